Background: an optimization exercise with open tools, aiming at small area, a short achievable clock period and few clock cycles per item. Do not read the settings as production practice.
At most, simulation tests tie the RTL to the original design; equivalence was not proved.
Order is by start time. A run may have started before the one above it ended, and the first run may already hold edits.
Not every run is shown, and edits may drop behaviour that the tests do not exercise.
For runs 2, 8 to 10, 12, 13, 19, 26 to 30 and 36, only the layout was checked, not whether the RTL still works.
Power figures rest on the tool's default switching activity, not on a simulated workload.

==> flow/design.v <==
package dadda_pkg;
  localparam int op_width   = 16;
  localparam int prod_width = 2 * op_width;
  localparam int max_height = op_width;
  localparam int num_levels = 6;
  localparam int mid_level  = 3;
  function automatic int dadda_heights(int lvl);
    dadda_heights = (lvl == 0) ? 13 :
                    (lvl == 1) ? 9  :
                    (lvl == 2) ? 6  :
                    (lvl == 3) ? 4  :
                    (lvl == 4) ? 3  : 2;
  endfunction
  typedef logic [max_height-1:0][prod_width-1:0] dot_matrix_t;
  typedef logic [1:0][prod_width-1:0] two_rows_t;
  function automatic int column_height(int col_idx);
    if (col_idx < 0 || col_idx >= prod_width) begin
      column_height = 0;
    end else if (col_idx < op_width) begin
      column_height = col_idx + 1;
    end else begin
      column_height = prod_width - 1 - col_idx;
    end
  endfunction
  localparam logic [5*prod_width-1:0] HIN_13 = {5'd0, 5'd1, 5'd2, 5'd3, 5'd4, 5'd5, 5'd6, 5'd7, 5'd8, 5'd9, 5'd10, 5'd11, 5'd12, 5'd13, 5'd14, 5'd15, 5'd16, 5'd15, 5'd14, 5'd13, 5'd12, 5'd11, 5'd10, 5'd9, 5'd8, 5'd7, 5'd6, 5'd5, 5'd4, 5'd3, 5'd2, 5'd1};
  localparam logic [5*prod_width-1:0] NFA_13 = {5'd0, 5'd0, 5'd0, 5'd0, 5'd0, 5'd0, 5'd0, 5'd0, 5'd0, 5'd0, 5'd0, 5'd0, 5'd0, 5'd1, 5'd2, 5'd2, 5'd2, 5'd1, 5'd0, 5'd0, 5'd0, 5'd0, 5'd0, 5'd0, 5'd0, 5'd0, 5'd0, 5'd0, 5'd0, 5'd0, 5'd0, 5'd0};
  localparam logic [5*prod_width-1:0] NHA_13 = {5'd0, 5'd0, 5'd0, 5'd0, 5'd0, 5'd0, 5'd0, 5'd0, 5'd0, 5'd0, 5'd0, 5'd0, 5'd0, 5'd0, 5'd0, 5'd1, 5'd1, 5'd1, 5'd1, 5'd0, 5'd0, 5'd0, 5'd0, 5'd0, 5'd0, 5'd0, 5'd0, 5'd0, 5'd0, 5'd0, 5'd0, 5'd0};
  localparam logic [5*prod_width-1:0] HIN_9 = {5'd0, 5'd1, 5'd2, 5'd3, 5'd4, 5'd5, 5'd6, 5'd7, 5'd8, 5'd9, 5'd10, 5'd11, 5'd13, 5'd13, 5'd13, 5'd13, 5'd13, 5'd13, 5'd13, 5'd13, 5'd12, 5'd11, 5'd10, 5'd9, 5'd8, 5'd7, 5'd6, 5'd5, 5'd4, 5'd3, 5'd2, 5'd1};
  localparam logic [5*prod_width-1:0] NFA_9 = {5'd0, 5'd0, 5'd0, 5'd0, 5'd0, 5'd0, 5'd0, 5'd0, 5'd0, 5'd1, 5'd2, 5'd3, 5'd4, 5'd4, 5'd4, 5'd4, 5'd4, 5'd4, 5'd4, 5'd3, 5'd2, 5'd1, 5'd0, 5'd0, 5'd0, 5'd0, 5'd0, 5'd0, 5'd0, 5'd0, 5'd0, 5'd0};
  localparam logic [5*prod_width-1:0] NHA_9 = {5'd0, 5'd0, 5'd0, 5'd0, 5'd0, 5'd0, 5'd0, 5'd0, 5'd0, 5'd0, 5'd0, 5'd0, 5'd0, 5'd0, 5'd0, 5'd0, 5'd0, 5'd0, 5'd0, 5'd1, 5'd1, 5'd1, 5'd1, 5'd0, 5'd0, 5'd0, 5'd0, 5'd0, 5'd0, 5'd0, 5'd0, 5'd0};
  localparam logic [5*prod_width-1:0] HIN_6 = {5'd0, 5'd1, 5'd2, 5'd3, 5'd4, 5'd5, 5'd6, 5'd7, 5'd9, 5'd9, 5'd9, 5'd9, 5'd9, 5'd9, 5'd9, 5'd9, 5'd9, 5'd9, 5'd9, 5'd9, 5'd9, 5'd9, 5'd9, 5'd9, 5'd8, 5'd7, 5'd6, 5'd5, 5'd4, 5'd3, 5'd2, 5'd1};
  localparam logic [5*prod_width-1:0] NFA_6 = {5'd0, 5'd0, 5'd0, 5'd0, 5'd0, 5'd0, 5'd1, 5'd2, 5'd3, 5'd3, 5'd3, 5'd3, 5'd3, 5'd3, 5'd3, 5'd3, 5'd3, 5'd3, 5'd3, 5'd3, 5'd3, 5'd3, 5'd3, 5'd2, 5'd1, 5'd0, 5'd0, 5'd0, 5'd0, 5'd0, 5'd0, 5'd0};
  localparam logic [5*prod_width-1:0] NHA_6 = {5'd0, 5'd0, 5'd0, 5'd0, 5'd0, 5'd0, 5'd0, 5'd0, 5'd0, 5'd0, 5'd0, 5'd0, 5'd0, 5'd0, 5'd0, 5'd0, 5'd0, 5'd0, 5'd0, 5'd0, 5'd0, 5'd0, 5'd0, 5'd1, 5'd1, 5'd1, 5'd0, 5'd0, 5'd0, 5'd0, 5'd0, 5'd0};
  localparam logic [5*prod_width-1:0] HIN_4 = {5'd0, 5'd1, 5'd2, 5'd3, 5'd4, 5'd6, 5'd6, 5'd6, 5'd6, 5'd6, 5'd6, 5'd6, 5'd6, 5'd6, 5'd6, 5'd6, 5'd6, 5'd6, 5'd6, 5'd6, 5'd6, 5'd6, 5'd6, 5'd6, 5'd6, 5'd6, 5'd6, 5'd5, 5'd4, 5'd3, 5'd2, 5'd1};
  localparam logic [5*prod_width-1:0] NFA_4 = {5'd0, 5'd0, 5'd0, 5'd0, 5'd1, 5'd2, 5'd2, 5'd2, 5'd2, 5'd2, 5'd2, 5'd2, 5'd2, 5'd2, 5'd2, 5'd2, 5'd2, 5'd2, 5'd2, 5'd2, 5'd2, 5'd2, 5'd2, 5'd2, 5'd2, 5'd2, 5'd1, 5'd0, 5'd0, 5'd0, 5'd0, 5'd0};
  localparam logic [5*prod_width-1:0] NHA_4 = {5'd0, 5'd0, 5'd0, 5'd0, 5'd0, 5'd0, 5'd0, 5'd0, 5'd0, 5'd0, 5'd0, 5'd0, 5'd0, 5'd0, 5'd0, 5'd0, 5'd0, 5'd0, 5'd0, 5'd0, 5'd0, 5'd0, 5'd0, 5'd0, 5'd0, 5'd0, 5'd1, 5'd1, 5'd0, 5'd0, 5'd0, 5'd0};
  localparam logic [5*prod_width-1:0] HIN_3 = {5'd0, 5'd1, 5'd2, 5'd4, 5'd4, 5'd4, 5'd4, 5'd4, 5'd4, 5'd4, 5'd4, 5'd4, 5'd4, 5'd4, 5'd4, 5'd4, 5'd4, 5'd4, 5'd4, 5'd4, 5'd4, 5'd4, 5'd4, 5'd4, 5'd4, 5'd4, 5'd4, 5'd4, 5'd4, 5'd3, 5'd2, 5'd1};
  localparam logic [5*prod_width-1:0] NFA_3 = {5'd0, 5'd0, 5'd0, 5'd1, 5'd1, 5'd1, 5'd1, 5'd1, 5'd1, 5'd1, 5'd1, 5'd1, 5'd1, 5'd1, 5'd1, 5'd1, 5'd1, 5'd1, 5'd1, 5'd1, 5'd1, 5'd1, 5'd1, 5'd1, 5'd1, 5'd1, 5'd1, 5'd1, 5'd0, 5'd0, 5'd0, 5'd0};
  localparam logic [5*prod_width-1:0] NHA_3 = {5'd0, 5'd0, 5'd0, 5'd0, 5'd0, 5'd0, 5'd0, 5'd0, 5'd0, 5'd0, 5'd0, 5'd0, 5'd0, 5'd0, 5'd0, 5'd0, 5'd0, 5'd0, 5'd0, 5'd0, 5'd0, 5'd0, 5'd0, 5'd0, 5'd0, 5'd0, 5'd0, 5'd0, 5'd1, 5'd0, 5'd0, 5'd0};
  localparam logic [5*prod_width-1:0] HIN_2 = {5'd0, 5'd1, 5'd3, 5'd3, 5'd3, 5'd3, 5'd3, 5'd3, 5'd3, 5'd3, 5'd3, 5'd3, 5'd3, 5'd3, 5'd3, 5'd3, 5'd3, 5'd3, 5'd3, 5'd3, 5'd3, 5'd3, 5'd3, 5'd3, 5'd3, 5'd3, 5'd3, 5'd3, 5'd3, 5'd3, 5'd2, 5'd1};
  localparam logic [5*prod_width-1:0] NFA_2 = {5'd0, 5'd0, 5'd1, 5'd1, 5'd1, 5'd1, 5'd1, 5'd1, 5'd1, 5'd1, 5'd1, 5'd1, 5'd1, 5'd1, 5'd1, 5'd1, 5'd1, 5'd1, 5'd1, 5'd1, 5'd1, 5'd1, 5'd1, 5'd1, 5'd1, 5'd1, 5'd1, 5'd1, 5'd1, 5'd0, 5'd0, 5'd0};
  localparam logic [5*prod_width-1:0] NHA_2 = {5'd0, 5'd0, 5'd0, 5'd0, 5'd0, 5'd0, 5'd0, 5'd0, 5'd0, 5'd0, 5'd0, 5'd0, 5'd0, 5'd0, 5'd0, 5'd0, 5'd0, 5'd0, 5'd0, 5'd0, 5'd0, 5'd0, 5'd0, 5'd0, 5'd0, 5'd0, 5'd0, 5'd0, 5'd0, 5'd1, 5'd0, 5'd0};
endpackage
`timescale 1ns/1ps
import dadda_pkg::*;
module pp_gen (
  input  logic [op_width-1:0] a,
  input  logic [op_width-1:0] b,
  output logic [max_height-1:0][prod_width-1:0]         dots
);
  always_comb begin
    dots = '0;
    for (int i = 0; i < op_width; i++) begin
      for (int j = 0; j < op_width; j++) begin
        if (i + j < op_width) begin
          dots[i][i+j] = a[i] & b[j];
        end else begin
          dots[op_width-1-j][i+j] = a[i] & b[j];
        end
      end
    end
  end
endmodule
`timescale 1ns/1ps
import dadda_pkg::*;
module dadda_stage #(
  parameter int in_height     = max_height,
  parameter int target_height = 13
) (
  input  logic [max_height-1:0][prod_width-1:0] dots_in,
  output logic [max_height-1:0][prod_width-1:0] dots_out
);
  localparam logic [5*prod_width-1:0] hin_tab =
    (target_height == 13) ? HIN_13 : (target_height == 9) ? HIN_9 :
    (target_height == 6)  ? HIN_6  : (target_height == 4) ? HIN_4 :
    (target_height == 3)  ? HIN_3  : HIN_2;
  localparam logic [5*prod_width-1:0] nfa_tab =
    (target_height == 13) ? NFA_13 : (target_height == 9) ? NFA_9 :
    (target_height == 6)  ? NFA_6  : (target_height == 4) ? NFA_4 :
    (target_height == 3)  ? NFA_3  : NFA_2;
  localparam logic [5*prod_width-1:0] nha_tab =
    (target_height == 13) ? NHA_13 : (target_height == 9) ? NHA_9 :
    (target_height == 6)  ? NHA_6  : (target_height == 4) ? NHA_4 :
    (target_height == 3)  ? NHA_3  : NHA_2;
  logic [prod_width-1:0][max_height-1:0] col_out;
  logic [prod_width-1:0][max_height-1:0] carry_out;
  logic [prod_width-1:0][max_height-1:0] carry_in;
  for (genvar c = 0; c < prod_width; c++) begin : g_col
    localparam int c_lo   = (c > 0) ? c - 1 : 0;
    localparam int h_in   = int'(hin_tab[5*c +: 5]);
    localparam int n_fa   = int'(nfa_tab[5*c +: 5]);
    localparam int n_ha   = int'(nha_tab[5*c +: 5]);
    localparam int n_cin  = (c > 0) ? int'(nfa_tab[5*c_lo +: 5]) + int'(nha_tab[5*c_lo +: 5]) : 0;
    localparam int n_add  = n_fa + n_ha;
    localparam int n_pass = h_in - 3 * n_fa - 2 * n_ha;
    if (c == 0) begin : g_lsb
      assign carry_in[c] = '0;
    end else begin : g_upper
      assign carry_in[c] = carry_out[c-1];
    end
    logic [max_height-1:0] col_o;
    logic [max_height-1:0] carry_o;
    assign col_out[c]   = col_o;
    assign carry_out[c] = carry_o;
    always_comb begin
      col_o   = '0;
      carry_o = '0;
      for (int k = 0; k < n_fa; k++) begin
        col_o[k] = dots_in[3*k][c] ^ dots_in[3*k+1][c] ^ dots_in[3*k+2][c];
        carry_o[k] = (dots_in[3*k][c] & dots_in[3*k+1][c]) |
                          (dots_in[3*k+2][c] & (dots_in[3*k][c] ^ dots_in[3*k+1][c]));
      end
      for (int k = 0; k < n_ha; k++) begin
        col_o[n_fa+k]   = dots_in[3*n_fa+2*k][c] ^ dots_in[3*n_fa+2*k+1][c];
        carry_o[n_fa+k] = dots_in[3*n_fa+2*k][c] & dots_in[3*n_fa+2*k+1][c];
      end
      for (int k = 0; k < n_pass; k++) begin
        col_o[n_add+k] = dots_in[3*n_fa+2*n_ha+k][c];
      end
      for (int k = 0; k < n_cin; k++) begin
        col_o[n_add+n_pass+k] = carry_in[c][k];
      end
    end
  end
  always_comb begin
    for (int r = 0; r < max_height; r++) begin
      for (int c = 0; c < prod_width; c++) begin
        dots_out[r][c] = col_out[c][r];
      end
    end
  end
endmodule
`timescale 1ns/1ps
import dadda_pkg::*;
module dadda_tree (
  input  logic        clk,
  input  logic        rst_n,
  input  logic        mid_load,
  input  logic [max_height-1:0][prod_width-1:0] dots,
  output logic [1:0][prod_width-1:0]   rows
);
  function automatic int level_target(int l);
    level_target = (l == 0) ? 13 : (l == 1) ? 9 : (l == 2) ? 6 : (l == 3) ? 4 : (l == 4) ? 3 : 2;
  endfunction
  function automatic int level_in_height(int l);
    if (l == 0) begin
      level_in_height = max_height;
    end else begin
      level_in_height = (l == 1) ? 13 : (l == 2) ? 9 : (l == 3) ? 6 : (l == 4) ? 4 : (l == 5) ? 3 : 2;
    end
  endfunction
  logic [num_levels-1:0][max_height-1:0][prod_width-1:0] lvl_in;
  logic [num_levels-1:0][max_height-1:0][prod_width-1:0] lvl_out;
  logic [max_height-1:0][prod_width-1:0] mid_q;
  for (genvar l = 0; l < num_levels; l++) begin : g_level
    if (l == 0) begin : g_first
      assign lvl_in[l] = dots;
    end else if (l == mid_level) begin : g_after_reg
      assign lvl_in[l] = mid_q;
    end else begin : g_chain
      assign lvl_in[l] = lvl_out[l-1];
    end
    dadda_stage #(
      .in_height    (level_in_height(l)),
      .target_height(level_target(l))
    ) i_dadda_stage (
      .dots_in (lvl_in[l]),
      .dots_out(lvl_out[l])
    );
  end
  always_ff @(posedge clk) begin
    if (!rst_n) begin
      mid_q <= '0;
    end else if (mid_load) begin
      mid_q <= lvl_out[mid_level-1];
    end
  end
  assign rows[0] = lvl_out[num_levels-1][0];
  assign rows[1] = lvl_out[num_levels-1][1];
endmodule
`timescale 1ns/1ps
import dadda_pkg::*;
module prefix_adder (
  input  logic [1:0][prod_width-1:0]             rows,
  output logic [prod_width-1:0] sum
);
  localparam int ks_levels = $clog2(prod_width);
  logic [ks_levels:0][prod_width-1:0] gen;
  logic [ks_levels:0][prod_width-1:0] prop;
  assign gen[0]  = rows[0] & rows[1];
  assign prop[0] = rows[0] ^ rows[1];
  for (genvar l = 0; l < ks_levels; l++) begin : g_level
    localparam int span = 1 << l;
    always_comb begin
      for (int i = 0; i < prod_width; i++) begin
        if (i >= span) begin
          gen[l+1][i]  = gen[l][i] | (prop[l][i] & gen[l][i-span]);
          prop[l+1][i] = prop[l][i] & prop[l][i-span];
        end else begin
          gen[l+1][i]  = gen[l][i];
          prop[l+1][i] = prop[l][i];
        end
      end
    end
  end
  assign sum = prop[0] ^ {gen[ks_levels][prod_width-2:0], 1'b0};
endmodule
`timescale 1ns/1ps
import dadda_pkg::*;
module mult_16x16 (
  input  logic                  clk,
  input  logic                  rst_n,
  input  logic                  in_valid,
  output logic                  in_ready,
  input  logic [op_width-1:0]   in_a,
  input  logic [op_width-1:0]   in_b,
  output logic                  out_valid,
  input  logic                  out_ready,
  output logic [prod_width-1:0] out_product
);
  logic [2:0] slot_valid;
  logic       load0;
  logic       load1;
  logic       load2;
  logic       mid_load;
  logic [op_width-1:0]   a_q;
  logic [op_width-1:0]   b_q;
  logic [prod_width-1:0] product_q;
  logic [max_height-1:0][prod_width-1:0]           pp_dots;
  logic [1:0][prod_width-1:0]             tree_rows;
  logic [prod_width-1:0] sum;
  assign load2 = !slot_valid[2] || out_ready;
  assign load1 = !slot_valid[1] || load2;
  assign load0 = !slot_valid[0] || load1;
  assign in_ready = load0;
  assign mid_load = load1 && slot_valid[0];
  always_ff @(posedge clk) begin
    if (!rst_n) begin
      slot_valid <= '0;
    end else begin
      if (load0) begin
        slot_valid[0] <= in_valid;
      end
      if (load1) begin
        slot_valid[1] <= slot_valid[0];
      end
      if (load2) begin
        slot_valid[2] <= slot_valid[1];
      end
    end
  end
  always_ff @(posedge clk) begin
    if (load0 && in_valid) begin
      a_q <= in_a;
      b_q <= in_b;
    end
  end
  pp_gen i_pp_gen (
    .a   (a_q),
    .b   (b_q),
    .dots(pp_dots)
  );
  dadda_tree i_dadda_tree (
    .clk     (clk),
    .rst_n   (rst_n),
    .mid_load(mid_load),
    .dots    (pp_dots),
    .rows    (tree_rows)
  );
  prefix_adder i_prefix_adder (
    .rows(tree_rows),
    .sum (sum)
  );
  always_ff @(posedge clk) begin
    if (load2 && slot_valid[1]) begin
      product_q <= sum;
    end
  end
  assign out_valid   = slot_valid[2];
  assign out_product = product_q;
endmodule
==> flow/run.sh <==
#!/bin/bash
# synth_recipe.tcl (not shown) runs the flow's synth.tcl, then flattens the netlist and writes it again
# the make line also repeats each setting of config.mk as NAME=value (left out here)
make -C /OpenROAD-flow-scripts/flow DESIGN_CONFIG=/design/flow/config.mk WORK_HOME=/design/flow/orfs CLKGATE_MAP_FILE= SYNTH_SCRIPT=/design/flow/synth_recipe.tcl finish
==> flow/config.mk <==
export PLATFORM = sky130hd
export DESIGN_NAME = mult_16x16
export DESIGN_NICKNAME = mult_16x16
export VERILOG_FILES = /design/flow/design.v
export SDC_FILE = /design/flow/constraint.sdc
export NUM_CORES = 4
export LEC_CHECK = 0
export CAP_MARGIN = 20
export CORE_MARGIN = 2
export CORE_UTILIZATION = 40
export SLEW_MARGIN = 20
==> flow/constraint.sdc <==
create_clock -name core_clock -period 4.0 [get_ports {clk}]
set_input_delay 0.8000 -clock core_clock [delete_from_list [all_inputs] [get_ports {clk}]]
set_output_delay 0.8000 -clock core_clock [all_outputs]
set_load 0.01 [all_outputs]
==> results of run 1 <==
-- worst max-delay path, stage by stage, from the launching register on --
cell,delay (ps)
dfxtp_2,330
fa_1,530
inv_1,50
fa_1,480
fa_1,550
inv_1,70
ha_4,320
a21oi_1,90
nor2b_1,170
o31a_1,180
a21oi_2,60
o311a_4,340
o31a_1,330
xnor2_1,130
-- cells by family after synthesis --
kind of cell	count (synthesis)	synth area share
adder cells (fa/ha/maj)	241	0.2875
flip-flops	224	0.3284
AND/OR/NAND/NOR	566	0.1706
XOR/XNOR	26	0.01459
AO/OA/AOI/OAI	263	0.1267
buffers and inverters	298	0.07216
-- layer usage --
metal  global-route usage  up-vias
li1                     -     5285
met1               0.3039     5667
met2               0.3429      290
met3              0.02543       62
met4              0.05699        0
met5                    0        -
-- through the flow --
step / instance area (um^2) / hold slack [ps] / setup TNS (ps) / worst slack (ps) / power (uW)
floorplan: 15610 / 408.1 / 0 / 167.6 / 4284
global placement: 17180 / 416.6 / -260.2 / -137.3 / 5288
detailed placement: 17180 / 415.6 / -335.7 / -150.4 / 5322
CTS: 18150 / 430.2 / 0 / 1.154 / 7900
global route: 18430 / 437.2 / -41.07 / -14.47 / 8484
finish: 18430 / 431.0 / 0 / 108.0 / 8005
-- cells in the final DEF, fill, tap and decap left out, types with 6 or more instances in the layout --
cell             instances
nor2b_1                  6
xnor2_1                 19
o21ai_0                  9
o211a_1                 20
nor2_1                  12
clkdlybuf4s50_1         68
clkbuf_16               27
o21ai_1                 12
a211oi_1                 7
a21oi_2                  6
a21o_1                  16
nand3_1                 57
o21a_1                   6
edfxtp_1                64
ha_4                    15
a21boi_0                79
a21boi_1                60
and2_1                 151
dfxtp_1                155
clkinv_2                 6
fa_1                   194
inv_1                  198
a21oi_1                 20
xor2_1                   7
ha_1                    30
buf_4                   74
nand2_1                317
-- worst min path at each step --
| stage | cells past startpoint | start | end | slack, ps |
|---|---|---|---|---|
| CTS | 0 | i_dadda_tree.mid_q[0]$_SDFFE_PN0P_ | product_q[0]$_DFFE_PP_ | 430 |
| detailed placement | 0 | i_dadda_tree.mid_q[0]$_SDFFE_PN0P_ | product_q[0]$_DFFE_PP_ | 420 |
| global placement | 0 | i_dadda_tree.mid_q[0]$_SDFFE_PN0P_ | product_q[0]$_DFFE_PP_ | 420 |
| floorplan | 0 | i_dadda_tree.mid_q[0]$_SDFFE_PN0P_ | product_q[0]$_DFFE_PP_ | 410 |
| finish | 0 | i_dadda_tree.mid_q[0]$_SDFFE_PN0P_ | product_q[0]$_DFFE_PP_ | 430 |
| global route | 0 | i_dadda_tree.mid_q[0]$_SDFFE_PN0P_ | product_q[0]$_DFFE_PP_ | 440 |
-- layout make-up --
type | count | share of cell area
antenna | 2 | 0.0002715
clock inverter | 14 | 0.008350
clock buffer | 35 | 0.04100
multi-input combinational | 1096 | 0.5249
tap | 518 | 0.03516
inverter | 201 | 0.04093
timing repair buffer | 146 | 0.07094
sequential | 224 | 0.2784
-- state kept, by name (all words and copies together) (netlist names) --
| name | flops |
|---|---|
| i_dadda_tree.mid_q | 157 |
| product_q | 32 |
| a_q | 16 |
| b_q | 16 |
| slot_valid | 3 |
-- what timing repair did --
| item | 4_1_cts | 5_1_grt |
|---|---|---|
| gates resized for setup | 12 | 42 |
| endpoints found under the setup margin | 6 | 13 |
| setup buffers | 0 | 6 |
| pin swaps | 5 | 36 |
-- where the power goes --
group	total, uW	switching [uW]	internal [uW]
combinational	2730	1500	1230
clock	2530	1010	1520
sequential	2750	202	2540
==> metrics.cfg, run 1 <==
[floorplanning]
die_area_um2 = 40610
die_x_um = 201.5
io_pins = 70
start_util = 0.4047
fp.dieH_um = 201.5
num_rows = 72
coreArea_um2 = 38560

[power_and_ir_drop]
vdd_drop_max_uv = 333.6
powerDensity_nw_per_um2 = 434.3
p_leak_uw = 0.007686

[synth]
synth_area_leaders = fa_1, dfxtp_1, edfxtp_1
synth_commonest_cells = nand2_1, inv_1, fa_1
yosys_most_used_dff = dfxtp_1
synth_top_cell_area_share = 0.2514
syn-cell-area_um2 = 15600
yosysSeqAreaShare = 0.3284
synth-async-reset-ratio = 0
synth_seq_cells = 224
syn_area_per_cell_um2 = 9.645
synthCells = 1618
synth_edf_count = 64
synth_warnings = 10
synth_nets = 1895
yosysTopAreaCell = fa_1
yosysMostFrequentCell = nand2_1
synthDistinctLibCells = 47

[clock_tree]
cts_num_sinks = 224
clk_pin_slew_ps = 60
clk_latency_ps = 550
ctsLongestPathBuffers = 3
htree_levels = 1
cts_root_buffer = clkbuf_16
cts_buffers = 27
cts_tree = done
cts_hold_buf = 0

[timing]
tightest_slew_ps = 1049
setup_viol = 0
timing_hold_violations_final = 0
period_minus_slack_ps = 3892
relSlewSlack = 0.3008
post-route-period-util = 0.9730
drv_slew = 0
fmax_mhz = 256.9
clock-skew-final_ps = 19.69

[global_route]
grt_util_all_layers = 0.2127
grt_max_degree = 89
overflow = 0
first_global_vias = 11690
grt_pass1_wl_mm = 67.05
antenna_found_initial = 1

[critical_path]
arrival_ps = 4180
timing.rr.end = product_q[27]$_DFFE_PP_
worst-path-max-fanout = 7
worstSetupStartpointType = register
regToRegSetupSlack_ps = 110
crit_path_start = i_dadda_tree.mid_q[104]$_SDFFE_PN0P_
r2r-start = i_dadda_tree.mid_q[104]$_SDFFE_PN0P_
reg2reg_depth = 13
required_ps = 4290
cp-end-kind = register
endpoint = product_q[27]$_DFFE_PP_
critPathKind = register to register

[finish]
register_area_um2 = 5131
post-route-util = 0.4780
syn2layout_area_growth_pct = 18.11
fill_cells = 3729
multi_input_area_um2 = 9676
fin_cells = 2236
drive_gt1_frac = 0.1061
nNetsFinal = 1973

[detailed_routing]
route.met3.wl_mm = 2.137
viasPerCell = 5.055
drtIter0Drc = 791
wl_met1_mm = 19.64
top_layer = met4
drc = 0
ant_nets = 0
drtPass1Iterations = 5
wire_per_inst_um = 19.20
drt_wl_total_mm = 42.92
vias = 11300
met2_length_mm = 20.12

[place]
hpwl_mm = 31.66
post-place-cells = 2180
gp_congestion = 0.8406
portBuffers = 69

[run_status]
status = complete, no violations

[job]
maxCapViolCount = 0

[worst_hold_path]
hold_class = register to register

Testbench counts, summed over its fixed seeds: cycles 32,024, items 32,000.
==> inputs of run 2 (changes only) <==
==> flow/design.v (replaced) <==
package dadda_pkg;
  localparam int op_width = 16;
endpackage
`timescale 1ns/1ps
module mult_16x16 (
  input  logic        clk,
  input  logic        rst_n,
  input  logic        in_valid,
  output logic        in_ready,
  input  logic [15:0] in_a,
  input  logic [15:0] in_b,
  output logic        out_valid,
  input  logic        out_ready,
  output logic [31:0] out_product
);
  logic [0:0] v;
  logic [0:0] ld;
  logic [15:0] a, b;
  assign a = in_a;
  assign b = in_b;
  assign ld[0] = !v[0] || out_ready;
  assign in_ready  = ld[0];
  assign out_valid = v[0];
  always_ff @(posedge clk) begin
    if (!rst_n) begin
      v <= '0;
    end else begin
      if (ld[0]) v[0] <= in_valid;
    end
  end
  logic pp1;
  logic pp2;
  logic pp3;
  logic pp4;
  logic pp5;
  logic pp6;
  logic pp7;
  logic pp8;
  logic pp9;
  logic pp10;
  logic pp11;
  logic pp12;
  logic pp13;
  logic pp14;
  logic pp15;
  logic pp16;
  logic pp17;
  logic pp18;
  logic pp19;
  logic pp20;
  logic pp21;
  logic pp22;
  logic pp23;
  logic pp24;
  logic pp25;
  logic pp26;
  logic pp27;
  logic pp28;
  logic pp29;
  logic pp30;
  logic pp31;
  logic pp32;
  logic pp33;
  logic pp34;
  logic pp35;
  logic pp36;
  logic pp37;
  logic pp38;
  logic pp39;
  logic pp40;
  logic pp41;
  logic pp42;
  logic pp43;
  logic pp44;
  logic pp45;
  logic pp46;
  logic pp47;
  logic pp48;
  logic pp49;
  logic pp50;
  logic pp51;
  logic pp52;
  logic pp53;
  logic pp54;
  logic pp55;
  logic pp56;
  logic pp57;
  logic pp58;
  logic pp59;
  logic pp60;
  logic pp61;
  logic pp62;
  logic pp63;
  logic pp64;
  logic pp65;
  logic pp66;
  logic pp67;
  logic pp68;
  logic pp69;
  logic pp70;
  logic pp71;
  logic pp72;
  logic pp73;
  logic pp74;
  logic pp75;
  logic pp76;
  logic pp77;
  logic pp78;
  logic pp79;
  logic pp80;
  logic pp81;
  logic pp82;
  logic pp83;
  logic pp84;
  logic pp85;
  logic pp86;
  logic pp87;
  logic pp88;
  logic pp89;
  logic pp90;
  logic pp91;
  logic pp92;
  logic pp93;
  logic pp94;
  logic pp95;
  logic pp96;
  logic pp97;
  logic pp98;
  logic pp99;
  logic pp100;
  logic pp101;
  logic pp102;
  logic pp103;
  logic pp104;
  logic pp105;
  logic pp106;
  logic pp107;
  logic pp108;
  logic pp109;
  logic pp110;
  logic pp111;
  logic pp112;
  logic pp113;
  logic pp114;
  logic pp115;
  logic pp116;
  logic pp117;
  logic pp118;
  logic pp119;
  logic pp120;
  logic pp121;
  logic pp122;
  logic pp123;
  logic pp124;
  logic pp125;
  logic pp126;
  logic pp127;
  logic pp128;
  logic pp129;
  logic pp130;
  logic pp131;
  logic pp132;
  logic pp133;
  logic pp134;
  logic pp135;
  logic pp136;
  logic pp137;
  logic pp138;
  logic pp139;
  logic pp140;
  logic pp141;
  logic pp142;
  logic pp143;
  logic pp144;
  logic pp145;
  logic pp146;
  logic pp147;
  logic pp148;
  logic pp149;
  logic pp150;
  logic pp151;
  logic pp152;
  logic pp153;
  logic pp154;
  logic pp155;
  logic pp156;
  logic pp157;
  logic pp158;
  logic pp159;
  logic pp160;
  logic pp161;
  logic pp162;
  logic pp163;
  logic pp164;
  logic pp165;
  logic pp166;
  logic pp167;
  logic pp168;
  logic pp169;
  logic pp170;
  logic pp171;
  logic pp172;
  logic pp173;
  logic pp174;
  logic pp175;
  logic pp176;
  logic pp177;
  logic pp178;
  logic pp179;
  logic pp180;
  logic pp181;
  logic pp182;
  logic pp183;
  logic pp184;
  logic pp185;
  logic pp186;
  logic pp187;
  logic pp188;
  logic pp189;
  logic pp190;
  logic pp191;
  logic pp192;
  logic pp193;
  logic pp194;
  logic pp195;
  logic pp196;
  logic pp197;
  logic pp198;
  logic pp199;
  logic pp200;
  logic pp201;
  logic pp202;
  logic pp203;
  logic pp204;
  logic pp205;
  logic pp206;
  logic pp207;
  logic pp208;
  logic pp209;
  logic pp210;
  logic pp211;
  logic pp212;
  logic pp213;
  logic pp214;
  logic pp215;
  logic pp216;
  logic pp217;
  logic pp218;
  logic pp219;
  logic pp220;
  logic pp221;
  logic pp222;
  logic pp223;
  logic pp224;
  logic pp225;
  logic pp226;
  logic pp227;
  logic pp228;
  logic pp229;
  logic pp230;
  logic pp231;
  logic pp232;
  logic pp233;
  logic pp234;
  logic pp235;
  logic pp236;
  logic pp237;
  logic pp238;
  logic pp239;
  logic pp240;
  logic pp241;
  logic pp242;
  logic pp243;
  logic pp244;
  logic pp245;
  logic pp246;
  logic pp247;
  logic pp248;
  logic pp249;
  logic pp250;
  logic pp251;
  logic pp252;
  logic pp253;
  logic pp254;
  logic pp255;
  logic pp256;
  logic s257;
  logic c258;
  logic s259;
  logic c260;
  logic s261;
  logic c262;
  logic s263;
  logic c264;
  logic s265;
  logic c266;
  logic s267;
  logic c268;
  logic s269;
  logic c270;
  logic s271;
  logic c272;
  logic s273;
  logic c274;
  logic s275;
  logic c276;
  logic s277;
  logic c278;
  logic s279;
  logic c280;
  logic s281;
  logic c282;
  logic s283;
  logic c284;
  logic s285;
  logic c286;
  logic s287;
  logic c288;
  logic s289;
  logic c290;
  logic s291;
  logic c292;
  logic s293;
  logic c294;
  logic s295;
  logic c296;
  logic s297;
  logic c298;
  logic s299;
  logic c300;
  logic s301;
  logic c302;
  logic s303;
  logic c304;
  logic s305;
  logic c306;
  logic s307;
  logic c308;
  logic s309;
  logic c310;
  logic s311;
  logic c312;
  logic s313;
  logic c314;
  logic s315;
  logic c316;
  logic s317;
  logic c318;
  logic s319;
  logic c320;
  logic s321;
  logic c322;
  logic s323;
  logic c324;
  logic s325;
  logic c326;
  logic s327;
  logic c328;
  logic s329;
  logic c330;
  logic s331;
  logic c332;
  logic s333;
  logic c334;
  logic s335;
  logic c336;
  logic s337;
  logic c338;
  logic s339;
  logic c340;
  logic s341;
  logic c342;
  logic s343;
  logic c344;
  logic s345;
  logic c346;
  logic s347;
  logic c348;
  logic s349;
  logic c350;
  logic s351;
  logic c352;
  logic s353;
  logic c354;
  logic s355;
  logic c356;
  logic s357;
  logic c358;
  logic s359;
  logic c360;
  logic s361;
  logic c362;
  logic s363;
  logic c364;
  logic s365;
  logic c366;
  logic s367;
  logic c368;
  logic s369;
  logic c370;
  logic s371;
  logic c372;
  logic s373;
  logic c374;
  logic s375;
  logic c376;
  logic s377;
  logic c378;
  logic s379;
  logic c380;
  logic s381;
  logic c382;
  logic s383;
  logic c384;
  logic s385;
  logic c386;
  logic s387;
  logic c388;
  logic s389;
  logic c390;
  logic s391;
  logic c392;
  logic s393;
  logic c394;
  logic s395;
  logic c396;
  logic s397;
  logic c398;
  logic s399;
  logic c400;
  logic s401;
  logic c402;
  logic s403;
  logic c404;
  logic s405;
  logic c406;
  logic s407;
  logic c408;
  logic s409;
  logic c410;
  logic s411;
  logic c412;
  logic s413;
  logic c414;
  logic s415;
  logic c416;
  logic s417;
  logic c418;
  logic s419;
  logic c420;
  logic s421;
  logic c422;
  logic s423;
  logic c424;
  logic s425;
  logic c426;
  logic s427;
  logic c428;
  logic s429;
  logic c430;
  logic s431;
  logic c432;
  logic s433;
  logic c434;
  logic s435;
  logic c436;
  logic s437;
  logic c438;
  logic s439;
  logic c440;
  logic s441;
  logic c442;
  logic s443;
  logic c444;
  logic s445;
  logic c446;
  logic s447;
  logic c448;
  logic s449;
  logic c450;
  logic s451;
  logic c452;
  logic s453;
  logic c454;
  logic s455;
  logic c456;
  logic s457;
  logic c458;
  logic s459;
  logic c460;
  logic s461;
  logic c462;
  logic s463;
  logic c464;
  logic s465;
  logic c466;
  logic s467;
  logic c468;
  logic s469;
  logic c470;
  logic s471;
  logic c472;
  logic s473;
  logic c474;
  logic s475;
  logic c476;
  logic s477;
  logic c478;
  logic s479;
  logic c480;
  logic s481;
  logic c482;
  logic s483;
  logic c484;
  logic s485;
  logic c486;
  logic s487;
  logic c488;
  logic s489;
  logic c490;
  logic s491;
  logic c492;
  logic s493;
  logic c494;
  logic s495;
  logic c496;
  logic s497;
  logic c498;
  logic s499;
  logic c500;
  logic s501;
  logic c502;
  logic s503;
  logic c504;
  logic s505;
  logic c506;
  logic s507;
  logic c508;
  logic s509;
  logic c510;
  logic s511;
  logic c512;
  logic s513;
  logic c514;
  logic s515;
  logic c516;
  logic s517;
  logic c518;
  logic s519;
  logic c520;
  logic s521;
  logic c522;
  logic s523;
  logic c524;
  logic s525;
  logic c526;
  logic s527;
  logic c528;
  logic s529;
  logic c530;
  logic s531;
  logic c532;
  logic s533;
  logic c534;
  logic s535;
  logic c536;
  logic s537;
  logic c538;
  logic s539;
  logic c540;
  logic s541;
  logic c542;
  logic s543;
  logic c544;
  logic s545;
  logic c546;
  logic s547;
  logic c548;
  logic s549;
  logic c550;
  logic s551;
  logic c552;
  logic s553;
  logic c554;
  logic s555;
  logic c556;
  logic s557;
  logic c558;
  logic s559;
  logic c560;
  logic s561;
  logic c562;
  logic s563;
  logic c564;
  logic s565;
  logic c566;
  logic s567;
  logic c568;
  logic s569;
  logic c570;
  logic s571;
  logic c572;
  logic s573;
  logic c574;
  logic s575;
  logic c576;
  logic s577;
  logic c578;
  logic s579;
  logic c580;
  logic s581;
  logic c582;
  logic s583;
  logic c584;
  logic s585;
  logic c586;
  logic s587;
  logic c588;
  logic s589;
  logic c590;
  logic s591;
  logic c592;
  logic s593;
  logic c594;
  logic s595;
  logic c596;
  logic s597;
  logic c598;
  logic s599;
  logic c600;
  logic s601;
  logic c602;
  logic s603;
  logic c604;
  logic s605;
  logic c606;
  logic s607;
  logic c608;
  logic s609;
  logic c610;
  logic s611;
  logic c612;
  logic s613;
  logic c614;
  logic s615;
  logic c616;
  logic s617;
  logic c618;
  logic s619;
  logic c620;
  logic s621;
  logic c622;
  logic s623;
  logic c624;
  logic s625;
  logic c626;
  logic s627;
  logic c628;
  logic s629;
  logic c630;
  logic s631;
  logic c632;
  logic s633;
  logic c634;
  logic s635;
  logic c636;
  logic s637;
  logic c638;
  logic s639;
  logic c640;
  logic s641;
  logic c642;
  logic s643;
  logic c644;
  logic s645;
  logic c646;
  logic s647;
  logic c648;
  logic s649;
  logic c650;
  logic s651;
  logic c652;
  logic s653;
  logic c654;
  logic s655;
  logic c656;
  logic s657;
  logic c658;
  logic s659;
  logic c660;
  logic s661;
  logic c662;
  logic s663;
  logic c664;
  logic s665;
  logic c666;
  logic s667;
  logic c668;
  logic s669;
  logic c670;
  logic s671;
  logic c672;
  logic s673;
  logic c674;
  logic s675;
  logic c676;
  logic h677;
  logic g678;
  logic h680;
  logic g681;
  logic p682;
  logic h683;
  logic g684;
  logic p685;
  logic h686;
  logic g687;
  logic p688;
  logic h689;
  logic g690;
  logic p691;
  logic h692;
  logic g693;
  logic p694;
  logic h695;
  logic g696;
  logic p697;
  logic h698;
  logic g699;
  logic p700;
  logic h701;
  logic g702;
  logic p703;
  logic h704;
  logic g705;
  logic p706;
  logic h707;
  logic g708;
  logic p709;
  logic h710;
  logic g711;
  logic p712;
  logic h713;
  logic g714;
  logic p715;
  logic h716;
  logic g717;
  logic p718;
  logic h719;
  logic g720;
  logic p721;
  logic h722;
  logic g723;
  logic p724;
  logic h725;
  logic g726;
  logic p727;
  logic h728;
  logic g729;
  logic p730;
  logic h731;
  logic g732;
  logic p733;
  logic h734;
  logic g735;
  logic p736;
  logic h737;
  logic g738;
  logic p739;
  logic h740;
  logic g741;
  logic p742;
  logic h743;
  logic g744;
  logic p745;
  logic h746;
  logic g747;
  logic p748;
  logic h749;
  logic g750;
  logic p751;
  logic h752;
  logic g753;
  logic p754;
  logic h755;
  logic g756;
  logic p757;
  logic h758;
  logic g759;
  logic p760;
  logic h761;
  logic g762;
  logic p763;
  logic h764;
  logic g765;
  logic p766;
  logic G768;
  logic P769;
  logic G770;
  logic P771;
  logic G772;
  logic P773;
  logic G774;
  logic P775;
  logic G776;
  logic P777;
  logic G778;
  logic P779;
  logic G780;
  logic P781;
  logic G782;
  logic P783;
  logic G784;
  logic P785;
  logic G786;
  logic P787;
  logic G788;
  logic P789;
  logic G790;
  logic P791;
  logic G792;
  logic P793;
  logic G794;
  logic P795;
  logic G796;
  logic G798;
  logic G800;
  logic P801;
  logic G802;
  logic P803;
  logic G804;
  logic P805;
  logic G806;
  logic P807;
  logic G808;
  logic P809;
  logic G810;
  logic P811;
  logic G812;
  logic P813;
  logic G814;
  logic P815;
  logic G816;
  logic P817;
  logic G818;
  logic P819;
  logic G820;
  logic P821;
  logic G822;
  logic P823;
  logic G824;
  logic P825;
  logic G826;
  logic G828;
  logic G830;
  logic G832;
  logic G834;
  logic P835;
  logic G836;
  logic P837;
  logic G838;
  logic P839;
  logic G840;
  logic P841;
  logic G842;
  logic P843;
  logic G844;
  logic P845;
  logic G846;
  logic P847;
  logic G848;
  logic P849;
  logic G850;
  logic P851;
  logic G852;
  logic P853;
  logic G854;
  logic P855;
  logic G856;
  logic G858;
  logic G860;
  logic G862;
  logic G864;
  logic G866;
  logic G868;
  logic G870;
  logic G872;
  logic P873;
  logic G874;
  logic P875;
  logic G876;
  logic P877;
  logic G878;
  logic P879;
  logic G880;
  logic P881;
  logic G882;
  logic P883;
  logic G884;
  logic P885;
  logic G886;
  logic G888;
  logic G890;
  logic G892;
  logic G894;
  logic G896;
  logic G898;
  logic G900;
  logic G902;
  logic G904;
  logic G906;
  logic G908;
  logic G910;
  logic G912;
  logic G914;
  logic y916;
  logic y917;
  logic y918;
  logic y919;
  logic y920;
  logic y921;
  logic y922;
  logic y923;
  logic y924;
  logic y925;
  logic y926;
  logic y927;
  logic y928;
  logic y929;
  logic y930;
  logic y931;
  logic y932;
  logic y933;
  logic y934;
  logic y935;
  logic y936;
  logic y937;
  logic y938;
  logic y939;
  logic y940;
  logic y941;
  logic y942;
  logic y943;
  logic y944;
  logic G794_q1;
  logic G798_q1;
  logic G802_q1;
  logic P795_q1;
  logic P803_q1;
  logic P825_q1;
  logic c328_q1;
  logic c344_q1;
  logic c346_q1;
  logic c362_q1;
  logic c364_q1;
  logic c384_q1;
  logic c386_q1;
  logic c408_q1;
  logic c434_q1;
  logic c462_q1;
  logic c488_q1;
  logic c490_q1;
  logic c514_q1;
  logic c516_q1;
  logic c538_q1;
  logic c540_q1;
  logic c542_q1;
  logic c564_q1;
  logic c582_q1;
  logic c584_q1;
  logic c602_q1;
  logic c618_q1;
  logic c632_q1;
  logic c634_q1;
  logic c646_q1;
  logic c656_q1;
  logic g699_q1;
  logic g702_q1;
  logic g756_q1;
  logic g759_q1;
  logic g765_q1;
  logic h677_q1;
  logic h698_q1;
  logic h755_q1;
  logic h758_q1;
  logic h761_q1;
  logic h764_q1;
  logic p700_q1;
  logic p703_q1;
  logic p757_q1;
  logic p760_q1;
  logic p766_q1;
  logic pp1_q1;
  logic s325_q1;
  logic s327_q1;
  logic s345_q1;
  logic s363_q1;
  logic s381_q1;
  logic s383_q1;
  logic s405_q1;
  logic s407_q1;
  logic s431_q1;
  logic s433_q1;
  logic s459_q1;
  logic s461_q1;
  logic s487_q1;
  logic s489_q1;
  logic s513_q1;
  logic s515_q1;
  logic s537_q1;
  logic s539_q1;
  logic s559_q1;
  logic s561_q1;
  logic s581_q1;
  logic s583_q1;
  logic s601_q1;
  logic s615_q1;
  logic s617_q1;
  logic s629_q1;
  logic s631_q1;
  logic s641_q1;
  logic s643_q1;
  logic s655_q1;
  logic s663_q1;
  logic y916_q1;
  logic y917_q1;
  logic y918_q1;
  logic y919_q1;
  logic y920_q1;
  logic y921_q1;
  assign pp1 = a[0] & b[0];
  assign pp2 = a[0] & b[1];
  assign pp3 = a[0] & b[2];
  assign pp4 = a[0] & b[3];
  assign pp5 = a[0] & b[4];
  assign pp6 = a[0] & b[5];
  assign pp7 = a[0] & b[6];
  assign pp8 = a[0] & b[7];
  assign pp9 = a[0] & b[8];
  assign pp10 = a[0] & b[9];
  assign pp11 = a[0] & b[10];
  assign pp12 = a[0] & b[11];
  assign pp13 = a[0] & b[12];
  assign pp14 = a[0] & b[13];
  assign pp15 = a[0] & b[14];
  assign pp16 = a[0] & b[15];
  assign pp17 = a[1] & b[0];
  assign pp18 = a[1] & b[1];
  assign pp19 = a[1] & b[2];
  assign pp20 = a[1] & b[3];
  assign pp21 = a[1] & b[4];
  assign pp22 = a[1] & b[5];
  assign pp23 = a[1] & b[6];
  assign pp24 = a[1] & b[7];
  assign pp25 = a[1] & b[8];
  assign pp26 = a[1] & b[9];
  assign pp27 = a[1] & b[10];
  assign pp28 = a[1] & b[11];
  assign pp29 = a[1] & b[12];
  assign pp30 = a[1] & b[13];
  assign pp31 = a[1] & b[14];
  assign pp32 = a[1] & b[15];
  assign pp33 = a[2] & b[0];
  assign pp34 = a[2] & b[1];
  assign pp35 = a[2] & b[2];
  assign pp36 = a[2] & b[3];
  assign pp37 = a[2] & b[4];
  assign pp38 = a[2] & b[5];
  assign pp39 = a[2] & b[6];
  assign pp40 = a[2] & b[7];
  assign pp41 = a[2] & b[8];
  assign pp42 = a[2] & b[9];
  assign pp43 = a[2] & b[10];
  assign pp44 = a[2] & b[11];
  assign pp45 = a[2] & b[12];
  assign pp46 = a[2] & b[13];
  assign pp47 = a[2] & b[14];
  assign pp48 = a[2] & b[15];
  assign pp49 = a[3] & b[0];
  assign pp50 = a[3] & b[1];
  assign pp51 = a[3] & b[2];
  assign pp52 = a[3] & b[3];
  assign pp53 = a[3] & b[4];
  assign pp54 = a[3] & b[5];
  assign pp55 = a[3] & b[6];
  assign pp56 = a[3] & b[7];
  assign pp57 = a[3] & b[8];
  assign pp58 = a[3] & b[9];
  assign pp59 = a[3] & b[10];
  assign pp60 = a[3] & b[11];
  assign pp61 = a[3] & b[12];
  assign pp62 = a[3] & b[13];
  assign pp63 = a[3] & b[14];
  assign pp64 = a[3] & b[15];
  assign pp65 = a[4] & b[0];
  assign pp66 = a[4] & b[1];
  assign pp67 = a[4] & b[2];
  assign pp68 = a[4] & b[3];
  assign pp69 = a[4] & b[4];
  assign pp70 = a[4] & b[5];
  assign pp71 = a[4] & b[6];
  assign pp72 = a[4] & b[7];
  assign pp73 = a[4] & b[8];
  assign pp74 = a[4] & b[9];
  assign pp75 = a[4] & b[10];
  assign pp76 = a[4] & b[11];
  assign pp77 = a[4] & b[12];
  assign pp78 = a[4] & b[13];
  assign pp79 = a[4] & b[14];
  assign pp80 = a[4] & b[15];
  assign pp81 = a[5] & b[0];
  assign pp82 = a[5] & b[1];
  assign pp83 = a[5] & b[2];
  assign pp84 = a[5] & b[3];
  assign pp85 = a[5] & b[4];
  assign pp86 = a[5] & b[5];
  assign pp87 = a[5] & b[6];
  assign pp88 = a[5] & b[7];
  assign pp89 = a[5] & b[8];
  assign pp90 = a[5] & b[9];
  assign pp91 = a[5] & b[10];
  assign pp92 = a[5] & b[11];
  assign pp93 = a[5] & b[12];
  assign pp94 = a[5] & b[13];
  assign pp95 = a[5] & b[14];
  assign pp96 = a[5] & b[15];
  assign pp97 = a[6] & b[0];
  assign pp98 = a[6] & b[1];
  assign pp99 = a[6] & b[2];
  assign pp100 = a[6] & b[3];
  assign pp101 = a[6] & b[4];
  assign pp102 = a[6] & b[5];
  assign pp103 = a[6] & b[6];
  assign pp104 = a[6] & b[7];
  assign pp105 = a[6] & b[8];
  assign pp106 = a[6] & b[9];
  assign pp107 = a[6] & b[10];
  assign pp108 = a[6] & b[11];
  assign pp109 = a[6] & b[12];
  assign pp110 = a[6] & b[13];
  assign pp111 = a[6] & b[14];
  assign pp112 = a[6] & b[15];
  assign pp113 = a[7] & b[0];
  assign pp114 = a[7] & b[1];
  assign pp115 = a[7] & b[2];
  assign pp116 = a[7] & b[3];
  assign pp117 = a[7] & b[4];
  assign pp118 = a[7] & b[5];
  assign pp119 = a[7] & b[6];
  assign pp120 = a[7] & b[7];
  assign pp121 = a[7] & b[8];
  assign pp122 = a[7] & b[9];
  assign pp123 = a[7] & b[10];
  assign pp124 = a[7] & b[11];
  assign pp125 = a[7] & b[12];
  assign pp126 = a[7] & b[13];
  assign pp127 = a[7] & b[14];
  assign pp128 = a[7] & b[15];
  assign pp129 = a[8] & b[0];
  assign pp130 = a[8] & b[1];
  assign pp131 = a[8] & b[2];
  assign pp132 = a[8] & b[3];
  assign pp133 = a[8] & b[4];
  assign pp134 = a[8] & b[5];
  assign pp135 = a[8] & b[6];
  assign pp136 = a[8] & b[7];
  assign pp137 = a[8] & b[8];
  assign pp138 = a[8] & b[9];
  assign pp139 = a[8] & b[10];
  assign pp140 = a[8] & b[11];
  assign pp141 = a[8] & b[12];
  assign pp142 = a[8] & b[13];
  assign pp143 = a[8] & b[14];
  assign pp144 = a[8] & b[15];
  assign pp145 = a[9] & b[0];
  assign pp146 = a[9] & b[1];
  assign pp147 = a[9] & b[2];
  assign pp148 = a[9] & b[3];
  assign pp149 = a[9] & b[4];
  assign pp150 = a[9] & b[5];
  assign pp151 = a[9] & b[6];
  assign pp152 = a[9] & b[7];
  assign pp153 = a[9] & b[8];
  assign pp154 = a[9] & b[9];
  assign pp155 = a[9] & b[10];
  assign pp156 = a[9] & b[11];
  assign pp157 = a[9] & b[12];
  assign pp158 = a[9] & b[13];
  assign pp159 = a[9] & b[14];
  assign pp160 = a[9] & b[15];
  assign pp161 = a[10] & b[0];
  assign pp162 = a[10] & b[1];
  assign pp163 = a[10] & b[2];
  assign pp164 = a[10] & b[3];
  assign pp165 = a[10] & b[4];
  assign pp166 = a[10] & b[5];
  assign pp167 = a[10] & b[6];
  assign pp168 = a[10] & b[7];
  assign pp169 = a[10] & b[8];
  assign pp170 = a[10] & b[9];
  assign pp171 = a[10] & b[10];
  assign pp172 = a[10] & b[11];
  assign pp173 = a[10] & b[12];
  assign pp174 = a[10] & b[13];
  assign pp175 = a[10] & b[14];
  assign pp176 = a[10] & b[15];
  assign pp177 = a[11] & b[0];
  assign pp178 = a[11] & b[1];
  assign pp179 = a[11] & b[2];
  assign pp180 = a[11] & b[3];
  assign pp181 = a[11] & b[4];
  assign pp182 = a[11] & b[5];
  assign pp183 = a[11] & b[6];
  assign pp184 = a[11] & b[7];
  assign pp185 = a[11] & b[8];
  assign pp186 = a[11] & b[9];
  assign pp187 = a[11] & b[10];
  assign pp188 = a[11] & b[11];
  assign pp189 = a[11] & b[12];
  assign pp190 = a[11] & b[13];
  assign pp191 = a[11] & b[14];
  assign pp192 = a[11] & b[15];
  assign pp193 = a[12] & b[0];
  assign pp194 = a[12] & b[1];
  assign pp195 = a[12] & b[2];
  assign pp196 = a[12] & b[3];
  assign pp197 = a[12] & b[4];
  assign pp198 = a[12] & b[5];
  assign pp199 = a[12] & b[6];
  assign pp200 = a[12] & b[7];
  assign pp201 = a[12] & b[8];
  assign pp202 = a[12] & b[9];
  assign pp203 = a[12] & b[10];
  assign pp204 = a[12] & b[11];
  assign pp205 = a[12] & b[12];
  assign pp206 = a[12] & b[13];
  assign pp207 = a[12] & b[14];
  assign pp208 = a[12] & b[15];
  assign pp209 = a[13] & b[0];
  assign pp210 = a[13] & b[1];
  assign pp211 = a[13] & b[2];
  assign pp212 = a[13] & b[3];
  assign pp213 = a[13] & b[4];
  assign pp214 = a[13] & b[5];
  assign pp215 = a[13] & b[6];
  assign pp216 = a[13] & b[7];
  assign pp217 = a[13] & b[8];
  assign pp218 = a[13] & b[9];
  assign pp219 = a[13] & b[10];
  assign pp220 = a[13] & b[11];
  assign pp221 = a[13] & b[12];
  assign pp222 = a[13] & b[13];
  assign pp223 = a[13] & b[14];
  assign pp224 = a[13] & b[15];
  assign pp225 = a[14] & b[0];
  assign pp226 = a[14] & b[1];
  assign pp227 = a[14] & b[2];
  assign pp228 = a[14] & b[3];
  assign pp229 = a[14] & b[4];
  assign pp230 = a[14] & b[5];
  assign pp231 = a[14] & b[6];
  assign pp232 = a[14] & b[7];
  assign pp233 = a[14] & b[8];
  assign pp234 = a[14] & b[9];
  assign pp235 = a[14] & b[10];
  assign pp236 = a[14] & b[11];
  assign pp237 = a[14] & b[12];
  assign pp238 = a[14] & b[13];
  assign pp239 = a[14] & b[14];
  assign pp240 = a[14] & b[15];
  assign pp241 = a[15] & b[0];
  assign pp242 = a[15] & b[1];
  assign pp243 = a[15] & b[2];
  assign pp244 = a[15] & b[3];
  assign pp245 = a[15] & b[4];
  assign pp246 = a[15] & b[5];
  assign pp247 = a[15] & b[6];
  assign pp248 = a[15] & b[7];
  assign pp249 = a[15] & b[8];
  assign pp250 = a[15] & b[9];
  assign pp251 = a[15] & b[10];
  assign pp252 = a[15] & b[11];
  assign pp253 = a[15] & b[12];
  assign pp254 = a[15] & b[13];
  assign pp255 = a[15] & b[14];
  assign pp256 = a[15] & b[15];
  assign s257 = pp3 ^ pp18;
  assign c258 = pp3 & pp18;
  assign s259 = pp4 ^ pp19 ^ pp34;
  assign c260 = (pp4 & pp19) | (pp4 & pp34) | (pp19 & pp34);
  assign s261 = pp49 ^ c258;
  assign c262 = pp49 & c258;
  assign s263 = pp5 ^ pp20 ^ pp35;
  assign c264 = (pp5 & pp20) | (pp5 & pp35) | (pp20 & pp35);
  assign s265 = pp50 ^ pp65 ^ c260;
  assign c266 = (pp50 & pp65) | (pp50 & c260) | (pp65 & c260);
  assign s267 = c262 ^ s263;
  assign c268 = c262 & s263;
  assign s269 = pp6 ^ pp21 ^ pp36;
  assign c270 = (pp6 & pp21) | (pp6 & pp36) | (pp21 & pp36);
  assign s271 = pp51 ^ pp66 ^ pp81;
  assign c272 = (pp51 & pp66) | (pp51 & pp81) | (pp66 & pp81);
  assign s273 = c264 ^ s269 ^ s271;
  assign c274 = (c264 & s269) | (c264 & s271) | (s269 & s271);
  assign s275 = c268 ^ c266;
  assign c276 = c268 & c266;
  assign s277 = pp7 ^ pp22 ^ pp37;
  assign c278 = (pp7 & pp22) | (pp7 & pp37) | (pp22 & pp37);
  assign s279 = pp52 ^ pp67 ^ pp82;
  assign c280 = (pp52 & pp67) | (pp52 & pp82) | (pp67 & pp82);
  assign s281 = pp97 ^ c270 ^ c272;
  assign c282 = (pp97 & c270) | (pp97 & c272) | (c270 & c272);
  assign s283 = s277 ^ s279 ^ c274;
  assign c284 = (s277 & s279) | (s277 & c274) | (s279 & c274);
  assign s285 = s281 ^ c276;
  assign c286 = s281 & c276;
  assign s287 = pp8 ^ pp23 ^ pp38;
  assign c288 = (pp8 & pp23) | (pp8 & pp38) | (pp23 & pp38);
  assign s289 = pp53 ^ pp68 ^ pp83;
  assign c290 = (pp53 & pp68) | (pp53 & pp83) | (pp68 & pp83);
  assign s291 = pp98 ^ pp113 ^ c278;
  assign c292 = (pp98 & pp113) | (pp98 & c278) | (pp113 & c278);
  assign s293 = c280 ^ s287 ^ s289;
  assign c294 = (c280 & s287) | (c280 & s289) | (s287 & s289);
  assign s295 = c282 ^ s291 ^ s293;
  assign c296 = (c282 & s291) | (c282 & s293) | (s291 & s293);
  assign s297 = c286 ^ c284;
  assign c298 = c286 & c284;
  assign s299 = pp9 ^ pp24 ^ pp39;
  assign c300 = (pp9 & pp24) | (pp9 & pp39) | (pp24 & pp39);
  assign s301 = pp54 ^ pp69 ^ pp84;
  assign c302 = (pp54 & pp69) | (pp54 & pp84) | (pp69 & pp84);
  assign s303 = pp99 ^ pp114 ^ pp129;
  assign c304 = (pp99 & pp114) | (pp99 & pp129) | (pp114 & pp129);
  assign s305 = c288 ^ c290 ^ s299;
  assign c306 = (c288 & c290) | (c288 & s299) | (c290 & s299);
  assign s307 = s301 ^ s303 ^ c292;
  assign c308 = (s301 & s303) | (s301 & c292) | (s303 & c292);
  assign s309 = c294 ^ s305 ^ s307;
  assign c310 = (c294 & s305) | (c294 & s307) | (s305 & s307);
  assign s311 = c296 ^ c298;
  assign c312 = c296 & c298;
  assign s313 = pp10 ^ pp25 ^ pp40;
  assign c314 = (pp10 & pp25) | (pp10 & pp40) | (pp25 & pp40);
  assign s315 = pp55 ^ pp70 ^ pp85;
  assign c316 = (pp55 & pp70) | (pp55 & pp85) | (pp70 & pp85);
  assign s317 = pp100 ^ pp115 ^ pp130;
  assign c318 = (pp100 & pp115) | (pp100 & pp130) | (pp115 & pp130);
  assign s319 = pp145 ^ c300 ^ c302;
  assign c320 = (pp145 & c300) | (pp145 & c302) | (c300 & c302);
  assign s321 = c304 ^ s313 ^ s315;
  assign c322 = (c304 & s313) | (c304 & s315) | (s313 & s315);
  assign s323 = s317 ^ c306 ^ s319;
  assign c324 = (s317 & c306) | (s317 & s319) | (c306 & s319);
  assign s325 = s321 ^ c308 ^ s323;
  assign c326 = (s321 & c308) | (s321 & s323) | (c308 & s323);
  assign s327 = c310 ^ c312;
  assign c328 = c310 & c312;
  assign s329 = pp11 ^ pp26 ^ pp41;
  assign c330 = (pp11 & pp26) | (pp11 & pp41) | (pp26 & pp41);
  assign s331 = pp56 ^ pp71 ^ pp86;
  assign c332 = (pp56 & pp71) | (pp56 & pp86) | (pp71 & pp86);
  assign s333 = pp101 ^ pp116 ^ pp131;
  assign c334 = (pp101 & pp116) | (pp101 & pp131) | (pp116 & pp131);
  assign s335 = pp146 ^ pp161 ^ c314;
  assign c336 = (pp146 & pp161) | (pp146 & c314) | (pp161 & c314);
  assign s337 = c316 ^ c318 ^ s329;
  assign c338 = (c316 & c318) | (c316 & s329) | (c318 & s329);
  assign s339 = s331 ^ s333 ^ c320;
  assign c340 = (s331 & s333) | (s331 & c320) | (s333 & c320);
  assign s341 = c322 ^ s335 ^ s337;
  assign c342 = (c322 & s335) | (c322 & s337) | (s335 & s337);
  assign s343 = s339 ^ c324 ^ s341;
  assign c344 = (s339 & c324) | (s339 & s341) | (c324 & s341);
  assign s345 = c326 ^ s343;
  assign c346 = c326 & s343;
  assign s347 = pp12 ^ pp27 ^ pp42;
  assign c348 = (pp12 & pp27) | (pp12 & pp42) | (pp27 & pp42);
  assign s349 = pp57 ^ pp72 ^ pp87;
  assign c350 = (pp57 & pp72) | (pp57 & pp87) | (pp72 & pp87);
  assign s351 = pp102 ^ pp117 ^ pp132;
  assign c352 = (pp102 & pp117) | (pp102 & pp132) | (pp117 & pp132);
  assign s353 = pp147 ^ pp162 ^ pp177;
  assign c354 = (pp147 & pp162) | (pp147 & pp177) | (pp162 & pp177);
  assign s355 = c330 ^ c332 ^ c334;
  assign c356 = (c330 & c332) | (c330 & c334) | (c332 & c334);
  assign s357 = s347 ^ s349 ^ s351;
  assign c358 = (s347 & s349) | (s347 & s351) | (s349 & s351);
  assign s359 = s353 ^ c336 ^ c338;
  assign c360 = (s353 & c336) | (s353 & c338) | (c336 & c338);
  assign s361 = s355 ^ s357 ^ c340;
  assign c362 = (s355 & s357) | (s355 & c340) | (s357 & c340);
  assign s363 = c342 ^ s359 ^ s361;
  assign c364 = (c342 & s359) | (c342 & s361) | (s359 & s361);
  assign s365 = c344_q1 ^ c346_q1;
  assign c366 = c344_q1 & c346_q1;
  assign s367 = pp13 ^ pp28 ^ pp43;
  assign c368 = (pp13 & pp28) | (pp13 & pp43) | (pp28 & pp43);
  assign s369 = pp58 ^ pp73 ^ pp88;
  assign c370 = (pp58 & pp73) | (pp58 & pp88) | (pp73 & pp88);
  assign s371 = pp103 ^ pp118 ^ pp133;
  assign c372 = (pp103 & pp118) | (pp103 & pp133) | (pp118 & pp133);
  assign s373 = pp148 ^ pp163 ^ pp178;
  assign c374 = (pp148 & pp163) | (pp148 & pp178) | (pp163 & pp178);
  assign s375 = pp193 ^ c348 ^ c350;
  assign c376 = (pp193 & c348) | (pp193 & c350) | (c348 & c350);
  assign s377 = c352 ^ c354 ^ s367;
  assign c378 = (c352 & c354) | (c352 & s367) | (c354 & s367);
  assign s379 = s369 ^ s371 ^ s373;
  assign c380 = (s369 & s371) | (s369 & s373) | (s371 & s373);
  assign s381 = c356 ^ c358 ^ s375;
  assign c382 = (c356 & c358) | (c356 & s375) | (c358 & s375);
  assign s383 = s377 ^ s379 ^ c360;
  assign c384 = (s377 & s379) | (s377 & c360) | (s379 & c360);
  assign s385 = s381_q1 ^ c362_q1 ^ s383_q1;
  assign c386 = (s381 & c362) | (s381 & s383) | (c362 & s383);
  assign s387 = c364_q1 ^ s385;
  assign c388 = c364_q1 & s385;
  assign s389 = pp14 ^ pp29 ^ pp44;
  assign c390 = (pp14 & pp29) | (pp14 & pp44) | (pp29 & pp44);
  assign s391 = pp59 ^ pp74 ^ pp89;
  assign c392 = (pp59 & pp74) | (pp59 & pp89) | (pp74 & pp89);
  assign s393 = pp104 ^ pp119 ^ pp134;
  assign c394 = (pp104 & pp119) | (pp104 & pp134) | (pp119 & pp134);
  assign s395 = pp149 ^ pp164 ^ pp179;
  assign c396 = (pp149 & pp164) | (pp149 & pp179) | (pp164 & pp179);
  assign s397 = pp194 ^ pp209 ^ c368;
  assign c398 = (pp194 & pp209) | (pp194 & c368) | (pp209 & c368);
  assign s399 = c370 ^ c372 ^ c374;
  assign c400 = (c370 & c372) | (c370 & c374) | (c372 & c374);
  assign s401 = s389 ^ s391 ^ s393;
  assign c402 = (s389 & s391) | (s389 & s393) | (s391 & s393);
  assign s403 = s395 ^ c376 ^ c378;
  assign c404 = (s395 & c376) | (s395 & c378) | (c376 & c378);
  assign s405 = c380 ^ s397 ^ s399;
  assign c406 = (c380 & s397) | (c380 & s399) | (s397 & s399);
  assign s407 = s401 ^ c382 ^ s403;
  assign c408 = (s401 & c382) | (s401 & s403) | (c382 & s403);
  assign s409 = s405_q1 ^ c384_q1 ^ s407_q1;
  assign c410 = (s405_q1 & c384_q1) | (s405_q1 & s407_q1) | (c384_q1 & s407_q1);
  assign s411 = c386_q1 ^ s409;
  assign c412 = c386_q1 & s409;
  assign s413 = pp15 ^ pp30 ^ pp45;
  assign c414 = (pp15 & pp30) | (pp15 & pp45) | (pp30 & pp45);
  assign s415 = pp60 ^ pp75 ^ pp90;
  assign c416 = (pp60 & pp75) | (pp60 & pp90) | (pp75 & pp90);
  assign s417 = pp105 ^ pp120 ^ pp135;
  assign c418 = (pp105 & pp120) | (pp105 & pp135) | (pp120 & pp135);
  assign s419 = pp150 ^ pp165 ^ pp180;
  assign c420 = (pp150 & pp165) | (pp150 & pp180) | (pp165 & pp180);
  assign s421 = pp195 ^ pp210 ^ pp225;
  assign c422 = (pp195 & pp210) | (pp195 & pp225) | (pp210 & pp225);
  assign s423 = c390 ^ c392 ^ c394;
  assign c424 = (c390 & c392) | (c390 & c394) | (c392 & c394);
  assign s425 = c396 ^ s413 ^ s415;
  assign c426 = (c396 & s413) | (c396 & s415) | (s413 & s415);
  assign s427 = s417 ^ s419 ^ s421;
  assign c428 = (s417 & s419) | (s417 & s421) | (s419 & s421);
  assign s429 = c398 ^ c400 ^ c402;
  assign c430 = (c398 & c400) | (c398 & c402) | (c400 & c402);
  assign s431 = s423 ^ s425 ^ s427;
  assign c432 = (s423 & s425) | (s423 & s427) | (s425 & s427);
  assign s433 = c404 ^ c406 ^ s429;
  assign c434 = (c404 & c406) | (c404 & s429) | (c406 & s429);
  assign s435 = s431_q1 ^ c408_q1 ^ s433_q1;
  assign c436 = (s431_q1 & c408_q1) | (s431_q1 & s433_q1) | (c408_q1 & s433_q1);
  assign s437 = c410 ^ s435;
  assign c438 = c410 & s435;
  assign s439 = pp16 ^ pp31 ^ pp46;
  assign c440 = (pp16 & pp31) | (pp16 & pp46) | (pp31 & pp46);
  assign s441 = pp61 ^ pp76 ^ pp91;
  assign c442 = (pp61 & pp76) | (pp61 & pp91) | (pp76 & pp91);
  assign s443 = pp106 ^ pp121 ^ pp136;
  assign c444 = (pp106 & pp121) | (pp106 & pp136) | (pp121 & pp136);
  assign s445 = pp151 ^ pp166 ^ pp181;
  assign c446 = (pp151 & pp166) | (pp151 & pp181) | (pp166 & pp181);
  assign s447 = pp196 ^ pp211 ^ pp226;
  assign c448 = (pp196 & pp211) | (pp196 & pp226) | (pp211 & pp226);
  assign s449 = pp241 ^ c414 ^ c416;
  assign c450 = (pp241 & c414) | (pp241 & c416) | (c414 & c416);
  assign s451 = c418 ^ c420 ^ c422;
  assign c452 = (c418 & c420) | (c418 & c422) | (c420 & c422);
  assign s453 = s439 ^ s441 ^ s443;
  assign c454 = (s439 & s441) | (s439 & s443) | (s441 & s443);
  assign s455 = s445 ^ s447 ^ c424;
  assign c456 = (s445 & s447) | (s445 & c424) | (s447 & c424);
  assign s457 = c426 ^ c428 ^ s449;
  assign c458 = (c426 & c428) | (c426 & s449) | (c428 & s449);
  assign s459 = s451 ^ s453 ^ c430;
  assign c460 = (s451 & s453) | (s451 & c430) | (s453 & c430);
  assign s461 = s455 ^ c432 ^ s457;
  assign c462 = (s455 & c432) | (s455 & s457) | (c432 & s457);
  assign s463 = c434_q1 ^ s459_q1 ^ s461_q1;
  assign c464 = (c434_q1 & s459_q1) | (c434_q1 & s461_q1) | (s459_q1 & s461_q1);
  assign s465 = c436 ^ s463;
  assign c466 = c436 & s463;
  assign s467 = pp32 ^ pp47 ^ pp62;
  assign c468 = (pp32 & pp47) | (pp32 & pp62) | (pp47 & pp62);
  assign s469 = pp77 ^ pp92 ^ pp107;
  assign c470 = (pp77 & pp92) | (pp77 & pp107) | (pp92 & pp107);
  assign s471 = pp122 ^ pp137 ^ pp152;
  assign c472 = (pp122 & pp137) | (pp122 & pp152) | (pp137 & pp152);
  assign s473 = pp167 ^ pp182 ^ pp197;
  assign c474 = (pp167 & pp182) | (pp167 & pp197) | (pp182 & pp197);
  assign s475 = pp212 ^ pp227 ^ pp242;
  assign c476 = (pp212 & pp227) | (pp212 & pp242) | (pp227 & pp242);
  assign s477 = c440 ^ c442 ^ c444;
  assign c478 = (c440 & c442) | (c440 & c444) | (c442 & c444);
  assign s479 = c446 ^ c448 ^ s467;
  assign c480 = (c446 & c448) | (c446 & s467) | (c448 & s467);
  assign s481 = s469 ^ s471 ^ s473;
  assign c482 = (s469 & s471) | (s469 & s473) | (s471 & s473);
  assign s483 = s475 ^ c450 ^ c452;
  assign c484 = (s475 & c450) | (s475 & c452) | (c450 & c452);
  assign s485 = c454 ^ s477 ^ s479;
  assign c486 = (c454 & s477) | (c454 & s479) | (s477 & s479);
  assign s487 = s481 ^ c456 ^ s483;
  assign c488 = (s481 & c456) | (s481 & s483) | (c456 & s483);
  assign s489 = c458 ^ s485 ^ c460;
  assign c490 = (c458 & s485) | (c458 & c460) | (s485 & c460);
  assign s491 = s487_q1 ^ c462_q1 ^ s489_q1;
  assign c492 = (s487_q1 & c462_q1) | (s487_q1 & s489_q1) | (c462_q1 & s489_q1);
  assign s493 = c464 ^ c466;
  assign c494 = c464 & c466;
  assign s495 = pp48 ^ pp63 ^ pp78;
  assign c496 = (pp48 & pp63) | (pp48 & pp78) | (pp63 & pp78);
  assign s497 = pp93 ^ pp108 ^ pp123;
  assign c498 = (pp93 & pp108) | (pp93 & pp123) | (pp108 & pp123);
  assign s499 = pp138 ^ pp153 ^ pp168;
  assign c500 = (pp138 & pp153) | (pp138 & pp168) | (pp153 & pp168);
  assign s501 = pp183 ^ pp198 ^ pp213;
  assign c502 = (pp183 & pp198) | (pp183 & pp213) | (pp198 & pp213);
  assign s503 = pp228 ^ pp243 ^ c468;
  assign c504 = (pp228 & pp243) | (pp228 & c468) | (pp243 & c468);
  assign s505 = c470 ^ c472 ^ c474;
  assign c506 = (c470 & c472) | (c470 & c474) | (c472 & c474);
  assign s507 = c476 ^ s495 ^ s497;
  assign c508 = (c476 & s495) | (c476 & s497) | (s495 & s497);
  assign s509 = s499 ^ s501 ^ c478;
  assign c510 = (s499 & s501) | (s499 & c478) | (s501 & c478);
  assign s511 = c480 ^ c482 ^ s503;
  assign c512 = (c480 & c482) | (c480 & s503) | (c482 & s503);
  assign s513 = s505 ^ s507 ^ c484;
  assign c514 = (s505 & s507) | (s505 & c484) | (s507 & c484);
  assign s515 = s509 ^ c486 ^ s511;
  assign c516 = (s509 & c486) | (s509 & s511) | (c486 & s511);
  assign s517 = c488_q1 ^ s513_q1 ^ s515_q1;
  assign c518 = (c488_q1 & s513_q1) | (c488_q1 & s515_q1) | (s513_q1 & s515_q1);
  assign s519 = c490_q1 ^ s517 ^ c492;
  assign c520 = (c490_q1 & s517) | (c490_q1 & c492) | (s517 & c492);
  assign s521 = pp64 ^ pp79 ^ pp94;
  assign c522 = (pp64 & pp79) | (pp64 & pp94) | (pp79 & pp94);
  assign s523 = pp109 ^ pp124 ^ pp139;
  assign c524 = (pp109 & pp124) | (pp109 & pp139) | (pp124 & pp139);
  assign s525 = pp154 ^ pp169 ^ pp184;
  assign c526 = (pp154 & pp169) | (pp154 & pp184) | (pp169 & pp184);
  assign s527 = pp199 ^ pp214 ^ pp229;
  assign c528 = (pp199 & pp214) | (pp199 & pp229) | (pp214 & pp229);
  assign s529 = pp244 ^ c496 ^ c498;
  assign c530 = (pp244 & c496) | (pp244 & c498) | (c496 & c498);
  assign s531 = c500 ^ c502 ^ s521;
  assign c532 = (c500 & c502) | (c500 & s521) | (c502 & s521);
  assign s533 = s523 ^ s525 ^ s527;
  assign c534 = (s523 & s525) | (s523 & s527) | (s525 & s527);
  assign s535 = c504 ^ c506 ^ c508;
  assign c536 = (c504 & c506) | (c504 & c508) | (c506 & c508);
  assign s537 = s529 ^ s531 ^ s533;
  assign c538 = (s529 & s531) | (s529 & s533) | (s531 & s533);
  assign s539 = c510 ^ c512 ^ s535;
  assign c540 = (c510 & c512) | (c510 & s535) | (c512 & s535);
  assign s541 = s537_q1 ^ c514_q1 ^ c516_q1;
  assign c542 = (s537 & c514) | (s537 & c516) | (c514 & c516);
  assign s543 = s539_q1 ^ c518 ^ s541;
  assign c544 = (s539_q1 & c518) | (s539_q1 & s541) | (c518 & s541);
  assign s545 = pp80 ^ pp95 ^ pp110;
  assign c546 = (pp80 & pp95) | (pp80 & pp110) | (pp95 & pp110);
  assign s547 = pp125 ^ pp140 ^ pp155;
  assign c548 = (pp125 & pp140) | (pp125 & pp155) | (pp140 & pp155);
  assign s549 = pp170 ^ pp185 ^ pp200;
  assign c550 = (pp170 & pp185) | (pp170 & pp200) | (pp185 & pp200);
  assign s551 = pp215 ^ pp230 ^ pp245;
  assign c552 = (pp215 & pp230) | (pp215 & pp245) | (pp230 & pp245);
  assign s553 = c522 ^ c524 ^ c526;
  assign c554 = (c522 & c524) | (c522 & c526) | (c524 & c526);
  assign s555 = c528 ^ s545 ^ s547;
  assign c556 = (c528 & s545) | (c528 & s547) | (s545 & s547);
  assign s557 = s549 ^ s551 ^ c530;
  assign c558 = (s549 & s551) | (s549 & c530) | (s551 & c530);
  assign s559 = c532 ^ c534 ^ s553;
  assign c560 = (c532 & c534) | (c532 & s553) | (c534 & s553);
  assign s561 = s555 ^ c536 ^ s557;
  assign c562 = (s555 & c536) | (s555 & s557) | (c536 & s557);
  assign s563 = c538_q1 ^ s559_q1 ^ c540_q1;
  assign c564 = (c538 & s559) | (c538 & c540) | (s559 & c540);
  assign s565 = s561_q1 ^ c542_q1 ^ s563;
  assign c566 = (s561_q1 & c542_q1) | (s561_q1 & s563) | (c542_q1 & s563);
  assign s567 = pp96 ^ pp111 ^ pp126;
  assign c568 = (pp96 & pp111) | (pp96 & pp126) | (pp111 & pp126);
  assign s569 = pp141 ^ pp156 ^ pp171;
  assign c570 = (pp141 & pp156) | (pp141 & pp171) | (pp156 & pp171);
  assign s571 = pp186 ^ pp201 ^ pp216;
  assign c572 = (pp186 & pp201) | (pp186 & pp216) | (pp201 & pp216);
  assign s573 = pp231 ^ pp246 ^ c546;
  assign c574 = (pp231 & pp246) | (pp231 & c546) | (pp246 & c546);
  assign s575 = c548 ^ c550 ^ c552;
  assign c576 = (c548 & c550) | (c548 & c552) | (c550 & c552);
  assign s577 = s567 ^ s569 ^ s571;
  assign c578 = (s567 & s569) | (s567 & s571) | (s569 & s571);
  assign s579 = c554 ^ c556 ^ s573;
  assign c580 = (c554 & c556) | (c554 & s573) | (c556 & s573);
  assign s581 = s575 ^ s577 ^ c558;
  assign c582 = (s575 & s577) | (s575 & c558) | (s577 & c558);
  assign s583 = c560 ^ s579 ^ c562;
  assign c584 = (c560 & s579) | (c560 & c562) | (s579 & c562);
  assign s585 = s581_q1 ^ c564_q1 ^ s583_q1;
  assign c586 = (s581_q1 & c564_q1) | (s581_q1 & s583_q1) | (c564_q1 & s583_q1);
  assign s587 = pp112 ^ pp127 ^ pp142;
  assign c588 = (pp112 & pp127) | (pp112 & pp142) | (pp127 & pp142);
  assign s589 = pp157 ^ pp172 ^ pp187;
  assign c590 = (pp157 & pp172) | (pp157 & pp187) | (pp172 & pp187);
  assign s591 = pp202 ^ pp217 ^ pp232;
  assign c592 = (pp202 & pp217) | (pp202 & pp232) | (pp217 & pp232);
  assign s593 = pp247 ^ c568 ^ c570;
  assign c594 = (pp247 & c568) | (pp247 & c570) | (c568 & c570);
  assign s595 = c572 ^ s587 ^ s589;
  assign c596 = (c572 & s587) | (c572 & s589) | (s587 & s589);
  assign s597 = s591 ^ c574 ^ c576;
  assign c598 = (s591 & c574) | (s591 & c576) | (c574 & c576);
  assign s599 = c578 ^ s593 ^ s595;
  assign c600 = (c578 & s593) | (c578 & s595) | (s593 & s595);
  assign s601 = s597 ^ c580 ^ s599;
  assign c602 = (s597 & c580) | (s597 & s599) | (c580 & s599);
  assign s603 = c582_q1 ^ s601_q1 ^ c584_q1;
  assign c604 = (c582_q1 & s601_q1) | (c582_q1 & c584_q1) | (s601_q1 & c584_q1);
  assign s605 = pp128 ^ pp143 ^ pp158;
  assign c606 = (pp128 & pp143) | (pp128 & pp158) | (pp143 & pp158);
  assign s607 = pp173 ^ pp188 ^ pp203;
  assign c608 = (pp173 & pp188) | (pp173 & pp203) | (pp188 & pp203);
  assign s609 = pp218 ^ pp233 ^ pp248;
  assign c610 = (pp218 & pp233) | (pp218 & pp248) | (pp233 & pp248);
  assign s611 = c588 ^ c590 ^ c592;
  assign c612 = (c588 & c590) | (c588 & c592) | (c590 & c592);
  assign s613 = s605 ^ s607 ^ s609;
  assign c614 = (s605 & s607) | (s605 & s609) | (s607 & s609);
  assign s615 = c594 ^ c596 ^ s611;
  assign c616 = (c594 & c596) | (c594 & s611) | (c596 & s611);
  assign s617 = s613 ^ c598 ^ c600;
  assign c618 = (s613 & c598) | (s613 & c600) | (c598 & c600);
  assign s619 = s615_q1 ^ c602_q1 ^ s617_q1;
  assign c620 = (s615_q1 & c602_q1) | (s615_q1 & s617_q1) | (c602_q1 & s617_q1);
  assign s621 = pp144 ^ pp159 ^ pp174;
  assign c622 = (pp144 & pp159) | (pp144 & pp174) | (pp159 & pp174);
  assign s623 = pp189 ^ pp204 ^ pp219;
  assign c624 = (pp189 & pp204) | (pp189 & pp219) | (pp204 & pp219);
  assign s625 = pp234 ^ pp249 ^ c606;
  assign c626 = (pp234 & pp249) | (pp234 & c606) | (pp249 & c606);
  assign s627 = c608 ^ c610 ^ s621;
  assign c628 = (c608 & c610) | (c608 & s621) | (c610 & s621);
  assign s629 = s623 ^ c612 ^ c614;
  assign c630 = (s623 & c612) | (s623 & c614) | (c612 & c614);
  assign s631 = s625 ^ s627 ^ c616;
  assign c632 = (s625 & s627) | (s625 & c616) | (s627 & c616);
  assign s633 = s629_q1 ^ c618_q1 ^ s631_q1;
  assign c634 = (s629 & c618) | (s629 & s631) | (c618 & s631);
  assign s635 = pp160 ^ pp175 ^ pp190;
  assign c636 = (pp160 & pp175) | (pp160 & pp190) | (pp175 & pp190);
  assign s637 = pp205 ^ pp220 ^ pp235;
  assign c638 = (pp205 & pp220) | (pp205 & pp235) | (pp220 & pp235);
  assign s639 = pp250 ^ c622 ^ c624;
  assign c640 = (pp250 & c622) | (pp250 & c624) | (c622 & c624);
  assign s641 = s635 ^ s637 ^ c626;
  assign c642 = (s635 & s637) | (s635 & c626) | (s637 & c626);
  assign s643 = c628 ^ s639 ^ c630;
  assign c644 = (c628 & s639) | (c628 & c630) | (s639 & c630);
  assign s645 = s641_q1 ^ c632_q1 ^ s643_q1;
  assign c646 = (s641 & c632) | (s641 & s643) | (c632 & s643);
  assign s647 = pp176 ^ pp191 ^ pp206;
  assign c648 = (pp176 & pp191) | (pp176 & pp206) | (pp191 & pp206);
  assign s649 = pp221 ^ pp236 ^ pp251;
  assign c650 = (pp221 & pp236) | (pp221 & pp251) | (pp236 & pp251);
  assign s651 = c636 ^ c638 ^ s647;
  assign c652 = (c636 & c638) | (c636 & s647) | (c638 & s647);
  assign s653 = s649 ^ c640 ^ s651;
  assign c654 = (s649 & c640) | (s649 & s651) | (c640 & s651);
  assign s655 = c642 ^ s653 ^ c644;
  assign c656 = (c642 & s653) | (c642 & c644) | (s653 & c644);
  assign s657 = pp192 ^ pp207 ^ pp222;
  assign c658 = (pp192 & pp207) | (pp192 & pp222) | (pp207 & pp222);
  assign s659 = pp237 ^ pp252 ^ c648;
  assign c660 = (pp237 & pp252) | (pp237 & c648) | (pp252 & c648);
  assign s661 = c650 ^ s657 ^ c652;
  assign c662 = (c650 & s657) | (c650 & c652) | (s657 & c652);
  assign s663 = s659 ^ c654 ^ s661;
  assign c664 = (s659 & c654) | (s659 & s661) | (c654 & s661);
  assign s665 = pp208 ^ pp223 ^ pp238;
  assign c666 = (pp208 & pp223) | (pp208 & pp238) | (pp223 & pp238);
  assign s667 = pp253 ^ c658 ^ s665;
  assign c668 = (pp253 & c658) | (pp253 & s665) | (c658 & s665);
  assign s669 = c660 ^ s667 ^ c662;
  assign c670 = (c660 & s667) | (c660 & c662) | (s667 & c662);
  assign s671 = pp224 ^ pp239 ^ pp254;
  assign c672 = (pp224 & pp239) | (pp224 & pp254) | (pp239 & pp254);
  assign s673 = c666 ^ s671 ^ c668;
  assign c674 = (c666 & s671) | (c666 & c668) | (s671 & c668);
  assign s675 = pp240 ^ pp255 ^ c672;
  assign c676 = (pp240 & pp255) | (pp240 & c672) | (pp255 & c672);
  assign h677 = pp2 ^ pp17;
  assign g678 = pp2 & pp17;
  assign h680 = pp33 ^ s257;
  assign g681 = pp33 & s257;
  assign p682 = pp33 | s257;
  assign h683 = s259 ^ s261;
  assign g684 = s259 & s261;
  assign p685 = s259 | s261;
  assign h686 = s265 ^ s267;
  assign g687 = s265 & s267;
  assign p688 = s265 | s267;
  assign h689 = s273 ^ s275;
  assign g690 = s273 & s275;
  assign p691 = s273 | s275;
  assign h692 = s283 ^ s285;
  assign g693 = s283 & s285;
  assign p694 = s283 | s285;
  assign h695 = s295 ^ s297;
  assign g696 = s295 & s297;
  assign p697 = s295 | s297;
  assign h698 = s309 ^ s311;
  assign g699 = s309 & s311;
  assign p700 = s309 | s311;
  assign h701 = s325_q1 ^ s327_q1;
  assign g702 = s325 & s327;
  assign p703 = s325 | s327;
  assign h704 = c328_q1 ^ s345_q1;
  assign g705 = c328_q1 & s345_q1;
  assign p706 = c328_q1 | s345_q1;
  assign h707 = s363_q1 ^ s365;
  assign g708 = s363_q1 & s365;
  assign p709 = s363_q1 | s365;
  assign h710 = c366 ^ s387;
  assign g711 = c366 & s387;
  assign p712 = c366 | s387;
  assign h713 = c388 ^ s411;
  assign g714 = c388 & s411;
  assign p715 = c388 | s411;
  assign h716 = c412 ^ s437;
  assign g717 = c412 & s437;
  assign p718 = c412 | s437;
  assign h719 = c438 ^ s465;
  assign g720 = c438 & s465;
  assign p721 = c438 | s465;
  assign h722 = s491 ^ s493;
  assign g723 = s491 & s493;
  assign p724 = s491 | s493;
  assign h725 = c494 ^ s519;
  assign g726 = c494 & s519;
  assign p727 = c494 | s519;
  assign h728 = c520 ^ s543;
  assign g729 = c520 & s543;
  assign p730 = c520 | s543;
  assign h731 = c544 ^ s565;
  assign g732 = c544 & s565;
  assign p733 = c544 | s565;
  assign h734 = c566 ^ s585;
  assign g735 = c566 & s585;
  assign p736 = c566 | s585;
  assign h737 = c586 ^ s603;
  assign g738 = c586 & s603;
  assign p739 = c586 | s603;
  assign h740 = c604 ^ s619;
  assign g741 = c604 & s619;
  assign p742 = c604 | s619;
  assign h743 = c620 ^ s633;
  assign g744 = c620 & s633;
  assign p745 = c620 | s633;
  assign h746 = c634_q1 ^ s645;
  assign g747 = c634_q1 & s645;
  assign p748 = c634_q1 | s645;
  assign h749 = c646_q1 ^ s655_q1;
  assign g750 = c646_q1 & s655_q1;
  assign p751 = c646_q1 | s655_q1;
  assign h752 = c656_q1 ^ s663_q1;
  assign g753 = c656_q1 & s663_q1;
  assign p754 = c656_q1 | s663_q1;
  assign h755 = c664 ^ s669;
  assign g756 = c664 & s669;
  assign p757 = c664 | s669;
  assign h758 = c670 ^ s673;
  assign g759 = c670 & s673;
  assign p760 = c670 | s673;
  assign h761 = c674 ^ s675;
  assign g762 = c674 & s675;
  assign p763 = c674 | s675;
  assign h764 = pp256 ^ c676;
  assign g765 = pp256 & c676;
  assign p766 = pp256 | c676;
  assign G768 = g684 | (p685 & g681);
  assign P769 = p685 & p682;
  assign G770 = g690 | (p691 & g687);
  assign P771 = p691 & p688;
  assign G772 = g696 | (p697 & g693);
  assign P773 = p697 & p694;
  assign G774 = g702_q1 | (p703_q1 & g699_q1);
  assign P775 = p703_q1 & p700_q1;
  assign G776 = g708 | (p709 & g705);
  assign P777 = p709 & p706;
  assign G778 = g714 | (p715 & g711);
  assign P779 = p715 & p712;
  assign G780 = g720 | (p721 & g717);
  assign P781 = p721 & p718;
  assign G782 = g726 | (p727 & g723);
  assign P783 = p727 & p724;
  assign G784 = g732 | (p733 & g729);
  assign P785 = p733 & p730;
  assign G786 = g738 | (p739 & g735);
  assign P787 = p739 & p736;
  assign G788 = g744 | (p745 & g741);
  assign P789 = p745 & p742;
  assign G790 = g750 | (p751 & g747);
  assign P791 = p751 & p748;
  assign G792 = g756_q1 | (p757_q1 & g753);
  assign P793 = p757_q1 & p754;
  assign G794 = g762 | (p763 & g759);
  assign P795 = p763 & p760;
  assign G796 = g681 | (p682 & g678);
  assign G798 = G768 | (P769 & g678);
  assign G800 = g693 | (p694 & G770);
  assign P801 = p694 & P771;
  assign G802 = G772 | (P773 & G770);
  assign P803 = P773 & P771;
  assign G804 = g705 | (p706 & G774);
  assign P805 = p706 & P775;
  assign G806 = G776 | (P777 & G774);
  assign P807 = P777 & P775;
  assign G808 = g717 | (p718 & G778);
  assign P809 = p718 & P779;
  assign G810 = G780 | (P781 & G778);
  assign P811 = P781 & P779;
  assign G812 = g729 | (p730 & G782);
  assign P813 = p730 & P783;
  assign G814 = G784 | (P785 & G782);
  assign P815 = P785 & P783;
  assign G816 = g741 | (p742 & G786);
  assign P817 = p742 & P787;
  assign G818 = G788 | (P789 & G786);
  assign P819 = P789 & P787;
  assign G820 = g753 | (p754 & G790);
  assign P821 = p754 & P791;
  assign G822 = G792 | (P793 & G790);
  assign P823 = P793 & P791;
  assign G824 = g765_q1 | (p766_q1 & G794_q1);
  assign P825 = p766 & P795;
  assign G826 = g687 | (p688 & G798);
  assign G828 = G770 | (P771 & G798);
  assign G830 = G800 | (P801 & G798);
  assign G832 = G802_q1 | (P803_q1 & G798_q1);
  assign G834 = g711 | (p712 & G806);
  assign P835 = p712 & P807;
  assign G836 = G778 | (P779 & G806);
  assign P837 = P779 & P807;
  assign G838 = G808 | (P809 & G806);
  assign P839 = P809 & P807;
  assign G840 = G810 | (P811 & G806);
  assign P841 = P811 & P807;
  assign G842 = g735 | (p736 & G814);
  assign P843 = p736 & P815;
  assign G844 = G786 | (P787 & G814);
  assign P845 = P787 & P815;
  assign G846 = G816 | (P817 & G814);
  assign P847 = P817 & P815;
  assign G848 = G818 | (P819 & G814);
  assign P849 = P819 & P815;
  assign G850 = g759_q1 | (p760_q1 & G822);
  assign P851 = p760_q1 & P823;
  assign G852 = G794_q1 | (P795_q1 & G822);
  assign P853 = P795_q1 & P823;
  assign G854 = G824 | (P825_q1 & G822);
  assign P855 = P825_q1 & P823;
  assign G856 = g699_q1 | (p700_q1 & G832);
  assign G858 = G774 | (P775 & G832);
  assign G860 = G804 | (P805 & G832);
  assign G862 = G806 | (P807 & G832);
  assign G864 = G834 | (P835 & G832);
  assign G866 = G836 | (P837 & G832);
  assign G868 = G838 | (P839 & G832);
  assign G870 = G840 | (P841 & G832);
  assign G872 = g747 | (p748 & G848);
  assign P873 = p748 & P849;
  assign G874 = G790 | (P791 & G848);
  assign P875 = P791 & P849;
  assign G876 = G820 | (P821 & G848);
  assign P877 = P821 & P849;
  assign G878 = G822 | (P823 & G848);
  assign P879 = P823 & P849;
  assign G880 = G850 | (P851 & G848);
  assign P881 = P851 & P849;
  assign G882 = G852 | (P853 & G848);
  assign P883 = P853 & P849;
  assign G884 = G854 | (P855 & G848);
  assign P885 = P855 & P849;
  assign G886 = g723 | (p724 & G870);
  assign G888 = G782 | (P783 & G870);
  assign G890 = G812 | (P813 & G870);
  assign G892 = G814 | (P815 & G870);
  assign G894 = G842 | (P843 & G870);
  assign G896 = G844 | (P845 & G870);
  assign G898 = G846 | (P847 & G870);
  assign G900 = G848 | (P849 & G870);
  assign G902 = G872 | (P873 & G870);
  assign G904 = G874 | (P875 & G870);
  assign G906 = G876 | (P877 & G870);
  assign G908 = G878 | (P879 & G870);
  assign G910 = G880 | (P881 & G870);
  assign G912 = G882 | (P883 & G870);
  assign G914 = G884 | (P885 & G870);
  assign y916 = h680 ^ g678;
  assign y917 = h683 ^ G796;
  assign y918 = h686 ^ G798;
  assign y919 = h689 ^ G826;
  assign y920 = h692 ^ G828;
  assign y921 = h695 ^ G830;
  assign y922 = h698_q1 ^ G832;
  assign y923 = h701 ^ G856;
  assign y924 = h704 ^ G858;
  assign y925 = h707 ^ G860;
  assign y926 = h710 ^ G862;
  assign y927 = h713 ^ G864;
  assign y928 = h716 ^ G866;
  assign y929 = h719 ^ G868;
  assign y930 = h722 ^ G870;
  assign y931 = h725 ^ G886;
  assign y932 = h728 ^ G888;
  assign y933 = h731 ^ G890;
  assign y934 = h734 ^ G892;
  assign y935 = h737 ^ G894;
  assign y936 = h740 ^ G896;
  assign y937 = h743 ^ G898;
  assign y938 = h746 ^ G900;
  assign y939 = h749 ^ G902;
  assign y940 = h752 ^ G904;
  assign y941 = h755_q1 ^ G906;
  assign y942 = h758_q1 ^ G908;
  assign y943 = h761_q1 ^ G910;
  assign y944 = h764_q1 ^ G912;
  always_ff @(posedge clk) begin
    if (ld[0]) begin
      G794_q1 <= G794;
      G798_q1 <= G798;
      G802_q1 <= G802;
      P795_q1 <= P795;
      P803_q1 <= P803;
      P825_q1 <= P825;
      c328_q1 <= c328;
      c344_q1 <= c344;
      c346_q1 <= c346;
      c362_q1 <= c362;
      c364_q1 <= c364;
      c384_q1 <= c384;
      c386_q1 <= c386;
      c408_q1 <= c408;
      c434_q1 <= c434;
      c462_q1 <= c462;
      c488_q1 <= c488;
      c490_q1 <= c490;
      c514_q1 <= c514;
      c516_q1 <= c516;
      c538_q1 <= c538;
      c540_q1 <= c540;
      c542_q1 <= c542;
      c564_q1 <= c564;
      c582_q1 <= c582;
      c584_q1 <= c584;
      c602_q1 <= c602;
      c618_q1 <= c618;
      c632_q1 <= c632;
      c634_q1 <= c634;
      c646_q1 <= c646;
      c656_q1 <= c656;
      g699_q1 <= g699;
      g702_q1 <= g702;
      g756_q1 <= g756;
      g759_q1 <= g759;
      g765_q1 <= g765;
      h677_q1 <= h677;
      h698_q1 <= h698;
      h755_q1 <= h755;
      h758_q1 <= h758;
      h761_q1 <= h761;
      h764_q1 <= h764;
      p700_q1 <= p700;
      p703_q1 <= p703;
      p757_q1 <= p757;
      p760_q1 <= p760;
      p766_q1 <= p766;
      pp1_q1 <= pp1;
      s325_q1 <= s325;
      s327_q1 <= s327;
      s345_q1 <= s345;
      s363_q1 <= s363;
      s381_q1 <= s381;
      s383_q1 <= s383;
      s405_q1 <= s405;
      s407_q1 <= s407;
      s431_q1 <= s431;
      s433_q1 <= s433;
      s459_q1 <= s459;
      s461_q1 <= s461;
      s487_q1 <= s487;
      s489_q1 <= s489;
      s513_q1 <= s513;
      s515_q1 <= s515;
      s537_q1 <= s537;
      s539_q1 <= s539;
      s559_q1 <= s559;
      s561_q1 <= s561;
      s581_q1 <= s581;
      s583_q1 <= s583;
      s601_q1 <= s601;
      s615_q1 <= s615;
      s617_q1 <= s617;
      s629_q1 <= s629;
      s631_q1 <= s631;
      s641_q1 <= s641;
      s643_q1 <= s643;
      s655_q1 <= s655;
      s663_q1 <= s663;
      y916_q1 <= y916;
      y917_q1 <= y917;
      y918_q1 <= y918;
      y919_q1 <= y919;
      y920_q1 <= y920;
      y921_q1 <= y921;
    end
  end
  assign out_product = {G914, y944, y943, y942, y941, y940, y939, y938, y937, y936, y935, y934, y933, y932, y931, y930, y929, y928, y927, y926, y925, y924, y923, y922, y921_q1, y920_q1, y919_q1, y918_q1, y917_q1, y916_q1, h677_q1, pp1_q1};
endmodule
==> metrics.cfg, run 2 <==
[run_status]
status = complete, but fails checks
so_faults = setup timing

[timing]
setup_ws_ps = -342.4
fmax_mhz = 230.3
tightest_slew_ps = 557.1
setup_viol = 15
drv_slew = 0
relSlewSlack = 0.6286
post-route-period-util = 1.086
rsz0062_at_grt = yes
timing_hold_violations_final = 0
period_minus_slack_ps = 4342
clock-skew-final_ps = 8.786

[detailed_routing]
drtPass1Iterations = 5
drc = 0
viasPerCell = 4.603
ant_nets = 0
wire_per_inst_um = 15.22
vias = 7425
drtIter0Drc = 267
drt_wl_total_mm = 24.55

[finish]
nNetsFinal = 1531
fill_cells = 2629
num_antenna_cells = 0
syn2layout_area_growth_pct = 20.23
drive_gt1_frac = 0.1571
fin_cells = 1613
layout_common_cells = inv_1, fa_1, and2_1
mostFrequentLayoutCell = inv_1

[clock_tree]
clk_latency_ps = 360
cts_tree = done
cts_buffers = 9
cts_hold_buf = 0
ctsLongestPathBuffers = 2
htree_levels = 3
cts_num_sinks = 87
cts_root_buffer = clkbuf_16
clk_pin_slew_ps = 60

[global_route]
overflow = 0
grt_max_degree = 46
antenna_found_initial = 0
first_global_vias = 8197
grt_pass1_wl_mm = 41.24
grt_util_all_layers = 0.1822

[synth]
yosysTopAreaCell = fa_1
synthDistinctLibCells = 49
syn-cell-area_um2 = 11160
synth_area_leaders = fa_1, edfxtp_1, inv_1
synth-async-reset-ratio = 0
yosysSeqAreaShare = 0.2332
synth_seq_cells = 87
synth_nets = 1402
yosys_most_used_dff = edfxtp_1
synth_commonest_cells = inv_1, fa_1, and2_1
syn_area_per_cell_um2 = 10.14
synth_warnings = 1
synth_top_cell_area_share = 0.3462
synthCells = 1101
synth_edf_count = 86
yosysMostFrequentCell = inv_1

[worst_hold_path]
hold_class = input port to register

[place]
portBuffers = 69
gp_congestion = 0.8649
post-place-ws_ps = -518.1
post-place-cells = 1586
hpwl_mm = 20.31

[job]
maxCapViolCount = 0

[critical_path]
required_ps = 3200
arrival_ps = 3540
critPathKind = register to primary output
worstSetupStartpointType = register
worst-path-max-fanout = 3
cp-end-kind = primary output

[power_and_ir_drop]
p_leak_uw = 0.006457
total_power_uw = 11510
vdd_drop_max_uv = 468.9
powerDensity_nw_per_um2 = 858.0

[floorplanning]
coreArea_um2 = 27630
die_area_um2 = 29250
io_pins = 70
num_rows = 61
die_x_um = 171.0
start_util = 0.4039
fp.dieH_um = 171.0

[run 2: cell types whose count changed in the layout (fill, tap and decap cells not counted), sizes merged, moves of 22 or more]
cell and change:
nand3 -59, a21boi -135, clkbuf -23, ha +27, buf +52, inv +85
edfxtp +22, nand2 -211, dfxtp -159
[run 2: kinds of logic after synthesis]
logic type | synth area share
buffers and inverters | 0.1285
AO/OA/AOI/OAI | 0.03386
AND/OR/NAND/NOR | 0.1470
multiplexers | 0.0008970
flip-flops | 0.2332
adder cells (fa/ha/maj) | 0.4314
XOR/XNOR | 0.02511
[run 2: through the flow]
| step | TNS, ps | util | hold WS [ps] | instance area, um^2 |
|---|---|---|---|---|
| final | -3280 | 0.4856 | 1002 | 13420 |
| after global routing | -6065 | 0.4856 | 1018 | 13420 |
| after CTS | -3965 | 0.4828 | 992.6 | 13340 |
| after detailed placement | -9645 | 0.4646 | 1010 | 12840 |
| after global placement | -8163 | 0.4646 | 994.7 | 12840 |
| after floorplan | 0 | - | 938.8 | 11160 |
[run 2: worst paths after layout]
kind,depth (start not counted),from,slack (ps),to
max,14,c488_q1$_DFFE_PP_,-340,out_product[29]
min,3,in_valid,1000,v$_SDFFE_PN0P_
max reg2reg,3,v$_SDFFE_PN0P_,2110,g765_q1$_DFFE_PP_
min reg2reg,2,v$_SDFFE_PN0P_,1010,c362_q1$_DFFE_PP_
[run 2: timing repair]
action | 4_1_cts | 5_1_grt
setup endpoints to repair | 17 | 18
cloned | 0 | 0
resized for setup | 117 | 16
setup buffers | 9 | 3
pin swaps | 30 | 12
[run 2: final cells by class]
class / count / area (um^2) / share of cell area
Multi-Input combinational cell: 664 / 7347 / 0.5476
Sequential cell: 87 / 2603 / 0.1940
Timing Repair Buffer: 182 / 1585 / 0.1182
Inverter: 286 / 1076 / 0.08020
Tap cell: 378 / 473.0 / 0.03525
Clock buffer: 12 / 256.5 / 0.01912
Clock inverter: 4 / 76.32 / 0.005689
[run 2: per-layer routing]
metal	routed length, um	GRT usage	vias up
met5	0	0	-
met4	299	0.04532	0
met3	1044	0.02568	18
met2	12160	0.3177	181
met1	11050	0.2396	3765
li1	-	-	3461
[run 2: critical path, stage by stage, from the launching register on]
cell and delay [ps]:
edfxtp_1 340, inv_2 40, fa_2 560, inv_2 30, fa_1 520, inv_2 50
ha_4 170, nor4_4 370, buf_4 200, o211ai_4 100, a21boi_4 220, buf_6 130
o31ai_1 50, a311o_1 270, buf_2 140
[run 2: power breakdown]
| group | switching, uW | internal, uW | total [uW] |
|---|---|---|---|
| clock | 373 | 585 | 958 |
| combinational | 4390 | 4470 | 8860 |
| sequential | 163 | 1530 | 1690 |
| total | 4930 | 6580 | 11500 |
## Run 3: large edit since run 2, in outline
flow/design.v: 2034 -> 2216 lines; modules unchanged: 0
  mult_16x16: edited, 2030 -> 2212 lines, shown in part
==> module mult_16x16, changes in run 3, first 47 of 1090 lines <==
@@ -10,12 +10,13 @@
   output logic [31:0] out_product
 );
-  logic [0:0] v;
-  logic [0:0] ld;
+  logic [1:0] v;
+  logic [1:0] ld;
   logic [15:0] a, b;
   assign a = in_a;
   assign b = in_b;
-  assign ld[0] = !v[0] || out_ready;
+  assign ld[1] = !v[1] || out_ready;
+  assign ld[0] = !v[0] || ld[1];
   assign in_ready  = ld[0];
-  assign out_valid = v[0];
+  assign out_valid = v[1];
   always_ff @(posedge clk) begin
     if (!rst_n) begin
@@ -23,4 +24,5 @@
     end else begin
       if (ld[0]) v[0] <= in_valid;
+      if (ld[1]) v[1] <= v[0];
     end
   end
@@ -938,90 +940,178 @@
   logic y943;
   logic y944;
-  logic G794_q1;
+  logic G770_q1;
+  logic G782_q2;
+  logic G784_q2;
+  logic G786_q2;
+  logic G790_q2;
   logic G798_q1;
-  logic G802_q1;
-  logic P795_q1;
-  logic P803_q1;
-  logic P825_q1;
-  logic c328_q1;
-  logic c344_q1;
-  logic c346_q1;
-  logic c362_q1;
-  logic c364_q1;
-  logic c384_q1;
-  logic c386_q1;
-  logic c408_q1;
-  logic c434_q1;
==> metrics.cfg, run 3 <==
[power_and_ir_drop]
powerDensity_nw_per_um2 = 683.5
cell_internal_pwr_uw = 6585
p_leak_uw = 0.007060
sw_frac_of_total = 0.3757
pwr-share-comb = 0.511
vdd_drop_max_uv = 392.1
p_seq_frac = 0.327
power_frac_clock = 0.161
power.switching_uw = 3964

[synth]
synth_commonest_cells = inv_1, fa_1, edfxtp_1
synth_edf_count = 174
synth_warnings = 1
syn_area_per_cell_um2 = 11.77
yosys_most_used_dff = edfxtp_1
yosysTopAreaCell = edfxtp_1
yosysMostFrequentCell = inv_1
synth_area_leaders = edfxtp_1, fa_1, inv_1
synth-async-reset-ratio = 0
syn-cell-area_um2 = 13720
yosysSeqAreaShare = 0.3836
synth_seq_cells = 176
synth_top_cell_area_share = 0.3807
synthCells = 1166
synthDistinctLibCells = 40
synth_nets = 1473

[critical_path]
cp-end-kind = primary output
path_cells = a21o_1, a2111oi_0, nor2_1, xor2_1, clkdlybuf4s50_1
arrival_ps = 2660
worst-path-max-fanout = 11
r2r-start = c430_q1$_DFFE_PP_
critPathMaxStageDelay_ps = 590
required_ps = 3200
cp_num_buf_inv = 1
crit_family = compound AO/OA/AOI/OAI gates
crit_path_start = G832_q2$_DFFE_PP_
critPathKind = register to primary output
worstSetupStartpointType = register
slowest_stage = clkdlybuf4s50_1

[timing]
setup_ws_ps = 540.3
rsz0062_at_grt = no
clock-skew-final_ps = 14.50
relSlewSlack = 0.3715
timing_hold_violations_final = 0
fmax_mhz = 289.0
setup_viol = 0
tightest_slew_ps = 942.7
drv_slew = 0
tns_ps = 0
period_minus_slack_ps = 3460
post-route-period-util = 0.8649

[job]
maxCapViolCount = 0

[worst_hold_path]
worstHoldStart = h761_q1$_DFFE_PP_
hold_class = register to register

[finish]
layout_common_cells = inv_1, fa_1, edfxtp_1
post-route-util = 0.4580
mostFrequentLayoutCell = inv_1
regMostFlops = v
syn2layout_area_growth_pct = 12.45
num_antenna_cells = 0
drive_gt1_frac = 0.06006
nNetsFinal = 1526
largest_register_ffs = 2

[clock_tree]
htree_levels = 4
cts_resized = 0
cts_num_sinks = 176
cts_tree = done
clk_pin_slew_ps = 80
clk_latency_ps = 450
cts_buffers = 17
cts_root_buffer = clkbuf_16
post_cts_buffers = 0
ctsLongestPathBuffers = 2
cts_hold_buf = 0

[place]
portBuffers = 69
hpwl_mm = 20.90
gp_congestion = 0.8370
post-place-ws_ps = 213.8

[floorplanning]
coreArea_um2 = 33700
fp.dieH_um = 189.2
start_util = 0.4073
die_x_um = 189.2
die_area_um2 = 35810
io_pins = 70
num_rows = 67

[detailed_routing]
drtIter0Drc = 389
ant_nets = 0
drtPass1Iterations = 5
viasPerCell = 4.650
vias = 7812
drt_wl_total_mm = 27.53
wire_per_inst_um = 16.38
drc = 0

[global_route]
grt_util_all_layers = 0.1671
first_global_vias = 8687
antenna_found_initial = 0
overflow = 0
grt_max_degree = 56
grt_pass1_wl_mm = 45.63

[run_status]
status = complete, no violations

[run 3: final cells by class]
cell class | count | area [um^2]
Clock inverter | 15 | 167.7
Multi-Input combinational cell | 661 | 7104
Timing Repair Buffer | 100 | 923.4
Tap cell | 448 | 560.5
Fill cell | 3129 | 18270
Inverter | 263 | 987.2
Clock buffer | 17 | 425.4
Sequential cell | 176 | 5265
[run 3: cell families after synthesis]
family	share of synthesized area
AND/OR/NAND/NOR	0.1152
flip-flops	0.3836
AO/OA/AOI/OAI	0.02926
XOR/XNOR	0.01723
buffers and inverters	0.09928
adder cells (fa/ha/maj)	0.3554
[run 3: power by group through the flow]
stage / Combinational (uW) / Sequential, uW / Clock (uW)
CTS: 5560 / 3470 / 1750
floorplan: 4060 / 3420 / 0
detailed placement: 5490 / 3500 / 0
global placement: 5370 / 3490 / 0
global route: 6270 / 3530 / 1820
finish: 5390 / 3450 / 1700
[run 3: per-stage QoR]
step	cell area, um^2	instances	total power (uW)	hold WS (ps)
final	15430	1680	10550	422.4
after global routing	15430	1680	11620	431.2
after CTS	15430	1680	10780	424.7
after detailed placement	14840	1648	8997	405.7
after global placement	14840	1648	8854	402.3
after floorplan	13720	1166	7478	400.3
[run 3: metal layers]
metal  share of wire  GRT usage  up-vias  wire length (um)
met4           0.011    0.03846        0               309
met3           0.055    0.04115       24              1507
met5               0          0        -                 0
li1                -          -     3614                 -
met1            0.46     0.2239     4009             12620
met2            0.48     0.2756      165             13080
[run 3: worst reg2reg max path: stages (launching register included)]
cell and delay (ps):
edfxtp_1 330, inv_1 60, fa_1 420, inv_1 80
fa_1 440, fa_1 420, inv_1 90, fa_1 410
ha_1 240, nor4_1 360
[run 3: path summary, 6_finish.rpt]
check,endpoint,slack [ps],cells past startpoint
worst min-delay path,h761_q2$_DFFE_PP_,420,0
worst max-delay path,out_product[30],540,5
worst min register to register,h761_q2$_DFFE_PP_,420,0
worst max register to register,P815_q2$_DFFE_PP_,930,9
Testbench counts for the RTL of run 3, summed over its fixed seeds: cycles 32,016, items 32,000.
==> inputs of run 4 (changes only) <==
--- a/flow/config.mk
+++ b/flow/config.mk
@@ -9,3 +9,4 @@
 export CORE_MARGIN = 2
 export CORE_UTILIZATION = 40
+export SETUP_SLACK_MARGIN = 0.6
 export SLEW_MARGIN = 20
==> metrics.cfg, run 4 <==
[detailed_routing]
viasPerCell = 4.683
vias = 7867
drtPass1Iterations = 5
wire_per_inst_um = 16.50
drtIter0Drc = 478
drt_wl_total_mm = 27.73
ant_nets = 0
drc = 0

[synth]
yosys_most_used_dff = edfxtp_1
synthCells = 1166
syn_area_per_cell_um2 = 11.77
yosysTopAreaCell = edfxtp_1
synth_edf_count = 174
synth_area_leaders = edfxtp_1, fa_1, inv_1
synth_commonest_cells = inv_1, fa_1, edfxtp_1
yosysMostFrequentCell = inv_1
synth_warnings = 1
synthDistinctLibCells = 40
synth_seq_cells = 176
synth-async-reset-ratio = 0
synth_nets = 1473
syn-cell-area_um2 = 13720
synth_top_cell_area_share = 0.3807
yosysSeqAreaShare = 0.3836

[finish]
num_antenna_cells = 0
layout_common_cells = inv_1, fa_1, edfxtp_1
fill_cells = 3131
largest_register_ffs = 2
regMostFlops = v
syn2layout_area_growth_pct = 12.69
drive_gt1_frac = 0.06250
mostFrequentLayoutCell = inv_1
post-route-util = 0.4589
nNetsFinal = 1528

[clock_tree]
cts_root_buffer = clkbuf_16
cts_tree = done
cts_buffers = 17
clk_latency_ps = 450
cts_hold_buf = 0
htree_levels = 4
post_cts_buffers = 0
ctsLongestPathBuffers = 2
cts_num_sinks = 176
clk_pin_slew_ps = 60

[global_route]
grt_util_all_layers = 0.1681
first_global_vias = 8613
antenna_found_initial = 0
overflow = 0
grt_max_degree = 64
grt_pass1_wl_mm = 45.85

[timing]
clock-skew-final_ps = 10.41
tns_ps = 0
tightest_slew_ps = 841.2
setup_viol = 0
relSlewSlack = 0.4392
period_minus_slack_ps = 3309
post-route-period-util = 0.8273
drv_slew = 0
hold_slack_ps = 420.2
rsz0062_at_grt = yes
fmax_mhz = 302.2
timing_hold_violations_final = 0

[power_and_ir_drop]
cell_internal_pwr_uw = 6622
power.switching_uw = 3925
p_seq_frac = 0.329
power_frac_clock = 0.157
sw_frac_of_total = 0.3721
p_leak_uw = 0.007084
pwr-share-comb = 0.514
vdd_drop_max_uv = 319.6
powerDensity_nw_per_um2 = 682.0

[floorplanning]
start_util = 0.4073
die_area_um2 = 35810
die_x_um = 189.2
coreArea_um2 = 33700
io_pins = 70
fp.dieH_um = 189.2
num_rows = 67

[critical_path]
cp-end-kind = primary output
cp_num_buf_inv = 1
worstSetupStartpointType = register
path_cells = a21o_4, a2111oi_1, nor2_1, xor2_1, clkdlybuf4s50_1
arrival_ps = 2510
crit_family = compound AO/OA/AOI/OAI gates
slowest_stage = clkdlybuf4s50_1
worst-path-max-fanout = 11
critPathMaxStageDelay_ps = 580
required_ps = 3200
critPathKind = register to primary output

[place]
gp_congestion = 0.8583
portBuffers = 69
hpwl_mm = 20.97

[run_status]
status = complete, no violations

[job]
maxCapViolCount = 0

[worst_hold_path]
hold_class = register to register

==> run 4: cell counts after synthesis <==
No cell type changed its count.
==> run 4: layer usage <==
metal,part of all wire,global-route usage
met1,0.45,0.2297
met3,0.060,0.04226
met5,0,0
met4,0.016,0.04502
met2,0.47,0.2687
==> run 4: final timing paths <==
path / from / to / slack [ps] / depth (start not counted)
hold reg to reg: y918_q1$_DFFE_PP_ / y918_q2$_DFFE_PP_ / 420 / 0
setup reg to reg: c430_q1$_DFFE_PP_ / P815_q2$_DFFE_PP_ / 900 / 9
hold / removal: y918_q1$_DFFE_PP_ / y918_q2$_DFFE_PP_ / 420 / 0
setup / recovery: G832_q2$_DFFE_PP_ / out_product[28] / 690 / 5
==> run 4: stage by stage <==
stage	setup WS (ps)	instances	total power [uW]	area, um^2
global placement	315.4	1650	8860	14870
CTS	615.2	1680	10740	15450
floorplan	1053	1166	7478	13730
finish	690.8	1680	10550	15470
detailed placement	281.7	1650	8994	14870
global route	570.8	1680	11680	15470
==> run 4: power groups by stage <==
stage | clock network, uW | registers, uW | logic (uW)
finish | 1660 | 3470 | 5420
global route | 1770 | 3540 | 6360
CTS | 1690 | 3470 | 5570
detailed placement | 0 | 3500 | 5490
global placement | 0 | 3490 | 5370
floorplan | 0 | 3410 | 4060
==> run 4: area by class of cell <==
cell class / instances / area (um^2) / area share
clock buffer: 18 / 429.2 / 0.02775
clock inverter: 12 / 135.1 / 0.008737
inverter: 263 / 987.2 / 0.06383
multi-input combinational: 661 / 7133 / 0.4612
sequential: 176 / 5265 / 0.3404
tap: 448 / 560.5 / 0.03624
timing repair buffer: 102 / 955.9 / 0.06181
==> run 4: kinds of logic (layout without fill, tap and decap cells) <==
family / count (synthesis) / in the layout / synth area share
AO/OA/AOI/OAI: 54 / 54 / 0.02926
XOR/XNOR: 27 / 27 / 0.01723
adder cells (fa/ha/maj): 271 / 271 / 0.3554
buffers and inverters: 329 / 395 / 0.09928
AND/OR/NAND/NOR: 309 / 309 / 0.1152
flip-flops: 176 / 176 / 0.3836
==> run 4: repair_timing <==
| item | in CTS | in global routing |
|---|---|---|
| pin swaps | 0 | 1 |
| gates cloned | 0 | 0 |
| setup endpoints to repair | 7 | 5 |
| resized for setup | 5 | 8 |
==> inputs of run 5 (changes only) <==
--- a/flow/config.mk
+++ b/flow/config.mk
@@ -9,4 +9,4 @@
 export CORE_MARGIN = 2
 export CORE_UTILIZATION = 40
-export SETUP_SLACK_MARGIN = 0.6
+export SETUP_SLACK_MARGIN = 1.6
 export SLEW_MARGIN = 20
==> metrics.cfg, run 5 <==
[synth]
yosysSeqAreaShare = 0.3836
yosysMostFrequentCell = inv_1
synth_area_leaders = edfxtp_1, fa_1, inv_1
syn-cell-area_um2 = 13720
synth_edf_count = 174
yosys_most_used_dff = edfxtp_1
synth-async-reset-ratio = 0
synth_commonest_cells = inv_1, fa_1, edfxtp_1
synth_warnings = 1
syn_area_per_cell_um2 = 11.77
synth_seq_cells = 176
synth_nets = 1473
synth_top_cell_area_share = 0.3807
synthCells = 1166
yosysTopAreaCell = edfxtp_1
synthDistinctLibCells = 40

[critical_path]
worstSetupStartpointType = register
path_cells = a21o_4, buf_6, a2111oi_4, nor2_2, xor2_1, buf_2
reg2reg_depth = 9
required_ps = 3200
worst-path-max-fanout = 3
critPathKind = register to primary output
timing.rr.end = G818_q2$_DFFE_PP_
slowest_stage = edfxtp_1
regToRegSetupSlack_ps = 1250
cp-end-kind = primary output
critPathMaxStageDelay_ps = 510
arrival_ps = 2160
r2r-start = c536_q1$_DFFE_PP_

[clock_tree]
htree_levels = 4
clk_latency_ps = 450
cts_root_buffer = clkbuf_16
cts_buffers = 17
cts_hold_buf = 0
cts_num_sinks = 176
cts_tree = done
clk_pin_slew_ps = 70
ctsLongestPathBuffers = 2

[timing]
tightest_slew_ps = 736.9
relSlewSlack = 0.5088
clock-skew-final_ps = 12.33
fmax_mhz = 337.9
tns_ps = 0
timing_hold_violations_final = 0
setup_viol = 0
drv_slew = 0
setup_ws_ps = 1041
post-route-period-util = 0.7398
period_minus_slack_ps = 2959
rsz0062_at_grt = yes

[detailed_routing]
vias = 8437
drc = 0
drtIter0Drc = 452
drt_wl_total_mm = 32.61
viasPerCell = 4.721
wire_per_inst_um = 18.25
drtPass1Iterations = 4
ant_nets = 0

[place]
gp_congestion = 0.8264
post-place-cells = 1663
hpwl_mm = 21.46
post-place-ws_ps = 230.5
portBuffers = 69

[finish]
largest_register_ffs = 2
regMostFlops = v
layout_common_cells = edfxtp_1, inv_1, fa_2
fin_cells = 1787
nNetsFinal = 1634
post-route-util = 0.5376
num_antenna_cells = 0
syn2layout_area_growth_pct = 32.02
drive_gt1_frac = 0.4563

[power_and_ir_drop]
total_power_uw = 13300
powerDensity_nw_per_um2 = 733.9
p_leak_uw = 0.007892
vdd_drop_max_uv = 398.6

[global_route]
grt_pass1_wl_mm = 51.58
overflow = 0
first_global_vias = 9398
grt_util_all_layers = 0.1928
antenna_found_initial = 0
grt_max_degree = 105

[job]
maxCapViolCount = 0

[floorplanning]
num_rows = 67
fp.dieH_um = 189.2
die_x_um = 189.2
io_pins = 70
start_util = 0.4073
coreArea_um2 = 33700
die_area_um2 = 35810

[worst_hold_path]
whs_path_depth = 0
hold_class = register to register
worstHoldStart = h761_q1$_DFFE_PP_
hold_end = h761_q2$_DFFE_PP_

[run_status]
status = complete, no violations

==> run 5: cell count changes in the layout (fill, tap and decap cells not counted), moves of 30 or more <==
cell,change
nand2_2,+32
ha_4,+30
nand2_1,-44
inv_2,+86
clkdlybuf4s50_1,-50
and2_1,-54
fa_2,+107
and2_4,+54
buf_6,+59
buf_4,+35
fa_1,-107
inv_1,-88
ha_1,-35
==> run 5: how the worst max path moves through the flow <==
stage	to	start	cells past startpoint
final	out_product[28]	G832_q2$_DFFE_PP_	6
after floorplan	s431_q1$_DFFE_PP_	in_a[9]	7
after detailed placement	s537_q1$_DFFE_PP_	in_b[13]	7
after global placement	s537_q1$_DFFE_PP_	in_b[13]	7
after CTS	out_product[28]	G832_q2$_DFFE_PP_	6
after global routing	out_product[29]	G832_q2$_DFFE_PP_	6
==> run 5: worst max-delay path, delay by kind of cell (launching register included) <==
kind	cells	cell delay [ps]
buffers and inverters	2	310
and+or+nand+nor	1	80
DFF	1	510
AOI/OAI and AO/OA	2	600
xor gates and xnor gates	1	210
==> run 5: area by class of cell <==
class                   count  area (um^2)
multi-input cells         662         8533
well taps                 448        560.5
repair buffers            207         2232
fillers                  2877        15580
inverters                 263        993.5
clock inverters            14        108.9
flip-flops and latches    176         5265
clock buffers              17        425.4
==> run 5: per-stage QoR <==
step | cell area [um^2] | hold slack [ps]
2_1_floorplan | 14930 | 400.3
3_3_place_gp | 15620 | 402.1
3_5_place_dp | 15620 | 413.1
4_1_cts | 17540 | 427.0
5_1_grt | 18120 | 432.5
6_report | 18120 | 424.0
==> run 5: routing by layer <==
| layer | track usage | share of wire |
|---|---|---|
| met1 | 0.2552 | 0.44 |
| met3 | 0.04059 | 0.045 |
| met2 | 0.3183 | 0.49 |
| met4 | 0.06291 | 0.024 |
| met5 | 0 | 0 |
==> run 5: what timing repair did <==
action | in CTS | in global routing
setup buffers | 60 | 20
hold endpoints to repair | 0 | 0
resized for setup | 488 | 143
gates cloned | 13 | 0
endpoints found under the setup margin | 157 | 95
pin swaps | 126 | 93
==> run 5: power breakdown <==
part           internal [uW]  switching [uW]  total [uW]
sequential              3190             338        3530
combinational           4130            4070        8210
clock                    800             765        1560
total                   8120            5170       13300
==> run 5: kinds of logic (layout without fill, tap and decap cells) <==
family,after synthesis,in the layout,share of synthesized area
fa+ha+maj,271,271,0.3554
buf+inv,329,501,0.09928
xor+xnor,27,27,0.01723
flops,176,176,0.3836
simple gates,309,309,0.1152
compound gates,54,55,0.02926
==> inputs of run 6 (changes only) <==
--- a/flow/config.mk
+++ b/flow/config.mk
@@ -9,4 +9,4 @@
 export CORE_MARGIN = 2
 export CORE_UTILIZATION = 40
-export SETUP_SLACK_MARGIN = 1.6
+export SETUP_SLACK_MARGIN = 2.0
 export SLEW_MARGIN = 20
==> metrics.cfg, run 6 <==
[synth]
syn-cell-area_um2 = 13720
yosysSeqAreaShare = 0.3836
synth_area_leaders = edfxtp_1, fa_1, inv_1
yosysMostFrequentCell = inv_1
synth_edf_count = 174
synthCells = 1166
synth_top_cell_area_share = 0.3807
yosysTopAreaCell = edfxtp_1
synthDistinctLibCells = 40
synth_nets = 1473
synth-async-reset-ratio = 0
syn_area_per_cell_um2 = 11.77
synth_commonest_cells = inv_1, fa_1, edfxtp_1
synth_warnings = 1
synth_seq_cells = 176
yosys_most_used_dff = edfxtp_1

[critical_path]
regToRegSetupSlack_ps = 1210
slowest_stage = edfxtp_1
path_cells = a21o_4, buf_6, buf_4, a2111oi_4, nor2_1, xor2_1, buf_2
worst-path-max-fanout = 4
r2r-start = s557_q1$_DFFE_PP_
reg2reg_depth = 9
critPathKind = register to primary output
critPathMaxStageDelay_ps = 440
timing.rr.end = G818_q2$_DFFE_PP_
worstSetupStartpointType = register
required_ps = 3200
arrival_ps = 2110
crit_path_start = G832_q2$_DFFE_PP_
cp-end-kind = primary output

[finish]
mostFrequentLayoutCell = edfxtp_1
largest_register_ffs = 2
regMostFlops = v
post-route-util = 0.5861
syn2layout_area_growth_pct = 43.91
num_antenna_cells = 0
drive_gt1_frac = 0.5674
fill_cells = 2629
nNetsFinal = 1711
layout_common_cells = edfxtp_1, inv_1, fa_2

[timing]
timing_hold_violations_final = 0
tns_ps = 0
rsz0062_at_grt = yes
period_minus_slack_ps = 2911
relSlewSlack = 0.6075
setup_viol = 0
drv_slew = 0
clock-skew-final_ps = 10.96
post-route-period-util = 0.7278
fmax_mhz = 343.5
tightest_slew_ps = 588.8

[detailed_routing]
drt_wl_total_mm = 35.74
vias = 8937
wire_per_inst_um = 19.16
ant_nets = 0
drtPass1Iterations = 5
drc = 0
viasPerCell = 4.792
drtIter0Drc = 446

[place]
hpwl_mm = 22.35
gp_congestion = 0.8530
portBuffers = 69

[power_and_ir_drop]
power.switching_uw = 5374
cell_internal_pwr_uw = 8747
sw_frac_of_total = 0.3806
powerDensity_nw_per_um2 = 715.0
p_leak_uw = 0.008590
vdd_drop_max_uv = 434.5
total_power_uw = 14120
power_frac_clock = 0.123
p_seq_frac = 0.250
pwr-share-comb = 0.627

[clock_tree]
clk_pin_slew_ps = 70
ctsLongestPathBuffers = 2
htree_levels = 4
cts_tree = done
cts_hold_buf = 0
clk_latency_ps = 450
cts_root_buffer = clkbuf_16
cts_num_sinks = 176
cts_buffers = 17

[job]
maxCapViolCount = 0

[worst_hold_path]
whs_path_depth = 0
hold_end = h677_q2$_DFFE_PP_
hold_class = register to register
worstHoldStart = h677_q1$_DFFE_PP_

[global_route]
grt_util_all_layers = 0.2113
grt_max_degree = 105
overflow = 0
antenna_found_initial = 0
first_global_vias = 10070
grt_pass1_wl_mm = 55.81

[floorplanning]
io_pins = 70
num_rows = 67
start_util = 0.4073
die_x_um = 189.2
coreArea_um2 = 33700
fp.dieH_um = 189.2
die_area_um2 = 35810

[run_status]
status = complete, no violations

[run 6: cell counts after synthesis]
No cell type changed its count.
[run 6: layout make-up]
class	count	area, um^2	area share
Multi-Input combinational cell	662	9034	0.4574
Sequential cell	176	5265	0.2666
Timing Repair Buffer	283	3294	0.1668
Inverter	263	996.0	0.05043
Tap cell	448	560.5	0.02838
Clock buffer	19	432.9	0.02192
Clock inverter	13	162.7	0.008236
Timing Repair inverter	1	5.005	0.0002534
[run 6: repair_timing]
item,CTS,global route
cloned,20,0
gates resized for setup,604,111
setup endpoints to repair,260,169
setup buffers,123,25
pin swaps,143,126
[run 6: worst max-delay path by stage]
stage | end | slack (ps) | cells past startpoint
after floorplan | s431_q1$_DFFE_PP_ | 1220 | 7
after global placement | s431_q1$_DFFE_PP_ | 370 | 6
after detailed placement | s537_q1$_DFFE_PP_ | 340 | 7
after CTS | out_product[26] | 1040 | 7
after global routing | out_product[25] | 960 | 7
final | out_product[25] | 1090 | 7
[run 6: metrics by stage]
stage / instance area [um^2] / setup slack [ps] / std cells / hold WS, ps
floorplan: 15420 / 1215 / 1166 / 400.3
global placement: 16130 / 369.3 / 1665 / 401.1
detailed placement: 16130 / 335.3 / 1665 / 405.9
CTS: 19140 / 1042 / 1840 / 421.8
global route: 19750 / 955.0 / 1865 / 435.8
finish: 19750 / 1089 / 1865 / 419.9
[run 6: cells by family after synthesis]
family          count (synthesis)  synth area share
compound gates                 54           0.02926
xor+xnor                       27           0.01723
fa+ha+maj                     271            0.3554
buf+inv                       329           0.09928
flops                         176            0.3836
simple gates                  309            0.1152
[run 6: metal layers]
| metal | vias up | routed length, um | track usage |
|---|---|---|---|
| li1 | 4005 | - | - |
| met1 | 4639 | 15180 | 0.2729 |
| met2 | 236 | 17690 | 0.3508 |
| met3 | 57 | 2013 | 0.05023 |
| met4 | 0 | 846 | 0.07185 |
| met5 | - | 0 | 0 |
[run 6: power by group through the flow]
stage	Clock [uW]	Combinational [uW]	Sequential [uW]
detailed placement	0	6800	3570
finish	1730	8860	3530
global route	1860	9830	3600
CTS	1780	8340	3520
global placement	0	6650	3540
floorplan	0	5210	3470
[run 6: critical path, delay by kind of cell, from the launching register on]
kind | cells | cell delay (ps)
xor gates and xnor gates | 1 | 140
buffers and inverters | 3 | 420
DFF | 1 | 440
AOI/OAI and AO/OA | 2 | 560
and+or+nand+nor | 1 | 100
==> inputs of run 7 (changes only) <==
--- a/flow/config.mk
+++ b/flow/config.mk
@@ -9,4 +9,4 @@
 export CORE_MARGIN = 2
 export CORE_UTILIZATION = 40
-export SETUP_SLACK_MARGIN = 2.0
+export SETUP_SLACK_MARGIN = 1.2
 export SLEW_MARGIN = 20
==> metrics.cfg, run 7 <==
[run_status]
status = complete, no violations

[critical_path]
critPathKind = register to primary output
critPathMaxStageDelay_ps = 430
cp_num_buf_inv = 2
path_cells = buf_6, a21o_4, a2111oi_4, nor2_1, xor2_1, buf_2
crit_family = compound AO/OA/AOI/OAI gates
regToRegSetupSlack_ps = 1260
worstSetupStartpointType = register
slowest_stage = edfxtp_1
path_depth = 6
arrival_ps = 2090
worst-path-max-fanout = 4
required_ps = 3200
cp-end-kind = primary output
reg2reg_depth = 9

[place]
hpwl_mm = 21.40
placed_cell_area_um2 = 14870
gp_congestion = 0.8526
post-place-ws_ps = 254.4
portBuffers = 69

[timing]
tightest_slew_ps = 954.1
rsz0062_at_grt = yes
tns_ps = 0
clock-skew-final_ps = 13.72
post-route-period-util = 0.7215
setup_viol = 0
setup_ws_ps = 1114
relSlewSlack = 0.3639
fmax_mhz = 346.5
drv_slew = 0
period_minus_slack_ps = 2886
timing_hold_violations_final = 0

[power_and_ir_drop]
vdd_drop_max_uv = 356.3
p_leak_uw = 0.007373
powerDensity_nw_per_um2 = 717.9

[clock_tree]
htree_levels = 4
cts_tree = done
cts_buffers = 17
clk_latency_ps = 450
ctsLongestPathBuffers = 2
clk_pin_slew_ps = 70
cts_root_buffer = clkbuf_16
cts_num_sinks = 176
cts_hold_buf = 0

[detailed_routing]
drc = 0
viasPerCell = 4.743
drt_wl_total_mm = 30.49
wire_per_inst_um = 17.70
vias = 8168
drtIter0Drc = 497
ant_nets = 0
drtPass1Iterations = 5

[synth]
synth-compound-area-share = 0.02926
synth_commonest_cells = inv_1, fa_1, edfxtp_1
synth_warnings = 1
synth_comb_area_leader = adder cells
synthDistinctLibCells = 40
synth_seq_cells = 176
synthCells = 1166
synth-async-reset-ratio = 0
yosysTopAreaCell = edfxtp_1
synth_edf_count = 174
yosysSeqAreaShare = 0.3836
synth_xor_area_frac = 0.01723
synth_top_cell_area_share = 0.3807
syn-cell-area_um2 = 13720
synth_simple_gate_area_share = 0.1152
synth_area_leaders = edfxtp_1, fa_1, inv_1
syn_area_per_cell_um2 = 11.77
synthMuxAreaShare = 0
yosysMostFrequentCell = inv_1
yosys_most_used_dff = edfxtp_1
synth-adder-area-share = 0.3554
synth_nets = 1473

[floorplanning]
fp.dieH_um = 189.2
start_util = 0.4073
coreArea_um2 = 33700
die_area_um2 = 35810
num_rows = 67
io_pins = 70
die_x_um = 189.2

[finish]
regMostFlops = v
layout_common_cells = inv_1, fa_1, edfxtp_1
syn2layout_area_growth_pct = 17.44
mostFrequentLayoutCell = inv_1
post-route-util = 0.4783
drive_gt1_frac = 0.1658
nNetsFinal = 1567
stdcell_area_um2 = 16120
largest_register_ffs = 2
fill_cells = 3073

[global_route]
grt_pass1_wl_mm = 48.57
first_global_vias = 8827
grt_max_degree = 65
overflow = 0
grt_util_all_layers = 0.1820
antenna_found_initial = 1

[job]
maxCapViolCount = 0

[worst_hold_path]
whs_path_depth = 0
hold_class = register to register

## run 7: cell counts after synthesis
Identical to the previous run, type by type.
## run 7: per-layer routing
| metal | up-vias | global-route usage | part of all wire |
|---|---|---|---|
| li1 | 3709 | - | - |
| met1 | 4171 | 0.2341 | 0.42 |
| met2 | 240 | 0.2964 | 0.48 |
| met3 | 48 | 0.04708 | 0.068 |
| met4 | 0 | 0.07036 | 0.030 |
| met5 | - | 0 | 0 |
## run 7: kinds of logic after synthesis
| group | count (synthesis) |
|---|---|
| buffers and inverters | 329 |
| and+or+nand+nor | 309 |
| adders and majority gates | 271 |
| xor gates and xnor gates | 27 |
| DFF | 176 |
| AOI/OAI and AO/OA | 54 |
## run 7: metrics by stage
step	hold slack, ps	total power (uW)	instances
finish	420.9	11570	1722
global route	433.3	12700	1722
CTS	424.6	11250	1712
detailed placement	408.0	9034	1650
global placement	401.6	8865	1650
floorplan	400.3	7493	1166
## run 7: layout make-up
class                   count  area [um^2]  area share
clock buffers              17        425.4     0.02639
well taps                 448        560.5     0.03478
diodes                      1        2.502   0.0001553
repair buffers            140         1215     0.07538
flip-flops and latches    176         5265      0.3267
inverters                 263        987.2     0.06125
clock inverters            15        160.2    0.009936
multi-input cells         662         7502      0.4655
## run 7: path summary, 6_finish.rpt
kind	start	endpoint
max	G832_q2$_DFFE_PP_	out_product[27]
min	h761_q1$_DFFE_PP_	h761_q2$_DFFE_PP_
max reg2reg	s557_q1$_DFFE_PP_	G818_q2$_DFFE_PP_
min reg2reg	h761_q1$_DFFE_PP_	h761_q2$_DFFE_PP_
## run 7: repair_timing
item	in CTS	in global routing
cloned	10	0
gates resized for setup	166	108
setup buffers	20	9
pin swaps	24	39
setup endpoints to repair	96	46
## run 7: report_power, final
group          switching, uW  internal, uW  total [uW]  leakage (uW)
Clock                    756           925        1680      0.000288
Sequential               292          3190        3480       0.00193
Combinational           3400          3010        6410       0.00515
Total                   4450          7120       11600       0.00737
## Run 8: large edit since run 7, in outline
flow/design.v: 2216 -> 2142 lines; modules unchanged: 0
  mult_16x16: edited, 2212 -> 2138 lines, not shown
removed: flow/run.sh
==> flow/flow/run.sh (new file) <==
#!/bin/bash
# Own flow: the standard layout (standard.sh), with Yosys's synth run with -noabc so the
# pre-mapping "abc -fast" pass does not run before ORFS extracts full/half adders (it leaves
# the adders with inverted polarity and an inverter on most adder-to-adder nets). The rest of
# synthesis (-nofsm -noshare via synth_recipe.tcl, flatten, rename) and every later step are the
# standard ones. Each tool's output goes to a log file in the work folder.
set -euo pipefail
extra=()
if [[ -f flow/extra.mk ]]; then
  while read -r line; do [[ -n "$line" && "$line" != \#* ]] && extra+=("$line"); done < flow/extra.mk
fi
bash standard.sh SYNTH_ARGS=-noabc "${extra[@]}" finish > standard_flow.log 2>&1
==> flow/standard.sh (new file) <==
#!/bin/bash
# synth_recipe.tcl (not shown) runs the flow's synth.tcl, then flattens the netlist and writes it again
# the make line also repeats each setting of config.mk as NAME=value (left out here)
make -C /OpenROAD-flow-scripts/flow DESIGN_CONFIG=/design/flow/config.mk WORK_HOME=/design/flow/orfs CLKGATE_MAP_FILE= SYNTH_SCRIPT=/design/flow/synth_recipe.tcl "${@:-finish}"
==> metrics.cfg, run 8 <==
[global_route]
first_global_vias = 7874
grt_util_all_layers = 0.2024
antenna_found_initial = 1
grt_max_degree = 103
grt_pass1_wl_mm = 48.30
overflow = 0

[synth]
synth_edf_count = 166
synth_seq_cells = 168
yosysMostFrequentCell = and2_1
synth-async-reset-ratio = 0
synthCells = 856
syn-cell-area_um2 = 12340
synth_warnings = 1
synth_xor_area_frac = 0.01774
yosysSeqAreaShare = 0.4071
yosysTopAreaCell = edfxtp_1
synth-adder-area-share = 0.3668
synthMuxAreaShare = 0
synthDistinctLibCells = 34
yosys_most_used_dff = edfxtp_1
synth_comb_area_leader = adder cells
synth_nets = 1135
synth_area_leaders = edfxtp_1, fa_1, and2_1
syn_area_per_cell_um2 = 14.42
synth_commonest_cells = and2_1, fa_1, edfxtp_1
synth-compound-area-share = 0.03051
synth_simple_gate_area_share = 0.1469
synth_top_cell_area_share = 0.4039

[critical_path]
required_ps = 3200
arrival_ps = 2070
cp-end-kind = primary output
worst-path-max-fanout = 4
worstSetupStartpointType = register
critPathKind = register to primary output

[timing]
clock-skew-final_ps = 7.750
drv_slew = 0
tns_ps = 0
setup_viol = 0
tightest_slew_ps = 580.0
post-route-period-util = 0.7182
period_minus_slack_ps = 2873
timing_hold_violations_final = 0
relSlewSlack = 0.6134
fmax_mhz = 348.1
rsz0062_at_grt = yes

[power_and_ir_drop]
powerDensity_nw_per_um2 = 665.1
p_leak_uw = 0.006275
vdd_drop_max_uv = 331.0

[clock_tree]
htree_levels = 4
cts_buffers = 17
cts_tree = done
cts_num_sinks = 168
cts_root_buffer = clkbuf_16
clk_latency_ps = 430
ctsLongestPathBuffers = 2
clk_pin_slew_ps = 70
cts_hold_buf = 0

[worst_hold_path]
hold_class = register to register

[finish]
layout_common_cells = and2_1, fa_1, edfxtp_1
drive_gt1_frac = 0.2136
fin_cells = 1381
syn2layout_area_growth_pct = 21.37
largest_register_ffs = 2
fill_cells = 2615
regMostFlops = v
mostFrequentLayoutCell = and2_1
nNetsFinal = 1249

[detailed_routing]
top_layer = met4
drtIter0Drc = 435
drt_wl_total_mm = 31.30
drc = 0
drtPass1Iterations = 5
wl_met1_mm = 12.95
route.met3.wl_mm = 2.315
ant_nets = 0
vias = 7162
viasPerCell = 5.186
met2_length_mm = 15.17
wire_per_inst_um = 22.66

[run_status]
status = complete, no violations

[floorplanning]
die_x_um = 179.7
coreArea_um2 = 30510
fp.dieH_um = 179.7
num_rows = 64
start_util = 0.4046
die_area_um2 = 32280
io_pins = 70

[place]
hpwl_mm = 18.59
post-place-cells = 1285
gp_congestion = 0.7851
portBuffers = 69

[job]
maxCapViolCount = 0

==> run 8: cell count changes in the layout (fill, tap and decap cells not counted), sizes merged, moves of 8 or more <==
cell         delta
nor2           -11
edfxtp          -8
inv           -255
and2          +128
buf             +9
a31oi           +9
ha             -28
dlygate4sd2    +14
a21oi          -10
nand2         -118
==> run 8: stage by stage <==
stage	setup WS (ps)	hold slack [ps]	power (uW)	utilization	area, um^2
after floorplan	1201	400.3	6488	-	12410
after global placement	298.4	406.6	7649	0.4406	13440
after detailed placement	321.2	408.9	7720	0.4406	13440
after CTS	978.4	426.5	9809	0.4858	14820
after global routing	1008	426.8	10780	0.4909	14980
final	1127	427.2	9963	0.4910	14980
==> run 8: final timing paths <==
check / startpoint / to / slack (ps) / cells past startpoint
worst min-delay path: pp1_q1$_DFFE_PP_ / pp1_q2$_DFFE_PP_ / 430 / 0
worst max register to register: c430_q1$_DFFE_PP_ / G752_q2$_DFFE_PP_ / 1220 / 6
worst min register to register: pp1_q1$_DFFE_PP_ / pp1_q2$_DFFE_PP_ / 430 / 0
worst max-delay path: G802_q2$_DFFE_PP_ / out_product[30] / 1130 / 7
==> run 8: kinds of logic after synthesis <==
kind of cell,after synthesis
buffers and inverters,70
flip-flops,168
AO/OA/AOI/OAI,55
adder cells (fa/ha/maj),243
XOR/XNOR,25
AND/OR/NAND/NOR,295
==> run 8: area by class of cell <==
type                       instances  area [um^2]  area share
clock inverter                    14        137.6    0.009187
clock buffer                      18        429.2     0.02865
inverter                           5        18.77    0.001253
sequential                       168         5025      0.3354
multi-input combinational        619         7284      0.4863
timing repair buffer             159         1585      0.1058
tap                              396        495.5     0.03307
antenna                            2        5.005   0.0003341
==> run 8: layer usage <==
layer / global-route usage / vias up
met1: 0.2664 / 3723
met3: 0.04194 / 61
li1: - / 3063
met5: 0 / -
met2: 0.3310 / 315
met4: 0.07805 / 0
==> run 8: worst max-delay path: stages, from the launching register on <==
cell and delay, ps:
edfxtp_1 440, a211oi_4 300, buf_12 150, o211ai_4 140, buf_4 180, a31oi_2 130
xnor2_1 140, buf_2 160
==> run 8: timing repair <==
item / in CTS / in global routing
gates resized for setup: 169 / 51
setup buffers: 34 / 8
hold endpoints to repair: 0 / 0
endpoints found under the setup margin: 92 / 38
pin swaps: 30 / 35
cloned: 20 / 0
==> run 8: power breakdown <==
part | leakage, uW | switching [uW] | internal, uW | total [uW]
sequential | 0.00186 | 308 | 2990 | 3300
combinational | 0.00416 | 2440 | 2610 | 5050
clock | 0.000261 | 746 | 872 | 1620
total | 0.00628 | 3500 | 6470 | 9960
==> inputs of run 9 (changes only) <==
==> flow/run.sh (new file) <==
#!/bin/bash
# synth_recipe.tcl (not shown) runs the flow's synth.tcl, then flattens the netlist and writes it again
# the make line also repeats each setting of config.mk as NAME=value (left out here)
make -C /OpenROAD-flow-scripts/flow DESIGN_CONFIG=/design/flow/config.mk WORK_HOME=/design/flow/orfs CLKGATE_MAP_FILE= SYNTH_SCRIPT=/design/flow/synth_recipe.tcl finish
removed: flow/flow/run.sh
removed: flow/standard.sh
==> metrics.cfg, run 9 <==
[synth]
synth_comb_area_leader = adder cells
synth_warnings = 1
synth_seq_cells = 168
synth-compound-area-share = 0.03045
synth-adder-area-share = 0.3543
synthMuxAreaShare = 0
synthDistinctLibCells = 35
yosysTopAreaCell = edfxtp_1
synth_commonest_cells = inv_1, fa_1, edfxtp_1
yosysMostFrequentCell = inv_1
synth_edf_count = 166
yosysSeqAreaShare = 0.3932
synth-async-reset-ratio = 0
syn_area_per_cell_um2 = 12.18
synth_simple_gate_area_share = 0.1174
synth_nets = 1328
syn-cell-area_um2 = 12780
synthCells = 1049
synth_area_leaders = edfxtp_1, fa_1, and2_1
synth_xor_area_frac = 0.01714
synth_top_cell_area_share = 0.3901
yosys_most_used_dff = edfxtp_1

[critical_path]
timing.rr.end = G788_q2$_DFFE_PP_
path_cells = a211oi_4, buf_12, buf_6, buf_12, o211ai_4, buf_12, a31o_2, buf_6
arrival_ps = 2080
reg2reg_depth = 9
crit_family = buffers and inverters
slowest_stage = edfxtp_1
regToRegSetupSlack_ps = 1190
r2r-start = s557_q1$_DFFE_PP_
critPathMaxStageDelay_ps = 430
critPathKind = register to primary output
worstSetupStartpointType = register
cp_num_buf_inv = 5
required_ps = 3200
worst-path-max-fanout = 4
crit_top_cell = buf_12
cp-end-kind = primary output

[detailed_routing]
drtPass1Iterations = 8
vias = 7870
drt_wl_total_mm = 31.23
ant_nets = 0
viasPerCell = 4.947
drtIter0Drc = 512
drc = 0
wire_per_inst_um = 19.63

[floorplanning]
coreArea_um2 = 31470
io_pins = 70
fp.dieH_um = 182.7
die_x_um = 182.7
start_util = 0.4060
num_rows = 65
die_area_um2 = 33390

[global_route]
antenna_found_initial = 1
grt_util_all_layers = 0.1983
grt_pass1_wl_mm = 48.97
first_global_vias = 8464
grt_max_degree = 103
overflow = 0

[place]
gp_congestion = 0.8427
placed_cell_area_um2 = 13900
portBuffers = 69
post-place-ws_ps = 223.9
hpwl_mm = 19.79

[finish]
syn2layout_area_growth_pct = 22.53
largest_register_ffs = 2
nNetsFinal = 1455
regMostFlops = v
multi_input_area_um2 = 6973
layout_common_cells = fa_1, inv_1, edfxtp_1
stdcell_area_um2 = 15660
mostFrequentLayoutCell = fa_1
register_area_um2 = 5025
fill_cells = 2744
drive_gt1_frac = 0.2094
num_antenna_cells = 0

[power_and_ir_drop]
total_power_uw = 10330
power_frac_clock = 0.161
powerDensity_nw_per_um2 = 659.9
power.switching_uw = 3747
sw_frac_of_total = 0.3626
p_leak_uw = 0.007145
cell_internal_pwr_uw = 6586
pwr-share-comb = 0.524
vdd_drop_max_uv = 326.9
p_seq_frac = 0.315

[timing]
period_minus_slack_ps = 2883
clock-skew-final_ps = 11.71
drv_slew = 0
post-route-period-util = 0.7208
tns_ps = 0
rsz0062_at_grt = yes
fmax_mhz = 346.8
relSlewSlack = 0.5360
timing_hold_violations_final = 0
setup_ws_ps = 1117
setup_viol = 0
tightest_slew_ps = 695.0

[clock_tree]
cts_tree = done
cts_buffers = 17
clk_latency_ps = 450
htree_levels = 4
cts_num_sinks = 168
cts_root_buffer = clkbuf_16
clk_pin_slew_ps = 80
ctsLongestPathBuffers = 2

[worst_hold_path]
whs_path_depth = 0
hold_end = pp1_q2$_DFFE_PP_
worstHoldStart = pp1_q1$_DFFE_PP_
hold_class = register to register

[job]
maxCapViolCount = 0

[run_status]
status = complete, no violations

## run 9: cell count changes after synthesis, sizes merged, moves of 2 or more
cell,before,now
inv,5,201
nand2,3,123
a31o,1,3
nor2b,3,5
nor2,8,6
or3,3,1
a31oi,10,7
and2,266,145
## run 9: layer usage
metal  vias up  global-route usage  wire (um)  part of all wire
met4         0             0.07645       1103             0.035
met3        74             0.03336       2050             0.066
met2       295              0.3252      14980              0.48
li1       3472                   -          -                 -
met5         -                   0          0                 0
met1      4029              0.2659      13100              0.42
## run 9: repair_timing
action | in CTS | in global routing
cloned | 15 | 0
hold buffers | 0 | 0
gates resized for setup | 189 | 74
pin swaps | 28 | 34
endpoints found under the setup margin | 94 | 40
setup buffers | 41 | 16
## run 9: area by class of cell
cell class	instances	share of cell area
Inverter	201	0.04819
Clock inverter	15	0.01039
Sequential cell	168	0.3209
Tap cell	402	0.03212
Timing Repair Buffer	172	0.1159
Clock buffer	17	0.02717
Multi-Input combinational cell	616	0.4453
## run 9: through the flow
step                      utilization  cells  hold slack, ps
final                          0.4975   1591           424.0
after global routing           0.4975   1591           433.7
after CTS                      0.4916   1575           425.1
after detailed placement       0.4417   1487           407.0
after global placement         0.4417   1487           405.8
after floorplan                     -   1049           400.3
## run 9: worst max path at each step
| stage | startpoint | end | cells past startpoint |
|---|---|---|---|
| global placement | in_a[2] | y888_q1$_DFFE_PP_ | 9 |
| floorplan | in_b[8] | s537_q1$_DFFE_PP_ | 7 |
| global route | G752_q2$_DFFE_PP_ | out_product[29] | 6 |
| CTS | G752_q2$_DFFE_PP_ | out_product[29] | 6 |
| finish | P811_q2$_DFFE_PP_ | out_product[31] | 8 |
| detailed placement | in_a[2] | y888_q1$_DFFE_PP_ | 9 |
## run 9: cell families (layout without fill, tap and decap cells)
group / Yosys count / in the layout
DFF: 168 / 168
AOI/OAI and AO/OA: 55 / 56
buffers and inverters: 266 / 405
and+or+nand+nor: 292 / 292
xor gates and xnor gates: 25 / 25
adders and majority gates: 243 / 243
## run 9: power groups by stage
stage / registers, uW / clock network [uW] / logic [uW]
after floorplan: 3190 / 0 / 3390
after global placement: 3270 / 0 / 4510
after detailed placement: 3280 / 0 / 4610
after CTS: 3260 / 1700 / 5100
after global routing: 3320 / 1760 / 6160
final: 3260 / 1660 / 5420
--- run 10: outline of the changes from run 9 ---
flow/design.v: 2142 -> 2181 lines; modules unchanged: 0
  mult_16x16: edited, 2138 -> 2177 lines, not shown
removed: flow/run.sh
==> flow/flow/run.sh (new file) <==
#!/bin/bash
# Own flow: the standard layout (standard.sh), with Yosys's synth run with -noabc so the
# pre-mapping "abc -fast" pass does not run before ORFS extracts full/half adders (it leaves
# the adders with inverted polarity and an inverter on most adder-to-adder nets). The rest of
# synthesis (-nofsm -noshare via synth_recipe.tcl, flatten, rename) and every later step are the
# standard ones. Each tool's output goes to a log file in the work folder.
set -euo pipefail
extra=()
if [[ -f flow/extra.mk ]]; then
  while read -r line; do [[ -n "$line" && "$line" != \#* ]] && extra+=("$line"); done < flow/extra.mk
fi
bash standard.sh SYNTH_ARGS=-noabc "${extra[@]}" finish > standard_flow.log 2>&1
==> flow/standard.sh (new file) <==
#!/bin/bash
# synth_recipe.tcl (not shown) runs the flow's synth.tcl, then flattens the netlist and writes it again
# the make line also repeats each setting of config.mk as NAME=value (left out here)
make -C /OpenROAD-flow-scripts/flow DESIGN_CONFIG=/design/flow/config.mk WORK_HOME=/design/flow/orfs CLKGATE_MAP_FILE= SYNTH_SCRIPT=/design/flow/synth_recipe.tcl "${@:-finish}"
==> metrics.cfg, run 10 <==
[run_status]
status = complete, no violations

[timing]
setup_ws_ps = 943.3
fmax_mhz = 327.1
drv_slew = 0
period_minus_slack_ps = 3057
tightest_slew_ps = 608.0
setup_viol = 0
relSlewSlack = 0.5922
post-route-period-util = 0.7642
rsz0062_at_grt = yes
clock-skew-final_ps = 10.89
timing_hold_violations_final = 0
tns_ps = 0

[place]
gp_congestion = 0.7949
post-place-ws_ps = 237.5
placed_cell_area_um2 = 13090
portBuffers = 69
hpwl_mm = 18.77

[detailed_routing]
viasPerCell = 5.046
met2_length_mm = 13.89
drc = 0
vias = 6651
top_layer = met4
drtIter0Drc = 448
ant_nets = 0
wire_per_inst_um = 21.62
drtPass1Iterations = 5
drt_wl_total_mm = 28.50
route.met3.wl_mm = 1.483
wl_met1_mm = 12.38

[power_and_ir_drop]
p_leak_uw = 0.005917
cell_internal_pwr_uw = 5942
sw_frac_of_total = 0.3478
power.switching_uw = 3169
power_frac_clock = 0.185
p_seq_frac = 0.340
vdd_drop_max_uv = 269.9
powerDensity_nw_per_um2 = 644.3
pwr-share-comb = 0.475

[clock_tree]
htree_levels = 4
cts_hold_buf = 0
clk_latency_ps = 430
ctsLongestPathBuffers = 2
clk_pin_slew_ps = 70
cts_buffers = 17
cts_tree = done
cts_num_sinks = 157
cts_root_buffer = clkbuf_16

[critical_path]
required_ps = 3200
path_cells = and2_4, a221oi_4, buf_4, a21boi_4, a311oi_2, xnor2_1, buf_2
reg2reg_depth = 6
arrival_ps = 2260
path_depth = 7
cp-end-kind = primary output
worst-path-max-fanout = 3
critPathMaxStageDelay_ps = 410
cp_num_buf_inv = 2
crit_family = compound AO/OA/AOI/OAI gates
slowest_stage = edfxtp_1
critPathKind = register to primary output
worstSetupStartpointType = register

[synth]
synthDistinctLibCells = 36
synth_area_leaders = edfxtp_1, fa_1, and2_1
yosysMostFrequentCell = and2_1
synth_seq_cells = 157
synth_top_cell_area_share = 0.3891
yosysTopAreaCell = edfxtp_1
syn-cell-area_um2 = 11960
yosysSeqAreaShare = 0.3925
synth_warnings = 1
synth-async-reset-ratio = 0
yosys_most_used_dff = edfxtp_1
synth_nets = 1109
syn_area_per_cell_um2 = 14.38
synthCells = 832
synth_edf_count = 155
synth_commonest_cells = and2_1, fa_1, edfxtp_1

[finish]
largest_register_ffs = 2
num_antenna_cells = 0
nNetsFinal = 1192
layout_common_cells = and2_1, fa_1, edfxtp_1
regMostFlops = v
stdcell_area_um2 = 14140
drive_gt1_frac = 0.2252
syn2layout_area_growth_pct = 18.23
mostFrequentLayoutCell = and2_1

[floorplanning]
die_area_um2 = 31300
num_rows = 63
start_util = 0.4047
io_pins = 70
fp.dieH_um = 176.9
coreArea_um2 = 29560
die_x_um = 176.9

[global_route]
grt_pass1_wl_mm = 44.24
antenna_found_initial = 1
grt_max_degree = 99
grt_util_all_layers = 0.1955
overflow = 0
first_global_vias = 7397

[job]
maxCapViolCount = 0

[worst_hold_path]
hold_class = register to register
whs_path_depth = 0

==> run 10: through the flow <==
stage | hold slack [ps] | cells | power (uW) | util
floorplan | 400.3 | 832 | 6035 | -
global placement | 401.2 | 1250 | 7106 | 0.4430
detailed placement | 407.3 | 1250 | 7174 | 0.4430
CTS | 432.0 | 1317 | 8990 | 0.4791
global route | 437.3 | 1318 | 9861 | 0.4784
finish | 425.3 | 1318 | 9112 | 0.4784
==> run 10: repair_timing <==
item                                    4_1_cts  5_1_grt
gates cloned                                 10        0
resized for setup                           164       67
setup buffers                                25        1
pin swaps                                    25       24
endpoints found under the setup margin       94       40
==> run 10: layer usage <==
layer / GRT usage / vias to the layer above
met3: 0.03565 / 56
met1: 0.2646 / 3495
li1: - / 2895
met5: 0 / -
met4: 0.07231 / 0
met2: 0.3161 / 205
==> run 10: power groups by stage <==
stage / registers [uW] / clock network [uW] / logic [uW]
floorplan: 3030 / 0 / 3000
global placement: 3110 / 0 / 4000
detailed placement: 3120 / 0 / 4050
CTS: 3100 / 1720 / 4170
global route: 3160 / 1780 / 4930
finish: 3090 / 1690 / 4330
==> run 10: worst paths after layout <==
path                           from                end  slack (ps)
hold / removal    c708_q1$_DFFE_PP_  c708_q2$_DFFE_PP_         430
setup / recovery  P789_q2$_DFFE_PP_    out_product[30]         940
setup reg to reg  s485_q1$_DFFE_PP_  G784_q2$_DFFE_PP_        1140
hold reg to reg   c708_q1$_DFFE_PP_  c708_q2$_DFFE_PP_         430
==> run 10: layout make-up <==
class                           instances  area (um^2)
Fill cell                            2589        15420
Multi-Input combinational cell        607         7179
Sequential cell                       157         4695
Timing Repair Buffer                  128         1161
Tap cell                              390        488.0
Clock buffer                           18        429.2
Clock inverter                         14        175.2
Inverter                                4        15.01
==> run 10: logic make-up (layout without fill, tap and decap cells) <==
family	count (synthesis)	after routing	synth area share
AO/OA/AOI/OAI	48	48	0.03065
flip-flops	157	157	0.3925
XOR/XNOR	28	28	0.02050
buffers and inverters	68	164	0.03138
adder cells (fa/ha/maj)	242	242	0.3753
AND/OR/NAND/NOR	289	289	0.1497
==> run 11: too many edits to list; what changed since run 10 <==
flow/design.v: 2181 -> 2263 lines; modules unchanged: 0
  mult_16x16: edited, 2177 -> 2259 lines, shown in part
==> module mult_16x16, changes in run 11, first 34 of 1022 lines <==
@@ -10,10 +10,11 @@
   output logic [31:0] out_product
 );
-  logic [1:0] v;
-  logic [1:0] ld;
-  assign ld[1] = !v[1] || out_ready;
+  logic [2:0] v;
+  logic [2:0] ld;
+  assign ld[2] = !v[2] || out_ready;
+  assign ld[1] = !v[1] || ld[2];
   assign ld[0] = !v[0] || ld[1];
   assign in_ready  = ld[0];
-  assign out_valid = v[1];
+  assign out_valid = v[2];
   always_ff @(posedge clk) begin
     if (!rst_n) begin
@@ -22,4 +23,5 @@
       if (ld[0]) v[0] <= in_valid;
       if (ld[1]) v[1] <= v[0];
+      if (ld[2]) v[2] <= v[1];
     end
   end
@@ -942,31 +944,39 @@
   logic pp33_q1;
   logic pp33_q2;
-  logic pp288_q1;
-  logic pp288_q2;
+  logic pp33_q3;
+  logic s297_q1;
+  logic s299_q1;
+  logic c314_q1;
   logic s315_q1;
+  logic c316_q1;
   logic s317_q1;
--- a/flow/config.mk
+++ b/flow/config.mk
@@ -9,4 +9,4 @@
 export CORE_MARGIN = 2
 export CORE_UTILIZATION = 40
-export SETUP_SLACK_MARGIN = 1.2
+export SETUP_SLACK_MARGIN = 1.6
 export SLEW_MARGIN = 20
==> metrics.cfg, run 11 <==
[run_status]
status = complete, no violations

[floorplanning]
io_pins = 70
die_area_um2 = 34430
start_util = 0.4052
die_x_um = 185.6
fp.dieH_um = 185.6
coreArea_um2 = 32540
num_rows = 66

[place]
portBuffers = 69
hpwl_mm = 19.75
gp_congestion = 0.8070
post-place-cells = 1353

[detailed_routing]
drtIter0Drc = 391
drtPass1Iterations = 4
drc = 0
vias = 7042
drt_wl_total_mm = 30.73
ant_nets = 0
wire_per_inst_um = 21.62
viasPerCell = 4.956

[synth]
synthDistinctLibCells = 43
synthCells = 881
synth-async-reset-ratio = 0
synth_seq_cells = 196
synth_commonest_cells = and2_1, fa_1, edfxtp_1
synth_top_cell_area_share = 0.4396
synth_warnings = 1
yosysMostFrequentCell = and2_1
syn-cell-area_um2 = 13190
yosys_most_used_dff = edfxtp_1
synth_edf_count = 193
synth_area_leaders = edfxtp_1, fa_1, and2_1
syn_area_per_cell_um2 = 14.97
yosysSeqAreaShare = 0.4441
yosysTopAreaCell = edfxtp_1
synth_nets = 1159

[global_route]
grt_max_degree = 110
grt_pass1_wl_mm = 47.68
overflow = 0
first_global_vias = 7980
antenna_found_initial = 0
grt_util_all_layers = 0.1934

[finish]
layout_common_cells = edfxtp_1, and2_1, fa_2
regMostFlops = v
fin_cells = 1421
mostFrequentLayoutCell = edfxtp_1
drive_gt1_frac = 0.3667
fill_cells = 2806
nNetsFinal = 1244
syn2layout_area_growth_pct = 22.34
num_antenna_cells = 0
largest_register_ffs = 3

[clock_tree]
cts_buffers = 17
cts_num_sinks = 196
cts_root_buffer = clkbuf_16
clk_latency_ps = 440
htree_levels = 4
cts_tree = done
clk_pin_slew_ps = 80
ctsLongestPathBuffers = 2

[timing]
rsz0062_at_grt = yes
fmax_mhz = 399.4
relSlewSlack = 0.5369
clock-skew-final_ps = 8.377
post-route-period-util = 0.6259
timing_hold_violations_final = 0
tightest_slew_ps = 692.1
tns_ps = 0
setup_viol = 0
period_minus_slack_ps = 2504
drv_slew = 0

[critical_path]
worstSetupStartpointType = register
required_ps = 4200
reg2reg_depth = 5
critPathKind = register to register
crit_path_start = s511_q1$_DFFE_PP_
cp_num_buf_inv = 0
worst-path-max-fanout = 1
slowest_stage = fa_1
regToRegSetupSlack_ps = 1500
arrival_ps = 2700
endpoint = h745_q2$_DFFE_PP_
crit_family = adder cells
timing.rr.end = h745_q2$_DFFE_PP_
crit_top_cell = fa_2
critPathMaxStageDelay_ps = 540
r2r-start = s511_q1$_DFFE_PP_
path_depth = 5
cp-end-kind = register
path_cells = fa_2, fa_2, fa_2, fa_1, ha_4

[power_and_ir_drop]
powerDensity_nw_per_um2 = 572.1
vdd_drop_max_uv = 281.9
p_leak_uw = 0.006380

[job]
maxCapViolCount = 0

[worst_hold_path]
hold_class = register to register

[run 11: cell types whose count changed in the layout (fill, tap and decap cells not counted), sizes merged, moves of 3 or more]
cell,previous run,this run
clkdlybuf4s15,8,0
a311oi,3,0
and2,267,256
o21bai,6,3
buf,82,90
dlygate4sd2,8,1
clkinv,3,6
nor3b,0,3
nand2,4,7
edfxtp,155,193
clkdlybuf4s50,20,35
inv,11,14
[run 11: worst reg2reg max path: cells and delay by family, from the launching register on]
family                   cells  cell delay (ps)
adder cells (fa/ha/maj)      5             1860
flip-flops                   1              410
[run 11: layer usage]
| layer | share of wire | global-route usage | vias up |
|---|---|---|---|
| met5 | 0 | 0 | - |
| met3 | 0.051 | 0.04383 | 46 |
| met2 | 0.48 | 0.3154 | 179 |
| met4 | 0.031 | 0.07307 | 0 |
| met1 | 0.44 | 0.2536 | 3719 |
| li1 | - | - | 3098 |
[run 11: worst min-delay path by stage]
stage	startpoint	endpoint	slack (ps)	cells after the start
after floorplan	c706_q1$_DFFE_PP_	c706_q2$_DFFE_PP_	400	0
after global placement	y922_q2$_DFFE_PP_	y922_q3$_DFFE_PP_	400	0
after detailed placement	pp33_q2$_DFFE_PP_	pp33_q3$_DFFE_PP_	400	0
after CTS	s705_q1$_DFFE_PP_	s705_q2$_DFFE_PP_	420	0
after global routing	s707_q1$_DFFE_PP_	s707_q2$_DFFE_PP_	430	0
final	pp33_q2$_DFFE_PP_	pp33_q3$_DFFE_PP_	420	0
[run 11: logic make-up (layout without fill, tap and decap cells)]
kind of cell | after synthesis | in the layout | synth area share
adders and majority gates | 243 | 243 | 0.3426
AOI/OAI and AO/OA | 45 | 45 | 0.02752
DFF | 196 | 196 | 0.4441
buffers and inverters | 73 | 171 | 0.02989
xor gates and xnor gates | 25 | 25 | 0.01661
and+or+nand+nor | 299 | 299 | 0.1393
[run 11: what timing repair did]
| action | 4_1_cts | 5_1_grt |
|---|---|---|
| setup endpoints to repair | 126 | 40 |
| gates cloned | 13 | 0 |
| gates resized for setup | 272 | 39 |
| hold buffers | 0 | 0 |
| setup buffers | 22 | 1 |
| pin swaps | 40 | 39 |
[run 11: cell type report]
class | instances | area, um^2 | area share
clock buffer | 18 | 429.2 | 0.02661
timing repair buffer | 131 | 1491 | 0.09246
sequential | 196 | 5856 | 0.3630
tap | 442 | 553.0 | 0.03428
clock inverter | 14 | 121.4 | 0.007524
inverter | 8 | 30.03 | 0.001862
multi-input combinational | 612 | 7650 | 0.4742
[run 11: per-stage QoR]
| stage | area (um^2) | utilization | setup WS [ps] | power (uW) | hold WS [ps] |
|---|---|---|---|---|---|
| after detailed placement | 14720 | 0.4525 | 301.3 | 7230 | 404.5 |
| after CTS | 15930 | 0.4896 | 1489 | 9108 | 422.8 |
| after global routing | 16130 | 0.4958 | 1460 | 10000 | 428.7 |
| after floorplan | 13890 | - | 1332 | 6215 | 400.3 |
| final | 16130 | 0.4958 | 1496 | 9228 | 421.2 |
| after global placement | 14720 | 0.4525 | 378.1 | 7151 | 403.4 |
[run 11: power breakdown]
part	internal [uW]	leakage, uW	total [uW]	switching, uW
registers	3330	0.00215	3680	350
clock network	817	0.000269	1640	819
logic	2050	0.00396	3910	1860
Testbench counts for the RTL of run 11, summed over its fixed seeds: cycles 32,024, items 32,000.
==> inputs of run 12 (changes only) <==
--- a/flow/design.v
+++ b/flow/design.v
@@ -949,15 +949,16 @@
   logic pp33_q2;
   logic pp33_q3;
+  logic pp288_q1;
+  logic pp288_q2;
   logic s297_q1;
   logic s299_q1;
+  logic c308_q1;
+  logic s313_q1;
   logic c314_q1;
   logic s315_q1;
   logic c316_q1;
-  logic s317_q1;
-  logic c318_q1;
   logic s323_q1;
   logic s325_q1;
   logic c326_q1;
-  logic c328_q1;
   logic s337_q1;
   logic s339_q1;
@@ -975,12 +976,9 @@
   logic s391_q1;
   logic c392_q1;
-  logic c396_q2;
-  logic c398_q2;
   logic s409_q1;
   logic s411_q1;
   logic s413_q1;
   logic c414_q1;
-  logic s417_q2;
-  logic c418_q2;
+  logic c420_q2;
   logic s433_q1;
   logic s435_q1;
@@ -988,6 +986,6 @@
   logic s437_q1;
   logic c438_q1;
-  logic s441_q2;
-  logic c442_q2;
+  logic s443_q2;
+  logic c444_q2;
   logic s455_q1;
   logic s457_q1;
@@ -995,5 +993,6 @@
   logic s461_q1;
   logic c462_q1;
-  logic s467_q2;
+  logic s469_q2;
+  logic c470_q2;
   logic s483_q1;
   logic s485_q1;
@@ -1009,5 +1008,7 @@
   logic s515_q1;
   logic c516_q1;
+  logic c522_q2;
   logic s523_q2;
+  logic c524_q2;
   logic s525_q2;
   logic c526_q2;
@@ -1018,6 +1019,5 @@
   logic s543_q1;
   logic c544_q1;
-  logic s551_q2;
-  logic c552_q2;
+  logic s549_q2;
   logic s561_q1;
   logic s563_q1;
@@ -1026,4 +1026,5 @@
   logic c568_q1;
   logic s575_q2;
+  logic c576_q2;
   logic s587_q1;
   logic s589_q1;
@@ -1031,4 +1032,5 @@
   logic s591_q1;
   logic c592_q1;
+  logic s597_q2;
   logic c598_q2;
   logic s607_q1;
@@ -1038,11 +1040,15 @@
   logic c612_q1;
   logic s617_q2;
+  logic c618_q2;
   logic s625_q1;
   logic s627_q1;
   logic s629_q1;
   logic c630_q1;
+  logic s635_q2;
+  logic c636_q2;
   logic s645_q1;
   logic s647_q1;
   logic c648_q1;
+  logic s651_q2;
   logic c652_q2;
   logic s657_q1;
@@ -1070,4 +1076,6 @@
   logic s707_q1;
   logic s707_q2;
+  logic c708_q1;
+  logic c708_q2;
   logic h709_q1;
   logic h709_q2;
@@ -1076,27 +1084,53 @@
   logic g718_q1;
   logic h723_q2;
-  logic h745_q2;
-  logic g746_q2;
-  logic h749_q2;
-  logic g750_q2;
-  logic h751_q2;
-  logic g752_q2;
+  logic h725_q2;
+  logic h727_q2;
+  logic g728_q2;
+  logic h729_q2;
+  logic h731_q2;
+  logic g732_q2;
+  logic h739_q3;
+  logic h749_q3;
+  logic h751_q3;
+  logic h753_q3;
   logic h755_q2;
+  logic h755_q3;
   logic g756_q2;
   logic h757_q2;
+  logic h757_q3;
   logic h759_q2;
+  logic h759_q3;
   logic g760_q2;
   logic h761_q2;
-  logic h767_q1;
-  logic h767_q2;
-  logic g768_q1;
-  logic g768_q2;
+  logic h761_q3;
+  logic h763_q3;
+  logic h765_q3;
+  logic h767_q3;
+  logic G776_q2;
+  logic G778_q2;
   logic G792_q2;
   logic G794_q2;
   logic G800_q1;
-  logic G808_q2;
-  logic P809_q2;
   logic G834_q2;
-  logic G916_q3;
+  logic G858_q2;
+  logic G872_q3;
+  logic G874_q3;
+  logic P875_q3;
+  logic G876_q3;
+  logic P877_q3;
+  logic G878_q3;
+  logic P879_q3;
+  logic G880_q3;
+  logic P881_q3;
+  logic G882_q3;
+  logic P883_q3;
+  logic G884_q3;
+  logic P885_q3;
+  logic G886_q3;
+  logic P887_q3;
+  logic G896_q3;
+  logic G898_q3;
+  logic G900_q3;
+  logic G902_q3;
   logic y918_q1;
   logic y918_q2;
@@ -1114,9 +1148,6 @@
   logic y923_q3;
   logic y924_q3;
-  logic y925_q2;
   logic y925_q3;
-  logic y926_q2;
   logic y926_q3;
-  logic y927_q2;
   logic y927_q3;
   logic y928_q3;
@@ -1124,19 +1155,8 @@
   logic y930_q3;
   logic y931_q3;
-  logic y932_q3;
   logic y933_q3;
   logic y934_q3;
   logic y935_q3;
   logic y936_q3;
-  logic y937_q3;
-  logic y938_q3;
-  logic y939_q3;
-  logic y940_q3;
-  logic y941_q3;
-  logic y942_q3;
-  logic y943_q3;
-  logic y944_q3;
-  logic y945_q3;
-  logic y946_q3;
   assign xa1 = in_a[0];
   assign xa2 = in_a[1];
@@ -1435,8 +1455,8 @@
   assign s295 = pp37 ^ pp52 ^ pp67;
   assign c296 = (pp37 & pp52) | (pp37 & pp67) | (pp52 & pp67);
-  assign s297 = pp82 ^ pp97 ^ c294;
-  assign c298 = (pp82 & pp97) | (pp82 & c294) | (pp97 & c294);
-  assign s299 = c292 ^ s295;
-  assign c300 = c292 & s295;
+  assign s297 = pp82 ^ pp97 ^ c292;
+  assign c298 = (pp82 & pp97) | (pp82 & c292) | (pp97 & c292);
+  assign s299 = c294 ^ s295;
+  assign c300 = c294 & s295;
   assign s301 = pp38 ^ pp53 ^ pp68;
   assign c302 = (pp38 & pp53) | (pp38 & pp68) | (pp53 & pp68);
@@ -1455,6 +1475,6 @@
   assign s315 = s309 ^ s311 ^ c306;
   assign c316 = (s309 & s311) | (s309 & c306) | (s311 & c306);
-  assign s317 = s313 ^ c308;
-  assign c318 = s313 & c308;
+  assign s317 = s313_q1 ^ c308_q1;
+  assign c318 = s313_q1 & c308_q1;
   assign s319 = pp40 ^ pp55 ^ pp70;
   assign c320 = (pp40 & pp55) | (pp40 & pp70) | (pp55 & pp70);
@@ -1466,7 +1486,7 @@
   assign c326 = (c312 & s319) | (c312 & s321) | (s319 & s321);
   assign s327 = c314_q1 ^ s323_q1 ^ s325_q1;
-  assign c328 = (c314 & s323) | (c314 & s325) | (s323 & s325);
-  assign s329 = c318_q1 ^ c316_q1;
-  assign c330 = c318_q1 & c316_q1;
+  assign c328 = (c314_q1 & s323_q1) | (c314_q1 & s325_q1) | (s323_q1 & s325_q1);
+  assign s329 = c318 ^ c316_q1;
+  assign c330 = c318 & c316_q1;
   assign s331 = pp41 ^ pp56 ^ pp71;
   assign c332 = (pp41 & pp56) | (pp41 & pp71) | (pp56 & pp71);
@@ -1481,6 +1501,6 @@
   assign s341 = c326_q1 ^ s337_q1 ^ s339_q1;
   assign c342 = (c326_q1 & s337_q1) | (c326_q1 & s339_q1) | (s337_q1 & s339_q1);
-  assign s343 = c328_q1 ^ c330;
-  assign c344 = c328_q1 & c330;
+  assign s343 = c328 ^ c330;
+  assign c344 = c328 & c330;
   assign s345 = pp42 ^ pp57 ^ pp72;
   assign c346 = (pp42 & pp57) | (pp42 & pp72) | (pp57 & pp72);
@@ -1497,6 +1517,6 @@
   assign s357 = s353_q1 ^ c340_q1 ^ s355_q1;
   assign c358 = (s353_q1 & c340_q1) | (s353_q1 & s355_q1) | (c340_q1 & s355_q1);
-  assign s359 = c344 ^ c342;
-  assign c360 = c344 & c342;
+  assign s359 = c342 ^ c344;
+  assign c360 = c342 & c344;
   assign s361 = pp43 ^ pp58 ^ pp73;
   assign c362 = (pp43 & pp58) | (pp43 & pp73) | (pp58 & pp73);
@@ -1557,6 +1577,6 @@
   assign s417 = s413_q1 ^ c394 ^ s415;
   assign c418 = (s413_q1 & c394) | (s413_q1 & s415) | (c394 & s415);
-  assign s419 = c396_q2 ^ c398_q2;
-  assign c420 = c396_q2 & c398_q2;
+  assign s419 = c396 ^ s417;
+  assign c420 = c396 & s417;
   assign s421 = pp46 ^ pp61 ^ pp76;
   assign c422 = (pp46 & pp61) | (pp46 & pp76) | (pp61 & pp76);
@@ -1581,6 +1601,6 @@
   assign s441 = s437_q1 ^ c416 ^ s439;
   assign c442 = (s437_q1 & c416) | (s437_q1 & s439) | (c416 & s439);
-  assign s443 = c418_q2 ^ s441_q2;
-  assign c444 = c418_q2 & s441_q2;
+  assign s443 = c418 ^ s441;
+  assign c444 = c418 & s441;
   assign s445 = pp47 ^ pp62 ^ pp77;
   assign c446 = (pp47 & pp62) | (pp47 & pp77) | (pp62 & pp77);
@@ -1607,6 +1627,6 @@
   assign s467 = s463 ^ c440 ^ s465;
   assign c468 = (s463 & c440) | (s463 & s465) | (c440 & s465);
-  assign s469 = c442_q2 ^ s467_q2;
-  assign c470 = c442_q2 & s467_q2;
+  assign s469 = c442 ^ s467;
+  assign c470 = c442 & s467;
   assign s471 = pp48 ^ pp63 ^ pp78;
   assign c472 = (pp48 & pp63) | (pp48 & pp78) | (pp63 & pp78);
@@ -1689,6 +1709,6 @@
   assign s549 = c520 ^ s545 ^ s547;
   assign c550 = (c520 & s545) | (c520 & s547) | (s545 & s547);
-  assign s551 = c522 ^ s549 ^ c524;
-  assign c552 = (c522 & s549) | (c522 & c524) | (s549 & c524);
+  assign s551 = c522_q2 ^ s549_q2 ^ c524_q2;
+  assign c552 = (c522_q2 & s549_q2) | (c522_q2 & c524_q2) | (s549_q2 & c524_q2);
   assign s553 = pp96 ^ pp111 ^ pp126;
   assign c554 = (pp96 & pp111) | (pp96 & pp126) | (pp111 & pp126);
@@ -1789,6 +1809,6 @@
   assign s649 = s645_q1 ^ c630_q1 ^ c632;
   assign c650 = (s645_q1 & c630_q1) | (s645_q1 & c632) | (c630_q1 & c632);
-  assign s651 = s647_q1 ^ s649 ^ c634;
-  assign c652 = (s647_q1 & s649) | (s647_q1 & c634) | (s649 & c634);
+  assign s651 = s647_q1 ^ c634 ^ s649;
+  assign c652 = (s647_q1 & c634) | (s647_q1 & s649) | (c634 & s649);
   assign s653 = pp176 ^ pp191 ^ pp206;
   assign c654 = (pp176 & pp191) | (pp176 & pp206) | (pp191 & pp206);
@@ -1857,6 +1877,6 @@
   assign h717 = s305 ^ s307;
   assign g718 = s305 & s307;
-  assign h719 = s315_q1 ^ s317_q1;
-  assign g720 = s315_q1 & s317_q1;
+  assign h719 = s315_q1 ^ s317;
+  assign g720 = s315_q1 & s317;
   assign h721 = s327 ^ s329;
   assign g722 = s327 & s329;
@@ -1869,26 +1889,26 @@
   assign h729 = s395 ^ s397;
   assign g730 = s395 & s397;
-  assign h731 = s417_q2 ^ s419;
-  assign g732 = s417_q2 & s419;
-  assign h733 = c420 ^ s443;
-  assign g734 = c420 & s443;
-  assign h735 = c444 ^ s469;
-  assign g736 = c444 & s469;
-  assign h737 = c470 ^ s497_q2;
-  assign g738 = c470 & s497_q2;
+  assign h731 = c398 ^ s419;
+  assign g732 = c398 & s419;
+  assign h733 = c420_q2 ^ s443_q2;
+  assign g734 = c420_q2 & s443_q2;
+  assign h735 = c444_q2 ^ s469_q2;
+  assign g736 = c444_q2 & s469_q2;
+  assign h737 = c470_q2 ^ s497_q2;
+  assign g738 = c470_q2 & s497_q2;
   assign h739 = s523_q2 ^ s525_q2;
   assign g740 = s523_q2 & s525_q2;
-  assign h741 = c526_q2 ^ s551_q2;
-  assign g742 = c526_q2 & s551_q2;
-  assign h743 = c552_q2 ^ s575_q2;
-  assign g744 = c552_q2 & s575_q2;
-  assign h745 = c576 ^ s597;
-  assign g746 = c576 & s597;
+  assign h741 = c526_q2 ^ s551;
+  assign g742 = c526_q2 & s551;
+  assign h743 = c552 ^ s575_q2;
+  assign g744 = c552 & s575_q2;
+  assign h745 = c576_q2 ^ s597_q2;
+  assign g746 = c576_q2 & s597_q2;
   assign h747 = c598_q2 ^ s617_q2;
   assign g748 = c598_q2 & s617_q2;
-  assign h749 = c618 ^ s635;
-  assign g750 = c618 & s635;
-  assign h751 = c636 ^ s651;
-  assign g752 = c636 & s651;
+  assign h749 = c618_q2 ^ s635_q2;
+  assign g750 = c618_q2 & s635_q2;
+  assign h751 = c636_q2 ^ s651_q2;
+  assign g752 = c636_q2 & s651_q2;
   assign h753 = c652_q2 ^ s665_q2;
   assign g754 = c652_q2 & s665_q2;
@@ -1905,6 +1925,6 @@
   assign h765 = c706_q2 ^ s707_q2;
   assign g766 = c706_q2 & s707_q2;
-  assign h767 = pp288 ^ c708;
-  assign g768 = pp288 & c708;
+  assign h767 = pp288_q2 ^ c708_q2;
+  assign g768 = pp288_q2 & c708_q2;
   assign G770 = g714 | (h713 & g712);
   assign P771 = h713 & h711;
@@ -1914,19 +1934,19 @@
   assign P775 = h721 & h719;
   assign G776 = g726 | (h725 & g724);
-  assign P777 = h725 & h723;
+  assign P777 = h725_q2 & h723_q2;
   assign G778 = g730 | (h729 & g728);
-  assign P779 = h729 & h727;
-  assign G780 = g734 | (h733 & g732);
-  assign P781 = h733 & h731;
+  assign P779 = h729_q2 & h727_q2;
+  assign G780 = g734 | (h733 & g732_q2);
+  assign P781 = h733 & h731_q2;
   assign G782 = g738 | (h737 & g736);
   assign P783 = h737 & h735;
   assign G784 = g742 | (h741 & g740);
   assign P785 = h741 & h739;
-  assign G786 = g746_q2 | (h745_q2 & g744);
-  assign P787 = h745_q2 & h743;
-  assign G788 = g750_q2 | (h749_q2 & g748);
-  assign P789 = h749_q2 & h747;
-  assign G790 = g754 | (h753 & g752_q2);
-  assign P791 = h753 & h751_q2;
+  assign G786 = g746 | (h745 & g744);
+  assign P787 = h745 & h743;
+  assign G788 = g750 | (h749 & g748);
+  assign P789 = h749 & h747;
+  assign G790 = g754 | (h753 & g752);
+  assign P791 = h753 & h751;
   assign G792 = g758 | (h757 & g756);
   assign P793 = h757_q2 & h755_q2;
@@ -1941,7 +1961,7 @@
   assign G804 = G774 | (P775 & G772);
   assign P805 = P775 & P773;
-  assign G806 = g728 | (h727 & G776);
-  assign P807 = h727 & P777;
-  assign G808 = G778 | (P779 & G776);
+  assign G806 = g728_q2 | (h727_q2 & G776_q2);
+  assign P807 = h727_q2 & P777;
+  assign G808 = G778_q2 | (P779 & G776_q2);
   assign P809 = P779 & P777;
   assign G810 = g736 | (h735 & G780);
@@ -1953,6 +1973,6 @@
   assign G816 = G786 | (P787 & G784);
   assign P817 = P787 & P785;
-  assign G818 = g752_q2 | (h751_q2 & G788);
-  assign P819 = h751_q2 & P789;
+  assign G818 = g752 | (h751 & G788);
+  assign P819 = h751 & P789;
   assign G820 = G790 | (P791 & G788);
   assign P821 = P791 & P789;
@@ -1961,18 +1981,18 @@
   assign G824 = G794_q2 | (P795 & G792_q2);
   assign P825 = P795 & P793;
-  assign G826 = g768_q2 | (h767_q2 & G796);
-  assign P827 = h767_q2 & P797;
+  assign G826 = g768 | (h767 & G796);
+  assign P827 = h767 & P797;
   assign G828 = g716 | (h715 & G800_q1);
   assign G830 = G772 | (P773 & G800_q1);
   assign G832 = G802 | (P803 & G800_q1);
   assign G834 = G804 | (P805 & G800_q1);
-  assign G836 = g732 | (h731 & G808_q2);
-  assign P837 = h731 & P809_q2;
-  assign G838 = G780 | (P781 & G808_q2);
-  assign P839 = P781 & P809_q2;
-  assign G840 = G810 | (P811 & G808_q2);
-  assign P841 = P811 & P809_q2;
-  assign G842 = G812 | (P813 & G808_q2);
-  assign P843 = P813 & P809_q2;
+  assign G836 = g732_q2 | (h731_q2 & G808);
+  assign P837 = h731_q2 & P809;
+  assign G838 = G780 | (P781 & G808);
+  assign P839 = P781 & P809;
+  assign G840 = G810 | (P811 & G808);
+  assign P841 = P811 & P809;
+  assign G842 = G812 | (P813 & G808);
+  assign P843 = P813 & P809;
   assign G844 = g748 | (h747 & G816);
   assign P845 = h747 & P817;
@@ -1990,7 +2010,7 @@
   assign P857 = P827 & P825;
   assign G858 = g724 | (h723 & G834);
-  assign G860 = G776 | (P777 & G834);
-  assign G862 = G806 | (P807 & G834);
-  assign G864 = G808_q2 | (P809_q2 & G834_q2);
+  assign G860 = G776_q2 | (P777 & G834_q2);
+  assign G862 = G806 | (P807 & G834_q2);
+  assign G864 = G808 | (P809 & G834_q2);
   assign G866 = G836 | (P837 & G834_q2);
   assign G868 = G838 | (P839 & G834_q2);
@@ -2019,11 +2039,11 @@
   assign G900 = G848 | (P849 & G872);
   assign G902 = G850 | (P851 & G872);
-  assign G904 = G874 | (P875 & G872);
-  assign G906 = G876 | (P877 & G872);
-  assign G908 = G878 | (P879 & G872);
-  assign G910 = G880 | (P881 & G872);
-  assign G912 = G882 | (P883 & G872);
-  assign G914 = G884 | (P885 & G872);
-  assign G916 = G886 | (P887 & G872);
+  assign G904 = G874_q3 | (P875_q3 & G872_q3);
+  assign G906 = G876_q3 | (P877_q3 & G872_q3);
+  assign G908 = G878_q3 | (P879_q3 & G872_q3);
+  assign G910 = G880_q3 | (P881_q3 & G872_q3);
+  assign G912 = G882_q3 | (P883_q3 & G872_q3);
+  assign G914 = G884_q3 | (P885_q3 & G872_q3);
+  assign G916 = G886_q3 | (P887_q3 & G872_q3);
   assign y918 = h711 ^ g710;
   assign y919 = h713 ^ G798;
@@ -2033,40 +2053,40 @@
   assign y923 = h721 ^ G832;
   assign y924 = h723_q2 ^ G834_q2;
-  assign y925 = h725 ^ G858;
-  assign y926 = h727 ^ G860;
-  assign y927 = h729 ^ G862;
-  assign y928 = h731 ^ G864;
+  assign y925 = h725_q2 ^ G858_q2;
+  assign y926 = h727_q2 ^ G860;
+  assign y927 = h729_q2 ^ G862;
+  assign y928 = h731_q2 ^ G864;
   assign y929 = h733 ^ G866;
   assign y930 = h735 ^ G868;
   assign y931 = h737 ^ G870;
-  assign y932 = h739 ^ G872;
+  assign y932 = h739_q3 ^ G872_q3;
   assign y933 = h741 ^ G888;
   assign y934 = h743 ^ G890;
-  assign y935 = h745_q2 ^ G892;
+  assign y935 = h745 ^ G892;
   assign y936 = h747 ^ G894;
-  assign y937 = h749_q2 ^ G896;
-  assign y938 = h751_q2 ^ G898;
-  assign y939 = h753 ^ G900;
-  assign y940 = h755_q2 ^ G902;
-  assign y941 = h757_q2 ^ G904;
-  assign y942 = h759_q2 ^ G906;
-  assign y943 = h761_q2 ^ G908;
-  assign y944 = h763 ^ G910;
-  assign y945 = h765 ^ G912;
-  assign y946 = h767_q2 ^ G914;
+  assign y937 = h749_q3 ^ G896_q3;
+  assign y938 = h751_q3 ^ G898_q3;
+  assign y939 = h753_q3 ^ G900_q3;
+  assign y940 = h755_q3 ^ G902_q3;
+  assign y941 = h757_q3 ^ G904;
+  assign y942 = h759_q3 ^ G906;
+  assign y943 = h761_q3 ^ G908;
+  assign y944 = h763_q3 ^ G910;
+  assign y945 = h765_q3 ^ G912;
+  assign y946 = h767_q3 ^ G914;
   always_ff @(posedge clk) begin
     if (ld[0]) begin
       pp33_q1 <= pp33;
+      pp288_q1 <= pp288;
       s297_q1 <= s297;
       s299_q1 <= s299;
+      c308_q1 <= c308;
+      s313_q1 <= s313;
       c314_q1 <= c314;
       s315_q1 <= s315;
       c316_q1 <= c316;
-      s317_q1 <= s317;
-      c318_q1 <= c318;
       s323_q1 <= s323;
       s325_q1 <= s325;
       c326_q1 <= c326;
-      c328_q1 <= c328;
       s337_q1 <= s337;
       s339_q1 <= s339;
@@ -2157,9 +2177,8 @@
       c706_q1 <= c706;
       s707_q1 <= s707;
+      c708_q1 <= c708;
       h709_q1 <= h709;
       h717_q1 <= h717;
       g718_q1 <= g718;
-      h767_q1 <= h767;
-      g768_q1 <= g768;
       G800_q1 <= G800;
       y918_q1 <= y918;
@@ -2170,20 +2189,26 @@
     if (ld[1]) begin
       pp33_q2 <= pp33_q1;
-      c396_q2 <= c396;
-      c398_q2 <= c398;
-      s417_q2 <= s417;
-      c418_q2 <= c418;
-      s441_q2 <= s441;
-      c442_q2 <= c442;
-      s467_q2 <= s467;
+      pp288_q2 <= pp288_q1;
+      c420_q2 <= c420;
+      s443_q2 <= s443;
+      c444_q2 <= c444;
+      s469_q2 <= s469;
+      c470_q2 <= c470;
       s497_q2 <= s497;
+      c522_q2 <= c522;
       s523_q2 <= s523;
+      c524_q2 <= c524;
       s525_q2 <= s525;
       c526_q2 <= c526;
-      s551_q2 <= s551;
-      c552_q2 <= c552;
+      s549_q2 <= s549;
       s575_q2 <= s575;
+      c576_q2 <= c576;
+      s597_q2 <= s597;
       c598_q2 <= c598;
       s617_q2 <= s617;
+      c618_q2 <= c618;
+      s635_q2 <= s635;
+      c636_q2 <= c636;
+      s651_q2 <= s651;
       c652_q2 <= c652;
       s665_q2 <= s665;
@@ -2192,12 +2217,13 @@
       c706_q2 <= c706_q1;
       s707_q2 <= s707_q1;
+      c708_q2 <= c708_q1;
       h709_q2 <= h709_q1;
       h723_q2 <= h723;
-      h745_q2 <= h745;
-      g746_q2 <= g746;
-      h749_q2 <= h749;
-      g750_q2 <= g750;
-      h751_q2 <= h751;
-      g752_q2 <= g752;
+      h725_q2 <= h725;
+      h727_q2 <= h727;
+      g728_q2 <= g728;
+      h729_q2 <= h729;
+      h731_q2 <= h731;
+      g732_q2 <= g732;
       h755_q2 <= h755;
       g756_q2 <= g756;
@@ -2206,11 +2232,10 @@
       g760_q2 <= g760;
       h761_q2 <= h761;
-      h767_q2 <= h767_q1;
-      g768_q2 <= g768_q1;
+      G776_q2 <= G776;
+      G778_q2 <= G778;
       G792_q2 <= G792;
       G794_q2 <= G794;
-      G808_q2 <= G808;
-      P809_q2 <= P809;
       G834_q2 <= G834;
+      G858_q2 <= G858;
       y918_q2 <= y918_q1;
       y919_q2 <= y919_q1;
@@ -2219,7 +2244,4 @@
       y922_q2 <= y922;
       y923_q2 <= y923;
-      y925_q2 <= y925;
-      y926_q2 <= y926;
-      y927_q2 <= y927;
     end
   end
@@ -2228,5 +2250,34 @@
       pp33_q3 <= pp33_q2;
       h709_q3 <= h709_q2;
-      G916_q3 <= G916;
+      h739_q3 <= h739;
+      h749_q3 <= h749;
+      h751_q3 <= h751;
+      h753_q3 <= h753;
+      h755_q3 <= h755_q2;
+      h757_q3 <= h757_q2;
+      h759_q3 <= h759_q2;
+      h761_q3 <= h761_q2;
+      h763_q3 <= h763;
+      h765_q3 <= h765;
+      h767_q3 <= h767;
+      G872_q3 <= G872;
+      G874_q3 <= G874;
+      P875_q3 <= P875;
+      G876_q3 <= G876;
+      P877_q3 <= P877;
+      G878_q3 <= G878;
+      P879_q3 <= P879;
+      G880_q3 <= G880;
+      P881_q3 <= P881;
+      G882_q3 <= G882;
+      P883_q3 <= P883;
+      G884_q3 <= G884;
+      P885_q3 <= P885;
+      G886_q3 <= G886;
+      P887_q3 <= P887;
+      G896_q3 <= G896;
+      G898_q3 <= G898;
+      G900_q3 <= G900;
+      G902_q3 <= G902;
       y918_q3 <= y918_q2;
       y919_q3 <= y919_q2;
@@ -2236,28 +2287,17 @@
       y923_q3 <= y923_q2;
       y924_q3 <= y924;
-      y925_q3 <= y925_q2;
-      y926_q3 <= y926_q2;
-      y927_q3 <= y927_q2;
+      y925_q3 <= y925;
+      y926_q3 <= y926;
+      y927_q3 <= y927;
       y928_q3 <= y928;
       y929_q3 <= y929;
       y930_q3 <= y930;
       y931_q3 <= y931;
-      y932_q3 <= y932;
       y933_q3 <= y933;
       y934_q3 <= y934;
       y935_q3 <= y935;
       y936_q3 <= y936;
-      y937_q3 <= y937;
-      y938_q3 <= y938;
-      y939_q3 <= y939;
-      y940_q3 <= y940;
-      y941_q3 <= y941;
-      y942_q3 <= y942;
-      y943_q3 <= y943;
-      y944_q3 <= y944;
-      y945_q3 <= y945;
-      y946_q3 <= y946;
     end
   end
-  assign out_product = {G916_q3, y946_q3, y945_q3, y944_q3, y943_q3, y942_q3, y941_q3, y940_q3, y939_q3, y938_q3, y937_q3, y936_q3, y935_q3, y934_q3, y933_q3, y932_q3, y931_q3, y930_q3, y929_q3, y928_q3, y927_q3, y926_q3, y925_q3, y924_q3, y923_q3, y922_q3, y921_q3, y920_q3, y919_q3, y918_q3, h709_q3, pp33_q3};
+  assign out_product = {G916, y946, y945, y944, y943, y942, y941, y940, y939, y938, y937, y936_q3, y935_q3, y934_q3, y933_q3, y932, y931_q3, y930_q3, y929_q3, y928_q3, y927_q3, y926_q3, y925_q3, y924_q3, y923_q3, y922_q3, y921_q3, y920_q3, y919_q3, y918_q3, h709_q3, pp33_q3};
 endmodule
--- a/flow/config.mk
+++ b/flow/config.mk
@@ -9,4 +9,4 @@
 export CORE_MARGIN = 2
 export CORE_UTILIZATION = 40
-export SETUP_SLACK_MARGIN = 1.6
+export SETUP_SLACK_MARGIN = 1.7
 export SLEW_MARGIN = 20
==> metrics.cfg, run 12 <==
[synth]
synth_commonest_cells = and2_1, edfxtp_1, fa_1
synth_simple_gate_area_share = 0.1315
synthDistinctLibCells = 41
synth-adder-area-share = 0.3253
synthCells = 920
yosys_most_used_dff = edfxtp_1
synth_nets = 1198
synth-compound-area-share = 0.03378
synth_area_leaders = edfxtp_1, fa_1, and2_1
yosysTopAreaCell = edfxtp_1
synth_xor_area_frac = 0.01517
synth_warnings = 1
synth-async-reset-ratio = 0
yosysSeqAreaShare = 0.4660
synthMuxAreaShare = 0
syn_area_per_cell_um2 = 15.06
synth_edf_count = 213
synth_top_cell_area_share = 0.4617
synth_comb_area_leader = adder cells
yosysMostFrequentCell = and2_1
synth_seq_cells = 216
syn-cell-area_um2 = 13850

[clock_tree]
cts_tree = done
clk_latency_ps = 500
cts_buffers = 25
cts_root_buffer = clkbuf_16
ctsLongestPathBuffers = 3
cts_hold_buf = 0
clk_pin_slew_ps = 60
cts_num_sinks = 216
htree_levels = 1

[power_and_ir_drop]
pwr-share-comb = 0.389
power.switching_uw = 3200
power_frac_clock = 0.219
cell_internal_pwr_uw = 6919
sw_frac_of_total = 0.3162
p_seq_frac = 0.392
vdd_drop_max_uv = 357.8
powerDensity_nw_per_um2 = 596.1
total_power_uw = 10120
p_leak_uw = 0.006771

[floorplanning]
coreArea_um2 = 34290
start_util = 0.4040
io_pins = 70
die_x_um = 190.1
num_rows = 68
fp.dieH_um = 190.1
die_area_um2 = 36140

[detailed_routing]
drtIter0Drc = 526
drc = 0
top_layer = met4
viasPerCell = 4.886
vias = 7280
met2_length_mm = 14.45
drtPass1Iterations = 5
ant_nets = 0
route.met3.wl_mm = 1.781
wire_per_inst_um = 21.04
wl_met1_mm = 14.52
drt_wl_total_mm = 31.36

[timing]
fmax_mhz = 410.7
period_minus_slack_ps = 2435
tightest_slew_ps = 597.9
setup_viol = 0
post-route-period-util = 0.6087
drv_slew = 0
relSlewSlack = 0.6014
hold_slack_ps = 415.2
clock-skew-final_ps = 7.184
rsz0062_at_grt = yes
tns_ps = 0
timing_hold_violations_final = 0

[critical_path]
required_ps = 4260
worst-path-max-fanout = 1
cp-end-kind = register
critPathKind = register to register
worstSetupStartpointType = register
arrival_ps = 2690
reg2reg_depth = 5

[global_route]
antenna_found_initial = 1
first_global_vias = 8066
overflow = 0
grt_pass1_wl_mm = 48.80
grt_max_degree = 109
grt_util_all_layers = 0.1812

[finish]
syn2layout_area_growth_pct = 22.54
nNetsFinal = 1296
regMostFlops = v
stdcell_area_um2 = 16980
largest_register_ffs = 3
mostFrequentLayoutCell = edfxtp_1
fill_cells = 2893
drive_gt1_frac = 0.3739
num_antenna_cells = 0
layout_common_cells = edfxtp_1, and2_1, fa_2

[job]
maxCapViolCount = 0

[place]
gp_congestion = 0.8200
placed_cell_area_um2 = 15500
hpwl_mm = 20.83
portBuffers = 69

[run_status]
status = complete, no violations

[worst_hold_path]
hold_class = register to register
whs_path_depth = 0

[run 12: critical path, stage by stage (launching register included)]
cell and delay (ps):
edfxtp_1 400, fa_2 410, fa_1 520, fa_1 470, ha_4 190, ha_4 200
[run 12: stage by stage]
stage	setup WS, ps	util	instances
finish	1565	0.4951	1490
global route	1519	0.4951	1490
CTS	1574	0.4895	1486
detailed placement	256.4	0.4521	1414
global placement	240.5	0.4521	1414
floorplan	1314	-	920
[run 12: final timing paths]
kind,from,end,slack [ps]
setup / recovery,s455_q1$_DFFE_PP_,s525_q2$_DFFE_PP_,1570
hold / removal,c706_q1$_DFFE_PP_,c706_q2$_DFFE_PP_,420
setup reg to reg,s455_q1$_DFFE_PP_,s525_q2$_DFFE_PP_,1570
hold reg to reg,c706_q1$_DFFE_PP_,c706_q2$_DFFE_PP_,420
[run 12: logic make-up after synthesis]
family,Yosys count
adder cells (fa/ha/maj),242
buffers and inverters,72
AO/OA/AOI/OAI,63
XOR/XNOR,24
flip-flops,216
AND/OR/NAND/NOR,303
[run 12: repair_timing]
item	CTS	global route
pin swaps	56	43
hold endpoints to repair	0	0
gates resized for setup	311	49
setup buffers	17	4
cloned	11	0
endpoints found under the setup margin	131	46
[run 12: layout make-up]
cell class	instances	area [um^2]	share of cell area
well taps	455	569.3	0.03353
multi-input cells	632	7741	0.4560
clock inverters	16	160.2	0.009434
repair buffers	136	1386	0.08166
flip-flops and latches	216	6456	0.3803
clock buffers	28	636.9	0.03751
inverters	7	26.28	0.001548
[run 12: power groups by stage]
stage                     Sequential [uW]  Combinational [uW]  Clock [uW]
after floorplan                      3890                2630           0
after global placement               3990                3520           0
after global routing                 4050                4480        2360
after detailed placement             4020                3600           0
final                                3970                3930        2220
after CTS                            3980                3840        2270
[run 12: metal layers]
metal	up-vias	global-route usage
met2	196	0.2847
met5	-	0
met4	0	0.04651
met3	37	0.03339
li1	3266	-
met1	3781	0.2613
==> run 13: too many edits to list; what changed since run 12 <==
flow/design.v: 2303 -> 2435 lines; modules unchanged: 0
  mult_16x16: edited, 2299 -> 2431 lines, shown in part
==> module mult_16x16, changes in run 13, first 34 of 1545 lines <==
@@ -10,11 +10,12 @@
   output logic [31:0] out_product
 );
-  logic [2:0] v;
-  logic [2:0] ld;
-  assign ld[2] = !v[2] || out_ready;
+  logic [3:0] v;
+  logic [3:0] ld;
+  assign ld[3] = !v[3] || out_ready;
+  assign ld[2] = !v[2] || ld[3];
   assign ld[1] = !v[1] || ld[2];
   assign ld[0] = !v[0] || ld[1];
   assign in_ready  = ld[0];
-  assign out_valid = v[2];
+  assign out_valid = v[3];
   always_ff @(posedge clk) begin
     if (!rst_n) begin
@@ -24,4 +25,5 @@
       if (ld[1]) v[1] <= v[0];
       if (ld[2]) v[2] <= v[1];
+      if (ld[3]) v[3] <= v[2];
     end
   end
@@ -945,214 +947,277 @@
   logic pp33_q2;
   logic pp33_q3;
+  logic pp33_q4;
   logic pp288_q1;
   logic pp288_q2;
-  logic s297_q1;
-  logic s299_q1;
+  logic pp288_q3;
+  logic s305_q1;
+  logic c306_q1;
--- a/flow/config.mk
+++ b/flow/config.mk
@@ -9,4 +9,4 @@
 export CORE_MARGIN = 2
 export CORE_UTILIZATION = 40
-export SETUP_SLACK_MARGIN = 1.7
+export SETUP_SLACK_MARGIN = 2.0
 export SLEW_MARGIN = 20
==> metrics.cfg, run 13 <==
[run_status]
status = complete, no violations

[power_and_ir_drop]
vdd_drop_max_uv = 330.4
powerDensity_nw_per_um2 = 575.7
p_leak_uw = 0.007255

[detailed_routing]
drc = 0
drt_wl_total_mm = 32.54
ant_nets = 0
wire_per_inst_um = 20.44
drtIter0Drc = 463
viasPerCell = 4.829
vias = 7687
drtPass1Iterations = 4

[synth]
yosysMostFrequentCell = edfxtp_1
synthDistinctLibCells = 51
synth_comb_area_leader = adder cells
synth_commonest_cells = edfxtp_1, and2_1, fa_1
synthMuxAreaShare = 0
synthCells = 980
synth_area_leaders = edfxtp_1, fa_1, and2_1
synth_warnings = 1
synth_top_cell_area_share = 0.5255
synth_edf_count = 276
synth_simple_gate_area_share = 0.1200
syn-cell-area_um2 = 15770
yosysTopAreaCell = edfxtp_1
synth_nets = 1259
synth-async-reset-ratio = 0
synth_xor_area_frac = 0.008885
syn_area_per_cell_um2 = 16.09
synth-adder-area-share = 0.2861
yosysSeqAreaShare = 0.5305
yosys_most_used_dff = edfxtp_1
synth-compound-area-share = 0.02919
synth_seq_cells = 280

[finish]
drive_gt1_frac = 0.3678
fill_cells = 3310
regMostFlops = v
nNetsFinal = 1334
syn2layout_area_growth_pct = 17.87
largest_register_ffs = 4
num_antenna_cells = 0
multi_input_area_um2 = 7776
register_area_um2 = 8369
fin_cells = 1592
mostFrequentLayoutCell = edfxtp_1
layout_common_cells = edfxtp_1, and2_1, fa_2

[floorplanning]
io_pins = 70
num_rows = 72
fp.dieH_um = 202.6
start_util = 0.4062
die_x_um = 202.6
die_area_um2 = 41040
coreArea_um2 = 38830

[global_route]
grt_pass1_wl_mm = 51.28
antenna_found_initial = 0
grt_util_all_layers = 0.1652
grt_max_degree = 134
overflow = 0
first_global_vias = 8441

[clock_tree]
clk_latency_ps = 550
htree_levels = 1
cts_num_sinks = 280
ctsLongestPathBuffers = 3
clk_pin_slew_ps = 60
cts_tree = done
cts_buffers = 29
cts_root_buffer = clkbuf_16

[timing]
timing_hold_violations_final = 0
period_minus_slack_ps = 2257
tns_ps = 0
tightest_slew_ps = 750.8
clock-skew-final_ps = 10.78
fmax_mhz = 443.2
post-route-period-util = 0.5641
relSlewSlack = 0.4994
setup_viol = 0
rsz0062_at_grt = yes
drv_slew = 0

[place]
hpwl_mm = 22.44
portBuffers = 69
post-place-cells = 1527
gp_congestion = 0.8114

[critical_path]
required_ps = 3200
critPathMaxStageDelay_ps = 220
slowest_stage = and3_4
path_cells = buf_2, nor2b_4, and3_4, nand2_8, buf_6
cp_num_buf_inv = 2
cp-end-kind = primary output
worst-path-max-fanout = 2
worstSetupStartpointType = input port
crit_family = simple AND/OR/NAND/NOR gates
arrival_ps = 1460
critPathKind = input port to primary output

[job]
maxCapViolCount = 0

[worst_hold_path]
hold_class = register to register

## run 13: changes by cell type in the layout (fill, tap and decap cells not counted), moves of 9 or more
cell	before	now
clkbuf_2	0	10
edfxtp_1	213	276
fa_2	125	149
buf_6	26	8
clkbuf_4	0	9
buf_2	11	20
clkdlybuf4s15_1	1	10
buf_4	51	36
clkdlybuf4s50_1	23	2
fa_1	72	47
## run 13: logic make-up after synthesis
| group | Yosys count |
|---|---|
| simple gates | 308 |
| flops | 280 |
| fa+ha+maj | 243 |
| buf+inv | 74 |
| compound gates | 59 |
| xor+xnor | 16 |
## run 13: report_power, final
part	internal, uW	switching [uW]
combinational	1600	1580
clock	1450	1080
sequential	4530	470
total	7580	3120
## run 13: stage by stage
stage / area, um^2 / setup slack (ps) / hold slack (ps) / power (uW) / utilization
finish: 18590 / 1743 / 415.8 / 10700 / 0.4788
floorplan: 16690 / 1526 / 400.3 / 7092 / -
detailed placement: 17580 / 632.3 / 405.4 / 8173 / 0.4527
CTS: 18520 / 1688 / 417.5 / 10760 / 0.4769
global placement: 17580 / 646.5 / 404.0 / 8084 / 0.4527
global route: 18590 / 1678 / 419.7 / 11500 / 0.4788
## run 13: final cells by class
| type | count | area share |
|---|---|---|
| Sequential cell | 280 | 0.4502 |
| Multi-Input combinational cell | 626 | 0.4183 |
| Timing Repair Buffer | 108 | 0.04765 |
| Clock buffer | 38 | 0.04085 |
| Tap cell | 518 | 0.03486 |
| Clock inverter | 12 | 0.005788 |
| Inverter | 9 | 0.002019 |
| Timing Repair inverter | 1 | 0.0004038 |
## run 13: path summary, 6_finish.rpt
path                     startpoint           endpoint  slack (ps)  cells after the start
setup / recovery          out_ready           in_ready        1740                      5
hold / removal    h709_q2$_DFFE_PP_  h709_q3$_DFFE_PP_         420                      0
setup reg to reg  c510_q1$_DFFE_PP_  s549_q2$_DFFE_PP_        1830                      3
hold reg to reg   h709_q2$_DFFE_PP_  h709_q3$_DFFE_PP_         420                      0
## run 13: timing repair
| item | in CTS | in global routing |
|---|---|---|
| endpoints found under the setup margin | 437 | 71 |
| gates resized for setup | 285 | 48 |
| setup buffers | 9 | 2 |
| gates cloned | 4 | 0 |
| hold buffers | 0 | 0 |
| pin swaps | 35 | 17 |
## run 13: per-layer routing
layer	part of all wire	track usage	vias to the layer above
met3	0.050	0.02665	42
met2	0.42	0.2401	161
met5	0	0	-
li1	-	-	3489
met1	0.51	0.2594	3995
met4	0.020	0.04015	0
==> inputs of run 14 (changes only) <==
==> flow/design.v: back to that of run 11 <==
--- a/flow/config.mk
+++ b/flow/config.mk
@@ -8,5 +8,5 @@
 export CAP_MARGIN = 20
 export CORE_MARGIN = 2
-export CORE_UTILIZATION = 40
-export SETUP_SLACK_MARGIN = 2.0
+export CORE_UTILIZATION = 60
+export SETUP_SLACK_MARGIN = 1.6
 export SLEW_MARGIN = 20
==> metrics.cfg, run 14 <==
[floorplanning]
die_x_um = 152.2
io_pins = 70
start_util = 0.6079
num_rows = 54
die_area_um2 = 23180
fp.dieH_um = 152.2
coreArea_um2 = 21690

[timing]
period_minus_slack_ps = 2513
timing_hold_violations_final = 0
clock-skew-final_ps = 18.48
tightest_slew_ps = 858.6
rsz0062_at_grt = yes
relSlewSlack = 0.4276
setup_viol = 0
post-route-period-util = 0.6282
drv_slew = 0
fmax_mhz = 398.0
tns_ps = 0

[critical_path]
crit_top_cell = fa_2
arrival_ps = 2700
cp-end-kind = register
worstSetupStartpointType = register
critPathKind = register to register
required_ps = 4190
path_cells = fa_2, fa_2, fa_2, fa_1, ha_2
worst-path-max-fanout = 1
reg2reg_depth = 5
critPathMaxStageDelay_ps = 500
slowest_stage = fa_1

[synth]
synthDistinctLibCells = 43
yosys_most_used_dff = edfxtp_1
synth_area_leaders = edfxtp_1, fa_1, and2_1
syn-cell-area_um2 = 13190
synth_warnings = 1
yosysTopAreaCell = edfxtp_1
syn_area_per_cell_um2 = 14.97
synth_commonest_cells = and2_1, fa_1, edfxtp_1
synth_edf_count = 193
synth-async-reset-ratio = 0
synth_seq_cells = 196
yosysMostFrequentCell = and2_1
synthCells = 881
synth_nets = 1159
yosysSeqAreaShare = 0.4441
synth_top_cell_area_share = 0.4396

[clock_tree]
ctsLongestPathBuffers = 2
cts_root_buffer = clkbuf_16
htree_levels = 4
cts_num_sinks = 196
clk_pin_slew_ps = 70
cts_buffers = 17
cts_hold_buf = 0
cts_tree = done
clk_latency_ps = 440

[worst_hold_path]
whs_path_depth = 0
hold_class = register to register

[finish]
nNetsFinal = 1206
regMostFlops = v
drive_gt1_frac = 0.3177
largest_register_ffs = 3
post-route-util = 0.7032
layout_common_cells = edfxtp_1, and2_1, fa_2
num_antenna_cells = 0
fill_cells = 1473
syn2layout_area_growth_pct = 15.68

[global_route]
grt_pass1_wl_mm = 45.47
overflow = 0
first_global_vias = 7995
use_met1 = 0.3916
grt.met3_usage = 0.06200
grt_util_all_layers = 0.2632
antenna_found_initial = 0
use_met2 = 0.3915
grt.busiest_layer = met1
grt_max_degree = 67

[run_status]
status = complete, no violations

[job]
maxCapViolCount = 0

[power_and_ir_drop]
powerDensity_nw_per_um2 = 606.4
pwr-share-comb = 0.418
cell_internal_pwr_uw = 6178
p_leak_uw = 0.006075
p_seq_frac = 0.396
power_frac_clock = 0.186
vdd_drop_max_uv = 295.7
sw_frac_of_total = 0.3320
power.switching_uw = 3070

[place]
gp_congestion = 0.8609
hpwl_mm = 20.13
portBuffers = 69

[detailed_routing]
vias = 7004
drtPass1Iterations = 5
viasPerCell = 5.736
drc = 0
ant_nets = 0
drt_wl_total_mm = 28.55
drtIter0Drc = 680
wire_per_inst_um = 23.38

## run 14: cell types whose count changed after synthesis, sizes merged, moves of 3 or more
cell    before  now
xnor2       11   16
a31oi        1    4
xor2         5    9
nor3         7    3
and2       259  256
o21a         5    1
edfxtp     276  193
a21oi       18   11
## run 14: final timing paths
kind                           from                end  slack, ps
hold / removal    c706_q1$_DFFE_PP_  c706_q2$_DFFE_PP_        410
setup reg to reg  c486_q1$_DFFE_PP_  h745_q2$_DFFE_PP_       1490
setup / recovery  c486_q1$_DFFE_PP_  h745_q2$_DFFE_PP_       1490
hold reg to reg   c706_q1$_DFFE_PP_  c706_q2$_DFFE_PP_        410
## run 14: layout make-up
type | count | area [um^2] | area share
flip-flops and latches | 196 | 5856 | 0.3839
repair buffers | 93 | 917.1 | 0.06013
inverters | 8 | 30.03 | 0.001969
clock inverters | 14 | 163.9 | 0.01075
well taps | 280 | 350.3 | 0.02297
clock buffers | 18 | 429.2 | 0.02814
multi-input cells | 612 | 7506 | 0.4921
## run 14: power groups by stage
stage | Sequential (uW) | Clock (uW) | Combinational (uW)
detailed placement | 3710 | 0 | 3600
finish | 3660 | 1720 | 3870
global route | 3740 | 1840 | 4330
global placement | 3670 | 0 | 3460
CTS | 3670 | 1760 | 3760
floorplan | 3590 | 0 | 2620
## run 14: timing repair
action	4_1_cts	5_1_grt
pin swaps	22	28
setup buffers	6	2
setup endpoints to repair	125	33
gates cloned	4	0
hold endpoints to repair	0	0
resized for setup	232	25
## run 14: metal layers
metal / part of all wire / vias to the layer above
li1: - / 3012
met3: 0.074 / 60
met4: 0.026 / 0
met2: 0.45 / 303
met1: 0.45 / 3629
met5: 0 / -
## run 14: logic make-up after synthesis
logic type / share of synthesized area
AND/OR/NAND/NOR: 0.1393
flip-flops: 0.4441
AO/OA/AOI/OAI: 0.02752
XOR/XNOR: 0.01661
adder cells (fa/ha/maj): 0.3426
buffers and inverters: 0.02989
## run 14: critical path, delay by kind of cell, from the launching register on
family	cells	cell delay (ps)
DFF	1	410
adders and majority gates	5	1870
## run 14: stage by stage
stage | hold slack, ps | setup slack, ps | area, um^2 | total power, uW | std cells
2_1_floorplan | 400.3 | 1332 | 13890 | 6215 | 881
3_3_place_gp | 401.3 | 351.0 | 14390 | 7134 | 1177
3_5_place_dp | 404.5 | 293.3 | 14390 | 7308 | 1177
4_1_cts | 412.5 | 1468 | 15130 | 9189 | 1219
5_1_grt | 429.1 | 1423 | 15250 | 9913 | 1221
6_report | 413.5 | 1487 | 15250 | 9249 | 1221
Testbench counts for the RTL of run 14, summed over its fixed seeds: cycles 32,024, items 32,000.
==> inputs of run 15 (changes only) <==
--- a/flow/config.mk
+++ b/flow/config.mk
@@ -8,5 +8,6 @@
 export CAP_MARGIN = 20
 export CORE_MARGIN = 2
-export CORE_UTILIZATION = 60
+export CORE_UTILIZATION = 40
+export CTS_BUF_LIST = sky130_fd_sc_hd__clkbuf_4 sky130_fd_sc_hd__clkbuf_8
 export SETUP_SLACK_MARGIN = 1.6
 export SLEW_MARGIN = 20
==> metrics.cfg, run 15 <==
[clock_tree]
htree_levels = 4
cts_buffers = 17
cts_root_buffer = clkbuf_8
clk_latency_ps = 480
cts_hold_buf = 0
cts_num_sinks = 196
ctsLongestPathBuffers = 2
clk_pin_slew_ps = 100
cts_tree = done

[detailed_routing]
drtPass1Iterations = 5
vias = 7058
wire_per_inst_um = 21.59
ant_nets = 0
drt_wl_total_mm = 30.56
drc = 0
drtIter0Drc = 395
viasPerCell = 4.988

[critical_path]
worstSetupStartpointType = register
slowest_stage = fa_1
path_cells = fa_2, fa_2, fa_2, fa_1, ha_4
regToRegSetupSlack_ps = 1500
critPathMaxStageDelay_ps = 540
reg2reg_depth = 5
critPathKind = register to register
timing.rr.end = h745_q2$_DFFE_PP_
r2r-start = s511_q1$_DFFE_PP_
required_ps = 4240
crit_top_cell = fa_2
worst-path-max-fanout = 1
cp-end-kind = register
arrival_ps = 2750

[timing]
relSlewSlack = 0.5230
tightest_slew_ps = 713.0
timing_hold_violations_final = 0
setup_ws_ps = 1496
fmax_mhz = 399.3
clock-skew-final_ps = 17.91
drv_slew = 0
period_minus_slack_ps = 2504
rsz0062_at_grt = yes
tns_ps = 0
post-route-period-util = 0.6261
setup_viol = 0

[synth]
syn-cell-area_um2 = 13190
synthDistinctLibCells = 43
synth_top_cell_area_share = 0.4396
synth_commonest_cells = and2_1, fa_1, edfxtp_1
yosysSeqAreaShare = 0.4441
yosysTopAreaCell = edfxtp_1
synth_seq_cells = 196
synth_edf_count = 193
synth_warnings = 1
synth-async-reset-ratio = 0
synth_area_leaders = edfxtp_1, fa_1, and2_1
synth_nets = 1159
syn_area_per_cell_um2 = 14.97
yosys_most_used_dff = edfxtp_1
synthCells = 881
yosysMostFrequentCell = and2_1

[finish]
largest_register_ffs = 3
regMostFlops = v
layout_common_cells = and2_1, edfxtp_1, fa_2
nNetsFinal = 1237
mostFrequentLayoutCell = and2_1
stdcell_area_um2 = 15710
syn2layout_area_growth_pct = 19.17
fin_cells = 1415
drive_gt1_frac = 0.3467

[power_and_ir_drop]
vdd_drop_max_uv = 270.1
p_leak_uw = 0.006184
power.switching_uw = 2995
cell_internal_pwr_uw = 5836
power_frac_clock = 0.138
sw_frac_of_total = 0.3391
total_power_uw = 8831
pwr-share-comb = 0.445
p_seq_frac = 0.417
powerDensity_nw_per_um2 = 562.0

[global_route]
grt_pass1_wl_mm = 47.64
grt_max_degree = 110
first_global_vias = 7874
antenna_found_initial = 0
overflow = 0
grt_util_all_layers = 0.1926

[worst_hold_path]
hold_end = s705_q2$_DFFE_PP_
hold_class = register to register
whs_path_depth = 0
worstHoldStart = s705_q1$_DFFE_PP_

[job]
maxCapViolCount = 0

[place]
post-place-cells = 1353
portBuffers = 69
hpwl_mm = 19.75
placed_cell_area_um2 = 14720
gp_congestion = 0.8070
post-place-ws_ps = 301.3

[floorplanning]
fp.dieH_um = 185.6
die_area_um2 = 34430
io_pins = 70
num_rows = 66
start_util = 0.4052
die_x_um = 185.6
coreArea_um2 = 32540

[run_status]
status = complete, no violations

==> run 15: final cells by class <==
| type | instances | area [um^2] |
|---|---|---|
| Antenna cell | 1 | 2.502 |
| Clock buffer | 18 | 241.5 |
| Sequential cell | 196 | 5856 |
| Inverter | 8 | 30.03 |
| Fill cell | 2851 | 16820 |
| Clock inverter | 14 | 121.4 |
| Multi-Input combinational cell | 612 | 7631 |
| Timing Repair Buffer | 124 | 1277 |
| Tap cell | 442 | 553.0 |
==> run 15: power groups by stage <==
stage / logic, uW / registers (uW) / clock network (uW)
after floorplan: 2620 / 3590 / 0
after global placement: 3460 / 3690 / 0
after detailed placement: 3520 / 3710 / 0
after CTS: 3730 / 3660 / 1270
after global routing: 4490 / 3760 / 1350
final: 3930 / 3680 / 1220
==> run 15: metal layers <==
layer,track usage,share of wire
met1,0.2588,0.44
met5,0,0
met4,0.07433,0.033
met3,0.03639,0.045
met2,0.3116,0.48
==> run 15: how the worst max path moves through the flow <==
| stage | startpoint | end | slack [ps] | cells after the start |
|---|---|---|---|---|
| 2_1_floorplan | in_a[8] | s437_q1$_DFFE_PP_ | 1330 | 5 |
| 3_3_place_gp | in_a[2] | s355_q1$_DFFE_PP_ | 380 | 5 |
| 3_5_place_dp | in_a[6] | s437_q1$_DFFE_PP_ | 300 | 5 |
| 4_1_cts | s511_q1$_DFFE_PP_ | h745_q2$_DFFE_PP_ | 1490 | 5 |
| 5_1_grt | s511_q1$_DFFE_PP_ | h745_q2$_DFFE_PP_ | 1460 | 5 |
| 6_report | s511_q1$_DFFE_PP_ | h745_q2$_DFFE_PP_ | 1500 | 5 |
==> run 15: cells by family (layout without fill, tap and decap cells) <==
group                    Yosys count  after routing  synth area share
buffers and inverters             73            164           0.02989
AO/OA/AOI/OAI                     45             45           0.02752
flip-flops                       196            196            0.4441
adder cells (fa/ha/maj)          243            243            0.3426
XOR/XNOR                          25             25           0.01661
other                              0              1                 0
AND/OR/NAND/NOR                  299            299            0.1393
==> run 15: what timing repair did <==
action,4_1_cts,5_1_grt
pin swaps,27,27
cloned,13,0
endpoints found under the setup margin,126,35
setup buffers,14,2
gates resized for setup,221,37
==> run 15: through the flow <==
| step | hold slack (ps) | utilization |
|---|---|---|
| finish | 427.3 | 0.4829 |
| global route | 439.7 | 0.4828 |
| CTS | 428.1 | 0.4768 |
| detailed placement | 404.5 | 0.4525 |
| global placement | 403.4 | 0.4525 |
| floorplan | 400.3 | - |
==> run 15: worst max-delay path: cells and delay by family, from the launching register on <==
| family | cells | cell delay (ps) |
|---|---|---|
| flip-flops | 1 | 420 |
| adder cells (fa/ha/maj) | 5 | 1860 |
==> inputs of run 16 (changes only) <==
--- a/flow/config.mk
+++ b/flow/config.mk
@@ -6,7 +6,8 @@
 export NUM_CORES = 4
 export LEC_CHECK = 0
+export ABC_AREA = 1
 export CAP_MARGIN = 20
 export CORE_MARGIN = 2
-export CORE_UTILIZATION = 40
+export CORE_UTILIZATION = 60
 export CTS_BUF_LIST = sky130_fd_sc_hd__clkbuf_4 sky130_fd_sc_hd__clkbuf_8
 export SETUP_SLACK_MARGIN = 1.6
==> metrics.cfg, run 16 <==
[run_status]
status = complete, no violations

[critical_path]
arrival_ps = 2770
critPathKind = register to register
cp-end-kind = register
worst-path-max-fanout = 1
worstSetupStartpointType = register
required_ps = 4240

[global_route]
first_global_vias = 9119
grt_util_all_layers = 0.2850
overflow = 0
grt_max_degree = 110
antenna_found_initial = 2
grt_pass1_wl_mm = 50.29

[synth]
synthDistinctLibCells = 30
synthCells = 1279
synth_area_leaders = edfxtp_1, fa_1, nand2_1
yosysMostFrequentCell = nand2_1
syn-cell-area_um2 = 13910
synth_nets = 1557
yosysSeqAreaShare = 0.4211
synth-async-reset-ratio = 0
synth_commonest_cells = nand2_1, inv_1, fa_1
synth_seq_cells = 196
syn_area_per_cell_um2 = 10.87
yosys_most_used_dff = edfxtp_1
synth_warnings = 1
synth_edf_count = 193
yosysTopAreaCell = edfxtp_1
synth_top_cell_area_share = 0.4168

[timing]
tightest_slew_ps = 719.4
tns_ps = 0
fmax_mhz = 395.2
clock-skew-final_ps = 21.42
drv_slew = 0
post-route-period-util = 0.6326
rsz0062_at_grt = yes
relSlewSlack = 0.5194
period_minus_slack_ps = 2531
timing_hold_violations_final = 0
setup_viol = 0

[clock_tree]
htree_levels = 4
ctsLongestPathBuffers = 2
clk_latency_ps = 490
cts_hold_buf = 0
cts_root_buffer = clkbuf_8
cts_num_sinks = 196
clk_pin_slew_ps = 110
cts_tree = done
cts_buffers = 17

[power_and_ir_drop]
p_leak_uw = 0.008585
total_power_uw = 9127
powerDensity_nw_per_um2 = 548.0
vdd_drop_max_uv = 266.0

[floorplanning]
start_util = 0.6123
die_x_um = 156.2
die_area_um2 = 24410
fp.dieH_um = 156.2
io_pins = 70
num_rows = 55
coreArea_um2 = 22710

[finish]
syn2layout_area_growth_pct = 19.77
largest_register_ffs = 3
layout_common_cells = nand2_1, inv_1, edfxtp_1
nNetsFinal = 1658
mostFrequentLayoutCell = nand2_1
num_antenna_cells = 0
drive_gt1_frac = 0.2879
regMostFlops = v

[place]
portBuffers = 69
hpwl_mm = 21.06
gp_congestion = 0.8540

[detailed_routing]
wire_per_inst_um = 19.06
drt_wl_total_mm = 31.98
drtPass1Iterations = 5
vias = 8796
drtIter0Drc = 807
ant_nets = 0
viasPerCell = 5.242
drc = 0

[worst_hold_path]
hold_class = register to register

[job]
maxCapViolCount = 0

[run 16: layout make-up]
cell class / count / area, um^2
Multi-Input combinational cell: 685 / 6974
Fill cell: 1537 / 6055
Inverter: 303 / 1147
Clock buffer: 17 / 234.0
Sequential cell: 196 / 5857
Clock inverter: 15 / 170.2
Tap cell: 285 / 356.6
Timing Repair Buffer: 177 / 1916
[run 16: routing by layer]
metal,wire length [um],vias to the layer above,part of all wire,global-route usage
li1,-,3982,-,-
met1,13720,4288,0.43,0.4079
met2,14100,463,0.44,0.4317
met3,3358,61,0.10,0.08114
met4,784,2,0.025,0.08694
met5,13,-,0.00041,0
[run 16: logic make-up after synthesis]
group                    after synthesis  synth area share
flip-flops                           196            0.4211
AND/OR/NAND/NOR                      400            0.1169
buffers and inverters                399            0.1163
AO/OA/AOI/OAI                         29           0.01332
XOR/XNOR                              12          0.007558
adder cells (fa/ha/maj)              243            0.3248
[run 16: per-stage QoR]
stage	worst slack (ps)	cells	utilization	cell area, um^2	hold slack, ps
2_1_floorplan	1229	1279	-	14890	400.3
4_1_cts	1468	1669	0.7254	16470	412.2
3_5_place_dp	386.2	1574	0.6671	15150	404.5
5_1_grt	1429	1678	0.7334	16650	408.3
3_3_place_gp	390.6	1574	0.6671	15150	401.4
6_report	1469	1678	0.7334	16650	414.7
[run 16: critical path, stage by stage (launching register included)]
cell and delay, ps:
edfxtp_1 420, fa_2 420, fa_2 360, fa_2 350, fa_1 540, ha_4 210
[run 16: what timing repair did]
| action | in CTS | in global routing |
|---|---|---|
| setup buffers | 48 | 9 |
| gates cloned | 15 | 0 |
| pin swaps | 39 | 49 |
| endpoints found under the setup margin | 170 | 57 |
| gates resized for setup | 231 | 62 |
[run 16: worst paths after layout]
check / slack [ps] / cells after the start / from / endpoint
worst min-delay path: 410 / 0 / h767_q1$_DFFE_PP_ / h767_q2$_DFFE_PP_
worst max-delay path: 1470 / 5 / c486_q1$_DFFE_PP_ / h745_q2$_DFFE_PP_
worst max register to register: 1470 / 5 / c486_q1$_DFFE_PP_ / h745_q2$_DFFE_PP_
worst min register to register: 410 / 0 / h767_q1$_DFFE_PP_ / h767_q2$_DFFE_PP_
[run 16: power breakdown]
group / total [uW] / switching [uW] / internal (uW) / leakage, uW
combinational: 4220 / 2250 / 1970 / 0.00623
sequential: 3600 / 302 / 3300 / 0.00216
clock: 1300 / 779 / 521 / 0.000199
==> inputs of run 17 (changes only) <==
--- a/flow/config.mk
+++ b/flow/config.mk
@@ -6,8 +6,7 @@
 export NUM_CORES = 4
 export LEC_CHECK = 0
-export ABC_AREA = 1
 export CAP_MARGIN = 20
 export CORE_MARGIN = 2
-export CORE_UTILIZATION = 60
+export CORE_UTILIZATION = 80
 export CTS_BUF_LIST = sky130_fd_sc_hd__clkbuf_4 sky130_fd_sc_hd__clkbuf_8
 export SETUP_SLACK_MARGIN = 1.6
==> metrics.cfg, run 17 <==
[place]
portBuffers = 69
post-place-ws_ps = 349.9
hpwl_mm = 22.47
placed_cell_area_um2 = 14260
post-place-cells = 1105
gp_congestion = 0.9462

[finish]
register_area_um2 = 5856
multi_input_area_um2 = 7684
largest_register_ffs = 3
fill_cells = 402
stdcell_area_um2 = 14990
layout_common_cells = and2_1, edfxtp_1, fa_2
regMostFlops = v
nNetsFinal = 1195
syn2layout_area_growth_pct = 13.67
drive_gt1_frac = 0.3151
fin_cells = 1149
mostFrequentLayoutCell = and2_1

[synth]
synth_seq_cells = 196
syn-cell-area_um2 = 13190
synth_area_leaders = edfxtp_1, fa_1, and2_1
synth_nets = 1159
yosysSeqAreaShare = 0.4441
synth_top_cell_area_share = 0.4396
synth-async-reset-ratio = 0
synth_commonest_cells = and2_1, fa_1, edfxtp_1
yosysTopAreaCell = edfxtp_1
synth_warnings = 1
synthDistinctLibCells = 43
yosysMostFrequentCell = and2_1
syn_area_per_cell_um2 = 14.97
synthCells = 881
synth_edf_count = 193
yosys_most_used_dff = edfxtp_1

[floorplanning]
io_pins = 70
num_rows = 46
coreArea_um2 = 16000
fp.dieH_um = 132.4
die_area_um2 = 17520
start_util = 0.8241
die_x_um = 132.4

[critical_path]
crit_path_start = s509_q1$_DFFE_PP_
slowest_stage = fa_2
timing.rr.end = s551_q2$_DFFE_PP_
arrival_ps = 2930
endpoint = s551_q2$_DFFE_PP_
r2r-start = s509_q1$_DFFE_PP_
path_cells = fa_2, fa_2, fa_2, fa_2
cp-end-kind = register
worst-path-max-fanout = 1
crit_family = adder cells
critPathMaxStageDelay_ps = 630
path_depth = 4
worstSetupStartpointType = register
crit_top_cell = fa_2
critPathKind = register to register
cp_num_buf_inv = 0
regToRegSetupSlack_ps = 1320
reg2reg_depth = 4
required_ps = 4240

[power_and_ir_drop]
powerDensity_nw_per_um2 = 704.4
vdd_drop_max_uv = 578.2
p_leak_uw = 0.005922

[timing]
rsz0062_at_grt = yes
period_minus_slack_ps = 2683
fmax_mhz = 372.7
hold_slack_ps = 430.1
clock-skew-final_ps = 18.24
drv_slew = 0
post-route-period-util = 0.6708
timing_hold_violations_final = 0
setup_ws_ps = 1317
tns_ps = 0
relSlewSlack = 0.4767
tightest_slew_ps = 785.0
setup_viol = 0

[clock_tree]
cts_buffers = 17
clk_latency_ps = 500
cts_tree = done
cts_root_buffer = clkbuf_8
htree_levels = 4
ctsLongestPathBuffers = 2
clk_pin_slew_ps = 110
cts_num_sinks = 196

[worst_hold_path]
hold_class = register to register

[global_route]
grt_util_all_layers = 0.4551
grt_pass1_wl_mm = 56.12
first_global_vias = 8881
grt_max_degree = 110
antenna_found_initial = 2
overflow = 0

[detailed_routing]
wire_per_inst_um = 36.85
vias = 8784
drtIter0Drc = 1765
drc = 0
drtPass1Iterations = 6
drt_wl_total_mm = 42.34
ant_nets = 0
viasPerCell = 7.645

[run_status]
status = complete, no violations

[job]
maxCapViolCount = 0

[run 17: changes by cell type after synthesis, moves of 6 or more]
cell,change
inv_1,-295
nand2_2,-6
nand2_1,-332
and2_1,+256
clkbuf_1,-31
a21oi_1,-10
xnor2_1,+11
a21o_1,+10
nand3_1,-21
[run 17: area by class of cell]
type	count	area share
clock buffers	19	0.01703
well taps	216	0.01803
clock inverters	13	0.009517
inverters	8	0.002004
diodes	3	0.0005009
repair buffers	82	0.04951
flip-flops and latches	196	0.3907
multi-input cells	612	0.5127
[run 17: repair_timing]
item | CTS | global route
setup endpoints to repair | 134 | 45
hold endpoints to repair | 0 | 0
setup buffers | 5 | 4
pin swaps | 13 | 22
hold buffers | 0 | 0
gates resized for setup | 204 | 50
[run 17: logic make-up after synthesis]
kind of cell,Yosys count,share of synthesized area
AND/OR/NAND/NOR,299,0.1393
adder cells (fa/ha/maj),243,0.3426
flip-flops,196,0.4441
buffers and inverters,73,0.02989
AO/OA/AOI/OAI,45,0.02752
XOR/XNOR,25,0.01661
[run 17: worst min path at each step]
| stage | slack, ps | depth (start not counted) | startpoint | endpoint |
|---|---|---|---|---|
| finish | 430 | 0 | y918_q2$_DFFE_PP_ | y918_q3$_DFFE_PP_ |
| global placement | 400 | 0 | y925_q2$_DFFE_PP_ | y925_q3$_DFFE_PP_ |
| CTS | 420 | 0 | y921_q2$_DFFE_PP_ | y921_q3$_DFFE_PP_ |
| global route | 430 | 0 | y918_q2$_DFFE_PP_ | y918_q3$_DFFE_PP_ |
| floorplan | 400 | 0 | c706_q1$_DFFE_PP_ | c706_q2$_DFFE_PP_ |
| detailed placement | 400 | 0 | s705_q1$_DFFE_PP_ | s705_q2$_DFFE_PP_ |
[run 17: routing by layer]
layer	share of wire	track usage
met1	0.30	0.5531
met2	0.45	0.7239
met3	0.16	0.1580
met4	0.093	0.2539
met5	0.0011	0
[run 17: worst reg2reg max path: stages, from the launching register on]
cell and delay (ps):
edfxtp_1 440, fa_2 440, fa_2 630, fa_2 500, fa_2 420
[run 17: where the power goes]
group,leakage (uW),internal (uW),switching [uW]
sequential,0.00215,3340,527
combinational,0.00357,2480,2870
clock,0.000195,538,804
total,0.00592,6360,4200
[run 17: stage by stage]
stage / total power, uW / utilization
6_report: 10560 / 0.9367
5_1_grt: 10750 / 0.9362
4_1_cts: 9382 / 0.9224
3_5_place_dp: 7583 / 0.8913
3_3_place_gp: 7000 / 0.8913
2_1_floorplan: 6215 / -
==> inputs of run 18 (changes only) <==
==> flow/flow/extra.mk (new file) <==
ADDER_MAP_FILE=
--- a/flow/config.mk
+++ b/flow/config.mk
@@ -8,5 +8,5 @@
 export CAP_MARGIN = 20
 export CORE_MARGIN = 2
-export CORE_UTILIZATION = 80
+export CORE_UTILIZATION = 70
 export CTS_BUF_LIST = sky130_fd_sc_hd__clkbuf_4 sky130_fd_sc_hd__clkbuf_8
 export SETUP_SLACK_MARGIN = 1.6
==> metrics.cfg, run 18 <==
[run_status]
status = complete, no violations

[finish]
layout_common_cells = nand2_1, xnor2_1, edfxtp_1
syn2layout_area_growth_pct = 13.99
nNetsFinal = 1594
num_antenna_cells = 0
largest_register_ffs = 3
regMostFlops = v
drive_gt1_frac = 0.1426
mostFrequentLayoutCell = nand2_1
stdcell_area_um2 = 16620

[floorplanning]
start_util = 0.7158
io_pins = 70
die_area_um2 = 22000
die_x_um = 148.3
fp.dieH_um = 148.3
num_rows = 52
coreArea_um2 = 20360

[detailed_routing]
drtPass1Iterations = 5
drt_wl_total_mm = 32.69
vias = 10510
wire_per_inst_um = 17.76
drtIter0Drc = 1052
viasPerCell = 5.707
ant_nets = 0
drc = 0

[critical_path]
worstSetupStartpointType = input port
required_ps = 4230
critPathKind = input port to register
cp-end-kind = register
arrival_ps = 2670
worst-path-max-fanout = 7

[synth]
synth_seq_cells = 196
yosysSeqAreaShare = 0.4017
synthCells = 1472
yosysMostFrequentCell = nand2_1
syn-cell-area_um2 = 14580
synth_area_leaders = edfxtp_1, xnor2_1, maj3_1
synth_top_cell_area_share = 0.3976
synth-async-reset-ratio = 0
synth_commonest_cells = nand2_1, xnor2_1, edfxtp_1
yosys_most_used_dff = edfxtp_1
synth_edf_count = 193
synthDistinctLibCells = 51
syn_area_per_cell_um2 = 9.903
synth_warnings = 1
yosysTopAreaCell = edfxtp_1
synth_nets = 1508

[global_route]
grt_max_degree = 110
overflow = 0
grt_util_all_layers = 0.3012
first_global_vias = 10010
grt_pass1_wl_mm = 51.13
antenna_found_initial = 0

[place]
hpwl_mm = 23.24
portBuffers = 69
post-place-ws_ps = 530.0
placed_cell_area_um2 = 15500
gp_congestion = 0.9393

[power_and_ir_drop]
p_leak_uw = 0.006217
vdd_drop_max_uv = 264.7
powerDensity_nw_per_um2 = 598.3

[timing]
period_minus_slack_ps = 2436
timing_hold_violations_final = 0
clock-skew-final_ps = 19.29
rsz0062_at_grt = yes
setup_viol = 0
hold_slack_ps = 421.8
tightest_slew_ps = 715.0
drv_slew = 0
tns_ps = 0
post-route-period-util = 0.6091
setup_ws_ps = 1564
fmax_mhz = 410.5
relSlewSlack = 0.5199

[clock_tree]
cts_root_buffer = clkbuf_8
cts_hold_buf = 0
clk_pin_slew_ps = 110
cts_buffers = 17
clk_latency_ps = 470
cts_tree = done
ctsLongestPathBuffers = 2
cts_num_sinks = 196
htree_levels = 4

[job]
maxCapViolCount = 0

[worst_hold_path]
hold_class = register to register

==> run 18: final cells by class <==
cell class,count,area [um^2]
clock buffers,18,241.5
repair buffers,165,1570
fillers,1293,3747
inverters,37,138.9
well taps,270,337.8
flip-flops and latches,196,5856
multi-input cells,1141,8290
clock inverters,14,182.7
==> run 18: per-layer routing <==
metal,vias up,GRT usage,share of wire
li1,5078,-,-
met1,4886,0.4417,0.44
met2,459,0.4597,0.44
met3,84,0.05920,0.095
met4,0,0.08667,0.028
met5,-,0,0
==> run 18: cell families (layout without fill, tap and decap cells) <==
group / count (synthesis) / in the layout / synth area share
muxes: 4 / 4 / 0.002747
buffers and inverters: 135 / 234 / 0.04300
AOI/OAI and AO/OA: 132 / 132 / 0.05785
DFF: 196 / 196 / 0.4017
and+or+nand+nor: 387 / 387 / 0.1075
adders and majority gates: 168 / 168 / 0.1159
xor gates and xnor gates: 450 / 450 / 0.2714
==> run 18: path summary, 6_finish.rpt <==
check	endpoint	slack, ps	start	cells after the start
worst max-delay path	c462_q1$_DFFE_PP_	1560	in_b[7]	8
worst min-delay path	g768_q2$_DFFE_PP_	420	g768_q1$_DFFE_PP_	0
worst max register to register	y941_q3$_DFFE_PP_	1570	G834_q2$_DFFE_PP_	8
worst min register to register	g768_q2$_DFFE_PP_	420	g768_q1$_DFFE_PP_	0
==> run 18: timing repair <==
item | 4_1_cts | 5_1_grt
setup buffers | 31 | 17
cloned | 4 | 1
pin swaps | 13 | 15
gates resized for setup | 105 | 44
setup endpoints to repair | 92 | 47
==> run 18: metrics by stage <==
step,std cells,total power (uW),util
floorplan,1472,7419,-
global placement,1756,8098,0.7614
detailed placement,1756,8308,0.7614
CTS,1823,9786,0.8056
global route,1841,10570,0.8160
finish,1841,9942,0.8160
==> run 18: report_power, final <==
group,internal [uW],switching (uW)
logic,2490,2380
registers,3310,465
clock network,494,809
total,6290,3650
==> run 18: worst max-delay path, stage by stage <==
cell and delay, ps:
clkdlybuf4s50_1 500, buf_6 160, buf_4 120, nand2_1 70, xor2_1 180, xnor2_1 160, maj3_2 340, maj3_1 340
==> run 19: too many edits to list; what changed since run 18 <==
flow/design.v: 2263 -> 2247 lines; modules unchanged: 0
  mult_16x16: edited, 2259 -> 2243 lines, shown in part
==> module mult_16x16, changes in run 19, first 54 of 790 lines <==
@@ -945,38 +945,34 @@
   logic pp33_q2;
   logic pp33_q3;
-  logic s297_q1;
-  logic s299_q1;
-  logic c314_q1;
+  logic pp288_q1;
+  logic pp288_q2;
+  logic s305_q1;
+  logic s307_q1;
   logic s315_q1;
-  logic c316_q1;
   logic s317_q1;
-  logic c318_q1;
-  logic s323_q1;
-  logic s325_q1;
   logic c326_q1;
+  logic s327_q1;
   logic c328_q1;
+  logic s329_q1;
+  logic c330_q1;
   logic s337_q1;
   logic s339_q1;
   logic c340_q1;
   logic s353_q1;
-  logic c354_q1;
   logic s355_q1;
   logic c356_q1;
-  logic s367_q1;
-  logic s369_q1;
   logic s371_q1;
   logic c372_q1;
+  logic s373_q1;
+  logic c374_q1;
   logic s387_q1;
   logic s389_q1;
   logic s391_q1;
   logic c392_q1;
-  logic c396_q2;
-  logic c398_q2;
   logic s409_q1;
   logic s411_q1;
   logic s413_q1;
   logic c414_q1;
-  logic s417_q2;
-  logic c418_q2;
+  logic c420_q2;
   logic s433_q1;
   logic s435_q1;
@@ -984,27 +980,22 @@
   logic s437_q1;
   logic c438_q1;
-  logic s441_q2;
-  logic c442_q2;
removed: flow/flow/extra.mk
==> metrics.cfg, run 19 <==
[worst_hold_path]
whs_path_depth = 0
worstHoldStart = pp288_q1$_DFFE_PP_
hold_class = register to register
hold_end = pp288_q2$_DFFE_PP_

[floorplanning]
die_area_um2 = 19610
die_x_um = 140.0
num_rows = 49
fp.dieH_um = 140.0
io_pins = 70
coreArea_um2 = 18090
start_util = 0.7162

[synth]
synthCells = 883
synthDistinctLibCells = 41
synth_edf_count = 185
synth_seq_cells = 188
syn-cell-area_um2 = 12950
synth_warnings = 1
yosys_most_used_dff = edfxtp_1
synth_nets = 1162
yosysTopAreaCell = edfxtp_1
yosysSeqAreaShare = 0.4335
syn_area_per_cell_um2 = 14.67
synth_area_leaders = edfxtp_1, fa_1, and2_1
yosysMostFrequentCell = and2_1
synth_commonest_cells = and2_1, fa_1, edfxtp_1
synth_top_cell_area_share = 0.4289
synth-async-reset-ratio = 0

[finish]
regMostFlops = v
largest_register_ffs = 3
drive_gt1_frac = 0.3706
num_antenna_cells = 0
syn2layout_area_growth_pct = 18.06
nNetsFinal = 1224
fill_cells = 751
layout_common_cells = edfxtp_1, and2_1, fa_2
mostFrequentLayoutCell = edfxtp_1

[timing]
period_minus_slack_ps = 2560
rsz0062_at_grt = yes
fmax_mhz = 390.7
tns_ps = 0
tightest_slew_ps = 717.0
clock-skew-final_ps = 18.19
setup_viol = 0
drv_slew = 0
timing_hold_violations_final = 0
post-route-period-util = 0.6399
relSlewSlack = 0.5220

[run_status]
status = complete, no violations

[detailed_routing]
drtIter0Drc = 839
wire_per_inst_um = 29.88
viasPerCell = 6.630
vias = 7870
ant_nets = 0
drtPass1Iterations = 18
drt_wl_total_mm = 35.47
drc = 0

[power_and_ir_drop]
vdd_drop_max_uv = 340.4
total_power_uw = 9631
powerDensity_nw_per_um2 = 629.7
p_leak_uw = 0.006088

[clock_tree]
clk_latency_ps = 480
cts_hold_buf = 0
clk_pin_slew_ps = 110
cts_root_buffer = clkbuf_8
ctsLongestPathBuffers = 2
cts_buffers = 17
htree_levels = 4
cts_num_sinks = 188
cts_tree = done

[place]
gp_congestion = 0.8728
hpwl_mm = 21.37
portBuffers = 69

[critical_path]
critPathKind = register to register
required_ps = 4250
reg2reg_depth = 5
worstSetupStartpointType = register
cp-end-kind = register
r2r-start = c462_q1$_DFFE_PP_
arrival_ps = 2810
timing.rr.end = h743_q2$_DFFE_PP_
regToRegSetupSlack_ps = 1440
worst-path-max-fanout = 1

[global_route]
grt_util_all_layers = 0.3648
overflow = 0
grt_max_degree = 102
grt_pass1_wl_mm = 51.13
antenna_found_initial = 0
first_global_vias = 8557

[job]
maxCapViolCount = 0

[run 19: metal layers]
layer	vias up	wire (um)	GRT usage	part of all wire
met4	0	1404	0.1409	0.040
met5	-	0	0	0
met2	634	17660	0.6023	0.50
met3	133	3634	0.1005	0.10
li1	3062	-	-	-
met1	4041	12770	0.4704	0.36
[run 19: logic make-up (layout without fill, tap and decap cells)]
| family | count (synthesis) | after routing | share of synthesized area |
|---|---|---|---|
| fa+ha+maj | 243 | 243 | 0.3483 |
| buf+inv | 69 | 144 | 0.02927 |
| simple gates | 309 | 309 | 0.1449 |
| compound gates | 53 | 53 | 0.02985 |
| xor+xnor | 21 | 21 | 0.01420 |
| flops | 188 | 188 | 0.4335 |
[run 19: critical path, stage by stage, from the launching register on]
cell	delay (ps)
edfxtp_1	440
fa_2	410
fa_2	480
fa_2	400
fa_2	380
ha_4	230
[run 19: what timing repair did]
action,in CTS,in global routing
setup endpoints to repair,104,31
cloned,6,1
pin swaps,41,41
resized for setup,274,40
setup buffers,9,1
[run 19: layout make-up]
cell class              count  area (um^2)  area share
clock buffers              18        241.5     0.01579
clock inverters            14        168.9     0.01104
inverters                   5        18.77    0.001227
multi-input cells         626         7732      0.5056
flip-flops and latches    188         5615      0.3672
well taps                 229        286.5     0.01874
repair buffers            107         1230     0.08042
[run 19: power by group]
group          internal [uW]  switching (uW)  total (uW)
Combinational           2280            2390        4670
Clock                    537             785        1320
Sequential              3250             397        3640
Total                   6060            3570        9630
[run 19: worst max path at each step]
stage                       from                 to
2_1_floorplan            in_a[8]  s463_q1$_DFFE_PP_
3_3_place_gp            in_a[12]  s463_q1$_DFFE_PP_
3_5_place_dp            in_b[11]  s631_q1$_DFFE_PP_
4_1_cts        c462_q1$_DFFE_PP_  h743_q2$_DFFE_PP_
5_1_grt        c462_q1$_DFFE_PP_  h743_q2$_DFFE_PP_
6_report       c462_q1$_DFFE_PP_  h743_q2$_DFFE_PP_
[run 19: stage by stage]
step | instances | worst slack [ps] | instance area (um^2) | util | hold WS [ps]
6_report | 1187 | 1440 | 15290 | 0.8456 | 422.7
5_1_grt | 1187 | 1410 | 15290 | 0.8456 | 424.2
4_1_cts | 1185 | 1493 | 15120 | 0.8363 | 425.7
3_5_place_dp | 1138 | 247.3 | 14260 | 0.7882 | 404.5
3_3_place_gp | 1138 | 328.1 | 14260 | 0.7882 | 400.2
2_1_floorplan | 883 | 1235 | 13730 | - | 400.3
==> inputs of run 20 (changes only) <==
==> flow/design.v: back to that of run 11 <==
==> flow/flow/run.sh (replaced) <==
#!/bin/bash
set -euo pipefail
extra=()
if [[ -f flow/extra.mk ]]; then
  while read -r line; do [[ -n "$line" && "$line" != \#* ]] && extra+=("$line"); done < flow/extra.mk
fi
res=orfs/results/${FLOW_PLATFORM:-sky130hd}/mult_16x16/base
bash standard.sh SYNTH_ARGS=-noabc "${extra[@]}" synth > synth_flow.log 2>&1
cp $res/1_2_yosys.v synth_netlist.v
cp synth_netlist.v nor_netlist.v
python3 flow/nor_pp.py nor_netlist.v > nor_pp.log 2>&1
cat > nor_equiv.ys <<EOY
read_liberty -ignore_miss_func $FLOW_HOME/platforms/sky130hd/lib/sky130_fd_sc_hd__tt_025C_1v80.lib
read_verilog synth_netlist.v
rename $FLOW_TOP gold
read_verilog nor_netlist.v
rename $FLOW_TOP gate
flatten
opt_clean -purge
equiv_make gold gate eq
hierarchy -top eq
equiv_simple -seq 2
equiv_induct -seq 2
equiv_status -assert
EOY
if yosys -q nor_equiv.ys > nor_equiv.log 2>&1; then
  echo "equivalent: using nor_netlist.v" >> nor_pp.log
  cp nor_netlist.v $res/1_2_yosys.v
  rm -f $res/1_synth.odb $res/1_synth.sdc
  bash standard.sh SYNTH_ARGS=-noabc "${extra[@]}" synth > synth_odb_flow.log 2>&1
else
  echo "not proven equivalent: keeping the synthesized netlist" >> nor_pp.log
fi
bash standard.sh SYNTH_ARGS=-noabc "${extra[@]}" finish > standard_flow.log 2>&1
==> flow/flow/nor_pp.py (new file) <==
#!/usr/bin/env python3
"""Rewrite the synthesized netlist so each partial product in_a[i] & in_b[j] is a nor2 of the
inverted operands (one inverter per operand bit) instead of an and2: the same function, with a
smaller and faster cell per product.  Buffers that only fed rewritten and2s are dropped.
usage: nor_pp.py NETLIST (rewritten in place)"""
import re, sys

path = sys.argv[1]
txt = open(path).read()
cell_re = re.compile(r'^(\s*)(sky130_fd_sc_hd__\w+)\s+(\S+)\s*\((.*?)\);\n', re.S | re.M)
pin_re = re.compile(r'\.(\w+)\(\s*(.*?)\s*\)(?=\s*,|\s*$)', re.S)

cells = []
for m in cell_re.finditer(txt):
    pins = dict((p, n.strip()) for p, n in pin_re.findall(m.group(4)))
    cells.append(dict(start=m.start(), end=m.end(), typ=m.group(2), name=m.group(3), pins=pins,
                      indent=m.group(1)))

def is_buf(t):
    return re.match(r'sky130_fd_sc_hd__(clk)?buf_\d+$', t) is not None

pi_re = re.compile(r'^(in_a|in_b)\[(\d+)\]$')
# net -> PI bit, through buffers
src = {}
for c in cells:
    if is_buf(c['typ']):
        pass
changed = True
bufs = [c for c in cells if is_buf(c['typ'])]
def resolve(n):
    if pi_re.match(n):
        return n
    return src.get(n)
while changed:
    changed = False
    for c in bufs:
        o = c['pins'].get('X')
        if o in src:
            continue
        r = resolve(c['pins'].get('A', ''))
        if r:
            src[o] = r
            changed = True

loads = {}
for c in cells:
    for p, n in c['pins'].items():
        if p not in ('X', 'Y', 'Q', 'SUM', 'COUT', 'HI', 'LO'):
            loads.setdefault(n, []).append(c)

invs = {}
def inv_of(pi):
    m = pi_re.match(pi)
    nm = f'norpp_n{m.group(1)[-1]}{m.group(2)}'
    invs[pi] = nm
    return nm

rewritten = 0
for c in cells:
    if not re.match(r'sky130_fd_sc_hd__and2_\d+$', c['typ']):
        continue
    a = resolve(c['pins']['A'])
    b = resolve(c['pins']['B'])
    if not a or not b:
        continue
    c['new'] = (f"{c['indent']}sky130_fd_sc_hd__nor2_1 {c['name']} (\n"
                f"    .A({inv_of(a)}),\n    .B({inv_of(b)}),\n    .Y({c['pins']['X']})\n  );\n")
    c['dropped_inputs'] = [c['pins']['A'], c['pins']['B']]
    rewritten += 1

# drop buffers left without loads (repeat through chains)
def live_loads(n):
    return [l for l in loads.get(n, []) if 'new' not in l and not l.get('drop')]
port_re = re.compile(r'^\s*output\b.*?;', re.M)
outputs = set()
for m in re.finditer(r'^\s*output\s+(\[[^\]]*\]\s*)?([^;]+);', txt, re.M):
    for n in m.group(2).split(','):
        outputs.add(n.strip())
changed = True
dropped = 0
while changed:
    changed = False
    for c in bufs:
        if c.get('drop'):
            continue
        o = c['pins']['X']
        base = re.sub(r'\[\d+\]$', '', o)
        if o in outputs or base in outputs:
            continue
        if not live_loads(o):
            c['drop'] = True
            dropped += 1
            changed = True

out = []
pos = 0
first = None
for c in cells:
    out.append(txt[pos:c['start']])
    if first is None:
        first = len(out)
    if 'new' in c:
        out.append(c['new'])
    elif c.get('drop'):
        pass
    else:
        out.append(txt[c['start']:c['end']])
    pos = c['end']
out.append(txt[pos:])
decl = ''.join(f'  wire {n};\n' for n in sorted(invs.values()))
inst = ''.join(f'  sky130_fd_sc_hd__inv_1 {n}_inv (\n    .A({pi}),\n    .Y({n})\n  );\n'
               for pi, n in sorted(invs.items()))
out.insert(first, decl + inst)
open(path, 'w').write(''.join(out))
print(f'nor_pp: {rewritten} and2 -> nor2, {len(invs)} inverters, {dropped} buffers dropped')
==> metrics.cfg, run 20 <==
[place]
hpwl_mm = 21.22
gp_congestion = 0.8704
portBuffers = 69
post-place-cells = 1151

[clock_tree]
cts_root_buffer = clkbuf_8
ctsLongestPathBuffers = 2
htree_levels = 4
cts_buffers = 17

[timing]
endpoint_type = register data pin
grt_worst_setup_endpoint = h745_q2$_DFFE_PP_/D

[floorplanning]
fp.dieH_um = 137.9
die_x_um = 137.9
num_rows = 48
io_pins = 70
start_util = 0.7203

[run_status]
lastStage = global routing (5_1_grt)
firstError = [ERROR DPL-0038] Utilization greater than 100%, impossible to legalize
status = did not finish

[synth]
synth_warnings = 1
synthCells = 881
syn-cell-area_um2 = 12540
synth_nets = 1159
syn_area_per_cell_um2 = 14.24

[global_route]
grt_max_degree = 110

-- run 20: what timing repair did --
item / in CTS
cloned: 18
hold buffers: 0
setup buffers: 136
resized for setup: 362
pin swaps: 132
endpoints found under the setup margin: 131
-- run 20: power groups by stage --
stage	logic, uW	clock network [uW]	registers (uW)
floorplan	2570	0	3590
global placement	3350	0	3660
detailed placement	3760	0	3740
CTS	4610	1250	3730
-- run 20: through the flow --
step / utilization / setup slack (ps) / hold WS [ps] / cell area, um^2
CTS: 0.9649 / 1441 / 418.5 / 16800
detailed placement: 0.7940 / 378.3 / 404.5 / 13830
global placement: 0.7940 / 412.3 / 400.4 / 13830
floorplan: - / 1271 / 400.3 / 13020
-- run 20: worst max path at each step --
| stage | slack (ps) | end | start | depth (start not counted) |
|---|---|---|---|---|
| after floorplan | 1270 | s591_q1$_DFFE_PP_ | in_b[9] | 5 |
| after global placement | 410 | s355_q1$_DFFE_PP_ | in_a[2] | 6 |
| after CTS | 1440 | h745_q2$_DFFE_PP_ | s509_q1$_DFFE_PP_ | 5 |
| after detailed placement | 380 | s567_q1$_DFFE_PP_ | in_a[2] | 6 |
Testbench counts for the RTL of run 20, summed over its fixed seeds: cycles 32,024, items 32,000.
==> inputs of run 21 (changes only) <==
==> flow/flow/run.sh (replaced) <==
#!/bin/bash
# Own flow: the standard layout (standard.sh), with Yosys's synth run with -noabc so the
# pre-mapping "abc -fast" pass does not run before ORFS extracts full/half adders (it leaves
# the adders with inverted polarity and an inverter on most adder-to-adder nets). The rest of
# synthesis (-nofsm -noshare via synth_recipe.tcl, flatten, rename) and every later step are the
# standard ones. Each tool's output goes to a log file in the work folder.
set -euo pipefail
extra=()
if [[ -f flow/extra.mk ]]; then
  while read -r line; do [[ -n "$line" && "$line" != \#* ]] && extra+=("$line"); done < flow/extra.mk
fi
bash standard.sh SYNTH_ARGS=-noabc "${extra[@]}" finish > standard_flow.log 2>&1
removed: flow/flow/nor_pp.py
==> metrics.cfg, run 21 <==
[floorplanning]
die_area_um2 = 19950
num_rows = 50
die_x_um = 141.2
start_util = 0.7096
fp.dieH_um = 141.2
io_pins = 70
coreArea_um2 = 18580

[timing]
post-route-period-util = 0.6292
tightest_slew_ps = 889.4
hold_slack_ps = 421.9
tns_ps = 0
relSlewSlack = 0.4064
clock-skew-final_ps = 12.69
period_minus_slack_ps = 2517
drv_slew = 0
timing_hold_violations_final = 0
fmax_mhz = 397.3
setup_viol = 0
rsz0062_at_grt = yes

[synth]
synthCells = 881
synth_nets = 1159
yosys_most_used_dff = edfxtp_1
synth_warnings = 1
synth_edf_count = 193
synth-async-reset-ratio = 0
syn-cell-area_um2 = 13190
synth_area_leaders = edfxtp_1, fa_1, and2_1
synth_seq_cells = 196
synthDistinctLibCells = 43
synth_top_cell_area_share = 0.4396
synth_commonest_cells = and2_1, fa_1, edfxtp_1
yosysSeqAreaShare = 0.4441
yosysTopAreaCell = edfxtp_1
syn_area_per_cell_um2 = 14.97
yosysMostFrequentCell = and2_1

[critical_path]
worst-path-max-fanout = 1
critPathKind = register to register
cp-end-kind = register
required_ps = 4230
worstSetupStartpointType = register
arrival_ps = 2750

[power_and_ir_drop]
p_leak_uw = 0.005943
powerDensity_nw_per_um2 = 603.0
vdd_drop_max_uv = 281.9

[finish]
drive_gt1_frac = 0.3009
layout_common_cells = and2_1, edfxtp_1, fa_2
nNetsFinal = 1199
mostFrequentLayoutCell = and2_1
regMostFlops = v
fill_cells = 1016
post-route-util = 0.8007
largest_register_ffs = 3
fin_cells = 1169
syn2layout_area_growth_pct = 12.83

[run_status]
status = complete, no violations

[detailed_routing]
viasPerCell = 6.144
drc = 0
drtPass1Iterations = 5
wire_per_inst_um = 24.53
ant_nets = 0
vias = 7182
drt_wl_total_mm = 28.67
drtIter0Drc = 589

[global_route]
grt_max_degree = 63
first_global_vias = 7947
grt_util_all_layers = 0.3041
antenna_found_initial = 1
grt_pass1_wl_mm = 43.90
overflow = 0

[clock_tree]
cts_buffers = 17
clk_pin_slew_ps = 100
cts_num_sinks = 196
cts_root_buffer = clkbuf_8
htree_levels = 4
cts_tree = done
clk_latency_ps = 470
ctsLongestPathBuffers = 2

[place]
hpwl_mm = 19.81
gp_congestion = 0.9016
post-place-cells = 1126
portBuffers = 69

[job]
maxCapViolCount = 0

[worst_hold_path]
hold_class = register to register

[run 21: report_power, final]
group | leakage [uW] | switching, uW | internal (uW)
registers | 0.00215 | 356 | 3330
clock network | 0.000213 | 751 | 595
logic | 0.00358 | 1960 | 1990
[run 21: worst max-delay path: stages, from the launching register on]
cell and delay [ps]:
edfxtp_1 420, fa_2 410, fa_2 350, fa_2 430, fa_2 390, ha_1 270
[run 21: final timing paths]
check / slack [ps] / startpoint / end / cells after the start
worst max-delay path: 1480 / s511_q1$_DFFE_PP_ / h745_q2$_DFFE_PP_ / 5
worst min-delay path: 420 / h709_q2$_DFFE_PP_ / h709_q3$_DFFE_PP_ / 0
worst max register to register: 1480 / s511_q1$_DFFE_PP_ / h745_q2$_DFFE_PP_ / 5
worst min register to register: 420 / h709_q2$_DFFE_PP_ / h709_q3$_DFFE_PP_ / 0
[run 21: final cells by class]
class                      count  area (um^2)  area share
multi-input combinational    612         7503      0.5044
sequential                   196         5856      0.3936
timing repair buffer          86        773.2     0.05198
tap                          234        292.8     0.01968
clock buffer                  19        249.0     0.01674
clock inverter                13        170.2     0.01144
inverter                       8        30.03    0.002018
antenna                        1        2.502   0.0001682
[run 21: cells by family (layout without fill, tap and decap cells)]
family          after synthesis  after routing  synth area share
simple gates                299            299            0.1393
fa+ha+maj                   243            243            0.3426
flops                       196            196            0.4441
buf+inv                      73            126           0.02989
compound gates               45             45           0.02752
xor+xnor                     25             25           0.01661
other cells                   0              1                 0
[run 21: per-layer routing]
layer	up-vias	global-route usage	wire, um	part of all wire
met1	3785	0.4251	11710	0.41
met5	-	0	0	0
met4	0	0.1042	512	0.018
met2	367	0.4727	13660	0.48
li1	2988	-	-	-
met3	42	0.08458	2788	0.097
[run 21: timing repair]
action,CTS,global route
cloned,2,0
pin swaps,15,13
hold buffers,0,0
endpoints found under the setup margin,122,30
setup buffers,8,0
gates resized for setup,201,25
[run 21: metrics by stage]
step                power, uW  worst slack [ps]  instance area (um^2)
finish                   8971              1483                 14880
global route             9513              1407                 14870
CTS                      8838              1477                 14780
detailed placement       7347             264.6                 14290
global placement         7060             299.1                 14290
floorplan                6215              1332                 13890
==> inputs of run 22 (changes only) <==
==> flow/flow/run.sh (replaced) <==
#!/bin/bash
set -euo pipefail
extra=()
if [[ -f flow/extra.mk ]]; then
  while read -r line; do [[ -n "$line" && "$line" != \#* ]] && extra+=("$line"); done < flow/extra.mk
fi
res=orfs/results/${FLOW_PLATFORM:-sky130hd}/mult_16x16/base
bash standard.sh SYNTH_ARGS=-noabc "${extra[@]}" synth > synth_flow.log 2>&1
cp $res/1_2_yosys.v synth_netlist.v
cp synth_netlist.v nor_netlist.v
python3 flow/nor_pp.py nor_netlist.v > nor_pp.log 2>&1
cat > nor_equiv.ys <<EOY
read_liberty -ignore_miss_func $FLOW_HOME/platforms/sky130hd/lib/sky130_fd_sc_hd__tt_025C_1v80.lib
read_verilog synth_netlist.v
rename $FLOW_TOP gold
read_verilog nor_netlist.v
rename $FLOW_TOP gate
flatten
opt_clean -purge
equiv_make gold gate eq
hierarchy -top eq
equiv_simple -seq 2
equiv_induct -seq 2
equiv_status -assert
EOY
if yosys -q nor_equiv.ys > nor_equiv.log 2>&1; then
  echo "equivalent: using nor_netlist.v" >> nor_pp.log
  cp nor_netlist.v $res/1_2_yosys.v
  rm -f $res/1_synth.odb $res/1_synth.sdc
  bash standard.sh SYNTH_ARGS=-noabc "${extra[@]}" synth > synth_odb_flow.log 2>&1
else
  echo "not proven equivalent: keeping the synthesized netlist" >> nor_pp.log
fi
bash standard.sh SYNTH_ARGS=-noabc "${extra[@]}" finish > standard_flow.log 2>&1
==> flow/flow/nor_pp.py: back to that of run 20 <==
--- a/flow/config.mk
+++ b/flow/config.mk
@@ -8,5 +8,5 @@
 export CAP_MARGIN = 20
 export CORE_MARGIN = 2
-export CORE_UTILIZATION = 70
+export CORE_UTILIZATION = 60
 export CTS_BUF_LIST = sky130_fd_sc_hd__clkbuf_4 sky130_fd_sc_hd__clkbuf_8
 export SETUP_SLACK_MARGIN = 1.6
==> metrics.cfg, run 22 <==
[detailed_routing]
drtIter0Drc = 1087
wire_per_inst_um = 30.18
vias = 9051
viasPerCell = 6.497
drc = 0
drt_wl_total_mm = 42.04
drtPass1Iterations = 6
ant_nets = 0

[synth]
synth_warnings = 1
syn-cell-area_um2 = 12540
syn_area_per_cell_um2 = 14.24
synthCells = 881
synth_nets = 1159

[critical_path]
cp-end-kind = register
required_ps = 4220
critPathKind = input port to register
worst-path-max-fanout = 7
slowest_stage = fa_2
crit_top_cell = fa_2
path_cells = buf_8, clkinvlp_4, buf_6, buf_12, nor2_4, fa_2, fa_2, fa_2
worstSetupStartpointType = input port
regToRegSetupSlack_ps = 1440
arrival_ps = 2840
critPathMaxStageDelay_ps = 480

[timing]
post-route-period-util = 0.6561
relSlewSlack = 0.5814
timing_hold_violations_final = 0
clock-skew-final_ps = 14.98
tns_ps = 0
setup_viol = 0
fmax_mhz = 381.0
tightest_slew_ps = 627.9
period_minus_slack_ps = 2624
drv_slew = 0
rsz0062_at_grt = yes

[clock_tree]
clk_latency_ps = 470
htree_levels = 4
cts_buffers = 17
cts_hold_buf = 0
ctsLongestPathBuffers = 2
cts_tree = done
cts_root_buffer = clkbuf_8
clk_pin_slew_ps = 120
cts_num_sinks = 196

[power_and_ir_drop]
powerDensity_nw_per_um2 = 548.2
p_leak_uw = 0.006892
vdd_drop_max_uv = 322.6

[global_route]
grt_util_all_layers = 0.3616
grt_max_degree = 110
antenna_found_initial = 2
first_global_vias = 9495
overflow = 0
grt_pass1_wl_mm = 56.99

[floorplanning]
start_util = 0.6160
num_rows = 52
coreArea_um2 = 20360
die_area_um2 = 22080
die_x_um = 148.6
fp.dieH_um = 148.6
io_pins = 70

[finish]
regMostFlops = v
mostFrequentLayoutCell = edfxtp_1
layout_common_cells = edfxtp_1, nor2_1, fa_2
syn2layout_area_growth_pct = 39.91
drive_gt1_frac = 0.4862
nNetsFinal = 1386
fin_cells = 1393
fill_cells = 815
largest_register_ffs = 3

[place]
post-place-cells = 1192
hpwl_mm = 19.36
gp_congestion = 0.8744
portBuffers = 69

[job]
maxCapViolCount = 0

[worst_hold_path]
hold_class = register to register

[run_status]
status = complete, no violations

## run 22: changes by cell type in the layout (fill, tap and decap cells not counted), sizes merged
cell / delta
clkbuf: -2
diode: +1
clkinvlp: +33
inv: +4
buf: +151
clkdlybuf4s15: +2
and2: -256
nor2: +256
bufinv: -1
## run 22: timing repair
| item | in CTS | in global routing |
|---|---|---|
| endpoints found under the setup margin | 121 | 71 |
| setup buffers | 131 | 14 |
| pin swaps | 143 | 87 |
| resized for setup | 361 | 91 |
| gates cloned | 22 | 0 |
## run 22: path summary, 6_finish.rpt
path / from / cells after the start / endpoint
worst max-delay path: in_a[3] / 8 / s591_q1$_DFFE_PP_
worst min-delay path: pp33_q1$_DFFE_PP_ / 0 / pp33_q2$_DFFE_PP_
worst max register to register: s367_q1$_DFFE_PP_ / 6 / y927_q2$_DFFE_PP_
worst min register to register: pp33_q1$_DFFE_PP_ / 0 / pp33_q2$_DFFE_PP_
## run 22: critical path, delay by kind of cell
family                   cells  cell delay [ps]
adder cells (fa/ha/maj)      3             1350
buffers and inverters        4              550
AND/OR/NAND/NOR              1              120
## run 22: power breakdown
group	internal, uW	total [uW]	switching [uW]
clock network	548	1370	820
registers	3330	3690	363
logic	2280	4560	2290
## run 22: area by class of cell
cell class / count / area, um^2 / area share
Sequential cell: 196 / 5856 / 0.3336
Clock buffer: 17 / 234.0 / 0.01333
Clock inverter: 15 / 200.2 / 0.01141
Multi-Input combinational cell: 612 / 7584 / 0.4321
Tap cell: 270 / 337.8 / 0.01925
Timing Repair Buffer: 239 / 3049 / 0.1737
Antenna cell: 2 / 5.005 / 0.0002852
Timing Repair inverter: 2 / 15.01 / 0.0008555
Inverter: 40 / 270.3 / 0.01540
## run 22: stage by stage
step,hold WS [ps],utilization,instance area (um^2),total power (uW),setup WS (ps)
after CTS,425.1,0.8374,17050,9164,1485
after floorplan,400.3,-,13020,6162,1271
after global routing,431.4,0.8616,17550,10190,1420
after detailed placement,405.2,0.6809,13870,7311,370.4
after global placement,401.9,0.6800,13850,7092,413.1
final,422.0,0.8618,17550,9621,1376
## run 22: layer usage
| metal | vias to the layer above | track usage | wire length, um | share of wire |
|---|---|---|---|---|
| li1 | 3390 | - | - | - |
| met1 | 4475 | 0.4693 | 14090 | 0.34 |
| met2 | 866 | 0.5662 | 18380 | 0.44 |
| met3 | 318 | 0.1083 | 5666 | 0.13 |
| met4 | 2 | 0.1771 | 3857 | 0.092 |
| met5 | - | 0 | 46 | 0.0011 |
==> inputs of run 23 (changes only) <==
==> flow/flow/run.sh (replaced) <==
#!/bin/bash
# Own flow: the standard layout (standard.sh), with Yosys's synth run with -noabc so the
# pre-mapping "abc -fast" pass does not run before ORFS extracts full/half adders (it leaves
# the adders with inverted polarity and an inverter on most adder-to-adder nets). The rest of
# synthesis (-nofsm -noshare via synth_recipe.tcl, flatten, rename) and every later step are the
# standard ones. Each tool's output goes to a log file in the work folder.
set -euo pipefail
extra=()
if [[ -f flow/extra.mk ]]; then
  while read -r line; do [[ -n "$line" && "$line" != \#* ]] && extra+=("$line"); done < flow/extra.mk
fi
bash standard.sh SYNTH_ARGS=-noabc "${extra[@]}" finish > standard_flow.log 2>&1
--- a/flow/config.mk
+++ b/flow/config.mk
@@ -8,6 +8,6 @@
 export CAP_MARGIN = 20
 export CORE_MARGIN = 2
-export CORE_UTILIZATION = 60
+export CORE_UTILIZATION = 70
 export CTS_BUF_LIST = sky130_fd_sc_hd__clkbuf_4 sky130_fd_sc_hd__clkbuf_8
-export SETUP_SLACK_MARGIN = 1.6
+export SETUP_SLACK_MARGIN = 1.4
 export SLEW_MARGIN = 20
removed: flow/flow/nor_pp.py
==> metrics.cfg, run 23 <==
[power_and_ir_drop]
power_frac_clock = 0.149
sw_frac_of_total = 0.3482
cell_internal_pwr_uw = 5659
vdd_drop_max_uv = 254.1
powerDensity_nw_per_um2 = 599.0
p_leak_uw = 0.005873
power.switching_uw = 3023
p_seq_frac = 0.423
pwr-share-comb = 0.428

[timing]
relSlewSlack = 0.4058
clock-skew-final_ps = 18.63
drv_slew = 0
hold_slack_ps = 417.1
tightest_slew_ps = 888.2
timing_hold_violations_final = 0
period_minus_slack_ps = 2630
setup_viol = 0
rsz0062_at_grt = yes
post-route-period-util = 0.6576
tns_ps = 0
setup_ws_ps = 1370
fmax_mhz = 380.2

[synth]
yosysTopAreaCell = edfxtp_1
syn-cell-area_um2 = 13190
synth_seq_cells = 196
synth_warnings = 1
synth_edf_count = 193
synth-async-reset-ratio = 0
synth_nets = 1159
synth_area_leaders = edfxtp_1, fa_1, and2_1
syn_area_per_cell_um2 = 14.97
yosysSeqAreaShare = 0.4441
synthDistinctLibCells = 43
synthCells = 881
synth_top_cell_area_share = 0.4396
synth_commonest_cells = and2_1, fa_1, edfxtp_1
yosys_most_used_dff = edfxtp_1
yosysMostFrequentCell = and2_1

[critical_path]
crit_top_cell = fa_2
critPathMaxStageDelay_ps = 490
required_ps = 4200
arrival_ps = 2830
worst-path-max-fanout = 9
critPathKind = input port to register
slowest_stage = fa_1
cp-end-kind = register
path_cells = clkdlybuf4s15_2, buf_4, and2_4, fa_2, fa_2, fa_1
worstSetupStartpointType = input port

[place]
hpwl_mm = 19.71
portBuffers = 69
gp_congestion = 0.9483
post-place-cells = 1127
post-place-ws_ps = 348.9
placed_cell_area_um2 = 14150

[clock_tree]
cts_tree = done
cts_hold_buf = 0
cts_num_sinks = 196
clk_pin_slew_ps = 110
htree_levels = 4
clk_latency_ps = 480
cts_buffers = 17
ctsLongestPathBuffers = 2
cts_root_buffer = clkbuf_8

[finish]
nNetsFinal = 1191
stdcell_area_um2 = 14500
drive_gt1_frac = 0.2138
num_antenna_cells = 0
layout_common_cells = and2_1, edfxtp_1, fa_1
fill_cells = 1034
fin_cells = 1160
regMostFlops = v
mostFrequentLayoutCell = and2_1
syn2layout_area_growth_pct = 9.936
largest_register_ffs = 3

[worst_hold_path]
hold_class = register to register

[floorplanning]
die_area_um2 = 19950
start_util = 0.7096
io_pins = 70
fp.dieH_um = 141.2
num_rows = 50
die_x_um = 141.2
coreArea_um2 = 18580

[global_route]
grt_util_all_layers = 0.2989
grt_pass1_wl_mm = 43.53
antenna_found_initial = 1
grt_max_degree = 110
overflow = 0
first_global_vias = 7717

[detailed_routing]
wire_per_inst_um = 24.03
ant_nets = 0
drc = 0
drt_wl_total_mm = 27.87
viasPerCell = 6.067
vias = 7038
drtIter0Drc = 544
drtPass1Iterations = 5

[run_status]
status = complete, no violations

[job]
maxCapViolCount = 0

run 23: cell type report:
| cell class | instances | area, um^2 | area share |
|---|---|---|---|
| Multi-Input combinational cell | 612 | 7237 | 0.4993 |
| Sequential cell | 196 | 5856 | 0.4040 |
| Timing Repair Buffer | 78 | 674.4 | 0.04653 |
| Tap cell | 234 | 292.8 | 0.02020 |
| Clock buffer | 18 | 241.5 | 0.01666 |
| Clock inverter | 14 | 163.9 | 0.01131 |
| Inverter | 8 | 30.03 | 0.002072 |
run 23: logic make-up (layout without fill, tap and decap cells):
logic type,Yosys count,in the layout,share of synthesized area
AND/OR/NAND/NOR,299,299,0.1393
adder cells (fa/ha/maj),243,243,0.3426
flip-flops,196,196,0.4441
buffers and inverters,73,118,0.02989
AO/OA/AOI/OAI,45,45,0.02752
XOR/XNOR,25,25,0.01661
run 23: critical path, delay by kind of cell:
kind	cells	cell delay, ps
and+or+nand+nor	1	170
adders and majority gates	3	1370
buffers and inverters	2	480
run 23: stage by stage:
stage               utilization  power (uW)
floorplan                     -        6138
detailed placement       0.7616        7338
finish                   0.7801        8683
CTS                      0.7848        8658
global placement         0.7616        7015
global route             0.7801        9272
run 23: final timing paths:
path                                         from                end  slack (ps)  cells after the start
worst max-delay path                      in_b[3]  s413_q1$_DFFE_PP_        1370                      6
worst min-delay path            s707_q1$_DFFE_PP_  s707_q2$_DFFE_PP_         420                      0
worst max register to register  c326_q1$_DFFE_PP_  y927_q2$_DFFE_PP_        1430                      7
worst min register to register  s707_q1$_DFFE_PP_  s707_q2$_DFFE_PP_         420                      0
run 23: what timing repair did:
item                                    in CTS  in global routing
cloned                                       0                  0
setup buffers                                1                  0
endpoints found under the setup margin      95                 21
gates resized for setup                    106                 41
pin swaps                                    5                  4
run 23: power by group through the flow:
stage               Combinational (uW)  Clock [uW]  Sequential (uW)
finish                            3720        1290             3670
global route                      4150        1380             3740
CTS                               3670        1310             3680
detailed placement                3620           0             3720
global placement                  3350           0             3660
floorplan                         2550           0             3590
run 23: layer usage:
| layer | vias up | track usage | wire length (um) |
|---|---|---|---|
| li1 | 2978 | - | - |
| met1 | 3712 | 0.4392 | 11720 |
| met2 | 302 | 0.4612 | 13510 |
| met3 | 44 | 0.07133 | 2168 |
| met4 | 2 | 0.08211 | 451 |
| met5 | - | 0 | 13 |
==> inputs of run 24 (changes only) <==
--- a/flow/config.mk
+++ b/flow/config.mk
@@ -10,4 +10,4 @@
 export CORE_UTILIZATION = 70
 export CTS_BUF_LIST = sky130_fd_sc_hd__clkbuf_4 sky130_fd_sc_hd__clkbuf_8
-export SETUP_SLACK_MARGIN = 1.4
+export SETUP_SLACK_MARGIN = 1.8
 export SLEW_MARGIN = 20
==> metrics.cfg, run 24 <==
[floorplanning]
die_area_um2 = 19950
io_pins = 70
die_x_um = 141.2
start_util = 0.7096
coreArea_um2 = 18580
num_rows = 50
fp.dieH_um = 141.2

[clock_tree]
cts_hold_buf = 0
clk_pin_slew_ps = 100
ctsLongestPathBuffers = 2
clk_latency_ps = 460
cts_tree = done
cts_buffers = 17
cts_root_buffer = clkbuf_8
htree_levels = 4
cts_num_sinks = 196

[synth]
synth_top_cell_area_share = 0.4396
synth_area_leaders = edfxtp_1, fa_1, and2_1
yosysTopAreaCell = edfxtp_1
synth_edf_count = 193
syn_area_per_cell_um2 = 14.97
yosysSeqAreaShare = 0.4441
synthCells = 881
synthDistinctLibCells = 43
synth_nets = 1159
syn-cell-area_um2 = 13190
synth-async-reset-ratio = 0
yosys_most_used_dff = edfxtp_1
synth_seq_cells = 196
synth_commonest_cells = and2_1, fa_1, edfxtp_1
yosysMostFrequentCell = and2_1
synth_warnings = 1

[critical_path]
arrival_ps = 2760
worstSetupStartpointType = register
critPathKind = register to register
required_ps = 4220
cp-end-kind = register
worst-path-max-fanout = 1

[timing]
fmax_mhz = 394.0
relSlewSlack = 0.5447
hold_slack_ps = 420.6
setup_viol = 0
clock-skew-final_ps = 13.92
tns_ps = 0
post-route-period-util = 0.6345
period_minus_slack_ps = 2538
tightest_slew_ps = 683.0
rsz0062_at_grt = yes
timing_hold_violations_final = 0
drv_slew = 0

[global_route]
antenna_found_initial = 1
grt_pass1_wl_mm = 46.47
grt_max_degree = 110
overflow = 0
grt_util_all_layers = 0.3223
first_global_vias = 7911

[finish]
syn2layout_area_growth_pct = 20.19
mostFrequentLayoutCell = edfxtp_1
post-route-util = 0.8529
num_antenna_cells = 0
drive_gt1_frac = 0.4139
fin_cells = 1186
layout_common_cells = edfxtp_1, and2_1, fa_2
nNetsFinal = 1217
largest_register_ffs = 3
regMostFlops = v

[power_and_ir_drop]
power.switching_uw = 3256
power_frac_clock = 0.143
pwr-share-comb = 0.469
p_seq_frac = 0.388
cell_internal_pwr_uw = 6323
sw_frac_of_total = 0.3399
p_leak_uw = 0.006298
vdd_drop_max_uv = 305.1
total_power_uw = 9579
powerDensity_nw_per_um2 = 604.4

[run_status]
status = complete, no violations

[detailed_routing]
vias = 7319
drt_wl_total_mm = 30.43
ant_nets = 0
wire_per_inst_um = 25.65
viasPerCell = 6.171
drtPass1Iterations = 5
drtIter0Drc = 651
drc = 0

[job]
maxCapViolCount = 0

[place]
gp_congestion = 0.9293
post-place-cells = 1126
portBuffers = 69
hpwl_mm = 20.20

[worst_hold_path]
hold_class = register to register

## run 24: cell counts after synthesis
No cell type changed its count.
## run 24: cell families after synthesis
| logic type | synth area share |
|---|---|
| AOI/OAI and AO/OA | 0.02752 |
| adders and majority gates | 0.3426 |
| xor gates and xnor gates | 0.01661 |
| and+or+nand+nor | 0.1393 |
| DFF | 0.4441 |
| buffers and inverters | 0.02989 |
## run 24: power by group through the flow
stage               Sequential (uW)  Clock [uW]  Combinational (uW)
floorplan                      3590           0                2770
global placement               3670           0                3540
detailed placement             3730           0                3760
global route                   3780        1450                4920
CTS                            3700        1380                4160
finish                         3720        1370                4490
## run 24: per-stage QoR
step,setup WS [ps],instance area (um^2)
2_1_floorplan,1332,14070
3_3_place_gp,313.9,14440
3_5_place_dp,293.9,14440
4_1_cts,1481,15610
5_1_grt,1411,15850
6_report,1462,15850
## run 24: per-layer routing
layer / global-route usage / vias up / wire length [um]
met5: 0 / - / 17
met4: 0.08895 / 2 / 653
met3: 0.09783 / 62 / 3262
met2: 0.4895 / 423 / 14270
met1: 0.4658 / 3791 / 12230
li1: - / 3041 / -
## run 24: final cells by class
| cell class | count | area, um^2 |
|---|---|---|
| timing repair buffer | 104 | 1343 |
| multi-input combinational | 612 | 7890 |
| clock buffer | 18 | 241.5 |
| tap | 234 | 292.8 |
| sequential | 196 | 5857 |
| inverter | 8 | 30.03 |
| fill | 796 | 2733 |
| clock inverter | 14 | 193.9 |
## run 24: timing repair
item	in CTS	in global routing
setup buffers	17	6
pin swaps	95	41
gates resized for setup	332	50
hold endpoints to repair	0	0
setup endpoints to repair	180	75
cloned	5	0
## run 24: worst max-delay path, stage by stage, from the launching register on
cell,delay [ps]
edfxtp_1,420
fa_2,410
fa_2,360
fa_2,350
fa_1,500
ha_2,270
## run 24: final timing paths
| path | startpoint | end | slack, ps | depth (start not counted) |
|---|---|---|---|---|
| min reg2reg | h709_q2$_DFFE_PP_ | h709_q3$_DFFE_PP_ | 420 | 0 |
| max | c486_q1$_DFFE_PP_ | h745_q2$_DFFE_PP_ | 1460 | 5 |
| min | h709_q2$_DFFE_PP_ | h709_q3$_DFFE_PP_ | 420 | 0 |
| max reg2reg | c486_q1$_DFFE_PP_ | h745_q2$_DFFE_PP_ | 1460 | 5 |
==> inputs of run 25 (changes only) <==
--- a/flow/config.mk
+++ b/flow/config.mk
@@ -6,8 +6,8 @@
 export NUM_CORES = 4
 export LEC_CHECK = 0
-export CAP_MARGIN = 20
+export CAP_MARGIN = 0
 export CORE_MARGIN = 2
 export CORE_UTILIZATION = 70
 export CTS_BUF_LIST = sky130_fd_sc_hd__clkbuf_4 sky130_fd_sc_hd__clkbuf_8
-export SETUP_SLACK_MARGIN = 1.8
-export SLEW_MARGIN = 20
+export SETUP_SLACK_MARGIN = 1.6
+export SLEW_MARGIN = 0
==> metrics.cfg, run 25 <==
[place]
gp_congestion = 0.9016
portBuffers = 69
post-place-ws_ps = 264.6
post-place-cells = 1126
hpwl_mm = 19.81

[timing]
setup_ws_ps = 1479
tightest_slew_ps = 1185
drv_slew = 0
post-route-period-util = 0.6302
hold_slack_ps = 420.1
relSlewSlack = 0.2075
rsz0062_at_grt = yes
setup_viol = 0
clock-skew-final_ps = 11.43
period_minus_slack_ps = 2521
tns_ps = 0
timing_hold_violations_final = 0
fmax_mhz = 396.7

[synth]
synth_simple_gate_area_share = 0.1393
yosysMostFrequentCell = and2_1
synth-compound-area-share = 0.02752
synth_edf_count = 193
synth_comb_area_leader = adder cells
synthCells = 881
synth-adder-area-share = 0.3426
synth_seq_cells = 196
synth_commonest_cells = and2_1, fa_1, edfxtp_1
synth_top_cell_area_share = 0.4396
syn-cell-area_um2 = 13190
yosysTopAreaCell = edfxtp_1
synth_warnings = 1
synthDistinctLibCells = 43
synth_xor_area_frac = 0.01661
synth_nets = 1159
yosysSeqAreaShare = 0.4441
synth-async-reset-ratio = 0
synthMuxAreaShare = 0
yosys_most_used_dff = edfxtp_1
synth_area_leaders = edfxtp_1, fa_1, and2_1
syn_area_per_cell_um2 = 14.97

[floorplanning]
num_rows = 50
fp.dieH_um = 141.2
die_x_um = 141.2
io_pins = 70
die_area_um2 = 19950
coreArea_um2 = 18580
start_util = 0.7096

[clock_tree]
cts_num_sinks = 196
clk_latency_ps = 460
cts_buffers = 17
cts_root_buffer = clkbuf_8
htree_levels = 4
cts_tree = done
cts_hold_buf = 0
ctsLongestPathBuffers = 2
clk_pin_slew_ps = 100

[critical_path]
critPathKind = register to register
reg2reg_depth = 5
regToRegSetupSlack_ps = 1480
required_ps = 4220
worstSetupStartpointType = register
r2r-start = s511_q1$_DFFE_PP_
timing.rr.end = h745_q2$_DFFE_PP_
cp-end-kind = register
worst-path-max-fanout = 1
arrival_ps = 2740

[finish]
multi_input_area_um2 = 7498
drive_gt1_frac = 0.3009
largest_register_ffs = 3
register_area_um2 = 5856
layout_common_cells = and2_1, edfxtp_1, fa_2
regMostFlops = v
syn2layout_area_growth_pct = 12.79
nNetsFinal = 1199
fin_cells = 1169
mostFrequentLayoutCell = and2_1
fill_cells = 1017

[worst_hold_path]
hold_class = register to register
worstHoldStart = h709_q2$_DFFE_PP_
whs_path_depth = 0
hold_end = h709_q3$_DFFE_PP_

[job]
maxCapViolCount = 0

[detailed_routing]
drtIter0Drc = 640
ant_nets = 0
wire_per_inst_um = 24.56
drc = 0
drtPass1Iterations = 5
viasPerCell = 6.172
vias = 7215
drt_wl_total_mm = 28.71

[power_and_ir_drop]
vdd_drop_max_uv = 282.1
p_leak_uw = 0.005930
powerDensity_nw_per_um2 = 602.9
total_power_uw = 8966

[run_status]
status = complete, no violations

[global_route]
first_global_vias = 7947
antenna_found_initial = 1
grt_max_degree = 63
grt_pass1_wl_mm = 43.90
grt_util_all_layers = 0.3041
overflow = 0

-- run 25: cell types whose count changed in the layout (fill, tap and decap cells not counted), moves of 4 or more --
cell / delta
and2_1: +49
fa_1: +26
ha_4: -11
buf_4: +20
clkdlybuf4s50_1: +4
fa_2: -26
buf_12: -12
clkbuf_4: +6
ha_1: +12
buf_8: -13
dlymetal6s2s_1: -4
buf_6: -17
and2_4: -49
-- run 25: cell type report --
cell class / instances / area share
multi-input cells: 612 / 0.5042
flip-flops and latches: 196 / 0.3937
repair buffers: 86 / 0.05199
inverters: 8 / 0.002019
clock buffers: 19 / 0.01674
clock inverters: 13 / 0.01144
diodes: 1 / 0.0001683
well taps: 234 / 0.01969
-- run 25: kinds of logic (layout without fill, tap and decap cells) --
logic type               after synthesis  after routing
flip-flops                           196            196
AND/OR/NAND/NOR                      299            299
XOR/XNOR                              25             25
adder cells (fa/ha/maj)              243            243
AO/OA/AOI/OAI                         45             45
buffers and inverters                 73            126
other                                  0              1
-- run 25: worst max-delay path by stage --
stage	startpoint	to	slack, ps	cells past startpoint
3_3_place_gp	in_b[4]	s437_q1$_DFFE_PP_	300	5
5_1_grt	s511_q1$_DFFE_PP_	h745_q2$_DFFE_PP_	1410	5
6_report	s511_q1$_DFFE_PP_	h745_q2$_DFFE_PP_	1480	5
3_5_place_dp	in_a[6]	s437_q1$_DFFE_PP_	260	5
4_1_cts	s511_q1$_DFFE_PP_	h745_q2$_DFFE_PP_	1480	5
2_1_floorplan	in_a[8]	s437_q1$_DFFE_PP_	1330	5
-- run 25: timing repair --
| action | in CTS | in global routing |
|---|---|---|
| setup endpoints to repair | 122 | 30 |
| setup buffers | 8 | 0 |
| resized for setup | 201 | 25 |
| pin swaps | 15 | 13 |
| cloned | 2 | 0 |
-- run 25: where the power goes --
group	internal, uW	total (uW)	switching, uW	leakage (uW)
clock	595	1340	747	0.000213
combinational	1990	3940	1960	0.00356
sequential	3330	3680	356	0.00215
total	5910	8970	3060	0.00593
-- run 25: critical path, stage by stage (launching register included) --
cell and delay (ps):
edfxtp_1 420, fa_2 410, fa_2 350, fa_2 350, fa_1 450, ha_1 300
-- run 25: metrics by stage --
stage                     instance area [um^2]  utilization
after global placement                   14290       0.7693
after floorplan                          13890            -
final                                    14870       0.8004
after CTS                                14780       0.7954
after global routing                     14870       0.8003
after detailed placement                 14290       0.7693
-- run 25: metal layers --
layer | up-vias | GRT usage | wire length [um]
met3 | 54 | 0.08458 | 2671
met5 | - | 0 | 0
li1 | 2988 | - | -
met1 | 3796 | 0.4251 | 11840
met4 | 0 | 0.1042 | 598
met2 | 377 | 0.4727 | 13600
==> inputs of run 26 (changes only) <==
==> flow/design.v: back to that of run 10 <==
--- a/flow/config.mk
+++ b/flow/config.mk
@@ -6,8 +6,8 @@
 export NUM_CORES = 4
 export LEC_CHECK = 0
-export CAP_MARGIN = 0
+export CAP_MARGIN = 20
 export CORE_MARGIN = 2
 export CORE_UTILIZATION = 70
 export CTS_BUF_LIST = sky130_fd_sc_hd__clkbuf_4 sky130_fd_sc_hd__clkbuf_8
-export SETUP_SLACK_MARGIN = 1.6
-export SLEW_MARGIN = 0
+export SETUP_SLACK_MARGIN = 1.1
+export SLEW_MARGIN = 20
==> metrics.cfg, run 26 <==
[finish]
mostFrequentLayoutCell = and2_1
num_antenna_cells = 0
multi_input_area_um2 = 7156
nNetsFinal = 1173
regMostFlops = v
syn2layout_area_growth_pct = 12.29
layout_common_cells = and2_1, fa_1, edfxtp_1
fill_cells = 906
drive_gt1_frac = 0.1848
largest_register_ffs = 2
register_area_um2 = 4695

[detailed_routing]
met2_length_mm = 14.01
drtIter0Drc = 423
wl_met1_mm = 11.22
vias = 6722
ant_nets = 0
route.met3.wl_mm = 1.433
viasPerCell = 5.954
top_layer = met4
drc = 0
wire_per_inst_um = 24.17
drt_wl_total_mm = 27.29
drtPass1Iterations = 5

[synth]
synthCells = 832
synthDistinctLibCells = 36
yosysSeqAreaShare = 0.3925
yosys_most_used_dff = edfxtp_1
syn_area_per_cell_um2 = 14.38
synth_nets = 1109
synth_commonest_cells = and2_1, fa_1, edfxtp_1
syn-cell-area_um2 = 11960
synth_top_cell_area_share = 0.3891
yosysMostFrequentCell = and2_1
synth_warnings = 1
synth_edf_count = 155
yosysTopAreaCell = edfxtp_1
synth-async-reset-ratio = 0
synth_seq_cells = 157
synth_area_leaders = edfxtp_1, fa_1, and2_1

[run_status]
status = complete, no violations

[global_route]
overflow = 0
first_global_vias = 7682
grt_util_all_layers = 0.3177
grt_max_degree = 61
antenna_found_initial = 0
grt_pass1_wl_mm = 41.67

[place]
hpwl_mm = 18.95
gp_congestion = 0.8638
portBuffers = 69
post-place-ws_ps = 265.7

[clock_tree]
clk_latency_ps = 480
cts_num_sinks = 157
cts_buffers = 17
htree_levels = 4
cts_root_buffer = clkbuf_8
clk_pin_slew_ps = 90
ctsLongestPathBuffers = 2
cts_tree = done
cts_hold_buf = 0

[timing]
clock-skew-final_ps = 18.63
tightest_slew_ps = 774.4
period_minus_slack_ps = 3134
post-route-period-util = 0.7835
relSlewSlack = 0.4837
fmax_mhz = 319.1
tns_ps = 0
rsz0062_at_grt = yes
setup_ws_ps = 866.1
drv_slew = 0
timing_hold_violations_final = 0
setup_viol = 0

[floorplanning]
io_pins = 70
fp.dieH_um = 134.7
die_area_um2 = 18150
coreArea_um2 = 16640
start_util = 0.7187
die_x_um = 134.7
num_rows = 47

[worst_hold_path]
hold_class = register to register

[job]
maxCapViolCount = 0

[power_and_ir_drop]
vdd_drop_max_uv = 618.0
p_leak_uw = 0.005712
powerDensity_nw_per_um2 = 674.3

[critical_path]
required_ps = 3200
worstSetupStartpointType = register
arrival_ps = 2330
critPathKind = register to primary output
cp-end-kind = primary output
worst-path-max-fanout = 3

run 26: cell count changes after synthesis, moves of 3 or more:
cell	delta
a21oi_1	+3
a21oi_2	-3
nand2_1	-4
inv_1	-4
edfxtp_1	-38
a211oi_1	+3
o21bai_1	+3
nor3b_1	-3
and2_1	+10
run 26: logic make-up after synthesis:
group / after synthesis / synth area share
AO/OA/AOI/OAI: 48 / 0.03065
XOR/XNOR: 28 / 0.02050
adder cells (fa/ha/maj): 242 / 0.3753
buffers and inverters: 68 / 0.03138
flip-flops: 157 / 0.3925
AND/OR/NAND/NOR: 289 / 0.1497
run 26: path summary, 6_finish.rpt:
path                     start           endpoint  slack [ps]  depth (start not counted)
max          G834_q2$_DFFE_PP_    out_product[23]         870                          8
min          c708_q1$_DFFE_PP_  c708_q2$_DFFE_PP_         430                          0
max reg2reg  s485_q1$_DFFE_PP_  G784_q2$_DFFE_PP_        1180                          6
min reg2reg  c708_q1$_DFFE_PP_  c708_q2$_DFFE_PP_         430                          0
run 26: area by class of cell:
type	count	share of cell area
clock buffers	17	0.01742
inverters	4	0.001118
clock inverters	15	0.01202
flip-flops and latches	157	0.3495
repair buffers	109	0.06670
multi-input cells	607	0.5327
well taps	220	0.02049
run 26: what timing repair did:
action	4_1_cts	5_1_grt
endpoints found under the setup margin	83	41
gates resized for setup	104	65
pin swaps	16	18
gates cloned	1	0
setup buffers	14	9
run 26: metal layers:
metal  global-route usage  up-vias
li1                     -     2865
met1               0.4343     3548
met2               0.5262      258
met3              0.05218       51
met4               0.1164        0
met5                    0        -
run 26: power by group:
group / switching, uW / leakage, uW / internal (uW)
registers: 335 / 0.00173 / 2790
logic: 2430 / 0.00379 / 2280
clock network: 662 / 0.000198 / 564
run 26: metrics by stage:
stage	util	hold WS (ps)	cells	instance area, um^2	total power (uW)
final	0.8071	427.3	1129	13430	9056
after floorplan	-	400.3	832	12080	6009
after global routing	0.8071	430.3	1129	13430	9608
after global placement	0.7684	403.8	1073	12790	6975
after CTS	0.8023	427.5	1120	13350	8738
after detailed placement	0.7684	406.2	1073	12790	7379
run 26: worst max-delay path, cell delays in order, from the launching register on:
cell	delay, ps
edfxtp_1	450
a211o_4	400
buf_6	130
a31oi_4	170
buf_6	130
o21bai_4	70
a21oi_2	200
xnor2_2	140
buf_2	170
==> inputs of run 27 (changes only) <==
==> flow/design.v: back to that of run 12 <==
--- a/flow/config.mk
+++ b/flow/config.mk
@@ -10,4 +10,4 @@
 export CORE_UTILIZATION = 70
 export CTS_BUF_LIST = sky130_fd_sc_hd__clkbuf_4 sky130_fd_sc_hd__clkbuf_8
-export SETUP_SLACK_MARGIN = 1.1
+export SETUP_SLACK_MARGIN = 1.7
 export SLEW_MARGIN = 20
==> metrics.cfg, run 27 <==
[run_status]
status = complete, no violations

[synth]
yosys_most_used_dff = edfxtp_1
syn_area_per_cell_um2 = 15.06
synth_warnings = 1
yosysMostFrequentCell = and2_1
syn-cell-area_um2 = 13850
synth-async-reset-ratio = 0
synth_commonest_cells = and2_1, edfxtp_1, fa_1
synth_top_cell_area_share = 0.4617
synth_seq_cells = 216
synth_area_leaders = edfxtp_1, fa_1, and2_1
synthCells = 920
yosysSeqAreaShare = 0.4660
synthDistinctLibCells = 41
synth_nets = 1198
synth_edf_count = 213
yosysTopAreaCell = edfxtp_1

[critical_path]
path_cells = fa_1, ha_4, a21oi_4, o21ai_4, a221oi_4, o21ai_2, a31o_2
worst-path-max-fanout = 4
crit_family = compound AO/OA/AOI/OAI gates
critPathMaxStageDelay_ps = 610
worstSetupStartpointType = register
required_ps = 4270
critPathKind = register to register
cp_num_buf_inv = 0
arrival_ps = 2740
slowest_stage = fa_1
cp-end-kind = register

[finish]
post-route-util = 0.8224
drive_gt1_frac = 0.3419
largest_register_ffs = 3
mostFrequentLayoutCell = edfxtp_1
syn2layout_area_growth_pct = 15.54
layout_common_cells = edfxtp_1, and2_1, fa_2
nNetsFinal = 1264
regMostFlops = v

[global_route]
overflow = 0
first_global_vias = 8443
grt_pass1_wl_mm = 46.63
antenna_found_initial = 2
grt_max_degree = 109
grt_util_all_layers = 0.3092

[timing]
rsz0062_at_grt = yes
setup_viol = 0
tns_ps = 0
hold_slack_ps = 420.4
timing_hold_violations_final = 0
clock-skew-final_ps = 23.83
post-route-period-util = 0.6182
relSlewSlack = 0.3786
fmax_mhz = 404.4
drv_slew = 0
tightest_slew_ps = 932.1
period_minus_slack_ps = 2473

[place]
gp_congestion = 0.9901
portBuffers = 69
hpwl_mm = 20.99

[power_and_ir_drop]
p_seq_frac = 0.403
pwr-share-comb = 0.415
cell_internal_pwr_uw = 6549
sw_frac_of_total = 0.3407
powerDensity_nw_per_um2 = 620.6
vdd_drop_max_uv = 423.7
power.switching_uw = 3385
power_frac_clock = 0.182
p_leak_uw = 0.006437

[detailed_routing]
drtIter0Drc = 629
vias = 7589
wire_per_inst_um = 24.19
drt_wl_total_mm = 30.87
viasPerCell = 5.947
drc = 0
ant_nets = 0
drtPass1Iterations = 5

[clock_tree]
cts_root_buffer = clkbuf_8
ctsLongestPathBuffers = 3
clk_pin_slew_ps = 60
htree_levels = 2
cts_tree = done
cts_num_sinks = 216
cts_buffers = 36
clk_latency_ps = 530

[floorplanning]
coreArea_um2 = 19460
num_rows = 51
start_util = 0.7118
die_x_um = 144.7
fp.dieH_um = 144.7
io_pins = 70
die_area_um2 = 20930

[job]
maxCapViolCount = 0

[worst_hold_path]
hold_class = register to register

==> run 27: cell types whose count changed after synthesis, sizes merged, moves of 4 or more <==
| cell | before | now |
|---|---|---|
| a21oi | 10 | 19 |
| and2 | 267 | 259 |
| edfxtp | 155 | 213 |
| nand2 | 4 | 12 |
| nor2 | 8 | 15 |
| o21ai | 4 | 8 |
| xnor2 | 18 | 13 |
==> run 27: cell families after synthesis <==
logic type                 share of synthesized area
and+or+nand+nor                               0.1315
xor gates and xnor gates                     0.01517
adders and majority gates                     0.3253
AOI/OAI and AO/OA                            0.03378
DFF                                           0.4660
buffers and inverters                        0.02818
==> run 27: final timing paths <==
kind / startpoint / endpoint / slack (ps) / depth (start not counted)
setup reg to reg: c522_q2$_DFFE_PP_ / G886_q3$_DFFE_PP_ / 1530 / 7
setup / recovery: c522_q2$_DFFE_PP_ / G886_q3$_DFFE_PP_ / 1530 / 7
hold / removal: pp33_q2$_DFFE_PP_ / pp33_q3$_DFFE_PP_ / 420 / 0
hold reg to reg: pp33_q2$_DFFE_PP_ / pp33_q3$_DFFE_PP_ / 420 / 0
==> run 27: through the flow <==
| stage | power, uW | instances | instance area (um^2) | setup slack [ps] |
|---|---|---|---|---|
| floorplan | 6512 | 920 | 14550 | 1314 |
| global placement | 7388 | 1199 | 15080 | 399.7 |
| detailed placement | 7666 | 1199 | 15080 | 349.8 |
| CTS | 9668 | 1273 | 15850 | 1603 |
| global route | 10500 | 1274 | 16000 | 1452 |
| finish | 9934 | 1276 | 16010 | 1527 |
==> run 27: layer usage <==
| layer | GRT usage | up-vias | part of all wire |
|---|---|---|---|
| li1 | - | 3209 | - |
| met1 | 0.4302 | 3999 | 0.41 |
| met2 | 0.4901 | 334 | 0.49 |
| met3 | 0.09641 | 47 | 0.088 |
| met4 | 0.07409 | 0 | 0.016 |
| met5 | 0 | - | 0 |
==> run 27: power groups by stage <==
stage / clock network (uW) / logic (uW) / registers, uW
2_1_floorplan: 0 / 2630 / 3890
3_3_place_gp: 0 / 3420 / 3970
3_5_place_dp: 0 / 3640 / 4020
4_1_cts: 1820 / 3860 / 3990
5_1_grt: 1910 / 4500 / 4090
6_report: 1810 / 4120 / 4000
==> run 27: what timing repair did <==
item | in CTS | in global routing
pin swaps | 25 | 24
setup buffers | 12 | 1
endpoints found under the setup margin | 134 | 42
gates resized for setup | 266 | 41
hold buffers | 0 | 0
cloned | 1 | 0
endpoints found under the hold margin | 0 | 0
==> run 27: final cells by class <==
cell class / count / area [um^2]
inverters: 7 / 27.53
flip-flops and latches: 216 / 6456
multi-input cells: 632 / 7704
well taps: 265 / 331.6
diodes: 2 / 5.005
repair buffers: 93 / 833.3
clock inverters: 13 / 62.56
clock buffers: 48 / 585.6
fillers: 1007 / 3457
==> run 28: too many edits to list; what changed since run 27 <==
flow/design.v: 2303 -> 2233 lines; modules unchanged: 0
  mult_16x16: edited, 2299 -> 2229 lines, not shown
--- a/flow/config.mk
+++ b/flow/config.mk
@@ -10,4 +10,4 @@
 export CORE_UTILIZATION = 70
 export CTS_BUF_LIST = sky130_fd_sc_hd__clkbuf_4 sky130_fd_sc_hd__clkbuf_8
-export SETUP_SLACK_MARGIN = 1.7
+export SETUP_SLACK_MARGIN = 1.5
 export SLEW_MARGIN = 20
==> metrics.cfg, run 28 <==
[floorplanning]
die_area_um2 = 19230
coreArea_um2 = 17900
start_util = 0.7092
io_pins = 70
die_x_um = 138.7
num_rows = 49
fp.dieH_um = 138.7

[power_and_ir_drop]
p_leak_uw = 0.006410
powerDensity_nw_per_um2 = 629.0
vdd_drop_max_uv = 710.5
total_power_uw = 9791

[clock_tree]
cts_root_buffer = clkbuf_8
htree_levels = 4
cts_buffers = 17
cts_tree = done
clk_pin_slew_ps = 100
ctsLongestPathBuffers = 2
cts_num_sinks = 181
clk_latency_ps = 490
cts_hold_buf = 0

[finish]
regMostFlops = v
syn2layout_area_growth_pct = 22.61
num_antenna_cells = 0
nNetsFinal = 1279
layout_common_cells = and2_1, edfxtp_1, fa_2
drive_gt1_frac = 0.3982
post-route-util = 0.8695
mostFrequentLayoutCell = and2_1
stdcell_area_um2 = 15570
largest_register_ffs = 3

[timing]
period_minus_slack_ps = 2981
drv_slew = 0
setup_viol = 0
timing_hold_violations_final = 0
post-route-period-util = 0.7454
clock-skew-final_ps = 14.49
fmax_mhz = 335.4
tns_ps = 0
rsz0062_at_grt = yes
relSlewSlack = 0.2628
setup_ws_ps = 1019
tightest_slew_ps = 1106

[worst_hold_path]
hold_class = register to register
whs_path_depth = 0
worstHoldStart = y918_q2$_DFFE_PP_
hold_end = y918_q3$_DFFE_PP_

[critical_path]
r2r-start = xa12_q1$_DFFE_PP_
worstSetupStartpointType = register
regToRegSetupSlack_ps = 1020
cp-end-kind = register
reg2reg_depth = 6
path_cells = buf_12, and2_1, fa_1, fa_2, fa_2, fa_2
worst-path-max-fanout = 15
timing.rr.end = s695_q2$_DFFE_PP_
crit_top_cell = fa_2
required_ps = 4240
slowest_stage = fa_2
cp_num_buf_inv = 1
crit_family = adder cells
critPathMaxStageDelay_ps = 570
arrival_ps = 3220
critPathKind = register to register

[global_route]
overflow = 0
grt_pass1_wl_mm = 45.11
antenna_found_initial = 1
first_global_vias = 8435
grt_util_all_layers = 0.3126
grt_max_degree = 81

[synth]
syn_area_per_cell_um2 = 14.71
synth_top_cell_area_share = 0.4210
yosysMostFrequentCell = and2_1
synth-async-reset-ratio = 0
synthDistinctLibCells = 38
yosys_most_used_dff = edfxtp_1
synth_seq_cells = 181
yosysTopAreaCell = edfxtp_1
synth_commonest_cells = and2_1, fa_1, edfxtp_1
synth_warnings = 1
synth_nets = 1143
syn-cell-area_um2 = 12700
yosysSeqAreaShare = 0.4257
synthCells = 863
synth_edf_count = 178
synth_area_leaders = edfxtp_1, fa_1, and2_1

[place]
hpwl_mm = 18.08
portBuffers = 69
gp_congestion = 0.9409
placed_cell_area_um2 = 13650
post-place-ws_ps = 835.8

[detailed_routing]
viasPerCell = 6.071
drtIter0Drc = 583
drc = 0
wire_per_inst_um = 24.14
ant_nets = 0
drtPass1Iterations = 5
vias = 7534
drt_wl_total_mm = 29.96

[job]
maxCapViolCount = 0

[run_status]
status = complete, no violations

-- run 28: cell count changes after synthesis, sizes merged, moves of 3 or more --
cell / before / now
edfxtp: 213 / 178
o21ai: 8 / 3
xor2: 11 / 8
a21o: 13 / 19
nand2: 12 / 5
a31oi: 2 / 5
a21oi: 19 / 11
nor2: 15 / 11
a31o: 3 / 0
-- run 28: cell type report --
type,instances,area (um^2)
Multi-Input combinational cell,610,7740
Timing Repair Buffer,181,1712
Sequential cell,181,5405
Tap cell,229,286.5
Clock inverter,15,158.9
Fill cell,765,2336
Clock buffer,17,234.0
Inverter,8,30.03
-- run 28: how the worst max path moves through the flow --
stage,cells past startpoint,to,start
after CTS,5,s521_q2$_DFFE_PP_,xb25_q1$_DFFE_PP_
final,6,s695_q2$_DFFE_PP_,xa12_q1$_DFFE_PP_
after detailed placement,5,s461_q1$_DFFE_PP_,in_a[8]
after global placement,5,s461_q1$_DFFE_PP_,in_a[8]
after global routing,6,s695_q2$_DFFE_PP_,xa12_q1$_DFFE_PP_
after floorplan,6,s493_q2$_DFFE_PP_,xa5_q1$_DFFE_PP_
-- run 28: cells by family (layout without fill, tap and decap cells) --
kind of cell | Yosys count | after routing | share of synthesized area
AOI/OAI and AO/OA | 52 | 52 | 0.02907
and+or+nand+nor | 291 | 291 | 0.1410
buffers and inverters | 72 | 221 | 0.03075
adders and majority gates | 244 | 244 | 0.3575
xor gates and xnor gates | 23 | 23 | 0.01587
DFF | 181 | 181 | 0.4257
-- run 28: routing by layer --
| layer | track usage | share of wire | wire (um) | vias up |
|---|---|---|---|---|
| met4 | 0.1031 | 0.028 | 832 | 2 |
| met5 | 0 | 0.00043 | 13 | - |
| li1 | - | - | - | 3133 |
| met2 | 0.5234 | 0.51 | 15220 | 385 |
| met1 | 0.4133 | 0.39 | 11810 | 3941 |
| met3 | 0.07424 | 0.069 | 2077 | 73 |
-- run 28: through the flow --
stage                     cells  hold WS (ps)
after floorplan             863         400.3
after global placement     1099         403.0
after detailed placement   1099         407.2
after CTS                  1225         440.4
after global routing       1241         445.5
final                      1241         439.5
-- run 28: timing repair --
item	CTS	global route
gates resized for setup	199	75
gates cloned	1	2
setup buffers	93	14
endpoints found under the setup margin	93	85
pin swaps	54	56
-- run 28: where the power goes --
part / total, uW / leakage, uW / internal, uW / switching [uW]
Clock: 1260 / 0.000197 / 519 / 741
Combinational: 5080 / 0.00424 / 2590 / 2490
Sequential: 3450 / 0.00198 / 3100 / 354
Total: 9790 / 0.00641 / 6210 / 3580
--- run 29: outline of the changes from run 28 ---
flow/design.v: 2233 -> 2145 lines; modules unchanged: 0
  mult_16x16: edited, 2229 -> 2141 lines, shown in part
==> module mult_16x16, changes in run 29, first 48 of 2087 lines <==
@@ -795,329 +795,285 @@
   logic g768;
   logic G770;
-  logic P771;
   logic G772;
-  logic P773;
   logic G774;
-  logic P775;
   logic G776;
-  logic P777;
   logic G778;
-  logic P779;
   logic G780;
-  logic P781;
   logic G782;
-  logic P783;
   logic G784;
-  logic P785;
   logic G786;
-  logic P787;
   logic G788;
-  logic P789;
   logic G790;
-  logic P791;
-  logic G792;
-  logic P793;
-  logic G794;
-  logic P795;
-  logic G796;
-  logic P797;
-  logic G798;
-  logic G800;
-  logic G802;
-  logic P803;
-  logic G804;
-  logic P805;
-  logic G806;
-  logic P807;
-  logic G808;
-  logic P809;
+  logic G791;
+  logic P792;
+  logic G793;
+  logic P794;
+  logic G795;
+  logic P796;
+  logic G797;
+  logic P798;
--- a/flow/config.mk
+++ b/flow/config.mk
@@ -10,4 +10,4 @@
 export CORE_UTILIZATION = 70
 export CTS_BUF_LIST = sky130_fd_sc_hd__clkbuf_4 sky130_fd_sc_hd__clkbuf_8
-export SETUP_SLACK_MARGIN = 1.5
+export SETUP_SLACK_MARGIN = 1.6
 export SLEW_MARGIN = 20
==> metrics.cfg, run 29 <==
[synth]
synth-async-reset-ratio = 0
synth_area_leaders = edfxtp_1, fa_1, and2_1
synthDistinctLibCells = 38
synth_edf_count = 182
syn_area_per_cell_um2 = 14.98
synth_seq_cells = 185
synth_nets = 1132
yosysMostFrequentCell = and2_1
yosysTopAreaCell = edfxtp_1
yosysSeqAreaShare = 0.4340
syn-cell-area_um2 = 12730
yosys_most_used_dff = edfxtp_1
synth_top_cell_area_share = 0.4293
synthCells = 850
synth_commonest_cells = and2_1, fa_1, edfxtp_1
synth_warnings = 1

[clock_tree]
clk_pin_slew_ps = 110
clk_latency_ps = 470
cts_root_buffer = clkbuf_8
ctsLongestPathBuffers = 2
htree_levels = 4
cts_tree = done
cts_num_sinks = 185
cts_buffers = 17

[floorplanning]
coreArea_um2 = 17900
start_util = 0.7111
fp.dieH_um = 138.9
num_rows = 49
die_x_um = 138.9
die_area_um2 = 19280
io_pins = 70

[finish]
drive_gt1_frac = 0.3801
syn2layout_area_growth_pct = 16.95
mostFrequentLayoutCell = and2_1
num_antenna_cells = 0
fill_cells = 891
layout_common_cells = and2_1, edfxtp_1, fa_2
largest_register_ffs = 3
nNetsFinal = 1195
regMostFlops = v

[power_and_ir_drop]
powerDensity_nw_per_um2 = 578.3
p_leak_uw = 0.005852
vdd_drop_max_uv = 497.2

[worst_hold_path]
hold_class = register to register

[critical_path]
required_ps = 4230
regToRegSetupSlack_ps = 730
timing.rr.end = y860_q2$_DFFE_PP_
reg2reg_depth = 8
cp-end-kind = register
worstSetupStartpointType = register
worst-path-max-fanout = 1
r2r-start = h717_q1$_DFFE_PP_
endpoint = y860_q2$_DFFE_PP_
arrival_ps = 3500
critPathKind = register to register
crit_path_start = h717_q1$_DFFE_PP_

[timing]
rsz0062_at_grt = yes
setup_viol = 0
period_minus_slack_ps = 3273
timing_hold_violations_final = 0
tightest_slew_ps = 647.2
clock-skew-final_ps = 14.26
hold_slack_ps = 423.0
relSlewSlack = 0.5685
fmax_mhz = 305.5
drv_slew = 0
tns_ps = 0
post-route-period-util = 0.8183

[global_route]
first_global_vias = 7977
grt_pass1_wl_mm = 45.18
grt_max_degree = 101
antenna_found_initial = 1
grt_util_all_layers = 0.3179
overflow = 0

[detailed_routing]
drc = 0
drt_wl_total_mm = 29.18
ant_nets = 0
viasPerCell = 6.209
route.met3.wl_mm = 2.552
met2_length_mm = 14.35
vias = 7171
wire_per_inst_um = 25.26
wl_met1_mm = 11.51
drtPass1Iterations = 6
drtIter0Drc = 559
top_layer = met4

[place]
portBuffers = 69
gp_congestion = 0.8721
hpwl_mm = 20.13

[job]
maxCapViolCount = 0

[run_status]
status = complete, no violations

## run 29: cell count changes in the layout (fill, tap and decap cells not counted), sizes merged, moves of 7 or more
cell,delta
buf,-54
dlygate4sd2,-17
a21o,-14
xnor2,-10
fa,+8
clkdlybuf4s50,+7
dlymetal6s2s,-7
## run 29: area by class of cell
type,count,area [um^2],share of cell area
multi-input combinational,594,7564,0.5080
sequential,185,5525,0.3711
timing repair buffer,108,1087,0.07303
tap,229,286.5,0.01925
clock buffer,18,241.5,0.01622
clock inverter,14,157.7,0.01059
inverter,7,26.28,0.001765
## run 29: critical path: stages, from the launching register on
cell,delay (ps)
edfxtp_1,390
ha_2,190
or2_4,220
fa_2,350
fa_2,350
fa_2,340
fa_2,350
fa_2,410
fa_2,420
## run 29: routing by layer
metal  vias to the layer above  GRT usage
met1                      3782     0.4462
met3                        66    0.07459
met5                         -          0
li1                       2934          -
met4                         0     0.1058
met2                       389     0.5064
## run 29: per-stage QoR
step	total power [uW]	util	instance area, um^2	setup slack, ps	cells
finish	8610	0.8316	14890	726.9	1155
global route	9124	0.8316	14890	653.4	1155
CTS	8480	0.8193	14670	740.9	1152
detailed placement	7052	0.7838	14030	237.8	1100
global placement	6639	0.7838	14030	311.8	1100
floorplan	5734	-	13560	904.8	850
## run 29: cells by family after synthesis
group,Yosys count,synth area share
buffers and inverters,71,0.03037
XOR/XNOR,8,0.005504
AND/OR/NAND/NOR,302,0.1451
AO/OA/AOI/OAI,38,0.02172
adder cells (fa/ha/maj),246,0.3633
flip-flops,185,0.4340
## run 29: how the worst min path moves through the flow
stage | start | to | slack [ps] | cells after the start
floorplan | c708_q1$_DFFE_PP_ | c708_q2$_DFFE_PP_ | 400 | 0
global placement | y854_q2$_DFFE_PP_ | y854_q3$_DFFE_PP_ | 400 | 0
detailed placement | y855_q2$_DFFE_PP_ | y855_q3$_DFFE_PP_ | 400 | 0
CTS | y855_q2$_DFFE_PP_ | y855_q3$_DFFE_PP_ | 430 | 0
global route | h709_q2$_DFFE_PP_ | h709_q3$_DFFE_PP_ | 440 | 0
finish | pp33_q1$_DFFE_PP_ | pp33_q2$_DFFE_PP_ | 420 | 0
## run 29: repair_timing
| action | 4_1_cts | 5_1_grt |
|---|---|---|
| pin swaps | 35 | 32 |
| hold buffers | 0 | 0 |
| resized for setup | 246 | 44 |
| endpoints found under the setup margin | 113 | 33 |
| setup buffers | 16 | 3 |
| cloned | 4 | 0 |
## run 29: power breakdown
part           switching, uW  leakage [uW]  internal (uW)
combinational           1930       0.00362           1890
sequential               359       0.00203           3190
clock                    758      0.000201            477
total                   3050       0.00585           5560
==> inputs of run 30 (changes only) <==
--- a/flow/design.v
+++ b/flow/design.v
@@ -903,31 +903,35 @@
   logic pp288_q1;
   logic pp288_q2;
+  logic c308_q1;
+  logic s313_q1;
+  logic c314_q1;
   logic s315_q1;
-  logic s317_q1;
+  logic c316_q1;
+  logic s323_q1;
+  logic s325_q1;
   logic c326_q1;
-  logic s327_q1;
-  logic c328_q1;
-  logic s329_q1;
-  logic c330_q1;
   logic s337_q1;
   logic s339_q1;
   logic c340_q1;
   logic s353_q1;
+  logic c354_q1;
   logic s355_q1;
   logic c356_q1;
+  logic s367_q1;
+  logic s369_q1;
   logic s371_q1;
   logic c372_q1;
-  logic s373_q1;
-  logic c374_q1;
   logic s387_q1;
   logic s389_q1;
   logic s391_q1;
   logic c392_q1;
+  logic c396_q2;
+  logic c398_q2;
   logic s409_q1;
   logic s411_q1;
   logic s413_q1;
   logic c414_q1;
+  logic s417_q2;
   logic c418_q2;
-  logic c420_q2;
   logic s433_q1;
   logic s435_q1;
@@ -936,25 +940,27 @@
   logic c438_q1;
   logic s441_q2;
+  logic c442_q2;
+  logic s455_q1;
+  logic s457_q1;
+  logic s459_q1;
   logic s461_q1;
   logic c462_q1;
-  logic s463_q1;
-  logic c464_q1;
-  logic s469_q2;
-  logic c470_q2;
+  logic s467_q2;
   logic s483_q1;
   logic s485_q1;
+  logic c486_q1;
   logic s487_q1;
   logic c488_q1;
   logic s489_q1;
   logic c490_q1;
+  logic c496_q2;
   logic s497_q2;
+  logic c498_q2;
+  logic s509_q1;
+  logic s511_q1;
   logic s513_q1;
   logic s515_q1;
   logic c516_q1;
-  logic s517_q1;
-  logic c518_q1;
   logic s523_q2;
-  logic s525_q2;
-  logic c526_q2;
   logic s537_q1;
   logic s539_q1;
@@ -964,10 +970,10 @@
   logic c544_q1;
   logic s551_q2;
-  logic c552_q2;
+  logic s561_q1;
+  logic s563_q1;
+  logic s565_q1;
   logic s567_q1;
   logic c568_q1;
-  logic s569_q1;
-  logic c570_q1;
-  logic s575_q2;
+  logic c576_q2;
   logic s587_q1;
   logic s589_q1;
@@ -975,19 +981,22 @@
   logic s591_q1;
   logic c592_q1;
+  logic s597_q2;
+  logic c598_q2;
   logic s607_q1;
   logic s609_q1;
+  logic c610_q1;
   logic s611_q1;
   logic c612_q1;
+  logic s617_q2;
   logic c618_q2;
+  logic s625_q1;
+  logic s627_q1;
   logic s629_q1;
   logic c630_q1;
-  logic s631_q1;
-  logic c632_q1;
   logic s635_q2;
-  logic c636_q2;
   logic s645_q1;
   logic s647_q1;
   logic c648_q1;
-  logic s651_q2;
+  logic c652_q2;
   logic s657_q1;
   logic s659_q1;
@@ -995,9 +1004,13 @@
   logic s661_q1;
   logic c662_q1;
+  logic s665_q2;
   logic s671_q1;
+  logic c672_q1;
   logic s673_q1;
   logic c674_q1;
-  logic s685_q1;
-  logic c686_q1;
+  logic c678_q2;
+  logic s681_q1;
+  logic s683_q1;
+  logic s687_q2;
   logic c688_q2;
   logic s691_q1;
@@ -1007,5 +1020,11 @@
   logic s695_q2;
   logic s699_q1;
+  logic c702_q2;
   logic s705_q1;
+  logic s705_q2;
+  logic c706_q1;
+  logic c706_q2;
+  logic s707_q1;
+  logic s707_q2;
   logic c708_q1;
   logic c708_q2;
@@ -1015,26 +1034,14 @@
   logic h717_q1;
   logic g718_q1;
-  logic h731_q2;
-  logic g732_q2;
-  logic h745_q2;
-  logic g746_q2;
-  logic h747_q2;
-  logic g748_q2;
-  logic h753_q2;
-  logic g754_q2;
+  logic h743_q2;
+  logic g744_q2;
+  logic h751_q2;
+  logic g752_q2;
   logic h755_q2;
-  logic h757_q2;
-  logic g758_q2;
+  logic g756_q2;
   logic h761_q2;
   logic g762_q2;
-  logic h763_q2;
-  logic g764_q2;
-  logic h765_q1;
-  logic h765_q2;
-  logic g766_q1;
-  logic g766_q2;
   logic G774_q1;
   logic G788_q2;
-  logic G801_q2;
   logic G850_q3;
   logic y851_q1;
@@ -1376,8 +1383,8 @@
   assign s295 = pp37 ^ pp52 ^ pp67;
   assign c296 = (pp37 & pp52) | (pp37 & pp67) | (pp52 & pp67);
-  assign s297 = pp82 ^ pp97 ^ c292;
-  assign c298 = (pp82 & pp97) | (pp82 & c292) | (pp97 & c292);
-  assign s299 = c294 ^ s295;
-  assign c300 = c294 & s295;
+  assign s297 = pp82 ^ pp97 ^ c294;
+  assign c298 = (pp82 & pp97) | (pp82 & c294) | (pp97 & c294);
+  assign s299 = c292 ^ s295;
+  assign c300 = c292 & s295;
   assign s301 = pp38 ^ pp53 ^ pp68;
   assign c302 = (pp38 & pp53) | (pp38 & pp68) | (pp53 & pp68);
@@ -1396,6 +1403,6 @@
   assign s315 = s309 ^ s311 ^ c306;
   assign c316 = (s309 & s311) | (s309 & c306) | (s311 & c306);
-  assign s317 = s313 ^ c308;
-  assign c318 = s313 & c308;
+  assign s317 = s313_q1 ^ c308_q1;
+  assign c318 = s313_q1 & c308_q1;
   assign s319 = pp40 ^ pp55 ^ pp70;
   assign c320 = (pp40 & pp55) | (pp40 & pp70) | (pp55 & pp70);
@@ -1406,8 +1413,8 @@
   assign s325 = c312 ^ s319 ^ s321;
   assign c326 = (c312 & s319) | (c312 & s321) | (s319 & s321);
-  assign s327 = c314 ^ s323 ^ s325;
-  assign c328 = (c314 & s323) | (c314 & s325) | (s323 & s325);
-  assign s329 = c318 ^ c316;
-  assign c330 = c318 & c316;
+  assign s327 = c314_q1 ^ s323_q1 ^ s325_q1;
+  assign c328 = (c314_q1 & s323_q1) | (c314_q1 & s325_q1) | (s323_q1 & s325_q1);
+  assign s329 = c318 ^ c316_q1;
+  assign c330 = c318 & c316_q1;
   assign s331 = pp41 ^ pp56 ^ pp71;
   assign c332 = (pp41 & pp56) | (pp41 & pp71) | (pp56 & pp71);
@@ -1422,6 +1429,6 @@
   assign s341 = c326_q1 ^ s337_q1 ^ s339_q1;
   assign c342 = (c326_q1 & s337_q1) | (c326_q1 & s339_q1) | (s337_q1 & s339_q1);
-  assign s343 = c328_q1 ^ c330_q1;
-  assign c344 = c328_q1 & c330_q1;
+  assign s343 = c328 ^ c330;
+  assign c344 = c328 & c330;
   assign s345 = pp42 ^ pp57 ^ pp72;
   assign c346 = (pp42 & pp57) | (pp42 & pp72) | (pp57 & pp72);
@@ -1438,6 +1445,6 @@
   assign s357 = s353_q1 ^ c340_q1 ^ s355_q1;
   assign c358 = (s353_q1 & c340_q1) | (s353_q1 & s355_q1) | (c340_q1 & s355_q1);
-  assign s359 = c342 ^ c344;
-  assign c360 = c342 & c344;
+  assign s359 = c344 ^ c342;
+  assign c360 = c344 & c342;
   assign s361 = pp43 ^ pp58 ^ pp73;
   assign c362 = (pp43 & pp58) | (pp43 & pp73) | (pp58 & pp73);
@@ -1452,8 +1459,8 @@
   assign s371 = s363 ^ s365 ^ c352;
   assign c372 = (s363 & s365) | (s363 & c352) | (s365 & c352);
-  assign s373 = c354 ^ s367 ^ s369;
-  assign c374 = (c354 & s367) | (c354 & s369) | (s367 & s369);
-  assign s375 = c356_q1 ^ s371_q1 ^ s373_q1;
-  assign c376 = (c356_q1 & s371_q1) | (c356_q1 & s373_q1) | (s371_q1 & s373_q1);
+  assign s373 = c354_q1 ^ s367_q1 ^ s369_q1;
+  assign c374 = (c354_q1 & s367_q1) | (c354_q1 & s369_q1) | (s367_q1 & s369_q1);
+  assign s375 = c356_q1 ^ s371_q1 ^ s373;
+  assign c376 = (c356_q1 & s371_q1) | (c356_q1 & s373) | (s371_q1 & s373);
   assign s377 = c358 ^ c360;
   assign c378 = c358 & c360;
@@ -1474,6 +1481,6 @@
   assign s393 = s387_q1 ^ s389_q1 ^ c372_q1;
   assign c394 = (s387_q1 & s389_q1) | (s387_q1 & c372_q1) | (s389_q1 & c372_q1);
-  assign s395 = c374_q1 ^ s391_q1 ^ s393;
-  assign c396 = (c374_q1 & s391_q1) | (c374_q1 & s393) | (s391_q1 & s393);
+  assign s395 = c374 ^ s391_q1 ^ s393;
+  assign c396 = (c374 & s391_q1) | (c374 & s393) | (s391_q1 & s393);
   assign s397 = c376 ^ c378;
   assign c398 = c376 & c378;
@@ -1498,6 +1505,6 @@
   assign s417 = s413_q1 ^ c394 ^ s415;
   assign c418 = (s413_q1 & c394) | (s413_q1 & s415) | (c394 & s415);
-  assign s419 = c396 ^ s417;
-  assign c420 = c396 & s417;
+  assign s419 = c396_q2 ^ c398_q2;
+  assign c420 = c396_q2 & c398_q2;
   assign s421 = pp46 ^ pp61 ^ pp76;
   assign c422 = (pp46 & pp61) | (pp46 & pp76) | (pp61 & pp76);
@@ -1542,12 +1549,12 @@
   assign s461 = c430 ^ c432 ^ c434;
   assign c462 = (c430 & c432) | (c430 & c434) | (c432 & c434);
-  assign s463 = s455 ^ s457 ^ s459;
-  assign c464 = (s455 & s457) | (s455 & s459) | (s457 & s459);
+  assign s463 = s455_q1 ^ s457_q1 ^ s459_q1;
+  assign c464 = (s455_q1 & s457_q1) | (s455_q1 & s459_q1) | (s457_q1 & s459_q1);
   assign s465 = c436_q1 ^ c438_q1 ^ s461_q1;
   assign c466 = (c436_q1 & c438_q1) | (c436_q1 & s461_q1) | (c438_q1 & s461_q1);
-  assign s467 = s463_q1 ^ c440 ^ s465;
-  assign c468 = (s463_q1 & c440) | (s463_q1 & s465) | (c440 & s465);
-  assign s469 = c442 ^ s467;
-  assign c470 = c442 & s467;
+  assign s467 = s463 ^ c440 ^ s465;
+  assign c468 = (s463 & c440) | (s463 & s465) | (c440 & s465);
+  assign s469 = c442_q2 ^ s467_q2;
+  assign c470 = c442_q2 & s467_q2;
   assign s471 = pp48 ^ pp63 ^ pp78;
   assign c472 = (pp48 & pp63) | (pp48 & pp78) | (pp63 & pp78);
@@ -1572,6 +1579,6 @@
   assign s491 = s483_q1 ^ s485_q1 ^ c462_q1;
   assign c492 = (s483_q1 & s485_q1) | (s483_q1 & c462_q1) | (s485_q1 & c462_q1);
-  assign s493 = s487_q1 ^ c464_q1 ^ s489_q1;
-  assign c494 = (s487_q1 & c464_q1) | (s487_q1 & s489_q1) | (c464_q1 & s489_q1);
+  assign s493 = s487_q1 ^ c464 ^ s489_q1;
+  assign c494 = (s487_q1 & c464) | (s487_q1 & s489_q1) | (c464 & s489_q1);
   assign s495 = c466 ^ s491 ^ s493;
   assign c496 = (c466 & s491) | (c466 & s493) | (s491 & s493);
@@ -1596,14 +1603,14 @@
   assign s515 = s507 ^ c482 ^ c484;
   assign c516 = (s507 & c482) | (s507 & c484) | (c482 & c484);
-  assign s517 = c486 ^ s509 ^ s511;
-  assign c518 = (c486 & s509) | (c486 & s511) | (s509 & s511);
+  assign s517 = c486_q1 ^ s509_q1 ^ s511_q1;
+  assign c518 = (c486_q1 & s509_q1) | (c486_q1 & s511_q1) | (s509_q1 & s511_q1);
   assign s519 = s513_q1 ^ c488_q1 ^ c490_q1;
   assign c520 = (s513_q1 & c488_q1) | (s513_q1 & c490_q1) | (c488_q1 & c490_q1);
-  assign s521 = s515_q1 ^ s517_q1 ^ c492;
-  assign c522 = (s515_q1 & s517_q1) | (s515_q1 & c492) | (s517_q1 & c492);
+  assign s521 = s515_q1 ^ s517 ^ c492;
+  assign c522 = (s515_q1 & s517) | (s515_q1 & c492) | (s517 & c492);
   assign s523 = c494 ^ s519 ^ s521;
   assign c524 = (c494 & s519) | (c494 & s521) | (s519 & s521);
-  assign s525 = c496 ^ c498;
-  assign c526 = c496 & c498;
+  assign s525 = c496_q2 ^ c498_q2;
+  assign c526 = c496_q2 & c498_q2;
   assign s527 = pp80 ^ pp95 ^ pp110;
   assign c528 = (pp80 & pp95) | (pp80 & pp110) | (pp95 & pp110);
@@ -1626,6 +1633,6 @@
   assign s545 = s537_q1 ^ s539_q1 ^ c516_q1;
   assign c546 = (s537_q1 & s539_q1) | (s537_q1 & c516_q1) | (s539_q1 & c516_q1);
-  assign s547 = s541_q1 ^ c518_q1 ^ s543_q1;
-  assign c548 = (s541_q1 & c518_q1) | (s541_q1 & s543_q1) | (c518_q1 & s543_q1);
+  assign s547 = s541_q1 ^ c518 ^ s543_q1;
+  assign c548 = (s541_q1 & c518) | (s541_q1 & s543_q1) | (c518 & s543_q1);
   assign s549 = c520 ^ s545 ^ s547;
   assign c550 = (c520 & s545) | (c520 & s547) | (s545 & s547);
@@ -1648,10 +1655,10 @@
   assign s567 = c536 ^ c538 ^ c540;
   assign c568 = (c536 & c538) | (c536 & c540) | (c538 & c540);
-  assign s569 = s561 ^ s563 ^ s565;
-  assign c570 = (s561 & s563) | (s561 & s565) | (s563 & s565);
+  assign s569 = s561_q1 ^ s563_q1 ^ s565_q1;
+  assign c570 = (s561_q1 & s563_q1) | (s561_q1 & s565_q1) | (s563_q1 & s565_q1);
   assign s571 = c542_q1 ^ c544_q1 ^ s567_q1;
   assign c572 = (c542_q1 & c544_q1) | (c542_q1 & s567_q1) | (c544_q1 & s567_q1);
-  assign s573 = s569_q1 ^ c546 ^ c548;
-  assign c574 = (s569_q1 & c546) | (s569_q1 & c548) | (c546 & c548);
+  assign s573 = s569 ^ c546 ^ c548;
+  assign c574 = (s569 & c546) | (s569 & c548) | (c546 & c548);
   assign s575 = s571 ^ c550 ^ s573;
   assign c576 = (s571 & c550) | (s571 & s573) | (c550 & s573);
@@ -1674,6 +1681,6 @@
   assign s593 = s587_q1 ^ c568_q1 ^ s589_q1;
   assign c594 = (s587_q1 & c568_q1) | (s587_q1 & s589_q1) | (c568_q1 & s589_q1);
-  assign s595 = c570_q1 ^ s591_q1 ^ c572;
-  assign c596 = (c570_q1 & s591_q1) | (c570_q1 & c572) | (s591_q1 & c572);
+  assign s595 = c570 ^ s591_q1 ^ c572;
+  assign c596 = (c570 & s591_q1) | (c570 & c572) | (s591_q1 & c572);
   assign s597 = s593 ^ c574 ^ s595;
   assign c598 = (s593 & c574) | (s593 & s595) | (c574 & s595);
@@ -1710,8 +1717,8 @@
   assign s629 = s623 ^ c606 ^ c608;
   assign c630 = (s623 & c606) | (s623 & c608) | (c606 & c608);
-  assign s631 = c610 ^ s625 ^ s627;
-  assign c632 = (c610 & s625) | (c610 & s627) | (s625 & s627);
-  assign s633 = c612_q1 ^ s629_q1 ^ s631_q1;
-  assign c634 = (c612_q1 & s629_q1) | (c612_q1 & s631_q1) | (s629_q1 & s631_q1);
+  assign s631 = c610_q1 ^ s625_q1 ^ s627_q1;
+  assign c632 = (c610_q1 & s625_q1) | (c610_q1 & s627_q1) | (s625_q1 & s627_q1);
+  assign s633 = c612_q1 ^ s629_q1 ^ s631;
+  assign c634 = (c612_q1 & s629_q1) | (c612_q1 & s631) | (s629_q1 & s631);
   assign s635 = c614 ^ s633 ^ c616;
   assign c636 = (c614 & s633) | (c614 & c616) | (s633 & c616);
@@ -1728,8 +1735,8 @@
   assign s647 = c626 ^ c628 ^ s643;
   assign c648 = (c626 & c628) | (c626 & s643) | (c628 & s643);
-  assign s649 = s645_q1 ^ c630_q1 ^ c632_q1;
-  assign c650 = (s645_q1 & c630_q1) | (s645_q1 & c632_q1) | (c630_q1 & c632_q1);
-  assign s651 = s647_q1 ^ c634 ^ s649;
-  assign c652 = (s647_q1 & c634) | (s647_q1 & s649) | (c634 & s649);
+  assign s649 = s645_q1 ^ c630_q1 ^ c632;
+  assign c650 = (s645_q1 & c630_q1) | (s645_q1 & c632) | (c630_q1 & c632);
+  assign s651 = s647_q1 ^ s649 ^ c634;
+  assign c652 = (s647_q1 & s649) | (s647_q1 & c634) | (s649 & c634);
   assign s653 = pp176 ^ pp191 ^ pp206;
   assign c654 = (pp176 & pp191) | (pp176 & pp206) | (pp191 & pp206);
@@ -1764,8 +1771,8 @@
   assign s683 = c668 ^ c670 ^ s679;
   assign c684 = (c668 & c670) | (c668 & s679) | (c670 & s679);
-  assign s685 = s681 ^ c672 ^ s683;
-  assign c686 = (s681 & c672) | (s681 & s683) | (c672 & s683);
-  assign s687 = c674_q1 ^ s685_q1 ^ c676;
-  assign c688 = (c674_q1 & s685_q1) | (c674_q1 & c676) | (s685_q1 & c676);
+  assign s685 = s681_q1 ^ c672_q1 ^ s683_q1;
+  assign c686 = (s681_q1 & c672_q1) | (s681_q1 & s683_q1) | (c672_q1 & s683_q1);
+  assign s687 = c674_q1 ^ s685 ^ c676;
+  assign c688 = (c674_q1 & s685) | (c674_q1 & c676) | (s685 & c676);
   assign s689 = pp224 ^ pp239 ^ pp254;
   assign c690 = (pp224 & pp239) | (pp224 & pp254) | (pp239 & pp254);
@@ -1774,6 +1781,6 @@
   assign s693 = c682 ^ s689 ^ c684;
   assign c694 = (c682 & s689) | (c682 & c684) | (s689 & c684);
-  assign s695 = s691_q1 ^ c686_q1 ^ s693_q1;
-  assign c696 = (s691_q1 & c686_q1) | (s691_q1 & s693_q1) | (c686_q1 & s693_q1);
+  assign s695 = s691_q1 ^ c686 ^ s693_q1;
+  assign c696 = (s691_q1 & c686) | (s691_q1 & s693_q1) | (c686 & s693_q1);
   assign s697 = pp240 ^ pp255 ^ pp270;
   assign c698 = (pp240 & pp255) | (pp240 & pp270) | (pp255 & pp270);
@@ -1798,8 +1805,8 @@
   assign h717 = s305 ^ s307;
   assign g718 = s305 & s307;
-  assign h719 = s315_q1 ^ s317_q1;
-  assign g720 = s315_q1 & s317_q1;
-  assign h721 = s327_q1 ^ s329_q1;
-  assign g722 = s327_q1 & s329_q1;
+  assign h719 = s315_q1 ^ s317;
+  assign g720 = s315_q1 & s317;
+  assign h721 = s327 ^ s329;
+  assign g722 = s327 & s329;
   assign h723 = s341 ^ s343;
   assign g724 = s341 & s343;
@@ -1810,40 +1817,40 @@
   assign h729 = s395 ^ s397;
   assign g730 = s395 & s397;
-  assign h731 = c398 ^ s419;
-  assign g732 = c398 & s419;
-  assign h733 = c420_q2 ^ s443;
-  assign g734 = c420_q2 & s443;
-  assign h735 = c444 ^ s469_q2;
-  assign g736 = c444 & s469_q2;
-  assign h737 = c470_q2 ^ s497_q2;
-  assign g738 = c470_q2 & s497_q2;
-  assign h739 = s523_q2 ^ s525_q2;
-  assign g740 = s523_q2 & s525_q2;
-  assign h741 = c526_q2 ^ s551_q2;
-  assign g742 = c526_q2 & s551_q2;
-  assign h743 = c552_q2 ^ s575_q2;
-  assign g744 = c552_q2 & s575_q2;
-  assign h745 = c576 ^ s597;
-  assign g746 = c576 & s597;
-  assign h747 = c598 ^ s617;
-  assign g748 = c598 & s617;
+  assign h731 = s417_q2 ^ s419;
+  assign g732 = s417_q2 & s419;
+  assign h733 = c420 ^ s443;
+  assign g734 = c420 & s443;
+  assign h735 = c444 ^ s469;
+  assign g736 = c444 & s469;
+  assign h737 = c470 ^ s497_q2;
+  assign g738 = c470 & s497_q2;
+  assign h739 = s523_q2 ^ s525;
+  assign g740 = s523_q2 & s525;
+  assign h741 = c526 ^ s551_q2;
+  assign g742 = c526 & s551_q2;
+  assign h743 = c552 ^ s575;
+  assign g744 = c552 & s575;
+  assign h745 = c576_q2 ^ s597_q2;
+  assign g746 = c576_q2 & s597_q2;
+  assign h747 = c598_q2 ^ s617_q2;
+  assign g748 = c598_q2 & s617_q2;
   assign h749 = c618_q2 ^ s635_q2;
   assign g750 = c618_q2 & s635_q2;
-  assign h751 = c636_q2 ^ s651_q2;
-  assign g752 = c636_q2 & s651_q2;
-  assign h753 = c652 ^ s665;
-  assign g754 = c652 & s665;
+  assign h751 = c636 ^ s651;
+  assign g752 = c636 & s651;
+  assign h753 = c652_q2 ^ s665_q2;
+  assign g754 = c652_q2 & s665_q2;
   assign h755 = c666 ^ s677;
   assign g756 = c666 & s677;
-  assign h757 = c678 ^ s687;
-  assign g758 = c678 & s687;
+  assign h757 = c678_q2 ^ s687_q2;
+  assign g758 = c678_q2 & s687_q2;
   assign h759 = c688_q2 ^ s695_q2;
   assign g760 = c688_q2 & s695_q2;
   assign h761 = c696 ^ s701;
   assign g762 = c696 & s701;
-  assign h763 = c702 ^ s705_q1;
-  assign g764 = c702 & s705_q1;
-  assign h765 = c706 ^ s707;
-  assign g766 = c706 & s707;
+  assign h763 = c702_q2 ^ s705_q2;
+  assign g764 = c702_q2 & s705_q2;
+  assign h765 = c706_q2 ^ s707_q2;
+  assign g766 = c706_q2 & s707_q2;
   assign h767 = pp288_q2 ^ c708_q2;
   assign g768 = pp288_q2 & c708_q2;
@@ -1858,23 +1865,23 @@
   assign G786 = g728 | (h727 & G784);
   assign G788 = g730 | (h729 & G786);
-  assign G790 = g732_q2 | (h731_q2 & G788_q2);
+  assign G790 = g732 | (h731 & G788_q2);
   assign G791 = g736 | (h735 & g734);
   assign P792 = h735 & h733;
   assign G793 = g740 | (h739 & g738);
   assign P794 = h739 & h737;
-  assign G795 = g744 | (h743 & g742);
-  assign P796 = h743 & h741;
-  assign G797 = g748_q2 | (h747_q2 & g746_q2);
-  assign P798 = h747_q2 & h745_q2;
-  assign G799 = g752 | (h751 & g750);
-  assign P800 = h751 & h749;
-  assign G801 = g756 | (h755 & g754);
-  assign P802 = h755_q2 & h753_q2;
-  assign G803 = g760 | (h759 & g758_q2);
-  assign P804 = h759 & h757_q2;
-  assign G805 = g764_q2 | (h763_q2 & g762_q2);
-  assign P806 = h763_q2 & h761_q2;
-  assign G807 = g768 | (h767 & g766_q2);
-  assign P808 = h767 & h765_q2;
+  assign G795 = g744_q2 | (h743_q2 & g742);
+  assign P796 = h743_q2 & h741;
+  assign G797 = g748 | (h747 & g746);
+  assign P798 = h747 & h745;
+  assign G799 = g752_q2 | (h751_q2 & g750);
+  assign P800 = h751_q2 & h749;
+  assign G801 = g756_q2 | (h755_q2 & g754);
+  assign P802 = h755_q2 & h753;
+  assign G803 = g760 | (h759 & g758);
+  assign P804 = h759 & h757;
+  assign G805 = g764 | (h763 & g762_q2);
+  assign P806 = h763 & h761_q2;
+  assign G807 = g768 | (h767 & g766);
+  assign P808 = h767 & h765;
   assign G809 = g734 | (h733 & G790);
   assign G810 = G791 | (P792 & G790);
@@ -1887,10 +1894,10 @@
   assign G817 = G799 | (P800 & G797);
   assign P818 = P800 & P798;
-  assign G819 = g758_q2 | (h757_q2 & G801_q2);
-  assign P820 = h757_q2 & P802;
-  assign G821 = G803 | (P804 & G801_q2);
+  assign G819 = g758 | (h757 & G801);
+  assign P820 = h757 & P802;
+  assign G821 = G803 | (P804 & G801);
   assign P822 = P804 & P802;
-  assign G823 = g766_q2 | (h765_q2 & G805);
-  assign P824 = h765_q2 & P806;
+  assign G823 = g766 | (h765 & G805);
+  assign P824 = h765 & P806;
   assign G825 = G807 | (P808 & G805);
   assign P826 = P808 & P806;
@@ -1899,7 +1906,7 @@
   assign G829 = G811 | (P812 & G810);
   assign G830 = G813 | (P814 & G810);
-  assign G831 = g754_q2 | (h753_q2 & G817);
-  assign P832 = h753_q2 & P818;
-  assign G833 = G801_q2 | (P802 & G817);
+  assign G831 = g754 | (h753 & G817);
+  assign P832 = h753 & P818;
+  assign G833 = G801 | (P802 & G817);
   assign P834 = P802 & P818;
   assign G835 = G819 | (P820 & G817);
@@ -1907,5 +1914,5 @@
   assign G837 = G821 | (P822 & G817);
   assign P838 = P822 & P818;
-  assign G839 = g746_q2 | (h745_q2 & G830);
+  assign G839 = g746 | (h745 & G830);
   assign G840 = G797 | (P798 & G830);
   assign G841 = G815 | (P816 & G830);
@@ -1929,5 +1936,5 @@
   assign y859 = h727 ^ G784;
   assign y860 = h729 ^ G786;
-  assign y861 = h731_q2 ^ G788_q2;
+  assign y861 = h731 ^ G788_q2;
   assign y862 = h733 ^ G790;
   assign y863 = h735 ^ G809;
@@ -1935,16 +1942,16 @@
   assign y865 = h739 ^ G827;
   assign y866 = h741 ^ G828;
-  assign y867 = h743 ^ G829;
-  assign y868 = h745_q2 ^ G830;
-  assign y869 = h747_q2 ^ G839;
+  assign y867 = h743_q2 ^ G829;
+  assign y868 = h745 ^ G830;
+  assign y869 = h747 ^ G839;
   assign y870 = h749 ^ G840;
-  assign y871 = h751 ^ G841;
-  assign y872 = h753_q2 ^ G842;
+  assign y871 = h751_q2 ^ G841;
+  assign y872 = h753 ^ G842;
   assign y873 = h755_q2 ^ G843;
-  assign y874 = h757_q2 ^ G844;
+  assign y874 = h757 ^ G844;
   assign y875 = h759 ^ G845;
   assign y876 = h761_q2 ^ G846;
-  assign y877 = h763_q2 ^ G847;
-  assign y878 = h765_q2 ^ G848;
+  assign y877 = h763 ^ G847;
+  assign y878 = h765 ^ G848;
   assign y879 = h767 ^ G849;
   always_ff @(posedge clk) begin
@@ -1952,21 +1959,23 @@
       pp33_q1 <= pp33;
       pp288_q1 <= pp288;
+      c308_q1 <= c308;
+      s313_q1 <= s313;
+      c314_q1 <= c314;
       s315_q1 <= s315;
-      s317_q1 <= s317;
+      c316_q1 <= c316;
+      s323_q1 <= s323;
+      s325_q1 <= s325;
       c326_q1 <= c326;
-      s327_q1 <= s327;
-      c328_q1 <= c328;
-      s329_q1 <= s329;
-      c330_q1 <= c330;
       s337_q1 <= s337;
       s339_q1 <= s339;
       c340_q1 <= c340;
       s353_q1 <= s353;
+      c354_q1 <= c354;
       s355_q1 <= s355;
       c356_q1 <= c356;
+      s367_q1 <= s367;
+      s369_q1 <= s369;
       s371_q1 <= s371;
       c372_q1 <= c372;
-      s373_q1 <= s373;
-      c374_q1 <= c374;
       s387_q1 <= s387;
       s389_q1 <= s389;
@@ -1982,19 +1991,21 @@
       s437_q1 <= s437;
       c438_q1 <= c438;
+      s455_q1 <= s455;
+      s457_q1 <= s457;
+      s459_q1 <= s459;
       s461_q1 <= s461;
       c462_q1 <= c462;
-      s463_q1 <= s463;
-      c464_q1 <= c464;
       s483_q1 <= s483;
       s485_q1 <= s485;
+      c486_q1 <= c486;
       s487_q1 <= s487;
       c488_q1 <= c488;
       s489_q1 <= s489;
       c490_q1 <= c490;
+      s509_q1 <= s509;
+      s511_q1 <= s511;
       s513_q1 <= s513;
       s515_q1 <= s515;
       c516_q1 <= c516;
-      s517_q1 <= s517;
-      c518_q1 <= c518;
       s537_q1 <= s537;
       s539_q1 <= s539;
@@ -2003,8 +2014,9 @@
       s543_q1 <= s543;
       c544_q1 <= c544;
+      s561_q1 <= s561;
+      s563_q1 <= s563;
+      s565_q1 <= s565;
       s567_q1 <= s567;
       c568_q1 <= c568;
-      s569_q1 <= s569;
-      c570_q1 <= c570;
       s587_q1 <= s587;
       s589_q1 <= s589;
@@ -2014,10 +2026,11 @@
       s607_q1 <= s607;
       s609_q1 <= s609;
+      c610_q1 <= c610;
       s611_q1 <= s611;
       c612_q1 <= c612;
+      s625_q1 <= s625;
+      s627_q1 <= s627;
       s629_q1 <= s629;
       c630_q1 <= c630;
-      s631_q1 <= s631;
-      c632_q1 <= c632;
       s645_q1 <= s645;
       s647_q1 <= s647;
@@ -2029,8 +2042,9 @@
       c662_q1 <= c662;
       s671_q1 <= s671;
+      c672_q1 <= c672;
       s673_q1 <= s673;
       c674_q1 <= c674;
-      s685_q1 <= s685;
-      c686_q1 <= c686;
+      s681_q1 <= s681;
+      s683_q1 <= s683;
       s691_q1 <= s691;
       c692_q1 <= c692;
@@ -2039,10 +2053,10 @@
       s699_q1 <= s699;
       s705_q1 <= s705;
+      c706_q1 <= c706;
+      s707_q1 <= s707;
       c708_q1 <= c708;
       h709_q1 <= h709;
       h717_q1 <= h717;
       g718_q1 <= g718;
-      h765_q1 <= h765;
-      g766_q1 <= g766;
       G774_q1 <= G774;
       y851_q1 <= y851;
@@ -2055,43 +2069,43 @@
       pp33_q2 <= pp33_q1;
       pp288_q2 <= pp288_q1;
+      c396_q2 <= c396;
+      c398_q2 <= c398;
+      s417_q2 <= s417;
       c418_q2 <= c418;
-      c420_q2 <= c420;
       s441_q2 <= s441;
-      s469_q2 <= s469;
-      c470_q2 <= c470;
+      c442_q2 <= c442;
+      s467_q2 <= s467;
+      c496_q2 <= c496;
       s497_q2 <= s497;
+      c498_q2 <= c498;
       s523_q2 <= s523;
-      s525_q2 <= s525;
-      c526_q2 <= c526;
       s551_q2 <= s551;
-      c552_q2 <= c552;
-      s575_q2 <= s575;
+      c576_q2 <= c576;
+      s597_q2 <= s597;
+      c598_q2 <= c598;
+      s617_q2 <= s617;
       c618_q2 <= c618;
       s635_q2 <= s635;
-      c636_q2 <= c636;
-      s651_q2 <= s651;
+      c652_q2 <= c652;
+      s665_q2 <= s665;
+      c678_q2 <= c678;
+      s687_q2 <= s687;
       c688_q2 <= c688;
       s695_q2 <= s695;
+      c702_q2 <= c702;
+      s705_q2 <= s705_q1;
+      c706_q2 <= c706_q1;
+      s707_q2 <= s707_q1;
       c708_q2 <= c708_q1;
       h709_q2 <= h709_q1;
-      h731_q2 <= h731;
-      g732_q2 <= g732;
-      h745_q2 <= h745;
-      g746_q2 <= g746;
-      h747_q2 <= h747;
-      g748_q2 <= g748;
-      h753_q2 <= h753;
-      g754_q2 <= g754;
+      h743_q2 <= h743;
+      g744_q2 <= g744;
+      h751_q2 <= h751;
+      g752_q2 <= g752;
       h755_q2 <= h755;
-      h757_q2 <= h757;
-      g758_q2 <= g758;
+      g756_q2 <= g756;
       h761_q2 <= h761;
       g762_q2 <= g762;
-      h763_q2 <= h763;
-      g764_q2 <= g764;
-      h765_q2 <= h765_q1;
-      g766_q2 <= g766_q1;
       G788_q2 <= G788;
-      G801_q2 <= G801;
       y851_q2 <= y851_q1;
       y852_q2 <= y852_q1;
==> metrics.cfg, run 30 <==
[synth]
yosysMostFrequentCell = and2_1
syn-cell-area_um2 = 12880
synth-async-reset-ratio = 0
yosysSeqAreaShare = 0.4454
synth_warnings = 1
synth_nets = 1123
synth_commonest_cells = and2_1, fa_1, edfxtp_1
yosys_most_used_dff = edfxtp_1
synthDistinctLibCells = 38
synthCells = 842
synth_seq_cells = 192
yosysTopAreaCell = edfxtp_1
synth_area_leaders = edfxtp_1, fa_1, and2_1
synth_edf_count = 189
synth_top_cell_area_share = 0.4407
syn_area_per_cell_um2 = 15.30

[timing]
setup_viol = 0
hold_slack_ps = 423.8
drv_slew = 0
clock-skew-final_ps = 19.38
post-route-period-util = 0.8121
timing_hold_violations_final = 0
rsz0062_at_grt = yes
period_minus_slack_ps = 3248
fmax_mhz = 307.9
tightest_slew_ps = 882.9
relSlewSlack = 0.4114
setup_ws_ps = 751.7
tns_ps = 0

[worst_hold_path]
worstHoldStart = y857_q2$_DFFE_PP_
hold_class = register to register

[global_route]
grt.busiest_layer = met2
overflow = 0
grt_util_all_layers = 0.3094
grt.met3_usage = 0.1008
use_met1 = 0.4332
grt_max_degree = 70
grt_pass1_wl_mm = 44.28
use_met2 = 0.4835
antenna_found_initial = 2
first_global_vias = 7928

[floorplanning]
fp.dieH_um = 139.6
num_rows = 49
io_pins = 70
start_util = 0.7145
die_x_um = 139.6
coreArea_um2 = 18020
die_area_um2 = 19500

[place]
gp_congestion = 0.8952
hpwl_mm = 19.81
portBuffers = 69
placed_cell_area_um2 = 14110
post-place-ws_ps = 323.2
post-place-cells = 1082

[run_status]
status = complete, no violations

[clock_tree]
clk_latency_ps = 470
clk_pin_slew_ps = 100
cts_num_sinks = 192
htree_levels = 4
cts_root_buffer = clkbuf_8
cts_tree = done
ctsLongestPathBuffers = 2
cts_buffers = 17

[critical_path]
crit_path_start = G774_q1$_DFFE_PP_
critPathMaxStageDelay_ps = 400
worstSetupStartpointType = register
slowest_stage = edfxtp_1
r2r-start = G774_q1$_DFFE_PP_
path_cells = ha_2, or2_4, fa_2, fa_2, fa_2, fa_2, fa_2, fa_2
cp-end-kind = register
worst-path-max-fanout = 1
crit_family = adder cells
critPathKind = register to register
required_ps = 4220
crit_top_cell = fa_2
cp_num_buf_inv = 0
arrival_ps = 3470

[detailed_routing]
wire_per_inst_um = 25.33
viasPerCell = 6.165
vias = 6966
drtIter0Drc = 570
ant_nets = 0
drtPass1Iterations = 5
drc = 0
drt_wl_total_mm = 28.63

[finish]
layout_common_cells = and2_1, edfxtp_1, fa_2
regMostFlops = v
syn2layout_area_growth_pct = 14.35
num_antenna_cells = 0
mostFrequentLayoutCell = and2_1
drive_gt1_frac = 0.3418
largest_register_ffs = 3
fill_cells = 903
stdcell_area_um2 = 14730
fin_cells = 1130
nNetsFinal = 1169

[power_and_ir_drop]
p_leak_uw = 0.005774
powerDensity_nw_per_um2 = 606.0
vdd_drop_max_uv = 575.9

[job]
maxCapViolCount = 0

-- run 30: changes by cell type after synthesis, sizes merged, moves of 3 or more --
cell and delta:
nand3 -4, a21oi -3, nor3 -3, nand2 -4, edfxtp +7, inv +3, ha -3, or2 -4
a311oi -3, xor2 +3, o211ai -3
-- run 30: metal layers --
layer | up-vias | routed length (um) | part of all wire
met5 | - | 13 | 0.00045
met4 | 2 | 568 | 0.020
met3 | 58 | 2751 | 0.096
met2 | 366 | 13570 | 0.47
met1 | 3678 | 11720 | 0.41
li1 | 2862 | - | -
-- run 30: layout make-up --
type | count | area, um^2 | share of cell area
Multi-Input combinational cell | 576 | 7468 | 0.5071
Sequential cell | 192 | 5736 | 0.3895
Timing Repair Buffer | 91 | 789.5 | 0.05361
Tap cell | 229 | 286.5 | 0.01946
Clock buffer | 19 | 261.5 | 0.01776
Clock inverter | 13 | 147.6 | 0.01003
Inverter | 10 | 37.54 | 0.002549
-- run 30: path summary, 6_finish.rpt --
check / end / slack (ps) / cells past startpoint
hold / removal: y857_q3$_DFFE_PP_ / 420 / 0
setup reg to reg: y860_q2$_DFFE_PP_ / 750 / 8
hold reg to reg: y857_q3$_DFFE_PP_ / 420 / 0
setup / recovery: y860_q2$_DFFE_PP_ / 750 / 8
-- run 30: logic make-up (layout without fill, tap and decap cells) --
family          Yosys count  count (layout)  synth area share
compound gates           38              38           0.02254
xor+xnor                 12              12          0.008161
fa+ha+maj               245             245            0.3593
buf+inv                  74             133           0.03090
flops                   192             192            0.4454
simple gates            281             281            0.1338
-- run 30: metrics by stage --
stage	util	power [uW]
final	0.8170	8924
after CTS	0.8081	8601
after floorplan	-	5978
after global routing	0.8170	9518
after detailed placement	0.7827	7123
after global placement	0.7827	6799
-- run 30: power by group --
part	switching [uW]	total [uW]	internal, uW
Sequential	351	3620	3270
Clock	737	1290	551
Combinational	1970	4020	2050
Total	3060	8920	5870
-- run 30: what timing repair did --
item	4_1_cts	5_1_grt
hold buffers	0	0
hold endpoints to repair	0	0
setup buffers	11	4
pin swaps	18	25
setup endpoints to repair	122	35
gates resized for setup	187	48
cloned	1	0
==> inputs of run 31 (changes only) <==
==> flow/design.v: back to that of run 11 <==
==> flow/flow/extra.mk (new file) <==
BUFFER_PORTS_ARGS=-buffer_cell sky130_fd_sc_hd__buf_2
==> metrics.cfg, run 31 <==
[timing]
period_minus_slack_ps = 2543
tightest_slew_ps = 678.1
post-route-period-util = 0.6357
fmax_mhz = 393.3
relSlewSlack = 0.5479
drv_slew = 0
timing_hold_violations_final = 0
rsz0062_at_grt = yes
clock-skew-final_ps = 18.11
setup_viol = 0
tns_ps = 0

[floorplanning]
die_x_um = 141.2
num_rows = 50
io_pins = 70
coreArea_um2 = 18580
die_area_um2 = 19950
fp.dieH_um = 141.2
start_util = 0.7096

[finish]
drive_gt1_frac = 0.3359
num_antenna_cells = 0
fin_cells = 1160
stdcell_area_um2 = 14610
layout_common_cells = and2_1, edfxtp_1, fa_2
fill_cells = 1048
mostFrequentLayoutCell = and2_1
multi_input_area_um2 = 7542
syn2layout_area_growth_pct = 10.81
largest_register_ffs = 3
regMostFlops = v
nNetsFinal = 1191
register_area_um2 = 5856

[place]
placed_cell_area_um2 = 13910
post-place-cells = 1121
hpwl_mm = 19.49
gp_congestion = 0.9349
portBuffers = 69

[synth]
yosys_most_used_dff = edfxtp_1
synth_top_cell_area_share = 0.4396
synthDistinctLibCells = 43
yosysMostFrequentCell = and2_1
synthMuxAreaShare = 0
syn_area_per_cell_um2 = 14.97
synth-compound-area-share = 0.02752
synth-async-reset-ratio = 0
synth_simple_gate_area_share = 0.1393
synth_xor_area_frac = 0.01661
yosysTopAreaCell = edfxtp_1
synth_comb_area_leader = adder cells
synth_warnings = 1
synth-adder-area-share = 0.3426
synth_commonest_cells = and2_1, fa_1, edfxtp_1
synth_edf_count = 193
synth_area_leaders = edfxtp_1, fa_1, and2_1
synth_seq_cells = 196
synthCells = 881
syn-cell-area_um2 = 13190
yosysSeqAreaShare = 0.4441
synth_nets = 1159

[power_and_ir_drop]
pwr-share-comb = 0.440
power_frac_clock = 0.146
powerDensity_nw_per_um2 = 605.9
sw_frac_of_total = 0.3486
cell_internal_pwr_uw = 5767
p_leak_uw = 0.005881
p_seq_frac = 0.414
vdd_drop_max_uv = 290.2
power.switching_uw = 3086

[job]
maxCapViolCount = 0

[detailed_routing]
drc = 0
drtIter0Drc = 569
ant_nets = 0
drtPass1Iterations = 5
viasPerCell = 5.960
wire_per_inst_um = 23.37
vias = 6914
drt_wl_total_mm = 27.11

[clock_tree]
clk_pin_slew_ps = 100
cts_num_sinks = 196
ctsLongestPathBuffers = 2
cts_tree = done
clk_latency_ps = 460
htree_levels = 4
cts_buffers = 17
cts_root_buffer = clkbuf_8

[critical_path]
critPathKind = register to register
cp-end-kind = register
worstSetupStartpointType = register
worst-path-max-fanout = 1
required_ps = 4210
arrival_ps = 2750

[global_route]
grt_max_degree = 54
grt_pass1_wl_mm = 42.81
grt_util_all_layers = 0.2940
first_global_vias = 7514
overflow = 0
antenna_found_initial = 0

[run_status]
status = complete, no violations

[worst_hold_path]
hold_class = register to register

run 31: cell count changes in the layout (fill, tap and decap cells not counted), moves of 6 or more:
cell / change
buf_2: +36
clkdlybuf4s50_1: -35
fa_2: -21
fa_1: +10
xnor2_1: +10
a21o_1: +9
ha_1: +7
and2_4: -6
run 31: metrics by stage:
stage	setup WS (ps)	power [uW]	utilization	hold WS [ps]
after floorplan	1332	6215	-	400.3
after global placement	1077	6923	0.7487	401.6
after detailed placement	1027	7160	0.7487	404.5
after CTS	1455	8657	0.7768	429.3
after global routing	1425	9462	0.7863	445.5
final	1457	8853	0.7863	427.5
run 31: layer usage:
metal	GRT usage	vias up	share of wire
li1	-	2986	-
met3	0.05944	24	0.078
met5	0	-	0
met1	0.4559	3635	0.45
met2	0.4435	269	0.47
met4	0.06684	0	0.011
run 31: critical path: stages, from the launching register on:
cell	delay (ps)
edfxtp_1	430
fa_2	410
fa_2	450
fa_2	580
fa_2	440
run 31: final cells by class:
type	instances	share of cell area
sequential	196	0.4008
tap	234	0.02004
clock inverter	14	0.01130
multi-input combinational	613	0.5162
inverter	8	0.002055
clock buffer	18	0.01653
timing repair buffer	77	0.03306
run 31: timing repair:
item / CTS / global route
gates cloned: 1 / 0
gates resized for setup: 27 / 38
setup buffers: 1 / 5
pin swaps: 11 / 8
hold buffers: 0 / 0
endpoints found under the setup margin: 28 / 36
run 31: worst paths after layout:
check / start / end / slack (ps) / depth (start not counted)
setup / recovery: s511_q1$_DFFE_PP_ / s551_q2$_DFFE_PP_ / 1460 / 4
hold / removal: y922_q2$_DFFE_PP_ / y922_q3$_DFFE_PP_ / 430 / 0
setup reg to reg: s511_q1$_DFFE_PP_ / s551_q2$_DFFE_PP_ / 1460 / 4
hold reg to reg: y922_q2$_DFFE_PP_ / y922_q3$_DFFE_PP_ / 430 / 0
run 31: cell families (layout without fill, tap and decap cells):
family | after synthesis | count (layout)
adders and majority gates | 243 | 243
and+or+nand+nor | 299 | 300
buffers and inverters | 73 | 117
AOI/OAI and AO/OA | 45 | 45
xor gates and xnor gates | 25 | 25
DFF | 196 | 196
run 31: power by group through the flow:
| stage | registers (uW) | logic (uW) | clock network (uW) |
|---|---|---|---|
| floorplan | 3590 | 2620 | 0 |
| global placement | 3660 | 3270 | 0 |
| detailed placement | 3700 | 3460 | 0 |
| CTS | 3660 | 3690 | 1310 |
| global route | 3750 | 4340 | 1370 |
| finish | 3670 | 3900 | 1290 |
Testbench counts for the RTL of run 31, summed over its fixed seeds: cycles 32,024, items 32,000.
==> inputs of run 32 (changes only) <==
--- a/flow/config.mk
+++ b/flow/config.mk
@@ -10,4 +10,4 @@
 export CORE_UTILIZATION = 70
 export CTS_BUF_LIST = sky130_fd_sc_hd__clkbuf_4 sky130_fd_sc_hd__clkbuf_8
-export SETUP_SLACK_MARGIN = 1.6
+export SETUP_SLACK_MARGIN = 1.7
 export SLEW_MARGIN = 20
==> metrics.cfg, run 32 <==
[clock_tree]
cts_num_sinks = 196
clk_latency_ps = 470
cts_buffers = 17
cts_root_buffer = clkbuf_8
cts_hold_buf = 0
ctsLongestPathBuffers = 2
htree_levels = 4
cts_tree = done
clk_pin_slew_ps = 110

[timing]
timing_hold_violations_final = 0
drv_slew = 0
clock-skew-final_ps = 21.92
post-route-period-util = 0.6393
fmax_mhz = 391.0
hold_slack_ps = 427.3
tightest_slew_ps = 903.1
relSlewSlack = 0.3979
period_minus_slack_ps = 2557
setup_viol = 0
tns_ps = 0
rsz0062_at_grt = yes

[critical_path]
crit_path_start = c486_q1$_DFFE_PP_
crit_top_cell = fa_2
worstSetupStartpointType = register
timing.rr.end = h745_q2$_DFFE_PP_
arrival_ps = 2780
worst-path-max-fanout = 1
critPathKind = register to register
critPathMaxStageDelay_ps = 550
endpoint = h745_q2$_DFFE_PP_
reg2reg_depth = 5
path_cells = fa_2, fa_2, fa_2, fa_1, ha_4
slowest_stage = fa_1
cp-end-kind = register
r2r-start = c486_q1$_DFFE_PP_
required_ps = 4230
regToRegSetupSlack_ps = 1440

[floorplanning]
io_pins = 70
num_rows = 50
fp.dieH_um = 141.2
start_util = 0.7096
coreArea_um2 = 18580
die_area_um2 = 19950
die_x_um = 141.2

[synth]
yosys_most_used_dff = edfxtp_1
synth_nets = 1159
synth_edf_count = 193
syn_area_per_cell_um2 = 14.97
synthCells = 881
yosysSeqAreaShare = 0.4441
synth_top_cell_area_share = 0.4396
yosysTopAreaCell = edfxtp_1
syn-cell-area_um2 = 13190
synthDistinctLibCells = 43
synth_seq_cells = 196
synth_commonest_cells = and2_1, fa_1, edfxtp_1
synth-async-reset-ratio = 0
synth_warnings = 1
yosysMostFrequentCell = and2_1
synth_area_leaders = edfxtp_1, fa_1, and2_1

[detailed_routing]
drtIter0Drc = 530
wire_per_inst_um = 24.55
ant_nets = 0
drtPass1Iterations = 5
drc = 0
viasPerCell = 6.050
vias = 7024
drt_wl_total_mm = 28.50

[place]
hpwl_mm = 20.06
portBuffers = 69
placed_cell_area_um2 = 13970
gp_congestion = 0.8949

[power_and_ir_drop]
p_leak_uw = 0.005957
vdd_drop_max_uv = 307.1
powerDensity_nw_per_um2 = 625.9
total_power_uw = 9354

[finish]
largest_register_ffs = 3
mostFrequentLayoutCell = edfxtp_1
regMostFlops = v
syn2layout_area_growth_pct = 13.34
fill_cells = 981
nNetsFinal = 1191
layout_common_cells = edfxtp_1, and2_1, fa_2
stdcell_area_um2 = 14940
drive_gt1_frac = 0.3715

[worst_hold_path]
hold_class = register to register

[global_route]
overflow = 0
first_global_vias = 7779
antenna_found_initial = 2
grt_pass1_wl_mm = 43.76
grt_max_degree = 68
grt_util_all_layers = 0.3025

[job]
maxCapViolCount = 0

[run_status]
status = complete, no violations

[run 32: cell counts after synthesis]
Identical to the previous run, type by type.
[run 32: metrics by stage]
step / util / setup slack, ps / std cells
5_1_grt: 0.8042 / 1403 / 1160
3_3_place_gp: 0.7518 / 1039 / 1121
2_1_floorplan: - / 1332 / 881
3_5_place_dp: 0.7518 / 1036 / 1121
4_1_cts: 0.7938 / 1442 / 1154
6_report: 0.8043 / 1443 / 1161
[run 32: worst min-delay path by stage]
stage,from,endpoint,cells after the start
after floorplan,c706_q1$_DFFE_PP_,c706_q2$_DFFE_PP_,0
after global placement,y923_q2$_DFFE_PP_,y923_q3$_DFFE_PP_,0
after detailed placement,h767_q1$_DFFE_PP_,h767_q2$_DFFE_PP_,0
after CTS,y919_q2$_DFFE_PP_,y919_q3$_DFFE_PP_,0
after global routing,y927_q2$_DFFE_PP_,y927_q3$_DFFE_PP_,0
final,y919_q2$_DFFE_PP_,y919_q3$_DFFE_PP_,0
[run 32: cell type report]
cell class,count,area [um^2],share of cell area
timing repair buffer,78,613.1,0.04102
clock inverter,15,203.9,0.01365
multi-input combinational,612,7712,0.5161
tap,234,292.8,0.01959
sequential,196,5856,0.3918
inverter,8,30.03,0.002009
antenna,1,2.502,0.0001674
clock buffer,17,234.0,0.01566
[run 32: report_power, final]
part           switching (uW)  internal, uW  total, uW  leakage (uW)
combinational            2160          2140       4300       0.00359
sequential                370          3330       3700       0.00215
clock                     812           549       1360      0.000215
[run 32: repair_timing]
action	4_1_cts	5_1_grt
pin swaps	22	26
gates resized for setup	82	28
setup buffers	1	6
endpoints found under the setup margin	62	39
[run 32: layer usage]
layer / share of wire / GRT usage
met5: 0.00046 / 0
met4: 0.019 / 0.07368
met3: 0.090 / 0.1036
met2: 0.48 / 0.4688
met1: 0.42 / 0.4240
[run 32: cells by family after synthesis]
family / share of synthesized area
fa+ha+maj: 0.3426
buf+inv: 0.02989
compound gates: 0.02752
simple gates: 0.1393
flops: 0.4441
xor+xnor: 0.01661
[run 32: worst max-delay path: cells and delay by family (launching register included)]
family / cells / cell delay (ps)
fa+ha+maj: 5 / 1910
flops: 1 / 430
==> inputs of run 33 (changes only) <==
--- a/flow/design.v
+++ b/flow/design.v
@@ -949,14 +949,12 @@
   logic pp33_q2;
   logic pp33_q3;
-  logic s297_q1;
-  logic s299_q1;
-  logic c314_q1;
+  logic pp288_q1;
+  logic pp288_q2;
+  logic c308_q1;
+  logic s313_q1;
   logic s315_q1;
   logic c316_q1;
-  logic s317_q1;
-  logic c318_q1;
-  logic s323_q1;
-  logic s325_q1;
   logic c326_q1;
+  logic s327_q1;
   logic c328_q1;
   logic s337_q1;
@@ -964,23 +962,18 @@
   logic c340_q1;
   logic s353_q1;
-  logic c354_q1;
   logic s355_q1;
   logic c356_q1;
-  logic s367_q1;
-  logic s369_q1;
   logic s371_q1;
   logic c372_q1;
+  logic s373_q1;
+  logic c374_q1;
   logic s387_q1;
   logic s389_q1;
   logic s391_q1;
   logic c392_q1;
-  logic c396_q2;
-  logic c398_q2;
   logic s409_q1;
   logic s411_q1;
   logic s413_q1;
   logic c414_q1;
-  logic s417_q2;
-  logic c418_q2;
   logic s433_q1;
   logic s435_q1;
@@ -988,15 +981,13 @@
   logic s437_q1;
   logic c438_q1;
-  logic s441_q2;
   logic c442_q2;
-  logic s455_q1;
-  logic s457_q1;
-  logic s459_q1;
+  logic c444_q2;
   logic s461_q1;
   logic c462_q1;
+  logic s463_q1;
+  logic c464_q1;
   logic s467_q2;
   logic s483_q1;
   logic s485_q1;
-  logic c486_q1;
   logic s487_q1;
   logic c488_q1;
@@ -1004,11 +995,9 @@
   logic c490_q1;
   logic s497_q2;
-  logic s509_q1;
-  logic s511_q1;
   logic s513_q1;
   logic s515_q1;
   logic c516_q1;
-  logic s523_q2;
-  logic s525_q2;
+  logic s517_q1;
+  logic c518_q1;
   logic c526_q2;
   logic s537_q1;
@@ -1019,11 +1008,9 @@
   logic c544_q1;
   logic s551_q2;
-  logic c552_q2;
-  logic s561_q1;
-  logic s563_q1;
-  logic s565_q1;
   logic s567_q1;
   logic c568_q1;
-  logic s575_q2;
+  logic s569_q1;
+  logic c570_q1;
+  logic c576_q2;
   logic s587_q1;
   logic s589_q1;
@@ -1031,18 +1018,22 @@
   logic s591_q1;
   logic c592_q1;
+  logic s597_q2;
   logic c598_q2;
   logic s607_q1;
   logic s609_q1;
-  logic c610_q1;
   logic s611_q1;
   logic c612_q1;
   logic s617_q2;
-  logic s625_q1;
-  logic s627_q1;
+  logic c618_q2;
   logic s629_q1;
   logic c630_q1;
+  logic s631_q1;
+  logic c632_q1;
+  logic s635_q2;
+  logic c636_q2;
   logic s645_q1;
   logic s647_q1;
   logic c648_q1;
+  logic s651_q2;
   logic c652_q2;
   logic s657_q1;
@@ -1052,46 +1043,47 @@
   logic c662_q1;
   logic s665_q2;
+  logic c666_q2;
   logic s671_q1;
-  logic c672_q1;
   logic s673_q1;
   logic c674_q1;
-  logic s681_q1;
-  logic s683_q1;
+  logic s677_q2;
+  logic s685_q1;
+  logic c686_q1;
   logic s691_q1;
   logic c692_q1;
   logic s693_q1;
   logic c694_q1;
+  logic c696_q2;
   logic s699_q1;
-  logic c702_q2;
+  logic s701_q2;
   logic s705_q1;
-  logic s705_q2;
   logic c706_q1;
   logic c706_q2;
   logic s707_q1;
   logic s707_q2;
+  logic c708_q1;
+  logic c708_q2;
   logic h709_q1;
   logic h709_q2;
   logic h709_q3;
+  logic h715_q1;
+  logic g716_q1;
   logic h717_q1;
   logic g718_q1;
   logic h723_q2;
-  logic h745_q2;
-  logic g746_q2;
-  logic h749_q2;
-  logic g750_q2;
-  logic h751_q2;
-  logic g752_q2;
-  logic h755_q2;
-  logic g756_q2;
+  logic h731_q2;
+  logic g732_q2;
+  logic h733_q2;
+  logic h739_q2;
+  logic g740_q2;
+  logic h743_q2;
+  logic g744_q2;
   logic h757_q2;
+  logic g758_q2;
   logic h759_q2;
   logic g760_q2;
-  logic h761_q2;
-  logic h767_q1;
-  logic h767_q2;
-  logic g768_q1;
-  logic g768_q2;
-  logic G792_q2;
-  logic G794_q2;
+  logic h763_q2;
+  logic g764_q2;
+  logic G780_q2;
   logic G800_q1;
   logic G808_q2;
@@ -1455,6 +1447,6 @@
   assign s315 = s309 ^ s311 ^ c306;
   assign c316 = (s309 & s311) | (s309 & c306) | (s311 & c306);
-  assign s317 = s313 ^ c308;
-  assign c318 = s313 & c308;
+  assign s317 = s313_q1 ^ c308_q1;
+  assign c318 = s313_q1 & c308_q1;
   assign s319 = pp40 ^ pp55 ^ pp70;
   assign c320 = (pp40 & pp55) | (pp40 & pp70) | (pp55 & pp70);
@@ -1465,8 +1457,8 @@
   assign s325 = c312 ^ s319 ^ s321;
   assign c326 = (c312 & s319) | (c312 & s321) | (s319 & s321);
-  assign s327 = c314_q1 ^ s323_q1 ^ s325_q1;
+  assign s327 = c314 ^ s323 ^ s325;
   assign c328 = (c314 & s323) | (c314 & s325) | (s323 & s325);
-  assign s329 = c318_q1 ^ c316_q1;
-  assign c330 = c318_q1 & c316_q1;
+  assign s329 = c318 ^ c316_q1;
+  assign c330 = c318 & c316_q1;
   assign s331 = pp41 ^ pp56 ^ pp71;
   assign c332 = (pp41 & pp56) | (pp41 & pp71) | (pp56 & pp71);
@@ -1511,8 +1503,8 @@
   assign s371 = s363 ^ s365 ^ c352;
   assign c372 = (s363 & s365) | (s363 & c352) | (s365 & c352);
-  assign s373 = c354_q1 ^ s367_q1 ^ s369_q1;
-  assign c374 = (c354_q1 & s367_q1) | (c354_q1 & s369_q1) | (s367_q1 & s369_q1);
-  assign s375 = c356_q1 ^ s371_q1 ^ s373;
-  assign c376 = (c356_q1 & s371_q1) | (c356_q1 & s373) | (s371_q1 & s373);
+  assign s373 = c354 ^ s367 ^ s369;
+  assign c374 = (c354 & s367) | (c354 & s369) | (s367 & s369);
+  assign s375 = c356_q1 ^ s371_q1 ^ s373_q1;
+  assign c376 = (c356_q1 & s371_q1) | (c356_q1 & s373_q1) | (s371_q1 & s373_q1);
   assign s377 = c358 ^ c360;
   assign c378 = c358 & c360;
@@ -1533,6 +1525,6 @@
   assign s393 = s387_q1 ^ s389_q1 ^ c372_q1;
   assign c394 = (s387_q1 & s389_q1) | (s387_q1 & c372_q1) | (s389_q1 & c372_q1);
-  assign s395 = c374 ^ s391_q1 ^ s393;
-  assign c396 = (c374 & s391_q1) | (c374 & s393) | (s391_q1 & s393);
+  assign s395 = c374_q1 ^ s391_q1 ^ s393;
+  assign c396 = (c374_q1 & s391_q1) | (c374_q1 & s393) | (s391_q1 & s393);
   assign s397 = c376 ^ c378;
   assign c398 = c376 & c378;
@@ -1557,6 +1549,6 @@
   assign s417 = s413_q1 ^ c394 ^ s415;
   assign c418 = (s413_q1 & c394) | (s413_q1 & s415) | (c394 & s415);
-  assign s419 = c396_q2 ^ c398_q2;
-  assign c420 = c396_q2 & c398_q2;
+  assign s419 = c396 ^ c398;
+  assign c420 = c396 & c398;
   assign s421 = pp46 ^ pp61 ^ pp76;
   assign c422 = (pp46 & pp61) | (pp46 & pp76) | (pp61 & pp76);
@@ -1581,6 +1573,6 @@
   assign s441 = s437_q1 ^ c416 ^ s439;
   assign c442 = (s437_q1 & c416) | (s437_q1 & s439) | (c416 & s439);
-  assign s443 = c418_q2 ^ s441_q2;
-  assign c444 = c418_q2 & s441_q2;
+  assign s443 = c418 ^ s441;
+  assign c444 = c418 & s441;
   assign s445 = pp47 ^ pp62 ^ pp77;
   assign c446 = (pp47 & pp62) | (pp47 & pp77) | (pp62 & pp77);
@@ -1601,10 +1593,10 @@
   assign s461 = c430 ^ c432 ^ c434;
   assign c462 = (c430 & c432) | (c430 & c434) | (c432 & c434);
-  assign s463 = s455_q1 ^ s457_q1 ^ s459_q1;
-  assign c464 = (s455_q1 & s457_q1) | (s455_q1 & s459_q1) | (s457_q1 & s459_q1);
+  assign s463 = s455 ^ s457 ^ s459;
+  assign c464 = (s455 & s457) | (s455 & s459) | (s457 & s459);
   assign s465 = c436_q1 ^ c438_q1 ^ s461_q1;
   assign c466 = (c436_q1 & c438_q1) | (c436_q1 & s461_q1) | (c438_q1 & s461_q1);
-  assign s467 = s463 ^ c440 ^ s465;
-  assign c468 = (s463 & c440) | (s463 & s465) | (c440 & s465);
+  assign s467 = s463_q1 ^ c440 ^ s465;
+  assign c468 = (s463_q1 & c440) | (s463_q1 & s465) | (c440 & s465);
   assign s469 = c442_q2 ^ s467_q2;
   assign c470 = c442_q2 & s467_q2;
@@ -1631,6 +1623,6 @@
   assign s491 = s483_q1 ^ s485_q1 ^ c462_q1;
   assign c492 = (s483_q1 & s485_q1) | (s483_q1 & c462_q1) | (s485_q1 & c462_q1);
-  assign s493 = s487_q1 ^ c464 ^ s489_q1;
-  assign c494 = (s487_q1 & c464) | (s487_q1 & s489_q1) | (c464 & s489_q1);
+  assign s493 = s487_q1 ^ c464_q1 ^ s489_q1;
+  assign c494 = (s487_q1 & c464_q1) | (s487_q1 & s489_q1) | (c464_q1 & s489_q1);
   assign s495 = c466 ^ s491 ^ s493;
   assign c496 = (c466 & s491) | (c466 & s493) | (s491 & s493);
@@ -1655,10 +1647,10 @@
   assign s515 = s507 ^ c482 ^ c484;
   assign c516 = (s507 & c482) | (s507 & c484) | (c482 & c484);
-  assign s517 = c486_q1 ^ s509_q1 ^ s511_q1;
-  assign c518 = (c486_q1 & s509_q1) | (c486_q1 & s511_q1) | (s509_q1 & s511_q1);
+  assign s517 = c486 ^ s509 ^ s511;
+  assign c518 = (c486 & s509) | (c486 & s511) | (s509 & s511);
   assign s519 = s513_q1 ^ c488_q1 ^ c490_q1;
   assign c520 = (s513_q1 & c488_q1) | (s513_q1 & c490_q1) | (c488_q1 & c490_q1);
-  assign s521 = s515_q1 ^ s517 ^ c492;
-  assign c522 = (s515_q1 & s517) | (s515_q1 & c492) | (s517 & c492);
+  assign s521 = s515_q1 ^ s517_q1 ^ c492;
+  assign c522 = (s515_q1 & s517_q1) | (s515_q1 & c492) | (s517_q1 & c492);
   assign s523 = c494 ^ s519 ^ s521;
   assign c524 = (c494 & s519) | (c494 & s521) | (s519 & s521);
@@ -1685,6 +1677,6 @@
   assign s545 = s537_q1 ^ s539_q1 ^ c516_q1;
   assign c546 = (s537_q1 & s539_q1) | (s537_q1 & c516_q1) | (s539_q1 & c516_q1);
-  assign s547 = s541_q1 ^ c518 ^ s543_q1;
-  assign c548 = (s541_q1 & c518) | (s541_q1 & s543_q1) | (c518 & s543_q1);
+  assign s547 = s541_q1 ^ c518_q1 ^ s543_q1;
+  assign c548 = (s541_q1 & c518_q1) | (s541_q1 & s543_q1) | (c518_q1 & s543_q1);
   assign s549 = c520 ^ s545 ^ s547;
   assign c550 = (c520 & s545) | (c520 & s547) | (s545 & s547);
@@ -1707,10 +1699,10 @@
   assign s567 = c536 ^ c538 ^ c540;
   assign c568 = (c536 & c538) | (c536 & c540) | (c538 & c540);
-  assign s569 = s561_q1 ^ s563_q1 ^ s565_q1;
-  assign c570 = (s561_q1 & s563_q1) | (s561_q1 & s565_q1) | (s563_q1 & s565_q1);
+  assign s569 = s561 ^ s563 ^ s565;
+  assign c570 = (s561 & s563) | (s561 & s565) | (s563 & s565);
   assign s571 = c542_q1 ^ c544_q1 ^ s567_q1;
   assign c572 = (c542_q1 & c544_q1) | (c542_q1 & s567_q1) | (c544_q1 & s567_q1);
-  assign s573 = s569 ^ c546 ^ c548;
-  assign c574 = (s569 & c546) | (s569 & c548) | (c546 & c548);
+  assign s573 = s569_q1 ^ c546 ^ c548;
+  assign c574 = (s569_q1 & c546) | (s569_q1 & c548) | (c546 & c548);
   assign s575 = s571 ^ c550 ^ s573;
   assign c576 = (s571 & c550) | (s571 & s573) | (c550 & s573);
@@ -1733,6 +1725,6 @@
   assign s593 = s587_q1 ^ c568_q1 ^ s589_q1;
   assign c594 = (s587_q1 & c568_q1) | (s587_q1 & s589_q1) | (c568_q1 & s589_q1);
-  assign s595 = c570 ^ s591_q1 ^ c572;
-  assign c596 = (c570 & s591_q1) | (c570 & c572) | (s591_q1 & c572);
+  assign s595 = c570_q1 ^ s591_q1 ^ c572;
+  assign c596 = (c570_q1 & s591_q1) | (c570_q1 & c572) | (s591_q1 & c572);
   assign s597 = s593 ^ c574 ^ s595;
   assign c598 = (s593 & c574) | (s593 & s595) | (c574 & s595);
@@ -1769,8 +1761,8 @@
   assign s629 = s623 ^ c606 ^ c608;
   assign c630 = (s623 & c606) | (s623 & c608) | (c606 & c608);
-  assign s631 = c610_q1 ^ s625_q1 ^ s627_q1;
-  assign c632 = (c610_q1 & s625_q1) | (c610_q1 & s627_q1) | (s625_q1 & s627_q1);
-  assign s633 = c612_q1 ^ s629_q1 ^ s631;
-  assign c634 = (c612_q1 & s629_q1) | (c612_q1 & s631) | (s629_q1 & s631);
+  assign s631 = c610 ^ s625 ^ s627;
+  assign c632 = (c610 & s625) | (c610 & s627) | (s625 & s627);
+  assign s633 = c612_q1 ^ s629_q1 ^ s631_q1;
+  assign c634 = (c612_q1 & s629_q1) | (c612_q1 & s631_q1) | (s629_q1 & s631_q1);
   assign s635 = c614 ^ s633 ^ c616;
   assign c636 = (c614 & s633) | (c614 & c616) | (s633 & c616);
@@ -1787,6 +1779,6 @@
   assign s647 = c626 ^ c628 ^ s643;
   assign c648 = (c626 & c628) | (c626 & s643) | (c628 & s643);
-  assign s649 = s645_q1 ^ c630_q1 ^ c632;
-  assign c650 = (s645_q1 & c630_q1) | (s645_q1 & c632) | (c630_q1 & c632);
+  assign s649 = s645_q1 ^ c630_q1 ^ c632_q1;
+  assign c650 = (s645_q1 & c630_q1) | (s645_q1 & c632_q1) | (c630_q1 & c632_q1);
   assign s651 = s647_q1 ^ s649 ^ c634;
   assign c652 = (s647_q1 & s649) | (s647_q1 & c634) | (s649 & c634);
@@ -1823,8 +1815,8 @@
   assign s683 = c668 ^ c670 ^ s679;
   assign c684 = (c668 & c670) | (c668 & s679) | (c670 & s679);
-  assign s685 = s681_q1 ^ c672_q1 ^ s683_q1;
-  assign c686 = (s681_q1 & c672_q1) | (s681_q1 & s683_q1) | (c672_q1 & s683_q1);
-  assign s687 = c674_q1 ^ s685 ^ c676;
-  assign c688 = (c674_q1 & s685) | (c674_q1 & c676) | (s685 & c676);
+  assign s685 = s681 ^ c672 ^ s683;
+  assign c686 = (s681 & c672) | (s681 & s683) | (c672 & s683);
+  assign s687 = c674_q1 ^ s685_q1 ^ c676;
+  assign c688 = (c674_q1 & s685_q1) | (c674_q1 & c676) | (s685_q1 & c676);
   assign s689 = pp224 ^ pp239 ^ pp254;
   assign c690 = (pp224 & pp239) | (pp224 & pp254) | (pp239 & pp254);
@@ -1833,6 +1825,6 @@
   assign s693 = c682 ^ s689 ^ c684;
   assign c694 = (c682 & s689) | (c682 & c684) | (s689 & c684);
-  assign s695 = s691_q1 ^ c686 ^ s693_q1;
-  assign c696 = (s691_q1 & c686) | (s691_q1 & s693_q1) | (c686 & s693_q1);
+  assign s695 = s691_q1 ^ c686_q1 ^ s693_q1;
+  assign c696 = (s691_q1 & c686_q1) | (s691_q1 & s693_q1) | (c686_q1 & s693_q1);
   assign s697 = pp240 ^ pp255 ^ pp270;
   assign c698 = (pp240 & pp255) | (pp240 & pp270) | (pp255 & pp270);
@@ -1853,12 +1845,12 @@
   assign h713 = s291 ^ s293;
   assign g714 = s291 & s293;
-  assign h715 = s297_q1 ^ s299_q1;
-  assign g716 = s297_q1 & s299_q1;
+  assign h715 = s297 ^ s299;
+  assign g716 = s297 & s299;
   assign h717 = s305 ^ s307;
   assign g718 = s305 & s307;
-  assign h719 = s315_q1 ^ s317_q1;
-  assign g720 = s315_q1 & s317_q1;
-  assign h721 = s327 ^ s329;
-  assign g722 = s327 & s329;
+  assign h719 = s315_q1 ^ s317;
+  assign g720 = s315_q1 & s317;
+  assign h721 = s327_q1 ^ s329;
+  assign g722 = s327_q1 & s329;
   assign h723 = s341 ^ s343;
   assign g724 = s341 & s343;
@@ -1869,46 +1861,46 @@
   assign h729 = s395 ^ s397;
   assign g730 = s395 & s397;
-  assign h731 = s417_q2 ^ s419;
-  assign g732 = s417_q2 & s419;
+  assign h731 = s417 ^ s419;
+  assign g732 = s417 & s419;
   assign h733 = c420 ^ s443;
   assign g734 = c420 & s443;
-  assign h735 = c444 ^ s469;
-  assign g736 = c444 & s469;
+  assign h735 = c444_q2 ^ s469;
+  assign g736 = c444_q2 & s469;
   assign h737 = c470 ^ s497_q2;
   assign g738 = c470 & s497_q2;
-  assign h739 = s523_q2 ^ s525_q2;
-  assign g740 = s523_q2 & s525_q2;
+  assign h739 = s523 ^ s525;
+  assign g740 = s523 & s525;
   assign h741 = c526_q2 ^ s551_q2;
   assign g742 = c526_q2 & s551_q2;
-  assign h743 = c552_q2 ^ s575_q2;
-  assign g744 = c552_q2 & s575_q2;
-  assign h745 = c576 ^ s597;
-  assign g746 = c576 & s597;
+  assign h743 = c552 ^ s575;
+  assign g744 = c552 & s575;
+  assign h745 = c576_q2 ^ s597_q2;
+  assign g746 = c576_q2 & s597_q2;
   assign h747 = c598_q2 ^ s617_q2;
   assign g748 = c598_q2 & s617_q2;
-  assign h749 = c618 ^ s635;
-  assign g750 = c618 & s635;
-  assign h751 = c636 ^ s651;
-  assign g752 = c636 & s651;
+  assign h749 = c618_q2 ^ s635_q2;
+  assign g750 = c618_q2 & s635_q2;
+  assign h751 = c636_q2 ^ s651_q2;
+  assign g752 = c636_q2 & s651_q2;
   assign h753 = c652_q2 ^ s665_q2;
   assign g754 = c652_q2 & s665_q2;
-  assign h755 = c666 ^ s677;
-  assign g756 = c666 & s677;
+  assign h755 = c666_q2 ^ s677_q2;
+  assign g756 = c666_q2 & s677_q2;
   assign h757 = c678 ^ s687;
   assign g758 = c678 & s687;
   assign h759 = c688 ^ s695;
   assign g760 = c688 & s695;
-  assign h761 = c696 ^ s701;
-  assign g762 = c696 & s701;
-  assign h763 = c702_q2 ^ s705_q2;
-  assign g764 = c702_q2 & s705_q2;
+  assign h761 = c696_q2 ^ s701_q2;
+  assign g762 = c696_q2 & s701_q2;
+  assign h763 = c702 ^ s705_q1;
+  assign g764 = c702 & s705_q1;
   assign h765 = c706_q2 ^ s707_q2;
   assign g766 = c706_q2 & s707_q2;
-  assign h767 = pp288 ^ c708;
-  assign g768 = pp288 & c708;
+  assign h767 = pp288_q2 ^ c708_q2;
+  assign g768 = pp288_q2 & c708_q2;
   assign G770 = g714 | (h713 & g712);
   assign P771 = h713 & h711;
-  assign G772 = g718_q1 | (h717_q1 & g716);
-  assign P773 = h717_q1 & h715;
+  assign G772 = g718_q1 | (h717_q1 & g716_q1);
+  assign P773 = h717_q1 & h715_q1;
   assign G774 = g722 | (h721 & g720);
   assign P775 = h721 & h719;
@@ -1918,21 +1910,21 @@
   assign P779 = h729 & h727;
   assign G780 = g734 | (h733 & g732);
-  assign P781 = h733 & h731;
+  assign P781 = h733_q2 & h731_q2;
   assign G782 = g738 | (h737 & g736);
   assign P783 = h737 & h735;
-  assign G784 = g742 | (h741 & g740);
-  assign P785 = h741 & h739;
-  assign G786 = g746_q2 | (h745_q2 & g744);
-  assign P787 = h745_q2 & h743;
-  assign G788 = g750_q2 | (h749_q2 & g748);
-  assign P789 = h749_q2 & h747;
-  assign G790 = g754 | (h753 & g752_q2);
-  assign P791 = h753 & h751_q2;
-  assign G792 = g758 | (h757 & g756);
-  assign P793 = h757_q2 & h755_q2;
-  assign G794 = g762 | (h761 & g760);
-  assign P795 = h761_q2 & h759_q2;
-  assign G796 = g766 | (h765 & g764);
-  assign P797 = h765 & h763;
+  assign G784 = g742 | (h741 & g740_q2);
+  assign P785 = h741 & h739_q2;
+  assign G786 = g746 | (h745 & g744_q2);
+  assign P787 = h745 & h743_q2;
+  assign G788 = g750 | (h749 & g748);
+  assign P789 = h749 & h747;
+  assign G790 = g754 | (h753 & g752);
+  assign P791 = h753 & h751;
+  assign G792 = g758_q2 | (h757_q2 & g756);
+  assign P793 = h757_q2 & h755;
+  assign G794 = g762 | (h761 & g760_q2);
+  assign P795 = h761 & h759_q2;
+  assign G796 = g766 | (h765 & g764_q2);
+  assign P797 = h765 & h763_q2;
   assign G798 = g712 | (h711 & g710);
   assign G800 = G770 | (P771 & g710);
@@ -1945,29 +1937,29 @@
   assign G808 = G778 | (P779 & G776);
   assign P809 = P779 & P777;
-  assign G810 = g736 | (h735 & G780);
+  assign G810 = g736 | (h735 & G780_q2);
   assign P811 = h735 & P781;
-  assign G812 = G782 | (P783 & G780);
+  assign G812 = G782 | (P783 & G780_q2);
   assign P813 = P783 & P781;
-  assign G814 = g744 | (h743 & G784);
-  assign P815 = h743 & P785;
+  assign G814 = g744_q2 | (h743_q2 & G784);
+  assign P815 = h743_q2 & P785;
   assign G816 = G786 | (P787 & G784);
   assign P817 = P787 & P785;
-  assign G818 = g752_q2 | (h751_q2 & G788);
-  assign P819 = h751_q2 & P789;
+  assign G818 = g752 | (h751 & G788);
+  assign P819 = h751 & P789;
   assign G820 = G790 | (P791 & G788);
   assign P821 = P791 & P789;
-  assign G822 = g760_q2 | (h759_q2 & G792_q2);
+  assign G822 = g760_q2 | (h759_q2 & G792);
   assign P823 = h759_q2 & P793;
-  assign G824 = G794_q2 | (P795 & G792_q2);
+  assign G824 = G794 | (P795 & G792);
   assign P825 = P795 & P793;
-  assign G826 = g768_q2 | (h767_q2 & G796);
-  assign P827 = h767_q2 & P797;
-  assign G828 = g716 | (h715 & G800_q1);
+  assign G826 = g768 | (h767 & G796);
+  assign P827 = h767 & P797;
+  assign G828 = g716_q1 | (h715_q1 & G800_q1);
   assign G830 = G772 | (P773 & G800_q1);
   assign G832 = G802 | (P803 & G800_q1);
   assign G834 = G804 | (P805 & G800_q1);
-  assign G836 = g732 | (h731 & G808_q2);
-  assign P837 = h731 & P809_q2;
-  assign G838 = G780 | (P781 & G808_q2);
+  assign G836 = g732_q2 | (h731_q2 & G808_q2);
+  assign P837 = h731_q2 & P809_q2;
+  assign G838 = G780_q2 | (P781 & G808_q2);
   assign P839 = P781 & P809_q2;
   assign G840 = G810 | (P811 & G808_q2);
@@ -1983,6 +1975,6 @@
   assign G850 = G820 | (P821 & G816);
   assign P851 = P821 & P817;
-  assign G852 = g764 | (h763 & G824);
-  assign P853 = h763 & P825;
+  assign G852 = g764_q2 | (h763_q2 & G824);
+  assign P853 = h763_q2 & P825;
   assign G854 = G796 | (P797 & G824);
   assign P855 = P797 & P825;
@@ -1997,7 +1989,7 @@
   assign G870 = G840 | (P841 & G834_q2);
   assign G872 = G842 | (P843 & G834_q2);
-  assign G874 = g756_q2 | (h755_q2 & G850);
-  assign P875 = h755_q2 & P851;
-  assign G876 = G792_q2 | (P793 & G850);
+  assign G874 = g756 | (h755 & G850);
+  assign P875 = h755 & P851;
+  assign G876 = G792 | (P793 & G850);
   assign P877 = P793 & P851;
   assign G878 = G822 | (P823 & G850);
@@ -2011,5 +2003,5 @@
   assign G886 = G856 | (P857 & G850);
   assign P887 = P857 & P851;
-  assign G888 = g740 | (h739 & G872);
+  assign G888 = g740_q2 | (h739_q2 & G872);
   assign G890 = G784 | (P785 & G872);
   assign G892 = G814 | (P815 & G872);
@@ -2028,5 +2020,5 @@
   assign y918 = h711 ^ g710;
   assign y919 = h713 ^ G798;
-  assign y920 = h715 ^ G800_q1;
+  assign y920 = h715_q1 ^ G800_q1;
   assign y921 = h717_q1 ^ G828;
   assign y922 = h719 ^ G830;
@@ -2036,36 +2028,33 @@
   assign y926 = h727 ^ G860;
   assign y927 = h729 ^ G862;
-  assign y928 = h731 ^ G864;
-  assign y929 = h733 ^ G866;
+  assign y928 = h731_q2 ^ G864;
+  assign y929 = h733_q2 ^ G866;
   assign y930 = h735 ^ G868;
   assign y931 = h737 ^ G870;
-  assign y932 = h739 ^ G872;
+  assign y932 = h739_q2 ^ G872;
   assign y933 = h741 ^ G888;
-  assign y934 = h743 ^ G890;
-  assign y935 = h745_q2 ^ G892;
+  assign y934 = h743_q2 ^ G890;
+  assign y935 = h745 ^ G892;
   assign y936 = h747 ^ G894;
-  assign y937 = h749_q2 ^ G896;
-  assign y938 = h751_q2 ^ G898;
+  assign y937 = h749 ^ G896;
+  assign y938 = h751 ^ G898;
   assign y939 = h753 ^ G900;
-  assign y940 = h755_q2 ^ G902;
+  assign y940 = h755 ^ G902;
   assign y941 = h757_q2 ^ G904;
   assign y942 = h759_q2 ^ G906;
-  assign y943 = h761_q2 ^ G908;
-  assign y944 = h763 ^ G910;
+  assign y943 = h761 ^ G908;
+  assign y944 = h763_q2 ^ G910;
   assign y945 = h765 ^ G912;
-  assign y946 = h767_q2 ^ G914;
+  assign y946 = h767 ^ G914;
   always_ff @(posedge clk) begin
     if (ld[0]) begin
       pp33_q1 <= pp33;
-      s297_q1 <= s297;
-      s299_q1 <= s299;
-      c314_q1 <= c314;
+      pp288_q1 <= pp288;
+      c308_q1 <= c308;
+      s313_q1 <= s313;
       s315_q1 <= s315;
       c316_q1 <= c316;
-      s317_q1 <= s317;
-      c318_q1 <= c318;
-      s323_q1 <= s323;
-      s325_q1 <= s325;
       c326_q1 <= c326;
+      s327_q1 <= s327;
       c328_q1 <= c328;
       s337_q1 <= s337;
@@ -2073,11 +2062,10 @@
       c340_q1 <= c340;
       s353_q1 <= s353;
-      c354_q1 <= c354;
       s355_q1 <= s355;
       c356_q1 <= c356;
-      s367_q1 <= s367;
-      s369_q1 <= s369;
       s371_q1 <= s371;
       c372_q1 <= c372;
+      s373_q1 <= s373;
+      c374_q1 <= c374;
       s387_q1 <= s387;
       s389_q1 <= s389;
@@ -2093,21 +2081,19 @@
       s437_q1 <= s437;
       c438_q1 <= c438;
-      s455_q1 <= s455;
-      s457_q1 <= s457;
-      s459_q1 <= s459;
       s461_q1 <= s461;
       c462_q1 <= c462;
+      s463_q1 <= s463;
+      c464_q1 <= c464;
       s483_q1 <= s483;
       s485_q1 <= s485;
-      c486_q1 <= c486;
       s487_q1 <= s487;
       c488_q1 <= c488;
       s489_q1 <= s489;
       c490_q1 <= c490;
-      s509_q1 <= s509;
-      s511_q1 <= s511;
       s513_q1 <= s513;
       s515_q1 <= s515;
       c516_q1 <= c516;
+      s517_q1 <= s517;
+      c518_q1 <= c518;
       s537_q1 <= s537;
       s539_q1 <= s539;
@@ -2116,9 +2102,8 @@
       s543_q1 <= s543;
       c544_q1 <= c544;
-      s561_q1 <= s561;
-      s563_q1 <= s563;
-      s565_q1 <= s565;
       s567_q1 <= s567;
       c568_q1 <= c568;
+      s569_q1 <= s569;
+      c570_q1 <= c570;
       s587_q1 <= s587;
       s589_q1 <= s589;
@@ -2128,11 +2113,10 @@
       s607_q1 <= s607;
       s609_q1 <= s609;
-      c610_q1 <= c610;
       s611_q1 <= s611;
       c612_q1 <= c612;
-      s625_q1 <= s625;
-      s627_q1 <= s627;
       s629_q1 <= s629;
       c630_q1 <= c630;
+      s631_q1 <= s631;
+      c632_q1 <= c632;
       s645_q1 <= s645;
       s647_q1 <= s647;
@@ -2144,9 +2128,8 @@
       c662_q1 <= c662;
       s671_q1 <= s671;
-      c672_q1 <= c672;
       s673_q1 <= s673;
       c674_q1 <= c674;
-      s681_q1 <= s681;
-      s683_q1 <= s683;
+      s685_q1 <= s685;
+      c686_q1 <= c686;
       s691_q1 <= s691;
       c692_q1 <= c692;
@@ -2157,9 +2140,10 @@
       c706_q1 <= c706;
       s707_q1 <= s707;
+      c708_q1 <= c708;
       h709_q1 <= h709;
+      h715_q1 <= h715;
+      g716_q1 <= g716;
       h717_q1 <= h717;
       g718_q1 <= g718;
-      h767_q1 <= h767;
-      g768_q1 <= g768;
       G800_q1 <= G800;
       y918_q1 <= y918;
@@ -2170,44 +2154,44 @@
     if (ld[1]) begin
       pp33_q2 <= pp33_q1;
-      c396_q2 <= c396;
-      c398_q2 <= c398;
-      s417_q2 <= s417;
-      c418_q2 <= c418;
-      s441_q2 <= s441;
+      pp288_q2 <= pp288_q1;
       c442_q2 <= c442;
+      c444_q2 <= c444;
       s467_q2 <= s467;
       s497_q2 <= s497;
-      s523_q2 <= s523;
-      s525_q2 <= s525;
       c526_q2 <= c526;
       s551_q2 <= s551;
-      c552_q2 <= c552;
-      s575_q2 <= s575;
+      c576_q2 <= c576;
+      s597_q2 <= s597;
       c598_q2 <= c598;
       s617_q2 <= s617;
+      c618_q2 <= c618;
+      s635_q2 <= s635;
+      c636_q2 <= c636;
+      s651_q2 <= s651;
       c652_q2 <= c652;
       s665_q2 <= s665;
-      c702_q2 <= c702;
-      s705_q2 <= s705_q1;
+      c666_q2 <= c666;
+      s677_q2 <= s677;
+      c696_q2 <= c696;
+      s701_q2 <= s701;
       c706_q2 <= c706_q1;
       s707_q2 <= s707_q1;
+      c708_q2 <= c708_q1;
       h709_q2 <= h709_q1;
       h723_q2 <= h723;
-      h745_q2 <= h745;
-      g746_q2 <= g746;
-      h749_q2 <= h749;
-      g750_q2 <= g750;
-      h751_q2 <= h751;
-      g752_q2 <= g752;
-      h755_q2 <= h755;
-      g756_q2 <= g756;
+      h731_q2 <= h731;
+      g732_q2 <= g732;
+      h733_q2 <= h733;
+      h739_q2 <= h739;
+      g740_q2 <= g740;
+      h743_q2 <= h743;
+      g744_q2 <= g744;
       h757_q2 <= h757;
+      g758_q2 <= g758;
       h759_q2 <= h759;
       g760_q2 <= g760;
-      h761_q2 <= h761;
-      h767_q2 <= h767_q1;
-      g768_q2 <= g768_q1;
-      G792_q2 <= G792;
-      G794_q2 <= G794;
+      h763_q2 <= h763;
+      g764_q2 <= g764;
+      G780_q2 <= G780;
       G808_q2 <= G808;
       P809_q2 <= P809;
--- a/flow/config.mk
+++ b/flow/config.mk
@@ -10,4 +10,4 @@
 export CORE_UTILIZATION = 70
 export CTS_BUF_LIST = sky130_fd_sc_hd__clkbuf_4 sky130_fd_sc_hd__clkbuf_8
-export SETUP_SLACK_MARGIN = 1.7
+export SETUP_SLACK_MARGIN = 1.6
 export SLEW_MARGIN = 20
==> metrics.cfg, run 33 <==
[run_status]
status = complete, no violations

[place]
gp_congestion = 0.9316
post-place-cells = 1106
portBuffers = 69
hpwl_mm = 19.79

[clock_tree]
clk_latency_ps = 490
ctsLongestPathBuffers = 2
cts_tree = done
cts_num_sinks = 188
cts_buffers = 17
cts_root_buffer = clkbuf_8
cts_hold_buf = 0
clk_pin_slew_ps = 100
htree_levels = 4

[detailed_routing]
viasPerCell = 6.097
drtIter0Drc = 614
drtPass1Iterations = 5
drc = 0
wire_per_inst_um = 24.47
ant_nets = 0
vias = 7024
drt_wl_total_mm = 28.18

[timing]
post-route-period-util = 0.6312
rsz0062_at_grt = yes
period_minus_slack_ps = 2525
tns_ps = 0
hold_slack_ps = 431.6
relSlewSlack = 0.4301
drv_slew = 0
fmax_mhz = 396.1
setup_viol = 0
tightest_slew_ps = 851.9
timing_hold_violations_final = 0
clock-skew-final_ps = 12.80

[global_route]
grt_pass1_wl_mm = 44.37
first_global_vias = 7875
grt_util_all_layers = 0.3079
grt_max_degree = 102
overflow = 0
antenna_found_initial = 1

[worst_hold_path]
hold_end = y927_q3$_DFFE_PP_
worstHoldStart = y927_q2$_DFFE_PP_
hold_class = register to register
whs_path_depth = 0

[finish]
regMostFlops = v
nNetsFinal = 1188
syn2layout_area_growth_pct = 13.65
register_area_um2 = 5615
layout_common_cells = and2_1, edfxtp_1, fa_2
largest_register_ffs = 3
drive_gt1_frac = 0.3688
fill_cells = 931
mostFrequentLayoutCell = and2_1
fin_cells = 1152
multi_input_area_um2 = 7660

[critical_path]
reg2reg_depth = 5
r2r-start = c462_q1$_DFFE_PP_
cp-end-kind = register
timing.rr.end = h743_q2$_DFFE_PP_
worstSetupStartpointType = register
required_ps = 4250
worst-path-max-fanout = 1
arrival_ps = 2770
regToRegSetupSlack_ps = 1480
critPathKind = register to register

[synth]
yosys_most_used_dff = edfxtp_1
synth_commonest_cells = and2_1, fa_1, edfxtp_1
yosysTopAreaCell = edfxtp_1
yosysMostFrequentCell = and2_1
synth_nets = 1149
yosysSeqAreaShare = 0.4357
syn-cell-area_um2 = 12890
synth_warnings = 1
syn_area_per_cell_um2 = 14.81
synth_area_leaders = edfxtp_1, fa_1, and2_1
synthCells = 870
synthDistinctLibCells = 42
synth-async-reset-ratio = 0
synth_top_cell_area_share = 0.4310
synth_seq_cells = 188
synth_edf_count = 185

[floorplanning]
io_pins = 70
die_area_um2 = 19510
fp.dieH_um = 139.7
start_util = 0.7150
die_x_um = 139.7
coreArea_um2 = 18020
num_rows = 49

[power_and_ir_drop]
total_power_uw = 9209
powerDensity_nw_per_um2 = 628.7
p_leak_uw = 0.005829
vdd_drop_max_uv = 715.8

[job]
maxCapViolCount = 0

==> run 33: changes by cell type in the layout (fill, tap and decap cells not counted), moves of 3 or more <==
cell and change:
o211ai_1 +3, edfxtp_1 -8, fa_1 -3, nand2b_1 -3, buf_4 +12, nor3b_1 -3, and2_1 +3, buf_6 -7
ha_1 +3, nand2_1 +3, a21oi_1 +6, o21bai_1 -3
==> run 33: routing by layer <==
metal	global-route usage	vias to the layer above	part of all wire
met4	0.08316	0	0.016
met2	0.4896	317	0.49
met3	0.06401	42	0.076
met5	0	-	0
met1	0.4461	3701	0.41
li1	-	2964	-
==> run 33: critical path: stages (launching register included) <==
cell	delay, ps
edfxtp_1	430
fa_2	410
fa_1	480
fa_2	360
fa_2	380
ha_4	230
==> run 33: timing repair <==
action | CTS | global route
endpoints found under the setup margin | 34 | 26
cloned | 0 | 0
pin swaps | 23 | 23
resized for setup | 59 | 40
setup buffers | 7 | 6
==> run 33: logic make-up after synthesis <==
kind of cell    Yosys count  synth area share
xor+xnor                 23           0.01563
simple gates            297            0.1413
flops                   188            0.4357
buf+inv                  71           0.03000
fa+ha+maj               243            0.3501
compound gates           48           0.02728
==> run 33: worst max path at each step <==
stage                            startpoint                end  slack (ps)  cells past startpoint
after global placement              in_b[5]  s569_q1$_DFFE_PP_         970                      5
after CTS                 c462_q1$_DFFE_PP_  h743_q2$_DFFE_PP_        1420                      5
after global routing      c462_q1$_DFFE_PP_  h743_q2$_DFFE_PP_        1440                      5
after floorplan                     in_a[8]  s463_q1$_DFFE_PP_        1230                      5
after detailed placement            in_a[5]  s327_q1$_DFFE_PP_         950                      5
final                     c462_q1$_DFFE_PP_  h743_q2$_DFFE_PP_        1480                      5
==> run 33: report_power, final <==
group / internal, uW / switching [uW] / leakage (uW)
clock network: 528 / 788 / 0.000201
registers: 3250 / 346 / 0.00206
logic: 2160 / 2140 / 0.00356
total: 5930 / 3270 / 0.00583
==> run 33: stage by stage <==
| step | worst slack (ps) | utilization | instance area [um^2] |
|---|---|---|---|
| floorplan | 1235 | - | 13610 |
| global placement | 974.3 | 0.7589 | 13680 |
| detailed placement | 948.6 | 0.7589 | 13680 |
| CTS | 1422 | 0.7994 | 14410 |
| global route | 1440 | 0.8125 | 14650 |
| finish | 1475 | 0.8126 | 14650 |
==> run 33: layout make-up <==
class	instances	area share
inverters	6	0.001538
diodes	1	0.0001708
multi-input cells	611	0.5229
flip-flops and latches	188	0.3834
repair buffers	85	0.04433
clock inverters	15	0.01213
clock buffers	17	0.01597
well taps	229	0.01956
Testbench counts for the RTL of run 33, summed over its fixed seeds: cycles 32,024, items 32,000.
==> inputs of run 34 (changes only) <==
--- a/flow/config.mk
+++ b/flow/config.mk
@@ -10,4 +10,5 @@
 export CORE_UTILIZATION = 70
 export CTS_BUF_LIST = sky130_fd_sc_hd__clkbuf_4 sky130_fd_sc_hd__clkbuf_8
+export GPL_ROUTABILITY_DRIVEN = 0
 export SETUP_SLACK_MARGIN = 1.6
 export SLEW_MARGIN = 20
==> metrics.cfg, run 34 <==
[timing]
tightest_slew_ps = 1008
post-route-period-util = 0.6202
hold_slack_ps = 417.2
tns_ps = 0
rsz0062_at_grt = yes
drv_slew = 0
timing_hold_violations_final = 0
fmax_mhz = 403.1
setup_viol = 0
relSlewSlack = 0.3255
period_minus_slack_ps = 2481
clock-skew-final_ps = 16.93

[power_and_ir_drop]
power_frac_clock = 0.139
cell_internal_pwr_uw = 5750
total_power_uw = 8902
vdd_drop_max_uv = 622.5
sw_frac_of_total = 0.3541
p_leak_uw = 0.005803
p_seq_frac = 0.402
power.switching_uw = 3152
pwr-share-comb = 0.459
powerDensity_nw_per_um2 = 611.6

[detailed_routing]
vias = 6937
ant_nets = 0
drc = 0
wire_per_inst_um = 23.47
drtIter0Drc = 581
drtPass1Iterations = 5
drt_wl_total_mm = 27.04
viasPerCell = 6.022

[synth]
syn-cell-area_um2 = 12890
synth_nets = 1149
yosysTopAreaCell = edfxtp_1
syn_area_per_cell_um2 = 14.81
synth_area_leaders = edfxtp_1, fa_1, and2_1
synthCells = 870
synth-async-reset-ratio = 0
synthDistinctLibCells = 42
synth_top_cell_area_share = 0.4310
yosysSeqAreaShare = 0.4357
yosys_most_used_dff = edfxtp_1
synth_edf_count = 185
synth_warnings = 1
yosysMostFrequentCell = and2_1
synth_seq_cells = 188
synth_commonest_cells = and2_1, fa_1, edfxtp_1

[critical_path]
reg2reg_depth = 5
required_ps = 4250
cp-end-kind = register
worstSetupStartpointType = register
timing.rr.end = h743_q2$_DFFE_PP_
arrival_ps = 2740
critPathKind = register to register
worst-path-max-fanout = 1
r2r-start = s485_q1$_DFFE_PP_
regToRegSetupSlack_ps = 1520

[global_route]
grt_pass1_wl_mm = 42.94
grt_max_degree = 76
overflow = 0
grt_util_all_layers = 0.2971
antenna_found_initial = 0
first_global_vias = 7772

[place]
placed_cell_area_um2 = 13670
hpwl_mm = 19.72
portBuffers = 69

[finish]
nNetsFinal = 1189
mostFrequentLayoutCell = and2_1
num_antenna_cells = 0
regMostFlops = v
post-route-util = 0.8075
layout_common_cells = and2_1, edfxtp_1, fa_2
drive_gt1_frac = 0.3673
largest_register_ffs = 3
syn2layout_area_growth_pct = 12.93
stdcell_area_um2 = 14560

[run_status]
status = complete, no violations

[clock_tree]
htree_levels = 4
cts_num_sinks = 188
cts_hold_buf = 0
clk_latency_ps = 490
cts_buffers = 17
clk_pin_slew_ps = 110
cts_tree = done
ctsLongestPathBuffers = 2
cts_root_buffer = clkbuf_8

[floorplanning]
num_rows = 49
die_x_um = 139.7
die_area_um2 = 19510
io_pins = 70
fp.dieH_um = 139.7
coreArea_um2 = 18020
start_util = 0.7150

[worst_hold_path]
worstHoldStart = pp288_q1$_DFFE_PP_
hold_end = pp288_q2$_DFFE_PP_
hold_class = register to register
whs_path_depth = 0

[job]
maxCapViolCount = 0

==> run 34: changes by cell type in the layout (fill, tap and decap cells not counted), sizes merged <==
cell / previous run / this run
bufinv: 1 / 0
inv: 13 / 14
clkinvlp: 2 / 1
clkbuf: 17 / 18
buf: 85 / 86
diode: 1 / 0
==> run 34: power groups by stage <==
stage / Combinational (uW) / Sequential, uW / Clock [uW]
6_report: 4090 / 3580 / 1240
5_1_grt: 4550 / 3650 / 1340
4_1_cts: 3740 / 3580 / 1270
3_5_place_dp: 3410 / 3610 / 0
3_3_place_gp: 3160 / 3560 / 0
2_1_floorplan: 2590 / 3490 / 0
==> run 34: critical path: stages (launching register included) <==
cell and delay (ps):
edfxtp_1 430, fa_2 420, fa_1 460, fa_2 360
fa_2 370, ha_4 220
==> run 34: worst max-delay path by stage <==
stage	start	to	slack, ps	depth (start not counted)
after floorplan	in_a[8]	s463_q1$_DFFE_PP_	1230	5
after global routing	c442_q2$_DFFE_PP_	y945_q3$_DFFE_PP_	1420	9
final	s485_q1$_DFFE_PP_	h743_q2$_DFFE_PP_	1520	5
after CTS	c462_q1$_DFFE_PP_	h743_q2$_DFFE_PP_	1460	5
after detailed placement	in_a[13]	s463_q1$_DFFE_PP_	920	5
after global placement	in_b[2]	s463_q1$_DFFE_PP_	1000	5
==> run 34: cell families after synthesis <==
logic type / after synthesis / share of synthesized area
DFF: 188 / 0.4357
xor gates and xnor gates: 23 / 0.01563
buffers and inverters: 71 / 0.03000
adders and majority gates: 243 / 0.3501
and+or+nand+nor: 297 / 0.1413
AOI/OAI and AO/OA: 48 / 0.02728
==> run 34: final cells by class <==
type,instances,area (um^2)
Tap cell,229,286.5
Clock inverter,14,146.4
Multi-Input combinational cell,611,7625
Fill cell,968,3470
Clock buffer,18,241.5
Inverter,6,22.52
Sequential cell,188,5615
Timing Repair Buffer,86,618.1
==> run 34: stage by stage <==
| step | instances | worst slack, ps |
|---|---|---|
| 6_report | 1152 | 1519 |
| 5_1_grt | 1152 | 1419 |
| 4_1_cts | 1144 | 1465 |
| 3_5_place_dp | 1107 | 924.1 |
| 3_3_place_gp | 1107 | 999.5 |
| 2_1_floorplan | 870 | 1235 |
==> run 34: timing repair <==
action,in CTS,in global routing
pin swaps,15,24
gates resized for setup,53,36
setup buffers,5,8
endpoints found under the setup margin,30,25
==> run 34: routing by layer <==
layer / share of wire / up-vias / track usage
met4: 0.012 / 0 / 0.07789
met1: 0.41 / 3639 / 0.4302
li1: - / 2968 / -
met2: 0.49 / 306 / 0.4644
met3: 0.085 / 24 / 0.07433
met5: 0 / - / 0
==> inputs of run 35 (changes only) <==
==> flow/design.v: back to that of run 11 <==
==> metrics.cfg, run 35 <==
[synth]
synth-adder-area-share = 0.3426
synthMuxAreaShare = 0
synth_xor_area_frac = 0.01661
synthCells = 881
yosysSeqAreaShare = 0.4441
syn_area_per_cell_um2 = 14.97
synth_simple_gate_area_share = 0.1393
yosysMostFrequentCell = and2_1
synth-async-reset-ratio = 0
synth_area_leaders = edfxtp_1, fa_1, and2_1
yosysTopAreaCell = edfxtp_1
synth_warnings = 1
yosys_most_used_dff = edfxtp_1
synth-compound-area-share = 0.02752
synthDistinctLibCells = 43
synth_nets = 1159
synth_edf_count = 193
synth_commonest_cells = and2_1, fa_1, edfxtp_1
synth_top_cell_area_share = 0.4396
synth_seq_cells = 196
syn-cell-area_um2 = 13190
synth_comb_area_leader = adder cells

[clock_tree]
clk_pin_slew_ps = 100
htree_levels = 4
ctsLongestPathBuffers = 2
cts_num_sinks = 196
cts_root_buffer = clkbuf_8
clk_latency_ps = 470
cts_buffers = 17
cts_tree = done
cts_hold_buf = 0

[finish]
mostFrequentLayoutCell = and2_1
regMostFlops = v
drive_gt1_frac = 0.3319
largest_register_ffs = 3
nNetsFinal = 1187
num_antenna_cells = 0
syn2layout_area_growth_pct = 10.52
post-route-util = 0.7843
layout_common_cells = and2_1, edfxtp_1, fa_2

[power_and_ir_drop]
vdd_drop_max_uv = 265.5
p_seq_frac = 0.416
sw_frac_of_total = 0.3488
power_frac_clock = 0.145
powerDensity_nw_per_um2 = 605.1
power.switching_uw = 3075
cell_internal_pwr_uw = 5742
p_leak_uw = 0.005856
pwr-share-comb = 0.440

[timing]
setup_viol = 0
tightest_slew_ps = 797.3
post-route-period-util = 0.6421
relSlewSlack = 0.4685
clock-skew-final_ps = 17.53
fmax_mhz = 389.4
tns_ps = 0
drv_slew = 0
hold_slack_ps = 428.2
rsz0062_at_grt = yes
period_minus_slack_ps = 2568
timing_hold_violations_final = 0

[critical_path]
r2r-start = c486_q1$_DFFE_PP_
critPathKind = register to register
worstSetupStartpointType = register
cp-end-kind = register
required_ps = 4220
timing.rr.end = h745_q2$_DFFE_PP_
regToRegSetupSlack_ps = 1430
arrival_ps = 2790
worst-path-max-fanout = 1
reg2reg_depth = 5

[detailed_routing]
drtPass1Iterations = 6
drtIter0Drc = 610
viasPerCell = 6.002
vias = 6938
ant_nets = 0
drc = 0
drt_wl_total_mm = 27.02
wire_per_inst_um = 23.37

[place]
portBuffers = 69
hpwl_mm = 19.53

[global_route]
grt_max_degree = 65
first_global_vias = 7611
antenna_found_initial = 0
grt_pass1_wl_mm = 41.94
grt_util_all_layers = 0.2895
overflow = 0

[worst_hold_path]
hold_end = y925_q3$_DFFE_PP_
whs_path_depth = 0
hold_class = register to register
worstHoldStart = y925_q2$_DFFE_PP_

[floorplanning]
io_pins = 70
coreArea_um2 = 18580
die_x_um = 141.2
fp.dieH_um = 141.2
num_rows = 50
start_util = 0.7096
die_area_um2 = 19950

[run_status]
status = complete, no violations

[job]
maxCapViolCount = 0

run 35: changes by cell type in the layout (fill, tap and decap cells not counted), sizes merged, moves of 4 or more:
cell    before  now
edfxtp     185  193
o211ai       4    0
buf         86   65
clkbuf      18   26
a21oi       16   11
run 35: per-layer routing:
metal	track usage	share of wire	vias up
li1	-	-	2971
met1	0.4116	0.42	3624
met2	0.4364	0.47	315
met3	0.1036	0.096	28
met4	0.07684	0.012	0
met5	0	0	-
run 35: logic make-up after synthesis:
kind of cell / count (synthesis)
AOI/OAI and AO/OA: 45
xor gates and xnor gates: 25
adders and majority gates: 243
buffers and inverters: 73
DFF: 196
and+or+nand+nor: 299
run 35: final cells by class:
| type | count | area, um^2 |
|---|---|---|
| multi-input combinational | 612 | 7536 |
| sequential | 196 | 5856 |
| fill | 1032 | 4008 |
| timing repair buffer | 74 | 457.9 |
| tap | 234 | 292.8 |
| clock buffer | 17 | 234.0 |
| clock inverter | 15 | 166.4 |
| inverter | 8 | 30.03 |
run 35: power groups by stage:
stage	clock (uW)	combinational (uW)	sequential, uW
floorplan	0	2620	3590
global placement	0	3270	3660
detailed placement	0	3510	3700
CTS	1300	3640	3660
global route	1370	4330	3740
finish	1270	3880	3670
run 35: through the flow:
stage          worst slack [ps]  std cells  instance area [um^2]  total power (uW)
5_1_grt                    1374       1156                 14570              9434
6_report                   1432       1156                 14570              8817
4_1_cts                    1392       1154                 14430              8596
2_1_floorplan              1332        881                 13890              6215
3_5_place_dp               1035       1121                 13910              7214
3_3_place_gp               1085       1121                 13910              6923
run 35: worst max path at each step:
| stage | slack, ps | endpoint | startpoint |
|---|---|---|---|
| floorplan | 1330 | s437_q1$_DFFE_PP_ | in_a[8] |
| global route | 1370 | h745_q2$_DFFE_PP_ | c486_q1$_DFFE_PP_ |
| CTS | 1390 | h745_q2$_DFFE_PP_ | s511_q1$_DFFE_PP_ |
| global placement | 1080 | s437_q1$_DFFE_PP_ | in_a[0] |
| finish | 1430 | h745_q2$_DFFE_PP_ | c486_q1$_DFFE_PP_ |
| detailed placement | 1040 | s489_q1$_DFFE_PP_ | in_a[12] |
run 35: worst max-delay path, stage by stage, from the launching register on:
cell and delay, ps:
edfxtp_1 410, fa_2 400, fa_2 360, fa_2 360
fa_1 490, ha_1 300
run 35: repair_timing:
| item | 4_1_cts | 5_1_grt |
|---|---|---|
| resized for setup | 32 | 21 |
| setup buffers | 1 | 2 |
| pin swaps | 16 | 18 |
| hold endpoints to repair | 0 | 0 |
| cloned | 0 | 0 |
| endpoints found under the setup margin | 24 | 31 |
Testbench counts for the RTL of run 35, summed over its fixed seeds: cycles 32,024, items 32,000.
--- run 36: outline of the changes from run 35 ---
flow/design.v: 2263 -> 2241 lines; modules unchanged: 0
  mult_16x16: edited, 2259 -> 2237 lines, shown in part
==> module mult_16x16, changes in run 36, first 54 of 848 lines <==
@@ -947,36 +947,30 @@
   logic s297_q1;
   logic s299_q1;
-  logic c314_q1;
+  logic s305_q1;
+  logic s307_q1;
   logic s315_q1;
-  logic c316_q1;
   logic s317_q1;
-  logic c318_q1;
-  logic s323_q1;
-  logic s325_q1;
   logic c326_q1;
+  logic s327_q1;
   logic c328_q1;
+  logic s329_q1;
+  logic c330_q1;
   logic s337_q1;
   logic s339_q1;
   logic c340_q1;
   logic s353_q1;
-  logic c354_q1;
   logic s355_q1;
   logic c356_q1;
-  logic s367_q1;
-  logic s369_q1;
   logic s371_q1;
-  logic c372_q1;
-  logic s387_q1;
-  logic s389_q1;
+  logic s373_q1;
+  logic c374_q1;
   logic s391_q1;
   logic c392_q1;
-  logic c396_q2;
-  logic c398_q2;
+  logic s393_q1;
+  logic c394_q1;
   logic s409_q1;
   logic s411_q1;
   logic s413_q1;
   logic c414_q1;
-  logic s417_q2;
-  logic c418_q2;
   logic s433_q1;
   logic s435_q1;
@@ -984,58 +978,40 @@
   logic s437_q1;
   logic c438_q1;
-  logic s441_q2;
-  logic c442_q2;
-  logic s455_q1;
-  logic s457_q1;
-  logic s459_q1;
==> metrics.cfg, run 36 <==
[synth]
synth_edf_count = 182
synthCells = 867
synth_nets = 1147
yosysTopAreaCell = edfxtp_1
yosysSeqAreaShare = 0.4312
synth_simple_gate_area_share = 0.1435
synth_xor_area_frac = 0.01435
synth_top_cell_area_share = 0.4265
syn_area_per_cell_um2 = 14.78
yosysMostFrequentCell = and2_1
synth_warnings = 1
synth-adder-area-share = 0.3542
synthMuxAreaShare = 0
synth-compound-area-share = 0.02685
yosys_most_used_dff = edfxtp_1
synth_commonest_cells = and2_1, fa_1, edfxtp_1
synthDistinctLibCells = 42
synth-async-reset-ratio = 0
synth_area_leaders = edfxtp_1, fa_1, and2_1
syn-cell-area_um2 = 12810
synth_seq_cells = 185
synth_comb_area_leader = adder cells

[critical_path]
r2r-start = c462_q1$_DFFE_PP_
timing.rr.end = h741_q2$_DFFE_PP_
required_ps = 4250
regToRegSetupSlack_ps = 1380
worstSetupStartpointType = register
worst-path-max-fanout = 1
critPathKind = register to register
reg2reg_depth = 5
arrival_ps = 2870
cp-end-kind = register

[run_status]
status = complete, no violations

[finish]
mostFrequentLayoutCell = edfxtp_1
drive_gt1_frac = 0.3924
largest_register_ffs = 3
nNetsFinal = 1187
syn2layout_area_growth_pct = 14.64
regMostFlops = v
layout_common_cells = edfxtp_1, and2_1, fa_2
num_antenna_cells = 0

[clock_tree]
cts_hold_buf = 0
cts_tree = done
cts_num_sinks = 185
ctsLongestPathBuffers = 2
clk_pin_slew_ps = 130
cts_buffers = 17
htree_levels = 4
clk_latency_ps = 490
cts_root_buffer = clkbuf_8

[timing]
setup_viol = 0
timing_hold_violations_final = 0
period_minus_slack_ps = 2625
relSlewSlack = 0.5113
drv_slew = 0
tns_ps = 0
rsz0062_at_grt = yes
fmax_mhz = 381.0
clock-skew-final_ps = 18.86
post-route-period-util = 0.6561
tightest_slew_ps = 733.1

[floorplanning]
io_pins = 70
die_area_um2 = 19400
num_rows = 49
fp.dieH_um = 139.3
die_x_um = 139.3
coreArea_um2 = 17960
start_util = 0.7134

[detailed_routing]
wire_per_inst_um = 24.39
viasPerCell = 6.149
drc = 0
drt_wl_total_mm = 28.03
ant_nets = 0
drtPass1Iterations = 5
vias = 7065
drtIter0Drc = 518

[place]
portBuffers = 69
hpwl_mm = 19.02

[global_route]
grt_util_all_layers = 0.3015
overflow = 0
grt_pass1_wl_mm = 43.33
first_global_vias = 7955
grt_max_degree = 99
antenna_found_initial = 0

[worst_hold_path]
worstHoldStart = y918_q2$_DFFE_PP_
whs_path_depth = 0
hold_class = register to register
hold_end = y918_q3$_DFFE_PP_

[job]
maxCapViolCount = 0

[power_and_ir_drop]
powerDensity_nw_per_um2 = 601.0
total_power_uw = 8829
p_leak_uw = 0.005876
vdd_drop_max_uv = 746.9

## run 36: timing repair
action,4_1_cts,5_1_grt
endpoints found under the setup margin,38,24
cloned,0,0
pin swaps,18,36
gates resized for setup,85,52
setup buffers,1,13
endpoints found under the hold margin,0,0
## run 36: layout make-up
type / count / area [um^2]
clock inverter: 14 / 172.7
fill: 905 / 3273
multi-input combinational: 612 / 7650
tap: 229 / 286.5
clock buffer: 18 / 241.5
inverter: 5 / 18.77
sequential: 185 / 5525
timing repair buffer: 86 / 795.8
## run 36: cells by family (layout without fill, tap and decap cells)
| group | Yosys count | after routing |
|---|---|---|
| simple gates | 300 | 300 |
| fa+ha+maj | 244 | 244 |
| flops | 185 | 185 |
| buf+inv | 70 | 123 |
| compound gates | 47 | 47 |
| xor+xnor | 21 | 21 |
## run 36: how the worst max path moves through the flow
| stage | startpoint | end | slack [ps] | cells past startpoint |
|---|---|---|---|---|
| after detailed placement | in_a[6] | s613_q1$_DFFE_PP_ | 910 | 5 |
| after CTS | c462_q1$_DFFE_PP_ | h741_q2$_DFFE_PP_ | 1370 | 5 |
| after global placement | in_a[4] | s569_q1$_DFFE_PP_ | 920 | 5 |
| after global routing | c462_q1$_DFFE_PP_ | h741_q2$_DFFE_PP_ | 1300 | 5 |
| final | c462_q1$_DFFE_PP_ | h741_q2$_DFFE_PP_ | 1380 | 5 |
| after floorplan | in_a[7] | s545_q1$_DFFE_PP_ | 1140 | 6 |
## run 36: critical path, cell delays in order, from the launching register on
cell	delay [ps]
edfxtp_1	430
fa_2	410
fa_1	460
fa_2	360
fa_2	560
ha_4	190
## run 36: through the flow
stage / hold slack [ps] / util / setup slack (ps) / instances / instance area, um^2
finish: 418.1 / 0.8178 / 1375 / 1149 / 14690
CTS: 426.0 / 0.8014 / 1366 / 1136 / 14400
floorplan: 400.3 / - / 1138 / 867 / 13650
detailed placement: 404.5 / 0.7606 / 907.1 / 1103 / 13660
global route: 436.2 / 0.8178 / 1304 / 1149 / 14690
global placement: 400.5 / 0.7606 / 919.5 / 1103 / 13660
## run 36: routing by layer
layer	GRT usage	up-vias	routed length [um]
met1	0.4204	3741	11320
met2	0.4861	315	14020
met3	0.07536	53	2112
met4	0.08347	0	576
met5	0	-	0
li1	-	2956	-
## run 36: power by group
part / total [uW] / internal [uW] / leakage, uW / switching [uW]
sequential: 3570 / 3210 / 0.00203 / 364
clock: 1290 / 489 / 0.000207 / 805
combinational: 3960 / 1970 / 0.00363 / 1990

==> re-timing with driven ports <==
The results above use ideal ports. As a check the final layouts listed here were re-extracted and re-timed, cells and wires unchanged.
Step 1, drivers: a clkbuf_16 drives clk and a buf_2 each remaining input, both assumed.
Step 2, shift: input delay + t, output delay - t, t = (earliest + latest rising clock arrival at the registers) / 2. This alone moves slack from input paths to output paths.
Three values: no drivers, after step 1, after step 2; two values: the first two.
| run | shift t [ns] | setup slack, ns | hold WS [ns] | pins driven straight from the clock port |
|---|---|---|---|---|
| run 1 | 0.593 | 0.108 / 0.108 / 0.108 | 0.431 / 0.431 / 0.431 | 1 |
| run 2 | 0.395 | -0.342 / -0.388 / -0.226 | 1.002 / 0.980 / 1.009 | 1 |
| run 3 | 0.494 | 0.540 / 0.490 / 0.147 | 0.422 / 0.422 / 0.422 | 1 |
| run 4 | 0.495 | 0.691 / 0.643 / 0.268 | 0.420 / 0.420 / 0.420 | 1 |
| run 5 | 0.493 | 1.041 / 0.990 / 0.942 | 0.424 / 0.424 / 0.424 | 1 |
| run 6 | 0.500 | 1.089 / 1.033 / 0.903 | 0.420 / 0.420 / 0.420 | 1 |
| run 7 | 0.495 | 1.114 / 1.065 / 0.746 | 0.421 / 0.421 / 0.421 | 1 |
| run 8 | 0.478 | 1.127 / 1.078 / 0.731 | 0.427 / 0.427 / 0.427 | 1 |
| run 9 | 0.489 | 1.117 / 1.067 / 0.778 | 0.424 / 0.424 / 0.424 | 1 |
| run 10 | 0.479 | 0.943 / 0.894 / 0.764 | 0.425 / 0.425 / 0.425 | 1 |
| run 11 | 0.483 | 1.496 / 1.496 / 1.099 | 0.421 / 0.421 / 0.421 | 1 |
| run 12 | 0.550 | 1.565 / 1.565 / 1.094 | 0.415 / 0.415 / 0.415 | 1 |
| run 13 | 0.595 | 1.743 / 1.708 / 1.416 | 0.416 / 0.416 / 0.416 | 1 |
| run 14 | 0.484 | 1.487 / 1.487 / 1.088 | 0.414 / 0.414 / 0.414 | 1 |
| run 15 | 0.514 | 1.496 / 1.496 / 1.091 | 0.427 / 0.427 / 0.427 | 1 |
| run 16 | 0.518 | 1.469 / 1.469 / 1.081 | 0.415 / 0.415 / 0.415 | 1 |
| run 17 | 0.536 | 1.317 / 1.317 / 1.005 | 0.430 / 0.430 / 0.430 | 1 |
| run 18 | 0.508 | 1.564 / 1.563 / 1.055 | 0.422 / 0.422 / 0.422 | 1 |
| run 19 | 0.518 | 1.440 / 1.440 / 0.995 | 0.423 / 0.423 / 0.423 | 1 |
| run 21 | 0.507 | 1.483 / 1.483 / 1.068 | 0.422 / 0.422 / 0.422 | 1 |
| run 22 | 0.502 | 1.376 / 1.347 / 0.845 | 0.422 / 0.422 / 0.422 | 1 |
| run 23 | 0.512 | 1.370 / 1.391 / 0.878 | 0.417 / 0.417 / 0.417 | 1 |
| run 24 | 0.499 | 1.462 / 1.462 / 1.123 | 0.421 / 0.421 / 0.421 | 1 |
| run 25 | 0.497 | 1.479 / 1.479 / 1.075 | 0.420 / 0.420 / 0.420 | 1 |
| run 26 | 0.516 | 0.866 / 0.823 / 0.604 | 0.427 / 0.427 / 0.427 | 1 |
| run 27 | 0.556 | 1.527 / 1.527 / 1.143 | 0.420 / 0.420 / 0.420 | 1 |
| run 28 | 0.524 | 1.019 / 1.019 / 0.983 | 0.440 / 0.440 / 0.440 | 1 |
| run 29 | 0.505 | 0.727 / 0.727 / 0.727 | 0.423 / 0.423 / 0.423 | 1 |
| run 30 | 0.497 | 0.752 / 0.752 / 0.752 | 0.424 / 0.424 / 0.424 | 1 |
| run 31 | 0.491 | 1.457 / 1.457 / 1.115 | 0.427 / 0.427 / 0.427 | 1 |
| run 32 | 0.500 | 1.443 / 1.443 / 1.182 | 0.427 / 0.427 / 0.427 | 1 |
| run 33 | 0.524 | 1.475 / 1.475 / 1.095 | 0.432 / 0.432 / 0.432 | 1 |
| run 34 | 0.522 | 1.519 / 1.519 / 1.060 | 0.417 / 0.417 / 0.417 | 1 |
| run 35 | 0.506 | 1.432 / 1.432 / 1.086 | 0.428 / 0.428 / 0.428 | 1 |
| run 36 | 0.520 | 1.375 / 1.375 / 1.000 | 0.418 / 0.418 / 0.418 | 1 |
For run 22, which loses most, drivers alone change the setup slack by -0.029 ns; drivers and shift together by -0.531 ns.
